Context: an optimization exercise on an open-source flow, tuned for small area, a short achievable clock period and few clock cycles. The choices shown serve that exercise and are no tape-out recipe.
At most, simulation tests tie the RTL to the original design; equivalence was not proved.
Runs are listed by start time; runs that overlapped did not see each other's results, and the first one shown may already differ from the original design.
Some runs may be left out. An edit can pass the tests and still lose a function that they never use.
Only the layout flow was run in runs 2, 3, 5 to 9, 11, 12, 14, 15, 17, 19, 24 and 32; the RTL was not checked for function there.
Power is estimated from default activity; no workload was simulated.

## run.sh

```bash
#!/bin/bash
# synth_recipe.tcl (not shown) runs the flow's synth.tcl, then flattens the netlist and writes it again
# the make line also repeats each setting of config.mk as NAME=value (left out here)
make -C /OpenROAD-flow-scripts/flow DESIGN_CONFIG=/design/flow/config.mk WORK_HOME=/design/flow/orfs CLKGATE_MAP_FILE= SYNTH_SCRIPT=/design/flow/synth_recipe.tcl finish
```

## config.mk

```make
export PLATFORM = sky130hd
export DESIGN_NAME = text_command_line_parser_top
export DESIGN_NICKNAME = text_command_line_parser_top
export VERILOG_FILES = /design/flow/design.v
export SDC_FILE = /design/flow/constraint.sdc
export NUM_CORES = 4
export LEC_CHECK = 0
export CAP_MARGIN = 20
export CORE_MARGIN = 2
export CORE_UTILIZATION = 40
export SLEW_MARGIN = 20
```

## design.v

```verilog
`timescale 1ns / 1ps
package tcp_pkg;
    typedef enum logic [3:0] {
        PH_START,
        PH_E,
        PH_D,
        PH_S,
        PH_STOP,
        PH_SETP,
        PH_T,
        PH_EN_OK,
        PH_DIS_OK,
        PH_REJECT,
        PH_SET_LEAD,
        PH_SET_INT,
        PH_SET_FRAC,
        PH_TURN_LEAD,
        PH_TURN_INT
    } phase_t;
    typedef enum logic [1:0] {
        KIND_ENABLE,
        KIND_DISABLE,
        KIND_SETPOINT,
        KIND_TURN
    } cmd_kind_t;
    localparam logic [7:0] CH_NUL   = 8'h00;
    localparam logic [7:0] CH_TAB   = 8'h09;
    localparam logic [7:0] CH_LF    = 8'h0A;
    localparam logic [7:0] CH_VT    = 8'h0B;
    localparam logic [7:0] CH_FF    = 8'h0C;
    localparam logic [7:0] CH_CR    = 8'h0D;
    localparam logic [7:0] CH_SPACE = 8'h20;
    localparam logic [7:0] CH_PLUS  = 8'h2B;
    localparam logic [7:0] CH_MINUS = 8'h2D;
    localparam logic [7:0] CH_DOT   = 8'h2E;
    localparam logic [7:0] CH_ZERO  = 8'h30;
    localparam logic [7:0] CH_NINE  = 8'h39;
    localparam logic [7:0] CH_D     = 8'h44;
    localparam logic [7:0] CH_E     = 8'h45;
    localparam logic [7:0] CH_S     = 8'h53;
    localparam logic [7:0] CH_T     = 8'h54;
    localparam logic [31:0] MAG_CAP = 32'h8000_0000;
    localparam logic [31:0] POS_MAX = 32'h7FFF_FFFF;
    typedef struct packed {
        logic        emit;
        cmd_kind_t   kind;
        logic        negative;
        logic [31:0] acc;
        logic [1:0]  frac;
    } hit_t;
    typedef struct packed {
        cmd_kind_t          cmd_kind;
        logic signed [31:0] pitch_centideg;
        logic signed [31:0] turn_rate_hz;
    } cmd_t;
    function automatic logic [3:0] kw_len(tcp_pkg::phase_t ph);
        logic [3:0] len;
        unique case (ph)
            tcp_pkg::PH_E:    len = 4'd6;
            tcp_pkg::PH_D:    len = 4'd7;
            tcp_pkg::PH_STOP: len = 4'd4;
            tcp_pkg::PH_SETP: len = 4'd9;
            tcp_pkg::PH_T:    len = 4'd5;
            default: len = 4'd0;
        endcase
        kw_len = len;
    endfunction
    function automatic logic [7:0] kw_char(tcp_pkg::phase_t ph, logic [3:0] pos);
        logic [71:0] w;
        logic [71:0] w_sh;
        unique case (ph)
            tcp_pkg::PH_E:    w = {"ENABLE", 24'h0};
            tcp_pkg::PH_D:    w = {"DISABLE", 16'h0};
            tcp_pkg::PH_STOP: w = {"STOP", 40'h0};
            tcp_pkg::PH_SETP: w = "SETPOINT ";
            tcp_pkg::PH_T:    w = {"TURN ", 32'h0};
            default: w = 72'h0;
        endcase
        w_sh = w << {pos, 3'b000};
        kw_char = w_sh[71:64];
    endfunction
    function automatic tcp_pkg::phase_t kw_done(tcp_pkg::phase_t ph);
        tcp_pkg::phase_t nx;
        unique case (ph)
            tcp_pkg::PH_E:    nx = tcp_pkg::PH_EN_OK;
            tcp_pkg::PH_D:    nx = tcp_pkg::PH_DIS_OK;
            tcp_pkg::PH_STOP: nx = tcp_pkg::PH_DIS_OK;
            tcp_pkg::PH_SETP: nx = tcp_pkg::PH_SET_LEAD;
            tcp_pkg::PH_T:    nx = tcp_pkg::PH_TURN_LEAD;
            default: nx = tcp_pkg::PH_REJECT;
        endcase
        kw_done = nx;
    endfunction
    function automatic logic [31:0] add_digit(logic [31:0] acc, logic [3:0] d);
        logic [35:0] v;
        v = (36'(acc) << 3) + (36'(acc) << 1) + 36'(d);
        add_digit = (v > 36'(tcp_pkg::MAG_CAP)) ? tcp_pkg::MAG_CAP : v[31:0];
    endfunction
endpackage
`timescale 1ns / 1ps
module tcp_scale (
    input  tcp_pkg::hit_t hit,
    output tcp_pkg::cmd_t cmd
);
    logic [6:0]  mul;
    logic [38:0] prod;
    logic [31:0] mag;
    logic [31:0] sval;
    always_comb
    begin
        if (hit.kind == tcp_pkg::KIND_SETPOINT)
        begin
            unique case (hit.frac)
                2'd0:    mul = 7'd100;
                2'd1:    mul = 7'd10;
                default: mul = 7'd1;
            endcase
        end
        else
        begin
            mul = 7'd1;
        end
    end
    assign prod = 39'(hit.acc) * 39'(mul);
    always_comb
    begin
        if (hit.negative)
        begin
            mag  = (prod >= 39'(tcp_pkg::MAG_CAP)) ? tcp_pkg::MAG_CAP : prod[31:0];
            sval = ~mag + 32'd1;
        end
        else
        begin
            mag  = (prod > 39'(tcp_pkg::POS_MAX)) ? tcp_pkg::POS_MAX : prod[31:0];
            sval = mag;
        end
    end
    always_comb
    begin
        cmd.cmd_kind       = hit.kind;
        cmd.pitch_centideg = (hit.kind == tcp_pkg::KIND_SETPOINT) ? sval : 32'sd0;
        cmd.turn_rate_hz   = (hit.kind == tcp_pkg::KIND_TURN) ? sval : 32'sd0;
    end
endmodule
`timescale 1ns / 1ps
module tcp_matcher #(
    parameter int MAX_LINE_CHARS = 63
) (
    input  logic          clk,
    input  logic          rst_n,
    input  logic          step,
    input  logic [7:0]    rx_byte,
    output tcp_pkg::hit_t hit
);
    localparam int CW = $clog2(MAX_LINE_CHARS + 1);
    tcp_pkg::phase_t phase_reg;
    tcp_pkg::phase_t phase_next;
    logic [CW-1:0] count_reg;
    logic [CW-1:0] count_next;
    logic neg_reg;
    logic neg_next;
    logic [31:0] acc_reg;
    logic [31:0] acc_next;
    logic [1:0] frac_reg;
    logic [1:0] frac_next;
    logic ended_reg;
    logic ended_next;
    logic   is_digit;
    logic   is_blank;
    logic   is_set;
    tcp_pkg::phase_t lead_ph;
    tcp_pkg::phase_t int_ph;
    logic [3:0] klen;
    assign is_digit = (rx_byte >= tcp_pkg::CH_ZERO) && (rx_byte <= tcp_pkg::CH_NINE);
    assign is_blank = (rx_byte == tcp_pkg::CH_SPACE) || (rx_byte == tcp_pkg::CH_TAB) ||
                      (rx_byte == tcp_pkg::CH_VT) || (rx_byte == tcp_pkg::CH_FF);
    assign is_set   = (phase_reg == tcp_pkg::PH_SET_LEAD) || (phase_reg == tcp_pkg::PH_SET_INT) ||
                      (phase_reg == tcp_pkg::PH_SET_FRAC);
    assign lead_ph  = is_set ? tcp_pkg::PH_SET_LEAD : tcp_pkg::PH_TURN_LEAD;
    assign int_ph   = is_set ? tcp_pkg::PH_SET_INT : tcp_pkg::PH_TURN_INT;
    assign klen     = tcp_pkg::kw_len(phase_reg);
    always_comb
    begin
        hit          = '0;
        hit.negative = neg_reg;
        hit.acc      = acc_reg;
        hit.frac     = frac_reg;
        hit.kind     = tcp_pkg::KIND_ENABLE;
        if (step && rx_byte == tcp_pkg::CH_LF && count_reg != '0)
        begin
            unique case (phase_reg)
                tcp_pkg::PH_EN_OK:
                begin
                    hit.emit = 1'b1;
                    hit.kind = tcp_pkg::KIND_ENABLE;
                end
                tcp_pkg::PH_DIS_OK:
                begin
                    hit.emit = 1'b1;
                    hit.kind = tcp_pkg::KIND_DISABLE;
                end
                tcp_pkg::PH_SET_LEAD, tcp_pkg::PH_SET_INT, tcp_pkg::PH_SET_FRAC:
                begin
                    hit.emit = 1'b1;
                    hit.kind = tcp_pkg::KIND_SETPOINT;
                end
                tcp_pkg::PH_TURN_LEAD, tcp_pkg::PH_TURN_INT:
                begin
                    hit.emit = 1'b1;
                    hit.kind = tcp_pkg::KIND_TURN;
                end
                default:
                begin
                    hit.emit = 1'b0;
                end
            endcase
        end
    end
    always_comb
    begin
        phase_next = phase_reg;
        count_next = count_reg;
        neg_next   = neg_reg;
        acc_next   = acc_reg;
        frac_next  = frac_reg;
        ended_next = ended_reg;
        priority if (!step || rx_byte == tcp_pkg::CH_CR)
        begin
        end
        else if (rx_byte == tcp_pkg::CH_LF || count_reg >= CW'(MAX_LINE_CHARS))
        begin
            phase_next = tcp_pkg::PH_START;
            count_next = '0;
            neg_next   = 1'b0;
            acc_next   = '0;
            frac_next  = '0;
            ended_next = 1'b0;
        end
        else
        begin
            count_next = count_reg + 1'b1;
            priority if (ended_reg)
            begin
            end
            else if (rx_byte == tcp_pkg::CH_NUL)
            begin
                ended_next = 1'b1;
            end
            else
            begin
                unique case (phase_reg)
                    tcp_pkg::PH_START:
                    begin
                        priority if (rx_byte == tcp_pkg::CH_E)      phase_next = tcp_pkg::PH_E;
                        else if (rx_byte == tcp_pkg::CH_D)          phase_next = tcp_pkg::PH_D;
                        else if (rx_byte == tcp_pkg::CH_S)          phase_next = tcp_pkg::PH_S;
                        else if (rx_byte == tcp_pkg::CH_T)          phase_next = tcp_pkg::PH_T;
                        else                               phase_next = tcp_pkg::PH_REJECT;
                    end
                    tcp_pkg::PH_S:
                    begin
                        priority if (rx_byte == tcp_pkg::CH_T)      phase_next = tcp_pkg::PH_STOP;
                        else if (rx_byte == tcp_pkg::CH_E)          phase_next = tcp_pkg::PH_SETP;
                        else                               phase_next = tcp_pkg::PH_REJECT;
                    end
                    tcp_pkg::PH_E, tcp_pkg::PH_D, tcp_pkg::PH_STOP, tcp_pkg::PH_SETP, tcp_pkg::PH_T:
                    begin
                        if (count_reg < CW'(klen) && rx_byte == tcp_pkg::kw_char(phase_reg, count_reg[3:0]))
                        begin
                            if (count_reg == CW'(klen - 4'd1))
                                phase_next = tcp_pkg::kw_done(phase_reg);
                        end
                        else
                        begin
                            phase_next = tcp_pkg::PH_REJECT;
                        end
                    end
                    tcp_pkg::PH_SET_FRAC:
                    begin
                        if (is_digit)
                        begin
                            if (frac_reg < 2'd2)
                            begin
                                acc_next  = tcp_pkg::add_digit(acc_reg, rx_byte[3:0]);
                                frac_next = frac_reg + 2'd1;
                            end
                        end
                        else
                        begin
                            ended_next = 1'b1;
                        end
                    end
                    tcp_pkg::PH_SET_LEAD, tcp_pkg::PH_SET_INT, tcp_pkg::PH_TURN_LEAD, tcp_pkg::PH_TURN_INT:
                    begin
                        priority if (is_digit)
                        begin
                            acc_next   = tcp_pkg::add_digit(acc_reg, rx_byte[3:0]);
                            phase_next = int_ph;
                        end
                        else if (is_set && rx_byte == tcp_pkg::CH_DOT)
                        begin
                            phase_next = tcp_pkg::PH_SET_FRAC;
                        end
                        else if (phase_reg == lead_ph && is_blank)
                        begin
                        end
                        else if (phase_reg == lead_ph &&
                                 (rx_byte == tcp_pkg::CH_PLUS || rx_byte == tcp_pkg::CH_MINUS))
                        begin
                            neg_next   = (rx_byte == tcp_pkg::CH_MINUS);
                            phase_next = int_ph;
                        end
                        else
                        begin
                            ended_next = 1'b1;
                        end
                    end
                    default:
                    begin
                        phase_next = tcp_pkg::PH_REJECT;
                    end
                endcase
            end
        end
    end
    always_ff @(posedge clk or negedge rst_n)
    begin
        if (!rst_n)
        begin
            phase_reg <= tcp_pkg::PH_START;
            count_reg <= '0;
            neg_reg   <= 1'b0;
            acc_reg   <= '0;
            frac_reg  <= '0;
            ended_reg <= 1'b0;
        end
        else
        begin
            phase_reg <= phase_next;
            count_reg <= count_next;
            neg_reg   <= neg_next;
            acc_reg   <= acc_next;
            frac_reg  <= frac_next;
            ended_reg <= ended_next;
        end
    end
endmodule
`timescale 1ns / 1ps
module text_command_line_parser_top #(
    parameter int MAX_LINE_CHARS = 63
) (
    input  logic        clk,
    input  logic        rst_n,
    input  logic        rx_valid,
    output logic        rx_ready,
    input  logic [7:0]  rx_byte,
    output logic        cmd_valid,
    input  logic        cmd_ready,
    output logic [1:0]  cmd_kind,
    output logic [31:0] pitch_centideg,
    output logic [31:0] turn_rate_hz
);
    logic       byte_valid_reg;
    logic [7:0] byte_reg;
    logic out_valid_reg;
    tcp_pkg::cmd_t cmd_reg;
    logic fire;       
    tcp_pkg::hit_t hit;
    tcp_pkg::cmd_t cmd_new;
    assign fire     = byte_valid_reg && (!out_valid_reg || cmd_ready);
    assign rx_ready = !byte_valid_reg || fire;
    tcp_matcher #(
        .MAX_LINE_CHARS (MAX_LINE_CHARS)
    ) u_matcher (
        .clk     (clk),
        .rst_n   (rst_n),
        .step    (fire),
        .rx_byte (byte_reg),
        .hit     (hit)
    );
    tcp_scale u_scale (
        .hit (hit),
        .cmd (cmd_new)
    );
    always_ff @(posedge clk or negedge rst_n)
    begin
        if (!rst_n)
        begin
            byte_valid_reg <= 1'b0;
            out_valid_reg  <= 1'b0;
        end
        else
        begin
            if (rx_valid && rx_ready)
                byte_valid_reg <= 1'b1;
            else if (fire)
                byte_valid_reg <= 1'b0;
            if (fire && hit.emit)
                out_valid_reg <= 1'b1;
            else if (cmd_ready)
                out_valid_reg <= 1'b0;
        end
    end
    always_ff @(posedge clk)
    begin
        if (rx_valid && rx_ready)
            byte_reg <= rx_byte;
        if (fire && hit.emit)
            cmd_reg <= cmd_new;
    end
    assign cmd_valid          = out_valid_reg;
    assign cmd_kind       = cmd_reg.cmd_kind;
    assign pitch_centideg = cmd_reg.pitch_centideg;
    assign turn_rate_hz   = cmd_reg.turn_rate_hz;
endmodule
```

## constraint.sdc

```tcl
create_clock -name core_clock -period 12.0 [get_ports {clk}]
set_input_delay 2.4000 -clock core_clock [delete_from_list [all_inputs] [get_ports {clk}]]
set_output_delay 2.4000 -clock core_clock [all_outputs]
set_load 0.01 [all_outputs]
```

==> flow_metrics.py, run 1 <==
metrics = {
    "placement": {
        "place_hpwl_um": 32500,
        "place.gp.congestion": 0.927,
        "dp.cells": 2385,
        "place.port_buffers": 79,
    },
    "synth": {
        "synthCells": 1870,
        "synth.cell_area_um2": 16000,
        "ys.flop_type": "edfxtp_1",
        "yosysTopAreaCell": "edfxtp_1",
        "synth_top_area_share_pct": 13.9,
        "synth_edf_count": 74,
        "synth_cell_types": 96,
        "ys_ff_latch": 122,
        "syn-mean-instance-area_um2": 8.55,
        "synth_area_leaders": "edfxtp_1 14%, fa_1 14%, ha_1 12%",
        "synth.most_common_cell": "inv_1",
        "ys_seq_area_share_pct": 21.4,
        "async_flop_share_pct": 39.3,
        "synth_nets": 2143,
        "synthTopCellsByCount": "184 x inv_1, 180 x nand2_1, 152 x ha_1, 146 x nor2_1, 109 x fa_1",
        "yosysWarnings": 3,
    },
    "sta": {
        "slew_violations": 0,
        "fmax_ghz": 0.0884,
        "period_share_pct": 94.2,
        "tightest_slew_ns": 1.08,
        "rsz0062_at_grt": "no",
        "finClkSkew_ns": 0.0156,
        "setup_viol": 0,
        "tns_ns": 0,
        "hold_ws_ns": 0.555,
        "timing.final.hold_violations": 0,
        "finalCriticalPeriod_ns": 11.31,
        "max_slew_margin_pct": 28.3,
    },
    "layout": {
        "drive_gt1_share_pct": 4.81,
        "multiInputGateArea_um2": 11500,
        "area_growth_pct": 11.1,
        "fin_nets": 2152,
        "num-fill-cells": 3847,
        "largest_reg_flops": 66,
        "fin_util_pct": 44.8,
        "fin_cells": 2418,
        "regArea_um2": 3420,
    },
    "clocking": {
        "cts_buffers": 17,
        "cts_hold_buf": 0,
        "clockBufferDepth": 2,
        "cts_post_setup_buffers_inserted": 0,
        "cts_tree": "built",
        "clock_sinks": 122,
        "clk_pin_slew_ns": 0.06,
        "clk-insertion-delay-late_ns": 0.44,
        "clockRootBuffer": "clkbuf_16",
        "cts_resized": 0,
        "cts_htree_levels": 4,
    },
    "global_routing": {
        "grt_pass1_vias": 13500,
        "use_met2_pct": 32.2,
        "top_usage_layer": "met2",
        "gr-total-overflow": 0,
        "gr-usage-met1_pct": 28.7,
        "grt_use_total_pct": 20.3,
        "grt_pass1_wl_um": 69100,
        "antenna_found_initial": 0,
        "grt_max_degree": 67,
        "use_met3_pct": 2.98,
    },
    "worst_setup_path": {
        "critPathKind": "in -> reg",
        "start_kind": "input pin",
        "slowest_stage": "and3_1",
        "cp.arrival_ns": 11.60,
        "end_kind": "flop",
        "crit_top_cell": "fa_1",
        "r2r_start": "byte_reg[4]$_DFFE_PP_",
        "slowest_delay_ns": 0.65,
        "required_ns": 12.29,
        "critPathLaunch": "cmd_ready",
        "crit_fanout": 20,
    },
    "floorplan": {
        "core_area_um2": 39600,
        "initial_core_util_pct": 40.4,
        "rows": 73,
        "dieHeight_um": 204,
        "fp.dieArea_um2": 41600,
        "io_pins": 80,
        "die_x_um": 204,
    },
    "power_and_ir_drop": {
        "netSwitchingPower_mw": 0.484,
        "share_seq_of_total_power_pct": 36.9,
        "irDropWorstVdd_v": 0.0000977,
        "p_leak_nw": 8.22,
        "clock_power_share_pct": 38.8,
        "combPwrFrac_pct": 24.3,
        "power_mw": 1.40,
        "powerDensity_nw_per_um2": 78.9,
        "power.internal_mw": 0.918,
        "power.share.switching_pct": 34.5,
    },
    "drt": {
        "drt_iter0_drc": 945,
        "routed_wl_um": 41700,
        "first_pass_iters": 5,
        "wire_per_inst_um": 17.2,
        "via_per_inst": 5.64,
        "route.detailed.drc": 0,
        "dr_total_vias": 13600,
        "detail-route-antenna-nets": 0,
    },
    "run_status": {
        "status": "complete, no violations",
    },
    "worst_hold_path": {
        "min_from": "u_matcher.frac_reg[0]$_DFFE_PN0P_",
        "min_path_type": "reg -> reg",
    },
    "flow_run": {
        "max_cap_viol_count": 0,
    },
}
-- kinds of logic (layout without fill, tap and decap cells) --
kind of cell,count (synthesis),after routing,share of synthesized area (%)
xor gates and xnor gates,97,97,5.43
muxes,24,24,1.53
and+or+nand+nor,624,624,19.4
DFF,122,122,21.4
other,0,1,0
buffers and inverters,290,312,6.98
adders and majority gates,262,262,25.6
AOI/OAI and AO/OA,451,451,19.6
-- critical path, delay by kind of cell --
kind / cells / cell delay [ns]
AO/OA/AOI/OAI: 7 / 2.40
adder cells (fa/ha/maj): 6 / 2.84
buffers and inverters: 5 / 0.77
AND/OR/NAND/NOR: 14 / 3.16
-- path summary, 6_finish.rpt --
path,endpoint,slack (ns),cells after the start
max,cmd_reg[58]$_SDFFCE_PP0P_,0.69,32
min,u_matcher.frac_reg[0]$_DFFE_PN0P_,0.55,1
max reg2reg,cmd_reg[58]$_SDFFCE_PP0P_,2.00,31
min reg2reg,u_matcher.frac_reg[0]$_DFFE_PN0P_,0.55,1
max in group asynchronous,u_matcher.acc_reg[18]$_DFFE_PN0P_,9.49,2
min in group asynchronous,u_matcher.phase_reg[0]$_DFFE_PN0P_,2.05,2
-- through the flow --
step / cell area [µm²] / setup slack [ns]
after floorplan: 16000 / 1.47
after global placement: 17200 / 0.538
after detailed placement: 17200 / 0.284
after CTS: 17800 / 0.718
after global routing: 17800 / 0.0700
final: 17800 / 0.692
-- cells in the final DEF, fill, tap and decap left out, drive strengths merged, types with 9 or more instances in the layout --
master	n
nor4	15
a21oi	107
nor3	37
nand2b	24
nor2b	15
clkdlybuf4s50	78
or3	10
o21bai	15
o21a	14
nor2	146
a32o	26
a21o	37
nand2	181
a31oi	15
ha	152
o211ai	15
and2	56
inv	193
nand3	45
nand4	18
xor2	37
mux2i	20
and3	28
edfxtp	74
and4	11
xnor2	60
clkbuf	17
o31ai	9
dfrtp	48
a211oi	27
o21ai	90
buf	17
fa	109
-- area by class of cell --
type	instances	area share, %
multi-input combinational	1458	64.6
sequential	122	19.3
timing repair buffer	95	5.10
inverter	185	3.91
tap	525	3.70
clock buffer	17	2.39
clock inverter	15	1.02
antenna	1	0.0141
-- power groups by stage --
stage	combinational (mW)	clock, mW	sequential (mW)
global placement	0.329	0	0.524
detailed placement	0.332	0	0.523
finish	0.340	0.544	0.518
global route	0.383	0.569	0.521
floorplan	0.303	0	0.479
CTS	0.334	0.550	0.514
-- routing by layer --
metal / up-vias / part of all wire, %
met5: - / 0
met4: 0 / 2.0
met3: 59 / 5.8
met2: 408 / 45
met1: 6508 / 47
li1: 6652 / -
Testbench counts, summed over its fixed seeds: cycles 40,726.
==> run 2: changes to the inputs <==
==> design.v (replaced) <==
`timescale 1ns / 1ps
package tcp_pkg;
    localparam logic [3:0] ST_START  = 4'd0;
    localparam logic [3:0] ST_KE     = 4'd1;    
    localparam logic [3:0] ST_KD     = 4'd2;    
    localparam logic [3:0] ST_KS     = 4'd3;    
    localparam logic [3:0] ST_KST    = 4'd4;    
    localparam logic [3:0] ST_KSE    = 4'd5;    
    localparam logic [3:0] ST_KT     = 4'd6;    
    localparam logic [3:0] ST_REJ    = 4'd7;    
    localparam logic [3:0] ST_EN_OK  = 4'd8;    
    localparam logic [3:0] ST_DIS_OK = 4'd9;    
    localparam logic [3:0] ST_SL     = 4'd10;   
    localparam logic [3:0] ST_SI     = 4'd11;   
    localparam logic [3:0] ST_SF     = 4'd12;   
    localparam logic [3:0] ST_TL     = 4'd13;   
    localparam logic [3:0] ST_TI     = 4'd14;   
    localparam logic [7:0] CH_NUL   = 8'h00;
    localparam logic [7:0] CH_TAB   = 8'h09;
    localparam logic [7:0] CH_LF    = 8'h0A;
    localparam logic [7:0] CH_VT    = 8'h0B;
    localparam logic [7:0] CH_FF    = 8'h0C;
    localparam logic [7:0] CH_CR    = 8'h0D;
    localparam logic [7:0] CH_SPACE = 8'h20;
    localparam logic [7:0] CH_PLUS  = 8'h2B;
    localparam logic [7:0] CH_MINUS = 8'h2D;
    localparam logic [7:0] CH_DOT   = 8'h2E;
endpackage
`timescale 1ns / 1ps
module tcp_scale (
    input  logic [1:0]  kind,
    input  logic        ovf,
    input  logic        neg,
    input  logic [31:0] acc,
    output logic [31:0] pitch_centideg,
    output logic [31:0] turn_rate_hz
);
    logic [31:0] val;
    assign val            = ovf ? {neg, {31{~neg}}} : acc;
    assign pitch_centideg = (kind == 2'd2) ? val : 32'd0;
    assign turn_rate_hz   = (kind == 2'd3) ? val : 32'd0;
endmodule
`timescale 1ns / 1ps
`timescale 1ns / 1ps
module text_command_line_parser_top #(
    parameter int MAX_LINE_CHARS = 63
) (
    input  logic        clk,
    input  logic        rst_n,
    input  logic        rx_valid,
    output logic        rx_ready,
    input  logic [7:0]  rx_byte,
    output logic        cmd_valid,
    input  logic        cmd_ready,
    output logic [1:0]  cmd_kind,
    output logic [31:0] pitch_centideg,
    output logic [31:0] turn_rate_hz
);
    logic       bv;
    logic [7:0] b;
    logic       rdy;
    logic [3:0] st;
    logic [3:0] st_n;
    logic       ended;
    logic       ended_n;
    logic [5:0] cnt;
    logic [5:0] cnt_n;
    logic [31:0] acc;
    logic        neg;
    logic        neg_n;
    logic        ovf;
    logic [1:0]  frac;
    logic [1:0]  frac_n;
    logic [1:0]  scl;
    logic [1:0]  scl_n;
    logic       vld;
    logic       vld_n;
    logic [1:0] okind;
    logic stall;
    logic fire;
    logic is_digit;
    logic is_blank;
    logic is_sign;
    logic is_set;
    logic lead;
    logic kw_state;
    logic [7:0] exp_ch;
    logic kw_last;
    logic num_init;
    logic acc_step;
    logic emit;
    logic [1:0] emit_kind;
    logic [1:0] emit_scl;
    assign stall = vld && (cnt >= 6'd4);
    assign fire  = bv && !stall;
    assign is_digit = (b[7:4] == 4'h3) && (b[3:0] <= 4'd9);
    assign is_blank = (b == tcp_pkg::CH_SPACE) || (b == tcp_pkg::CH_TAB) ||
                      (b == tcp_pkg::CH_VT) || (b == tcp_pkg::CH_FF);
    assign is_sign  = (b == tcp_pkg::CH_PLUS) || (b == tcp_pkg::CH_MINUS);
    assign is_set   = (st == tcp_pkg::ST_SL) || (st == tcp_pkg::ST_SI) || (st == tcp_pkg::ST_SF);
    assign lead     = (st == tcp_pkg::ST_SL) || (st == tcp_pkg::ST_TL);
    assign kw_state = (st == tcp_pkg::ST_KE) || (st == tcp_pkg::ST_KD) || (st == tcp_pkg::ST_KST) ||
                      (st == tcp_pkg::ST_KSE) || (st == tcp_pkg::ST_KT);
    always_comb
    begin
        exp_ch  = 8'h00;
        kw_last = 1'b0;
        unique case (st)
            tcp_pkg::ST_KE:
            begin
                unique case (cnt[2:0])
                    3'd1: exp_ch = "N";
                    3'd2: exp_ch = "A";
                    3'd3: exp_ch = "B";
                    3'd4: exp_ch = "L";
                    3'd5: exp_ch = "E";
                    default: exp_ch = 8'h00;
                endcase
                kw_last = (cnt[2:0] == 3'd5);
            end
            tcp_pkg::ST_KD:
            begin
                unique case (cnt[2:0])
                    3'd1: exp_ch = "I";
                    3'd2: exp_ch = "S";
                    3'd3: exp_ch = "A";
                    3'd4: exp_ch = "B";
                    3'd5: exp_ch = "L";
                    3'd6: exp_ch = "E";
                    default: exp_ch = 8'h00;
                endcase
                kw_last = (cnt[2:0] == 3'd6);
            end
            tcp_pkg::ST_KST:
            begin
                exp_ch  = cnt[0] ? "P" : "O";
                kw_last = cnt[0];
            end
            tcp_pkg::ST_KSE:
            begin
                unique case (cnt[3:0])
                    4'd2: exp_ch = "T";
                    4'd3: exp_ch = "P";
                    4'd4: exp_ch = "O";
                    4'd5: exp_ch = "I";
                    4'd6: exp_ch = "N";
                    4'd7: exp_ch = "T";
                    4'd8: exp_ch = " ";
                    default: exp_ch = 8'h00;
                endcase
                kw_last = (cnt[3:0] == 4'd8);
            end
            tcp_pkg::ST_KT:
            begin
                unique case (cnt[2:0])
                    3'd1: exp_ch = "U";
                    3'd2: exp_ch = "R";
                    3'd3: exp_ch = "N";
                    3'd4: exp_ch = " ";
                    default: exp_ch = 8'h00;
                endcase
                kw_last = (cnt[2:0] == 3'd4);
            end
            default: ;
        endcase
    end
    always_comb
    begin
        emit      = 1'b0;
        emit_kind = 2'd0;
        emit_scl  = 2'd0;
        unique case (st)
            tcp_pkg::ST_EN_OK:  begin emit = 1'b1; emit_kind = 2'd0; end
            tcp_pkg::ST_DIS_OK: begin emit = 1'b1; emit_kind = 2'd1; end
            tcp_pkg::ST_SL, tcp_pkg::ST_SI, tcp_pkg::ST_SF:
            begin
                emit = 1'b1; emit_kind = 2'd2; emit_scl = 2'd2 - frac;
            end
            tcp_pkg::ST_TL, tcp_pkg::ST_TI: begin emit = 1'b1; emit_kind = 2'd3; end
            default: ;
        endcase
    end
    always_comb
    begin
        st_n     = st;
        ended_n  = ended;
        cnt_n    = cnt;
        neg_n    = neg;
        frac_n   = frac;
        num_init = 1'b0;
        acc_step = 1'b0;
        if (fire && b != tcp_pkg::CH_CR)
        begin
            if (b == tcp_pkg::CH_LF || cnt == 6'(MAX_LINE_CHARS))
            begin
                st_n    = tcp_pkg::ST_START;
                ended_n = 1'b0;
                cnt_n   = '0;
            end
            else
            begin
                cnt_n = cnt + 6'd1;
                if (ended || st == tcp_pkg::ST_REJ)
                begin
                end
                else if (b == tcp_pkg::CH_NUL)
                begin
                    ended_n = 1'b1;
                end
                else if (st == tcp_pkg::ST_START)
                begin
                    if (b == "E")      st_n = tcp_pkg::ST_KE;
                    else if (b == "D") st_n = tcp_pkg::ST_KD;
                    else if (b == "S") st_n = tcp_pkg::ST_KS;
                    else if (b == "T") st_n = tcp_pkg::ST_KT;
                    else               st_n = tcp_pkg::ST_REJ;
                end
                else if (st == tcp_pkg::ST_KS)
                begin
                    if (b == "T")      st_n = tcp_pkg::ST_KST;
                    else if (b == "E") st_n = tcp_pkg::ST_KSE;
                    else               st_n = tcp_pkg::ST_REJ;
                end
                else if (kw_state)
                begin
                    if (b != exp_ch)
                        st_n = tcp_pkg::ST_REJ;
                    else if (kw_last)
                    begin
                        unique case (st)
                            tcp_pkg::ST_KE:  st_n = tcp_pkg::ST_EN_OK;
                            tcp_pkg::ST_KSE: st_n = tcp_pkg::ST_SL;
                            tcp_pkg::ST_KT:  st_n = tcp_pkg::ST_TL;
                            default:         st_n = tcp_pkg::ST_DIS_OK;
                        endcase
                        if (st == tcp_pkg::ST_KSE || st == tcp_pkg::ST_KT)
                        begin
                            num_init = 1'b1;
                            neg_n    = 1'b0;
                            frac_n   = 2'd0;
                        end
                    end
                end
                else if (st == tcp_pkg::ST_EN_OK || st == tcp_pkg::ST_DIS_OK)
                begin
                    st_n = tcp_pkg::ST_REJ;
                end
                else if (st == tcp_pkg::ST_SF)
                begin
                    if (is_digit)
                    begin
                        if (frac != 2'd2)
                        begin
                            acc_step = 1'b1;
                            frac_n   = frac + 2'd1;
                        end
                    end
                    else
                        ended_n = 1'b1;
                end
                else
                begin
                    if (is_digit)
                    begin
                        acc_step = 1'b1;
                        st_n     = is_set ? tcp_pkg::ST_SI : tcp_pkg::ST_TI;
                    end
                    else if (is_set && b == tcp_pkg::CH_DOT)
                        st_n = tcp_pkg::ST_SF;
                    else if (lead && is_blank)
                    begin
                    end
                    else if (lead && is_sign)
                    begin
                        neg_n = (b == tcp_pkg::CH_MINUS);
                        st_n  = is_set ? tcp_pkg::ST_SI : tcp_pkg::ST_TI;
                    end
                    else
                        ended_n = 1'b1;
                end
            end
        end
    end
    always_comb
    begin
        scl_n = scl;
        vld_n = vld && !cmd_ready;
        if (scl != 2'd0)
        begin
            scl_n = scl - 2'd1;
            if (scl == 2'd1)
                vld_n = 1'b1;
        end
        else if (fire && b == tcp_pkg::CH_LF && emit)
        begin
            scl_n = emit_scl;
            if (emit_scl == 2'd0)
                vld_n = 1'b1;
        end
    end
    logic        do_mul;
    logic [3:0]  dig;
    logic [35:0] acc_x;
    logic [35:0] dig_x;
    logic [35:0] acc_sum;
    assign do_mul  = acc_step || (scl != 2'd0);
    assign dig     = (scl != 2'd0) ? 4'd0 : b[3:0];
    assign acc_x   = {{4{acc[31]}}, acc};
    assign dig_x   = neg ? (36'd0 - {32'd0, dig}) : {32'd0, dig};
    assign acc_sum = (acc_x << 3) + (acc_x << 1) + dig_x;
    always_ff @(posedge clk)
    begin
        if (num_init)
        begin
            acc <= '0;
            ovf <= 1'b0;
        end
        else if (do_mul)
        begin
            acc <= acc_sum[31:0];
            if (!(&acc_sum[35:31]) && (|acc_sum[35:31]))
                ovf <= 1'b1;
        end
        neg  <= neg_n;
        frac <= frac_n;
        if (fire && b == tcp_pkg::CH_LF && emit)
            okind <= emit_kind;
        if (rdy)
            b <= rx_byte;
    end
    always_ff @(posedge clk or negedge rst_n)
    begin
        if (!rst_n)
        begin
            bv    <= 1'b0;
            rdy   <= 1'b1;
            st    <= tcp_pkg::ST_START;
            ended <= 1'b0;
            cnt   <= '0;
            scl   <= 2'd0;
            vld   <= 1'b0;
        end
        else
        begin
            if (rdy)
                bv <= rx_valid;
            else if (fire)
                bv <= 1'b0;
            rdy   <= !(vld_n && (cnt_n >= 6'd4));
            st    <= st_n;
            ended <= ended_n;
            cnt   <= cnt_n;
            scl   <= scl_n;
            vld   <= vld_n;
        end
    end
    assign rx_ready  = rdy;
    assign cmd_valid = vld;
    assign cmd_kind  = okind;
    tcp_scale u_scale (
        .kind           (okind),
        .ovf            (ovf),
        .neg            (neg),
        .acc            (acc),
        .pitch_centideg (pitch_centideg),
        .turn_rate_hz   (turn_rate_hz)
    );
endmodule
==> run 2 against run 1 <==
  * Highest routed layer unchanged
  * First-iteration DRC count shrank 57%
  * Final area shrank 55%
  * Power shrank 27%
  * Final cell count shrank 53%
  * Still clean
  * Clock skew shrank 0.0093 ns
  * Global-route usage grew 1.7 points
  * Worst setup slack gained 5.8 ns
  * Sequential share of layout area shrank 0.92 points
  * Maximum frequency grew 110%
  * Wire length shrank 55%
==> flow_metrics.py, run 2 <==
metrics = {
    "synth": {
        "yosysTopAreaCell": "dfxtp_1",
        "synth_area_leaders": "dfxtp_1 9.9%, fa_1 9.6%, ha_1 7.8%",
        "synthAdderAreaFrac_pct": 17.4,
        "synth_mux_area_share_pct": 1.55,
        "synth_comb_area_leader": "simple AND/OR/NAND/NOR gates",
        "yosysWarnings": 1,
        "synth_compound_area_share_pct": 23.5,
        "synth_edf_count": 13,
        "synthCells": 879,
        "synth.cell_area_um2": 6710,
        "ys_ff_latch": 62,
        "synth_simple_gate_area_share_pct": 26.6,
        "ys_seq_area_share_pct": 21.7,
        "synth_top_area_share_pct": 9.85,
        "async_flop_share_pct": 25.8,
        "synth_cell_types": 78,
        "synth_xor_xnor_area_share_pct": 4.44,
        "syn-mean-instance-area_um2": 7.63,
        "ys.flop_type": "dfxtp_1",
        "synthTopCellsByCount": "115 x nand2_1, 107 x nor2_1, 81 x a21oi_1, 69 x o21ai_0, 43 x clkbuf_1",
        "synth.most_common_cell": "nand2_1",
        "synth_nets": 965,
    },
    "drt": {
        "detail-route-antenna-nets": 0,
        "route.detailed.drc": 0,
        "wire_per_inst_um": 16.5,
        "first_pass_iters": 5,
        "dr_total_vias": 6477,
        "via_per_inst": 5.65,
        "drt_iter0_drc": 411,
        "routed_wl_um": 18900,
    },
    "clocking": {
        "clockRootBuffer": "clkbuf_16",
        "clockBufferDepth": 2,
        "cts_resized": 0,
        "cts_hold_buf": 0,
        "clk_pin_slew_ns": 0.06,
        "cts_post_setup_buffers_inserted": 0,
        "cts_tree": "built",
        "cts_htree_levels": 3,
        "cts_buffers": 9,
        "clk-insertion-delay-late_ns": 0.34,
        "clock_sinks": 62,
    },
    "layout": {
        "area_growth_pct": 18.2,
        "fin_area_um2": 7930,
        "final_common_cell": "nand2_1",
        "fin_cells": 1146,
        "fin_nets": 1007,
        "drive_gt1_share_pct": 4.75,
        "diodes": 0,
        "largest_reg_flops": 32,
        "final_cell_mix": "114 x nand2_1, 107 x nor2_1, 81 x a21oi_1",
        "num-fill-cells": 1654,
    },
    "worst_hold_path": {
        "holdPathEnd": "acc[2]$_SDFFE_PP0P_",
        "min_from": "acc[2]$_SDFFE_PP0P_",
        "hold_depth": 2,
        "min_path_type": "reg -> reg",
    },
    "power_and_ir_drop": {
        "powerDensity_nw_per_um2": 129,
        "power.share.switching_pct": 40.1,
        "irDropWorstVdd_v": 0.0000993,
        "clock_power_share_pct": 28.1,
        "combPwrFrac_pct": 44.6,
        "share_seq_of_total_power_pct": 27.2,
        "netSwitchingPower_mw": 0.410,
        "p_leak_nw": 3.06,
        "power.internal_mw": 0.612,
    },
    "global_routing": {
        "grt_pass1_vias": 6091,
        "grt_use_total_pct": 22.0,
        "gr-total-overflow": 0,
        "grt_max_degree": 37,
        "grt_pass1_wl_um": 32000,
        "antenna_found_initial": 0,
    },
    "worst_setup_path": {
        "crit_chain": "nor2_1, nand2_1, ha_1, nand2_1, nand2_1, inv_1, buf_4, fa_1, ha_1, a2111oi_0, o21ai_0, and2_1, a2111oi_0, nor2_1, nor2_1, nor4b_1, nor3_1, nor4_1, a211oi_1",
        "critPathKind": "reg -> reg",
        "r2r_start": "scl[0]$_DFFE_PN0P_",
        "r2r_end": "ovf$_SDFFE_PP0P_",
        "required_ns": 12.22,
        "end_kind": "flop",
        "crit_fanout": 18,
        "start_kind": "flop",
        "cp.arrival_ns": 5.68,
        "r2r_cells": 19,
        "r2r_slack_ns": 6.54,
        "slowest_stage": "inv_1",
        "slowest_delay_ns": 0.48,
    },
    "flow_run": {
        "max_cap_viol_count": 0,
    },
    "run_status": {
        "status": "complete, no violations",
    },
    "sta": {
        "rsz0062_at_grt": "no",
        "slew_violations": 0,
        "hold_ws_ns": 0.481,
        "fmax_ghz": 0.183,
        "finClkSkew_ns": 0.00632,
        "max_slew_margin_pct": 28.4,
        "postLayoutSetupSlackWorst_ns": 6.54,
        "finalCriticalPeriod_ns": 5.46,
        "tightest_slew_ns": 1.07,
        "period_share_pct": 45.5,
        "setup_viol": 0,
        "tns_ns": 0,
        "timing.final.hold_violations": 0,
    },
    "floorplan": {
        "core_area_um2": 16500,
        "io_pins": 80,
        "fp.dieArea_um2": 17800,
        "initial_core_util_pct": 40.7,
        "dieHeight_um": 133,
        "die_x_um": 133,
        "rows": 47,
    },
    "placement": {
        "dp.cells": 1130,
        "place.port_buffers": 79,
        "pre_cts_ws_ns": 6.49,
        "place_area_um2": 7600,
        "place_hpwl_um": 14300,
        "place.gp.congestion": 0.878,
    },
}
run 2: cell count changes after synthesis, moves of 31 or more:
cell,change
ha_1,-110
inv_1,-157
dfxtp_1,+33
nand3_1,-31
edfxtp_1,-61
xnor2_1,-37
nor2_1,-39
dfrtp_1,-33
fa_1,-77
and2_1,-47
nand2_1,-65
clkbuf_1,-35
run 2: cells by family after synthesis:
kind of cell / Yosys count
AOI/OAI and AO/OA: 252
xor gates and xnor gates: 34
DFF: 62
and+or+nand+nor: 366
buffers and inverters: 82
muxes: 9
adders and majority gates: 74
run 2: metal layers:
metal,track usage [%],vias to the layer above,wire length [µm]
met5,0,-,0
met4,7.03,0,291
met3,2.70,18,878
met2,32.9,174,8280
met1,32.9,3056,9450
li1,-,3229,-
run 2: worst max-delay path by stage:
stage,to,start,cells past startpoint
CTS,turn_rate_hz[24],ovf$_SDFFE_PP0P_,4
global placement,ovf$_SDFFE_PP0P_,scl[0]$_DFFE_PN0P_,19
detailed placement,ovf$_SDFFE_PP0P_,scl[0]$_DFFE_PN0P_,19
finish,ovf$_SDFFE_PP0P_,scl[0]$_DFFE_PN0P_,19
floorplan,ovf$_SDFFE_PP0P_,scl[0]$_DFFE_PN0P_,18
global route,ovf$_SDFFE_PP0P_,scl[0]$_DFFE_PN0P_,19
run 2: layout make-up:
type                    instances  area, µm²  share of cell area [%]
flip-flops and latches         62       1450                    18.3
clock inverters                 3       68.8                   0.868
clock buffers                  13        250                    3.16
well taps                     220        275                    3.47
multi-input cells             735       4930                    62.2
repair buffers                 86        843                    10.6
inverters                      27        101                    1.28
run 2: through the flow:
stage | power (mW) | utilization [%]
after floorplan | 0.627 | -
after global placement | 0.732 | 46.2
after detailed placement | 0.733 | 46.2
after CTS | 1.02 | 48.1
after global routing | 1.10 | 48.1
final | 1.02 | 48.1
run 2: critical path, delay by kind of cell, from the launching register on:
kind,cells,cell delay (ns)
DFF,1,0.44
AOI/OAI and AO/OA,4,1.15
buffers and inverters,2,0.89
and+or+nand+nor,10,1.73
adders and majority gates,3,1.11
run 2: power by group through the flow:
stage          Sequential [mW]  Clock, mW  Combinational [mW]
2_1_floorplan            0.254          0               0.373
3_3_place_gp             0.283          0               0.449
3_5_place_dp             0.283          0               0.450
4_1_cts                  0.278      0.292               0.454
5_1_grt                  0.285      0.300               0.517
6_report                 0.278      0.287               0.456
==> run 3: changes to the inputs <==
==> flow/run.sh (new file) <==
#!/bin/bash
# Standard ORFS layout, with timing repair aiming for setup slack well above the
# period's (same SDC, same clock period; only repair_timing's -setup_margin differs).
set -euo pipefail
MARGIN=$(cat flow/margin.txt 2>/dev/null || echo 8.8)
bash standard.sh SETUP_SLACK_MARGIN=$MARGIN finish > standard_flow.log 2>&1
==> flow/margin.txt (new file) <==
8.8
==> standard.sh (new file) <==
#!/bin/bash
# synth_recipe.tcl (not shown) runs the flow's synth.tcl, then flattens the netlist and writes it again
# the make line also repeats each setting of config.mk as NAME=value (left out here)
make -C /OpenROAD-flow-scripts/flow DESIGN_CONFIG=/design/flow/config.mk WORK_HOME=/design/flow/orfs CLKGATE_MAP_FILE= SYNTH_SCRIPT=/design/flow/synth_recipe.tcl "${@:-finish}"
removed: run.sh
==> run 3 against run 2 <==
  * Final cell count increased by 15%
  * Largest power group unchanged
  * Die area unchanged
  * Sequential cell count stayed put
==> flow_metrics.py, run 3 <==
metrics = {
    "layout": {
        "fin_util_pct": 69.9,
        "diodes": 0,
        "fin_nets": 1183,
        "multiInputGateArea_um2": 6760,
        "num-fill-cells": 1216,
        "drive_gt1_share_pct": 48.9,
        "area_growth_pct": 71.6,
        "final_cell_mix": "105 x nand2_1, 102 x buf_4, 80 x buf_6",
        "final_common_cell": "nand2_1",
        "regArea_um2": 1470,
        "largest_reg_flops": 32,
    },
    "clocking": {
        "clock_sinks": 62,
        "clk-insertion-delay-late_ns": 0.36,
        "cts_buffers": 9,
        "clockRootBuffer": "clkbuf_16",
        "cts_htree_levels": 3,
        "clk_pin_slew_ns": 0.06,
        "cts_tree": "built",
        "cts_hold_buf": 0,
        "clockBufferDepth": 2,
    },
    "drt": {
        "wire_per_inst_um": 21.1,
        "route.detailed.drc": 0,
        "detail-route-antenna-nets": 0,
        "drt_iter0_drc": 1079,
        "routed_wl_um": 27800,
        "dr_total_vias": 7824,
        "first_pass_iters": 8,
        "via_per_inst": 5.92,
    },
    "power_and_ir_drop": {
        "share_seq_of_total_power_pct": 21.3,
        "powerDensity_nw_per_um2": 114,
        "p_leak_nw": 4.53,
        "power.share.switching_pct": 42.4,
        "irDropWorstVdd_v": 0.0000758,
        "netSwitchingPower_mw": 0.557,
        "combPwrFrac_pct": 57.6,
        "clock_power_share_pct": 21.1,
        "power.internal_mw": 0.757,
    },
    "synth": {
        "synth_nets": 965,
        "synthTopCellsByCount": "115 x nand2_1, 107 x nor2_1, 81 x a21oi_1, 69 x o21ai_0, 43 x clkbuf_1",
        "synth_edf_count": 13,
        "yosysTopAreaCell": "dfxtp_1",
        "synth.cell_area_um2": 6710,
        "syn-mean-instance-area_um2": 7.63,
        "synth_cell_types": 78,
        "ys_ff_latch": 62,
        "ys.flop_type": "dfxtp_1",
        "synth.most_common_cell": "nand2_1",
        "synth_area_leaders": "dfxtp_1 9.9%, fa_1 9.6%, ha_1 7.8%",
        "synthCells": 879,
        "async_flop_share_pct": 25.8,
        "yosysWarnings": 1,
        "synth_top_area_share_pct": 9.85,
        "ys_seq_area_share_pct": 21.7,
    },
    "sta": {
        "rsz0062_at_grt": "yes",
        "tightest_slew_ns": 0.888,
        "finalCriticalPeriod_ns": 4.16,
        "slew_violations": 0,
        "fmax_ghz": 0.240,
        "period_share_pct": 34.7,
        "finClkSkew_ns": 0.00996,
        "max_slew_margin_pct": 40.7,
        "postLayoutSetupSlackWorst_ns": 7.84,
        "setup_viol": 0,
        "tns_ns": 0,
        "timing.final.hold_violations": 0,
    },
    "flow_run": {
        "max_cap_viol_count": 0,
    },
    "worst_setup_path": {
        "critPathLaunch": "b[2]$_DFFE_PP_",
        "cp_top_family": "simple AND/OR/NAND/NOR gates",
        "critPathKind": "reg -> reg",
        "slowest_delay_ns": 0.50,
        "crit_chain": "buf_6, o21ai_2, nand2_2, nand2_4, clkinvlp_4, buf_12, fa_1, ha_4, o211ai_1, a21oi_4, o2111ai_2, and4_4, nor3_4, nor3_4, or4_1, nand4_1, nor3_2, a211oi_1",
        "r2r_cells": 18,
        "r2r_end": "ovf$_SDFFE_PP0P_",
        "crit_top_cell": "nor3_4",
        "crit_buf_inv": 3,
        "required_ns": 12.26,
        "start_kind": "flop",
        "crit_fanout": 8,
        "r2r_start": "b[2]$_DFFE_PP_",
        "r2r_slack_ns": 7.84,
        "end_kind": "flop",
        "slowest_stage": "fa_1",
        "cp.arrival_ns": 4.42,
    },
    "placement": {
        "place_hpwl_um": 14500,
        "place.port_buffers": 79,
        "pre_cts_ws_ns": 7.03,
        "place.gp.congestion": 0.966,
    },
    "floorplan": {
        "initial_core_util_pct": 40.7,
        "die_x_um": 133,
        "rows": 47,
        "fp.dieArea_um2": 17800,
        "core_area_um2": 16500,
        "io_pins": 80,
        "dieHeight_um": 133,
    },
    "worst_hold_path": {
        "holdPathEnd": "acc[2]$_SDFFE_PP0P_",
        "hold_depth": 2,
        "min_path_type": "reg -> reg",
        "min_from": "acc[2]$_SDFFE_PP0P_",
    },
    "global_routing": {
        "grt_pass1_vias": 7314,
        "grt_max_degree": 35,
        "grt_pass1_wl_um": 40400,
        "gr-total-overflow": 0,
        "antenna_found_initial": 0,
        "grt_use_total_pct": 28.6,
    },
    "run_status": {
        "status": "complete, no violations",
    },
}
-- run 3: layout make-up --
| class | instances | area share (%) |
|---|---|---|
| multi-input cells | 740 | 58.8 |
| inverters | 27 | 0.968 |
| repair inverters | 1 | 0.0652 |
| clock buffers | 11 | 2.11 |
| clock inverters | 5 | 0.511 |
| repair buffers | 256 | 22.4 |
| flip-flops and latches | 62 | 12.8 |
| well taps | 220 | 2.39 |
-- run 3: worst min-delay path: stages (launching register included) --
cell and delay (ns):
dfxtp_1 0.35, nand2_1 0.07, a21oi_1 0.05
-- run 3: power by group through the flow --
stage | combinational (mW) | sequential, mW | clock [mW]
CTS | 0.656 | 0.277 | 0.277
global placement | 0.507 | 0.284 | 0
global route | 0.809 | 0.283 | 0.289
detailed placement | 0.502 | 0.284 | 0
floorplan | 0.429 | 0.256 | 0
finish | 0.757 | 0.279 | 0.278
-- run 3: per-layer routing --
metal	GRT usage (%)	wire, µm
met4	8.45	676
met5	0	0
met2	45.8	13100
met1	40.5	12100
met3	3.81	1950
-- run 3: logic make-up after synthesis --
kind of cell	after synthesis	synth area share (%)
fa+ha+maj	74	17.4
mux	9	1.55
flops	62	21.7
buf+inv	82	4.91
compound gates	252	23.5
xor+xnor	34	4.44
simple gates	366	26.6
-- run 3: what timing repair did --
item,in CTS,in global routing
pin swaps,109,93
gates cloned,10,3
setup buffers,109,52
setup endpoints to repair,108,123
gates resized for setup,457,137
-- run 3: worst max-delay path by stage --
stage / endpoint / slack [ns] / depth (start not counted)
after floorplan: ovf$_SDFFE_PP0P_ / 7.70 / 19
after global placement: ovf$_SDFFE_PP0P_ / 7.17 / 17
after detailed placement: ovf$_SDFFE_PP0P_ / 7.03 / 16
after CTS: ovf$_SDFFE_PP0P_ / 8.01 / 16
after global routing: ovf$_SDFFE_PP0P_ / 7.68 / 17
final: ovf$_SDFFE_PP0P_ / 7.84 / 18
-- run 3: per-stage QoR --
stage / hold slack (ns) / total power [mW] / std cells / instance area (µm²)
after floorplan: 0.459 / 0.685 / 879 / 7540
after global placement: 0.472 / 0.790 / 1132 / 8250
after detailed placement: 0.482 / 0.786 / 1132 / 8250
after CTS: 0.516 / 1.21 / 1267 / 10600
after global routing: 0.546 / 1.38 / 1322 / 11500
final: 0.524 / 1.31 / 1322 / 11500
==> run 4: changes to the inputs <==
--- a/design.v
+++ b/design.v
@@ -41,6 +41,98 @@
     assign turn_rate_hz   = (kind == 2'd3) ? val : 32'd0;
 endmodule
 `timescale 1ns / 1ps
+module tcp_padd #(
+    parameter int N    = 32,
+    parameter int ARCH = 0,
+    parameter int GX_POS = 2
+) (
+    input  logic [N-1:0] a,
+    input  logic [N-1:0] b,
+    input  logic         cin,
+    input  logic         gx,       
+    output logic [N-1:0] s
+);
+    localparam int L = $clog2(N);
+    logic [N-1:0] p0;
+    logic [N-1:0] gg [0:2*L];
+    logic [N-1:0] pp [0:2*L];
+    logic [N-1:0] c;
+    always_comb
+    begin
+        p0 = a ^ b;
+        gg[0] = a & b;
+        pp[0] = p0;
+        gg[0][0] = (a[0] & b[0]) | (p0[0] & cin);
+        gg[0][GX_POS] = gg[0][GX_POS] | gx;
+        if (ARCH == 0)
+        begin
+            for (int l = 0; l < L; l++)
+            begin
+                gg[l+1] = gg[l];
+                pp[l+1] = pp[l];
+                for (int i = 0; i < N; i++)
+                    if (((i >> l) & 1) == 1)
+                    begin
+                        gg[l+1][i] = gg[l][i] | (pp[l][i] & gg[l][((i >> l) << l) - 1]);
+                        pp[l+1][i] = pp[l][i] & pp[l][((i >> l) << l) - 1];
+                    end
+            end
+            for (int l = L; l < 2 * L; l++)
+            begin
+                gg[l+1] = gg[l];
+                pp[l+1] = pp[l];
+            end
+        end
+        else if (ARCH == 2)
+        begin
+            for (int l = 0; l < L; l++)
+            begin
+                gg[l+1] = gg[l];
+                pp[l+1] = pp[l];
+                for (int i = 0; i < N; i++)
+                    if (i >= (1 << l))
+                    begin
+                        gg[l+1][i] = gg[l][i] | (pp[l][i] & gg[l][i - (1 << l)]);
+                        pp[l+1][i] = pp[l][i] & pp[l][i - (1 << l)];
+                    end
+            end
+            for (int l = L; l < 2 * L; l++)
+            begin
+                gg[l+1] = gg[l];
+                pp[l+1] = pp[l];
+            end
+        end
+        else
+        begin
+            for (int l = 0; l < L; l++)
+            begin
+                gg[l+1] = gg[l];
+                pp[l+1] = pp[l];
+                for (int i = 0; i < N; i++)
+                    if ((((i + 1) % (2 << l)) == 0))
+                    begin
+                        gg[l+1][i] = gg[l][i] | (pp[l][i] & gg[l][i - (1 << l)]);
+                        pp[l+1][i] = pp[l][i] & pp[l][i - (1 << l)];
+                    end
+            end
+            for (int l = L - 2; l >= 0; l--)
+            begin
+                gg[2*L-1-l] = gg[2*L-2-l];
+                pp[2*L-1-l] = pp[2*L-2-l];
+                for (int i = 0; i < N; i++)
+                    if ((((i + 1) % (2 << l)) == (1 << l)) && (i > (1 << l)))
+                    begin
+                        gg[2*L-1-l][i] = gg[2*L-2-l][i] | (pp[2*L-2-l][i] & gg[2*L-2-l][i - (1 << l)]);
+                        pp[2*L-1-l][i] = pp[2*L-2-l][i] & pp[2*L-2-l][i - (1 << l)];
+                    end
+            end
+        end
+        c[0] = cin;
+        for (int i = 1; i < N; i++)
+            c[i] = gg[2*L-1][i-1];
+        s = p0 ^ c;
+    end
+endmodule
 `timescale 1ns / 1ps
 module text_command_line_parser_top #(
     parameter int MAX_LINE_CHARS = 63
@@ -73,11 +165,15 @@
     logic [1:0]  frac_n;
     logic [1:0]  scl;
     logic [1:0]  scl_n;
+    logic        nstep;
+    logic        nstep_n;
+    logic        negsel;      
     logic       vld;
     logic       vld_n;
     logic [1:0] okind;
     logic stall;
     logic fire;
+    logic is_lf;
     logic is_digit;
     logic is_blank;
     logic is_sign;
@@ -87,17 +183,21 @@
     logic [7:0] exp_ch;
     logic kw_last;
     logic num_init;
-    logic acc_step;
+    logic dig_step;
     logic emit;
+    logic emit_now;
     logic [1:0] emit_kind;
     logic [1:0] emit_scl;
+    logic is_num;
     assign stall = vld && (cnt >= 6'd4);
     assign fire  = bv && !stall;
+    assign is_lf    = (b == tcp_pkg::CH_LF);
     assign is_digit = (b[7:4] == 4'h3) && (b[3:0] <= 4'd9);
     assign is_blank = (b == tcp_pkg::CH_SPACE) || (b == tcp_pkg::CH_TAB) ||
                       (b == tcp_pkg::CH_VT) || (b == tcp_pkg::CH_FF);
     assign is_sign  = (b == tcp_pkg::CH_PLUS) || (b == tcp_pkg::CH_MINUS);
     assign is_set   = (st == tcp_pkg::ST_SL) || (st == tcp_pkg::ST_SI) || (st == tcp_pkg::ST_SF);
+    assign is_num   = is_set || (st == tcp_pkg::ST_TL) || (st == tcp_pkg::ST_TI);
     assign lead     = (st == tcp_pkg::ST_SL) || (st == tcp_pkg::ST_TL);
     assign kw_state = (st == tcp_pkg::ST_KE) || (st == tcp_pkg::ST_KD) || (st == tcp_pkg::ST_KST) ||
                       (st == tcp_pkg::ST_KSE) || (st == tcp_pkg::ST_KT);
@@ -180,6 +280,7 @@
             default: ;
         endcase
     end
+    assign emit_now = fire && is_lf && emit;
     always_comb
     begin
         st_n     = st;
@@ -188,10 +289,10 @@
         neg_n    = neg;
         frac_n   = frac;
         num_init = 1'b0;
-        acc_step = 1'b0;
+        dig_step = 1'b0;
         if (fire && b != tcp_pkg::CH_CR)
         begin
-            if (b == tcp_pkg::CH_LF || cnt == 6'(MAX_LINE_CHARS))
+            if (is_lf || cnt == 6'(MAX_LINE_CHARS))
             begin
                 st_n    = tcp_pkg::ST_START;
                 ended_n = 1'b0;
@@ -251,7 +352,7 @@
                     begin
                         if (frac != 2'd2)
                         begin
-                            acc_step = 1'b1;
+                            dig_step = 1'b1;
                             frac_n   = frac + 2'd1;
                         end
                     end
@@ -262,7 +363,7 @@
                 begin
                     if (is_digit)
                     begin
-                        acc_step = 1'b1;
+                        dig_step = 1'b1;
                         st_n     = is_set ? tcp_pkg::ST_SI : tcp_pkg::ST_TI;
                     end
                     else if (is_set && b == tcp_pkg::CH_DOT)
@@ -281,33 +382,52 @@
             end
         end
     end
+    logic scl_step;
+    logic neg_step;
+    assign scl_step = (scl != 2'd0);
+    assign neg_step = negsel;
     always_comb
     begin
-        scl_n = scl;
-        vld_n = vld && !cmd_ready;
-        if (scl != 2'd0)
+        scl_n   = scl;
+        nstep_n = nstep;
+        vld_n   = vld && !cmd_ready;
+        if (scl_step)
         begin
             scl_n = scl - 2'd1;
-            if (scl == 2'd1)
+            if (scl == 2'd1 && !nstep)
                 vld_n = 1'b1;
         end
-        else if (fire && b == tcp_pkg::CH_LF && emit)
+        else if (nstep)
+        begin
+            nstep_n = 1'b0;
+            vld_n   = 1'b1;
+        end
+        else if (emit_now)
         begin
-            scl_n = emit_scl;
-            if (emit_scl == 2'd0)
+            scl_n   = emit_scl;
+            nstep_n = neg && is_num;
+            if (emit_scl == 2'd0 && !(neg && is_num))
                 vld_n = 1'b1;
         end
     end
-    logic        do_mul;
-    logic [3:0]  dig;
-    logic [35:0] acc_x;
-    logic [35:0] dig_x;
-    logic [35:0] acc_sum;
-    assign do_mul  = acc_step || (scl != 2'd0);
-    assign dig     = (scl != 2'd0) ? 4'd0 : b[3:0];
-    assign acc_x   = {{4{acc[31]}}, acc};
-    assign dig_x   = neg ? (36'd0 - {32'd0, dig}) : {32'd0, dig};
-    assign acc_sum = (acc_x << 3) + (acc_x << 1) + dig_x;
+    logic [3:0]  e;
+    logic [34:0] add_a;
+    logic [34:0] add_b;
+    logic [34:0] add_s;
+    assign e     = (scl_step || nstep) ? 4'd0 : b[3:0];
+    assign add_a = neg_step ? {3'b000, ~acc} : {1'b0, acc[30:0], e[2:0]};
+    assign add_b = neg_step ? 35'd0 : {3'b000, acc[30:0], 1'b0};
+    tcp_padd #(
+        .N      (35),
+        .ARCH   (1),
+        .GX_POS (2)
+    ) u_add (
+        .a   (add_a),
+        .b   (add_b),
+        .cin (neg_step),
+        .gx  (e[3]),
+        .s   (add_s)
+    );
     always_ff @(posedge clk)
     begin
         if (num_init)
@@ -315,15 +435,17 @@
             acc <= '0;
             ovf <= 1'b0;
         end
-        else if (do_mul)
+        else if (dig_step || scl_step)
         begin
-            acc <= acc_sum[31:0];
-            if (!(&acc_sum[35:31]) && (|acc_sum[35:31]))
+            acc <= add_s[31:0];
+            if (|add_s[34:31])
                 ovf <= 1'b1;
         end
+        else if (neg_step)
+            acc <= add_s[31:0];
         neg  <= neg_n;
         frac <= frac_n;
-        if (fire && b == tcp_pkg::CH_LF && emit)
+        if (emit_now)
             okind <= emit_kind;
         if (rdy)
             b <= rx_byte;
@@ -338,6 +460,8 @@
             ended <= 1'b0;
             cnt   <= '0;
             scl   <= 2'd0;
+            nstep <= 1'b0;
+            negsel <= 1'b0;
             vld   <= 1'b0;
         end
         else
@@ -346,11 +470,13 @@
                 bv <= rx_valid;
             else if (fire)
                 bv <= 1'b0;
-            rdy   <= !(vld_n && (cnt_n >= 6'd4));
+            rdy   <= !(vld && !cmd_ready && (cnt >= 6'd3));
             st    <= st_n;
             ended <= ended_n;
             cnt   <= cnt_n;
             scl   <= scl_n;
+            nstep <= nstep_n;
+            negsel <= nstep_n && (scl_n == 2'd0);
             vld   <= vld_n;
         end
     end
==> run.sh (new file) <==
#!/bin/bash
# synth_recipe.tcl (not shown) runs the flow's synth.tcl, then flattens the netlist and writes it again
# the make line also repeats each setting of config.mk as NAME=value (left out here)
make -C /OpenROAD-flow-scripts/flow DESIGN_CONFIG=/design/flow/config.mk WORK_HOME=/design/flow/orfs CLKGATE_MAP_FILE= SYNTH_SCRIPT=/design/flow/synth_recipe.tcl finish
removed: flow/run.sh
removed: flow/margin.txt
removed: standard.sh
==> run 4 against run 3 <==
  * Clock-buffer cell count decreased by 2
  * Die area decreased by 9.1%
  * First-iteration DRC count down 58%
  * Largest power group is now sequential cells
  * Highest routed layer unchanged
==> flow_metrics.py, run 4 <==
metrics = {
    "drt": {
        "drt-met1-wl_um": 8570,
        "dr_wl_met3_um": 775,
        "top_layer": "met4",
        "route.detailed.drc": 0,
        "met2_length_um": 7790,
        "detail-route-antenna-nets": 0,
        "drt_iter0_drc": 455,
        "first_pass_iters": 5,
        "via_per_inst": 5.80,
        "routed_wl_um": 17400,
        "dr_total_vias": 5989,
        "wire_per_inst_um": 16.9,
    },
    "layout": {
        "fin_util_pct": 48.2,
        "final_cell_mix": "103 x nor2_1, 83 x nand2_1, 79 x clkdlybuf4s50_1",
        "area_growth_pct": 19.1,
        "diodes": 0,
        "final_common_cell": "nor2_1",
        "fin_nets": 905,
        "num-fill-cells": 1479,
        "largest_reg_flops": 31,
        "drive_gt1_share_pct": 5.44,
    },
    "synth": {
        "synth_edf_count": 13,
        "synth.cell_area_um2": 6080,
        "async_flop_share_pct": 28.1,
        "synth_area_leaders": "dfxtp_1 11%, ha_1 7.8%, dfrtp_1 7.0%",
        "synthTopCellsByCount": "103 x nor2_1, 83 x nand2_1, 65 x o21ai_0, 55 x a21oi_1, 40 x inv_1",
        "yosysTopAreaCell": "dfxtp_1",
        "synthCells": 797,
        "ys_ff_latch": 64,
        "synth.most_common_cell": "nor2_1",
        "synth_nets": 862,
        "synth_top_area_share_pct": 10.9,
        "ys.flop_type": "dfxtp_1",
        "ys_seq_area_share_pct": 24.7,
        "synth_cell_types": 77,
        "syn-mean-instance-area_um2": 7.63,
        "yosysWarnings": 4,
    },
    "power_and_ir_drop": {
        "p_leak_nw": 2.83,
        "powerDensity_nw_per_um2": 113,
        "irDropWorstVdd_v": 0.0000848,
    },
    "floorplan": {
        "dieHeight_um": 127,
        "core_area_um2": 15000,
        "initial_core_util_pct": 40.4,
        "rows": 45,
        "die_x_um": 127,
        "io_pins": 80,
        "fp.dieArea_um2": 16200,
    },
    "sta": {
        "setup_viol": 0,
        "timing.final.hold_violations": 0,
        "rsz0062_at_grt": "no",
        "fmax_ghz": 0.197,
        "max_slew_margin_pct": 33.3,
        "period_share_pct": 42.3,
        "finalCriticalPeriod_ns": 5.08,
        "slew_violations": 0,
        "tns_ns": 0,
        "tightest_slew_ns": 0.987,
        "finClkSkew_ns": 0.00769,
    },
    "clocking": {
        "clk-insertion-delay-late_ns": 0.34,
        "cts_buffers": 9,
        "cts_tree": "built",
        "clockRootBuffer": "clkbuf_16",
        "cts_post_setup_buffers_inserted": 0,
        "cts_hold_buf": 0,
        "cts_htree_levels": 3,
        "clockBufferDepth": 2,
        "clock_sinks": 64,
        "clk_pin_slew_ns": 0.06,
        "cts_resized": 0,
    },
    "global_routing": {
        "antenna_found_initial": 0,
        "grt_max_degree": 42,
        "gr-total-overflow": 0,
        "grt_pass1_wl_um": 29300,
        "grt_pass1_vias": 5730,
        "grt_use_total_pct": 22.1,
    },
    "worst_setup_path": {
        "cp.arrival_ns": 2.68,
        "end_kind": "output port",
        "required_ns": 9.60,
        "crit_fanout": 31,
        "critPathKind": "reg -> out",
        "r2r_cells": 9,
        "start_kind": "flop",
    },
    "worst_hold_path": {
        "min_path_type": "reg -> reg",
        "hold_depth": 2,
    },
    "flow_run": {
        "max_cap_viol_count": 0,
    },
    "run_status": {
        "status": "complete, no violations",
    },
    "placement": {
        "place.port_buffers": 79,
        "place_hpwl_um": 12800,
        "place.gp.congestion": 0.930,
    },
}
## run 4: worst paths after layout
kind	start	endpoint	slack, ns
max	ovf$_SDFFE_PP0P_	turn_rate_hz[12]	6.92
min	acc[31]$_SDFFE_PP0P_	acc[31]$_SDFFE_PP0P_	0.48
max reg2reg	cnt[0]$_DFFE_PN0P_	acc[15]$_SDFFE_PP0P_	7.54
min reg2reg	acc[31]$_SDFFE_PP0P_	acc[31]$_SDFFE_PP0P_	0.48
max in group asynchronous	rst_n	st[1]$_DFFE_PN0P_	8.82
min in group asynchronous	rst_n	scl[0]$_DFF_PN0_	2.60
## run 4: layout make-up
type / count / area, µm² / share of cell area (%)
well taps: 188 / 235 / 3.25
clock buffers: 9 / 225 / 3.11
repair buffers: 85 / 840 / 11.6
inverters: 41 / 154 / 2.12
multi-input cells: 639 / 4190 / 57.9
flip-flops and latches: 64 / 1500 / 20.7
clock inverters: 7 / 96.3 / 1.33
## run 4: report_power, final
part           internal (mW)  leakage, nW  switching, mW
clock                  0.182        0.149          0.104
combinational          0.100         2.07          0.134
sequential             0.240        0.609         0.0586
total                  0.522         2.83          0.296
## run 4: metrics by stage
| step | cell area (µm²) | hold slack, ns | setup slack (ns) | instances | power (mW) |
|---|---|---|---|---|---|
| global route | 7240 | 0.499 | 6.69 | 1033 | 0.866 |
| global placement | 6910 | 0.474 | 7.00 | 1016 | 0.525 |
| CTS | 7230 | 0.482 | 6.42 | 1032 | 0.819 |
| floorplan | 6080 | 0.444 | 8.12 | 797 | 0.465 |
| detailed placement | 6910 | 0.473 | 6.78 | 1016 | 0.530 |
| finish | 7240 | 0.478 | 6.92 | 1033 | 0.819 |
## run 4: worst max-delay path, stage by stage (launching register included)
cell             delay, ns
dfxtp_1               0.70
nand2_1               0.67
o21ai_0               0.37
nor2_1                0.07
clkdlybuf4s50_1       0.51
## run 4: cell families after synthesis
logic type               count (synthesis)  share of synthesized area, %
AO/OA/AOI/OAI                          231                          25.2
XOR/XNOR                                19                          2.74
adder cells (fa/ha/maj)                 53                          12.8
buffers and inverters                   94                          6.40
flip-flops                              64                          24.7
multiplexers                             8                          1.40
AND/OR/NAND/NOR                        328                          26.8
## run 4: metal layers
metal | track usage, % | vias up
met1 | 31.4 | 2834
met4 | 7.37 | 0
met5 | 0 | -
met2 | 34.5 | 193
li1 | - | 2938
met3 | 3.27 | 24
Testbench counts for the RTL of run 4, summed over its fixed seeds: cycles 40,726.
==> run 5: changes to the inputs <==
--- a/design.v
+++ b/design.v
@@ -27,19 +27,6 @@
     localparam logic [7:0] CH_DOT   = 8'h2E;
 endpackage
 `timescale 1ns / 1ps
-module tcp_scale (
-    input  logic [1:0]  kind,
-    input  logic        ovf,
-    input  logic        neg,
-    input  logic [31:0] acc,
-    output logic [31:0] pitch_centideg,
-    output logic [31:0] turn_rate_hz
-);
-    logic [31:0] val;
-    assign val            = ovf ? {neg, {31{~neg}}} : acc;
-    assign pitch_centideg = (kind == 2'd2) ? val : 32'd0;
-    assign turn_rate_hz   = (kind == 2'd3) ? val : 32'd0;
-endmodule
 `timescale 1ns / 1ps
 module tcp_padd #(
     parameter int N    = 32,
@@ -167,7 +154,10 @@
     logic [1:0]  scl_n;
     logic        nstep;
     logic        nstep_n;
+    logic        post;        
     logic        negsel;      
+    logic        selS;        
+    logic        selT;        
     logic       vld;
     logic       vld_n;
     logic [1:0] okind;
@@ -384,37 +374,45 @@
     end
     logic scl_step;
     logic neg_step;
-    assign scl_step = (scl != 2'd0);
+    logic sat_step;
+    logic post_n;
+    logic post_fin;
+    logic num_post;
+    assign sat_step = post && ovf;
+    assign scl_step = post && !ovf && (scl != 2'd0);
     assign neg_step = negsel;
+    assign num_post = is_num && (ovf || neg || (is_set && frac != 2'd2));
     always_comb
     begin
-        scl_n   = scl;
-        nstep_n = nstep;
-        vld_n   = vld && !cmd_ready;
-        if (scl_step)
-        begin
-            scl_n = scl - 2'd1;
-            if (scl == 2'd1 && !nstep)
-                vld_n = 1'b1;
-        end
-        else if (nstep)
-        begin
-            nstep_n = 1'b0;
-            vld_n   = 1'b1;
-        end
-        else if (emit_now)
-        begin
-            scl_n   = emit_scl;
-            nstep_n = neg && is_num;
-            if (emit_scl == 2'd0 && !(neg && is_num))
-                vld_n = 1'b1;
+        scl_n    = scl;
+        nstep_n  = nstep;
+        post_n   = post;
+        post_fin = 1'b0;
+        if (post)
+        begin
+            if (scl_step)
+                scl_n = scl - 2'd1;
+            else
+            begin
+                post_fin = 1'b1;
+                post_n   = 1'b0;
+                scl_n    = 2'd0;
+                nstep_n  = 1'b0;
+            end
+        end
+        else if (emit_now && num_post)
+        begin
+            post_n  = 1'b1;
+            scl_n   = is_set ? 2'd2 - frac : 2'd0;
+            nstep_n = neg;
         end
+        vld_n = (vld && !cmd_ready) || post_fin || (emit_now && !num_post);
     end
     logic [3:0]  e;
     logic [34:0] add_a;
     logic [34:0] add_b;
     logic [34:0] add_s;
-    assign e     = (scl_step || nstep) ? 4'd0 : b[3:0];
+    assign e     = post ? 4'd0 : b[3:0];
     assign add_a = neg_step ? {3'b000, ~acc} : {1'b0, acc[30:0], e[2:0]};
     assign add_b = neg_step ? 35'd0 : {3'b000, acc[30:0], 1'b0};
     tcp_padd #(
@@ -435,6 +433,8 @@
             acc <= '0;
             ovf <= 1'b0;
         end
+        else if (sat_step)
+            acc <= {neg, {31{!neg}}};
         else if (dig_step || scl_step)
         begin
             acc <= add_s[31:0];
@@ -446,7 +446,11 @@
         neg  <= neg_n;
         frac <= frac_n;
         if (emit_now)
+        begin
             okind <= emit_kind;
+            selS  <= (emit_kind == 2'd2);
+            selT  <= (emit_kind == 2'd3);
+        end
         if (rdy)
             b <= rx_byte;
     end
@@ -461,6 +465,7 @@
             cnt   <= '0;
             scl   <= 2'd0;
             nstep <= 1'b0;
+            post  <= 1'b0;
             negsel <= 1'b0;
             vld   <= 1'b0;
         end
@@ -476,19 +481,14 @@
             cnt   <= cnt_n;
             scl   <= scl_n;
             nstep <= nstep_n;
-            negsel <= nstep_n && (scl_n == 2'd0);
+            post  <= post_n;
+            negsel <= post_n && nstep_n && (scl_n == 2'd0);
             vld   <= vld_n;
         end
     end
     assign rx_ready  = rdy;
     assign cmd_valid = vld;
     assign cmd_kind  = okind;
-    tcp_scale u_scale (
-        .kind           (okind),
-        .ovf            (ovf),
-        .neg            (neg),
-        .acc            (acc),
-        .pitch_centideg (pitch_centideg),
-        .turn_rate_hz   (turn_rate_hz)
-    );
+    assign pitch_centideg = acc & {32{selS}};
+    assign turn_rate_hz   = acc & {32{selT}};
 endmodule
==> run 5 against run 4 <==
  * Still clean on timing, DRC and antenna
  * Sequential share of layout area up 0.088 points
  * Register-to-register slack worse by 0.16 ns
  * Wire length rose by 4.2%
  * Critical endpoint is now ovf$_SDFFE_PP0P_
  * Largest cell class unchanged
  * Largest power group is now combinational cells
==> flow_metrics.py, run 5 <==
metrics = {
    "run_status": {
        "status": "complete, no violations",
    },
    "global_routing": {
        "antenna_found_initial": 1,
        "gr-total-overflow": 0,
        "grt_pass1_wl_um": 29700,
        "grt_use_total_pct": 20.8,
        "grt_pass1_vias": 5760,
        "grt_max_degree": 34,
    },
    "layout": {
        "final_common_cell": "clkdlybuf4s50_1",
        "area_growth_pct": 17.4,
        "fin_area_um2": 7620,
        "fin_nets": 909,
        "diodes": 0,
        "final_cell_mix": "79 x clkdlybuf4s50_1, 72 x nand2_1, 66 x and2_1",
        "largest_reg_flops": 31,
        "drive_gt1_share_pct": 7.08,
    },
    "floorplan": {
        "die_x_um": 131,
        "rows": 46,
        "initial_core_util_pct": 40.9,
        "dieHeight_um": 131,
        "fp.dieArea_um2": 17300,
        "io_pins": 80,
        "core_area_um2": 15900,
    },
    "drt": {
        "route.detailed.drc": 0,
        "detail-route-antenna-nets": 0,
        "wire_per_inst_um": 17.1,
        "first_pass_iters": 5,
        "routed_wl_um": 18200,
        "drt_iter0_drc": 504,
        "dr_total_vias": 6055,
        "via_per_inst": 5.69,
    },
    "worst_setup_path": {
        "r2r_slack_ns": 7.38,
        "required_ns": 12.26,
        "r2r_end": "ovf$_SDFFE_PP0P_",
        "end_kind": "flop",
        "critPathKind": "reg -> reg",
        "start_kind": "flop",
        "cp.arrival_ns": 4.88,
        "r2r_start": "negsel$_DFF_PN0_",
        "r2r_cells": 17,
        "crit_fanout": 27,
    },
    "synth": {
        "synth_top_area_share_pct": 10.2,
        "yosysTopAreaCell": "dfxtp_1",
        "synth.cell_area_um2": 6490,
        "syn-mean-instance-area_um2": 8.12,
        "synth_area_leaders": "dfxtp_1 10%, ha_1 7.5%, dfrtp_1 6.9%",
        "synthTopCellsByCount": "72 x nand2_1, 66 x and2_1, 53 x a21oi_1, 52 x nor2_1",
        "synth_nets": 866,
        "synthCells": 800,
        "synth_cell_types": 83,
        "synth_edf_count": 15,
        "async_flop_share_pct": 28.4,
        "ys_seq_area_share_pct": 24.5,
        "ys.flop_type": "dfxtp_1",
        "yosysWarnings": 4,
        "ys_ff_latch": 67,
        "synth.most_common_cell": "nand2_1",
    },
    "worst_hold_path": {
        "min_path_type": "reg -> reg",
        "hold_depth": 2,
        "min_from": "acc[10]$_SDFFE_PP0P_",
        "holdPathEnd": "acc[10]$_SDFFE_PP0P_",
    },
    "sta": {
        "tns_ns": 0,
        "fmax_ghz": 0.217,
        "finClkSkew_ns": 0.00653,
        "tightest_slew_ns": 0.954,
        "finalCriticalPeriod_ns": 4.62,
        "max_slew_margin_pct": 36.4,
        "slew_violations": 0,
        "postLayoutSetupSlackWorst_ns": 7.38,
        "setup_viol": 0,
        "rsz0062_at_grt": "no",
        "timing.final.hold_violations": 0,
        "period_share_pct": 38.5,
    },
    "power_and_ir_drop": {
        "irDropWorstVdd_v": 0.0000933,
        "p_leak_nw": 3.16,
        "powerDensity_nw_per_um2": 157,
    },
    "clocking": {
        "clock_sinks": 67,
        "clockRootBuffer": "clkbuf_16",
        "cts_htree_levels": 3,
        "cts_hold_buf": 0,
        "cts_resized": 0,
        "cts_buffers": 9,
        "clk_pin_slew_ns": 0.06,
        "clk-insertion-delay-late_ns": 0.34,
        "clockBufferDepth": 2,
        "cts_tree": "built",
        "cts_post_setup_buffers_inserted": 0,
    },
    "placement": {
        "place.gp.congestion": 0.916,
        "place_hpwl_um": 13400,
        "place_area_um2": 7340,
        "place.port_buffers": 79,
        "pre_cts_ws_ns": 7.46,
    },
    "flow_run": {
        "max_cap_viol_count": 0,
    },
}
-- run 5: changes by cell type in the layout (fill, tap and decap cells not counted), sizes merged, moves of 4 or more --
| cell | delta |
|---|---|
| and2 | +58 |
| nor2 | -51 |
| o21ai | -28 |
| nor3 | +18 |
| a21o | +11 |
| nand2 | -11 |
| xor2 | +8 |
| o22ai | +7 |
| nor2b | +6 |
| a31oi | +5 |
| a41oi | -4 |
| nand3b | -4 |
| o2111ai | +4 |
| o211a | +4 |
-- run 5: cells by family after synthesis --
kind of cell / after synthesis / share of synthesized area (%)
fa+ha+maj: 54 / 12.1
buf+inv: 95 / 6.51
compound gates: 222 / 23.3
flops: 67 / 24.5
simple gates: 333 / 29.6
xor+xnor: 24 / 3.24
mux: 5 / 0.790
-- run 5: stage by stage --
| stage | util [%] | instances | hold WS (ns) | power, mW |
|---|---|---|---|---|
| detailed placement | 46.2 | 1048 | 0.494 | 0.931 |
| finish | 48.0 | 1064 | 0.496 | 1.20 |
| global placement | 46.2 | 1048 | 0.485 | 0.918 |
| global route | 48.0 | 1064 | 0.529 | 1.28 |
| floorplan | - | 800 | 0.452 | 0.764 |
| CTS | 48.0 | 1064 | 0.500 | 1.20 |
-- run 5: layout make-up --
class                           instances  area (µm²)
Fill cell                            1577        8260
Multi-Input combinational cell        638        4490
Sequential cell                        67        1590
Timing Repair Buffer                   86         843
Tap cell                              216         270
Clock buffer                           12         236
Inverter                               41         154
Clock inverter                          4        43.8
-- run 5: worst max path at each step --
stage,slack [ns],endpoint,cells after the start,startpoint
detailed placement,7.46,ovf$_SDFFE_PP0P_,17,negsel$_DFF_PN0_
global placement,7.66,ovf$_SDFFE_PP0P_,17,negsel$_DFF_PN0_
floorplan,7.92,ovf$_SDFFE_PP0P_,18,negsel$_DFF_PN0_
CTS,7.42,ovf$_SDFFE_PP0P_,17,negsel$_DFF_PN0_
finish,7.38,ovf$_SDFFE_PP0P_,17,negsel$_DFF_PN0_
global route,6.94,ovf$_SDFFE_PP0P_,17,negsel$_DFF_PN0_
-- run 5: power by group --
| group | internal (mW) | switching, mW |
|---|---|---|
| clock network | 0.160 | 0.103 |
| logic | 0.256 | 0.309 |
| registers | 0.277 | 0.0898 |
-- run 5: worst max-delay path: stages (launching register included) --
cell and delay [ns]:
dfrtp_1 0.37, inv_1 0.30, buf_4 0.35, o21ai_0 0.19, ha_1 0.35, nand4_1 0.14
or3_1 0.37, o211ai_1 0.37, a211oi_1 0.12, o31ai_1 0.43, a211o_1 0.26, a31oi_1 0.12
fa_1 0.38, xnor2_1 0.24, nor2_1 0.09, o2111ai_1 0.20, a31oi_1 0.07, nor3_1 0.18
-- run 5: layer usage --
| layer | global-route usage (%) | part of all wire, % | vias up |
|---|---|---|---|
| met5 | 0 | 0 | - |
| met4 | 5.62 | 1.5 | 0 |
| met1 | 30.4 | 48 | 2867 |
| met3 | 3.13 | 5.9 | 27 |
| met2 | 32.0 | 44 | 218 |
| li1 | - | - | 2943 |
==> run 6: changes to the inputs <==
==> flow/run.sh (new file) <==
#!/bin/bash
# Standard ORFS layout (same SDC and clock period). Ports get buf_2 buffers instead of
# the default pick, and timing repair aims for setup slack 7.5 ns at the design's period.
set -euo pipefail
bash standard.sh "BUFFER_PORTS_ARGS=-buffer_cell sky130_fd_sc_hd__buf_2" SETUP_SLACK_MARGIN=7.5 finish > standard_flow.log 2>&1
==> standard.sh (new file) <==
#!/bin/bash
# synth_recipe.tcl (not shown) runs the flow's synth.tcl, then flattens the netlist and writes it again
# the make line also repeats each setting of config.mk as NAME=value (left out here)
make -C /OpenROAD-flow-scripts/flow DESIGN_CONFIG=/design/flow/config.mk WORK_HOME=/design/flow/orfs CLKGATE_MAP_FILE= SYNTH_SCRIPT=/design/flow/synth_recipe.tcl "${@:-finish}"
removed: run.sh
==> run 6 against run 5 <==
  * Still clean
  * Clock skew about the same
  * Final cell count increased by 0.56%
  * Wire length fell by 3.6%
  * Combinational power decreased by 8.7%
  * Critical endpoint unchanged
==> flow_metrics.py, run 6 <==
metrics = {
    "worst_setup_path": {
        "cp.arrival_ns": 4.37,
        "required_ns": 12.21,
        "critPathKind": "reg -> reg",
        "end_kind": "flop",
        "r2r_slack_ns": 7.83,
        "start_kind": "flop",
        "crit_fanout": 34,
    },
    "clocking": {
        "cts_htree_levels": 3,
        "clk_pin_slew_ns": 0.06,
        "cts_buffers": 9,
        "cts_tree": "built",
        "clockBufferDepth": 2,
        "clockRootBuffer": "clkbuf_16",
        "clock_sinks": 67,
        "clk-insertion-delay-late_ns": 0.34,
    },
    "worst_hold_path": {
        "min_path_type": "reg -> reg",
    },
    "floorplan": {
        "rows": 46,
        "io_pins": 80,
        "initial_core_util_pct": 40.9,
        "core_area_um2": 15900,
        "die_x_um": 131,
        "fp.dieArea_um2": 17300,
        "dieHeight_um": 131,
    },
    "synth": {
        "synth_mux_area_share_pct": 0.790,
        "synthAdderAreaFrac_pct": 12.1,
        "ys_ff_latch": 67,
        "yosysTopAreaCell": "dfxtp_1",
        "ys.flop_type": "dfxtp_1",
        "synth_area_leaders": "dfxtp_1 10%, ha_1 7.5%, dfrtp_1 6.9%",
        "synthTopCellsByCount": "72 x nand2_1, 66 x and2_1, 53 x a21oi_1, 52 x nor2_1",
        "synth_edf_count": 15,
        "yosysWarnings": 4,
        "synth_nets": 866,
        "synthCells": 800,
        "synth_top_area_share_pct": 10.2,
        "synth_compound_area_share_pct": 23.3,
        "synth_cell_types": 83,
        "syn-mean-instance-area_um2": 8.12,
        "synth.most_common_cell": "nand2_1",
        "synth_comb_area_leader": "simple AND/OR/NAND/NOR gates",
        "synth.cell_area_um2": 6490,
        "async_flop_share_pct": 28.4,
        "ys_seq_area_share_pct": 24.5,
        "synth_xor_xnor_area_share_pct": 3.24,
        "synth_simple_gate_area_share_pct": 29.6,
    },
    "sta": {
        "max_slew_margin_pct": 32.5,
        "timing.final.hold_violations": 0,
        "finClkSkew_ns": 0.00603,
        "setup_viol": 0,
        "tns_ns": 0,
        "postLayoutSetupSlackWorst_ns": 7.83,
        "rsz0062_at_grt": "no",
        "tightest_slew_ns": 1.01,
        "slew_violations": 0,
        "fmax_ghz": 0.240,
        "hold_ws_ns": 0.504,
        "finalCriticalPeriod_ns": 4.17,
        "period_share_pct": 34.7,
    },
    "global_routing": {
        "grt_pass1_wl_um": 28800,
        "grt_use_total_pct": 20.3,
        "gr-total-overflow": 0,
        "grt_max_degree": 35,
        "antenna_found_initial": 0,
        "grt_pass1_vias": 5514,
    },
    "layout": {
        "num-fill-cells": 1596,
        "fin_area_um2": 7320,
        "fin_nets": 914,
        "fin_util_pct": 46.1,
        "drive_gt1_share_pct": 17.5,
        "fin_cells": 1070,
        "final_common_cell": "buf_2",
        "largest_reg_flops": 31,
        "final_cell_mix": "79 x buf_2, 72 x nand2_1, 66 x and2_1",
        "area_growth_pct": 12.8,
    },
    "power_and_ir_drop": {
        "powerDensity_nw_per_um2": 160,
        "irDropWorstVdd_v": 0.000109,
        "p_leak_nw": 3.34,
        "power_mw": 1.17,
    },
    "drt": {
        "via_per_inst": 5.56,
        "wire_per_inst_um": 16.4,
        "first_pass_iters": 5,
        "routed_wl_um": 17500,
        "detail-route-antenna-nets": 0,
        "dr_total_vias": 5950,
        "drt_iter0_drc": 476,
        "route.detailed.drc": 0,
    },
    "placement": {
        "place_hpwl_um": 12300,
        "place.gp.congestion": 0.890,
        "pre_cts_ws_ns": 7.19,
        "dp.cells": 1048,
        "place_area_um2": 6950,
        "place.port_buffers": 79,
    },
    "flow_run": {
        "max_cap_viol_count": 0,
    },
    "run_status": {
        "status": "complete, no violations",
    },
}
run 6: cell count changes in the layout (fill, tap and decap cells not counted), sizes merged:
cell / before / now
clkbuf: 12 / 14
clkdlybuf4s50: 79 / 0
clkinvlp: 0 / 2
diode: 0 / 1
inv: 40 / 39
buf: 7 / 90
clkinv: 4 / 2
run 6: area by class of cell:
cell class | count | area (µm²) | share of cell area (%)
Multi-Input combinational cell | 638 | 4500 | 61.4
Sequential cell | 67 | 1590 | 21.7
Timing Repair Buffer | 90 | 494 | 6.75
Clock buffer | 14 | 274 | 3.74
Tap cell | 216 | 270 | 3.69
Inverter | 41 | 158 | 2.15
Clock inverter | 2 | 35.0 | 0.478
Timing Repair inverter | 1 | 7.51 | 0.102
Antenna cell | 1 | 2.50 | 0.0342
run 6: path summary, 6_finish.rpt:
path | startpoint | end | cells after the start
worst max-delay path | negsel$_DFF_PN0_ | ovf$_SDFFE_PP0P_ | 18
worst min-delay path | cnt[5]$_DFFE_PN0P_ | cnt[5]$_DFFE_PN0P_ | 1
worst max register to register | negsel$_DFF_PN0_ | ovf$_SDFFE_PP0P_ | 18
worst min register to register | cnt[5]$_DFFE_PN0P_ | cnt[5]$_DFFE_PN0P_ | 1
max in group asynchronous | rst_n | rdy$_DFF_PN1_ | 1
min in group asynchronous | rst_n | cnt[1]$_DFFE_PN0P_ | 1
run 6: what timing repair did:
| item | 4_1_cts | 5_1_grt |
|---|---|---|
| endpoints found under the setup margin | 3 | 4 |
| pin swaps | 0 | 3 |
| hold buffers | 0 | 0 |
| setup buffers | 3 | 1 |
| resized for setup | 2 | 6 |
| endpoints found under the hold margin | 0 | 0 |
| gates cloned | 1 | 0 |
run 6: power breakdown:
part | total [mW] | internal [mW] | switching [mW]
Combinational | 0.517 | 0.227 | 0.289
Clock | 0.277 | 0.178 | 0.0996
Sequential | 0.379 | 0.277 | 0.102
run 6: kinds of logic after synthesis:
kind of cell	Yosys count
AO/OA/AOI/OAI	222
XOR/XNOR	24
adder cells (fa/ha/maj)	54
buffers and inverters	95
flip-flops	67
multiplexers	5
AND/OR/NAND/NOR	333
run 6: critical path, cell delays in order (launching register included):
cell and delay (ns):
dfrtp_1 0.39, buf_12 0.17, clkinvlp_4 0.15, buf_6 0.21, o21bai_1 0.09, ha_1 0.34
nand4_1 0.15, or3_1 0.37, o211ai_1 0.33, a211oi_2 0.09, o31ai_2 0.28, a211o_1 0.25
a31oi_1 0.13, fa_1 0.39, xnor2_1 0.15, nor2_1 0.14, o2111ai_1 0.12, a31oi_1 0.19
nor3_1 0.07
run 6: metal layers:
metal | vias to the layer above | GRT usage, % | part of all wire (%) | wire length (µm)
met4 | 0 | 6.28 | 1.5 | 263
li1 | 2957 | - | - | -
met3 | 19 | 3.36 | 5.0 | 877
met1 | 2794 | 29.7 | 50 | 8750
met5 | - | 0 | 0 | 0
met2 | 180 | 30.4 | 43 | 7610
==> run 7: changes to the inputs <==
==> flow/run.sh (replaced) <==
#!/bin/bash
# Standard ORFS layout (same SDC and clock period). Ports get buf_2 buffers instead of
# the default pick, and timing repair aims for setup slack 8.5 ns at the design's period.
set -euo pipefail
bash standard.sh "BUFFER_PORTS_ARGS=-buffer_cell sky130_fd_sc_hd__buf_2" SETUP_SLACK_MARGIN=8.5 finish > standard_flow.log 2>&1
==> run 7 against run 6 <==
  * Power is 5.4% higher
  * Critical path depth is 2 higher
  * Register-to-register slack better by 0.28 ns
  * Sequential share of layout area is 1.9 points lower
  * Largest cell class unchanged
==> flow_metrics.py, run 7 <==
metrics = {
    "run_status": {
        "status": "complete, no violations",
    },
    "synth": {
        "yosysTopAreaCell": "dfxtp_1",
        "synth.most_common_cell": "nand2_1",
        "synth_top_area_share_pct": 10.2,
        "synth_area_leaders": "dfxtp_1 10%, ha_1 7.5%, dfrtp_1 6.9%",
        "ys.flop_type": "dfxtp_1",
        "synth_nets": 866,
        "ys_seq_area_share_pct": 24.5,
        "synthTopCellsByCount": "72 x nand2_1, 66 x and2_1, 53 x a21oi_1, 52 x nor2_1",
        "syn-mean-instance-area_um2": 8.12,
        "synthCells": 800,
        "synth_edf_count": 15,
        "synth.cell_area_um2": 6490,
        "async_flop_share_pct": 28.4,
        "ys_ff_latch": 67,
        "synth_cell_types": 83,
        "yosysWarnings": 4,
    },
    "floorplan": {
        "rows": 46,
        "core_area_um2": 15900,
        "io_pins": 80,
        "dieHeight_um": 131,
        "fp.dieArea_um2": 17300,
        "initial_core_util_pct": 40.9,
        "die_x_um": 131,
    },
    "worst_setup_path": {
        "critPathKind": "reg -> reg",
        "r2r_slack_ns": 8.11,
        "slowest_stage": "dfrtp_2",
        "slowest_delay_ns": 0.44,
        "required_ns": 12.21,
        "crit_chain": "buf_12, clkbuf_16, nor2b_1, inv_1, o21ai_2, ha_4, nand4_1, or3_1, o211ai_1, buf_4, a211oi_4, o31ai_4, a211o_1, a31oi_2, fa_2, xnor2_2, nor2_2, o2111ai_1, a31oi_1, nor3_1",
        "cp.arrival_ns": 4.10,
        "start_kind": "flop",
        "end_kind": "flop",
        "crit_fanout": 8,
    },
    "drt": {
        "detail-route-antenna-nets": 0,
        "drt_iter0_drc": 421,
        "wire_per_inst_um": 17.5,
        "first_pass_iters": 5,
        "via_per_inst": 5.68,
        "routed_wl_um": 19200,
        "route.detailed.drc": 0,
        "dr_total_vias": 6225,
    },
    "global_routing": {
        "grt_max_degree": 34,
        "grt_use_total_pct": 21.3,
        "antenna_found_initial": 0,
        "gr-total-overflow": 0,
        "grt_pass1_wl_um": 30200,
        "grt_pass1_vias": 5718,
    },
    "sta": {
        "finClkSkew_ns": 0.00801,
        "tns_ns": 0,
        "slew_violations": 0,
        "max_slew_margin_pct": 21.7,
        "fmax_ghz": 0.257,
        "rsz0062_at_grt": "yes",
        "timing.final.hold_violations": 0,
        "setup_viol": 0,
        "tightest_slew_ns": 1.17,
        "period_share_pct": 32.4,
        "finalCriticalPeriod_ns": 3.89,
        "postLayoutSetupSlackWorst_ns": 8.11,
    },
    "layout": {
        "fin_nets": 941,
        "final_common_cell": "nand2_1",
        "diodes": 0,
        "final_cell_mix": "71 x nand2_1, 50 x a21oi_1, 50 x buf_2",
        "largest_reg_flops": 31,
        "drive_gt1_share_pct": 28.6,
        "area_growth_pct": 24.4,
        "fin_area_um2": 8080,
    },
    "power_and_ir_drop": {
        "power_mw": 1.24,
        "irDropWorstVdd_v": 0.0000908,
        "powerDensity_nw_per_um2": 153,
        "p_leak_nw": 3.60,
    },
    "clocking": {
        "clock_sinks": 67,
        "cts_htree_levels": 3,
        "cts_tree": "built",
        "clk_pin_slew_ns": 0.06,
        "clockBufferDepth": 2,
        "clk-insertion-delay-late_ns": 0.34,
        "clockRootBuffer": "clkbuf_16",
        "cts_buffers": 9,
    },
    "worst_hold_path": {
        "min_path_type": "reg -> reg",
    },
    "placement": {
        "place_hpwl_um": 12300,
        "place.port_buffers": 79,
        "pre_cts_ws_ns": 7.46,
        "place_area_um2": 6980,
        "place.gp.congestion": 0.869,
    },
    "flow_run": {
        "max_cap_viol_count": 0,
    },
}
-- run 7: what timing repair did --
action                                  in CTS  in global routing
pin swaps                                   12                 17
hold buffers                                 0                  0
endpoints found under the setup margin      88                101
gates resized for setup                     31                 94
setup buffers                               16                  9
gates cloned                                 3                  3
-- run 7: area by class of cell --
| cell class | count | area [µm²] |
|---|---|---|
| fill | 1547 | 7810 |
| multi-input combinational | 638 | 4780 |
| sequential | 67 | 1590 |
| timing repair buffer | 116 | 960 |
| tap | 216 | 270 |
| clock buffer | 10 | 239 |
| inverter | 41 | 170 |
| clock inverter | 6 | 41.3 |
| timing repair inverter | 2 | 17.5 |
-- run 7: worst paths after layout --
kind | startpoint | end | cells past startpoint
worst max register to register | negsel$_DFF_PN0_ | ovf$_SDFFE_PP0P_ | 20
worst min register to register | scl[0]$_DFF_PN0_ | scl[0]$_DFF_PN0_ | 1
worst min-delay path | scl[0]$_DFF_PN0_ | scl[0]$_DFF_PN0_ | 1
max in group asynchronous | rst_n | negsel$_DFF_PN0_ | 1
worst max-delay path | negsel$_DFF_PN0_ | ovf$_SDFFE_PP0P_ | 20
min in group asynchronous | rst_n | vld$_DFF_PN0_ | 1
-- run 7: metal layers --
layer	vias to the layer above	track usage (%)	routed length [µm]
met1	3004	31.5	9300
met5	-	0	0
met4	0	7.07	361
met3	26	2.78	863
li1	3002	-	-
met2	193	32.0	8620
-- run 7: through the flow --
| step | utilization, % | instances | hold slack (ns) |
|---|---|---|---|
| finish | 50.8 | 1096 | 0.499 |
| global route | 50.8 | 1096 | 0.521 |
| CTS | 47.6 | 1084 | 0.499 |
| detailed placement | 44.0 | 1049 | 0.490 |
| global placement | 44.0 | 1049 | 0.487 |
| floorplan | - | 800 | 0.452 |
-- run 7: worst max-delay path, delay by kind of cell (launching register included) --
family,cells,cell delay (ns)
adder cells (fa/ha/maj),2,0.58
XOR/XNOR,1,0.15
AND/OR/NAND/NOR,5,0.83
flip-flops,1,0.44
buffers and inverters,4,0.55
AO/OA/AOI/OAI,8,1.19
-- run 7: logic make-up (layout without fill, tap and decap cells) --
| group | count (synthesis) | after routing | synth area share (%) |
|---|---|---|---|
| xor+xnor | 24 | 24 | 3.24 |
| compound gates | 222 | 222 | 23.3 |
| fa+ha+maj | 54 | 54 | 12.1 |
| mux | 5 | 5 | 0.790 |
| simple gates | 333 | 333 | 29.6 |
| buf+inv | 95 | 175 | 6.51 |
| flops | 67 | 67 | 24.5 |
-- run 7: where the power goes --
part           internal, mW  switching (mW)  leakage (nW)  total (mW)
clock network         0.145           0.107         0.130       0.252
registers             0.278          0.0846         0.648       0.363
logic                 0.283           0.338          2.82       0.620
total                 0.706           0.529          3.60        1.24
==> run 8: changes to the inputs <==
==> flow/run.sh (replaced) <==
#!/bin/bash
# Standard ORFS layout (same SDC and clock period). Ports get buf_1 buffers, and
# timing repair aims for setup slack 7.5 ns at the design's period.
set -euo pipefail
bash standard.sh "BUFFER_PORTS_ARGS=-buffer_cell sky130_fd_sc_hd__buf_1" SETUP_SLACK_MARGIN=7.5  finish > standard_flow.log 2>&1
==> run 8 against run 7 <==
  * Utilization is 5.4 points lower
  * Die area stayed put
  * Largest power group unchanged
  * Wire length is 10% lower
  * Area after synthesis stayed put
  * Maximum frequency is 8.5% lower
  * Critical path type unchanged
  * Final area is 11% lower
  * Register-to-register slack worse by 0.36 ns
==> flow_metrics.py, run 8 <==
metrics = {
    "global_routing": {
        "grt_max_degree": 34,
        "top_usage_layer": "met1",
        "grt_use_total_pct": 20.0,
        "grt_pass1_vias": 5369,
        "use_met2_pct": 29.5,
        "grt_pass1_wl_um": 28400,
        "use_met3_pct": 3.09,
        "gr-total-overflow": 0,
        "gr-usage-met1_pct": 30.1,
        "antenna_found_initial": 0,
    },
    "drt": {
        "first_pass_iters": 5,
        "wire_per_inst_um": 16.1,
        "dr_total_vias": 5915,
        "route.detailed.drc": 0,
        "detail-route-antenna-nets": 0,
        "via_per_inst": 5.54,
        "drt_iter0_drc": 570,
        "routed_wl_um": 17200,
    },
    "synth": {
        "async_flop_share_pct": 28.4,
        "synthAdderAreaFrac_pct": 12.1,
        "synth.cell_area_um2": 6490,
        "synth_comb_area_leader": "simple AND/OR/NAND/NOR gates",
        "ys_seq_area_share_pct": 24.5,
        "synth_mux_area_share_pct": 0.790,
        "synthCells": 800,
        "synth_xor_xnor_area_share_pct": 3.24,
        "synth_nets": 866,
        "ys.flop_type": "dfxtp_1",
        "yosysTopAreaCell": "dfxtp_1",
        "synth_compound_area_share_pct": 23.3,
        "synthTopCellsByCount": "72 x nand2_1, 66 x and2_1, 53 x a21oi_1, 52 x nor2_1",
        "ys_ff_latch": 67,
        "yosysWarnings": 4,
        "synth_top_area_share_pct": 10.2,
        "synth_cell_types": 83,
        "synth_simple_gate_area_share_pct": 29.6,
        "syn-mean-instance-area_um2": 8.12,
        "synth_edf_count": 15,
        "synth.most_common_cell": "nand2_1",
        "synth_area_leaders": "dfxtp_1 10%, ha_1 7.5%, dfrtp_1 6.9%",
    },
    "layout": {
        "fin_cells": 1068,
        "fin_util_pct": 45.4,
        "largest_reg_flops": 31,
        "drive_gt1_share_pct": 7.98,
        "fin_nets": 913,
        "final_cell_mix": "79 x buf_1, 72 x nand2_1, 66 x and2_1",
        "final_common_cell": "buf_1",
        "area_growth_pct": 11.1,
        "fin_area_um2": 7210,
        "diodes": 0,
    },
    "worst_setup_path": {
        "r2r_slack_ns": 7.75,
        "end_kind": "flop",
        "cp.arrival_ns": 4.45,
        "crit_chain": "buf_12, clkinvlp_4, buf_6, nand2_1, o22ai_1, fa_1, a211o_1, o311ai_4, o211ai_1, a211oi_2, o31ai_2, a211o_1, a31oi_1, fa_1, xnor2_1, nor2_1, o2111ai_1, a31oi_1, nor3_1",
        "slowest_delay_ns": 0.44,
        "required_ns": 12.21,
        "start_kind": "flop",
        "crit_fanout": 33,
        "r2r_start": "negsel$_DFF_PN0_",
        "r2r_end": "ovf$_SDFFE_PP0P_",
        "slowest_stage": "fa_1",
        "r2r_cells": 19,
        "critPathKind": "reg -> reg",
    },
    "sta": {
        "finalCriticalPeriod_ns": 4.25,
        "finClkSkew_ns": 0.00971,
        "tightest_slew_ns": 0.954,
        "slew_violations": 0,
        "hold_ws_ns": 0.496,
        "setup_viol": 0,
        "timing.final.hold_violations": 0,
        "rsz0062_at_grt": "no",
        "period_share_pct": 35.4,
        "postLayoutSetupSlackWorst_ns": 7.75,
        "tns_ns": 0,
        "fmax_ghz": 0.235,
        "max_slew_margin_pct": 36.4,
    },
    "worst_hold_path": {
        "min_path_type": "reg -> reg",
        "holdPathEnd": "acc[10]$_SDFFE_PP0P_",
        "min_from": "acc[10]$_SDFFE_PP0P_",
        "hold_depth": 2,
    },
    "clocking": {
        "cts_htree_levels": 3,
        "clockRootBuffer": "clkbuf_16",
        "clk-insertion-delay-late_ns": 0.34,
        "clock_sinks": 67,
        "cts_buffers": 9,
        "cts_hold_buf": 0,
        "clk_pin_slew_ns": 0.06,
        "clockBufferDepth": 2,
        "cts_tree": "built",
    },
    "placement": {
        "place_area_um2": 6850,
        "place.gp.congestion": 0.892,
        "dp.cells": 1049,
        "place.port_buffers": 79,
        "place_hpwl_um": 12200,
        "pre_cts_ws_ns": 7.18,
    },
    "power_and_ir_drop": {
        "power_mw": 1.16,
        "powerDensity_nw_per_um2": 161,
        "irDropWorstVdd_v": 0.000102,
        "p_leak_nw": 3.02,
    },
    "floorplan": {
        "dieHeight_um": 131,
        "core_area_um2": 15900,
        "fp.dieArea_um2": 17300,
        "rows": 46,
        "io_pins": 80,
        "initial_core_util_pct": 40.9,
        "die_x_um": 131,
    },
    "run_status": {
        "status": "complete, no violations",
    },
    "flow_run": {
        "max_cap_viol_count": 0,
    },
}
==> run 8: cell counts after synthesis <==
Identical to the previous run, type by type.
==> run 8: per-layer routing <==
metal | up-vias | routed length, µm
met4 | 0 | 199
met3 | 15 | 778
li1 | 2949 | -
met2 | 172 | 7430
met5 | - | 0
met1 | 2779 | 8770
==> run 8: repair_timing <==
action                     in CTS  in global routing
setup endpoints to repair       5                  5
setup buffers                   1                  1
pin swaps                       0                  5
gates resized for setup         2                  8
==> run 8: how the worst max path moves through the flow <==
| stage | from | endpoint | slack [ns] |
|---|---|---|---|
| after floorplan | negsel$_DFF_PN0_ | ovf$_SDFFE_PP0P_ | 7.92 |
| after global placement | negsel$_DFF_PN0_ | ovf$_SDFFE_PP0P_ | 7.32 |
| after detailed placement | negsel$_DFF_PN0_ | ovf$_SDFFE_PP0P_ | 7.18 |
| after CTS | negsel$_DFF_PN0_ | ovf$_SDFFE_PP0P_ | 7.50 |
| after global routing | negsel$_DFF_PN0_ | ovf$_SDFFE_PP0P_ | 7.49 |
| final | negsel$_DFF_PN0_ | ovf$_SDFFE_PP0P_ | 7.75 |
==> run 8: cells by family after synthesis <==
logic type | Yosys count
AND/OR/NAND/NOR | 333
XOR/XNOR | 24
adder cells (fa/ha/maj) | 54
flip-flops | 67
AO/OA/AOI/OAI | 222
buffers and inverters | 95
multiplexers | 5
==> run 8: power breakdown <==
| group | total [mW] | internal, mW | leakage (nW) | switching [mW] |
|---|---|---|---|---|
| Clock | 0.266 | 0.166 | 0.144 | 0.0995 |
| Combinational | 0.531 | 0.222 | 2.22 | 0.308 |
| Sequential | 0.362 | 0.277 | 0.653 | 0.0850 |
==> run 8: final cells by class <==
class	instances	area [µm²]
fillers	1640	8670
multi-input cells	638	4510
flip-flops and latches	67	1590
repair buffers	90	403
well taps	216	270
clock buffers	13	250
inverters	41	158
clock inverters	3	40.0
==> run 8: critical path: cells and delay by family, from the launching register on <==
family                     cells  cell delay, ns
buffers and inverters          3            0.50
AOI/OAI and AO/OA             10            2.16
DFF                            1            0.37
adders and majority gates      2            0.65
and+or+nand+nor                3            0.30
xor gates and xnor gates       1            0.09
==> run 9: changes to the inputs <==
==> flow/run.sh (replaced) <==
#!/bin/bash
# Standard ORFS layout (same SDC and clock period). Ports get buf_1 buffers, and
# timing repair aims for setup slack 7.5 ns at the design's period.
set -euo pipefail
bash standard.sh "BUFFER_PORTS_ARGS=-buffer_cell sky130_fd_sc_hd__buf_1" SETUP_SLACK_MARGIN=7.5 "CTS_BUF_LIST=sky130_fd_sc_hd__clkbuf_4 sky130_fd_sc_hd__clkbuf_8" finish > standard_flow.log 2>&1
==> run 9 against run 8 <==
  * Global-route usage down 0.12 points
  * Clock skew up 0.0039 ns
  * Utilization down 0.38 points
  * Maximum frequency up 0.20%
  * Power down 5.9%
  * Worst setup slack better by 0.0086 ns
  * Combinational power about the same
==> flow_metrics.py, run 9 <==
metrics = {
    "sta": {
        "max_slew_margin_pct": 36.4,
        "slew_violations": 0,
        "timing.final.hold_violations": 0,
        "postLayoutSetupSlackWorst_ns": 7.76,
        "tightest_slew_ns": 0.953,
        "setup_viol": 0,
        "finalCriticalPeriod_ns": 4.24,
        "rsz0062_at_grt": "no",
        "period_share_pct": 35.3,
        "fmax_ghz": 0.236,
        "finClkSkew_ns": 0.0136,
        "tns_ns": 0,
    },
    "power_and_ir_drop": {
        "combPwrFrac_pct": 48.6,
        "power_mw": 1.09,
        "netSwitchingPower_mw": 0.483,
        "p_leak_nw": 2.99,
        "share_seq_of_total_power_pct": 33.3,
        "power.internal_mw": 0.607,
        "irDropWorstVdd_v": 0.0000837,
        "clock_power_share_pct": 18.1,
        "powerDensity_nw_per_um2": 152,
        "power.share.switching_pct": 44.3,
    },
    "worst_setup_path": {
        "required_ns": 12.22,
        "critPathKind": "reg -> reg",
        "cp.arrival_ns": 4.46,
        "start_kind": "flop",
        "end_kind": "flop",
        "crit_fanout": 26,
    },
    "clocking": {
        "cts_tree": "built",
        "clk_pin_slew_ns": 0.08,
        "clockRootBuffer": "clkbuf_8",
        "cts_htree_levels": 3,
        "clk-insertion-delay-late_ns": 0.36,
        "cts_buffers": 9,
        "clockBufferDepth": 2,
        "clock_sinks": 67,
        "cts_hold_buf": 0,
    },
    "synth": {
        "ys_seq_area_share_pct": 24.5,
        "async_flop_share_pct": 28.4,
        "synth_nets": 866,
        "yosysTopAreaCell": "dfxtp_1",
        "ys_ff_latch": 67,
        "yosysWarnings": 4,
        "synth_edf_count": 15,
        "ys.flop_type": "dfxtp_1",
        "synth_area_leaders": "dfxtp_1 10%, ha_1 7.5%, dfrtp_1 6.9%",
        "synthCells": 800,
        "synth.cell_area_um2": 6490,
        "synth_cell_types": 83,
        "synth.most_common_cell": "nand2_1",
        "synthTopCellsByCount": "72 x nand2_1, 66 x and2_1, 53 x a21oi_1, 52 x nor2_1",
        "synth_top_area_share_pct": 10.2,
        "syn-mean-instance-area_um2": 8.12,
    },
    "placement": {
        "place_hpwl_um": 12200,
        "pre_cts_ws_ns": 7.18,
        "place_area_um2": 6850,
        "place.port_buffers": 79,
        "place.gp.congestion": 0.892,
    },
    "drt": {
        "wire_per_inst_um": 16.2,
        "dr_total_vias": 5954,
        "via_per_inst": 5.57,
        "routed_wl_um": 17300,
        "first_pass_iters": 5,
        "detail-route-antenna-nets": 0,
        "route.detailed.drc": 0,
        "drt_iter0_drc": 513,
    },
    "worst_hold_path": {
        "min_path_type": "reg -> reg",
    },
    "layout": {
        "drive_gt1_share_pct": 8.56,
        "fin_nets": 914,
        "largest_reg_flops": 31,
        "final_common_cell": "buf_1",
        "fin_area_um2": 7150,
        "diodes": 0,
        "area_growth_pct": 10.2,
        "final_cell_mix": "79 x buf_1, 72 x nand2_1, 66 x and2_1",
    },
    "global_routing": {
        "grt_max_degree": 34,
        "grt_use_total_pct": 19.8,
        "antenna_found_initial": 0,
        "grt_pass1_vias": 5381,
        "gr-total-overflow": 0,
        "grt_pass1_wl_um": 28300,
    },
    "flow_run": {
        "max_cap_viol_count": 0,
    },
    "floorplan": {
        "fp.dieArea_um2": 17300,
        "core_area_um2": 15900,
        "rows": 46,
        "initial_core_util_pct": 40.9,
        "dieHeight_um": 131,
        "io_pins": 80,
        "die_x_um": 131,
    },
    "run_status": {
        "status": "complete, no violations",
    },
}
## run 9: final timing paths
path | from | end | slack, ns | cells past startpoint
worst min-delay path | acc[10]$_SDFFE_PP0P_ | acc[10]$_SDFFE_PP0P_ | 0.50 | 2
max in group asynchronous | rst_n | rdy$_DFF_PN1_ | 9.72 | 2
worst max register to register | negsel$_DFF_PN0_ | ovf$_SDFFE_PP0P_ | 7.76 | 19
min in group asynchronous | rst_n | cnt[1]$_DFFE_PN0P_ | 2.00 | 2
worst min register to register | acc[10]$_SDFFE_PP0P_ | acc[10]$_SDFFE_PP0P_ | 0.50 | 2
worst max-delay path | negsel$_DFF_PN0_ | ovf$_SDFFE_PP0P_ | 7.76 | 19
## run 9: power groups by stage
stage / Combinational (mW) / Sequential, mW / Clock (mW)
after detailed placement: 0.521 / 0.366 / 0
after floorplan: 0.450 / 0.313 / 0
final: 0.530 / 0.363 / 0.197
after CTS: 0.525 / 0.360 / 0.204
after global routing: 0.602 / 0.373 / 0.211
after global placement: 0.523 / 0.366 / 0
## run 9: per-layer routing
metal	track usage [%]	part of all wire [%]
met1	30.0	51
met3	2.62	4.9
met5	0	0
met4	5.25	1.1
met2	29.6	43
## run 9: worst max-delay path, cell delays in order, from the launching register on
cell and delay [ns]:
dfrtp_2 0.45, buf_12 0.17, clkinvlp_4 0.10, buf_8 0.17, nand2_1 0.07, o22ai_1 0.09, fa_1 0.44, a211o_1 0.32
o311ai_4 0.26, o211ai_1 0.20, a211oi_2 0.25, o31ai_2 0.11, a211o_1 0.36, a31oi_1 0.22, fa_1 0.21, xnor2_1 0.09
nor2_1 0.16, o2111ai_1 0.14, a31oi_1 0.20, nor3_1 0.07
## run 9: area by class of cell
cell class	count	area, µm²
inverters	41	158
multi-input cells	638	4510
flip-flops and latches	67	1590
repair buffers	91	432
clock buffers	13	160
fillers	1643	8730
well taps	216	270
clock inverters	3	40.0
## run 9: cells by family (layout without fill, tap and decap cells)
group	Yosys count	after routing	synth area share, %
adders and majority gates	54	54	12.1
muxes	5	5	0.790
xor gates and xnor gates	24	24	3.24
and+or+nand+nor	333	333	29.6
DFF	67	67	24.5
buffers and inverters	95	148	6.51
AOI/OAI and AO/OA	222	222	23.3
## run 9: through the flow
step | cells | utilization (%) | hold slack (ns)
after floorplan | 800 | - | 0.452
after global placement | 1049 | 43.1 | 0.491
after detailed placement | 1049 | 43.1 | 0.496
after CTS | 1066 | 44.5 | 0.505
after global routing | 1069 | 45.0 | 0.534
final | 1069 | 45.0 | 0.501
## run 9: repair_timing
item,4_1_cts,5_1_grt
endpoints found under the hold margin,0,0
resized for setup,4,8
gates cloned,0,1
pin swaps,0,5
setup endpoints to repair,5,3
setup buffers,1,1
==> run 10: changes to the inputs <==
--- a/design.v
+++ b/design.v
@@ -37,7 +37,8 @@
     input  logic [N-1:0] b,
     input  logic         cin,
     input  logic         gx,       
-    output logic [N-1:0] s
+    output logic [N-1:0] s,
+    output logic         cout
 );
     localparam int L = $clog2(N);
     logic [N-1:0] p0;
@@ -118,6 +119,7 @@
         for (int i = 1; i < N; i++)
             c[i] = gg[2*L-1][i-1];
         s = p0 ^ c;
+        cout = gg[2*L-1][N-1];
     end
 endmodule
 `timescale 1ns / 1ps
@@ -135,6 +137,7 @@
     output logic [31:0] pitch_centideg,
     output logic [31:0] turn_rate_hz
 );
+    localparam int ADD_ARCH = 0;    
     logic       bv;
     logic [7:0] b;
     logic       rdy;
@@ -409,23 +412,29 @@
         vld_n = (vld && !cmd_ready) || post_fin || (emit_now && !num_post);
     end
     logic [3:0]  e;
-    logic [34:0] add_a;
-    logic [34:0] add_b;
-    logic [34:0] add_s;
+    logic [30:0] add_a;
+    logic [30:0] add_b;
+    logic [30:0] add_s;
+    logic        add_c;
+    logic        ovf_new;
+    logic [31:0] acc_new;
     assign e     = post ? 4'd0 : b[3:0];
-    assign add_a = neg_step ? {3'b000, ~acc} : {1'b0, acc[30:0], e[2:0]};
-    assign add_b = neg_step ? 35'd0 : {3'b000, acc[30:0], 1'b0};
+    assign add_a = neg_step ? ~acc[30:0] : {acc[27:0], e[2:0]};
+    assign add_b = neg_step ? 31'd0 : {acc[29:0], 1'b0};
     tcp_padd #(
-        .N      (35),
-        .ARCH   (1),
+        .N      (31),
+        .ARCH   (ADD_ARCH),
         .GX_POS (2)
     ) u_add (
-        .a   (add_a),
-        .b   (add_b),
-        .cin (neg_step),
-        .gx  (e[3]),
-        .s   (add_s)
+        .a    (add_a),
+        .b    (add_b),
+        .cin  (neg_step),
+        .gx   (e[3]),
+        .s    (add_s),
+        .cout (add_c)
     );
+    assign ovf_new = add_c || (|acc[30:28]);
+    assign acc_new = {neg_step ? !add_c : add_c, add_s};
     always_ff @(posedge clk)
     begin
         if (num_init)
@@ -437,12 +446,12 @@
             acc <= {neg, {31{!neg}}};
         else if (dig_step || scl_step)
         begin
-            acc <= add_s[31:0];
-            if (|add_s[34:31])
+            acc <= acc_new;
+            if (ovf_new)
                 ovf <= 1'b1;
         end
         else if (neg_step)
-            acc <= add_s[31:0];
+            acc <= acc_new;
         neg  <= neg_n;
         frac <= frac_n;
         if (emit_now)
==> flow/run.sh (replaced) <==
#!/bin/bash
# Standard ORFS layout (same SDC and clock period). Ports get buf_2 buffers, and
# timing repair aims for setup slack 7.5 ns at the design's period.
set -euo pipefail
bash standard.sh "BUFFER_PORTS_ARGS=-buffer_cell sky130_fd_sc_hd__buf_2" SETUP_SLACK_MARGIN=7.5 "CTS_BUF_LIST=sky130_fd_sc_hd__clkbuf_4 sky130_fd_sc_hd__clkbuf_8" finish > standard_flow.log 2>&1
==> run 10 against run 9 <==
  * Synthesized cell count down 0.88%
  * Via count hardly changed
  * Utilization is 0.23 points higher
  * Combinational power grew 27%
  * Still clean
  * Global-route usage increased by 1.5 points
  * Register-to-register slack improved by 0.27 ns
  * Sequential share of layout area up 0.88 points
  * Final area shrank 3.8%
  * Clock power fell by 7%
  * Clock skew grew 0.0050 ns
==> flow_metrics.py, run 10 <==
metrics = {
    "run_status": {
        "status": "complete, no violations",
    },
    "sta": {
        "finClkSkew_ns": 0.0186,
        "period_share_pct": 33.6,
        "max_slew_margin_pct": 43.8,
        "tightest_slew_ns": 0.843,
        "tns_ns": 0,
        "setup_viol": 0,
        "timing.final.hold_violations": 0,
        "slew_violations": 0,
        "postLayoutSetupSlackWorst_ns": 7.97,
        "rsz0062_at_grt": "no",
        "fmax_ghz": 0.248,
        "finalCriticalPeriod_ns": 4.03,
    },
    "synth": {
        "yosysTopAreaCell": "dfxtp_1",
        "syn-mean-instance-area_um2": 7.85,
        "synthCells": 793,
        "yosysWarnings": 4,
        "synth.cell_area_um2": 6220,
        "synth.most_common_cell": "and2_1",
        "synth_edf_count": 15,
        "ys_ff_latch": 67,
        "synth_area_leaders": "dfxtp_1 11%, ha_1 7.4%, dfrtp_1 7.2%",
        "ys.flop_type": "dfxtp_1",
        "synth_nets": 846,
        "synth_cell_types": 85,
        "async_flop_share_pct": 28.4,
        "ys_seq_area_share_pct": 25.5,
        "synth_top_area_share_pct": 10.6,
        "synthTopCellsByCount": "70 x and2_1, 67 x nor2_1, 53 x a21oi_1, 46 x nor2b_1, 43 x nand2_1",
    },
    "drt": {
        "detail-route-antenna-nets": 0,
        "wire_per_inst_um": 16.9,
        "first_pass_iters": 6,
        "routed_wl_um": 17500,
        "via_per_inst": 5.77,
        "drt_iter0_drc": 529,
        "route.detailed.drc": 0,
        "dr_total_vias": 5951,
    },
    "layout": {
        "drive_gt1_share_pct": 15.2,
        "final_cell_mix": "79 x buf_2, 70 x and2_1, 67 x nor2_1",
        "diodes": 0,
        "area_growth_pct": 10.6,
        "fin_nets": 891,
        "fin_cells": 1031,
        "largest_reg_flops": 31,
        "final_common_cell": "buf_2",
    },
    "flow_run": {
        "max_cap_viol_count": 0,
    },
    "power_and_ir_drop": {
        "p_leak_nw": 3.13,
        "power_mw": 1.23,
        "irDropWorstVdd_v": 0.000102,
        "powerDensity_nw_per_um2": 179,
    },
    "floorplan": {
        "core_area_um2": 15200,
        "rows": 45,
        "fp.dieArea_um2": 16600,
        "initial_core_util_pct": 40.9,
        "die_x_um": 129,
        "io_pins": 80,
        "dieHeight_um": 129,
    },
    "worst_setup_path": {
        "r2r_start": "cnt[2]$_DFFE_PN0P_",
        "r2r_cells": 11,
        "slowest_delay_ns": 0.90,
        "start_kind": "flop",
        "end_kind": "output port",
        "critPathKind": "reg -> out",
        "r2r_slack_ns": 8.03,
        "crit_chain": "and2_1, buf_2",
        "required_ns": 9.60,
        "crit_fanout": 32,
        "r2r_end": "frac[1]$_SDFFCE_PP0P_",
        "slowest_stage": "edfxtp_1",
        "cp.arrival_ns": 1.63,
    },
    "placement": {
        "place.port_buffers": 79,
        "place.gp.congestion": 0.914,
        "place_hpwl_um": 12400,
        "dp.cells": 1012,
        "pre_cts_ws_ns": 7.63,
    },
    "global_routing": {
        "grt_pass1_vias": 5351,
        "antenna_found_initial": 0,
        "grt_max_degree": 37,
        "grt_use_total_pct": 21.4,
        "grt_pass1_wl_um": 28200,
        "gr-total-overflow": 0,
    },
    "clocking": {
        "cts_buffers": 9,
        "clockRootBuffer": "clkbuf_8",
        "clockBufferDepth": 2,
        "clk-insertion-delay-late_ns": 0.38,
        "cts_tree": "built",
        "cts_htree_levels": 3,
        "cts_hold_buf": 0,
        "clock_sinks": 67,
        "clk_pin_slew_ns": 0.07,
    },
    "worst_hold_path": {
        "min_path_type": "reg -> reg",
        "holdPathEnd": "scl[0]$_DFF_PN0_",
        "min_from": "scl[0]$_DFF_PN0_",
        "hold_depth": 1,
    },
}
run 10: changes by cell type after synthesis, moves of 6 or more:
cell      before  now
o21bai_1      22   28
nor3_1        15   36
nor2b_1       37   46
inv_1         39   24
clkbuf_1      27   34
nor2_1        52   67
nor3_2        18    0
fa_1          15    4
nand2_1       72   43
o211ai_1      10    3
run 10: layout make-up:
class	instances	area [µm²]
Fill cell	1529	8320
Timing Repair Buffer	87	455
Inverter	25	97.6
Clock inverter	4	25.0
Clock buffer	12	159
Tap cell	188	235
Sequential cell	67	1590
Multi-Input combinational cell	647	4310
Timing Repair inverter	1	7.51
run 10: worst max path at each step:
stage	startpoint	end	slack, ns	cells past startpoint
floorplan	cnt[0]$_DFFE_PN0P_	frac[0]$_SDFFCE_PP0P_	8.53	13
global placement	negsel$_DFF_PN0_	acc[30]$_SDFFE_PP0P_	7.74	13
detailed placement	negsel$_DFF_PN0_	acc[31]$_SDFFE_PP0P_	7.63	13
CTS	negsel$_DFF_PN0_	acc[31]$_SDFFE_PP0P_	7.61	13
global route	cnt[2]$_DFFE_PN0P_	frac[1]$_SDFFCE_PP0P_	7.76	11
finish	selS$_DFFE_PP_	pitch_centideg[31]	7.97	2
run 10: stage by stage:
| step | hold slack, ns | utilization, % | area [µm²] |
|---|---|---|---|
| after floorplan | 0.443 | - | 6220 |
| after global placement | 0.474 | 43.8 | 6660 |
| after detailed placement | 0.466 | 43.9 | 6670 |
| after CTS | 0.477 | 45.1 | 6850 |
| after global routing | 0.533 | 45.3 | 6880 |
| final | 0.475 | 45.3 | 6880 |
run 10: metal layers:
layer	track usage (%)	share of wire [%]	wire, µm	vias to the layer above
met2	32.2	44	7760	200
li1	-	-	-	2941
met1	31.1	48	8420	2792
met3	3.74	6.0	1060	18
met5	0	0	0	-
met4	6.65	1.3	224	0
run 10: critical path, delay by kind of cell (launching register included):
family | cells | cell delay, ns
buffers and inverters | 1 | 0.13
and+or+nand+nor | 1 | 0.23
DFF | 1 | 0.90
run 10: power breakdown:
part | internal, mW | total (mW) | switching, mW
registers | 0.282 | 0.375 | 0.0927
clock network | 0.0879 | 0.184 | 0.0960
logic | 0.293 | 0.671 | 0.378
total | 0.664 | 1.23 | 0.566
run 10: timing repair:
action / CTS / global route
resized for setup: 0 / 3
setup endpoints to repair: 0 / 11
setup buffers: 0 / 2
run 10: cell families (layout without fill, tap and decap cells):
family	after synthesis	after routing	synth area share, %
and+or+nand+nor	351	351	31.2
AOI/OAI and AO/OA	216	216	23.5
buffers and inverters	79	129	5.27
DFF	67	67	25.5
adders and majority gates	42	42	8.89
xor gates and xnor gates	32	32	4.63
muxes	6	6	1.03
Testbench counts for the RTL of run 10, summed over its fixed seeds: cycles 40,726.
==> run 11: changes to the inputs <==
--- a/design.v
+++ b/design.v
@@ -173,9 +173,9 @@
     logic is_set;
     logic lead;
     logic kw_state;
-    logic [7:0] exp_ch;
     logic kw_last;
     logic num_init;
+    logic ovf_clr;
     logic dig_step;
     logic emit;
     logic emit_now;
@@ -194,69 +194,42 @@
     assign lead     = (st == tcp_pkg::ST_SL) || (st == tcp_pkg::ST_TL);
     assign kw_state = (st == tcp_pkg::ST_KE) || (st == tcp_pkg::ST_KD) || (st == tcp_pkg::ST_KST) ||
                       (st == tcp_pkg::ST_KSE) || (st == tcp_pkg::ST_KT);
-    always_comb
-    begin
-        exp_ch  = 8'h00;
-        kw_last = 1'b0;
-        unique case (st)
-            tcp_pkg::ST_KE:
-            begin
-                unique case (cnt[2:0])
-                    3'd1: exp_ch = "N";
-                    3'd2: exp_ch = "A";
-                    3'd3: exp_ch = "B";
-                    3'd4: exp_ch = "L";
-                    3'd5: exp_ch = "E";
-                    default: exp_ch = 8'h00;
-                endcase
-                kw_last = (cnt[2:0] == 3'd5);
-            end
-            tcp_pkg::ST_KD:
-            begin
-                unique case (cnt[2:0])
-                    3'd1: exp_ch = "I";
-                    3'd2: exp_ch = "S";
-                    3'd3: exp_ch = "A";
-                    3'd4: exp_ch = "B";
-                    3'd5: exp_ch = "L";
-                    3'd6: exp_ch = "E";
-                    default: exp_ch = 8'h00;
-                endcase
-                kw_last = (cnt[2:0] == 3'd6);
-            end
-            tcp_pkg::ST_KST:
-            begin
-                exp_ch  = cnt[0] ? "P" : "O";
-                kw_last = cnt[0];
-            end
-            tcp_pkg::ST_KSE:
-            begin
-                unique case (cnt[3:0])
-                    4'd2: exp_ch = "T";
-                    4'd3: exp_ch = "P";
-                    4'd4: exp_ch = "O";
-                    4'd5: exp_ch = "I";
-                    4'd6: exp_ch = "N";
-                    4'd7: exp_ch = "T";
-                    4'd8: exp_ch = " ";
-                    default: exp_ch = 8'h00;
-                endcase
-                kw_last = (cnt[3:0] == 4'd8);
-            end
-            tcp_pkg::ST_KT:
-            begin
-                unique case (cnt[2:0])
-                    3'd1: exp_ch = "U";
-                    3'd2: exp_ch = "R";
-                    3'd3: exp_ch = "N";
-                    3'd4: exp_ch = " ";
-                    default: exp_ch = 8'h00;
-                endcase
-                kw_last = (cnt[2:0] == 3'd4);
-            end
-            default: ;
-        endcase
-    end
+    logic [3:0] pos;
+    logic ch_e, ch_n, ch_a, ch_b, ch_l, ch_i, ch_s, ch_t, ch_o, ch_p, ch_u, ch_r, ch_sp;
+    logic st_ke, st_kd, st_kst, st_kse, st_kt;
+    logic kw_ok;
+    assign pos    = cnt[3:0];
+    assign ch_e   = (b == "E");
+    assign ch_n   = (b == "N");
+    assign ch_a   = (b == "A");
+    assign ch_b   = (b == "B");
+    assign ch_l   = (b == "L");
+    assign ch_i   = (b == "I");
+    assign ch_s   = (b == "S");
+    assign ch_t   = (b == "T");
+    assign ch_o   = (b == "O");
+    assign ch_p   = (b == "P");
+    assign ch_u   = (b == "U");
+    assign ch_r   = (b == "R");
+    assign ch_sp  = (b == tcp_pkg::CH_SPACE);
+    assign st_ke  = (st == tcp_pkg::ST_KE);
+    assign st_kd  = (st == tcp_pkg::ST_KD);
+    assign st_kst = (st == tcp_pkg::ST_KST);
+    assign st_kse = (st == tcp_pkg::ST_KSE);
+    assign st_kt  = (st == tcp_pkg::ST_KT);
+    assign kw_ok =
+        (st_ke  && ((pos == 4'd1 && ch_n) || (pos == 4'd2 && ch_a) || (pos == 4'd3 && ch_b) ||
+                    (pos == 4'd4 && ch_l) || (pos == 4'd5 && ch_e))) ||
+        (st_kd  && ((pos == 4'd1 && ch_i) || (pos == 4'd2 && ch_s) || (pos == 4'd3 && ch_a) ||
+                    (pos == 4'd4 && ch_b) || (pos == 4'd5 && ch_l) || (pos == 4'd6 && ch_e))) ||
+        (st_kst && ((pos == 4'd2 && ch_o) || (pos == 4'd3 && ch_p))) ||
+        (st_kse && ((pos == 4'd2 && ch_t) || (pos == 4'd3 && ch_p) || (pos == 4'd4 && ch_o) ||
+                    (pos == 4'd5 && ch_i) || (pos == 4'd6 && ch_n) || (pos == 4'd7 && ch_t) ||
+                    (pos == 4'd8 && ch_sp))) ||
+        (st_kt  && ((pos == 4'd1 && ch_u) || (pos == 4'd2 && ch_r) || (pos == 4'd3 && ch_n) ||
+                    (pos == 4'd4 && ch_sp)));
+    assign kw_last = (st_ke && pos == 4'd5) || (st_kd && pos == 4'd6) || (st_kst && pos == 4'd3) ||
+                     (st_kse && pos == 4'd8) || (st_kt && pos == 4'd4);
     always_comb
     begin
         emit      = 1'b0;
@@ -282,6 +255,7 @@
         neg_n    = neg;
         frac_n   = frac;
         num_init = 1'b0;
+        ovf_clr  = 1'b0;
         dig_step = 1'b0;
         if (fire && b != tcp_pkg::CH_CR)
         begin
@@ -294,6 +268,12 @@
             else
             begin
                 cnt_n = cnt + 6'd1;
+                if (cnt == 6'd3)
+                begin
+                    neg_n   = 1'b0;
+                    frac_n  = 2'd0;
+                    ovf_clr = 1'b1;
+                end
                 if (ended || st == tcp_pkg::ST_REJ)
                 begin
                 end
@@ -303,21 +283,21 @@
                 end
                 else if (st == tcp_pkg::ST_START)
                 begin
-                    if (b == "E")      st_n = tcp_pkg::ST_KE;
+                    if (ch_e)      st_n = tcp_pkg::ST_KE;
                     else if (b == "D") st_n = tcp_pkg::ST_KD;
-                    else if (b == "S") st_n = tcp_pkg::ST_KS;
-                    else if (b == "T") st_n = tcp_pkg::ST_KT;
+                    else if (ch_s) st_n = tcp_pkg::ST_KS;
+                    else if (ch_t) st_n = tcp_pkg::ST_KT;
                     else               st_n = tcp_pkg::ST_REJ;
                 end
                 else if (st == tcp_pkg::ST_KS)
                 begin
-                    if (b == "T")      st_n = tcp_pkg::ST_KST;
-                    else if (b == "E") st_n = tcp_pkg::ST_KSE;
+                    if (ch_t)      st_n = tcp_pkg::ST_KST;
+                    else if (ch_e) st_n = tcp_pkg::ST_KSE;
                     else               st_n = tcp_pkg::ST_REJ;
                 end
                 else if (kw_state)
                 begin
-                    if (b != exp_ch)
+                    if (!kw_ok)
                         st_n = tcp_pkg::ST_REJ;
                     else if (kw_last)
                     begin
@@ -328,11 +308,7 @@
                             default:         st_n = tcp_pkg::ST_DIS_OK;
                         endcase
                         if (st == tcp_pkg::ST_KSE || st == tcp_pkg::ST_KT)
-                        begin
                             num_init = 1'b1;
-                            neg_n    = 1'b0;
-                            frac_n   = 2'd0;
-                        end
                     end
                 end
                 else if (st == tcp_pkg::ST_EN_OK || st == tcp_pkg::ST_DIS_OK)
@@ -437,20 +413,15 @@
     assign acc_new = {neg_step ? !add_c : add_c, add_s};
     always_ff @(posedge clk)
     begin
+        if (ovf_clr)
+            ovf <= 1'b0;
+        else if ((dig_step || scl_step) && ovf_new)
+            ovf <= 1'b1;
         if (num_init)
-        begin
             acc <= '0;
-            ovf <= 1'b0;
-        end
         else if (sat_step)
             acc <= {neg, {31{!neg}}};
-        else if (dig_step || scl_step)
-        begin
-            acc <= acc_new;
-            if (ovf_new)
-                ovf <= 1'b1;
-        end
-        else if (neg_step)
+        else if (dig_step || scl_step || neg_step)
             acc <= acc_new;
         neg  <= neg_n;
         frac <= frac_n;
==> flow/run.sh (replaced) <==
#!/bin/bash
# Standard ORFS layout (same SDC and clock period). Ports get buf_2 buffers, and
# timing repair aims for setup slack 8.5 ns at the design's period.
set -euo pipefail
bash standard.sh "BUFFER_PORTS_ARGS=-buffer_cell sky130_fd_sc_hd__buf_2" SETUP_SLACK_MARGIN=8.5 "CTS_BUF_LIST=sky130_fd_sc_hd__clkbuf_4 sky130_fd_sc_hd__clkbuf_8" finish > standard_flow.log 2>&1
==> run 11 against run 10 <==
  * Wire length is 8.7% higher
  * Utilization is 2.2 points higher
  * Clock skew is 0.012 ns higher
  * First-iteration DRC count is 8.1% higher
  * Largest power group unchanged
  * Register-to-register slack better by 0.60 ns
  * Final cell count is 1.1% higher
  * Via count is 3.2% higher
  * Global-route usage is 1.2 points higher
  * Clock-buffer cell count stayed put
==> flow_metrics.py, run 11 <==
metrics = {
    "drt": {
        "detail-route-antenna-nets": 0,
        "via_per_inst": 5.89,
        "first_pass_iters": 5,
        "routed_wl_um": 19000,
        "dr_total_vias": 6142,
        "route.detailed.drc": 0,
        "drt_iter0_drc": 572,
        "wire_per_inst_um": 18.2,
    },
    "power_and_ir_drop": {
        "power_mw": 0.957,
        "powerDensity_nw_per_um2": 133,
        "irDropWorstVdd_v": 0.0000569,
        "p_leak_nw": 3.27,
    },
    "synth": {
        "synth_nets": 828,
        "synth_area_leaders": "dfxtp_1 11%, ha_1 7.6%, dfrtp_1 7.2%",
        "synth_compound_area_share_pct": 25.3,
        "yosysTopAreaCell": "dfxtp_1",
        "synth_edf_count": 15,
        "synth_simple_gate_area_share_pct": 32.3,
        "synth_comb_area_leader": "simple AND/OR/NAND/NOR gates",
        "synth.cell_area_um2": 6240,
        "synth_xor_xnor_area_share_pct": 0.983,
        "synth_mux_area_share_pct": 1.99,
        "async_flop_share_pct": 28.4,
        "synthCells": 774,
        "synthTopCellsByCount": "71 x and2_1, 64 x nor2_1, 44 x nand2_1, 41 x a21oi_1, 40 x nor2b_1",
        "ys_ff_latch": 67,
        "syn-mean-instance-area_um2": 8.06,
        "synth_top_area_share_pct": 10.6,
        "synthAdderAreaFrac_pct": 8.91,
        "synth.most_common_cell": "and2_1",
        "ys.flop_type": "dfxtp_1",
        "ys_seq_area_share_pct": 25.5,
        "synth_cell_types": 92,
        "yosysWarnings": 4,
    },
    "clocking": {
        "clockRootBuffer": "clkbuf_8",
        "cts_buffers": 9,
        "clockBufferDepth": 2,
        "clk_pin_slew_ns": 0.10,
        "clock_sinks": 67,
        "cts_htree_levels": 3,
        "cts_tree": "built",
        "clk-insertion-delay-late_ns": 0.38,
    },
    "placement": {
        "place.port_buffers": 79,
        "pre_cts_ws_ns": 7.85,
        "place.gp.congestion": 0.917,
        "place_hpwl_um": 12600,
    },
    "layout": {
        "final_cell_mix": "79 x buf_2, 71 x and2_1, 62 x nor2_1",
        "largest_reg_flops": 31,
        "area_growth_pct": 15.7,
        "fin_nets": 902,
        "drive_gt1_share_pct": 19.5,
        "final_common_cell": "buf_2",
    },
    "global_routing": {
        "grt_pass1_wl_um": 29600,
        "top_usage_layer": "met2",
        "antenna_found_initial": 1,
        "use_met2_pct": 35.4,
        "gr-usage-met1_pct": 31.1,
        "gr-total-overflow": 0,
        "grt_max_degree": 41,
        "grt_pass1_vias": 5528,
        "grt_use_total_pct": 22.5,
        "use_met3_pct": 4.12,
    },
    "sta": {
        "finalCriticalPeriod_ns": 3.75,
        "rsz0062_at_grt": "yes",
        "slew_violations": 0,
        "period_share_pct": 31.2,
        "max_slew_margin_pct": 37.1,
        "tns_ns": 0,
        "finClkSkew_ns": 0.0308,
        "tightest_slew_ns": 0.942,
        "timing.final.hold_violations": 0,
        "postLayoutSetupSlackWorst_ns": 8.25,
        "fmax_ghz": 0.267,
        "setup_viol": 0,
    },
    "worst_setup_path": {
        "start_kind": "flop",
        "slowest_delay_ns": 0.47,
        "cp.arrival_ns": 1.35,
        "crit_buf_inv": 2,
        "cp_top_family": "flip-flops",
        "crit_chain": "buf_8, and2_1, buf_2",
        "required_ns": 9.60,
        "crit_fanout": 16,
        "critPathKind": "reg -> out",
        "slowest_stage": "edfxtp_1",
        "end_kind": "output port",
    },
    "floorplan": {
        "rows": 45,
        "die_x_um": 129,
        "core_area_um2": 15200,
        "io_pins": 80,
        "initial_core_util_pct": 41.0,
        "fp.dieArea_um2": 16600,
        "dieHeight_um": 129,
    },
    "flow_run": {
        "max_cap_viol_count": 0,
    },
    "worst_hold_path": {
        "min_path_type": "reg -> reg",
    },
    "run_status": {
        "status": "complete, no violations",
    },
}
run 11: cell count changes after synthesis, sizes merged, moves of 7 or more:
cell,previous run,this run
nor3,36,28
xor2,14,4
nand3,13,22
or3,4,11
xnor2,18,3
a21oi,53,44
run 11: worst register-to-register path: cells and delay by family, from the launching register on:
kind	cells	cell delay, ns
buffers and inverters	4	0.71
adder cells (fa/ha/maj)	1	0.29
flip-flops	1	0.42
AO/OA/AOI/OAI	7	1.41
AND/OR/NAND/NOR	2	0.39
run 11: logic make-up (layout without fill, tap and decap cells):
logic type | Yosys count | in the layout
AND/OR/NAND/NOR | 356 | 356
other | 0 | 1
flip-flops | 67 | 67
AO/OA/AOI/OAI | 218 | 218
multiplexers | 12 | 12
buffers and inverters | 72 | 151
adder cells (fa/ha/maj) | 42 | 42
XOR/XNOR | 7 | 7
run 11: cell type report:
cell class                 count  area, µm²
tap                          188        235
sequential                    67       1590
timing repair inverter         1       7.51
antenna                        1       2.50
timing repair buffer         108        692
clock inverter                 4       42.5
inverter                      26        104
fill                        1533       7990
multi-input combinational    635       4390
clock buffer                  12        153
run 11: metal layers:
layer,vias up,routed length (µm),share of wire [%]
met5,-,0,0
met4,0,524,2.8
met3,38,920,4.8
met2,171,8600,45
met1,2940,8930,47
li1,2993,-,-
run 11: path summary, 6_finish.rpt:
| check | from | end | slack, ns | cells past startpoint |
|---|---|---|---|---|
| hold reg to reg | scl[0]$_DFF_PN0_ | scl[0]$_DFF_PN0_ | 0.51 | 1 |
| setup / recovery | selS$_DFFE_PP_ | pitch_centideg[17] | 8.25 | 3 |
| setup reg to reg | negsel$_DFF_PN0_ | acc[30]$_SDFFE_PP0P_ | 8.63 | 14 |
| max in group asynchronous | rst_n | rdy$_DFF_PN1_ | 9.65 | 1 |
| hold / removal | scl[0]$_DFF_PN0_ | scl[0]$_DFF_PN0_ | 0.51 | 1 |
| min in group asynchronous | rst_n | cnt[1]$_DFFE_PN0P_ | 1.96 | 1 |
run 11: what timing repair did:
action,4_1_cts,5_1_grt
hold buffers,0,0
resized for setup,7,15
setup buffers,7,17
pin swaps,0,6
cloned,1,1
endpoints found under the setup margin,90,86
run 11: power by group:
part / switching [mW] / internal, mW
Sequential: 0.0866 / 0.275
Combinational: 0.213 / 0.183
Clock: 0.0938 / 0.105
run 11: per-stage QoR:
step	instance area (µm²)	utilization (%)	std cells	hold WS (ns)
after floorplan	6240	-	774	0.454
after global placement	6680	44.0	999	0.487
after detailed placement	6680	44.0	999	0.493
after CTS	7010	46.1	1023	0.510
after global routing	7210	47.5	1042	0.524
final	7210	47.5	1042	0.511
==> run 12: changes to the inputs <==
==> flow/run.sh (replaced) <==
#!/bin/bash
# Standard ORFS layout (same SDC and clock period). Ports get buf_2 buffers, and
# timing repair aims for setup slack 9.0 ns at the design's period.
set -euo pipefail
bash standard.sh "BUFFER_PORTS_ARGS=-buffer_cell sky130_fd_sc_hd__buf_2" SETUP_SLACK_MARGIN=9.0 "CTS_BUF_LIST=sky130_fd_sc_hd__clkbuf_4 sky130_fd_sc_hd__clkbuf_8" finish > standard_flow.log 2>&1
==> run 12 against run 11 <==
  * Worst setup slack gained 0.046 ns
  * Via count grew 5.8%
  * Clock power shrank 4%
  * Critical path depth is the same
  * Utilization grew 5.5 points
  * Combinational power grew 18%
  * Sequential cell count is the same
  * Die area is the same
  * Critical endpoint is now turn_rate_hz[17]
==> flow_metrics.py, run 12 <==
metrics = {
    "run_status": {
        "status": "complete, no violations",
    },
    "drt": {
        "first_pass_iters": 5,
        "detail-route-antenna-nets": 0,
        "routed_wl_um": 19800,
        "via_per_inst": 5.98,
        "route.detailed.drc": 0,
        "dr_total_vias": 6498,
        "drt_iter0_drc": 565,
        "wire_per_inst_um": 18.2,
    },
    "placement": {
        "place_hpwl_um": 12100,
        "pre_cts_ws_ns": 8.00,
        "place.port_buffers": 79,
        "place.gp.congestion": 0.871,
        "dp.cells": 999,
    },
    "clocking": {
        "clk-insertion-delay-late_ns": 0.38,
        "clockBufferDepth": 2,
        "clockRootBuffer": "clkbuf_8",
        "cts_hold_buf": 0,
        "cts_buffers": 9,
        "clk_pin_slew_ns": 0.08,
        "cts_tree": "built",
        "clock_sinks": 67,
        "cts_htree_levels": 3,
    },
    "layout": {
        "final_cell_mix": "78 x buf_2, 68 x and2_1, 60 x nor2_1",
        "drive_gt1_share_pct": 31.1,
        "regArea_um2": 1590,
        "diodes": 0,
        "num-fill-cells": 1403,
        "fin_cells": 1087,
        "area_growth_pct": 29.1,
        "largest_reg_flops": 31,
        "multiInputGateArea_um2": 4780,
        "fin_util_pct": 53.0,
        "fin_nets": 948,
        "final_common_cell": "buf_2",
    },
    "floorplan": {
        "die_x_um": 129,
        "dieHeight_um": 129,
        "io_pins": 80,
        "rows": 45,
        "core_area_um2": 15200,
        "initial_core_util_pct": 41.0,
        "fp.dieArea_um2": 16600,
    },
    "global_routing": {
        "grt_max_degree": 33,
        "antenna_found_initial": 0,
        "use_met2_pct": 38.7,
        "top_usage_layer": "met2",
        "grt_pass1_vias": 6047,
        "grt_use_total_pct": 23.9,
        "gr-total-overflow": 0,
        "use_met3_pct": 2.95,
        "gr-usage-met1_pct": 32.2,
        "grt_pass1_wl_um": 31400,
    },
    "synth": {
        "syn-mean-instance-area_um2": 8.06,
        "ys_ff_latch": 67,
        "synth.most_common_cell": "and2_1",
        "async_flop_share_pct": 28.4,
        "synth_cell_types": 92,
        "yosysTopAreaCell": "dfxtp_1",
        "synth_top_area_share_pct": 10.6,
        "synth_simple_gate_area_share_pct": 32.3,
        "ys.flop_type": "dfxtp_1",
        "synth_area_leaders": "dfxtp_1 11%, ha_1 7.6%, dfrtp_1 7.2%",
        "ys_seq_area_share_pct": 25.5,
        "synth_edf_count": 15,
        "synth.cell_area_um2": 6240,
        "synthCells": 774,
        "synth_mux_area_share_pct": 1.99,
        "synth_nets": 828,
        "synth_compound_area_share_pct": 25.3,
        "synthTopCellsByCount": "71 x and2_1, 64 x nor2_1, 44 x nand2_1, 41 x a21oi_1, 40 x nor2b_1",
        "synth_comb_area_leader": "simple AND/OR/NAND/NOR gates",
        "synthAdderAreaFrac_pct": 8.91,
        "synth_xor_xnor_area_share_pct": 0.983,
        "yosysWarnings": 4,
    },
    "sta": {
        "rsz0062_at_grt": "yes",
        "fmax_ghz": 0.270,
        "timing.final.hold_violations": 0,
        "slew_violations": 0,
        "setup_viol": 0,
        "postLayoutSetupSlackWorst_ns": 8.30,
        "tns_ns": 0,
        "max_slew_margin_pct": 29.6,
        "finClkSkew_ns": 0.0118,
        "period_share_pct": 30.9,
        "finalCriticalPeriod_ns": 3.70,
        "tightest_slew_ns": 1.05,
    },
    "worst_hold_path": {
        "min_path_type": "reg -> reg",
    },
    "worst_setup_path": {
        "cp.arrival_ns": 1.30,
        "end_kind": "output port",
        "critPathKind": "reg -> out",
        "required_ns": 9.60,
        "r2r_slack_ns": 8.74,
        "start_kind": "flop",
        "crit_fanout": 16,
    },
    "flow_run": {
        "max_cap_viol_count": 0,
    },
    "power_and_ir_drop": {
        "p_leak_nw": 3.59,
        "powerDensity_nw_per_um2": 127,
        "irDropWorstVdd_v": 0.0000777,
    },
}
-- run 12: final timing paths --
kind                                      start                   end  depth (start not counted)
hold / removal             acc[17]$_SDFFE_PP0P_  acc[17]$_SDFFE_PP0P_                          2
setup reg to reg               negsel$_DFF_PN0_  acc[14]$_SDFFE_PP0P_                         16
hold reg to reg            acc[17]$_SDFFE_PP0P_  acc[17]$_SDFFE_PP0P_                          2
min in group asynchronous                 rst_n    cnt[5]$_DFFE_PN0P_                          1
max in group asynchronous                 rst_n      negsel$_DFF_PN0_                          1
setup / recovery                 selT$_DFFE_PP_      turn_rate_hz[17]                          3
-- run 12: repair_timing --
item | CTS | global route
cloned | 4 | 1
endpoints found under the setup margin | 101 | 106
resized for setup | 92 | 35
setup buffers | 54 | 13
pin swaps | 48 | 25
-- run 12: final cells by class --
type / instances / area share (%)
sequential: 67 / 19.8
timing repair buffer: 153 / 14.1
timing repair inverter: 1 / 0.0933
clock inverter: 2 / 0.140
tap: 188 / 2.92
clock buffer: 14 / 2.16
inverter: 26 / 1.32
multi-input combinational: 636 / 59.4
-- run 12: routing by layer --
layer / vias up / wire, µm
li1: 3084 / -
met1: 3102 / 8700
met2: 258 / 9450
met3: 54 / 1080
met4: 0 / 602
met5: - / 0
-- run 12: cells by family after synthesis --
family / count (synthesis)
simple gates: 356
compound gates: 218
buf+inv: 72
flops: 67
fa+ha+maj: 42
mux: 12
xor+xnor: 7
-- run 12: stage by stage --
step                hold WS (ns)  power [mW]  instance area, µm²
global placement           0.486       0.748                6730
CTS                        0.504       0.989                7790
detailed placement         0.489       0.746                6730
finish                     0.512        1.02                8050
global route               0.536        1.10                8050
floorplan                  0.454       0.650                6320
-- run 12: worst max-delay path, stage by stage, from the launching register on --
cell	delay, ns
edfxtp_1	0.45
buf_6	0.19
and2_1	0.15
buf_2	0.13
-- run 12: power breakdown --
part	total, mW	internal [mW]	switching, mW
logic	0.467	0.225	0.242
clock network	0.191	0.0929	0.0984
registers	0.362	0.277	0.0860
==> run 13: changes to the inputs <==
==> design.v: back to that of run 10 <==
==> flow/run.sh (replaced) <==
#!/bin/bash
# Standard ORFS layout (same SDC and clock period). Ports get buf_2 buffers, and
# timing repair aims for setup slack 8.0 ns at the design's period.
set -euo pipefail
bash standard.sh "BUFFER_PORTS_ARGS=-buffer_cell sky130_fd_sc_hd__buf_2" SETUP_SLACK_MARGIN=8.0 "CTS_BUF_LIST=sky130_fd_sc_hd__clkbuf_4 sky130_fd_sc_hd__clkbuf_8" finish > standard_flow.log 2>&1
==> run 13 against run 12 <==
  * Still clean
  * Clock skew up 0.0070 ns
  * Power up 21%
  * Critical path depth up 8
  * Utilization down 7.3 points
  * Clock power down 4%
  * Maximum frequency down 0.51%
  * Die area down 0.22%
  * Sequential share of layout area up 3.1 points
  * Clock-buffer cell count down 2
  * Wire length down 9.6%
  * Synthesized cell count up 2.5%
  * Sequential power up 4%
  * Critical path type is now reg -> reg
==> flow_metrics.py, run 13 <==
metrics = {
    "layout": {
        "area_growth_pct": 11.6,
        "num-fill-cells": 1518,
        "drive_gt1_share_pct": 16.3,
        "final_common_cell": "buf_2",
        "final_cell_mix": "79 x buf_2, 70 x and2_1, 67 x nor2_1",
        "largest_reg_flops": 31,
        "diodes": 0,
        "fin_nets": 897,
        "fin_area_um2": 6940,
    },
    "synth": {
        "yosysWarnings": 4,
        "synth_xor_xnor_area_share_pct": 4.62,
        "synthCells": 793,
        "synth_simple_gate_area_share_pct": 31.2,
        "synth.most_common_cell": "and2_1",
        "synth_area_leaders": "dfxtp_1 11%, ha_1 7.4%, dfrtp_1 7.2%",
        "synth_comb_area_leader": "simple AND/OR/NAND/NOR gates",
        "synthTopCellsByCount": "70 x and2_1, 67 x nor2_1, 53 x a21oi_1, 46 x nor2b_1, 43 x nand2_1",
        "synth_compound_area_share_pct": 23.5,
        "ys.flop_type": "dfxtp_1",
        "ys_ff_latch": 67,
        "syn-mean-instance-area_um2": 7.85,
        "synth_top_area_share_pct": 10.6,
        "synth_nets": 846,
        "yosysTopAreaCell": "dfxtp_1",
        "synth_edf_count": 15,
        "async_flop_share_pct": 28.4,
        "synth_cell_types": 85,
        "synthAdderAreaFrac_pct": 8.89,
        "synth.cell_area_um2": 6220,
        "ys_seq_area_share_pct": 25.5,
        "synth_mux_area_share_pct": 1.03,
    },
    "floorplan": {
        "initial_core_util_pct": 40.9,
        "io_pins": 80,
        "rows": 45,
        "die_x_um": 129,
        "fp.dieArea_um2": 16600,
        "dieHeight_um": 129,
        "core_area_um2": 15200,
    },
    "drt": {
        "drt_iter0_drc": 577,
        "detail-route-antenna-nets": 0,
        "wire_per_inst_um": 17.3,
        "routed_wl_um": 17900,
        "first_pass_iters": 6,
        "dr_total_vias": 5999,
        "route.detailed.drc": 0,
        "via_per_inst": 5.78,
    },
    "clocking": {
        "clockRootBuffer": "clkbuf_8",
        "cts_buffers": 9,
        "clk-insertion-delay-late_ns": 0.38,
        "clock_sinks": 67,
        "cts_tree": "built",
        "cts_htree_levels": 3,
        "clk_pin_slew_ns": 0.09,
        "clockBufferDepth": 2,
        "cts_hold_buf": 0,
    },
    "sta": {
        "period_share_pct": 31.0,
        "tightest_slew_ns": 0.809,
        "finalCriticalPeriod_ns": 3.72,
        "rsz0062_at_grt": "yes",
        "tns_ns": 0,
        "finClkSkew_ns": 0.0188,
        "hold_ws_ns": 0.472,
        "slew_violations": 0,
        "timing.final.hold_violations": 0,
        "setup_viol": 0,
        "fmax_ghz": 0.269,
        "max_slew_margin_pct": 46.0,
    },
    "power_and_ir_drop": {
        "powerDensity_nw_per_um2": 178,
        "irDropWorstVdd_v": 0.000102,
        "clock_power_share_pct": 14.9,
        "power.share.switching_pct": 46.1,
        "power.internal_mw": 0.666,
        "combPwrFrac_pct": 54.6,
        "p_leak_nw": 3.16,
        "netSwitchingPower_mw": 0.569,
        "share_seq_of_total_power_pct": 30.5,
    },
    "global_routing": {
        "antenna_found_initial": 0,
        "grt_max_degree": 38,
        "grt_pass1_wl_um": 28700,
        "grt_use_total_pct": 21.9,
        "gr-total-overflow": 0,
        "grt_pass1_vias": 5411,
    },
    "worst_setup_path": {
        "end_kind": "flop",
        "crit_fanout": 22,
        "cp.arrival_ns": 3.80,
        "critPathKind": "reg -> reg",
        "required_ns": 12.08,
        "start_kind": "flop",
    },
    "placement": {
        "place_area_um2": 6670,
        "place.gp.congestion": 0.914,
        "place.port_buffers": 79,
        "place_hpwl_um": 12400,
    },
    "flow_run": {
        "max_cap_viol_count": 0,
    },
    "worst_hold_path": {
        "min_path_type": "reg -> reg",
    },
    "run_status": {
        "status": "complete, no violations",
    },
}
[run 13: changes by cell type in the layout (fill, tap and decap cells not counted), moves of 10 or more]
cell,delta
buf_4,-40
nor2b_1,+21
a21oi_1,+19
xnor2_1,+14
buf_6,-12
xor2_1,+10
[run 13: path summary, 6_finish.rpt]
kind,start,to,slack (ns),cells past startpoint
max,cnt[2]$_DFFE_PN0P_,frac[1]$_SDFFCE_PP0P_,8.28,11
min,scl[0]$_DFF_PN0_,scl[0]$_DFF_PN0_,0.47,1
max reg2reg,cnt[2]$_DFFE_PN0P_,frac[1]$_SDFFCE_PP0P_,8.28,11
min reg2reg,scl[0]$_DFF_PN0_,scl[0]$_DFF_PN0_,0.47,1
max in group asynchronous,rst_n,cnt[2]$_DFFE_PN0P_,9.66,1
min in group asynchronous,rst_n,st[2]$_DFFE_PN0P_,1.97,1
[run 13: power by group through the flow]
stage	Clock [mW]	Sequential, mW	Combinational [mW]
2_1_floorplan	0	0.322	0.555
3_3_place_gp	0	0.378	0.664
3_5_place_dp	0	0.378	0.662
4_1_cts	0.189	0.374	0.666
5_1_grt	0.199	0.388	0.747
6_report	0.184	0.376	0.675
[run 13: logic make-up (layout without fill, tap and decap cells)]
group	count (synthesis)	count (layout)
simple gates	351	351
flops	67	67
compound gates	216	216
mux	6	6
fa+ha+maj	42	42
buf+inv	79	135
xor+xnor	32	32
[run 13: timing repair]
item,4_1_cts,5_1_grt
gates resized for setup,2,7
endpoints found under the setup margin,79,26
gates cloned,1,0
pin swaps,0,1
setup buffers,6,2
[run 13: layout make-up]
cell class	count	area, µm²	share of cell area, %
timing repair buffer	93	504	7.26
sequential	67	1590	22.9
multi-input combinational	647	4320	62.3
timing repair inverter	1	7.51	0.108
inverter	25	97.6	1.41
clock inverter	4	25.0	0.360
clock buffer	12	159	2.29
tap	188	235	3.39
[run 13: critical path, stage by stage, from the launching register on]
cell	delay, ns
dfrtp_2	0.61
inv_1	0.16
ha_1	0.28
or3_1	0.32
o32a_1	0.19
a311oi_2	0.30
xor2_1	0.21
nand3_2	0.18
o41ai_1	0.35
o211ai_1	0.19
or3_1	0.44
nor2_1	0.20
[run 13: per-stage QoR]
stage / power, mW / util (%) / instances / setup slack, ns
floorplan: 0.877 / - / 793 / 8.53
global placement: 1.04 / 43.8 / 1012 / 7.74
detailed placement: 1.04 / 43.9 / 1012 / 7.63
CTS: 1.23 / 45.4 / 1035 / 8.05
global route: 1.33 / 45.7 / 1037 / 7.97
finish: 1.24 / 45.7 / 1037 / 8.28
[run 13: metal layers]
layer / vias to the layer above / wire (µm) / GRT usage (%) / share of wire, %
li1: 2961 / - / - / -
met1: 2807 / 8630 / 31.8 / 48
met2: 212 / 7980 / 33.1 / 44
met3: 19 / 1020 / 3.74 / 5.7
met4: 0 / 302 / 7.10 / 1.7
met5: - / 0 / 0 / 0
Testbench counts for the RTL of run 13, summed over its fixed seeds: cycles 40,726.
==> run 14: changes to the inputs <==
--- a/design.v
+++ b/design.v
@@ -173,9 +173,9 @@
     logic is_set;
     logic lead;
     logic kw_state;
-    logic [7:0] exp_ch;
     logic kw_last;
     logic num_init;
+    logic ovf_clr;
     logic dig_step;
     logic emit;
     logic emit_now;
@@ -194,69 +194,42 @@
     assign lead     = (st == tcp_pkg::ST_SL) || (st == tcp_pkg::ST_TL);
     assign kw_state = (st == tcp_pkg::ST_KE) || (st == tcp_pkg::ST_KD) || (st == tcp_pkg::ST_KST) ||
                       (st == tcp_pkg::ST_KSE) || (st == tcp_pkg::ST_KT);
-    always_comb
-    begin
-        exp_ch  = 8'h00;
-        kw_last = 1'b0;
-        unique case (st)
-            tcp_pkg::ST_KE:
-            begin
-                unique case (cnt[2:0])
-                    3'd1: exp_ch = "N";
-                    3'd2: exp_ch = "A";
-                    3'd3: exp_ch = "B";
-                    3'd4: exp_ch = "L";
-                    3'd5: exp_ch = "E";
-                    default: exp_ch = 8'h00;
-                endcase
-                kw_last = (cnt[2:0] == 3'd5);
-            end
-            tcp_pkg::ST_KD:
-            begin
-                unique case (cnt[2:0])
-                    3'd1: exp_ch = "I";
-                    3'd2: exp_ch = "S";
-                    3'd3: exp_ch = "A";
-                    3'd4: exp_ch = "B";
-                    3'd5: exp_ch = "L";
-                    3'd6: exp_ch = "E";
-                    default: exp_ch = 8'h00;
-                endcase
-                kw_last = (cnt[2:0] == 3'd6);
-            end
-            tcp_pkg::ST_KST:
-            begin
-                exp_ch  = cnt[0] ? "P" : "O";
-                kw_last = cnt[0];
-            end
-            tcp_pkg::ST_KSE:
-            begin
-                unique case (cnt[3:0])
-                    4'd2: exp_ch = "T";
-                    4'd3: exp_ch = "P";
-                    4'd4: exp_ch = "O";
-                    4'd5: exp_ch = "I";
-                    4'd6: exp_ch = "N";
-                    4'd7: exp_ch = "T";
-                    4'd8: exp_ch = " ";
-                    default: exp_ch = 8'h00;
-                endcase
-                kw_last = (cnt[3:0] == 4'd8);
-            end
-            tcp_pkg::ST_KT:
-            begin
-                unique case (cnt[2:0])
-                    3'd1: exp_ch = "U";
-                    3'd2: exp_ch = "R";
-                    3'd3: exp_ch = "N";
-                    3'd4: exp_ch = " ";
-                    default: exp_ch = 8'h00;
-                endcase
-                kw_last = (cnt[2:0] == 3'd4);
-            end
-            default: ;
-        endcase
-    end
+    logic [3:0] pos;
+    logic ch_e, ch_n, ch_a, ch_b, ch_l, ch_i, ch_s, ch_t, ch_o, ch_p, ch_u, ch_r, ch_sp;
+    logic st_ke, st_kd, st_kst, st_kse, st_kt;
+    logic kw_ok;
+    assign pos    = cnt[3:0];
+    assign ch_e   = (b == "E");
+    assign ch_n   = (b == "N");
+    assign ch_a   = (b == "A");
+    assign ch_b   = (b == "B");
+    assign ch_l   = (b == "L");
+    assign ch_i   = (b == "I");
+    assign ch_s   = (b == "S");
+    assign ch_t   = (b == "T");
+    assign ch_o   = (b == "O");
+    assign ch_p   = (b == "P");
+    assign ch_u   = (b == "U");
+    assign ch_r   = (b == "R");
+    assign ch_sp  = (b == tcp_pkg::CH_SPACE);
+    assign st_ke  = (st == tcp_pkg::ST_KE);
+    assign st_kd  = (st == tcp_pkg::ST_KD);
+    assign st_kst = (st == tcp_pkg::ST_KST);
+    assign st_kse = (st == tcp_pkg::ST_KSE);
+    assign st_kt  = (st == tcp_pkg::ST_KT);
+    assign kw_ok =
+        (st_ke  && ((pos == 4'd1 && ch_n) || (pos == 4'd2 && ch_a) || (pos == 4'd3 && ch_b) ||
+                    (pos == 4'd4 && ch_l) || (pos == 4'd5 && ch_e))) ||
+        (st_kd  && ((pos == 4'd1 && ch_i) || (pos == 4'd2 && ch_s) || (pos == 4'd3 && ch_a) ||
+                    (pos == 4'd4 && ch_b) || (pos == 4'd5 && ch_l) || (pos == 4'd6 && ch_e))) ||
+        (st_kst && ((pos == 4'd2 && ch_o) || (pos == 4'd3 && ch_p))) ||
+        (st_kse && ((pos == 4'd2 && ch_t) || (pos == 4'd3 && ch_p) || (pos == 4'd4 && ch_o) ||
+                    (pos == 4'd5 && ch_i) || (pos == 4'd6 && ch_n) || (pos == 4'd7 && ch_t) ||
+                    (pos == 4'd8 && ch_sp))) ||
+        (st_kt  && ((pos == 4'd1 && ch_u) || (pos == 4'd2 && ch_r) || (pos == 4'd3 && ch_n) ||
+                    (pos == 4'd4 && ch_sp)));
+    assign kw_last = (st_ke && pos == 4'd5) || (st_kd && pos == 4'd6) || (st_kst && pos == 4'd3) ||
+                     (st_kse && pos == 4'd8) || (st_kt && pos == 4'd4);
     always_comb
     begin
         emit      = 1'b0;
@@ -282,6 +255,7 @@
         neg_n    = neg;
         frac_n   = frac;
         num_init = 1'b0;
+        ovf_clr  = 1'b0;
         dig_step = 1'b0;
         if (fire && b != tcp_pkg::CH_CR)
         begin
@@ -294,6 +268,12 @@
             else
             begin
                 cnt_n = cnt + 6'd1;
+                if (cnt == 6'd3)
+                begin
+                    neg_n   = 1'b0;
+                    frac_n  = 2'd0;
+                    ovf_clr = 1'b1;
+                end
                 if (ended || st == tcp_pkg::ST_REJ)
                 begin
                 end
@@ -303,21 +283,21 @@
                 end
                 else if (st == tcp_pkg::ST_START)
                 begin
-                    if (b == "E")      st_n = tcp_pkg::ST_KE;
+                    if (ch_e)      st_n = tcp_pkg::ST_KE;
                     else if (b == "D") st_n = tcp_pkg::ST_KD;
-                    else if (b == "S") st_n = tcp_pkg::ST_KS;
-                    else if (b == "T") st_n = tcp_pkg::ST_KT;
+                    else if (ch_s) st_n = tcp_pkg::ST_KS;
+                    else if (ch_t) st_n = tcp_pkg::ST_KT;
                     else               st_n = tcp_pkg::ST_REJ;
                 end
                 else if (st == tcp_pkg::ST_KS)
                 begin
-                    if (b == "T")      st_n = tcp_pkg::ST_KST;
-                    else if (b == "E") st_n = tcp_pkg::ST_KSE;
+                    if (ch_t)      st_n = tcp_pkg::ST_KST;
+                    else if (ch_e) st_n = tcp_pkg::ST_KSE;
                     else               st_n = tcp_pkg::ST_REJ;
                 end
                 else if (kw_state)
                 begin
-                    if (b != exp_ch)
+                    if (!kw_ok)
                         st_n = tcp_pkg::ST_REJ;
                     else if (kw_last)
                     begin
@@ -328,11 +308,7 @@
                             default:         st_n = tcp_pkg::ST_DIS_OK;
                         endcase
                         if (st == tcp_pkg::ST_KSE || st == tcp_pkg::ST_KT)
-                        begin
                             num_init = 1'b1;
-                            neg_n    = 1'b0;
-                            frac_n   = 2'd0;
-                        end
                     end
                 end
                 else if (st == tcp_pkg::ST_EN_OK || st == tcp_pkg::ST_DIS_OK)
@@ -437,29 +413,22 @@
     assign acc_new = {neg_step ? !add_c : add_c, add_s};
     always_ff @(posedge clk)
     begin
+        if (ovf_clr)
+            ovf <= 1'b0;
+        else if ((dig_step || scl_step) && ovf_new)
+            ovf <= 1'b1;
         if (num_init)
-        begin
             acc <= '0;
-            ovf <= 1'b0;
-        end
         else if (sat_step)
             acc <= {neg, {31{!neg}}};
-        else if (dig_step || scl_step)
-        begin
-            acc <= acc_new;
-            if (ovf_new)
-                ovf <= 1'b1;
-        end
-        else if (neg_step)
+        else if (dig_step || scl_step || neg_step)
             acc <= acc_new;
         neg  <= neg_n;
         frac <= frac_n;
         if (emit_now)
-        begin
             okind <= emit_kind;
-            selS  <= (emit_kind == 2'd2);
-            selT  <= (emit_kind == 2'd3);
-        end
+        selS <= emit_now ? (emit_kind == 2'd2) : (okind == 2'd2);
+        selT <= emit_now ? (emit_kind == 2'd3) : (okind == 2'd3);
         if (rdy)
             b <= rx_byte;
     end
==> flow/run.sh (replaced) <==
#!/bin/bash
# Standard ORFS layout (same SDC and clock period). Ports get buf_2 buffers, and
# timing repair aims for setup slack 8.5 ns at the design's period.
set -euo pipefail
bash standard.sh "BUFFER_PORTS_ARGS=-buffer_cell sky130_fd_sc_hd__buf_2" SETUP_SLACK_MARGIN=8.5  finish > standard_flow.log 2>&1
==> run 14 against run 13 <==
  * Register-to-register slack improved by 0.40 ns
  * Via count increased by 2.6%
  * Critical path type is now reg -> out
  * Clock power increased by 67%
  * First-iteration DRC count decreased by 18%
  * Clock skew decreased by 0.0083 ns
  * Non-clock buffer count increased by 5
  * Highest routed layer unchanged
  * Sequential share of layout area decreased by 1.5 points
  * Final cell count increased by 2.9%
==> flow_metrics.py, run 14 <==
metrics = {
    "run_status": {
        "status": "complete, no violations",
    },
    "flow_run": {
        "max_cap_viol_count": 0,
    },
    "synth": {
        "synthCells": 788,
        "ys_seq_area_share_pct": 25.0,
        "yosysTopAreaCell": "dfxtp_1",
        "ys_ff_latch": 67,
        "syn-mean-instance-area_um2": 7.95,
        "synth.most_common_cell": "nor2_1",
        "synth_top_area_share_pct": 11.2,
        "synth_cell_types": 93,
        "synth.cell_area_um2": 6260,
        "synth_nets": 842,
        "synthTopCellsByCount": "76 x nor2_1, 68 x and2_1, 48 x a21oi_1, 48 x nand2_1, 40 x nor2b_1",
        "yosysWarnings": 4,
        "synth_area_leaders": "dfxtp_1 11%, ha_1 7.6%, dfrtp_1 7.2%",
        "synth_edf_count": 13,
        "async_flop_share_pct": 28.4,
        "ys.flop_type": "dfxtp_1",
    },
    "worst_setup_path": {
        "slowest_delay_ns": 0.36,
        "required_ns": 9.60,
        "end_kind": "output port",
        "crit_fanout": 16,
        "cp.arrival_ns": 1.15,
        "crit_chain": "buf_12, and2_1, buf_2",
        "r2r_slack_ns": 8.68,
        "critPathKind": "reg -> out",
        "r2r_start": "cnt[0]$_DFFE_PN0P_",
        "critPathLaunch": "selS$_DFF_P_",
        "crit_buf_inv": 2,
        "slowest_stage": "dfxtp_4",
        "cp_top_family": "flip-flops",
        "start_kind": "flop",
    },
    "placement": {
        "dp.cells": 1034,
        "place.port_buffers": 79,
        "place_hpwl_um": 12500,
        "place.gp.congestion": 0.916,
        "pre_cts_ws_ns": 7.90,
    },
    "layout": {
        "drive_gt1_share_pct": 20.4,
        "fin_nets": 905,
        "diodes": 0,
        "num-fill-cells": 1520,
        "largest_reg_flops": 31,
        "final_common_cell": "buf_2",
        "fin_cells": 1067,
        "area_growth_pct": 17.7,
        "final_cell_mix": "79 x buf_2, 76 x nor2_1, 68 x and2_1",
    },
    "worst_hold_path": {
        "min_from": "okind[0]$_DFFE_PP_",
        "min_path_type": "reg -> reg",
    },
    "power_and_ir_drop": {
        "power_mw": 1.20,
        "irDropWorstVdd_v": 0.000105,
        "p_leak_nw": 3.29,
        "powerDensity_nw_per_um2": 163,
    },
    "floorplan": {
        "fp.dieArea_um2": 16700,
        "dieHeight_um": 129,
        "core_area_um2": 15300,
        "io_pins": 80,
        "die_x_um": 129,
        "rows": 45,
        "initial_core_util_pct": 41.0,
    },
    "drt": {
        "via_per_inst": 5.77,
        "detail-route-antenna-nets": 0,
        "routed_wl_um": 18900,
        "first_pass_iters": 5,
        "route.detailed.drc": 0,
        "wire_per_inst_um": 17.7,
        "dr_total_vias": 6152,
        "drt_iter0_drc": 476,
    },
    "global_routing": {
        "grt_pass1_vias": 5620,
        "grt_max_degree": 37,
        "grt_pass1_wl_um": 29900,
        "grt_use_total_pct": 22.6,
        "gr-total-overflow": 0,
        "antenna_found_initial": 0,
    },
    "clocking": {
        "clockBufferDepth": 2,
        "clock_sinks": 67,
        "cts_htree_levels": 3,
        "clk-insertion-delay-late_ns": 0.35,
        "clockRootBuffer": "clkbuf_16",
        "cts_tree": "built",
        "cts_buffers": 9,
        "clk_pin_slew_ns": 0.06,
        "cts_hold_buf": 0,
    },
    "sta": {
        "postLayoutSetupSlackWorst_ns": 8.45,
        "finClkSkew_ns": 0.0104,
        "rsz0062_at_grt": "yes",
        "max_slew_margin_pct": 28.2,
        "tns_ns": 0,
        "period_share_pct": 29.6,
        "hold_ws_ns": 0.506,
        "fmax_ghz": 0.282,
        "tightest_slew_ns": 1.07,
        "slew_violations": 0,
        "timing.final.hold_violations": 0,
        "setup_viol": 0,
        "finalCriticalPeriod_ns": 3.55,
    },
}
[run 14: cell count changes after synthesis, sizes merged, moves of 6 or more]
cell,before,now
nor3,36,29
nor2b,46,40
nand2b,14,8
nand3,13,20
nor2,67,76
xnor2,18,12
[run 14: routing by layer]
layer	GRT usage (%)	part of all wire, %	up-vias
met1	33.4	49	2916
li1	-	-	3009
met5	0	0	-
met2	34.5	44	208
met3	2.77	5.2	19
met4	6.91	1.6	0
[run 14: path summary, 6_finish.rpt]
kind	cells after the start	endpoint
setup reg to reg	10	flop
setup / recovery	3	pitch_centideg[4]
hold reg to reg	1	selS$_DFF_P_
min in group asynchronous	1	st[0]$_DFFE_PN0P_
max in group asynchronous	1	st[3]$_DFFE_PN0P_
hold / removal	1	selS$_DFF_P_
[run 14: metrics by stage]
step	cell area [µm²]	util (%)
floorplan	6260	-
detailed placement	6720	44.0
finish	7370	48.3
global route	7370	48.3
CTS	7250	47.5
global placement	6720	44.0
[run 14: power breakdown]
group,internal (mW),switching [mW],leakage (nW)
logic,0.223,0.274,2.48
registers,0.283,0.113,0.649
clock network,0.196,0.112,0.164
[run 14: worst register-to-register path, cell delays in order, from the launching register on]
cell,delay [ns]
dfrtp_1,0.44
inv_1,0.13
ha_2,0.28
or3b_1,0.38
a2111oi_2,0.42
o311ai_2,0.15
a41oi_1,0.31
a311o_2,0.29
and4_4,0.41
or2_4,0.29
a21oi_1,0.06
[run 14: logic make-up after synthesis]
logic type / Yosys count / synth area share, %
and+or+nand+nor: 356 / 31.5
AOI/OAI and AO/OA: 219 / 25.0
xor gates and xnor gates: 21 / 2.94
muxes: 8 / 1.34
DFF: 67 / 25.0
adders and majority gates: 42 / 8.87
buffers and inverters: 75 / 5.35
[run 14: area by class of cell]
| type | count | area, µm² | area share, % |
|---|---|---|---|
| multi-input combinational | 647 | 4450 | 60.4 |
| sequential | 67 | 1580 | 21.4 |
| timing repair buffer | 98 | 622 | 8.44 |
| tap | 211 | 264 | 3.58 |
| clock buffer | 10 | 250 | 3.39 |
| inverter | 27 | 105 | 1.43 |
| clock inverter | 6 | 93.8 | 1.27 |
| timing repair inverter | 1 | 7.51 | 0.102 |
[run 14: repair_timing]
action | 4_1_cts | 5_1_grt
setup endpoints to repair | 92 | 86
gates cloned | 2 | 1
pin swaps | 1 | 6
gates resized for setup | 19 | 18
setup buffers | 11 | 3
==> run 15: changes to the inputs <==
==> flow/run.sh (replaced) <==
#!/bin/bash
# Standard ORFS layout (same SDC and clock period). Ports get buf_2 buffers, and
# timing repair aims for setup slack 9.0 ns at the design's period.
set -euo pipefail
bash standard.sh "BUFFER_PORTS_ARGS=-buffer_cell sky130_fd_sc_hd__buf_2" SETUP_SLACK_MARGIN=9.0  finish > standard_flow.log 2>&1
==> run 15 against run 14 <==
  * Worst setup slack improved by 0.0067 ns
  * Final area is 15% higher
  * Final cell count up 5.9%
  * Die area stayed put
  * Combinational power rose by 24%
  * Via count rose by 7.6%
  * Clock power is 12% lower
  * Critical path type unchanged
==> flow_metrics.py, run 15 <==
metrics = {
    "power_and_ir_drop": {
        "powerDensity_nw_per_um2": 153,
        "p_leak_nw": 3.78,
        "irDropWorstVdd_v": 0.000117,
    },
    "sta": {
        "max_slew_margin_pct": 44.3,
        "finClkSkew_ns": 0.0118,
        "timing.final.hold_violations": 0,
        "period_share_pct": 29.5,
        "finalCriticalPeriod_ns": 3.54,
        "fmax_ghz": 0.282,
        "slew_violations": 0,
        "tightest_slew_ns": 0.832,
        "postLayoutSetupSlackWorst_ns": 8.46,
        "rsz0062_at_grt": "yes",
        "setup_viol": 0,
        "tns_ns": 0,
    },
    "synth": {
        "synth.cell_area_um2": 6260,
        "synth_top_area_share_pct": 11.2,
        "ys.flop_type": "dfxtp_1",
        "syn-mean-instance-area_um2": 7.95,
        "async_flop_share_pct": 28.4,
        "synth_xor_xnor_area_share_pct": 2.94,
        "synth_edf_count": 13,
        "synthTopCellsByCount": "76 x nor2_1, 68 x and2_1, 48 x a21oi_1, 48 x nand2_1, 40 x nor2b_1",
        "synth_cell_types": 93,
        "synth_compound_area_share_pct": 25.0,
        "synthAdderAreaFrac_pct": 8.87,
        "synth_simple_gate_area_share_pct": 31.5,
        "synth_nets": 842,
        "ys_seq_area_share_pct": 25.0,
        "ys_ff_latch": 67,
        "yosysWarnings": 4,
        "yosysTopAreaCell": "dfxtp_1",
        "synthCells": 788,
        "synth_mux_area_share_pct": 1.34,
        "synth.most_common_cell": "nor2_1",
        "synth_area_leaders": "dfxtp_1 11%, ha_1 7.6%, dfrtp_1 7.2%",
        "synth_comb_area_leader": "simple AND/OR/NAND/NOR gates",
    },
    "placement": {
        "place_hpwl_um": 12700,
        "place.port_buffers": 79,
        "place.gp.congestion": 0.913,
        "pre_cts_ws_ns": 8.25,
    },
    "layout": {
        "final_common_cell": "buf_2",
        "fin_nets": 968,
        "diodes": 0,
        "fin_util_pct": 55.4,
        "area_growth_pct": 35.0,
        "final_cell_mix": "78 x buf_2, 72 x nor2_1, 57 x buf_4",
        "largest_reg_flops": 31,
        "drive_gt1_share_pct": 35.8,
    },
    "worst_setup_path": {
        "end_kind": "output port",
        "cp.arrival_ns": 1.14,
        "crit_fanout": 16,
        "critPathKind": "reg -> out",
        "start_kind": "flop",
        "required_ns": 9.60,
    },
    "clocking": {
        "clockBufferDepth": 2,
        "cts_tree": "built",
        "clock_sinks": 67,
        "clk_pin_slew_ns": 0.06,
        "cts_buffers": 9,
        "clk-insertion-delay-late_ns": 0.35,
        "cts_htree_levels": 3,
        "clockRootBuffer": "clkbuf_16",
    },
    "floorplan": {
        "dieHeight_um": 129,
        "rows": 45,
        "initial_core_util_pct": 41.0,
        "fp.dieArea_um2": 16700,
        "io_pins": 80,
        "core_area_um2": 15300,
        "die_x_um": 129,
    },
    "global_routing": {
        "gr-total-overflow": 0,
        "antenna_found_initial": 0,
        "gr-usage-met1_pct": 36.0,
        "use_met2_pct": 37.5,
        "use_met3_pct": 3.18,
        "grt_max_degree": 28,
        "grt_pass1_wl_um": 32400,
        "top_usage_layer": "met2",
        "grt_use_total_pct": 24.8,
        "grt_pass1_vias": 5898,
    },
    "flow_run": {
        "max_cap_viol_count": 0,
    },
    "drt": {
        "via_per_inst": 5.86,
        "routed_wl_um": 21700,
        "wire_per_inst_um": 19.2,
        "dr_total_vias": 6620,
        "drt_iter0_drc": 633,
        "route.detailed.drc": 0,
        "detail-route-antenna-nets": 0,
        "first_pass_iters": 5,
    },
    "worst_hold_path": {
        "min_path_type": "reg -> reg",
    },
    "run_status": {
        "status": "complete, no violations",
    },
}
run 15: cell counts after synthesis:
Identical to the previous run, type by type.
run 15: worst max-delay path: stages (launching register included):
cell and delay (ns):
dfxtp_4 0.36, buf_12 0.15, and2_1 0.16, buf_2 0.13
run 15: power by group:
part	internal, mW	total, mW	switching, mW
clock	0.164	0.272	0.107
combinational	0.289	0.616	0.327
sequential	0.285	0.405	0.120
run 15: worst paths after layout:
kind	start	endpoint	slack, ns	cells past startpoint
max	selT$_DFF_P_	turn_rate_hz[27]	8.46	3
min	scl[0]$_DFF_PN0_	scl[0]$_DFF_PN0_	0.50	1
max reg2reg	negsel$_DFF_PN0_	acc[27]$_SDFFE_PP0P_	8.67	15
min reg2reg	scl[0]$_DFF_PN0_	scl[0]$_DFF_PN0_	0.50	1
max in group asynchronous	rst_n	st[3]$_DFFE_PN0P_	9.60	1
min in group asynchronous	rst_n	st[0]$_DFFE_PN0P_	2.02	1
run 15: final cells by class:
type	count	area (µm²)
fill	1385	6800
multi-input combinational	647	4950
sequential	67	1590
timing repair buffer	161	1250
tap	211	264
clock buffer	10	239
inverter	27	105
clock inverter	6	55.1
timing repair inverter	1	7.51
run 15: metrics by stage:
| step | hold WS, ns | cells | cell area (µm²) | total power, mW |
|---|---|---|---|---|
| after global placement | 0.501 | 1035 | 6840 | 0.886 |
| after CTS | 0.509 | 1112 | 8000 | 1.22 |
| after detailed placement | 0.498 | 1035 | 6840 | 0.885 |
| after global routing | 0.528 | 1130 | 8450 | 1.37 |
| after floorplan | 0.466 | 788 | 6430 | 0.766 |
| final | 0.503 | 1130 | 8450 | 1.29 |
run 15: cell families (layout without fill, tap and decap cells):
kind of cell               Yosys count  in the layout
xor gates and xnor gates            21             21
DFF                                 67             67
and+or+nand+nor                    356            357
AOI/OAI and AO/OA                  219            219
adders and majority gates           42             42
muxes                                8              8
buffers and inverters               75            205
run 15: repair_timing:
action,4_1_cts,5_1_grt
setup buffers,57,17
endpoints found under the setup margin,105,104
pin swaps,46,50
resized for setup,82,57
gates cloned,4,1
hold buffers,0,0
run 15: per-layer routing:
metal / up-vias / wire length [µm]
met5: - / 0
met4: 0 / 437
met3: 34 / 1450
met2: 301 / 9910
met1: 3159 / 9900
li1: 3126 / -
==> run 16: changes to the inputs <==
--- a/design.v
+++ b/design.v
@@ -159,8 +159,11 @@
     logic        nstep_n;
     logic        post;        
     logic        negsel;      
+    logic        negsel_b;    
     logic        selS;        
     logic        selT;        
+    logic        selS_h;      
+    logic        selT_h;
     logic       vld;
     logic       vld_n;
     logic [1:0] okind;
@@ -396,7 +399,7 @@
     logic [31:0] acc_new;
     assign e     = post ? 4'd0 : b[3:0];
     assign add_a = neg_step ? ~acc[30:0] : {acc[27:0], e[2:0]};
-    assign add_b = neg_step ? 31'd0 : {acc[29:0], 1'b0};
+    assign add_b = negsel_b ? 31'd0 : {acc[29:0], 1'b0};
     tcp_padd #(
         .N      (31),
         .ARCH   (ADD_ARCH),
@@ -429,6 +432,8 @@
             okind <= emit_kind;
         selS <= emit_now ? (emit_kind == 2'd2) : (okind == 2'd2);
         selT <= emit_now ? (emit_kind == 2'd3) : (okind == 2'd3);
+        selS_h <= emit_now ? (emit_kind == 2'd2) : selS;
+        selT_h <= emit_now ? (emit_kind == 2'd3) : selT;
         if (rdy)
             b <= rx_byte;
     end
@@ -445,6 +450,7 @@
             nstep <= 1'b0;
             post  <= 1'b0;
             negsel <= 1'b0;
+            negsel_b <= 1'b0;
             vld   <= 1'b0;
         end
         else
@@ -461,12 +467,13 @@
             nstep <= nstep_n;
             post  <= post_n;
             negsel <= post_n && nstep_n && (scl_n == 2'd0);
+            negsel_b <= nstep_n && (scl_n == 2'd0);     
             vld   <= vld_n;
         end
     end
     assign rx_ready  = rdy;
     assign cmd_valid = vld;
     assign cmd_kind  = okind;
-    assign pitch_centideg = acc & {32{selS}};
-    assign turn_rate_hz   = acc & {32{selT}};
+    assign pitch_centideg = acc & {{16{selS_h}}, {16{selS}}};
+    assign turn_rate_hz   = acc & {{16{selT_h}}, {16{selT}}};
 endmodule
==> flow/run.sh (replaced) <==
#!/bin/bash
# Standard ORFS layout (same SDC and clock period). Ports get buf_2 buffers, and
# timing repair aims for setup slack 8.5 ns at the design's period.
set -euo pipefail
bash standard.sh "BUFFER_PORTS_ARGS=-buffer_cell sky130_fd_sc_hd__buf_2" SETUP_SLACK_MARGIN=8.5  finish > standard_flow.log 2>&1
==> run 16 against run 15 <==
  * Clock skew fell by 0.0039 ns
  * Worst setup slack got worse by 0.11 ns
  * Sequential share of layout area rose by 4.2 points
  * Combinational power fell by 48%
  * Clock power rose by 7%
  * Still clean
  * Largest cell class unchanged
  * Die area barely moved
  * Critical path depth did not move
  * Non-clock buffer count fell by 64
  * Power fell by 25%
  * Worst hold slack got worse by 0.0069 ns
  * Maximum frequency fell by 3.0%
  * Via count fell by 8.2%
==> flow_metrics.py, run 16 <==
metrics = {
    "worst_setup_path": {
        "r2r_slack_ns": 8.51,
        "r2r_start": "b[2]$_DFFE_PP_",
        "critPathKind": "reg -> out",
        "cp.arrival_ns": 1.25,
        "start_kind": "flop",
        "slowest_delay_ns": 0.41,
        "r2r_cells": 13,
        "crit_fanout": 9,
        "end_kind": "output port",
        "critPathLaunch": "selS_h$_DFF_P_",
        "crit_end": "pitch_centideg[27]",
        "crit_chain": "clkbuf_4, and2_1, buf_2",
        "r2r_end": "acc[31]$_SDFFE_PP0P_",
        "required_ns": 9.60,
        "slowest_stage": "dfxtp_4",
    },
    "clocking": {
        "clock_sinks": 70,
        "cts_buffers": 9,
        "clk-insertion-delay-late_ns": 0.35,
        "cts_htree_levels": 3,
        "clockRootBuffer": "clkbuf_16",
        "clockBufferDepth": 2,
        "cts_tree": "built",
        "clk_pin_slew_ns": 0.06,
    },
    "flow_run": {
        "max_cap_viol_count": 0,
    },
    "floorplan": {
        "io_pins": 80,
        "dieHeight_um": 129,
        "rows": 45,
        "core_area_um2": 15300,
        "die_x_um": 129,
        "initial_core_util_pct": 41.0,
        "fp.dieArea_um2": 16700,
    },
    "layout": {
        "fin_nets": 922,
        "diodes": 0,
        "fin_util_pct": 47.6,
        "area_growth_pct": 16.1,
        "final_common_cell": "nor2_1",
        "largest_reg_flops": 31,
        "final_cell_mix": "103 x nor2_1, 77 x buf_2, 69 x and2_1",
        "drive_gt1_share_pct": 20.0,
    },
    "sta": {
        "finalCriticalPeriod_ns": 3.65,
        "slew_violations": 0,
        "tns_ns": 0,
        "rsz0062_at_grt": "yes",
        "period_share_pct": 30.4,
        "tightest_slew_ns": 1.10,
        "timing.final.hold_violations": 0,
        "fmax_ghz": 0.274,
        "postLayoutSetupSlackWorst_ns": 8.35,
        "setup_viol": 0,
        "max_slew_margin_pct": 26.5,
        "finClkSkew_ns": 0.00793,
    },
    "drt": {
        "route.detailed.drc": 0,
        "routed_wl_um": 18400,
        "wire_per_inst_um": 17.0,
        "drt_iter0_drc": 539,
        "first_pass_iters": 5,
        "detail-route-antenna-nets": 0,
        "via_per_inst": 5.61,
        "dr_total_vias": 6077,
    },
    "synth": {
        "ys_seq_area_share_pct": 26.1,
        "ys_ff_latch": 70,
        "synth_nets": 862,
        "synthTopCellsByCount": "103 x nor2_1, 71 x and2_1, 68 x a21oi_1, 44 x nand2_1, 38 x ha_1",
        "synth.cell_area_um2": 6260,
        "synth_top_area_share_pct": 11.8,
        "synth_edf_count": 13,
        "synthCells": 808,
        "ys.flop_type": "dfxtp_1",
        "synth_area_leaders": "dfxtp_1 12%, dfrtp_1 7.6%, ha_1 7.6%",
        "syn-mean-instance-area_um2": 7.75,
        "synth_cell_types": 90,
        "synth.most_common_cell": "nor2_1",
        "async_flop_share_pct": 28.6,
        "yosysTopAreaCell": "dfxtp_1",
        "yosysWarnings": 4,
    },
    "placement": {
        "place_hpwl_um": 11900,
        "pre_cts_ws_ns": 8.00,
        "place.port_buffers": 79,
        "place.gp.congestion": 0.893,
    },
    "global_routing": {
        "antenna_found_initial": 0,
        "grt_use_total_pct": 21.3,
        "gr-total-overflow": 0,
        "grt_pass1_wl_um": 28300,
        "grt_pass1_vias": 5342,
        "grt_max_degree": 33,
    },
    "power_and_ir_drop": {
        "p_leak_nw": 3.35,
        "irDropWorstVdd_v": 0.000105,
        "power_mw": 0.973,
        "powerDensity_nw_per_um2": 134,
    },
    "worst_hold_path": {
        "min_path_type": "reg -> reg",
    },
    "run_status": {
        "status": "complete, no violations",
    },
}
run 16: final cells by class:
type	instances	area [µm²]
clock inverter	7	88.8
tap	211	264
sequential	70	1670
timing repair buffer	97	574
clock buffer	9	225
inverter	29	109
multi-input combinational	661	4330
fill	1553	7990
run 16: worst min path at each step:
stage	from	to	slack, ns	cells after the start
detailed placement	okind[0]$_DFFE_PP_	selS$_DFF_P_	0.49	1
finish	okind[0]$_DFFE_PP_	selS$_DFF_P_	0.50	1
global route	cnt[5]$_DFFE_PN0P_	cnt[5]$_DFFE_PN0P_	0.54	1
global placement	okind[0]$_DFFE_PP_	selS$_DFF_P_	0.48	1
CTS	okind[0]$_DFFE_PP_	selS$_DFF_P_	0.50	1
floorplan	cnt[5]$_DFFE_PN0P_	cnt[5]$_DFFE_PN0P_	0.48	1
run 16: kinds of logic (layout without fill, tap and decap cells):
logic type      after synthesis  count (layout)  share of synthesized area [%]
simple gates                383             383                           33.2
compound gates              201             201                           21.5
buf+inv                      77             142                           5.16
flops                        70              70                           26.1
fa+ha+maj                    42              42                           8.88
xor+xnor                     22              22                           3.08
mux                          13              13                           2.16
run 16: critical path: cells and delay by family (launching register included):
family / cells / cell delay (ns)
buffers and inverters: 2 / 0.35
AND/OR/NAND/NOR: 1 / 0.14
flip-flops: 1 / 0.41
run 16: what timing repair did:
| item | in CTS | in global routing |
|---|---|---|
| pin swaps | 0 | 3 |
| setup buffers | 5 | 12 |
| hold buffers | 0 | 0 |
| cloned | 0 | 0 |
| setup endpoints to repair | 89 | 43 |
| gates resized for setup | 14 | 27 |
run 16: layer usage:
| layer | wire length [µm] | global-route usage [%] |
|---|---|---|
| met1 | 9390 | 32.2 |
| met2 | 7780 | 31.6 |
| met3 | 977 | 3.63 |
| met4 | 286 | 5.31 |
| met5 | 0 | 0 |
run 16: per-stage QoR:
stage          std cells  hold slack (ns)  cell area [µm²]
2_1_floorplan        808            0.481             6270
3_3_place_gp        1051            0.483             6710
3_5_place_dp        1051            0.494             6710
4_1_cts             1072            0.501             7100
5_1_grt             1084            0.540             7270
6_report            1084            0.496             7270
run 16: where the power goes:
| group | internal (mW) | total, mW | switching [mW] |
|---|---|---|---|
| logic | 0.137 | 0.319 | 0.182 |
| registers | 0.275 | 0.364 | 0.0888 |
| clock network | 0.180 | 0.291 | 0.110 |
Testbench counts for the RTL of run 16, summed over its fixed seeds: cycles 40,726.
==> run 17: changes to the inputs <==
--- a/design.v
+++ b/design.v
@@ -159,11 +159,8 @@
     logic        nstep_n;
     logic        post;        
     logic        negsel;      
-    logic        negsel_b;    
     logic        selS;        
     logic        selT;        
-    logic        selS_h;      
-    logic        selT_h;
     logic       vld;
     logic       vld_n;
     logic [1:0] okind;
@@ -399,7 +396,7 @@
     logic [31:0] acc_new;
     assign e     = post ? 4'd0 : b[3:0];
     assign add_a = neg_step ? ~acc[30:0] : {acc[27:0], e[2:0]};
-    assign add_b = negsel_b ? 31'd0 : {acc[29:0], 1'b0};
+    assign add_b = neg_step ? 31'd0 : {acc[29:0], 1'b0};
     tcp_padd #(
         .N      (31),
         .ARCH   (ADD_ARCH),
@@ -432,8 +429,6 @@
             okind <= emit_kind;
         selS <= emit_now ? (emit_kind == 2'd2) : (okind == 2'd2);
         selT <= emit_now ? (emit_kind == 2'd3) : (okind == 2'd3);
-        selS_h <= emit_now ? (emit_kind == 2'd2) : selS;
-        selT_h <= emit_now ? (emit_kind == 2'd3) : selT;
         if (rdy)
             b <= rx_byte;
     end
@@ -450,7 +445,6 @@
             nstep <= 1'b0;
             post  <= 1'b0;
             negsel <= 1'b0;
-            negsel_b <= 1'b0;
             vld   <= 1'b0;
         end
         else
@@ -467,13 +461,12 @@
             nstep <= nstep_n;
             post  <= post_n;
             negsel <= post_n && nstep_n && (scl_n == 2'd0);
-            negsel_b <= nstep_n && (scl_n == 2'd0);     
             vld   <= vld_n;
         end
     end
     assign rx_ready  = rdy;
     assign cmd_valid = vld;
     assign cmd_kind  = okind;
-    assign pitch_centideg = acc & {{16{selS_h}}, {16{selS}}};
-    assign turn_rate_hz   = acc & {{16{selT_h}}, {16{selT}}};
+    assign pitch_centideg = acc & {32{selS}};
+    assign turn_rate_hz   = acc & {32{selT}};
 endmodule
==> flow/run.sh (replaced) <==
#!/bin/bash
# Standard ORFS layout (same SDC and clock period). Ports get buf_2 buffers, and
# timing repair aims for setup slack 8.5 ns at the design's period.
set -euo pipefail
bash standard.sh "BUFFER_PORTS_ARGS=-buffer_cell sky130_fd_sc_hd__buf_2" SETUP_SLACK_MARGIN=8.5 CTS_CLUSTER_SIZE=100 CTS_CLUSTER_DIAMETER=500 finish > standard_flow.log 2>&1
==> run 17 against run 16 <==
  * Final area increased by 1.4%
  * Sequential power grew 8.5%
  * Die area barely moved
  * Worst setup slack improved by 0.10 ns
  * Combinational power up 56%
  * Sequential share of layout area is 1.6 points lower
  * Register-to-register slack gained 0.17 ns
  * Clock-buffer cell count rose by 1
  * Worst hold slack improved by 0.010 ns
  * Utilization is 0.69 points higher
  * Global-route usage up 1.3 points
  * Critical path type unchanged
==> flow_metrics.py, run 17 <==
metrics = {
    "sta": {
        "fmax_ghz": 0.282,
        "tightest_slew_ns": 1.07,
        "rsz0062_at_grt": "yes",
        "slew_violations": 0,
        "finClkSkew_ns": 0.0104,
        "tns_ns": 0,
        "setup_viol": 0,
        "max_slew_margin_pct": 28.2,
        "postLayoutSetupSlackWorst_ns": 8.45,
        "period_share_pct": 29.6,
        "finalCriticalPeriod_ns": 3.55,
        "timing.final.hold_violations": 0,
    },
    "clocking": {
        "cts_htree_levels": 3,
        "clk_pin_slew_ns": 0.06,
        "cts_tree": "built",
        "cts_buffers": 9,
        "clock_sinks": 67,
        "clockRootBuffer": "clkbuf_16",
        "clockBufferDepth": 2,
        "cts_hold_buf": 0,
        "clk-insertion-delay-late_ns": 0.35,
    },
    "synth": {
        "synth_top_area_share_pct": 11.2,
        "synth.cell_area_um2": 6260,
        "yosysWarnings": 4,
        "synth_edf_count": 13,
        "async_flop_share_pct": 28.4,
        "ys.flop_type": "dfxtp_1",
        "ys_seq_area_share_pct": 25.0,
        "synth_area_leaders": "dfxtp_1 11%, ha_1 7.6%, dfrtp_1 7.2%",
        "synth.most_common_cell": "nor2_1",
        "synth_cell_types": 93,
        "syn-mean-instance-area_um2": 7.95,
        "synth_nets": 842,
        "yosysTopAreaCell": "dfxtp_1",
        "ys_ff_latch": 67,
        "synthCells": 788,
        "synthTopCellsByCount": "76 x nor2_1, 68 x and2_1, 48 x a21oi_1, 48 x nand2_1, 40 x nor2b_1",
    },
    "floorplan": {
        "fp.dieArea_um2": 16700,
        "core_area_um2": 15300,
        "dieHeight_um": 129,
        "die_x_um": 129,
        "initial_core_util_pct": 41.0,
        "rows": 45,
        "io_pins": 80,
    },
    "global_routing": {
        "grt_pass1_vias": 5620,
        "gr-total-overflow": 0,
        "grt_pass1_wl_um": 29900,
        "grt_max_degree": 37,
        "grt_use_total_pct": 22.6,
        "antenna_found_initial": 0,
    },
    "power_and_ir_drop": {
        "combPwrFrac_pct": 41.4,
        "share_seq_of_total_power_pct": 32.9,
        "power.share.switching_pct": 41.5,
        "netSwitchingPower_mw": 0.498,
        "clock_power_share_pct": 25.7,
        "p_leak_nw": 3.29,
        "power.internal_mw": 0.702,
        "irDropWorstVdd_v": 0.000105,
        "powerDensity_nw_per_um2": 163,
        "power_mw": 1.20,
    },
    "placement": {
        "place_hpwl_um": 12500,
        "pre_cts_ws_ns": 7.90,
        "dp.cells": 1034,
        "place.gp.congestion": 0.916,
        "place.port_buffers": 79,
    },
    "drt": {
        "route.detailed.drc": 0,
        "wire_per_inst_um": 17.7,
        "routed_wl_um": 18900,
        "detail-route-antenna-nets": 0,
        "first_pass_iters": 5,
        "via_per_inst": 5.77,
        "drt_iter0_drc": 476,
        "dr_total_vias": 6152,
    },
    "layout": {
        "fin_cells": 1067,
        "final_common_cell": "buf_2",
        "drive_gt1_share_pct": 20.4,
        "area_growth_pct": 17.7,
        "largest_reg_flops": 31,
        "fin_nets": 905,
        "diodes": 0,
        "final_cell_mix": "79 x buf_2, 76 x nor2_1, 68 x and2_1",
    },
    "worst_setup_path": {
        "r2r_start": "cnt[0]$_DFFE_PN0P_",
        "cp.arrival_ns": 1.15,
        "required_ns": 9.60,
        "cp_top_family": "flip-flops",
        "r2r_cells": 10,
        "crit_fanout": 16,
        "slowest_delay_ns": 0.36,
        "critPathKind": "reg -> out",
        "start_kind": "flop",
        "r2r_slack_ns": 8.68,
        "crit_buf_inv": 2,
        "end_kind": "output port",
        "crit_chain": "buf_12, and2_1, buf_2",
        "slowest_stage": "dfxtp_4",
    },
    "worst_hold_path": {
        "holdPathEnd": "selS$_DFF_P_",
        "min_path_type": "reg -> reg",
        "min_from": "okind[0]$_DFFE_PP_",
        "hold_depth": 1,
    },
    "flow_run": {
        "max_cap_viol_count": 0,
    },
    "run_status": {
        "status": "complete, no violations",
    },
}
-- run 17: repair_timing --
action,4_1_cts,5_1_grt
pin swaps,1,6
endpoints found under the setup margin,92,86
setup buffers,11,3
hold endpoints to repair,0,0
gates resized for setup,19,18
gates cloned,2,1
-- run 17: logic make-up (layout without fill, tap and decap cells) --
kind of cell,count (synthesis),after routing,synth area share (%)
simple gates,356,357,31.5
compound gates,219,219,25.0
buf+inv,75,142,5.35
flops,67,67,25.0
fa+ha+maj,42,42,8.87
xor+xnor,21,21,2.94
mux,8,8,1.34
-- run 17: how the worst max path moves through the flow --
stage / start / to / cells after the start
after global placement: negsel$_DFF_PN0_ / acc[29]$_SDFFE_PP0P_ / 12
after floorplan: negsel$_DFF_PN0_ / acc[26]$_SDFFE_PP0P_ / 13
after CTS: selT$_DFF_P_ / turn_rate_hz[0] / 3
final: selS$_DFF_P_ / pitch_centideg[4] / 3
after detailed placement: negsel$_DFF_PN0_ / acc[26]$_SDFFE_PP0P_ / 12
after global routing: selS$_DFF_P_ / pitch_centideg[4] / 3
-- run 17: per-layer routing --
layer | wire (µm) | vias up | track usage, % | part of all wire [%]
met5 | 0 | - | 0 | 0
met4 | 301 | 0 | 6.91 | 1.6
met3 | 987 | 19 | 2.77 | 5.2
met2 | 8290 | 208 | 34.5 | 44
met1 | 9300 | 2916 | 33.4 | 49
li1 | - | 3009 | - | -
-- run 17: power by group through the flow --
stage,sequential [mW],combinational [mW],clock (mW)
2_1_floorplan,0.325,0.430,0
3_3_place_gp,0.395,0.476,0
3_5_place_dp,0.396,0.479,0
4_1_cts,0.392,0.485,0.312
5_1_grt,0.407,0.557,0.321
6_report,0.395,0.497,0.308
-- run 17: stage by stage --
| step | utilization (%) | hold WS [ns] | instance area [µm²] |
|---|---|---|---|
| after floorplan | - | 0.466 | 6260 |
| after global placement | 44.0 | 0.500 | 6720 |
| after detailed placement | 44.0 | 0.503 | 6720 |
| after CTS | 47.5 | 0.500 | 7250 |
| after global routing | 48.3 | 0.534 | 7370 |
| final | 48.3 | 0.506 | 7370 |
-- run 17: area by class of cell --
cell class / instances / area [µm²]
multi-input combinational: 647 / 4450
inverter: 27 / 105
clock inverter: 6 / 93.8
timing repair buffer: 98 / 622
tap: 211 / 264
clock buffer: 10 / 250
sequential: 67 / 1580
timing repair inverter: 1 / 7.51
fill: 1520 / 7890
==> run 18: changes to the inputs <==
--- a/design.v
+++ b/design.v
@@ -159,8 +159,11 @@
     logic        nstep_n;
     logic        post;        
     logic        negsel;      
+    logic        negsel_b;    
     logic        selS;        
     logic        selT;        
+    logic        selS_h;      
+    logic        selT_h;
     logic       vld;
     logic       vld_n;
     logic [1:0] okind;
@@ -396,7 +399,7 @@
     logic [31:0] acc_new;
     assign e     = post ? 4'd0 : b[3:0];
     assign add_a = neg_step ? ~acc[30:0] : {acc[27:0], e[2:0]};
-    assign add_b = neg_step ? 31'd0 : {acc[29:0], 1'b0};
+    assign add_b = negsel_b ? 31'd0 : {acc[29:0], 1'b0};
     tcp_padd #(
         .N      (31),
         .ARCH   (ADD_ARCH),
@@ -429,6 +432,8 @@
             okind <= emit_kind;
         selS <= emit_now ? (emit_kind == 2'd2) : (okind == 2'd2);
         selT <= emit_now ? (emit_kind == 2'd3) : (okind == 2'd3);
+        selS_h <= emit_now ? (emit_kind == 2'd2) : selS;
+        selT_h <= emit_now ? (emit_kind == 2'd3) : selT;
         if (rdy)
             b <= rx_byte;
     end
@@ -445,6 +450,7 @@
             nstep <= 1'b0;
             post  <= 1'b0;
             negsel <= 1'b0;
+            negsel_b <= 1'b0;
             vld   <= 1'b0;
         end
         else
@@ -461,12 +467,13 @@
             nstep <= nstep_n;
             post  <= post_n;
             negsel <= post_n && nstep_n && (scl_n == 2'd0);
+            negsel_b <= nstep_n && (scl_n == 2'd0);     
             vld   <= vld_n;
         end
     end
     assign rx_ready  = rdy;
     assign cmd_valid = vld;
     assign cmd_kind  = okind;
-    assign pitch_centideg = acc & {32{selS}};
-    assign turn_rate_hz   = acc & {32{selT}};
+    assign pitch_centideg = acc & {{16{selS_h}}, {16{selS}}};
+    assign turn_rate_hz   = acc & {{16{selT_h}}, {16{selT}}};
 endmodule
==> flow/run.sh (replaced) <==
#!/bin/bash
# Standard ORFS layout (same SDC and clock period). Ports get buf_2 buffers, and
# timing repair aims for setup slack 8.5 ns at the design's period.
set -euo pipefail
bash standard.sh "BUFFER_PORTS_ARGS=-buffer_cell sky130_fd_sc_hd__buf_2" SETUP_SLACK_MARGIN=8.5 CORE_UTILIZATION=75 finish > standard_flow.log 2>&1
==> run 18 against run 17 <==
  * The flow now stops in 5_1_grt
  * Synthesized cell count rose by 2.5%
  * Area after synthesis barely moved
==> flow_metrics.py, run 18 <==
metrics = {
    "run_status": {
        "status": "stopped before the end",
        "haltStage": "5_1_grt",
        "error": "[ERROR GRT-0232] Routing congestion too high. Check the congestion heatmap in the GUI.",
    },
    "sta": {
        "worst_endpoint": "acc[31]$_SDFFE_PP0P_/D",
        "worst-endpoint-pin-kind": "sequential cell input",
    },
    "clocking": {
        "cts_hold_buf": 0,
        "cts_buffers": 9,
        "clock_sinks": 70,
        "cts_htree_levels": 3,
        "clockBufferDepth": 2,
        "clockRootBuffer": "clkbuf_8",
    },
    "placement": {
        "pre_cts_ws_ns": 7.89,
        "place.gp.congestion": 0.997,
        "place_hpwl_um": 12500,
        "dp.cells": 946,
        "place_area_um2": 6590,
        "place.port_buffers": 79,
    },
    "synth": {
        "ys_seq_area_share_pct": 26.1,
        "synthTopCellsByCount": "103 x nor2_1, 71 x and2_1, 68 x a21oi_1, 44 x nand2_1, 38 x ha_1",
        "synthCells": 808,
        "synth_edf_count": 13,
        "yosysTopAreaCell": "dfxtp_1",
        "synth_area_leaders": "dfxtp_1 12%, dfrtp_1 7.6%, ha_1 7.6%",
        "synth_nets": 862,
        "ys_ff_latch": 70,
        "synth_cell_types": 90,
        "yosysWarnings": 4,
        "synth.most_common_cell": "nor2_1",
        "ys.flop_type": "dfxtp_1",
        "async_flop_share_pct": 28.6,
        "synth_top_area_share_pct": 11.8,
        "syn-mean-instance-area_um2": 7.75,
        "synth.cell_area_um2": 6260,
    },
    "global_routing": {
        "grt_use_total_pct": 80.7,
        "grt_max_degree": 33,
        "gr-total-overflow": 28,
    },
    "floorplan": {
        "initial_core_util_pct": 76.9,
        "dieHeight_um": 95.4,
        "rows": 33,
        "die_x_um": 95.4,
        "io_pins": 80,
    },
}
==> run 18: layer usage <==
layer,GRT usage [%],overflow
met4,78.5,14
met5,36.3,0
met3,70.0,1
met1,82.5,0
met2,92.0,13
==> run 18: what timing repair did <==
action                     in CTS
setup buffers                   6
setup endpoints to repair      84
gates resized for setup        10
cloned                          0
==> run 18: power by group through the flow <==
stage          combinational (mW)  sequential [mW]  clock [mW]
4_1_cts                     0.327            0.358       0.234
2_1_floorplan               0.287            0.308           0
3_3_place_gp                0.301            0.361           0
3_5_place_dp                0.317            0.362           0
==> run 18: worst max-delay path by stage <==
stage / slack [ns] / startpoint / end
floorplan: 8.54 / negsel$_DFF_PN0_ / acc[31]$_SDFFE_PP0P_
global placement: 8.14 / negsel$_DFF_PN0_ / acc[31]$_SDFFE_PP0P_
detailed placement: 7.89 / negsel$_DFF_PN0_ / acc[31]$_SDFFE_PP0P_
CTS: 8.38 / negsel$_DFF_PN0_ / acc[31]$_SDFFE_PP0P_
==> run 18: kinds of logic after synthesis <==
group,Yosys count,synth area share [%]
mux,13,2.16
simple gates,383,33.2
fa+ha+maj,42,8.88
compound gates,201,21.5
xor+xnor,22,3.08
flops,70,26.1
buf+inv,77,5.16
Testbench counts for the RTL of run 18, summed over its fixed seeds: cycles 40,726.
==> run 19: changes to the inputs <==
--- a/design.v
+++ b/design.v
@@ -159,11 +159,8 @@
     logic        nstep_n;
     logic        post;        
     logic        negsel;      
-    logic        negsel_b;    
     logic        selS;        
     logic        selT;        
-    logic        selS_h;      
-    logic        selT_h;
     logic       vld;
     logic       vld_n;
     logic [1:0] okind;
@@ -399,7 +396,7 @@
     logic [31:0] acc_new;
     assign e     = post ? 4'd0 : b[3:0];
     assign add_a = neg_step ? ~acc[30:0] : {acc[27:0], e[2:0]};
-    assign add_b = negsel_b ? 31'd0 : {acc[29:0], 1'b0};
+    assign add_b = neg_step ? 31'd0 : {acc[29:0], 1'b0};
     tcp_padd #(
         .N      (31),
         .ARCH   (ADD_ARCH),
@@ -432,8 +429,6 @@
             okind <= emit_kind;
         selS <= emit_now ? (emit_kind == 2'd2) : (okind == 2'd2);
         selT <= emit_now ? (emit_kind == 2'd3) : (okind == 2'd3);
-        selS_h <= emit_now ? (emit_kind == 2'd2) : selS;
-        selT_h <= emit_now ? (emit_kind == 2'd3) : selT;
         if (rdy)
             b <= rx_byte;
     end
@@ -450,7 +445,6 @@
             nstep <= 1'b0;
             post  <= 1'b0;
             negsel <= 1'b0;
-            negsel_b <= 1'b0;
             vld   <= 1'b0;
         end
         else
@@ -467,13 +461,12 @@
             nstep <= nstep_n;
             post  <= post_n;
             negsel <= post_n && nstep_n && (scl_n == 2'd0);
-            negsel_b <= nstep_n && (scl_n == 2'd0);     
             vld   <= vld_n;
         end
     end
     assign rx_ready  = rdy;
     assign cmd_valid = vld;
     assign cmd_kind  = okind;
-    assign pitch_centideg = acc & {{16{selS_h}}, {16{selS}}};
-    assign turn_rate_hz   = acc & {{16{selT_h}}, {16{selT}}};
+    assign pitch_centideg = acc & {32{selS}};
+    assign turn_rate_hz   = acc & {32{selT}};
 endmodule
==> flow/run.sh (replaced) <==
#!/bin/bash
# Standard ORFS layout (same SDC and clock period). Ports get buf_2 buffers, and
# timing repair aims for setup slack 8.5 ns at the design's period.
set -euo pipefail
bash standard.sh "BUFFER_PORTS_ARGS=-buffer_cell sky130_fd_sc_hd__buf_2" SETUP_SLACK_MARGIN=8.5 CORE_UTILIZATION=60 finish > standard_flow.log 2>&1
==> run 19 against run 18 <==
  * Now clean on timing, DRC and antenna
  * Area after synthesis about the same
  * Synthesized cell count down 2.5%
==> flow_metrics.py, run 19 <==
metrics = {
    "worst_setup_path": {
        "required_ns": 9.60,
        "critPathKind": "reg -> out",
        "cp.arrival_ns": 1.18,
        "start_kind": "flop",
        "r2r_slack_ns": 8.59,
        "crit_fanout": 16,
        "end_kind": "output port",
    },
    "synth": {
        "synth.cell_area_um2": 6260,
        "synth_nets": 842,
        "synth_edf_count": 13,
        "ys_seq_area_share_pct": 25.0,
        "synth.most_common_cell": "nor2_1",
        "ys_ff_latch": 67,
        "syn-mean-instance-area_um2": 7.95,
        "synth_top_area_share_pct": 11.2,
        "synthTopCellsByCount": "76 x nor2_1, 68 x and2_1, 48 x a21oi_1, 48 x nand2_1, 40 x nor2b_1",
        "synth_area_leaders": "dfxtp_1 11%, ha_1 7.6%, dfrtp_1 7.2%",
        "ys.flop_type": "dfxtp_1",
        "yosysWarnings": 4,
        "synthCells": 788,
        "synth_cell_types": 93,
        "async_flop_share_pct": 28.4,
        "yosysTopAreaCell": "dfxtp_1",
    },
    "floorplan": {
        "initial_core_util_pct": 61.2,
        "dieHeight_um": 106,
        "core_area_um2": 10200,
        "io_pins": 80,
        "die_x_um": 106,
        "rows": 37,
        "fp.dieArea_um2": 11300,
    },
    "global_routing": {
        "antenna_found_initial": 0,
        "grt_pass1_wl_um": 29300,
        "grt_pass1_vias": 5882,
        "gr-total-overflow": 0,
        "grt_max_degree": 37,
        "grt_use_total_pct": 32.3,
    },
    "run_status": {
        "status": "complete, no violations",
    },
    "power_and_ir_drop": {
        "irDropWorstVdd_v": 0.000117,
        "powerDensity_nw_per_um2": 154,
        "power_mw": 1.09,
        "p_leak_nw": 3.22,
    },
    "clocking": {
        "cts_htree_levels": 3,
        "clk_pin_slew_ns": 0.08,
        "cts_buffers": 9,
        "clock_sinks": 67,
        "clockBufferDepth": 2,
        "cts_tree": "built",
        "clockRootBuffer": "clkbuf_8",
        "clk-insertion-delay-late_ns": 0.38,
    },
    "flow_run": {
        "max_cap_viol_count": 0,
    },
    "sta": {
        "tns_ns": 0,
        "max_slew_margin_pct": 33.8,
        "fmax_ghz": 0.280,
        "finClkSkew_ns": 0.0153,
        "slew_violations": 0,
        "period_share_pct": 29.8,
        "timing.final.hold_violations": 0,
        "tightest_slew_ns": 0.991,
        "finalCriticalPeriod_ns": 3.58,
        "rsz0062_at_grt": "yes",
        "setup_viol": 0,
    },
    "drt": {
        "first_pass_iters": 5,
        "drt_iter0_drc": 328,
        "wire_per_inst_um": 18.9,
        "routed_wl_um": 18700,
        "detail-route-antenna-nets": 0,
        "route.detailed.drc": 0,
        "dr_total_vias": 6325,
        "via_per_inst": 6.40,
    },
    "layout": {
        "final_cell_mix": "79 x buf_2, 76 x nor2_1, 68 x and2_1",
        "final_common_cell": "buf_2",
        "num-fill-cells": 861,
        "fin_nets": 902,
        "fin_area_um2": 7090,
        "drive_gt1_share_pct": 19.8,
        "fin_cells": 989,
        "diodes": 0,
        "area_growth_pct": 13.3,
        "largest_reg_flops": 31,
    },
    "placement": {
        "dp.cells": 958,
        "place.gp.congestion": 0.969,
        "place_area_um2": 6620,
        "place_hpwl_um": 12400,
        "place.port_buffers": 79,
    },
    "worst_hold_path": {
        "min_path_type": "reg -> reg",
    },
}
## run 19: cell types whose count changed after synthesis, moves of 6 or more
cell,delta
nor3_1,-9
a21oi_1,-20
o21bai_1,+27
nor2b_1,+7
nor2_1,-27
a31oi_1,+6
o22a_1,-6
nand2b_1,-7
## run 19: worst paths after layout
kind                                    startpoint              endpoint  cells past startpoint
worst max-delay path                  selT$_DFF_P_      turn_rate_hz[17]                      3
worst min-delay path            okind[0]$_DFFE_PP_          selS$_DFF_P_                      1
worst max register to register    negsel$_DFF_PN0_  acc[26]$_SDFFE_PP0P_                     15
worst min register to register  okind[0]$_DFFE_PP_          selS$_DFF_P_                      1
max in group asynchronous                    rst_n      negsel$_DFF_PN0_                      1
min in group asynchronous                    rst_n    cnt[2]$_DFFE_PN0P_                      1
## run 19: cell families (layout without fill, tap and decap cells)
logic type | after synthesis | count (layout) | synth area share, %
and+or+nand+nor | 356 | 357 | 31.5
AOI/OAI and AO/OA | 219 | 219 | 25.0
buffers and inverters | 75 | 139 | 5.35
DFF | 67 | 67 | 25.0
adders and majority gates | 42 | 42 | 8.87
xor gates and xnor gates | 21 | 21 | 2.94
muxes | 8 | 8 | 1.34
## run 19: worst max-delay path, stage by stage (launching register included)
cell and delay [ns]:
dfxtp_4 0.37, buf_12 0.14, and2_1 0.15, buf_2 0.14
## run 19: repair_timing
action	in CTS	in global routing
gates cloned	1	2
setup buffers	8	4
endpoints found under the setup margin	91	86
hold buffers	0	0
pin swaps	0	6
gates resized for setup	18	20
## run 19: final cells by class
type | instances | area (µm²) | share of cell area [%]
clock buffers | 9 | 124 | 1.75
clock inverters | 7 | 68.8 | 0.970
inverters | 27 | 105 | 1.48
multi-input cells | 647 | 4440 | 62.6
flip-flops and latches | 67 | 1580 | 22.3
well taps | 136 | 170 | 2.40
repair buffers | 95 | 596 | 8.40
repair inverters | 1 | 7.51 | 0.106
## run 19: metrics by stage
| stage | hold WS (ns) | utilization, % | worst slack (ns) |
|---|---|---|---|
| detailed placement | 0.506 | 64.7 | 7.91 |
| floorplan | 0.466 | - | 8.70 |
| global route | 0.523 | 69.3 | 8.39 |
| global placement | 0.484 | 64.7 | 8.10 |
| CTS | 0.508 | 68.0 | 8.42 |
| finish | 0.500 | 69.3 | 8.42 |
## run 19: routing by layer
layer	wire length, µm	part of all wire [%]	GRT usage, %	up-vias
li1	-	-	-	2986
met1	7590	41	40.9	2960
met2	9000	48	54.3	320
met3	1380	7.4	3.74	59
met4	704	3.8	16.3	0
met5	0	0	0	-
## run 19: power by group
part	switching (mW)	internal, mW
logic	0.283	0.222
clock network	0.0993	0.0948
registers	0.110	0.282
total	0.492	0.599
==> run 20: changes to the inputs <==
--- a/design.v
+++ b/design.v
@@ -159,8 +159,11 @@
     logic        nstep_n;
     logic        post;        
     logic        negsel;      
+    logic        negsel_b;    
     logic        selS;        
     logic        selT;        
+    logic        selS_h;      
+    logic        selT_h;
     logic       vld;
     logic       vld_n;
     logic [1:0] okind;
@@ -396,7 +399,7 @@
     logic [31:0] acc_new;
     assign e     = post ? 4'd0 : b[3:0];
     assign add_a = neg_step ? ~acc[30:0] : {acc[27:0], e[2:0]};
-    assign add_b = neg_step ? 31'd0 : {acc[29:0], 1'b0};
+    assign add_b = negsel_b ? 31'd0 : {acc[29:0], 1'b0};
     tcp_padd #(
         .N      (31),
         .ARCH   (ADD_ARCH),
@@ -429,6 +432,8 @@
             okind <= emit_kind;
         selS <= emit_now ? (emit_kind == 2'd2) : (okind == 2'd2);
         selT <= emit_now ? (emit_kind == 2'd3) : (okind == 2'd3);
+        selS_h <= emit_now ? (emit_kind == 2'd2) : selS;
+        selT_h <= emit_now ? (emit_kind == 2'd3) : selT;
         if (rdy)
             b <= rx_byte;
     end
@@ -445,6 +450,7 @@
             nstep <= 1'b0;
             post  <= 1'b0;
             negsel <= 1'b0;
+            negsel_b <= 1'b0;
             vld   <= 1'b0;
         end
         else
@@ -461,12 +467,13 @@
             nstep <= nstep_n;
             post  <= post_n;
             negsel <= post_n && nstep_n && (scl_n == 2'd0);
+            negsel_b <= nstep_n && (scl_n == 2'd0);     
             vld   <= vld_n;
         end
     end
     assign rx_ready  = rdy;
     assign cmd_valid = vld;
     assign cmd_kind  = okind;
-    assign pitch_centideg = acc & {32{selS}};
-    assign turn_rate_hz   = acc & {32{selT}};
+    assign pitch_centideg = acc & {{16{selS_h}}, {16{selS}}};
+    assign turn_rate_hz   = acc & {{16{selT_h}}, {16{selT}}};
 endmodule
==> run 20 against run 19 <==
  * Wire length down 2.6%
  * Largest cell class unchanged
  * Largest power group is now sequential cells
  * Worst setup slack better by 0.057 ns
  * Synthesized cell count up 2.5%
  * Sequential share of layout area up 1.2 points
  * Worst hold slack worse by 0.015 ns
  * Critical endpoint is now acc[31]$_SDFFE_PP0P_
  * Clock power about the same
  * Final cell count up 2.6%
  * Non-clock buffer count up 8
  * Critical path type is now reg -> reg
  * Register-to-register slack worse by 0.11 ns
  * Power down 19%
  * Clock-buffer cell count up 7
  * Combinational power down 35%
==> flow_metrics.py, run 20 <==
metrics = {
    "power_and_ir_drop": {
        "powerDensity_nw_per_um2": 125,
        "power_mw": 0.887,
        "p_leak_nw": 3.33,
        "irDropWorstVdd_v": 0.000126,
    },
    "synth": {
        "yosysWarnings": 4,
        "synthAdderAreaFrac_pct": 8.88,
        "synth.most_common_cell": "nor2_1",
        "synth_xor_xnor_area_share_pct": 3.08,
        "ys_ff_latch": 70,
        "synth_simple_gate_area_share_pct": 33.2,
        "synth_edf_count": 13,
        "ys.flop_type": "dfxtp_1",
        "synthCells": 808,
        "synth_comb_area_leader": "simple AND/OR/NAND/NOR gates",
        "synth_cell_types": 90,
        "synth.cell_area_um2": 6260,
        "ys_seq_area_share_pct": 26.1,
        "syn-mean-instance-area_um2": 7.75,
        "yosysTopAreaCell": "dfxtp_1",
        "async_flop_share_pct": 28.6,
        "synth_area_leaders": "dfxtp_1 12%, dfrtp_1 7.6%, ha_1 7.6%",
        "synth_top_area_share_pct": 11.8,
        "synthTopCellsByCount": "103 x nor2_1, 71 x and2_1, 68 x a21oi_1, 44 x nand2_1, 38 x ha_1",
        "synth_nets": 862,
        "synth_mux_area_share_pct": 2.16,
        "synth_compound_area_share_pct": 21.5,
    },
    "placement": {
        "place.gp.congestion": 0.936,
        "dp.cells": 976,
        "place.port_buffers": 79,
        "place_hpwl_um": 12300,
    },
    "drt": {
        "route.detailed.drc": 0,
        "routed_wl_um": 18200,
        "drt_iter0_drc": 365,
        "first_pass_iters": 5,
        "dr_total_vias": 6274,
        "detail-route-antenna-nets": 0,
        "wire_per_inst_um": 17.9,
        "via_per_inst": 6.18,
    },
    "worst_setup_path": {
        "critPathKind": "reg -> reg",
        "crit_fanout": 5,
        "required_ns": 12.27,
        "cp_top_family": "compound AO/OA/AOI/OAI gates",
        "end_kind": "flop",
        "start_kind": "flop",
        "crit_buf_inv": 2,
        "crit_chain": "buf_4, buf_4, nor2_2, a21oi_2, ha_1, nand2_1, o21ai_1, or3_4, o21ai_2, a21oi_2, o41a_4, a31oi_4, o21ba_2, mux2_1, a211oi_1",
        "cp.arrival_ns": 3.79,
        "slowest_stage": "dfrtp_4",
        "slowest_delay_ns": 0.51,
    },
    "global_routing": {
        "grt_use_total_pct": 31.4,
        "antenna_found_initial": 0,
        "gr-total-overflow": 0,
        "grt_pass1_vias": 5782,
        "grt_pass1_wl_um": 28300,
        "grt_max_degree": 33,
    },
    "layout": {
        "fin_util_pct": 69.5,
        "fin_nets": 928,
        "final_common_cell": "nor2_1",
        "regArea_um2": 1670,
        "final_cell_mix": "102 x nor2_1, 79 x buf_2, 71 x and2_1",
        "num-fill-cells": 825,
        "drive_gt1_share_pct": 20.5,
        "largest_reg_flops": 31,
        "diodes": 0,
        "fin_cells": 1015,
        "multiInputGateArea_um2": 4370,
        "area_growth_pct": 13.6,
    },
    "clocking": {
        "clock_sinks": 70,
        "cts_tree": "built",
        "clockRootBuffer": "clkbuf_8",
        "clk-insertion-delay-late_ns": 0.36,
        "cts_buffers": 9,
        "cts_htree_levels": 3,
        "clk_pin_slew_ns": 0.08,
        "clockBufferDepth": 2,
        "cts_hold_buf": 0,
    },
    "sta": {
        "rsz0062_at_grt": "yes",
        "setup_viol": 0,
        "period_share_pct": 29.3,
        "fmax_ghz": 0.284,
        "tightest_slew_ns": 1.06,
        "slew_violations": 0,
        "finalCriticalPeriod_ns": 3.52,
        "max_slew_margin_pct": 28.8,
        "timing.final.hold_violations": 0,
        "finClkSkew_ns": 0.0166,
        "tns_ns": 0,
    },
    "worst_hold_path": {
        "min_path_type": "reg -> reg",
    },
    "floorplan": {
        "initial_core_util_pct": 61.2,
        "core_area_um2": 10200,
        "io_pins": 80,
        "dieHeight_um": 106,
        "fp.dieArea_um2": 11300,
        "die_x_um": 106,
        "rows": 37,
    },
    "run_status": {
        "status": "complete, no violations",
    },
    "flow_run": {
        "max_cap_viol_count": 0,
    },
}
==> run 20: cell types whose count changed after synthesis, moves of 6 or more <==
cell and change:
a21oi_1 +20, a31oi_1 -6, nand2b_1 +7, nor2_1 +27
nor2b_1 -7, nor3_1 +9, o21bai_1 -27, o22a_1 +6
==> run 20: power by group <==
part,switching [mW],internal (mW),leakage [nW]
registers,0.0896,0.275,0.683
clock network,0.0923,0.104,0.103
logic,0.187,0.139,2.54
total,0.369,0.517,3.33
==> run 20: layout make-up <==
cell class | count | area share, %
multi-input combinational | 661 | 61.4
sequential | 70 | 23.4
timing repair buffer | 103 | 8.38
clock buffer | 16 | 2.82
tap | 136 | 2.39
inverter | 29 | 1.53
==> run 20: per-stage QoR <==
step | hold slack [ns] | cell area [µm²] | setup slack (ns)
CTS | 0.493 | 6880 | 8.37
global placement | 0.467 | 6620 | 8.11
finish | 0.485 | 7110 | 8.48
detailed placement | 0.481 | 6620 | 7.99
global route | 0.509 | 7110 | 8.35
floorplan | 0.481 | 6270 | 8.54
==> run 20: kinds of logic (layout without fill, tap and decap cells) <==
| kind of cell | Yosys count | in the layout |
|---|---|---|
| simple gates | 383 | 383 |
| buf+inv | 77 | 148 |
| xor+xnor | 22 | 22 |
| fa+ha+maj | 42 | 42 |
| compound gates | 201 | 201 |
| flops | 70 | 70 |
| mux | 13 | 13 |
==> run 20: what timing repair did <==
action,CTS,global route
pin swaps,0,15
gates resized for setup,10,29
endpoints found under the setup margin,89,75
setup buffers,4,19
==> run 20: worst paths after layout <==
path | start | to | slack (ns) | cells past startpoint
setup / recovery | negsel$_DFF_PN0_ | acc[31]$_SDFFE_PP0P_ | 8.48 | 15
hold / removal | okind[0]$_DFFE_PP_ | selS$_DFF_P_ | 0.49 | 1
setup reg to reg | negsel$_DFF_PN0_ | acc[31]$_SDFFE_PP0P_ | 8.48 | 15
hold reg to reg | okind[0]$_DFFE_PP_ | selS$_DFF_P_ | 0.49 | 1
max in group asynchronous | rst_n | cnt[2]$_DFFE_PN0P_ | 9.63 | 1
min in group asynchronous | rst_n | st[1]$_DFFE_PN0P_ | 1.99 | 1
==> run 20: layer usage <==
metal / up-vias / routed length (µm) / GRT usage (%) / share of wire (%)
met5: - / 0 / 0 / 0
met4: 0 / 665 / 14.3 / 3.7
met3: 54 / 1080 / 3.62 / 5.9
met2: 242 / 9090 / 54.9 / 50
met1: 2985 / 7330 / 38.6 / 40
li1: 2993 / - / - / -
Testbench counts for the RTL of run 20, summed over its fixed seeds: cycles 40,726.
==> run 21: changes to the inputs <==
==> flow/run.sh (replaced) <==
#!/bin/bash
# Standard ORFS layout (same SDC and clock period). Ports get buf_2 buffers, and
# timing repair aims for setup slack 8.5 ns at the design's period.
set -euo pipefail
bash standard.sh "BUFFER_PORTS_ARGS=-buffer_cell sky130_fd_sc_hd__buf_2" SETUP_SLACK_MARGIN=8.5 CORE_UTILIZATION=67 finish > standard_flow.log 2>&1
==> run 21 against run 20 <==
  * First-iteration DRC count up 52%
  * Largest cell class unchanged
  * Wire length is 10% higher
  * Critical path depth fell by 1
  * Area after synthesis stayed put
  * Clock skew is 0.0031 ns lower
  * Critical endpoint unchanged
==> flow_metrics.py, run 21 <==
metrics = {
    "worst_setup_path": {
        "crit_fanout": 7,
        "start_kind": "flop",
        "critPathKind": "reg -> reg",
        "cp.arrival_ns": 3.93,
        "cp_top_family": "compound AO/OA/AOI/OAI gates",
        "end_kind": "flop",
        "slowest_delay_ns": 0.49,
        "crit_top_cell": "a21oi_2",
        "crit_chain": "clkbuf_4, nor2b_1, a21oi_1, fa_1, nor2b_2, o41ai_4, a21oi_2, o21ai_2, a21oi_2, o41a_4, a31oi_2, o21ba_2, mux2_1, a211oi_1",
        "slowest_stage": "dfrtp_4",
        "required_ns": 12.26,
        "crit_buf_inv": 1,
    },
    "synth": {
        "yosysTopAreaCell": "dfxtp_1",
        "synth_nets": 862,
        "synth_edf_count": 13,
        "async_flop_share_pct": 28.6,
        "ys_seq_area_share_pct": 26.1,
        "ys.flop_type": "dfxtp_1",
        "synthCells": 808,
        "yosysWarnings": 4,
        "ys_ff_latch": 70,
        "synth_cell_types": 90,
        "synth.cell_area_um2": 6260,
        "synth_top_area_share_pct": 11.8,
        "synth.most_common_cell": "nor2_1",
        "synth_area_leaders": "dfxtp_1 12%, dfrtp_1 7.6%, ha_1 7.6%",
        "syn-mean-instance-area_um2": 7.75,
        "synthTopCellsByCount": "103 x nor2_1, 71 x and2_1, 68 x a21oi_1, 44 x nand2_1, 38 x ha_1",
    },
    "power_and_ir_drop": {
        "p_leak_nw": 3.40,
        "irDropWorstVdd_v": 0.000140,
        "powerDensity_nw_per_um2": 126,
        "power_mw": 0.919,
    },
    "run_status": {
        "status": "complete, no violations",
    },
    "sta": {
        "finClkSkew_ns": 0.0136,
        "finalCriticalPeriod_ns": 3.67,
        "max_slew_margin_pct": 22.7,
        "timing.final.hold_violations": 0,
        "postLayoutSetupSlackWorst_ns": 8.33,
        "fmax_ghz": 0.273,
        "rsz0062_at_grt": "yes",
        "setup_viol": 0,
        "slew_violations": 0,
        "period_share_pct": 30.6,
        "tns_ns": 0,
        "tightest_slew_ns": 1.16,
    },
    "layout": {
        "num-fill-cells": 630,
        "largest_reg_flops": 31,
        "diodes": 0,
        "fin_area_um2": 7310,
        "drive_gt1_share_pct": 23.2,
        "area_growth_pct": 16.8,
        "final_common_cell": "nor2_1",
        "final_cell_mix": "103 x nor2_1, 65 x a21oi_1, 65 x buf_2",
        "fin_nets": 934,
    },
    "floorplan": {
        "rows": 35,
        "core_area_um2": 9150,
        "die_x_um": 101,
        "initial_core_util_pct": 68.4,
        "io_pins": 80,
        "dieHeight_um": 101,
        "fp.dieArea_um2": 10100,
    },
    "global_routing": {
        "grt_use_total_pct": 35.0,
        "grt_max_degree": 33,
        "gr-total-overflow": 0,
        "grt_pass1_wl_um": 28600,
        "antenna_found_initial": 0,
        "grt_pass1_vias": 5988,
    },
    "drt": {
        "routed_wl_um": 20000,
        "first_pass_iters": 5,
        "wire_per_inst_um": 20.1,
        "route.detailed.drc": 0,
        "via_per_inst": 6.65,
        "drt_iter0_drc": 553,
        "detail-route-antenna-nets": 0,
        "dr_total_vias": 6622,
    },
    "placement": {
        "place_hpwl_um": 12200,
        "pre_cts_ws_ns": 7.96,
        "place.gp.congestion": 1.05,
        "place_area_um2": 6590,
        "place.port_buffers": 79,
    },
    "clocking": {
        "cts_htree_levels": 3,
        "cts_buffers": 9,
        "clockRootBuffer": "clkbuf_8",
        "cts_hold_buf": 0,
        "clock_sinks": 70,
        "clockBufferDepth": 2,
        "clk-insertion-delay-late_ns": 0.36,
        "clk_pin_slew_ns": 0.08,
        "cts_tree": "built",
    },
    "flow_run": {
        "max_cap_viol_count": 0,
    },
    "worst_hold_path": {
        "min_path_type": "reg -> reg",
    },
}
[run 21: cell count changes in the layout (fill, tap and decap cells not counted), sizes merged]
cell	change
buf	+4
bufinv	+2
clkinv	+4
clkbuf	-4
[run 21: metal layers]
layer / routed length, µm / up-vias / track usage, %
met5: 0 / - / 0
met4: 1360 / 0 / 17.9
met3: 1730 / 140 / 4.79
met2: 9690 / 459 / 61.5
met1: 7250 / 3016 / 41.4
li1: - / 3007 / -
[run 21: stage by stage]
step | hold WS, ns | std cells | util, %
final | 0.531 | 996 | 79.9
after global routing | 0.538 | 996 | 79.9
after CTS | 0.530 | 971 | 75.1
after detailed placement | 0.521 | 951 | 72.0
after global placement | 0.501 | 951 | 72.0
after floorplan | 0.481 | 808 | -
[run 21: logic make-up (layout without fill, tap and decap cells)]
family | count (synthesis) | after routing | share of synthesized area, %
buffers and inverters | 77 | 154 | 5.16
adders and majority gates | 42 | 42 | 8.88
and+or+nand+nor | 383 | 383 | 33.2
muxes | 13 | 13 | 2.16
AOI/OAI and AO/OA | 201 | 201 | 21.5
DFF | 70 | 70 | 26.1
xor gates and xnor gates | 22 | 22 | 3.08
[run 21: area by class of cell]
class	count	area, µm²	share of cell area (%)
Clock inverter	6	87.6	1.20
Clock buffer	10	128	1.75
Multi-Input combinational cell	661	4390	60.0
Sequential cell	70	1670	22.9
Inverter	29	109	1.49
Tap cell	111	139	1.90
Timing Repair Buffer	109	788	10.8
[run 21: path summary, 6_finish.rpt]
path / startpoint / to / slack (ns) / cells past startpoint
max in group asynchronous: rst_n / negsel$_DFF_PN0_ / 9.62 / 1
worst max register to register: negsel$_DFF_PN0_ / acc[31]$_SDFFE_PP0P_ / 8.33 / 14
worst min register to register: okind[0]$_DFFE_PP_ / selS$_DFF_P_ / 0.53 / 1
worst min-delay path: okind[0]$_DFFE_PP_ / selS$_DFF_P_ / 0.53 / 1
min in group asynchronous: rst_n / cnt[1]$_DFFE_PN0P_ / 2.00 / 1
worst max-delay path: negsel$_DFF_PN0_ / acc[31]$_SDFFE_PP0P_ / 8.33 / 14
[run 21: where the power goes]
group / internal, mW / switching [mW]
registers: 0.275 / 0.0909
logic: 0.143 / 0.192
clock network: 0.117 / 0.101
total: 0.535 / 0.384
[run 21: worst reg2reg max path, cell delays in order, from the launching register on]
cell and delay (ns):
dfrtp_4 0.49, clkbuf_4 0.22, nor2b_1 0.17, a21oi_1 0.24, fa_1 0.28, nor2b_2 0.08, o41ai_4 0.28, a21oi_2 0.14
o21ai_2 0.23, a21oi_2 0.12, o41a_4 0.38, a31oi_2 0.23, o21ba_2 0.17, mux2_1 0.31, a211oi_1 0.23
[run 21: what timing repair did]
action	4_1_cts	5_1_grt
resized for setup	11	65
hold endpoints to repair	0	0
setup endpoints to repair	89	61
pin swaps	0	5
setup buffers	4	25
==> run 22: changes to the inputs <==
--- a/design.v
+++ b/design.v
@@ -413,7 +413,7 @@
         .cout (add_c)
     );
     assign ovf_new = add_c || (|acc[30:28]);
-    assign acc_new = {neg_step ? !add_c : add_c, add_s};
+    assign acc_new = {neg_step && !add_c, add_s};
     always_ff @(posedge clk)
     begin
         if (ovf_clr)
@@ -434,6 +434,8 @@
         selT <= emit_now ? (emit_kind == 2'd3) : (okind == 2'd3);
         selS_h <= emit_now ? (emit_kind == 2'd2) : selS;
         selT_h <= emit_now ? (emit_kind == 2'd3) : selT;
+        negsel   <= post_n && nstep_n && (scl_n == 2'd0);
+        negsel_b <= nstep_n && (scl_n == 2'd0);     
         if (rdy)
             b <= rx_byte;
     end
@@ -449,8 +451,6 @@
             scl   <= 2'd0;
             nstep <= 1'b0;
             post  <= 1'b0;
-            negsel <= 1'b0;
-            negsel_b <= 1'b0;
             vld   <= 1'b0;
         end
         else
@@ -466,8 +466,6 @@
             scl   <= scl_n;
             nstep <= nstep_n;
             post  <= post_n;
-            negsel <= post_n && nstep_n && (scl_n == 2'd0);
-            negsel_b <= nstep_n && (scl_n == 2'd0);     
             vld   <= vld_n;
         end
     end
==> flow/run.sh (replaced) <==
#!/bin/bash
# Standard ORFS layout (same SDC and clock period). Ports get buf_2 buffers, and
# timing repair aims for setup slack 8.7 ns at the design's period.
set -euo pipefail
bash standard.sh "BUFFER_PORTS_ARGS=-buffer_cell sky130_fd_sc_hd__buf_2" SETUP_SLACK_MARGIN=8.7 CORE_UTILIZATION=60 finish > standard_flow.log 2>&1
==> run 22 against run 21 <==
  * Still clean on timing, DRC and antenna
  * Final cell count up 3.1%
  * Worst hold slack better by 0.0078 ns
  * Clock power down 11%
  * Die area up 9.5%
  * Sequential share of layout area down 0.13 points
  * Sequential cell count unchanged
  * Critical path depth down 11
  * Largest cell class unchanged
  * Sequential power up 8.7%
  * Worst setup slack better by 0.13 ns
==> flow_metrics.py, run 22 <==
metrics = {
    "floorplan": {
        "die_x_um": 105,
        "fp.dieArea_um2": 11100,
        "dieHeight_um": 105,
        "io_pins": 80,
        "core_area_um2": 9860,
        "initial_core_util_pct": 62.4,
        "rows": 36,
    },
    "run_status": {
        "status": "complete, no violations",
    },
    "synth": {
        "synthTopCellsByCount": "91 x a21oi_1, 84 x nor2_1, 68 x and2_1, 63 x nand2_1, 40 x o21ai_0",
        "synth_nets": 868,
        "synth_cell_types": 78,
        "synth.most_common_cell": "a21oi_1",
        "async_flop_share_pct": 25.7,
        "yosysTopAreaCell": "dfxtp_1",
        "synthCells": 814,
        "ys_ff_latch": 70,
        "synth_top_area_share_pct": 12.7,
        "ys.flop_type": "dfxtp_1",
        "synth.cell_area_um2": 6160,
        "yosysWarnings": 4,
        "syn-mean-instance-area_um2": 7.56,
        "synth_area_leaders": "dfxtp_1 13%, ha_1 7.7%, a21oi_1 7.4%",
        "synth_edf_count": 13,
        "ys_seq_area_share_pct": 26.4,
    },
    "power_and_ir_drop": {
        "p_leak_nw": 3.38,
        "powerDensity_nw_per_um2": 151,
        "irDropWorstVdd_v": 0.000126,
    },
    "placement": {
        "place.gp.congestion": 1.00,
        "dp.cells": 980,
        "pre_cts_ws_ns": 7.83,
        "place.port_buffers": 79,
        "place_area_um2": 6540,
        "place_hpwl_um": 12600,
    },
    "sta": {
        "tns_ns": 0,
        "finalCriticalPeriod_ns": 3.54,
        "fmax_ghz": 0.283,
        "timing.final.hold_violations": 0,
        "setup_viol": 0,
        "max_slew_margin_pct": 40.4,
        "postLayoutSetupSlackWorst_ns": 8.46,
        "slew_violations": 0,
        "finClkSkew_ns": 0.00872,
        "tightest_slew_ns": 0.892,
        "rsz0062_at_grt": "yes",
        "period_share_pct": 29.5,
    },
    "worst_setup_path": {
        "cp.arrival_ns": 1.14,
        "crit_chain": "buf_8, and2_4, buf_6",
        "required_ns": 9.60,
        "start_kind": "flop",
        "r2r_end": "acc[17]$_SDFFE_PP0P_",
        "slowest_stage": "dfxtp_4",
        "r2r_slack_ns": 8.84,
        "critPathLaunch": "selS_h$_DFF_P_",
        "slowest_delay_ns": 0.37,
        "crit_end": "pitch_centideg[26]",
        "r2r_start": "negsel$_DFF_P_",
        "critPathKind": "reg -> out",
        "end_kind": "output port",
        "crit_fanout": 8,
        "r2r_cells": 14,
    },
    "worst_hold_path": {
        "min_path_type": "reg -> reg",
    },
    "flow_run": {
        "max_cap_viol_count": 0,
    },
    "layout": {
        "final_cell_mix": "88 x a21oi_1, 82 x nor2_1, 63 x buf_2",
        "area_growth_pct": 19.5,
        "regArea_um2": 1670,
        "fin_area_um2": 7360,
        "final_common_cell": "a21oi_1",
        "multiInputGateArea_um2": 4390,
        "fin_util_pct": 74.6,
        "drive_gt1_share_pct": 23.6,
        "fin_nets": 943,
        "fin_cells": 1027,
        "diodes": 0,
        "num-fill-cells": 718,
        "largest_reg_flops": 31,
    },
    "clocking": {
        "clock_sinks": 70,
        "cts_hold_buf": 0,
        "clk_pin_slew_ns": 0.08,
        "clk-insertion-delay-late_ns": 0.36,
        "cts_htree_levels": 3,
        "clockRootBuffer": "clkbuf_8",
        "clockBufferDepth": 2,
        "cts_buffers": 9,
        "cts_tree": "built",
    },
    "global_routing": {
        "grt_pass1_wl_um": 29500,
        "antenna_found_initial": 0,
        "grt_use_total_pct": 33.0,
        "grt_pass1_vias": 5801,
        "gr-total-overflow": 0,
        "grt_max_degree": 33,
    },
    "drt": {
        "dr_total_vias": 6563,
        "routed_wl_um": 18900,
        "drt_iter0_drc": 685,
        "wire_per_inst_um": 18.4,
        "first_pass_iters": 5,
        "via_per_inst": 6.39,
        "route.detailed.drc": 0,
        "detail-route-antenna-nets": 0,
    },
}
run 22: cell types whose count changed in the layout (fill, tap and decap cells not counted), sizes merged, moves of 7 or more:
cell,before,now
a21oi,70,91
a31oi,4,14
nand2,46,64
nor2,107,85
o21ai,40,48
o22a,7,0
o22ai,11,4
run 22: through the flow:
step	total power [mW]	hold WS, ns
finish	1.11	0.539
global route	1.19	0.568
CTS	1.08	0.536
detailed placement	0.875	0.497
global placement	0.862	0.477
floorplan	0.745	0.482
run 22: worst min-delay path by stage:
stage | startpoint | end | slack [ns] | cells after the start
2_1_floorplan | acc[25]$_SDFFE_PP0P_ | acc[25]$_SDFFE_PP0P_ | 0.48 | 2
3_3_place_gp | okind[0]$_DFFE_PP_ | selS$_DFF_P_ | 0.48 | 1
3_5_place_dp | okind[0]$_DFFE_PP_ | selS$_DFF_P_ | 0.50 | 1
4_1_cts | acc[12]$_SDFFE_PP0P_ | acc[12]$_SDFFE_PP0P_ | 0.54 | 2
5_1_grt | acc[3]$_SDFFE_PP0P_ | acc[3]$_SDFFE_PP0P_ | 0.57 | 2
6_report | acc[3]$_SDFFE_PP0P_ | acc[3]$_SDFFE_PP0P_ | 0.54 | 2
run 22: logic make-up after synthesis:
kind of cell	count (synthesis)	share of synthesized area [%]
flip-flops	70	26.4
XOR/XNOR	17	2.42
multiplexers	9	1.50
AO/OA/AOI/OAI	233	23.9
AND/OR/NAND/NOR	370	32.0
buffers and inverters	73	4.80
adder cells (fa/ha/maj)	42	9.02
run 22: routing by layer:
layer  track usage [%]  routed length, µm  share of wire, %
met5                 0                  0                 0
met4              8.48                386               2.0
met3              6.12               2030                11
met2              48.1               8250                44
met1              49.9               8220                44
run 22: area by class of cell:
cell class / count / share of cell area (%)
multi-input cells: 672 / 59.7
flip-flops and latches: 70 / 22.7
repair buffers: 111 / 11.3
well taps: 133 / 2.26
clock buffers: 9 / 1.68
inverters: 25 / 1.28
clock inverters: 7 / 0.986
run 22: critical path: cells and delay by family (launching register included):
kind	cells	cell delay (ns)
flops	1	0.37
buf+inv	2	0.25
simple gates	1	0.16
run 22: power by group:
part	total (mW)	internal (mW)	switching, mW
registers	0.398	0.291	0.107
clock network	0.195	0.0965	0.0980
logic	0.520	0.226	0.294
run 22: repair_timing:
| item | in CTS | in global routing |
|---|---|---|
| setup buffers | 15 | 13 |
| pin swaps | 3 | 5 |
| endpoints found under the setup margin | 100 | 99 |
| cloned | 3 | 0 |
| gates resized for setup | 38 | 60 |
Testbench counts for the RTL of run 22, summed over its fixed seeds: cycles 40,726.
==> run 23: changes to the inputs <==
==> flow/run.sh (replaced) <==
#!/bin/bash
# Standard ORFS layout (same SDC and clock period). Ports get buf_2 buffers, and
# timing repair aims for setup slack 8.5 ns at the design's period.
set -euo pipefail
bash standard.sh "BUFFER_PORTS_ARGS=-buffer_cell sky130_fd_sc_hd__buf_2" SETUP_SLACK_MARGIN=8.5 CORE_UTILIZATION=60 finish > standard_flow.log 2>&1
==> run 23 against run 22 <==
  * Sequential power about the same
  * Non-clock buffer count down 14
  * Power down 0.62%
  * Largest power group unchanged
==> flow_metrics.py, run 23 <==
metrics = {
    "run_status": {
        "status": "complete, no violations",
    },
    "sta": {
        "postLayoutSetupSlackWorst_ns": 8.48,
        "tightest_slew_ns": 0.882,
        "fmax_ghz": 0.284,
        "timing.final.hold_violations": 0,
        "tns_ns": 0,
        "setup_viol": 0,
        "hold_ws_ns": 0.478,
        "period_share_pct": 29.3,
        "finalCriticalPeriod_ns": 3.52,
        "rsz0062_at_grt": "yes",
        "max_slew_margin_pct": 41.1,
        "slew_violations": 0,
        "finClkSkew_ns": 0.0172,
    },
    "worst_setup_path": {
        "critPathLaunch": "selT_h$_DFF_P_",
        "slowest_stage": "dfxtp_4",
        "critPathKind": "reg -> out",
        "r2r_cells": 12,
        "start_kind": "flop",
        "slowest_delay_ns": 0.45,
        "crit_fanout": 16,
        "r2r_start": "negsel$_DFF_P_",
        "end_kind": "output port",
        "required_ns": 9.60,
        "cp.arrival_ns": 1.12,
        "r2r_slack_ns": 8.64,
        "crit_chain": "and2_1, buf_2",
        "crit_end": "turn_rate_hz[31]",
        "r2r_end": "acc[17]$_SDFFE_PP0P_",
    },
    "layout": {
        "area_growth_pct": 13.5,
        "fin_cells": 1013,
        "largest_reg_flops": 31,
        "fin_util_pct": 70.9,
        "final_cell_mix": "91 x a21oi_1, 83 x nor2_1, 79 x buf_2",
        "fin_area_um2": 6990,
        "final_common_cell": "a21oi_1",
        "drive_gt1_share_pct": 18.6,
        "fin_nets": 929,
        "diodes": 0,
        "num-fill-cells": 857,
    },
    "clocking": {
        "clockBufferDepth": 2,
        "cts_buffers": 9,
        "cts_htree_levels": 3,
        "cts_tree": "built",
        "clock_sinks": 70,
        "clk-insertion-delay-late_ns": 0.37,
        "cts_hold_buf": 0,
        "clockRootBuffer": "clkbuf_8",
        "clk_pin_slew_ns": 0.09,
    },
    "synth": {
        "async_flop_share_pct": 25.7,
        "synthTopCellsByCount": "91 x a21oi_1, 84 x nor2_1, 68 x and2_1, 63 x nand2_1, 40 x o21ai_0",
        "synth_nets": 868,
        "ys_ff_latch": 70,
        "ys_seq_area_share_pct": 26.4,
        "ys.flop_type": "dfxtp_1",
        "synth_edf_count": 13,
        "synth_top_area_share_pct": 12.7,
        "yosysWarnings": 4,
        "synthCells": 814,
        "synth.cell_area_um2": 6160,
        "synth.most_common_cell": "a21oi_1",
        "synth_area_leaders": "dfxtp_1 13%, ha_1 7.7%, a21oi_1 7.4%",
        "syn-mean-instance-area_um2": 7.56,
        "synth_cell_types": 78,
        "yosysTopAreaCell": "dfxtp_1",
    },
    "floorplan": {
        "io_pins": 80,
        "dieHeight_um": 105,
        "fp.dieArea_um2": 11100,
        "initial_core_util_pct": 62.4,
        "core_area_um2": 9860,
        "die_x_um": 105,
        "rows": 36,
    },
    "placement": {
        "place.gp.congestion": 0.959,
        "dp.cells": 980,
        "place.port_buffers": 79,
        "pre_cts_ws_ns": 7.79,
        "place_area_um2": 6540,
        "place_hpwl_um": 12500,
    },
    "worst_hold_path": {
        "min_path_type": "reg -> reg",
    },
    "power_and_ir_drop": {
        "powerDensity_nw_per_um2": 158,
        "irDropWorstVdd_v": 0.000102,
        "p_leak_nw": 3.24,
        "power_mw": 1.11,
    },
    "drt": {
        "via_per_inst": 6.28,
        "drt_iter0_drc": 630,
        "detail-route-antenna-nets": 0,
        "dr_total_vias": 6363,
        "wire_per_inst_um": 18.0,
        "route.detailed.drc": 0,
        "first_pass_iters": 5,
        "routed_wl_um": 18200,
    },
    "global_routing": {
        "gr-total-overflow": 0,
        "grt_use_total_pct": 32.4,
        "antenna_found_initial": 0,
        "grt_pass1_wl_um": 28900,
        "grt_pass1_vias": 5687,
        "grt_max_degree": 65,
    },
    "flow_run": {
        "max_cap_viol_count": 0,
    },
}
## run 23: cell counts after synthesis
No cell type changed its count.
## run 23: logic make-up (layout without fill, tap and decap cells)
group | count (synthesis) | in the layout | share of synthesized area, %
buffers and inverters | 73 | 138 | 4.80
muxes | 9 | 9 | 1.50
and+or+nand+nor | 370 | 371 | 32.0
xor gates and xnor gates | 17 | 17 | 2.42
AOI/OAI and AO/OA | 233 | 233 | 23.9
DFF | 70 | 70 | 26.4
adders and majority gates | 42 | 42 | 9.02
## run 23: how the worst min path moves through the flow
stage                                     from              endpoint  slack (ns)  cells past startpoint
final                       okind[0]$_DFFE_PP_          selS$_DFF_P_        0.48                      1
after global routing        okind[0]$_DFFE_PP_          selS$_DFF_P_        0.50                      1
after CTS                   okind[0]$_DFFE_PP_          selS$_DFF_P_        0.48                      1
after detailed placement    okind[0]$_DFFE_PP_          selS$_DFF_P_        0.48                      1
after global placement      okind[0]$_DFFE_PP_          selS$_DFF_P_        0.48                      1
after floorplan           acc[25]$_SDFFE_PP0P_  acc[25]$_SDFFE_PP0P_        0.48                      2
## run 23: timing repair
action,CTS,global route
setup endpoints to repair,97,92
setup buffers,5,10
resized for setup,19,21
gates cloned,1,1
pin swaps,1,2
## run 23: area by class of cell
type | instances | area (µm²) | share of cell area, %
clock buffers | 10 | 149 | 2.13
clock inverters | 6 | 72.6 | 1.04
inverters | 25 | 93.8 | 1.34
multi-input cells | 672 | 4280 | 61.3
flip-flops and latches | 70 | 1660 | 23.8
well taps | 133 | 166 | 2.38
repair buffers | 97 | 561 | 8.02
## run 23: worst max-delay path, delay by kind of cell (launching register included)
kind	cells	cell delay [ns]
DFF	1	0.45
and+or+nand+nor	1	0.16
buffers and inverters	1	0.13
## run 23: where the power goes
part	internal [mW]	switching, mW	total (mW)	leakage [nW]
registers	0.291	0.104	0.395	0.688
logic	0.215	0.282	0.496	2.45
clock network	0.111	0.104	0.215	0.109
total	0.617	0.489	1.11	3.24
## run 23: routing by layer
layer,vias to the layer above,GRT usage (%),wire length (µm)
met4,0,7.81,176
met1,2990,48.4,8150
li1,3040,-,-
met5,-,0,0
met3,14,6.80,1950
met2,319,47.3,7920
==> run 24: changes to the inputs <==
--- a/design.v
+++ b/design.v
@@ -160,10 +160,8 @@
     logic        post;        
     logic        negsel;      
     logic        negsel_b;    
-    logic        selS;        
-    logic        selT;        
-    logic        selS_h;      
-    logic        selT_h;
+    logic [3:0]  selS;        
+    logic [3:0]  selT;        
     logic       vld;
     logic       vld_n;
     logic [1:0] okind;
@@ -430,10 +428,13 @@
         frac <= frac_n;
         if (emit_now)
             okind <= emit_kind;
-        selS <= emit_now ? (emit_kind == 2'd2) : (okind == 2'd2);
-        selT <= emit_now ? (emit_kind == 2'd3) : (okind == 2'd3);
-        selS_h <= emit_now ? (emit_kind == 2'd2) : selS;
-        selT_h <= emit_now ? (emit_kind == 2'd3) : selT;
+        selS[0] <= emit_now ? (emit_kind == 2'd2) : (okind == 2'd2);
+        selT[0] <= emit_now ? (emit_kind == 2'd3) : (okind == 2'd3);
+        for (int k = 1; k < 4; k++)
+        begin
+            selS[k] <= emit_now ? (emit_kind == 2'd2) : selS[k-1];
+            selT[k] <= emit_now ? (emit_kind == 2'd3) : selT[k-1];
+        end
         negsel   <= post_n && nstep_n && (scl_n == 2'd0);
         negsel_b <= nstep_n && (scl_n == 2'd0);     
         if (rdy)
@@ -472,6 +473,6 @@
     assign rx_ready  = rdy;
     assign cmd_valid = vld;
     assign cmd_kind  = okind;
-    assign pitch_centideg = acc & {{16{selS_h}}, {16{selS}}};
-    assign turn_rate_hz   = acc & {{16{selT_h}}, {16{selT}}};
+    assign pitch_centideg = acc & {{8{selS[3]}}, {8{selS[2]}}, {8{selS[1]}}, {8{selS[0]}}};
+    assign turn_rate_hz   = acc & {{8{selT[3]}}, {8{selT[2]}}, {8{selT[1]}}, {8{selT[0]}}};
 endmodule
==> run 24 against run 23 <==
  * Utilization fell by 1.8 points
  * Critical path depth did not move
  * Die area rose by 4.5%
  * Highest routed layer unchanged
==> flow_metrics.py, run 24 <==
metrics = {
    "run_status": {
        "status": "complete, no violations",
    },
    "drt": {
        "via_per_inst": 6.38,
        "wire_per_inst_um": 18.4,
        "route.detailed.drc": 0,
        "detail-route-antenna-nets": 0,
        "first_pass_iters": 6,
        "drt_iter0_drc": 460,
        "dr_total_vias": 6512,
        "routed_wl_um": 18700,
    },
    "global_routing": {
        "grt_pass1_vias": 6210,
        "gr-total-overflow": 0,
        "grt_max_degree": 62,
        "grt_use_total_pct": 32.8,
        "antenna_found_initial": 0,
        "grt_pass1_wl_um": 30200,
    },
    "synth": {
        "synth_edf_count": 13,
        "synthCells": 835,
        "syn-mean-instance-area_um2": 7.72,
        "ys_seq_area_share_pct": 26.4,
        "synth.cell_area_um2": 6450,
        "synth_cell_types": 76,
        "async_flop_share_pct": 24.3,
        "synthTopCellsByCount": "108 x nor2_1, 76 x a21oi_1, 71 x and2_1, 44 x o21ai_0, 43 x dfxtp_1",
        "synth_area_leaders": "dfxtp_1 13%, ha_1 7.4%, and2_1 6.9%",
        "synth_top_area_share_pct": 13.4,
        "yosysTopAreaCell": "dfxtp_1",
        "yosysWarnings": 4,
        "synth.most_common_cell": "nor2_1",
        "ys.flop_type": "dfxtp_1",
        "ys_ff_latch": 74,
        "synth_nets": 889,
    },
    "worst_hold_path": {
        "min_path_type": "reg -> reg",
        "min_from": "acc[11]$_SDFFE_PP0P_",
        "holdPathEnd": "acc[11]$_SDFFE_PP0P_",
        "hold_depth": 2,
    },
    "sta": {
        "finalCriticalPeriod_ns": 3.46,
        "max_slew_margin_pct": 38.1,
        "tightest_slew_ns": 0.927,
        "fmax_ghz": 0.289,
        "rsz0062_at_grt": "yes",
        "slew_violations": 0,
        "finClkSkew_ns": 0.00694,
        "period_share_pct": 28.9,
        "setup_viol": 0,
        "timing.final.hold_violations": 0,
        "hold_ws_ns": 0.531,
        "tns_ns": 0,
    },
    "worst_setup_path": {
        "crit_chain": "and2_1, buf_2",
        "end_kind": "output port",
        "r2r_slack_ns": 8.60,
        "r2r_start": "cnt[0]$_DFFE_PN0P_",
        "slowest_stage": "dfxtp_4",
        "r2r_end": "acc[30]$_SDFFE_PP0P_",
        "cp_top_family": "flip-flops",
        "slowest_delay_ns": 0.39,
        "start_kind": "flop",
        "cp.arrival_ns": 1.06,
        "required_ns": 9.60,
        "critPathKind": "reg -> out",
        "crit_buf_inv": 1,
        "crit_fanout": 9,
        "r2r_cells": 10,
    },
    "power_and_ir_drop": {
        "powerDensity_nw_per_um2": 152,
        "power_mw": 1.09,
        "irDropWorstVdd_v": 0.000128,
        "p_leak_nw": 3.29,
    },
    "flow_run": {
        "max_cap_viol_count": 0,
    },
    "placement": {
        "place_hpwl_um": 13200,
        "place.gp.congestion": 0.983,
        "dp.cells": 1003,
        "place.port_buffers": 79,
    },
    "layout": {
        "num-fill-cells": 843,
        "largest_reg_flops": 31,
        "regArea_um2": 1760,
        "final_common_cell": "nor2_1",
        "final_cell_mix": "108 x nor2_1, 79 x buf_2, 76 x a21oi_1",
        "fin_nets": 934,
        "drive_gt1_share_pct": 18.8,
        "diodes": 0,
        "multiInputGateArea_um2": 4470,
        "area_growth_pct": 11.1,
        "fin_cells": 1021,
    },
    "floorplan": {
        "fp.dieArea_um2": 11600,
        "initial_core_util_pct": 62.2,
        "rows": 37,
        "core_area_um2": 10400,
        "io_pins": 80,
        "die_x_um": 108,
        "dieHeight_um": 108,
    },
    "clocking": {
        "clk_pin_slew_ns": 0.09,
        "cts_htree_levels": 3,
        "clk-insertion-delay-late_ns": 0.36,
        "clock_sinks": 74,
        "clockRootBuffer": "clkbuf_8",
        "cts_tree": "built",
        "cts_buffers": 9,
        "clockBufferDepth": 2,
    },
}
-- run 24: worst reg2reg max path, stage by stage, from the launching register on --
cell      delay [ns]
dfrtp_1         0.44
ha_1            0.36
and3_1          0.27
and3_1          0.23
nor4bb_1        0.33
a31o_2          0.28
or3_1           0.12
buf_4           0.42
o21a_1          0.50
and4b_1         0.28
a211oi_2        0.05
-- run 24: cells by family (layout without fill, tap and decap cells) --
| kind of cell | count (synthesis) | after routing | synth area share (%) |
|---|---|---|---|
| AOI/OAI and AO/OA | 232 | 232 | 23.8 |
| xor gates and xnor gates | 16 | 16 | 2.17 |
| adders and majority gates | 42 | 42 | 8.62 |
| buffers and inverters | 78 | 128 | 4.81 |
| DFF | 74 | 74 | 26.4 |
| muxes | 15 | 15 | 2.39 |
| and+or+nand+nor | 378 | 378 | 31.8 |
-- run 24: metal layers --
metal | global-route usage [%] | wire, µm | up-vias
met5 | 0 | 0 | -
met4 | 16.0 | 891 | 0
li1 | - | - | 3093
met3 | 5.99 | 1350 | 66
met1 | 39.5 | 7390 | 3064
met2 | 56.1 | 9120 | 289
-- run 24: worst max-delay path by stage --
stage,startpoint,cells after the start,end
2_1_floorplan,negsel$_DFF_P_,14,acc[30]$_SDFFE_PP0P_
3_3_place_gp,negsel$_DFF_P_,12,acc[29]$_SDFFE_PP0P_
3_5_place_dp,negsel$_DFF_P_,12,acc[29]$_SDFFE_PP0P_
4_1_cts,acc[25]$_SDFFE_PP0P_,2,pitch_centideg[25]
5_1_grt,b[3]$_DFFE_PP_,9,acc[30]$_SDFFE_PP0P_
6_report,selT[0]$_DFF_P_,2,turn_rate_hz[4]
-- run 24: timing repair --
action,CTS,global route
setup buffers,1,1
hold buffers,0,0
gates resized for setup,17,34
setup endpoints to repair,68,72
-- run 24: layout make-up --
cell class                      count  share of cell area [%]
Multi-Input combinational cell    683                    62.4
Sequential cell                    74                    24.6
Timing Repair Buffer               85                    6.32
Tap cell                          136                    2.38
Clock buffer                        9                    1.73
Inverter                           27                    1.42
Clock inverter                      7                    1.08
-- run 24: through the flow --
stage                     setup WS, ns  utilization [%]  cell area [µm²]
after CTS                         8.50             68.4             7090
after floorplan                   8.55                -             6450
after global placement            8.06             65.9             6830
after global routing              8.48             69.1             7160
after detailed placement          7.95             65.9             6830
final                             8.54             69.1             7160
-- run 24: report_power, final --
part           switching [mW]  total (mW)  internal, mW  leakage (nW)
logic                   0.261       0.469         0.208          2.46
registers               0.109       0.413         0.304         0.727
clock network           0.110       0.208        0.0976         0.101
total                   0.480        1.09         0.610          3.29
==> run 25: changes to the inputs <==
--- a/design.v
+++ b/design.v
@@ -160,8 +160,10 @@
     logic        post;        
     logic        negsel;      
     logic        negsel_b;    
-    logic [3:0]  selS;        
-    logic [3:0]  selT;        
+    logic        selS;        
+    logic        selT;        
+    logic        selS_h;      
+    logic        selT_h;
     logic       vld;
     logic       vld_n;
     logic [1:0] okind;
@@ -428,13 +430,10 @@
         frac <= frac_n;
         if (emit_now)
             okind <= emit_kind;
-        selS[0] <= emit_now ? (emit_kind == 2'd2) : (okind == 2'd2);
-        selT[0] <= emit_now ? (emit_kind == 2'd3) : (okind == 2'd3);
-        for (int k = 1; k < 4; k++)
-        begin
-            selS[k] <= emit_now ? (emit_kind == 2'd2) : selS[k-1];
-            selT[k] <= emit_now ? (emit_kind == 2'd3) : selT[k-1];
-        end
+        selS <= emit_now ? (emit_kind == 2'd2) : (okind == 2'd2);
+        selT <= emit_now ? (emit_kind == 2'd3) : (okind == 2'd3);
+        selS_h <= emit_now ? (emit_kind == 2'd2) : selS;
+        selT_h <= emit_now ? (emit_kind == 2'd3) : selT;
         negsel   <= post_n && nstep_n && (scl_n == 2'd0);
         negsel_b <= nstep_n && (scl_n == 2'd0);     
         if (rdy)
@@ -473,6 +472,6 @@
     assign rx_ready  = rdy;
     assign cmd_valid = vld;
     assign cmd_kind  = okind;
-    assign pitch_centideg = acc & {{8{selS[3]}}, {8{selS[2]}}, {8{selS[1]}}, {8{selS[0]}}};
-    assign turn_rate_hz   = acc & {{8{selT[3]}}, {8{selT[2]}}, {8{selT[1]}}, {8{selT[0]}}};
+    assign pitch_centideg = acc & {{16{selS_h}}, {16{selS}}};
+    assign turn_rate_hz   = acc & {{16{selT_h}}, {16{selT}}};
 endmodule
==> flow/run.sh (replaced) <==
#!/bin/bash
# Standard ORFS layout (same SDC and clock period). Ports get buf_2 buffers, and
# timing repair aims for setup slack 8.5 ns at the design's period.
set -euo pipefail
bash standard.sh "BUFFER_PORTS_ARGS=-buffer_cell sky130_fd_sc_hd__buf_2" SETUP_SLACK_MARGIN=8.5 finish > standard_flow.log 2>&1
--- a/config.mk
+++ b/config.mk
@@ -5,7 +5,8 @@
 export SDC_FILE = /design/flow/constraint.sdc
 export NUM_CORES = 4
 export LEC_CHECK = 0
+export ABC_AREA = 1
 export CAP_MARGIN = 20
 export CORE_MARGIN = 2
-export CORE_UTILIZATION = 40
+export CORE_UTILIZATION = 60
 export SLEW_MARGIN = 20
==> run 25 against run 24 <==
  * Utilization up 2.6 points
  * Register-to-register slack better by 0.17 ns
  * Maximum frequency down 3.4%
  * Combinational power up about 70%
  * First-iteration DRC count down 5.0%
  * Final cell count up 24%
  * Non-clock buffer count up 9
  * Global-route usage down 2.2 points
==> flow_metrics.py, run 25 <==
metrics = {
    "run_status": {
        "status": "complete, no violations",
    },
    "worst_setup_path": {
        "crit_chain": "buf_8, nand2_2, inv_1, buf_2",
        "start_kind": "flop",
        "critPathKind": "reg -> out",
        "required_ns": 9.60,
        "crit_fanout": 8,
        "cp_top_family": "flip-flops",
        "cp.arrival_ns": 1.18,
        "slowest_delay_ns": 0.38,
        "r2r_start": "negsel$_DFF_P_",
        "end_kind": "output port",
        "crit_buf_inv": 3,
        "slowest_stage": "dfxtp_4",
        "r2r_end": "acc[17]$_SDFFE_PP0P_",
        "r2r_cells": 14,
        "cp.depth": 4,
        "r2r_slack_ns": 8.77,
    },
    "synth": {
        "async_flop_share_pct": 25.7,
        "ys_seq_area_share_pct": 25.7,
        "synth_nets": 1101,
        "yosysWarnings": 4,
        "synthCells": 1047,
        "synth.most_common_cell": "nand2_1",
        "ys.flop_type": "dfxtp_1",
        "syn-mean-instance-area_um2": 6.04,
        "yosysTopAreaCell": "nand2_1",
        "synth_edf_count": 13,
        "synth_top_area_share_pct": 17.6,
        "synth.cell_area_um2": 6320,
        "synthTopCellsByCount": "297 x nand2_1, 190 x inv_1, 119 x nor2_1, 74 x o21ai_0, 71 x nand3_1",
        "synth_cell_types": 50,
        "synth_area_leaders": "nand2_1 18%, dfxtp_1 12%, inv_1 11%",
        "ys_ff_latch": 70,
    },
    "placement": {
        "place.port_buffers": 79,
        "dp.cells": 1237,
        "place_area_um2": 6770,
        "pre_cts_ws_ns": 8.53,
        "place.gp.congestion": 0.997,
        "place_hpwl_um": 12200,
    },
    "power_and_ir_drop": {
        "netSwitchingPower_mw": 0.686,
        "power_mw": 1.39,
        "irDropWorstVdd_v": 0.000129,
        "share_seq_of_total_power_pct": 27.4,
        "p_leak_nw": 4.45,
        "power.internal_mw": 0.699,
        "powerDensity_nw_per_um2": 188,
        "combPwrFrac_pct": 57.4,
        "power.share.switching_pct": 49.5,
        "clock_power_share_pct": 15.1,
    },
    "global_routing": {
        "antenna_found_initial": 0,
        "top_usage_layer": "met2",
        "grt_max_degree": 47,
        "grt_pass1_vias": 5906,
        "gr-usage-met1_pct": 38.9,
        "grt_pass1_wl_um": 27800,
        "use_met3_pct": 3.59,
        "grt_use_total_pct": 30.6,
        "use_met2_pct": 51.2,
        "gr-total-overflow": 0,
    },
    "clocking": {
        "cts_buffers": 9,
        "clockBufferDepth": 2,
        "clock_sinks": 70,
        "clockRootBuffer": "clkbuf_8",
        "cts_tree": "built",
        "clk-insertion-delay-late_ns": 0.39,
        "clk_pin_slew_ns": 0.09,
        "cts_htree_levels": 3,
        "cts_hold_buf": 0,
    },
    "sta": {
        "timing.final.hold_violations": 0,
        "fmax_ghz": 0.279,
        "setup_viol": 0,
        "tightest_slew_ns": 0.624,
        "postLayoutSetupSlackWorst_ns": 8.42,
        "max_slew_margin_pct": 58.3,
        "hold_ws_ns": 0.523,
        "rsz0062_at_grt": "yes",
        "finalCriticalPeriod_ns": 3.58,
        "period_share_pct": 29.9,
        "slew_violations": 0,
        "tns_ns": 0,
        "finClkSkew_ns": 0.0140,
    },
    "flow_run": {
        "max_cap_viol_count": 0,
    },
    "drt": {
        "route.detailed.drc": 0,
        "wire_per_inst_um": 13.9,
        "drt_iter0_drc": 437,
        "detail-route-antenna-nets": 0,
        "dr_total_vias": 6817,
        "via_per_inst": 5.39,
        "first_pass_iters": 8,
        "routed_wl_um": 17600,
    },
    "floorplan": {
        "io_pins": 80,
        "core_area_um2": 10300,
        "fp.dieArea_um2": 11400,
        "die_x_um": 107,
        "rows": 37,
        "dieHeight_um": 107,
        "initial_core_util_pct": 61.5,
    },
    "layout": {
        "multiInputGateArea_um2": 3920,
        "final_cell_mix": "260 x nand2_1, 180 x inv_1, 119 x nor2_1",
        "largest_reg_flops": 31,
        "regArea_um2": 1660,
        "num-fill-cells": 949,
        "fin_area_um2": 7360,
        "diodes": 0,
        "fin_nets": 1178,
        "fin_util_pct": 71.6,
        "final_common_cell": "nand2_1",
        "area_growth_pct": 16.5,
        "fin_cells": 1265,
        "drive_gt1_share_pct": 18.5,
    },
    "worst_hold_path": {
        "min_from": "ovf$_SDFFE_PP0P_",
        "hold_depth": 2,
        "holdPathEnd": "ovf$_SDFFE_PP0P_",
        "min_path_type": "reg -> reg",
    },
}
[run 25: cell types whose count changed in the layout (fill, tap and decap cells not counted), sizes merged, moves of 12 or more]
cell    change
a21oi      -22
o21ai      +38
nor2b      -38
nor3       -13
inv       +175
nor2       +15
and2       -71
mux2i      -12
nand2     +263
nand2b     -15
nand3      +52
[run 25: how the worst max path moves through the flow]
stage	start	end
2_1_floorplan	selS$_DFF_P_	pitch_centideg[10]
3_3_place_gp	selS_h$_DFF_P_	pitch_centideg[26]
3_5_place_dp	negsel$_DFF_P_	acc[17]$_SDFFE_PP0P_
4_1_cts	selS_h$_DFF_P_	pitch_centideg[23]
5_1_grt	selT_h$_DFF_P_	turn_rate_hz[29]
6_report	selT_h$_DFF_P_	turn_rate_hz[29]
[run 25: kinds of logic (layout without fill, tap and decap cells)]
family | Yosys count | count (layout) | share of synthesized area (%)
AND/OR/NAND/NOR | 526 | 526 | 34.9
AO/OA/AOI/OAI | 168 | 168 | 14.8
flip-flops | 70 | 70 | 25.7
buffers and inverters | 229 | 311 | 14.1
adder cells (fa/ha/maj) | 42 | 42 | 8.79
XOR/XNOR | 12 | 12 | 1.66
[run 25: layout make-up]
| cell class | instances | area share, % |
|---|---|---|
| clock buffers | 9 | 1.68 |
| clock inverters | 7 | 1.07 |
| inverters | 201 | 10.3 |
| multi-input cells | 748 | 53.3 |
| flip-flops and latches | 70 | 22.5 |
| well taps | 136 | 2.31 |
| repair buffers | 94 | 8.87 |
[run 25: repair_timing]
action                     in CTS  in global routing
pin swaps                       4                  8
resized for setup              27                 69
setup endpoints to repair      65                 74
setup buffers                   4                  8
[run 25: power groups by stage]
stage | combinational, mW | sequential [mW] | clock (mW)
final | 0.796 | 0.380 | 0.209
after global routing | 0.922 | 0.388 | 0.219
after CTS | 0.776 | 0.369 | 0.211
after detailed placement | 0.769 | 0.372 | 0
after global placement | 0.759 | 0.373 | 0
after floorplan | 0.633 | 0.344 | 0
[run 25: worst reg2reg max path, cell delays in order, from the launching register on]
cell,delay [ns]
dfxtp_1,0.50
clkinvlp_4,0.17
buf_6,0.22
nand2_1,0.10
o21ai_0,0.08
ha_1,0.35
a21o_1,0.20
a21boi_0,0.15
nand2_1,0.10
nand3_1,0.08
nand2_1,0.26
fa_1,0.52
xor2_1,0.17
a21oi_1,0.15
nor2_1,0.06
[run 25: layer usage]
| metal | vias up | part of all wire, % | wire (µm) |
|---|---|---|---|
| met4 | 0 | 3.8 | 662 |
| met3 | 51 | 6.7 | 1190 |
| met1 | 3081 | 41 | 7210 |
| met5 | - | 0 | 0 |
| met2 | 239 | 49 | 8570 |
| li1 | 3446 | - | - |
Testbench counts for the RTL of run 25, summed over its fixed seeds: cycles 40,726.
==> run 26: changes to the inputs <==
==> flow/run.sh (replaced) <==
#!/bin/bash
# Standard ORFS layout (same SDC and clock period). Ports get buf_2 buffers, and
# timing repair aims for setup slack 8.5 ns at the design's period.
set -euo pipefail
bash standard.sh "BUFFER_PORTS_ARGS=-buffer_cell sky130_fd_sc_hd__buf_2" SETUP_SLACK_MARGIN=8.5 CORE_UTILIZATION=55 finish > standard_flow.log 2>&1
--- a/config.mk
+++ b/config.mk
@@ -5,8 +5,7 @@
 export SDC_FILE = /design/flow/constraint.sdc
 export NUM_CORES = 4
 export LEC_CHECK = 0
-export ABC_AREA = 1
 export CAP_MARGIN = 20
 export CORE_MARGIN = 2
-export CORE_UTILIZATION = 60
+export CORE_UTILIZATION = 40
 export SLEW_MARGIN = 20
==> run 26 against run 25 <==
  * Still clean
  * Sequential power increased by 4%
  * Clock power increased by 6%
  * Non-clock buffer count increased by 4
  * Die area increased by 6.0%
  * Final cell count decreased by 19%
  * Register-to-register slack got worse by 0.13 ns
  * Global-route usage decreased by 0.11 points
  * Critical endpoint is now pitch_centideg[23]
  * Largest cell class unchanged
==> flow_metrics.py, run 26 <==
metrics = {
    "synth": {
        "synth_area_leaders": "dfxtp_1 13%, ha_1 7.7%, a21oi_1 7.4%",
        "synth_top_area_share_pct": 12.7,
        "synth_xor_xnor_area_share_pct": 2.42,
        "ys_seq_area_share_pct": 26.4,
        "syn-mean-instance-area_um2": 7.56,
        "synthAdderAreaFrac_pct": 9.02,
        "synth_compound_area_share_pct": 23.9,
        "synth.most_common_cell": "a21oi_1",
        "synth.cell_area_um2": 6160,
        "synthTopCellsByCount": "91 x a21oi_1, 84 x nor2_1, 68 x and2_1, 63 x nand2_1, 40 x o21ai_0",
        "synth_mux_area_share_pct": 1.50,
        "ys_ff_latch": 70,
        "synth_edf_count": 13,
        "ys.flop_type": "dfxtp_1",
        "synth_comb_area_leader": "simple AND/OR/NAND/NOR gates",
        "async_flop_share_pct": 25.7,
        "yosysWarnings": 4,
        "synth_nets": 868,
        "synthCells": 814,
        "synth_cell_types": 78,
        "yosysTopAreaCell": "dfxtp_1",
        "synth_simple_gate_area_share_pct": 32.0,
    },
    "worst_setup_path": {
        "crit_buf_inv": 1,
        "start_kind": "flop",
        "cp.depth": 2,
        "r2r_cells": 12,
        "crit_fanout": 16,
        "slowest_delay_ns": 0.45,
        "r2r_slack_ns": 8.64,
        "end_kind": "output port",
        "critPathKind": "reg -> out",
        "cp_top_family": "flip-flops",
        "slowest_stage": "dfxtp_4",
        "required_ns": 9.60,
        "crit_chain": "and2_1, buf_2",
        "cp.arrival_ns": 1.09,
    },
    "layout": {
        "regArea_um2": 1670,
        "largest_reg_flops": 31,
        "multiInputGateArea_um2": 4310,
        "final_common_cell": "a21oi_1",
        "area_growth_pct": 14.3,
        "num-fill-cells": 951,
        "diodes": 0,
        "fin_cells": 1021,
        "fin_nets": 930,
        "fin_area_um2": 7040,
        "drive_gt1_share_pct": 19.1,
        "final_cell_mix": "90 x a21oi_1, 84 x nor2_1, 79 x buf_2",
    },
    "power_and_ir_drop": {
        "clock_power_share_pct": 19.8,
        "netSwitchingPower_mw": 0.493,
        "power.internal_mw": 0.624,
        "p_leak_nw": 3.24,
        "combPwrFrac_pct": 44.8,
        "power.share.switching_pct": 44.2,
        "share_seq_of_total_power_pct": 35.4,
        "powerDensity_nw_per_um2": 159,
        "irDropWorstVdd_v": 0.000126,
    },
    "sta": {
        "tns_ns": 0,
        "rsz0062_at_grt": "yes",
        "tightest_slew_ns": 0.975,
        "fmax_ghz": 0.286,
        "slew_violations": 0,
        "hold_ws_ns": 0.491,
        "setup_viol": 0,
        "finClkSkew_ns": 0.0139,
        "timing.final.hold_violations": 0,
        "period_share_pct": 29.1,
        "finalCriticalPeriod_ns": 3.49,
        "max_slew_margin_pct": 34.9,
    },
    "placement": {
        "place.gp.congestion": 0.924,
        "place_hpwl_um": 12500,
        "place.port_buffers": 79,
        "dp.cells": 987,
        "place_area_um2": 6550,
    },
    "clocking": {
        "clk-insertion-delay-late_ns": 0.37,
        "clockBufferDepth": 2,
        "cts_tree": "built",
        "clockRootBuffer": "clkbuf_8",
        "clock_sinks": 70,
        "cts_buffers": 9,
        "cts_htree_levels": 3,
        "cts_hold_buf": 0,
        "clk_pin_slew_ns": 0.09,
    },
    "worst_hold_path": {
        "min_path_type": "reg -> reg",
        "hold_depth": 1,
    },
    "floorplan": {
        "fp.dieArea_um2": 12100,
        "die_x_um": 110,
        "core_area_um2": 10900,
        "io_pins": 80,
        "rows": 38,
        "dieHeight_um": 110,
        "initial_core_util_pct": 56.6,
    },
    "drt": {
        "wire_per_inst_um": 18.1,
        "via_per_inst": 6.17,
        "routed_wl_um": 18400,
        "detail-route-antenna-nets": 0,
        "drt_iter0_drc": 581,
        "route.detailed.drc": 0,
        "dr_total_vias": 6303,
        "first_pass_iters": 4,
    },
    "global_routing": {
        "grt_max_degree": 65,
        "antenna_found_initial": 0,
        "grt_use_total_pct": 30.5,
        "grt_pass1_vias": 5589,
        "gr-total-overflow": 0,
        "grt_pass1_wl_um": 28700,
    },
    "run_status": {
        "status": "complete, no violations",
    },
    "flow_run": {
        "max_cap_viol_count": 0,
    },
}
## run 26: cell type report
| type | count | share of cell area, % |
|---|---|---|
| multi-input combinational | 672 | 61.3 |
| sequential | 70 | 23.7 |
| timing repair buffer | 98 | 8.07 |
| tap | 140 | 2.49 |
| clock buffer | 9 | 1.76 |
| clock inverter | 7 | 1.39 |
| inverter | 25 | 1.33 |
## run 26: metrics by stage
stage	total power, mW	utilization (%)	setup slack [ns]
after floorplan	0.745	-	8.57
after global placement	0.867	60.1	8.00
after detailed placement	0.873	60.1	7.81
after CTS	1.10	63.1	8.49
after global routing	1.20	64.6	8.44
final	1.12	64.6	8.51
## run 26: cells by family (layout without fill, tap and decap cells)
group,Yosys count,count (layout)
simple gates,370,371
compound gates,233,233
buf+inv,73,139
flops,70,70
fa+ha+maj,42,42
xor+xnor,17,17
mux,9,9
## run 26: worst register-to-register path, cell delays in order, from the launching register on
cell and delay [ns]:
dfrtp_2 0.53, nand2b_1 0.20, mux2i_1 0.16, ha_1 0.26, nor2b_1 0.16, o41ai_2 0.49, a21oi_1 0.19, o21ai_2 0.22
nand2_1 0.20, a211o_1 0.35, a211oi_1 0.24, a31o_1 0.14, a221oi_1 0.06
## run 26: worst paths after layout
| path | start | to |
|---|---|---|
| setup / recovery | selS_h$_DFF_P_ | pitch_centideg[23] |
| hold / removal | okind[0]$_DFFE_PP_ | selS$_DFF_P_ |
| setup reg to reg | post$_DFF_PN0_ | acc[28]$_SDFFE_PP0P_ |
| hold reg to reg | okind[0]$_DFFE_PP_ | selS$_DFF_P_ |
| max in group asynchronous | rst_n | rdy$_DFF_PN1_ |
| min in group asynchronous | rst_n | cnt[5]$_DFFE_PN0P_ |
## run 26: repair_timing
item / 4_1_cts / 5_1_grt
endpoints found under the setup margin: 97 / 93
pin swaps: 1 / 3
gates cloned: 1 / 1
resized for setup: 23 / 22
setup buffers: 5 / 11
## run 26: power by group through the flow
stage               logic, mW  clock network [mW]  registers [mW]
floorplan               0.418                   0           0.328
global placement        0.473                   0           0.394
detailed placement      0.478                   0           0.395
CTS                     0.485               0.225           0.390
global route            0.560               0.233           0.405
finish                  0.500               0.221           0.396
## run 26: metal layers
layer / part of all wire (%) / global-route usage [%] / vias to the layer above
met5: 0 / 0 / -
met4: 0.95 / 6.24 / 0
met3: 9.9 / 6.88 / 15
met2: 42 / 44.3 / 270
met1: 47 / 45.9 / 2988
li1: - / - / 3030
==> run 27: changes to the inputs <==
==> flow/run.sh (replaced) <==
#!/bin/bash
# Standard ORFS layout (same SDC and clock period). Ports get buf_1 buffers, and
# timing repair aims for setup slack 8.5 ns at the design's period.
set -euo pipefail
bash standard.sh "BUFFER_PORTS_ARGS=-buffer_cell sky130_fd_sc_hd__buf_1" SETUP_SLACK_MARGIN=8.5 CORE_UTILIZATION=60 finish > standard_flow.log 2>&1
==> run 27 against run 26 <==
  * Still clean
  * Sequential cell count is the same
  * Final area is 2.1% higher
  * Clock skew increased by 0.0034 ns
  * Critical path type unchanged
  * Largest power group unchanged
==> flow_metrics.py, run 27 <==
metrics = {
    "worst_setup_path": {
        "required_ns": 9.60,
        "critPathKind": "reg -> out",
        "crit_fanout": 8,
        "cp.arrival_ns": 1.20,
        "end_kind": "output port",
        "start_kind": "flop",
    },
    "global_routing": {
        "grt_pass1_vias": 5645,
        "grt_max_degree": 65,
        "grt_use_total_pct": 31.8,
        "gr-total-overflow": 0,
        "grt_pass1_wl_um": 28600,
        "antenna_found_initial": 0,
    },
    "layout": {
        "final_cell_mix": "91 x a21oi_1, 84 x nor2_1, 62 x nand2_1",
        "drive_gt1_share_pct": 15.7,
        "fin_nets": 935,
        "num-fill-cells": 774,
        "diodes": 0,
        "area_growth_pct": 16.7,
        "fin_area_um2": 7190,
        "multiInputGateArea_um2": 4350,
        "largest_reg_flops": 31,
        "final_common_cell": "a21oi_1",
        "fin_util_pct": 72.8,
        "regArea_um2": 1660,
    },
    "sta": {
        "tightest_slew_ns": 0.958,
        "timing.final.hold_violations": 0,
        "rsz0062_at_grt": "yes",
        "max_slew_margin_pct": 36.0,
        "slew_violations": 0,
        "finClkSkew_ns": 0.0173,
        "period_share_pct": 30.0,
        "setup_viol": 0,
        "fmax_ghz": 0.278,
        "finalCriticalPeriod_ns": 3.60,
        "tns_ns": 0,
    },
    "synth": {
        "synth_top_area_share_pct": 12.7,
        "synth.cell_area_um2": 6160,
        "synth_area_leaders": "dfxtp_1 13%, ha_1 7.7%, a21oi_1 7.4%",
        "synthTopCellsByCount": "91 x a21oi_1, 84 x nor2_1, 68 x and2_1, 63 x nand2_1, 40 x o21ai_0",
        "ys_seq_area_share_pct": 26.4,
        "yosysWarnings": 4,
        "synth_nets": 868,
        "synth_cell_types": 78,
        "synth_edf_count": 13,
        "yosysTopAreaCell": "dfxtp_1",
        "syn-mean-instance-area_um2": 7.56,
        "synth.most_common_cell": "a21oi_1",
        "async_flop_share_pct": 25.7,
        "ys.flop_type": "dfxtp_1",
        "ys_ff_latch": 70,
        "synthCells": 814,
    },
    "power_and_ir_drop": {
        "p_leak_nw": 3.12,
        "powerDensity_nw_per_um2": 156,
        "irDropWorstVdd_v": 0.0000916,
    },
    "floorplan": {
        "rows": 36,
        "fp.dieArea_um2": 11100,
        "core_area_um2": 9860,
        "initial_core_util_pct": 62.4,
        "io_pins": 80,
        "dieHeight_um": 105,
        "die_x_um": 105,
    },
    "flow_run": {
        "max_cap_viol_count": 0,
    },
    "placement": {
        "place_hpwl_um": 12500,
        "place.port_buffers": 79,
        "place.gp.congestion": 0.994,
        "place_area_um2": 6440,
    },
    "run_status": {
        "status": "complete, no violations",
    },
    "drt": {
        "detail-route-antenna-nets": 0,
        "route.detailed.drc": 0,
        "drt_iter0_drc": 702,
        "dr_total_vias": 6564,
        "routed_wl_um": 19100,
        "via_per_inst": 6.44,
        "first_pass_iters": 5,
        "wire_per_inst_um": 18.8,
    },
    "clocking": {
        "clk-insertion-delay-late_ns": 0.37,
        "clockBufferDepth": 2,
        "clock_sinks": 70,
        "cts_htree_levels": 3,
        "cts_tree": "built",
        "cts_buffers": 9,
        "clk_pin_slew_ns": 0.08,
        "clockRootBuffer": "clkbuf_8",
    },
    "worst_hold_path": {
        "min_path_type": "reg -> reg",
    },
}
## run 27: changes by cell type in the layout (fill, tap and decap cells not counted), moves of 2 or more
cell,delta
clkbuf_2,+14
buf_6,+20
and2_4,+19
dfxtp_2,-5
buf_1,+46
dfxtp_1,+5
buf_12,+2
and2_1,-19
buf_2,-79
## run 27: final timing paths
| path | cells after the start | endpoint | slack, ns | startpoint |
|---|---|---|---|---|
| worst max-delay path | 3 | pitch_centideg[24] | 8.40 | selS_h$_DFF_P_ |
| worst max register to register | 9 | acc[21]$_SDFFE_PP0P_ | 8.71 | b[3]$_DFFE_PP_ |
| max in group asynchronous | 1 | post$_DFF_PN0_ | 9.58 | rst_n |
| min in group asynchronous | 1 | cnt[5]$_DFFE_PN0P_ | 2.01 | rst_n |
| worst min-delay path | 1 | selS$_DFF_P_ | 0.49 | okind[0]$_DFFE_PP_ |
| worst min register to register | 1 | selS$_DFF_P_ | 0.49 | okind[0]$_DFFE_PP_ |
## run 27: routing by layer
metal	up-vias	global-route usage (%)	wire length (µm)	share of wire (%)
met5	-	0	0	0
met4	0	6.86	240	1.3
met3	33	7.24	2180	11
met2	411	46.1	8190	43
met1	3062	47.8	8520	45
li1	3058	-	-	-
## run 27: cells by family (layout without fill, tap and decap cells)
group                      Yosys count  after routing  synth area share [%]
DFF                                 70             70                  26.4
AOI/OAI and AO/OA                  233            233                  23.9
buffers and inverters               73            144                  4.80
muxes                                9              9                  1.50
xor gates and xnor gates            17             17                  2.42
adders and majority gates           42             42                  9.02
and+or+nand+nor                    370            371                  32.0
## run 27: final cells by class
class,count,area share [%]
Sequential cell,70,23.1
Timing Repair Buffer,103,9.79
Inverter,25,1.31
Tap cell,133,2.32
Clock inverter,6,1.22
Multi-Input combinational cell,672,60.5
Clock buffer,10,1.78
## run 27: timing repair
action / 4_1_cts / 5_1_grt
gates resized for setup: 22 / 109
setup buffers: 5 / 16
hold buffers: 0 / 0
setup endpoints to repair: 97 / 93
gates cloned: 1 / 1
pin swaps: 1 / 3
## run 27: power by group
part           internal, mW  switching [mW]  total [mW]
clock network         0.117           0.102       0.218
logic                 0.221           0.288       0.509
registers             0.290           0.106       0.396
## run 27: stage by stage
step | power [mW] | instances | hold WS (ns) | setup slack (ns)
finish | 1.12 | 1019 | 0.492 | 8.40
global route | 1.19 | 1019 | 0.524 | 8.37
CTS | 1.08 | 1002 | 0.488 | 8.49
detailed placement | 0.868 | 980 | 0.484 | 7.66
global placement | 0.857 | 980 | 0.475 | 7.99
floorplan | 0.745 | 814 | 0.482 | 8.57
## run 27: critical path, cell delays in order, from the launching register on
cell,delay (ns)
dfxtp_4,0.37
buf_6,0.14
and2_1,0.17
clkbuf_2,0.15
==> run 28: changes to the inputs <==
==> run.sh (new file) <==
#!/bin/bash
# synth_recipe.tcl (not shown) runs the flow's synth.tcl, then flattens the netlist and writes it again
# the make line also repeats each setting of config.mk as NAME=value (left out here)
make -C /OpenROAD-flow-scripts/flow DESIGN_CONFIG=/design/flow/config.mk WORK_HOME=/design/flow/orfs CLKGATE_MAP_FILE= SYNTH_SCRIPT=/design/flow/synth_recipe.tcl finish
--- a/config.mk
+++ b/config.mk
@@ -7,5 +7,6 @@
 export LEC_CHECK = 0
 export CAP_MARGIN = 20
 export CORE_MARGIN = 2
-export CORE_UTILIZATION = 40
+export CORE_UTILIZATION = 60
+export SETUP_SLACK_MARGIN = 5
 export SLEW_MARGIN = 20
removed: flow/run.sh
removed: standard.sh
==> run 28 against run 27 <==
  * Still clean
  * Worst setup slack got worse by 0.56 ns
  * Utilization decreased by 0.52 points
  * Combinational power about the same
  * Power decreased by 1.7%
  * Clock-buffer cell count unchanged
  * Worst hold slack improved by 0.030 ns
  * Via count decreased by 3.0%
  * Sequential power about the same
  * Register-to-register slack got worse by 0.82 ns
  * Non-clock buffer count decreased by 21
  * Critical path type unchanged
==> flow_metrics.py, run 28 <==
metrics = {
    "run_status": {
        "status": "complete, no violations",
    },
    "clocking": {
        "cts_buffers": 9,
        "clockRootBuffer": "clkbuf_8",
        "cts_htree_levels": 3,
        "clk_pin_slew_ns": 0.08,
        "cts_resized": 0,
        "clock_sinks": 70,
        "clk-insertion-delay-late_ns": 0.35,
        "cts_hold_buf": 0,
        "clockBufferDepth": 2,
        "cts_tree": "built",
        "cts_post_setup_buffers_inserted": 0,
    },
    "synth": {
        "synth_simple_gate_area_share_pct": 32.0,
        "synth_compound_area_share_pct": 23.9,
        "synth_cell_types": 78,
        "yosysWarnings": 4,
        "syn-mean-instance-area_um2": 7.56,
        "synth_nets": 868,
        "async_flop_share_pct": 25.7,
        "synthTopCellsByCount": "91 x a21oi_1, 84 x nor2_1, 68 x and2_1, 63 x nand2_1, 40 x o21ai_0",
        "ys_ff_latch": 70,
        "synth_area_leaders": "dfxtp_1 13%, ha_1 7.7%, a21oi_1 7.4%",
        "synth_edf_count": 13,
        "ys.flop_type": "dfxtp_1",
        "synthCells": 814,
        "synth_comb_area_leader": "simple AND/OR/NAND/NOR gates",
        "synth.cell_area_um2": 6160,
        "synth.most_common_cell": "a21oi_1",
        "synthAdderAreaFrac_pct": 9.02,
        "synth_mux_area_share_pct": 1.50,
        "yosysTopAreaCell": "dfxtp_1",
        "synth_xor_xnor_area_share_pct": 2.42,
        "synth_top_area_share_pct": 12.7,
        "ys_seq_area_share_pct": 26.4,
    },
    "placement": {
        "place_hpwl_um": 12800,
        "place.port_buffers": 79,
        "pre_cts_ws_ns": 8.01,
        "place.gp.congestion": 0.951,
    },
    "layout": {
        "multiInputGateArea_um2": 4240,
        "fin_nets": 913,
        "final_cell_mix": "91 x a21oi_1, 84 x nor2_1, 79 x clkdlybuf4s50_1",
        "regArea_um2": 1620,
        "largest_reg_flops": 31,
        "drive_gt1_share_pct": 4.40,
        "area_growth_pct": 15.9,
        "diodes": 0,
        "final_common_cell": "a21oi_1",
        "num-fill-cells": 779,
    },
    "drt": {
        "wire_per_inst_um": 17.8,
        "first_pass_iters": 7,
        "dr_total_vias": 6367,
        "via_per_inst": 6.39,
        "routed_wl_um": 17800,
        "drt_iter0_drc": 689,
        "route.detailed.drc": 0,
        "detail-route-antenna-nets": 0,
    },
    "worst_setup_path": {
        "end_kind": "output port",
        "slowest_delay_ns": 0.67,
        "required_ns": 9.60,
        "start_kind": "flop",
        "crit_fanout": 16,
        "crit_chain": "and2_1, clkdlybuf4s50_1",
        "slowest_stage": "dfxtp_1",
        "cp.arrival_ns": 1.76,
        "critPathKind": "reg -> out",
    },
    "global_routing": {
        "gr-total-overflow": 0,
        "grt_use_total_pct": 32.0,
        "grt_max_degree": 64,
        "grt_pass1_vias": 5838,
        "antenna_found_initial": 0,
        "grt_pass1_wl_um": 29200,
    },
    "sta": {
        "fmax_ghz": 0.240,
        "finalCriticalPeriod_ns": 4.16,
        "slew_violations": 0,
        "tns_ns": 0,
        "period_share_pct": 34.7,
        "timing.final.hold_violations": 0,
        "postLayoutSetupSlackWorst_ns": 7.84,
        "max_slew_margin_pct": 40.3,
        "rsz0062_at_grt": "no",
        "setup_viol": 0,
        "finClkSkew_ns": 0.00872,
        "tightest_slew_ns": 0.895,
    },
    "power_and_ir_drop": {
        "irDropWorstVdd_v": 0.0000958,
        "powerDensity_nw_per_um2": 155,
        "p_leak_nw": 2.97,
    },
    "floorplan": {
        "fp.dieArea_um2": 11100,
        "initial_core_util_pct": 62.4,
        "rows": 36,
        "die_x_um": 105,
        "dieHeight_um": 105,
        "io_pins": 80,
        "core_area_um2": 9860,
    },
    "flow_run": {
        "max_cap_viol_count": 0,
    },
    "worst_hold_path": {
        "min_path_type": "reg -> reg",
    },
}
## run 28: worst paths after layout
path                               startpoint                    to  slack [ns]  cells past startpoint
max                            selS_h$_DFF_P_    pitch_centideg[29]        7.84                      2
min                        okind[0]$_DFFE_PP_          selS$_DFF_P_        0.52                      1
max reg2reg                    b[1]$_DFFE_PP_  acc[25]$_SDFFE_PP0P_        7.89                     11
min reg2reg                okind[0]$_DFFE_PP_          selS$_DFF_P_        0.52                      1
max in group asynchronous               rst_n       nstep$_DFF_PN0_        8.91                      1
min in group asynchronous               rst_n        bv$_DFFE_PN0P_        2.54                      1
## run 28: cell families (layout without fill, tap and decap cells)
group	after synthesis	in the layout
flip-flops	70	70
AND/OR/NAND/NOR	370	370
adder cells (fa/ha/maj)	42	42
AO/OA/AOI/OAI	233	233
buffers and inverters	73	123
multiplexers	9	9
XOR/XNOR	17	17
## run 28: per-layer routing
metal  global-route usage [%]  vias up  share of wire [%]
met5                        0        -                  0
li1                         -     3012                  -
met1                     46.8     2964                 45
met2                     49.7      360                 44
met3                     5.19       31                 10
met4                     7.05        0                1.6
## run 28: power by group
part	switching [mW]	leakage [nW]	internal (mW)
Clock	0.100	0.0895	0.0976
Combinational	0.280	2.20	0.228
Sequential	0.111	0.681	0.287
## run 28: cell type report
| cell class | count | share of cell area [%] |
|---|---|---|
| sequential | 70 | 22.8 |
| clock buffer | 10 | 1.79 |
| tap | 133 | 2.33 |
| timing repair buffer | 82 | 11.4 |
| clock inverter | 6 | 0.982 |
| multi-input combinational | 671 | 59.4 |
| inverter | 25 | 1.32 |
## run 28: critical path: cells and delay by family, from the launching register on
family	cells	cell delay [ns]
flip-flops	1	0.67
buffers and inverters	1	0.53
AND/OR/NAND/NOR	1	0.21
## run 28: per-stage QoR
| stage | cells | instance area (µm²) | hold slack, ns | power (mW) | util, % |
|---|---|---|---|---|---|
| 6_report | 997 | 7130 | 0.522 | 1.10 | 72.3 |
| 5_1_grt | 997 | 7130 | 0.555 | 1.18 | 72.3 |
| 4_1_cts | 997 | 7130 | 0.525 | 1.09 | 72.3 |
| 3_5_place_dp | 981 | 6940 | 0.509 | 0.892 | 70.3 |
| 3_3_place_gp | 981 | 6940 | 0.496 | 0.873 | 70.3 |
| 2_1_floorplan | 814 | 6160 | 0.482 | 0.745 | - |
==> run 29: changes to the inputs <==
==> flow/run.sh (new file) <==
#!/bin/bash
# Standard ORFS layout (same SDC and clock period). Ports get buf_2 buffers, and
# timing repair aims for setup slack 8.5 ns at the design's period.
set -euo pipefail
bash standard.sh "BUFFER_PORTS_ARGS=-buffer_cell sky130_fd_sc_hd__buf_2" SETUP_SLACK_MARGIN=8.5 CORE_UTILIZATION=60 "CTS_ARGS=-sink_clustering_enable -repair_clock_nets -dont_use_dummy_load -sink_clustering_size 40 -sink_clustering_max_diameter 300 -sink_clustering_levels 1" finish > standard_flow.log 2>&1
==> standard.sh (new file) <==
#!/bin/bash
# synth_recipe.tcl (not shown) runs the flow's synth.tcl, then flattens the netlist and writes it again
# the make line also repeats each setting of config.mk as NAME=value (left out here)
make -C /OpenROAD-flow-scripts/flow DESIGN_CONFIG=/design/flow/config.mk WORK_HOME=/design/flow/orfs CLKGATE_MAP_FILE= SYNTH_SCRIPT=/design/flow/synth_recipe.tcl "${@:-finish}"
--- a/config.mk
+++ b/config.mk
@@ -7,6 +7,5 @@
 export LEC_CHECK = 0
 export CAP_MARGIN = 20
 export CORE_MARGIN = 2
-export CORE_UTILIZATION = 60
-export SETUP_SLACK_MARGIN = 5
+export CORE_UTILIZATION = 40
 export SLEW_MARGIN = 20
removed: run.sh
==> run 29 against run 28 <==
  * Area after synthesis unchanged
  * First-iteration DRC count down 6.5%
  * Sequential power down 2%
  * Sequential cell count unchanged
  * Wire length up 2.9%
  * Worst setup slack better by 0.66 ns
  * Final cell count up 1.0%
  * Utilization down 2.2 points
  * Critical endpoint is now turn_rate_hz[31]
==> flow_metrics.py, run 29 <==
metrics = {
    "sta": {
        "fmax_ghz": 0.286,
        "tightest_slew_ns": 0.900,
        "max_slew_margin_pct": 39.9,
        "rsz0062_at_grt": "yes",
        "period_share_pct": 29.2,
        "slew_violations": 0,
        "setup_viol": 0,
        "finClkSkew_ns": 0.0201,
        "tns_ns": 0,
        "timing.final.hold_violations": 0,
        "finalCriticalPeriod_ns": 3.50,
        "postLayoutSetupSlackWorst_ns": 8.50,
    },
    "worst_hold_path": {
        "min_path_type": "reg -> reg",
        "min_from": "okind[0]$_DFFE_PP_",
    },
    "layout": {
        "num-fill-cells": 864,
        "largest_reg_flops": 31,
        "drive_gt1_share_pct": 17.6,
        "final_cell_mix": "91 x a21oi_1, 83 x nor2_1, 79 x buf_2",
        "area_growth_pct": 12.3,
        "fin_nets": 930,
        "diodes": 0,
        "fin_area_um2": 6910,
        "final_common_cell": "a21oi_1",
        "fin_util_pct": 70.1,
    },
    "placement": {
        "place.gp.congestion": 0.959,
        "pre_cts_ws_ns": 7.79,
        "place_area_um2": 6540,
        "place_hpwl_um": 12500,
        "place.port_buffers": 79,
    },
    "power_and_ir_drop": {
        "combPwrFrac_pct": 48.0,
        "netSwitchingPower_mw": 0.467,
        "power.share.switching_pct": 45.0,
        "p_leak_nw": 3.21,
        "irDropWorstVdd_v": 0.000101,
        "share_seq_of_total_power_pct": 37.9,
        "clock_power_share_pct": 14.2,
        "powerDensity_nw_per_um2": 150,
        "power_mw": 1.04,
        "power.internal_mw": 0.572,
    },
    "clocking": {
        "cts_tree": "built",
        "clk_pin_slew_ns": 0.08,
        "cts_hold_buf": 0,
        "clk-insertion-delay-late_ns": 0.36,
        "clockBufferDepth": 2,
        "clock_sinks": 70,
        "clockRootBuffer": "clkbuf_8",
        "cts_buffers": 9,
        "cts_htree_levels": 3,
    },
    "synth": {
        "synth.most_common_cell": "a21oi_1",
        "synth_top_area_share_pct": 12.7,
        "synth_area_leaders": "dfxtp_1 13%, ha_1 7.7%, a21oi_1 7.4%",
        "yosysWarnings": 4,
        "yosysTopAreaCell": "dfxtp_1",
        "async_flop_share_pct": 25.7,
        "synth_nets": 868,
        "ys_ff_latch": 70,
        "synthTopCellsByCount": "91 x a21oi_1, 84 x nor2_1, 68 x and2_1, 63 x nand2_1, 40 x o21ai_0",
        "ys.flop_type": "dfxtp_1",
        "synthCells": 814,
        "synth_cell_types": 78,
        "synth.cell_area_um2": 6160,
        "syn-mean-instance-area_um2": 7.56,
        "ys_seq_area_share_pct": 26.4,
        "synth_edf_count": 13,
    },
    "drt": {
        "wire_per_inst_um": 18.1,
        "detail-route-antenna-nets": 0,
        "first_pass_iters": 8,
        "dr_total_vias": 6355,
        "drt_iter0_drc": 644,
        "routed_wl_um": 18300,
        "route.detailed.drc": 0,
        "via_per_inst": 6.31,
    },
    "worst_setup_path": {
        "crit_fanout": 16,
        "start_kind": "flop",
        "crit_chain": "and2_1, buf_2",
        "slowest_delay_ns": 0.44,
        "end_kind": "output port",
        "crit_buf_inv": 1,
        "slowest_stage": "dfxtp_4",
        "critPathKind": "reg -> out",
        "crit_end": "turn_rate_hz[31]",
        "cp.arrival_ns": 1.10,
        "r2r_cells": 12,
        "cp.depth": 2,
        "critPathLaunch": "selT_h$_DFF_P_",
        "required_ns": 9.60,
        "cp_top_family": "flip-flops",
        "r2r_start": "post$_DFF_PN0_",
        "r2r_slack_ns": 8.62,
        "r2r_end": "acc[17]$_SDFFE_PP0P_",
    },
    "floorplan": {
        "initial_core_util_pct": 62.4,
        "fp.dieArea_um2": 11100,
        "core_area_um2": 9860,
        "dieHeight_um": 105,
        "rows": 36,
        "die_x_um": 105,
        "io_pins": 80,
    },
    "flow_run": {
        "max_cap_viol_count": 0,
    },
    "global_routing": {
        "grt_max_degree": 65,
        "grt_pass1_wl_um": 28800,
        "grt_use_total_pct": 32.1,
        "grt_pass1_vias": 5678,
        "antenna_found_initial": 0,
        "gr-total-overflow": 0,
    },
    "run_status": {
        "status": "complete, no violations",
    },
}
-- run 29: cell counts after synthesis --
Identical to the previous run, type by type.
-- run 29: layer usage --
layer	global-route usage, %	wire length (µm)	vias to the layer above
met4	6.48	159	0
met1	48.0	8270	2990
met2	47.5	7900	318
li1	-	-	3030
met3	7.05	1940	17
met5	0	0	-
-- run 29: worst min path at each step --
stage | end | cells past startpoint
final | selS$_DFF_P_ | 1
after global routing | selS$_DFF_P_ | 1
after CTS | selS$_DFF_P_ | 1
after detailed placement | selS$_DFF_P_ | 1
after global placement | selS$_DFF_P_ | 1
after floorplan | acc[25]$_SDFFE_PP0P_ | 2
-- run 29: power by group through the flow --
| stage | clock network, mW | logic (mW) | registers [mW] |
|---|---|---|---|
| 2_1_floorplan | 0 | 0.418 | 0.328 |
| 3_3_place_gp | 0 | 0.470 | 0.390 |
| 3_5_place_dp | 0 | 0.480 | 0.393 |
| 4_1_cts | 0.148 | 0.487 | 0.387 |
| 5_1_grt | 0.158 | 0.555 | 0.405 |
| 6_report | 0.147 | 0.499 | 0.393 |
-- run 29: through the flow --
stage,std cells,hold slack [ns]
after floorplan,814,0.482
after global placement,980,0.481
after detailed placement,980,0.479
after CTS,995,0.478
after global routing,1007,0.499
final,1007,0.473
-- run 29: repair_timing --
item,4_1_cts,5_1_grt
setup buffers,5,10
gates resized for setup,15,22
pin swaps,1,2
gates cloned,1,2
endpoints found under the setup margin,97,66
-- run 29: logic make-up (layout without fill, tap and decap cells) --
logic type / after synthesis / after routing / share of synthesized area, %
and+or+nand+nor: 370 / 371 / 32.0
muxes: 9 / 9 / 1.50
buffers and inverters: 73 / 132 / 4.80
xor gates and xnor gates: 17 / 17 / 2.42
AOI/OAI and AO/OA: 233 / 233 / 23.9
adders and majority gates: 42 / 42 / 9.02
DFF: 70 / 70 / 26.4
-- run 29: final cells by class --
type                    count  area (µm²)  share of cell area, %
multi-input cells         672        4280                   62.0
inverters                  25        93.8                   1.36
clock buffers               9         124                   1.79
flip-flops and latches     70        1660                   24.0
well taps                 133         166                   2.41
repair buffers             98         586                   8.47
==> run 30: changes to the inputs <==
--- a/design.v
+++ b/design.v
@@ -151,10 +151,10 @@
     logic        neg;
     logic        neg_n;
     logic        ovf;
-    logic [1:0]  frac;
-    logic [1:0]  frac_n;
-    logic [1:0]  scl;
+    logic [1:0]  scl;         
     logic [1:0]  scl_n;
+    logic        scl_init;
+    logic        scl_frac;
     logic        nstep;
     logic        nstep_n;
     logic        post;        
@@ -183,7 +183,6 @@
     logic emit;
     logic emit_now;
     logic [1:0] emit_kind;
-    logic [1:0] emit_scl;
     logic is_num;
     assign stall = vld && (cnt >= 6'd4);
     assign fire  = bv && !stall;
@@ -237,13 +236,12 @@
     begin
         emit      = 1'b0;
         emit_kind = 2'd0;
-        emit_scl  = 2'd0;
         unique case (st)
             tcp_pkg::ST_EN_OK:  begin emit = 1'b1; emit_kind = 2'd0; end
             tcp_pkg::ST_DIS_OK: begin emit = 1'b1; emit_kind = 2'd1; end
             tcp_pkg::ST_SL, tcp_pkg::ST_SI, tcp_pkg::ST_SF:
             begin
-                emit = 1'b1; emit_kind = 2'd2; emit_scl = 2'd2 - frac;
+                emit = 1'b1; emit_kind = 2'd2;
             end
             tcp_pkg::ST_TL, tcp_pkg::ST_TI: begin emit = 1'b1; emit_kind = 2'd3; end
             default: ;
@@ -256,7 +254,8 @@
         ended_n  = ended;
         cnt_n    = cnt;
         neg_n    = neg;
-        frac_n   = frac;
+        scl_init = 1'b0;
+        scl_frac = 1'b0;
         num_init = 1'b0;
         ovf_clr  = 1'b0;
         dig_step = 1'b0;
@@ -274,7 +273,7 @@
                 if (cnt == 6'd3)
                 begin
                     neg_n   = 1'b0;
-                    frac_n  = 2'd0;
+                    scl_init = 1'b1;
                     ovf_clr = 1'b1;
                 end
                 if (ended || st == tcp_pkg::ST_REJ)
@@ -322,10 +321,10 @@
                 begin
                     if (is_digit)
                     begin
-                        if (frac != 2'd2)
+                        if (scl != 2'd0)
                         begin
                             dig_step = 1'b1;
-                            frac_n   = frac + 2'd1;
+                            scl_frac = 1'b1;
                         end
                     end
                     else
@@ -363,7 +362,7 @@
     assign sat_step = post && ovf;
     assign scl_step = post && !ovf && (scl != 2'd0);
     assign neg_step = negsel;
-    assign num_post = is_num && (ovf || neg || (is_set && frac != 2'd2));
+    assign num_post = is_num && (ovf || neg || (is_set && scl != 2'd0));
     always_comb
     begin
         scl_n    = scl;
@@ -385,9 +384,13 @@
         else if (emit_now && num_post)
         begin
             post_n  = 1'b1;
-            scl_n   = is_set ? 2'd2 - frac : 2'd0;
+            scl_n   = is_set ? scl : 2'd0;
             nstep_n = neg;
         end
+        else if (scl_init)
+            scl_n = 2'd2;
+        else if (scl_frac)
+            scl_n = scl - 2'd1;
         vld_n = (vld && !cmd_ready) || post_fin || (emit_now && !num_post);
     end
     logic [3:0]  e;
@@ -427,7 +430,6 @@
         else if (dig_step || scl_step || neg_step)
             acc <= acc_new;
         neg  <= neg_n;
-        frac <= frac_n;
         if (emit_now)
             okind <= emit_kind;
         selS <= emit_now ? (emit_kind == 2'd2) : (okind == 2'd2);
==> run 30 against run 29 <==
  * Area after synthesis down 0.75%
  * Power rose by 29%
  * Critical path type unchanged
  * Synthesized cell count decreased by 2.3%
  * Largest cell class unchanged
  * Non-clock buffer count fell by 10
  * Final cell count is 3.1% lower
  * Sequential power up 6.4%
==> flow_metrics.py, run 30 <==
metrics = {
    "layout": {
        "fin_util_pct": 68.9,
        "regArea_um2": 1590,
        "largest_reg_flops": 31,
        "final_common_cell": "nor2_1",
        "diodes": 0,
        "final_cell_mix": "93 x nor2_1, 79 x buf_2, 68 x a21oi_1, 68 x and2_1, 43 x nand2_1",
        "num-fill-cells": 869,
        "multiInputGateArea_um2": 4310,
        "fin_nets": 896,
        "area_growth_pct": 10.7,
        "drive_gt1_share_pct": 17.6,
    },
    "placement": {
        "place.gp.congestion": 0.974,
        "place.port_buffers": 79,
        "place_hpwl_um": 12400,
    },
    "synth": {
        "synth_nets": 846,
        "ys.flop_type": "dfxtp_1",
        "synthCells": 795,
        "synth_area_leaders": "dfxtp_1 13%, ha_1 7.2%, and2_1 7.0%",
        "yosysWarnings": 4,
        "synthTopCellsByCount": "93 x nor2_1, 69 x a21oi_1, 68 x and2_1, 43 x nand2_1",
        "synth_edf_count": 11,
        "ys_seq_area_share_pct": 25.6,
        "synth_cell_types": 83,
        "synth_top_area_share_pct": 12.8,
        "syn-mean-instance-area_um2": 7.69,
        "synth.cell_area_um2": 6110,
        "synth.most_common_cell": "nor2_1",
        "async_flop_share_pct": 26.5,
        "ys_ff_latch": 68,
        "yosysTopAreaCell": "dfxtp_1",
    },
    "worst_setup_path": {
        "r2r_start": "b[3]$_DFFE_PP_",
        "slowest_delay_ns": 0.43,
        "crit_chain": "and2_1, buf_2",
        "cp.arrival_ns": 1.07,
        "cp_top_family": "flip-flops",
        "slowest_stage": "dfxtp_4",
        "critPathKind": "reg -> out",
        "r2r_slack_ns": 8.64,
        "end_kind": "output port",
        "crit_buf_inv": 1,
        "r2r_end": "acc[27]$_SDFFE_PP0P_",
        "cp.depth": 2,
        "required_ns": 9.60,
        "start_kind": "flop",
        "crit_fanout": 17,
        "r2r_cells": 8,
    },
    "global_routing": {
        "grt_pass1_vias": 5747,
        "grt_max_degree": 54,
        "grt_pass1_wl_um": 28700,
        "antenna_found_initial": 0,
        "gr-total-overflow": 0,
        "grt_use_total_pct": 31.9,
    },
    "clocking": {
        "clk_pin_slew_ns": 0.08,
        "clockBufferDepth": 2,
        "cts_tree": "built",
        "cts_buffers": 9,
        "clockRootBuffer": "clkbuf_8",
        "cts_htree_levels": 3,
        "clock_sinks": 68,
        "clk-insertion-delay-late_ns": 0.36,
    },
    "sta": {
        "period_share_pct": 28.9,
        "setup_viol": 0,
        "tightest_slew_ns": 1.07,
        "finClkSkew_ns": 0.0164,
        "max_slew_margin_pct": 28.4,
        "tns_ns": 0,
        "finalCriticalPeriod_ns": 3.47,
        "rsz0062_at_grt": "yes",
        "timing.final.hold_violations": 0,
        "fmax_ghz": 0.288,
        "slew_violations": 0,
    },
    "floorplan": {
        "fp.dieArea_um2": 11000,
        "initial_core_util_pct": 62.2,
        "io_pins": 80,
        "core_area_um2": 9820,
        "dieHeight_um": 105,
        "die_x_um": 105,
        "rows": 36,
    },
    "drt": {
        "first_pass_iters": 6,
        "route.detailed.drc": 0,
        "routed_wl_um": 17700,
        "drt_iter0_drc": 632,
        "via_per_inst": 6.43,
        "dr_total_vias": 6272,
        "detail-route-antenna-nets": 0,
        "wire_per_inst_um": 18.1,
    },
    "power_and_ir_drop": {
        "irDropWorstVdd_v": 0.000141,
        "powerDensity_nw_per_um2": 199,
        "p_leak_nw": 3.02,
    },
    "worst_hold_path": {
        "holdPathEnd": "selS$_DFF_P_",
        "hold_depth": 1,
        "min_path_type": "reg -> reg",
        "min_from": "okind[0]$_DFFE_PP_",
    },
    "flow_run": {
        "max_cap_viol_count": 0,
    },
    "run_status": {
        "status": "complete, no violations",
    },
}
run 30: cell types whose count changed after synthesis, moves of 5 or more:
cell,delta
nand2_1,-20
nor3_1,-5
xor2_1,+5
a21oi_1,-22
clkbuf_1,+7
a32oi_1,+5
o21ai_1,-5
nor3b_1,+6
o21ai_0,-6
and3_1,+5
nor2_1,+9
nand3_1,-8
run 30: per-layer routing:
layer | vias to the layer above | global-route usage [%] | part of all wire, % | routed length [µm]
met5 | - | 0 | 0 | 0
met4 | 0 | 11.6 | 1.9 | 337
met3 | 39 | 6.36 | 9.0 | 1590
met2 | 315 | 49.0 | 45 | 8030
met1 | 2957 | 44.5 | 44 | 7720
li1 | 2961 | - | - | -
run 30: repair_timing:
item                                    in CTS  in global routing
gates resized for setup                     16                 19
pin swaps                                    1                  1
hold buffers                                 0                  0
setup buffers                                1                  5
endpoints found under the setup margin      98                 66
run 30: cells by family after synthesis:
| logic type | after synthesis | share of synthesized area, % |
|---|---|---|
| AOI/OAI and AO/OA | 214 | 23.3 |
| buffers and inverters | 76 | 5.06 |
| DFF | 68 | 25.6 |
| muxes | 10 | 1.72 |
| xor gates and xnor gates | 19 | 2.72 |
| and+or+nand+nor | 369 | 33.2 |
| adders and majority gates | 39 | 8.48 |
run 30: worst max path at each step:
stage / start / endpoint / slack [ns]
after global routing: selT$_DFF_P_ / turn_rate_hz[3] / 8.47
after detailed placement: negsel$_DFF_P_ / acc[17]$_SDFFE_PP0P_ / 8.14
final: selT$_DFF_P_ / turn_rate_hz[6] / 8.53
after CTS: negsel$_DFF_P_ / acc[17]$_SDFFE_PP0P_ / 8.41
after floorplan: negsel$_DFF_P_ / acc[27]$_SDFFE_PP0P_ / 8.82
after global placement: negsel$_DFF_P_ / acc[27]$_SDFFE_PP0P_ / 8.20
run 30: per-stage QoR:
step | cell area, µm² | hold slack, ns | setup WS [ns] | instances | total power [mW]
2_1_floorplan | 6110 | 0.481 | 8.82 | 795 | 0.982
3_3_place_gp | 6490 | 0.489 | 8.20 | 961 | 1.13
3_5_place_dp | 6490 | 0.475 | 8.14 | 961 | 1.16
4_1_cts | 6660 | 0.478 | 8.41 | 971 | 1.31
5_1_grt | 6760 | 0.518 | 8.47 | 976 | 1.46
6_report | 6760 | 0.477 | 8.53 | 976 | 1.34
run 30: cell type report:
cell class                 count  area share (%)
clock buffer                   9            1.83
inverter                      27            1.54
multi-input combinational    651            63.7
sequential                    68            23.5
tap                          133            2.46
timing repair buffer          88            7.03
run 30: worst register-to-register path: cells and delay by family, from the launching register on:
family / cells / cell delay (ns)
flops: 1 / 0.69
compound gates: 4 / 0.93
simple gates: 4 / 1.62
run 30: where the power goes:
group | internal, mW | leakage (nW) | switching, mW
clock | 0.0669 | 0.0647 | 0.0809
combinational | 0.353 | 2.31 | 0.424
sequential | 0.295 | 0.650 | 0.123
total | 0.715 | 3.02 | 0.628
Testbench counts for the RTL of run 30, summed over its fixed seeds: cycles 40,726.
==> run 31: changes to the inputs <==
==> flow/run.sh (replaced) <==
#!/bin/bash
# Standard ORFS layout (same SDC and clock period). Ports get buf_2 buffers, and
# timing repair aims for setup slack 8.7 ns at the design's period.
set -euo pipefail
bash standard.sh "BUFFER_PORTS_ARGS=-buffer_cell sky130_fd_sc_hd__buf_2" SETUP_SLACK_MARGIN=8.7 CORE_UTILIZATION=60 "CTS_ARGS=-sink_clustering_enable -repair_clock_nets -dont_use_dummy_load -sink_clustering_size 40 -sink_clustering_max_diameter 300 -sink_clustering_levels 1" finish > standard_flow.log 2>&1
==> run 31 against run 30 <==
  * Still clean on timing, DRC and antenna
  * Wire length rose by 5.8%
  * Combinational power grew 2%
  * Clock skew up 0.0026 ns
  * Clock-buffer cell count is the same
  * Final cell count grew 1.6%
  * Critical endpoint is now pitch_centideg[19]
  * Highest routed layer unchanged
==> flow_metrics.py, run 31 <==
metrics = {
    "synth": {
        "synthTopCellsByCount": "93 x nor2_1, 69 x a21oi_1, 68 x and2_1, 43 x nand2_1",
        "ys_seq_area_share_pct": 25.6,
        "ys.flop_type": "dfxtp_1",
        "async_flop_share_pct": 26.5,
        "synth_cell_types": 83,
        "synthCells": 795,
        "yosysWarnings": 4,
        "yosysTopAreaCell": "dfxtp_1",
        "synth.most_common_cell": "nor2_1",
        "ys_ff_latch": 68,
        "synth_top_area_share_pct": 12.8,
        "synth_edf_count": 11,
        "synth_nets": 846,
        "synth.cell_area_um2": 6110,
        "syn-mean-instance-area_um2": 7.69,
        "synth_area_leaders": "dfxtp_1 13%, ha_1 7.2%, and2_1 7.0%",
    },
    "power_and_ir_drop": {
        "combPwrFrac_pct": 58.1,
        "clock_power_share_pct": 10.8,
        "irDropWorstVdd_v": 0.000144,
        "netSwitchingPower_mw": 0.640,
        "share_seq_of_total_power_pct": 31.0,
        "p_leak_nw": 3.12,
        "powerDensity_nw_per_um2": 195,
        "power.share.switching_pct": 47.0,
        "power.internal_mw": 0.721,
    },
    "layout": {
        "final_common_cell": "nor2_1",
        "fin_nets": 912,
        "final_cell_mix": "93 x nor2_1, 78 x buf_2, 68 x and2_1",
        "fin_util_pct": 70.9,
        "diodes": 0,
        "largest_reg_flops": 31,
        "drive_gt1_share_pct": 20.5,
        "area_growth_pct": 14.0,
    },
    "placement": {
        "place.gp.congestion": 0.974,
        "place_hpwl_um": 12400,
        "place.port_buffers": 79,
        "pre_cts_ws_ns": 8.14,
    },
    "worst_setup_path": {
        "r2r_start": "negsel$_DFF_P_",
        "slowest_stage": "dfxtp_4",
        "required_ns": 9.60,
        "crit_buf_inv": 1,
        "slowest_delay_ns": 0.44,
        "critPathLaunch": "selS_h$_DFF_P_",
        "crit_fanout": 16,
        "cp.arrival_ns": 1.08,
        "cp_top_family": "flip-flops",
        "start_kind": "flop",
        "end_kind": "output port",
        "critPathKind": "reg -> out",
        "crit_chain": "and2_1, buf_2",
    },
    "sta": {
        "tightest_slew_ns": 1.07,
        "finalCriticalPeriod_ns": 3.48,
        "postLayoutSetupSlackWorst_ns": 8.52,
        "rsz0062_at_grt": "yes",
        "finClkSkew_ns": 0.0190,
        "max_slew_margin_pct": 28.7,
        "fmax_ghz": 0.287,
        "tns_ns": 0,
        "setup_viol": 0,
        "timing.final.hold_violations": 0,
        "slew_violations": 0,
        "period_share_pct": 29.0,
    },
    "worst_hold_path": {
        "min_path_type": "reg -> reg",
        "min_from": "acc[2]$_SDFFE_PP0P_",
    },
    "clocking": {
        "clock_sinks": 68,
        "cts_tree": "built",
        "clk-insertion-delay-late_ns": 0.36,
        "clockBufferDepth": 2,
        "clockRootBuffer": "clkbuf_8",
        "cts_htree_levels": 3,
        "cts_hold_buf": 0,
        "clk_pin_slew_ns": 0.08,
        "cts_buffers": 9,
    },
    "floorplan": {
        "initial_core_util_pct": 62.2,
        "core_area_um2": 9820,
        "rows": 36,
        "die_x_um": 105,
        "fp.dieArea_um2": 11000,
        "dieHeight_um": 105,
        "io_pins": 80,
    },
    "global_routing": {
        "antenna_found_initial": 0,
        "grt_pass1_wl_um": 28900,
        "grt_pass1_vias": 5798,
        "gr-total-overflow": 0,
        "grt_max_degree": 54,
        "grt_use_total_pct": 32.2,
    },
    "drt": {
        "via_per_inst": 6.50,
        "wire_per_inst_um": 18.8,
        "route.detailed.drc": 0,
        "dr_total_vias": 6447,
        "drt_iter0_drc": 655,
        "first_pass_iters": 5,
        "detail-route-antenna-nets": 0,
        "routed_wl_um": 18700,
    },
    "flow_run": {
        "max_cap_viol_count": 0,
    },
    "run_status": {
        "status": "complete, no violations",
    },
}
[run 31: what timing repair did]
action / 4_1_cts / 5_1_grt
resized for setup: 29 / 24
setup buffers: 6 / 13
cloned: 0 / 3
endpoints found under the setup margin: 103 / 108
pin swaps: 2 / 3
[run 31: cell type report]
| type | count | area, µm² |
|---|---|---|
| fill | 837 | 2850 |
| clock buffer | 9 | 124 |
| multi-input combinational | 653 | 4370 |
| inverter | 27 | 106 |
| tap | 133 | 166 |
| timing repair buffer | 102 | 604 |
| sequential | 68 | 1600 |
[run 31: tightest hold or removal path: cells and delay by family, from the launching register on]
family           cells  cell delay (ns)
DFF                  1             0.35
and+or+nand+nor      2             0.15
[run 31: logic make-up (layout without fill, tap and decap cells)]
family          after synthesis  count (layout)  synth area share [%]
flops                        68              68                  25.6
compound gates              214             214                  23.3
fa+ha+maj                    39              39                  8.48
mux                          10              10                  1.72
buf+inv                      76             138                  5.06
xor+xnor                     19              19                  2.72
simple gates                369             371                  33.2
[run 31: power by group through the flow]
| stage | Combinational, mW | Clock, mW | Sequential, mW |
|---|---|---|---|
| after floorplan | 0.636 | 0 | 0.346 |
| after global placement | 0.716 | 0 | 0.413 |
| after detailed placement | 0.741 | 0 | 0.416 |
| after CTS | 0.759 | 0.147 | 0.413 |
| after global routing | 0.884 | 0.158 | 0.432 |
| final | 0.791 | 0.147 | 0.422 |
[run 31: path summary, 6_finish.rpt]
| kind | slack (ns) | to | cells after the start |
|---|---|---|---|
| setup / recovery | 8.52 | pitch_centideg[19] | 2 |
| hold / removal | 0.54 | acc[2]$_SDFFE_PP0P_ | 2 |
| setup reg to reg | 8.78 | acc[17]$_SDFFE_PP0P_ | 15 |
| hold reg to reg | 0.54 | acc[2]$_SDFFE_PP0P_ | 2 |
| max in group asynchronous | 9.69 | st[1]$_DFFE_PN0P_ | 1 |
| min in group asynchronous | 1.96 | scl[0]$_DFF_PN0_ | 1 |
[run 31: per-stage QoR]
stage               power (mW)  hold WS, ns  area (µm²)  instances
global route              1.47        0.557        6970        992
global placement          1.13        0.489        6490        961
floorplan                0.982        0.481        6110        795
CTS                       1.32        0.478        6740        976
detailed placement        1.16        0.475        6490        961
finish                    1.36        0.539        6970        992
[run 31: per-layer routing]
metal | global-route usage, % | vias up | part of all wire, %
met5 | 0 | - | 0
met4 | 10.8 | 0 | 2.3
met3 | 7.36 | 54 | 11
met2 | 49.4 | 399 | 45
met1 | 44.6 | 2998 | 42
li1 | - | 2996 | -
==> run 32: changes to the inputs <==
--- a/design.v
+++ b/design.v
@@ -160,10 +160,8 @@
     logic        post;        
     logic        negsel;      
     logic        negsel_b;    
-    logic        selS;        
-    logic        selT;        
-    logic        selS_h;      
-    logic        selT_h;
+    logic [3:0]  selS;        
+    logic [3:0]  selT;        
     logic       vld;
     logic       vld_n;
     logic [1:0] okind;
@@ -432,10 +430,13 @@
         neg  <= neg_n;
         if (emit_now)
             okind <= emit_kind;
-        selS <= emit_now ? (emit_kind == 2'd2) : (okind == 2'd2);
-        selT <= emit_now ? (emit_kind == 2'd3) : (okind == 2'd3);
-        selS_h <= emit_now ? (emit_kind == 2'd2) : selS;
-        selT_h <= emit_now ? (emit_kind == 2'd3) : selT;
+        selS[0] <= emit_now ? (emit_kind == 2'd2) : (okind == 2'd2);
+        selT[0] <= emit_now ? (emit_kind == 2'd3) : (okind == 2'd3);
+        for (int k = 1; k < 4; k++)
+        begin
+            selS[k] <= emit_now ? (emit_kind == 2'd2) : selS[k-1];
+            selT[k] <= emit_now ? (emit_kind == 2'd3) : selT[k-1];
+        end
         negsel   <= post_n && nstep_n && (scl_n == 2'd0);
         negsel_b <= nstep_n && (scl_n == 2'd0);     
         if (rdy)
@@ -474,6 +475,6 @@
     assign rx_ready  = rdy;
     assign cmd_valid = vld;
     assign cmd_kind  = okind;
-    assign pitch_centideg = acc & {{16{selS_h}}, {16{selS}}};
-    assign turn_rate_hz   = acc & {{16{selT_h}}, {16{selT}}};
+    assign pitch_centideg = acc & {{8{selS[3]}}, {8{selS[2]}}, {8{selS[1]}}, {8{selS[0]}}};
+    assign turn_rate_hz   = acc & {{8{selT[3]}}, {8{selT[2]}}, {8{selT[1]}}, {8{selT[0]}}};
 endmodule
==> flow/run.sh (replaced) <==
#!/bin/bash
# Standard ORFS layout (same SDC and clock period). Ports get buf_2 buffers, and
# timing repair aims for setup slack 8.5 ns at the design's period.
set -euo pipefail
bash standard.sh "BUFFER_PORTS_ARGS=-buffer_cell sky130_fd_sc_hd__buf_2" SETUP_SLACK_MARGIN=8.5 CORE_UTILIZATION=60 "CTS_ARGS=-sink_clustering_enable -repair_clock_nets -dont_use_dummy_load -sink_clustering_size 40 -sink_clustering_max_diameter 300 -sink_clustering_levels 1" finish > standard_flow.log 2>&1
==> run 32 against run 31 <==
  * Still clean on timing, DRC and antenna
  * Via count down 2.4%
  * Sequential cell count up 4
  * Critical path depth unchanged
  * Utilization down 3.2 points
  * Clock power about the same
  * Clock-buffer cell count unchanged
  * Clock skew down 0.00060 ns
  * Wire length down 3.3%
  * Non-clock buffer count down 10
  * Register-to-register slack worse by 0.10 ns
==> flow_metrics.py, run 32 <==
metrics = {
    "sta": {
        "finalCriticalPeriod_ns": 3.47,
        "slew_violations": 0,
        "period_share_pct": 28.9,
        "max_slew_margin_pct": 46.6,
        "hold_ws_ns": 0.523,
        "tns_ns": 0,
        "fmax_ghz": 0.288,
        "finClkSkew_ns": 0.0184,
        "rsz0062_at_grt": "no",
        "timing.final.hold_violations": 0,
        "tightest_slew_ns": 0.801,
        "setup_viol": 0,
    },
    "clocking": {
        "cts_htree_levels": 3,
        "cts_buffers": 9,
        "clockRootBuffer": "clkbuf_8",
        "clock_sinks": 72,
        "clk-insertion-delay-late_ns": 0.35,
        "clk_pin_slew_ns": 0.07,
        "clockBufferDepth": 2,
        "cts_tree": "built",
    },
    "synth": {
        "yosysTopAreaCell": "dfxtp_1",
        "synthCells": 804,
        "synth_nets": 855,
        "synth_edf_count": 11,
        "ys.flop_type": "dfxtp_1",
        "yosysWarnings": 4,
        "synth.most_common_cell": "a21oi_1",
        "async_flop_share_pct": 25.0,
        "synth_area_leaders": "dfxtp_1 14%, a21oi_1 7.1%, and2_1 7.0%",
        "synth.cell_area_um2": 6300,
        "syn-mean-instance-area_um2": 7.83,
        "ys_ff_latch": 72,
        "synth_top_area_share_pct": 13.7,
        "synthTopCellsByCount": "89 x a21oi_1, 70 x and2_1, 67 x nor2_1, 65 x nand2_1",
        "synth_cell_types": 88,
        "ys_seq_area_share_pct": 26.1,
    },
    "layout": {
        "fin_area_um2": 6960,
        "final_cell_mix": "89 x a21oi_1, 79 x buf_2, 70 x and2_1",
        "diodes": 0,
        "fin_nets": 915,
        "num-fill-cells": 919,
        "drive_gt1_share_pct": 18.2,
        "largest_reg_flops": 31,
        "area_growth_pct": 10.5,
        "final_common_cell": "a21oi_1",
    },
    "global_routing": {
        "antenna_found_initial": 0,
        "grt_pass1_vias": 5918,
        "grt_pass1_wl_um": 28900,
        "grt_max_degree": 61,
        "grt_use_total_pct": 31.7,
        "gr-total-overflow": 0,
    },
    "worst_setup_path": {
        "start_kind": "flop",
        "critPathKind": "reg -> out",
        "cp.arrival_ns": 1.07,
        "end_kind": "output port",
        "required_ns": 9.60,
        "crit_fanout": 8,
    },
    "drt": {
        "dr_total_vias": 6293,
        "detail-route-antenna-nets": 0,
        "via_per_inst": 6.31,
        "wire_per_inst_um": 18.1,
        "route.detailed.drc": 0,
        "first_pass_iters": 5,
        "drt_iter0_drc": 360,
        "routed_wl_um": 18100,
    },
    "power_and_ir_drop": {
        "irDropWorstVdd_v": 0.000165,
        "powerDensity_nw_per_um2": 228,
        "p_leak_nw": 3.11,
    },
    "flow_run": {
        "max_cap_viol_count": 0,
    },
    "placement": {
        "place_area_um2": 6690,
        "place.port_buffers": 79,
        "place.gp.congestion": 0.964,
        "place_hpwl_um": 12800,
    },
    "floorplan": {
        "core_area_um2": 10300,
        "io_pins": 80,
        "rows": 37,
        "initial_core_util_pct": 61.3,
        "fp.dieArea_um2": 11300,
        "dieHeight_um": 106,
        "die_x_um": 106,
    },
    "worst_hold_path": {
        "min_path_type": "reg -> reg",
    },
    "run_status": {
        "status": "complete, no violations",
    },
}
-- run 32: cell count changes in the layout (fill, tap and decap cells not counted), moves of 6 or more --
cell,delta
o21a_1,+7
dfxtp_2,+12
nand2_1,+22
nor2_1,-27
nand3_1,+10
a211oi_1,-6
buf_4,-9
a21oi_1,+23
dfxtp_1,-7
nor3_1,-13
-- run 32: path summary, 6_finish.rpt --
kind                                  from                    to  slack (ns)  cells past startpoint
setup / recovery           selT[3]$_DFF_P_      turn_rate_hz[27]        8.53                      2
hold / removal             selS[0]$_DFF_P_       selS[1]$_DFF_P_        0.52                      1
setup reg to reg            negsel$_DFF_P_  acc[31]$_SDFFE_PP0P_        8.68                     13
hold reg to reg            selS[0]$_DFF_P_       selS[1]$_DFF_P_        0.52                      1
max in group asynchronous            rst_n         rdy$_DFF_PN1_        9.64                      1
min in group asynchronous            rst_n     st[3]$_DFFE_PN0P_        2.00                      1
-- run 32: critical path: stages (launching register included) --
cell,delay [ns]
dfxtp_2,0.45
and2_1,0.16
buf_2,0.12
-- run 32: cells by family (layout without fill, tap and decap cells) --
family	Yosys count	count (layout)	share of synthesized area, %
buffers and inverters	66	124	4.67
AND/OR/NAND/NOR	359	359	32.3
adder cells (fa/ha/maj)	39	39	8.23
XOR/XNOR	24	24	3.34
multiplexers	6	6	0.993
flip-flops	72	72	26.1
AO/OA/AOI/OAI	238	238	24.4
-- run 32: repair_timing --
| action | CTS | global route |
|---|---|---|
| hold buffers | 0 | 0 |
| pin swaps | 0 | 2 |
| setup endpoints to repair | 78 | 78 |
| resized for setup | 9 | 31 |
| setup buffers | 1 | 9 |
-- run 32: stage by stage --
step	utilization [%]	worst slack [ns]	std cells	power, mW
2_1_floorplan	-	8.53	804	1.17
5_1_grt	67.7	8.50	998	1.73
3_3_place_gp	65.1	8.29	979	1.38
4_1_cts	66.5	8.45	989	1.56
6_report	67.7	8.53	998	1.59
3_5_place_dp	65.1	8.31	979	1.40
-- run 32: area by class of cell --
type                       instances  area (µm²)  share of cell area, %
clock buffer                       9         124                   1.78
multi-input combinational        666        4390                   63.1
tap                              136         170                   2.44
timing repair buffer              92         505                   7.26
inverter                          23        86.3                   1.24
sequential                        72        1680                   24.2
-- run 32: metal layers --
| layer | GRT usage [%] | vias to the layer above | routed length [µm] |
|---|---|---|---|
| met5 | 0 | - | 0 |
| li1 | - | 3007 | - |
| met3 | 3.99 | 53 | 977 |
| met1 | 37.4 | 2982 | 7370 |
| met2 | 57.0 | 251 | 9090 |
| met4 | 14.6 | 0 | 640 |
-- run 32: power breakdown --
group	switching, mW	internal [mW]	total (mW)
Combinational	0.526	0.439	0.965
Clock	0.0821	0.0670	0.149
Sequential	0.151	0.322	0.473
==> run 33: changes to the inputs <==
--- a/design.v
+++ b/design.v
@@ -160,8 +160,10 @@
     logic        post;        
     logic        negsel;      
     logic        negsel_b;    
-    logic [3:0]  selS;        
-    logic [3:0]  selT;        
+    logic        selS;        
+    logic        selT;        
+    logic        selS_h;      
+    logic        selT_h;
     logic       vld;
     logic       vld_n;
     logic [1:0] okind;
@@ -430,13 +432,10 @@
         neg  <= neg_n;
         if (emit_now)
             okind <= emit_kind;
-        selS[0] <= emit_now ? (emit_kind == 2'd2) : (okind == 2'd2);
-        selT[0] <= emit_now ? (emit_kind == 2'd3) : (okind == 2'd3);
-        for (int k = 1; k < 4; k++)
-        begin
-            selS[k] <= emit_now ? (emit_kind == 2'd2) : selS[k-1];
-            selT[k] <= emit_now ? (emit_kind == 2'd3) : selT[k-1];
-        end
+        selS <= emit_now ? (emit_kind == 2'd2) : (okind == 2'd2);
+        selT <= emit_now ? (emit_kind == 2'd3) : (okind == 2'd3);
+        selS_h <= emit_now ? (emit_kind == 2'd2) : selS;
+        selT_h <= emit_now ? (emit_kind == 2'd3) : selT;
         negsel   <= post_n && nstep_n && (scl_n == 2'd0);
         negsel_b <= nstep_n && (scl_n == 2'd0);     
         if (rdy)
@@ -475,6 +474,6 @@
     assign rx_ready  = rdy;
     assign cmd_valid = vld;
     assign cmd_kind  = okind;
-    assign pitch_centideg = acc & {{8{selS[3]}}, {8{selS[2]}}, {8{selS[1]}}, {8{selS[0]}}};
-    assign turn_rate_hz   = acc & {{8{selT[3]}}, {8{selT[2]}}, {8{selT[1]}}, {8{selT[0]}}};
+    assign pitch_centideg = acc & {{16{selS_h}}, {16{selS}}};
+    assign turn_rate_hz   = acc & {{16{selT_h}}, {16{selT}}};
 endmodule
==> flow/run.sh (replaced) <==
#!/bin/bash
# Standard ORFS layout (same SDC and clock period). Ports get buf_2 buffers, and
# timing repair aims for setup slack 8.5 ns at the design's period.
set -euo pipefail
bash standard.sh "BUFFER_PORTS_ARGS=-buffer_cell sky130_fd_sc_hd__buf_2" SETUP_SLACK_MARGIN=8.5 CORE_UTILIZATION=60 PLACE_DENSITY=0.8 "CTS_ARGS=-sink_clustering_enable -repair_clock_nets -dont_use_dummy_load -sink_clustering_size 40 -sink_clustering_max_diameter 300 -sink_clustering_levels 1" finish > standard_flow.log 2>&1
==> run 33 against run 32 <==
  * Sequential share of layout area is 0.67 points lower
  * Still clean on timing, DRC and antenna
  * Largest power group unchanged
  * Utilization rose by 1.5 points
  * Highest routed layer unchanged
  * Critical path type unchanged
  * Worst hold slack lost 0.042 ns
==> flow_metrics.py, run 33 <==
metrics = {
    "layout": {
        "final_cell_mix": "93 x nor2_1, 79 x buf_2, 68 x and2_1",
        "regArea_um2": 1600,
        "final_common_cell": "nor2_1",
        "diodes": 0,
        "largest_reg_flops": 31,
        "fin_util_pct": 69.2,
        "area_growth_pct": 11.2,
        "num-fill-cells": 829,
        "multiInputGateArea_um2": 4340,
        "drive_gt1_share_pct": 18.6,
        "fin_nets": 896,
    },
    "synth": {
        "ys_seq_area_share_pct": 25.6,
        "synth.cell_area_um2": 6110,
        "synth_area_leaders": "dfxtp_1 13%, ha_1 7.2%, and2_1 7.0%",
        "synth_top_area_share_pct": 12.8,
        "yosysWarnings": 4,
        "ys.flop_type": "dfxtp_1",
        "synthTopCellsByCount": "93 x nor2_1, 69 x a21oi_1, 68 x and2_1, 43 x nand2_1",
        "ys_ff_latch": 68,
        "synth.most_common_cell": "nor2_1",
        "syn-mean-instance-area_um2": 7.69,
        "synth_edf_count": 11,
        "async_flop_share_pct": 26.5,
        "synthCells": 795,
        "synth_cell_types": 83,
        "synth_nets": 846,
        "yosysTopAreaCell": "dfxtp_1",
    },
    "drt": {
        "route.detailed.drc": 0,
        "via_per_inst": 6.44,
        "drt_iter0_drc": 619,
        "routed_wl_um": 17200,
        "first_pass_iters": 8,
        "detail-route-antenna-nets": 0,
        "wire_per_inst_um": 17.6,
        "dr_total_vias": 6283,
    },
    "sta": {
        "finalCriticalPeriod_ns": 3.49,
        "finClkSkew_ns": 0.0330,
        "tns_ns": 0,
        "setup_viol": 0,
        "hold_ws_ns": 0.481,
        "max_slew_margin_pct": 28.1,
        "fmax_ghz": 0.286,
        "slew_violations": 0,
        "timing.final.hold_violations": 0,
        "period_share_pct": 29.1,
        "rsz0062_at_grt": "yes",
        "tightest_slew_ns": 1.08,
    },
    "clocking": {
        "cts_tree": "built",
        "clockRootBuffer": "clkbuf_8",
        "clk-insertion-delay-late_ns": 0.36,
        "cts_htree_levels": 3,
        "clk_pin_slew_ns": 0.07,
        "clockBufferDepth": 2,
        "clock_sinks": 68,
        "cts_buffers": 9,
    },
    "worst_setup_path": {
        "critPathKind": "reg -> out",
        "slowest_stage": "dfxtp_4",
        "end_kind": "output port",
        "crit_fanout": 16,
        "slowest_delay_ns": 0.45,
        "required_ns": 9.60,
        "crit_chain": "and2_1, buf_2",
        "start_kind": "flop",
        "cp.arrival_ns": 1.09,
    },
    "placement": {
        "place.port_buffers": 79,
        "place.gp.congestion": 0.943,
        "place_hpwl_um": 12300,
    },
    "worst_hold_path": {
        "min_path_type": "reg -> reg",
    },
    "global_routing": {
        "gr-total-overflow": 0,
        "grt_pass1_vias": 5788,
        "grt_max_degree": 54,
        "grt_pass1_wl_um": 28200,
        "antenna_found_initial": 0,
        "grt_use_total_pct": 31.3,
    },
    "floorplan": {
        "io_pins": 80,
        "core_area_um2": 9820,
        "die_x_um": 105,
        "initial_core_util_pct": 62.2,
        "fp.dieArea_um2": 11000,
        "dieHeight_um": 105,
        "rows": 36,
    },
    "power_and_ir_drop": {
        "irDropWorstVdd_v": 0.000117,
        "p_leak_nw": 3.03,
        "powerDensity_nw_per_um2": 198,
    },
    "flow_run": {
        "max_cap_viol_count": 0,
    },
    "run_status": {
        "status": "complete, no violations",
    },
}
run 33: cell count changes after synthesis, sizes merged, moves of 6 or more:
| cell | delta |
|---|---|
| clkbuf | +10 |
| nor3 | +17 |
| o21a | -7 |
| nand3 | -10 |
| o21ai | -6 |
| nor2 | +26 |
| a211oi | +6 |
| a21oi | -21 |
| nand2 | -21 |
run 33: final timing paths:
check                                         from                  end  slack, ns  cells past startpoint
worst max-delay path                selT_h$_DFF_P_     turn_rate_hz[20]       8.51                      2
worst min-delay path            okind[0]$_DFFE_PP_         selS$_DFF_P_       0.48                      1
worst max register to register      b[4]$_DFFE_PP_  acc[3]$_SDFFE_PP0P_       8.66                     10
worst min register to register  okind[0]$_DFFE_PP_         selS$_DFF_P_       0.48                      1
max in group asynchronous                    rst_n        rdy$_DFF_PN1_       9.67                      1
min in group asynchronous                    rst_n   cnt[4]$_DFFE_PN0P_       1.98                      1
run 33: where the power goes:
part | internal (mW) | total, mW | leakage [nW] | switching (mW)
Sequential | 0.298 | 0.419 | 0.650 | 0.121
Clock | 0.0670 | 0.150 | 0.0647 | 0.0832
Combinational | 0.354 | 0.776 | 2.31 | 0.421
Total | 0.719 | 1.34 | 3.03 | 0.625
run 33: area by class of cell:
cell class                      count  area share (%)
Clock buffer                        9            1.82
Inverter                           27            1.53
Multi-Input combinational cell    652            63.8
Sequential cell                    68            23.5
Tap cell                          133            2.45
Timing Repair Buffer               87            6.89
run 33: kinds of logic after synthesis:
group                    share of synthesized area [%]
AND/OR/NAND/NOR                                   33.2
buffers and inverters                             5.06
AO/OA/AOI/OAI                                     23.3
flip-flops                                        25.6
XOR/XNOR                                          2.72
adder cells (fa/ha/maj)                           8.48
multiplexers                                      1.72
run 33: per-layer routing:
layer  share of wire, %  up-vias  wire [µm]  track usage (%)
met4                2.0        0        348             11.1
met2                 44      356       7550             47.1
met5                  0        -          0                0
met3                 11       37       1880             5.55
li1                   -     2967          -                -
met1                 43     2923       7440             45.0
run 33: what timing repair did:
item	in CTS	in global routing
setup endpoints to repair	91	89
setup buffers	1	2
gates cloned	0	1
resized for setup	16	29
hold buffers	0	0
pin swaps	0	2
run 33: worst max-delay path, delay by kind of cell (launching register included):
kind                   cells  cell delay, ns
AND/OR/NAND/NOR            1            0.16
flip-flops                 1            0.45
buffers and inverters      1            0.13
run 33: stage by stage:
step | area [µm²] | total power [mW] | worst slack, ns | std cells
5_1_grt | 6800 | 1.46 | 8.45 | 976
2_1_floorplan | 6110 | 0.982 | 8.82 | 795
3_3_place_gp | 6500 | 1.12 | 8.18 | 963
4_1_cts | 6680 | 1.31 | 8.51 | 973
6_report | 6800 | 1.34 | 8.51 | 976
3_5_place_dp | 6500 | 1.15 | 8.03 | 963
Testbench counts for the RTL of run 33, summed over its fixed seeds: cycles 40,726.

## re-timing with driven ports
No port has a modelled driver above. Below, the same layouts with a new extraction and two added sets of constraints.
Step 1 sets driving cells, clkbuf_16 on the clock port and buf_2 on the other inputs (assumed; they add their load-dependent delay and slew).
Step 2, shift: input delay + t, output delay - t, t = (earliest + latest rising clock arrival at the registers) / 2. This alone moves slack from input paths to output paths.
Slacks: ideal ports / drivers / drivers and shift; pairs: ideal ports / drivers.
run | shift t [ns] | slack for setup (ns) | hold slack, ns | clock arrival spread, ns
run 1 | 0.486 | 0.692 / 0.721 / 0.234 | 0.555 / 0.555 / 0.555 | 0.016 / 0.015
run 2 | 0.386 | 6.542 / 6.542 / 6.542 | 0.481 / 0.481 / 0.481 | 0.006 / 0.006
run 3 | 0.392 | 7.837 / 7.837 / 7.837 | 0.524 / 0.524 / 0.524 | 0.010 / 0.010
run 4 | 0.378 | 6.920 / 6.878 / 7.256 | 0.478 / 0.478 / 0.478 | 0.008 / 0.008
run 5 | 0.377 | 7.384 / 7.384 / 7.384 | 0.496 / 0.496 / 0.496 | 0.007 / 0.006
run 6 | 0.384 | 7.833 / 7.790 / 7.833 | 0.504 / 0.504 / 0.504 | 0.006 / 0.006
run 7 | 0.382 | 8.112 / 8.112 / 8.112 | 0.499 / 0.499 / 0.499 | 0.008 / 0.008
run 8 | 0.384 | 7.753 / 7.753 / 7.753 | 0.496 / 0.496 / 0.496 | 0.010 / 0.010
run 9 | 0.393 | 7.762 / 7.762 / 7.762 | 0.501 / 0.501 / 0.501 | 0.013 / 0.014
run 10 | 0.402 | 7.970 / 7.934 / 8.028 | 0.475 / 0.475 / 0.475 | 0.019 / 0.018
run 11 | 0.406 | 8.251 / 8.213 / 8.620 | 0.511 / 0.511 / 0.511 | 0.031 / 0.031
run 12 | 0.408 | 8.296 / 8.261 / 8.669 | 0.512 / 0.512 / 0.512 | 0.012 / 0.012
run 13 | 0.402 | 8.277 / 8.277 / 8.277 | 0.472 / 0.472 / 0.472 | 0.018 / 0.018
run 14 | 0.386 | 8.450 / 8.411 / 8.677 | 0.506 / 0.506 / 0.506 | 0.010 / 0.011
run 15 | 0.385 | 8.457 / 8.413 / 8.668 | 0.503 / 0.503 / 0.503 | 0.012 / 0.012
run 16 | 0.384 | 8.348 / 8.309 / 8.512 | 0.496 / 0.496 / 0.496 | 0.007 / 0.008
run 17 | 0.386 | 8.450 / 8.411 / 8.677 | 0.506 / 0.506 / 0.506 | 0.010 / 0.011
run 19 | 0.401 | 8.424 / 8.391 / 8.587 | 0.500 / 0.500 / 0.500 | 0.015 / 0.015
run 20 | 0.381 | 8.481 / 8.463 / 8.481 | 0.485 / 0.485 / 0.485 | 0.016 / 0.017
run 21 | 0.384 | 8.331 / 8.308 / 8.331 | 0.531 / 0.531 / 0.531 | 0.014 / 0.014
run 22 | 0.394 | 8.461 / 8.426 / 8.820 | 0.539 / 0.539 / 0.539 | 0.008 / 0.009
run 23 | 0.402 | 8.481 / 8.444 / 8.644 | 0.478 / 0.478 / 0.478 | 0.017 / 0.017
run 24 | 0.397 | 8.536 / 8.501 / 8.598 | 0.531 / 0.531 / 0.531 | 0.007 / 0.007
run 25 | 0.414 | 8.416 / 8.382 / 8.774 | 0.523 / 0.523 / 0.523 | 0.014 / 0.014
run 26 | 0.401 | 8.506 / 8.471 / 8.643 | 0.491 / 0.491 / 0.491 | 0.014 / 0.014
run 27 | 0.395 | 8.401 / 8.364 / 8.714 | 0.492 / 0.492 / 0.492 | 0.017 / 0.017
run 28 | 0.382 | 7.838 / 7.801 / 7.894 | 0.522 / 0.522 / 0.522 | 0.008 / 0.009
run 29 | 0.382 | 8.499 / 8.463 / 8.624 | 0.473 / 0.473 / 0.473 | 0.021 / 0.021
run 30 | 0.383 | 8.529 / 8.495 / 8.641 | 0.477 / 0.477 / 0.477 | 0.017 / 0.016
run 31 | 0.384 | 8.520 / 8.487 / 8.775 | 0.539 / 0.539 / 0.539 | 0.019 / 0.019
run 32 | 0.376 | 8.527 / 8.492 / 8.685 | 0.523 / 0.523 / 0.523 | 0.019 / 0.019
run 33 | 0.373 | 8.510 / 8.475 / 8.663 | 0.481 / 0.481 / 0.481 | 0.033 / 0.033
After both steps every run listed still meets setup and hold. The setup slack of run 1, which loses most, moves by +0.029 ns with the drivers and by -0.458 ns with both steps.
